This is an optimization exercise on Yosys and OpenROAD, whose aim is a short achievable clock period and few clock cycles, not a production implementation. RTL that was checked went through simulation tests only; none was proved equivalent to the original. The runs stand in the order in which they began. Some may have run side by side, so a run need not build on the results above it, and the first need not be the original design. The series may have gaps, and a smaller design here may also do less where the tests do not look. Function not checked in runs 4 to 6, 9, 12 to 14, 16 to 22, 24 to 29, 33, 34 and 37: the RTL went through the layout flow alone. Power is estimated from default activity; no workload was simulated.

$ cat design.v
package mips_isa_pkg;
	localparam int data_w     = 32;
	localparam int reg_addr_w = 5;
	localparam int imm_w      = 16;
	localparam int jidx_w     = 26;   
	localparam logic [data_w-1:0] pc_step  = 32'd4;
	localparam logic [data_w-1:0] reset_pc = 32'h0000_0000;
	typedef enum logic [5:0] {
		RTYPE = 6'b000000,
		J     = 6'b000010,
		BEQ   = 6'b000100,
		BNE   = 6'b000101,
		ADDI  = 6'b001000,
		ADDIU = 6'b001001,
		LW    = 6'b100011,
		SW    = 6'b101011
	} opcode_t;
	typedef enum logic [5:0] {
		ADD  = 6'b100000,
		ADDU = 6'b100001,
		SUB  = 6'b100010,
		SUBU = 6'b100011,
		AND  = 6'b100100,
		OR   = 6'b100101,
		SLT  = 6'b101010
	} funct_t;   
endpackage
package mips_pipe_pkg;
	typedef enum logic [2:0] {
		ALU_ADD,
		ALU_SUB,
		ALU_AND,
		ALU_OR,
		ALU_SLT
	} alu_op_t;
	typedef enum logic [1:0] {
		FWD_NONE,
		FWD_WB,
		FWD_MEM
	} fwd_sel_t;
	typedef struct packed {
		logic    regwrite;
		logic    memtoreg;
		logic    memwrite;
		logic    memread;     
		logic    branch;
		logic    branch_ne;   
		logic    jump;
		logic    alusrc;      
		logic    regdst;      
		alu_op_t alu_op;
	} ctrl_t;
	localparam ctrl_t ctrl_bubble = 12'd0;
endpackage
`timescale 1ns/10ps
module register_file (
	input  logic        clk,
	input  logic [4:0]  rd_addr_a,
	input  logic [4:0]  rd_addr_b,
	output logic [31:0] rd_data_a,
	output logic [31:0] rd_data_b,
	input  logic [4:0]  wr_addr,    
	input  logic [31:0] wr_data
);
	logic [31:0] regs [32];
	always_ff @(posedge clk) begin
		if (wr_addr != 5'd0)
			regs[wr_addr] <= wr_data;
	end
	always_comb begin
		if (rd_addr_a == 5'd0)
			rd_data_a = 32'd0;
		else if (wr_addr == rd_addr_a)
			rd_data_a = wr_data;
		else
			rd_data_a = regs[rd_addr_a];
	end
	always_comb begin
		if (rd_addr_b == 5'd0)
			rd_data_b = 32'd0;
		else if (wr_addr == rd_addr_b)
			rd_data_b = wr_data;
		else
			rd_data_b = regs[rd_addr_b];
	end
endmodule
`timescale 1ns/10ps
module mips_core (
	input  logic        clk,
	input  logic        rst,
	output logic [31:0] pc,
	input  logic [31:0] instr,
	output logic        memwrite,
	output logic [31:0] memaddr,
	output logic [31:0] memwritedata,
	input  logic [31:0] memreaddata
);
	logic [31:0] id_instr;
	logic        id_pred;       
	logic [31:0] id_alt;        
	logic        ex_br;         
	logic        ex_bne;
	logic        ex_pred;
	logic [31:0] ex_alt;
	logic        ex_load;
	logic        ex_store;
	logic [4:0]  ex_dst;
	logic        ex_sub;        
	logic        ex_op_and;
	logic        ex_op_or;
	logic        ex_op_slt;
	logic        ex_op_add;     
	logic        ex_alusrc;
	logic [31:0] ex_imm;
	logic [31:0] ex_ra;         
	logic [31:0] ex_rb;
	logic        ex_fa_mem, ex_fa_wb;   
	logic        ex_fb_mem, ex_fb_wb;   
	logic [31:0] mem_res;
	logic [31:0] mem_sd;
	logic        mem_store;
	logic        mem_load;
	logic [4:0]  mem_dst;
	logic [31:0] wb_val;
	logic [4:0]  wb_dst;
	logic        stall;
	logic        mispredict;
	logic [31:0] pc4;
	logic [5:0]  f_op;
	logic        f_j;
	logic        f_br;
	logic        f_bpred;
	logic [15:0] f_lo;
	logic        f_c;
	logic [13:0] f_hi;
	logic [31:0] f_btarget;
	logic [31:0] f_jtarget;
	logic [13:0] pc4_hi_inc;
	logic [13:0] pc4_hi_dec;
	assign pc4  = pc + 32'd4;
	assign f_op = instr[31:26];
	assign f_j  = f_op == 6'b000010;
	assign f_br = f_op[5:1] == 5'b00010;
	assign f_bpred = (instr[25:21] == instr[20:16]) ? !f_op[0] : (instr[15] || f_op[0]);
	assign {f_c, f_lo} = {1'b0, pc4[17:2]} + {1'b0, instr[15:0]};
	assign pc4_hi_inc  = pc4[31:18] + 14'd1;
	assign pc4_hi_dec  = pc4[31:18] - 14'd1;
	always_comb begin
		case ({instr[15], f_c})
			2'b01:   f_hi = pc4_hi_inc;
			2'b10:   f_hi = pc4_hi_dec;
			default: f_hi = pc4[31:18];
		endcase
	end
	assign f_btarget = {f_hi, f_lo, pc4[1:0]};
	assign f_jtarget = {pc4[31:28], instr[25:0], 2'b00};
	always_ff @(posedge clk) begin
		if (rst)
			pc <= 32'd0;
		else if (mispredict)
			pc <= ex_alt;
		else if (stall)
			pc <= pc;
		else if (f_j)
			pc <= f_jtarget;
		else if (f_br && f_bpred)
			pc <= f_btarget;
		else
			pc <= pc4;
	end
	always_ff @(posedge clk) begin
		if (rst || mispredict)
			id_instr <= 32'd0;   
		else if (!stall)
			id_instr <= instr;
	end
	always_ff @(posedge clk) begin
		if (!stall) begin
			id_pred <= f_bpred;
			id_alt  <= f_bpred ? pc4 : f_btarget;
		end
	end
	logic [5:0]  d_op;
	logic [5:0]  d_fn;
	logic [4:0]  d_rs, d_rt, d_rd;
	logic        d_rtype, d_addi, d_load, d_store, d_br;
	logic        d_fadd, d_fsub, d_fand, d_for, d_fslt;
	logic [4:0]  d_dst;
	logic        d_use_rs, d_use_rt;
	logic [31:0] d_ra, d_rb;
	assign d_op = id_instr[31:26];
	assign d_fn = id_instr[5:0];
	assign d_rs = id_instr[25:21];
	assign d_rt = id_instr[20:16];
	assign d_rd = id_instr[15:11];
	assign d_rtype = d_op == 6'b000000;
	assign d_addi  = d_op[5:1] == 5'b00100;
	assign d_load  = d_op == 6'b100011;
	assign d_store = d_op == 6'b101011;
	assign d_br    = d_op[5:1] == 5'b00010;
	assign d_fadd  = d_rtype && d_fn[5:1] == 5'b10000;
	assign d_fsub  = d_rtype && d_fn[5:1] == 5'b10001;
	assign d_fand  = d_rtype && d_fn == 6'b100100;
	assign d_for   = d_rtype && d_fn == 6'b100101;
	assign d_fslt  = d_rtype && d_fn == 6'b101010;
	always_comb begin
		if (d_fadd || d_fsub || d_fand || d_for || d_fslt)
			d_dst = d_rd;
		else if (d_addi || d_load)
			d_dst = d_rt;
		else
			d_dst = 5'd0;
	end
	assign d_use_rs = d_rtype || d_addi || d_load || d_store || d_br;
	assign d_use_rt = d_rtype || d_store || d_br;
	assign stall = ex_load && ex_dst != 5'd0 &&
		((d_use_rs && ex_dst == d_rs) || (d_use_rt && ex_dst == d_rt));
	register_file rf0 (
		.clk       (clk),
		.rd_addr_a (d_rs),
		.rd_addr_b (d_rt),
		.rd_data_a (d_ra),
		.rd_data_b (d_rb),
		.wr_addr   (wb_dst),
		.wr_data   (wb_val)
	);
	always_ff @(posedge clk) begin
		if (rst || stall || mispredict) begin
			ex_br    <= 1'b0;
			ex_load  <= 1'b0;
			ex_store <= 1'b0;
			ex_dst   <= 5'd0;
		end else begin
			ex_br    <= d_br;
			ex_load  <= d_load;
			ex_store <= d_store;
			ex_dst   <= d_dst;
		end
	end
	always_ff @(posedge clk) begin
		ex_bne    <= d_op[0];
		ex_pred   <= id_pred;
		ex_alt    <= id_alt;
		ex_sub    <= d_fsub || d_fslt;
		ex_op_and <= d_fand;
		ex_op_or  <= d_for;
		ex_op_slt <= d_fslt;
		ex_op_add <= !(d_fand || d_for || d_fslt);
		ex_alusrc <= !d_rtype && !d_br;
		ex_imm    <= {{16{id_instr[15]}}, id_instr[15:0]};
		ex_ra     <= d_ra;
		ex_rb     <= d_rb;
		ex_fa_mem <= d_rs != 5'd0 && ex_dst == d_rs;
		ex_fa_wb  <= d_rs != 5'd0 && mem_dst == d_rs;
		ex_fb_mem <= d_rt != 5'd0 && ex_dst == d_rt;
		ex_fb_wb  <= d_rt != 5'd0 && mem_dst == d_rt;
	end
	logic [31:0] x_a, x_b, x_op2, x_sum, x_res;
	logic        x_slt, x_taken;
	assign x_a = ex_fa_mem ? mem_res : ex_fa_wb ? wb_val : ex_ra;
	assign x_b = ex_fb_mem ? mem_res : ex_fb_wb ? wb_val : ex_rb;
	assign x_op2 = ex_alusrc ? ex_imm : x_b;
	assign x_sum = x_a + (ex_sub ? ~x_op2 : x_op2) + {31'd0, ex_sub};
	assign x_slt = (x_a[31] ^ x_op2[31]) ? x_a[31] : x_sum[31];
	always_comb begin
		x_res = 32'd0;
		if (ex_op_add) x_res = x_res | x_sum;
		if (ex_op_and) x_res = x_res | (x_a & x_op2);
		if (ex_op_or)  x_res = x_res | (x_a | x_op2);
		if (ex_op_slt) x_res = x_res | {31'd0, x_slt};
	end
	assign x_taken    = (x_a == x_b) ^ ex_bne;
	assign mispredict = ex_br && (x_taken != ex_pred);
	always_ff @(posedge clk) begin
		if (rst) begin
			mem_store <= 1'b0;
			mem_load  <= 1'b0;
			mem_dst   <= 5'd0;
		end else begin
			mem_store <= ex_store;
			mem_load  <= ex_load;
			mem_dst   <= ex_dst;
		end
	end
	always_ff @(posedge clk) begin
		mem_res <= x_res;
		mem_sd  <= x_b;
	end
	assign memwrite     = mem_store;
	assign memaddr      = mem_res;
	assign memwritedata = mem_sd;
	always_ff @(posedge clk) begin
		if (rst)
			wb_dst <= 5'd0;
		else
			wb_dst <= mem_dst;
	end
	always_ff @(posedge clk) begin
		wb_val <= mem_load ? memreaddata : mem_res;
	end
endmodule
$ cat run.sh
#!/bin/bash
# synth_recipe.tcl (not shown) runs the flow's synth.tcl, then flattens the netlist and writes it again
# the make line also repeats each setting of config.mk as NAME=value (left out here)
make -C /OpenROAD-flow-scripts/flow DESIGN_CONFIG=/design/flow/config.mk WORK_HOME=/design/flow/orfs CLKGATE_MAP_FILE= SYNTH_SCRIPT=/design/flow/synth_recipe.tcl finish
$ cat config.mk
export PLATFORM = sky130hd
export DESIGN_NAME = mips_core
export DESIGN_NICKNAME = mips_core
export VERILOG_FILES = /design/flow/design.v
export SDC_FILE = /design/flow/constraint.sdc
export NUM_CORES = 4
export LEC_CHECK = 0
export CAP_MARGIN = 20
export CORE_MARGIN = 2
export CORE_UTILIZATION = 40
export SLEW_MARGIN = 20
$ cat constraint.sdc
create_clock -name core_clock -period 9.0 [get_ports {clk}]
set_input_delay 1.8000 -clock core_clock [delete_from_list [all_inputs] [get_ports {clk}]]
set_output_delay 1.8000 -clock core_clock [all_outputs]
set_load 0.01 [all_outputs]
==> results.py, run 1 <==
metrics = {
    "outcome": {
        "status": "no timing/DRC/antenna violations",
    },
    "timing": {
        "max_slew_margin_pct": 22.9,
        "rsz0062_at_grt": "no",
        "tns_ps": 0,
        "slew_viol_final": 0,
        "fin_skew_ps": 38.6,
        "hold_viol": 0,
        "tightestPinTransition_ps": 1150,
        "min_period_over_period_pct": 76.2,
        "max_freq_mhz": 146,
        "setup_viol": 0,
        "fin_crit_ps": 6860,
    },
    "clock_tree": {
        "clock-sinks": 1361,
        "hold_buffers": 0,
        "cts_root_buf": "clkbuf_16",
        "postCtsSetupRepairBufs": 0,
        "cts_tree": "built",
        "ctsResizeCount": 0,
        "htree_levels": 4,
        "clk_pin_slew_ps": 60,
        "clockBufferDepth": 3,
        "cts_buffers": 149,
        "worstSkewPairLatency_ps": 810,
    },
    "synth": {
        "synth_top_cell_area_share_pct": 48.7,
        "syn_avg_cell_area_um2": 15.9,
        "synth_xor_area_share_pct": 2.33,
        "synth_compound_area_share_pct": 5.71,
        "synthArstFlopShare_pct": 0,
        "synth_edf_count": 1057,
        "synth_mux_area_share_pct": 25.4,
        "synth_warnings": 2,
        "yosysUniqueCellTypes": 88,
        "yosysMostFrequentCell": "edfxtp_1",
        "yosys-top-cells-area": "edfxtp_1 (49%), mux4_2 (21%), dfxtp_1 (9.3%)",
        "synth_comb_area_leader": "multiplexers",
        "synth_fa_ha_area_share_pct": 1.16,
        "synth_common_cells": "edfxtp_1 (1057), mux4_2 (606), dfxtp_1 (304)",
        "syn_inst": 4097,
        "netlist_area_mm2": 0.0652,
        "ys_seq_area_share_pct": 58.0,
        "synthSimpleGateAreaFrac_pct": 5.02,
        "netlist.top_cell.by_area": "edfxtp_1",
        "ys_seq_elements": 1361,
        "ys.flop_type": "edfxtp_1",
    },
    "global_route": {
        "grt_pass1_wl_um": 283000,
        "gr-usage-all-layers_pct": 23.3,
        "antenna_found_initial": 6,
        "grt_max_degree": 120,
        "grt_overflow": 0,
        "grt_pass1_vias": 39500,
    },
    "setup_path": {
        "cp_max_fo": 5,
        "arrival_ps": 7530,
        "start_kind": "input pin",
        "cp.required_ps": 9670,
        "end_kind": "flop",
        "path_class": "input pin to flop",
    },
    "cells_and_area": {
        "layout.nets": 4383,
        "diodes": 0,
        "final_layout_size_suffix_gt1_share_pct": 25.2,
        "fin_cells": 6554,
        "area_delta_synth_final_pct": 14.3,
        "nFillCells": 14000,
    },
    "pwr": {
        "power_leakage_nw": 24.1,
        "p_per_area_mw_per_mm2": 241,
        "vdd_ir_drop_max_v": 0.000184,
    },
    "routing": {
        "ant_nets": 0,
        "totalWireLength_um": 196000,
        "viasPerCell": 6.13,
        "wire_per_inst_um": 30.0,
        "drtIter0Drc": 4732,
        "dr.pass1.iters": 6,
        "vias": 40100,
        "drcViolationCount": 0,
    },
    "placed_design": {
        "hpwl_um": 120000,
        "dp.cells": 6282,
        "io_buffers": 162,
        "gp_congestion": 0.873,
    },
    "run": {
        "max_cap_viol_count": 0,
    },
    "floorplan": {
        "io_pins": 163,
        "die-area_mm2": 0.166,
        "die_h_um": 408,
        "die_w_um": 408,
        "start_util_pct": 40.2,
        "rows": 148,
        "core_mm2": 0.162,
    },
    "min_path": {
        "min_path_type": "flop to flop",
    },
}
## report_power, final
part,switching [W],internal [W]
combinational,0.00216,0.00138
sequential,0.000464,0.00786
clock,0.00264,0.00348
## critical path, cell delays in order
cell	delay, ps
clkdlybuf4s50_1	450
ha_1	230
inv_1	90
fa_1	210
nor2b_1	50
o21ai_0	210
a21boi_0	130
o21ai_0	310
a211oi_1	170
o311ai_0	560
a21oi_1	150
o21ai_0	310
nand2b_1	90
a21oi_1	260
ha_1	340
ha_1	300
a21o_1	200
a21oi_1	140
o21ai_0	150
a21oi_1	290
a21oi_1	130
o311ai_1	440
a211oi_1	140
or3_1	380
## worst paths after layout
path / from / to / slack (ps) / cells past startpoint
worst min register to register: id_alt[7] / ex_alt[7] / 340 / 0
worst max-delay path: instr[0] / pc[30] / 2140 / 24
worst min-delay path: id_alt[7] / ex_alt[7] / 340 / 0
worst max register to register: pc[2] / pc[30] / 2690 / 23
## stage by stage
stage / worst slack, ps / hold WS (ps) / util [%] / power, W / area [um^2]
2_1_floorplan: 2350 / 323 / - / 0.0103 / 65300
3_3_place_gp: 1380 / 324 / 42.9 / 0.0119 / 69600
3_5_place_dp: 1410 / 327 / 42.9 / 0.0119 / 69600
4_1_cts: 2230 / 336 / 45.9 / 0.0180 / 74500
5_1_grt: 1650 / 344 / 45.9 / 0.0186 / 74500
6_report: 2140 / 335 / 45.9 / 0.0180 / 74500
## flip-flops by register name (all words and copies together) (netlist names), 16 cells and up
| register | cells |
|---|---|
| ex_imm | 16 |
| wb_val | 32 |
| mem_res | 32 |
| rf0.regs | 1024 |
| ex_alt | 32 |
| ex_ra | 32 |
| id_instr | 32 |
| ex_rb | 32 |
| pc | 32 |
| id_alt | 32 |
| mem_sd | 32 |
## layer usage
layer  global-route usage (%)  wire [um]  vias to the layer above
met4                     6.87       5290                        4
met1                     33.4      82700                    21100
met2                     36.6      91500                     1869
met3                     3.88      16900                      295
met5                        0         26                        -
li1                         -          -                    16800
## cell families after synthesis
| family | Yosys count |
|---|---|
| flops | 1361 |
| mux | 888 |
| simple gates | 676 |
| compound gates | 565 |
| buf+inv | 375 |
| xor+xnor | 172 |
| fa+ha+maj | 59 |
| other cells | 1 |
## layout make-up
class                   count  area [um^2]  share of cell area (%)
multi-input cells        2392        26200                    35.2
flip-flops and latches   1361        37900                    50.9
clock inverters            87          891                    1.20
clock buffers             185         3970                    5.32
inverters                  81          304                   0.408
well taps                2175         2720                    3.65
repair buffers            273         2500                    3.36
## cell usage in the layout (no fill, tap or decap), types with 74 or more instances in the layout
| master | Yosys | final |
|---|---|---|
| a211oi_1 | 126 | 126 |
| clkbuf_16 | 0 | 151 |
| xnor2_1 | 97 | 97 |
| a21oi_1 | 152 | 152 |
| nor2_1 | 235 | 202 |
| edfxtp_1 | 1057 | 1057 |
| dfxtp_1 | 304 | 280 |
| nand2_1 | 148 | 148 |
| xor2_1 | 74 | 74 |
| clkdlybuf4s50_1 | 0 | 161 |
| inv_1 | 81 | 80 |
| mux2i_1 | 209 | 209 |
| mux4_2 | 606 | 606 |
| buf_4 | 4 | 107 |
| o21ai_0 | 105 | 105 |
Testbench counts, summed over its fixed seeds: cycles 26,897.
==> run 2: changes to the inputs <==
--- a/config.mk
+++ b/config.mk
@@ -5,7 +5,9 @@
 export SDC_FILE = /design/flow/constraint.sdc
 export NUM_CORES = 4
 export LEC_CHECK = 0
+export ABC_CLOCK_PERIOD_IN_PS = 3000
 export CAP_MARGIN = 20
 export CORE_MARGIN = 2
 export CORE_UTILIZATION = 40
+export SETUP_SLACK_MARGIN = 5
 export SLEW_MARGIN = 20
==> results.py, run 2 <==
metrics = {
    "global_route": {
        "grt_max_degree": 110,
        "grt_pass1_vias": 40400,
        "grt_pass1_wl_um": 289000,
        "antenna_found_initial": 5,
        "gr-usage-all-layers_pct": 23.9,
        "grt_overflow": 0,
    },
    "synth": {
        "synth_top_cell_area_share_pct": 48.7,
        "synth_warnings": 2,
        "synthArstFlopShare_pct": 0,
        "ys.flop_type": "edfxtp_1",
        "ys_seq_elements": 1361,
        "netlist_area_mm2": 0.0652,
        "yosysUniqueCellTypes": 88,
        "synth_edf_count": 1057,
        "netlist.top_cell.by_area": "edfxtp_1",
        "syn_avg_cell_area_um2": 15.9,
        "syn_inst": 4097,
        "ys_seq_area_share_pct": 58.0,
        "synth_common_cells": "edfxtp_1 (1057), mux4_2 (606), dfxtp_1 (304)",
        "yosysMostFrequentCell": "edfxtp_1",
        "yosys-top-cells-area": "edfxtp_1 (49%), mux4_2 (21%), dfxtp_1 (9.3%)",
    },
    "clock_tree": {
        "worstSkewPairLatency_ps": 790,
        "clockBufferDepth": 3,
        "cts_tree": "built",
        "clk_pin_slew_ps": 60,
        "cts_root_buf": "clkbuf_16",
        "clock-sinks": 1361,
        "cts_buffers": 147,
        "htree_levels": 4,
    },
    "min_path": {
        "hold_start": "id_alt[3]",
        "min_path_type": "flop to flop",
        "holdPathStages": 0,
        "min_to": "ex_alt[3]",
    },
    "cells_and_area": {
        "largest-register": "rf0.regs",
        "final_layout_size_suffix_gt1_share_pct": 31.1,
        "final_cell_mix": "edfxtp_1 (1057), mux4_2 (606), dfxtp_1 (276), nor2_1 (197), mux2i_1 (175)",
        "layout.nets": 4483,
        "largest_reg_flops": 1024,
        "final_common_cell": "edfxtp_1",
        "area_delta_synth_final_pct": 17.7,
        "utilization_pct": 47.3,
    },
    "timing": {
        "tightestPinTransition_ps": 1070,
        "slew_viol_final": 0,
        "fin_crit_ps": 5300,
        "max_slew_margin_pct": 27.9,
        "fin_skew_ps": 51.8,
        "hold_viol": 0,
        "max_freq_mhz": 189,
        "rsz0062_at_grt": "yes",
        "min_period_over_period_pct": 58.9,
        "setup_viol": 0,
        "tns_ps": 0,
    },
    "pwr": {
        "p_per_area_mw_per_mm2": 239,
        "power_leakage_nw": 24.9,
        "finalPower_w": 0.0183,
        "vdd_ir_drop_max_v": 0.000171,
    },
    "floorplan": {
        "start_util_pct": 40.2,
        "io_pins": 163,
        "die_w_um": 408,
        "core_mm2": 0.162,
        "die_h_um": 408,
        "die-area_mm2": 0.166,
        "rows": 148,
    },
    "setup_path": {
        "arrival_ps": 5980,
        "crit_slowest_cell": "clkdlybuf4s50_1",
        "cp_max_fo": 4,
        "reg2reg_from": "pc[6]",
        "reg2regPathDepth": 27,
        "end_kind": "flop",
        "path_class": "input pin to flop",
        "cp.required_ps": 9670,
        "reg2reg_to": "pc[26]",
        "regToRegSetupSlack_ps": 3900,
        "critPathMaxStageDelay_ps": 500,
        "crit_path_cell_trace": "clkdlybuf4s50_1 -> ha_1 -> nand2_1 -> a211oi_2 -> o311ai_2 -> a21oi_2 -> o21ai_2 -> nand2b_1 -> a21oi_2 -> buf_4 -> ha_4 -> inv_8 -> xnor2_4 -> ha_4 -> a32o_2 -> o211ai_1 -> buf_4 -> a21o_1 -> buf_6 -> nand4_1 -> a311oi_2 -> o31ai_1",
        "start_kind": "input pin",
    },
    "routing": {
        "drcViolationCount": 0,
        "viasPerCell": 6.13,
        "wire_per_inst_um": 30.3,
        "dr.pass1.iters": 5,
        "vias": 40800,
        "drtIter0Drc": 4946,
        "ant_nets": 0,
        "totalWireLength_um": 202000,
    },
    "outcome": {
        "status": "no timing/DRC/antenna violations",
    },
    "placed_design": {
        "hpwl_um": 121000,
        "io_buffers": 162,
        "gp_congestion": 0.882,
    },
    "run": {
        "max_cap_viol_count": 0,
    },
}
## run 2: cell counts after synthesis
No cell type changed its count.
## run 2: cell type report
class	count	area (um^2)
diodes	2	5.00
clock buffers	191	4030
clock inverters	78	738
fillers	13800	85500
inverters	81	318
multi-input cells	2393	27400
flip-flops and latches	1361	37900
well taps	2175	2720
repair buffers	373	3570
repair inverters	1	6.26
## run 2: worst max-delay path, delay by kind of cell
family | cells | cell delay, ps
buffers and inverters | 5 | 990
AOI/OAI and AO/OA | 10 | 1950
xor gates and xnor gates | 1 | 140
adders and majority gates | 3 | 750
and+or+nand+nor | 3 | 330
## run 2: logic make-up after synthesis
group | count (synthesis) | synth area share (%)
flops | 1361 | 58.0
mux | 888 | 25.4
simple gates | 676 | 5.02
compound gates | 565 | 5.71
buf+inv | 375 | 2.31
xor+xnor | 172 | 2.33
fa+ha+maj | 59 | 1.16
other cells | 1 | 0.00575
## run 2: timing repair
action | CTS | global route
cloned | 5 | 1
pin swaps | 82 | 77
hold buffers | 0 | 0
endpoints found under the setup margin | 111 | 62
endpoints found under the hold margin | 0 | 0
setup buffers | 72 | 33
resized for setup | 196 | 128
## run 2: layer usage
| metal | global-route usage (%) | vias up | part of all wire (%) |
|---|---|---|---|
| li1 | - | 17100 | - |
| met1 | 33.9 | 21400 | 41 |
| met2 | 37.3 | 1984 | 46 |
| met3 | 4.94 | 328 | 9.3 |
| met4 | 6.53 | 2 | 2.8 |
| met5 | 0 | - | 0.0065 |
## run 2: worst max-delay path by stage
| stage | endpoint | startpoint | slack [ps] | cells after the start |
|---|---|---|---|---|
| 3_3_place_gp | pc[30] | instr[0] | 1810 | 24 |
| 4_1_cts | pc[30] | instr[0] | 3700 | 26 |
| 5_1_grt | pc[29] | instr[1] | 3530 | 25 |
| 6_report | pc[26] | instr[9] | 3700 | 22 |
| 3_5_place_dp | pc[30] | instr[0] | 1810 | 25 |
| 2_1_floorplan | pc[30] | instr[0] | 3030 | 26 |
## run 2: per-stage QoR
step	setup WS [ps]	cell area (um^2)	std cells	hold WS, ps
global placement	1810	69700	6273	324
CTS	3700	75900	6619	335
floorplan	3030	65400	4128	323
global route	3530	76700	6653	341
finish	3700	76700	6655	336
detailed placement	1810	69700	6273	328
## run 2: power breakdown
| part | switching, W | internal [W] | total (W) | leakage [nW] |
|---|---|---|---|---|
| logic | 0.00230 | 0.00163 | 0.00393 | 10.4 |
| registers | 0.000526 | 0.00786 | 0.00839 | 12.2 |
| clock network | 0.00261 | 0.00340 | 0.00600 | 2.33 |
==> run 3: changes to the inputs <==
--- a/config.mk
+++ b/config.mk
@@ -5,9 +5,10 @@
 export SDC_FILE = /design/flow/constraint.sdc
 export NUM_CORES = 4
 export LEC_CHECK = 0
-export ABC_CLOCK_PERIOD_IN_PS = 3000
+export ABC_CLOCK_PERIOD_IN_PS = 1000
 export CAP_MARGIN = 20
 export CORE_MARGIN = 2
 export CORE_UTILIZATION = 40
 export SETUP_SLACK_MARGIN = 5
 export SLEW_MARGIN = 20
+export TNS_END_PERCENT = 100
==> results.py, run 3 <==
metrics = {
    "outcome": {
        "status": "no timing/DRC/antenna violations",
    },
    "timing": {
        "max_slew_margin_pct": 27.9,
        "hold_viol": 0,
        "tns_ps": 0,
        "fin_skew_ps": 51.8,
        "tightestPinTransition_ps": 1070,
        "whs_ps": 336,
        "fin_crit_ps": 5300,
        "slew_viol_final": 0,
        "setup_viol": 0,
        "min_period_over_period_pct": 58.9,
        "rsz0062_at_grt": "yes",
        "max_freq_mhz": 189,
    },
    "clock_tree": {
        "worstSkewPairLatency_ps": 790,
        "clock-sinks": 1361,
        "cts_buffers": 147,
        "htree_levels": 4,
        "clockBufferDepth": 3,
        "cts_root_buf": "clkbuf_16",
        "clk_pin_slew_ps": 60,
        "cts_tree": "built",
    },
    "setup_path": {
        "cp_max_fo": 4,
        "start_kind": "input pin",
        "arrival_ps": 5980,
        "cp.required_ps": 9670,
        "end_kind": "flop",
        "path_class": "input pin to flop",
    },
    "synth": {
        "ys_seq_elements": 1361,
        "synth_top_cell_area_share_pct": 48.7,
        "syn_inst": 4097,
        "syn_avg_cell_area_um2": 15.9,
        "yosysMostFrequentCell": "edfxtp_1",
        "synth_edf_count": 1057,
        "yosysUniqueCellTypes": 88,
        "synthArstFlopShare_pct": 0,
        "ys_seq_area_share_pct": 58.0,
        "yosys-top-cells-area": "edfxtp_1 (49%), mux4_2 (21%), dfxtp_1 (9.3%)",
        "netlist.top_cell.by_area": "edfxtp_1",
        "synth_warnings": 2,
        "netlist_area_mm2": 0.0652,
        "ys.flop_type": "edfxtp_1",
        "synth_common_cells": "edfxtp_1 (1057), mux4_2 (606), dfxtp_1 (304)",
    },
    "global_route": {
        "antenna_found_initial": 5,
        "grt_max_degree": 110,
        "grt_pass1_vias": 40400,
        "grt_pass1_wl_um": 289000,
        "gr-usage-all-layers_pct": 23.9,
        "grt_overflow": 0,
    },
    "placed_design": {
        "hpwl_um": 121000,
        "dp.cells": 6273,
        "dpl-instance-area_mm2": 0.0697,
        "io_buffers": 162,
        "gp_congestion": 0.882,
    },
    "routing": {
        "dr.max_layer_used": "met5",
        "met3_length_um": 18800,
        "ant_nets": 0,
        "vias": 40800,
        "totalWireLength_um": 202000,
        "viasPerCell": 6.13,
        "wire_per_inst_um": 30.3,
        "drcViolationCount": 0,
        "drtIter0Drc": 4946,
        "dr.pass1.iters": 5,
        "wl_met2_um": 93500,
        "wl_met1_um": 83600,
    },
    "cells_and_area": {
        "fin_cells": 6655,
        "layout.nets": 4483,
        "final_common_cell": "edfxtp_1",
        "largest_reg_flops": 1024,
        "area_delta_synth_final_pct": 17.7,
        "final_cell_mix": "edfxtp_1 (1057), mux4_2 (606), dfxtp_1 (276), nor2_1 (197), mux2i_1 (175)",
        "largest-register": "rf0.regs",
        "design_area_mm2": 0.0767,
        "final_layout_size_suffix_gt1_share_pct": 31.1,
    },
    "floorplan": {
        "die-area_mm2": 0.166,
        "io_pins": 163,
        "die_h_um": 408,
        "start_util_pct": 40.2,
        "die_w_um": 408,
        "core_mm2": 0.162,
        "rows": 148,
    },
    "pwr": {
        "power_leakage_nw": 24.9,
        "p_per_area_mw_per_mm2": 239,
        "vdd_ir_drop_max_v": 0.000171,
        "finalPower_w": 0.0183,
    },
    "run": {
        "max_cap_viol_count": 0,
    },
    "min_path": {
        "min_path_type": "flop to flop",
    },
}
-- run 3: critical path: stages --
cell	delay, ps
clkdlybuf4s50_1	500
ha_1	380
nand2_1	150
a211oi_2	80
o311ai_2	350
a21oi_2	120
o21ai_2	150
nand2b_1	90
a21oi_2	160
buf_4	140
ha_4	180
inv_8	60
xnor2_4	140
ha_4	190
a32o_2	300
o211ai_1	270
buf_4	180
a21o_1	140
buf_6	110
nand4_1	90
a311oi_2	280
o31ai_1	100
-- run 3: worst paths after layout --
| path | to | slack, ps | startpoint | cells past startpoint |
|---|---|---|---|---|
| worst max-delay path | pc[26] | 3700 | instr[9] | 22 |
| worst max register to register | pc[26] | 3900 | pc[6] | 27 |
| worst min register to register | ex_alt[3] | 340 | id_alt[3] | 0 |
| worst min-delay path | ex_alt[3] | 340 | id_alt[3] | 0 |
-- run 3: routing by layer --
layer	global-route usage, %	vias up
met5	0	-
met4	6.53	2
met3	4.94	328
met2	37.3	1984
met1	33.9	21400
li1	-	17100
-- run 3: power breakdown --
part	switching [W]	internal, W	total [W]
combinational	0.00230	0.00163	0.00393
clock	0.00261	0.00340	0.00600
sequential	0.000526	0.00786	0.00839
-- run 3: repair_timing --
| action | CTS | global route |
|---|---|---|
| gates resized for setup | 196 | 128 |
| setup buffers | 72 | 33 |
| cloned | 5 | 1 |
| pin swaps | 82 | 77 |
| setup endpoints to repair | 111 | 62 |
| hold endpoints to repair | 0 | 0 |
| hold buffers | 0 | 0 |
-- run 3: final cells by class --
type                       instances  area, um^2
fill                           13800       85500
inverter                          81         318
tap                             2175        2720
multi-input combinational       2393       27400
clock buffer                     191        4030
antenna                            2        5.00
sequential                      1361       37900
timing repair buffer             373        3570
timing repair inverter             1        6.26
clock inverter                    78         738
-- run 3: cells by family after synthesis --
family	Yosys count	share of synthesized area, %
DFF	1361	58.0
muxes	888	25.4
and+or+nand+nor	676	5.02
AOI/OAI and AO/OA	565	5.71
buffers and inverters	375	2.31
xor gates and xnor gates	172	2.33
adders and majority gates	59	1.16
other	1	0.00575
-- run 3: through the flow --
step | utilization [%] | setup WS [ps]
2_1_floorplan | - | 3030
3_3_place_gp | 43.0 | 1810
6_report | 47.3 | 3700
4_1_cts | 46.8 | 3700
3_5_place_dp | 43.0 | 1810
5_1_grt | 47.3 | 3530
==> run 4: changes to the inputs <==
--- a/design.v
+++ b/design.v
@@ -85,6 +85,37 @@
 	end
 endmodule
 `timescale 1ns/10ps
+module ks_add #(
+	parameter int W = 32
+) (
+	input  logic [W-1:0] a,
+	input  logic [W-1:0] b,
+	input  logic         cin,
+	output logic [W-1:0] s,
+	output logic         cout
+);
+	localparam int L = $clog2(W);
+	logic [W-1:0] p;
+	logic [W-1:0] g [L+1];
+	logic [W-1:0] q [L+1];   
+	assign p    = a ^ b;
+	assign g[0] = (a & b) | {{(W-1){1'b0}}, p[0] & cin};
+	assign q[0] = {p[W-1:1], 1'b0};   
+	for (genvar l = 0; l < L; l++) begin : g_lvl
+		for (genvar i = 0; i < W; i++) begin : g_bit
+			if (i >= (1 << l)) begin : g_op
+				assign g[l+1][i] = g[l][i] | (q[l][i] & g[l][i-(1<<l)]);
+				assign q[l+1][i] = q[l][i] & q[l][i-(1<<l)];
+			end else begin : g_pass
+				assign g[l+1][i] = g[l][i];
+				assign q[l+1][i] = q[l][i];
+			end
+		end
+	end
+	assign s    = p ^ {g[L][W-2:0], cin};
+	assign cout = g[L][W-1];
+endmodule
+`timescale 1ns/10ps
 module mips_core (
 	input  logic        clk,
 	input  logic        rst,
@@ -95,9 +126,6 @@
 	output logic [31:0] memwritedata,
 	input  logic [31:0] memreaddata
 );
-	logic [31:0] id_instr;
-	logic        id_pred;       
-	logic [31:0] id_alt;        
 	logic        ex_br;         
 	logic        ex_bne;
 	logic        ex_pred;
@@ -135,50 +163,62 @@
 	logic [13:0] f_hi;
 	logic [31:0] f_btarget;
 	logic [31:0] f_jtarget;
-	logic [13:0] pc4_hi_inc;
-	logic [13:0] pc4_hi_dec;
-	assign pc4  = pc + 32'd4;
+	logic [13:0] pc_hi_inc;
+	logic [13:0] pc_hi_dec;
+	logic        f_use_bt;
+	logic [31:0] f_other;
 	assign f_op = instr[31:26];
 	assign f_j  = f_op == 6'b000010;
 	assign f_br = f_op[5:1] == 5'b00010;
 	assign f_bpred = (instr[25:21] == instr[20:16]) ? !f_op[0] : (instr[15] || f_op[0]);
-	assign {f_c, f_lo} = {1'b0, pc4[17:2]} + {1'b0, instr[15:0]};
-	assign pc4_hi_inc  = pc4[31:18] + 14'd1;
-	assign pc4_hi_dec  = pc4[31:18] - 14'd1;
-	always_comb begin
-		case ({instr[15], f_c})
-			2'b01:   f_hi = pc4_hi_inc;
-			2'b10:   f_hi = pc4_hi_dec;
-			default: f_hi = pc4[31:18];
-		endcase
-	end
-	assign f_btarget = {f_hi, f_lo, pc4[1:0]};
+	ks_add #(.W(30)) f_inc (
+		.a    (pc[31:2]),
+		.b    (30'd0),
+		.cin  (1'b1),
+		.s    (pc4[31:2]),
+		.cout ()
+	);
+	assign pc4[1:0] = pc[1:0];
+	ks_add #(.W(16)) f_add (
+		.a    (pc[17:2]),
+		.b    (instr[15:0]),
+		.cin  (1'b1),
+		.s    (f_lo),
+		.cout (f_c)
+	);
+	ks_add #(.W(14)) f_hinc (
+		.a    (pc[31:18]),
+		.b    (14'd0),
+		.cin  (1'b1),
+		.s    (pc_hi_inc),
+		.cout ()
+	);
+	ks_add #(.W(14)) f_dec (
+		.a    (pc[31:18]),
+		.b    (14'h3fff),
+		.cin  (1'b0),
+		.s    (pc_hi_dec),
+		.cout ()
+	);
+	assign f_hi      = f_c ? (instr[15] ? pc[31:18] : pc_hi_inc) : (instr[15] ? pc_hi_dec : pc[31:18]);
+	assign f_btarget = {f_hi, f_lo, pc[1:0]};
 	assign f_jtarget = {pc4[31:28], instr[25:0], 2'b00};
-	always_ff @(posedge clk) begin
-		if (rst)
-			pc <= 32'd0;
-		else if (mispredict)
-			pc <= ex_alt;
+	assign f_use_bt = !mispredict && !stall && !f_j && f_br && f_bpred;
+	always_comb begin
+		if (mispredict)
+			f_other = ex_alt;
 		else if (stall)
-			pc <= pc;
+			f_other = pc;
 		else if (f_j)
-			pc <= f_jtarget;
-		else if (f_br && f_bpred)
-			pc <= f_btarget;
+			f_other = f_jtarget;
 		else
-			pc <= pc4;
-	end
-	always_ff @(posedge clk) begin
-		if (rst || mispredict)
-			id_instr <= 32'd0;   
-		else if (!stall)
-			id_instr <= instr;
+			f_other = pc4;
 	end
 	always_ff @(posedge clk) begin
-		if (!stall) begin
-			id_pred <= f_bpred;
-			id_alt  <= f_bpred ? pc4 : f_btarget;
-		end
+		if (rst)
+			pc <= 32'd0;
+		else
+			pc <= f_use_bt ? f_btarget : f_other;
 	end
 	logic [5:0]  d_op;
 	logic [5:0]  d_fn;
@@ -188,11 +228,11 @@
 	logic [4:0]  d_dst;
 	logic        d_use_rs, d_use_rt;
 	logic [31:0] d_ra, d_rb;
-	assign d_op = id_instr[31:26];
-	assign d_fn = id_instr[5:0];
-	assign d_rs = id_instr[25:21];
-	assign d_rt = id_instr[20:16];
-	assign d_rd = id_instr[15:11];
+	assign d_op = instr[31:26];
+	assign d_fn = instr[5:0];
+	assign d_rs = instr[25:21];
+	assign d_rt = instr[20:16];
+	assign d_rd = instr[15:11];
 	assign d_rtype = d_op == 6'b000000;
 	assign d_addi  = d_op[5:1] == 5'b00100;
 	assign d_load  = d_op == 6'b100011;
@@ -239,15 +279,15 @@
 	end
 	always_ff @(posedge clk) begin
 		ex_bne    <= d_op[0];
-		ex_pred   <= id_pred;
-		ex_alt    <= id_alt;
+		ex_pred   <= f_bpred;
+		ex_alt    <= f_bpred ? pc4 : f_btarget;
 		ex_sub    <= d_fsub || d_fslt;
 		ex_op_and <= d_fand;
 		ex_op_or  <= d_for;
 		ex_op_slt <= d_fslt;
 		ex_op_add <= !(d_fand || d_for || d_fslt);
 		ex_alusrc <= !d_rtype && !d_br;
-		ex_imm    <= {{16{id_instr[15]}}, id_instr[15:0]};
+		ex_imm    <= {{16{instr[15]}}, instr[15:0]};
 		ex_ra     <= d_ra;
 		ex_rb     <= d_rb;
 		ex_fa_mem <= d_rs != 5'd0 && ex_dst == d_rs;
@@ -260,7 +300,13 @@
 	assign x_a = ex_fa_mem ? mem_res : ex_fa_wb ? wb_val : ex_ra;
 	assign x_b = ex_fb_mem ? mem_res : ex_fb_wb ? wb_val : ex_rb;
 	assign x_op2 = ex_alusrc ? ex_imm : x_b;
-	assign x_sum = x_a + (ex_sub ? ~x_op2 : x_op2) + {31'd0, ex_sub};
+	ks_add #(.W(32)) x_add (
+		.a    (x_a),
+		.b    (ex_sub ? ~x_op2 : x_op2),
+		.cin  (ex_sub),
+		.s    (x_sum),
+		.cout ()
+	);
 	assign x_slt = (x_a[31] ^ x_op2[31]) ? x_a[31] : x_sum[31];
 	always_comb begin
 		x_res = 32'd0;
--- a/config.mk
+++ b/config.mk
@@ -5,10 +5,8 @@
 export SDC_FILE = /design/flow/constraint.sdc
 export NUM_CORES = 4
 export LEC_CHECK = 0
-export ABC_CLOCK_PERIOD_IN_PS = 1000
 export CAP_MARGIN = 20
 export CORE_MARGIN = 2
 export CORE_UTILIZATION = 40
 export SETUP_SLACK_MARGIN = 5
 export SLEW_MARGIN = 20
-export TNS_END_PERCENT = 100
==> results.py, run 4 <==
metrics = {
    "pwr": {
        "pwr-share-seq_pct": 48.2,
        "p_per_area_mw_per_mm2": 222,
        "combinationalPowerShare_pct": 16.3,
        "vdd_ir_drop_max_v": 0.000200,
        "power.switching_w": 0.00447,
        "p_int_w": 0.0118,
        "p_clk_share_pct": 35.5,
        "sw_frac_of_total_pct": 27.5,
        "power_leakage_nw": 24.0,
    },
    "timing": {
        "tightestPinTransition_ps": 1090,
        "tns_ps": 0,
        "min_period_over_period_pct": 48.7,
        "whs_ps": 371,
        "max_freq_mhz": 228,
        "hold_viol": 0,
        "slew_viol_final": 0,
        "layout_setup_ws_ps": 4620,
        "fin_skew_ps": 35.7,
        "max_slew_margin_pct": 27.1,
        "rsz0062_at_grt": "yes",
        "fin_crit_ps": 4380,
        "setup_viol": 0,
    },
    "synth": {
        "synth_warnings": 14,
        "syn_inst": 3831,
        "netlist_area_mm2": 0.0626,
        "yosysUniqueCellTypes": 81,
        "yosys-top-cells-area": "edfxtp_1 (49%), mux4_2 (22%), dfxtp_1 (8.7%)",
        "synth_common_cells": "edfxtp_1 (1024), mux4_2 (621), dfxtp_1 (272)",
        "syn_avg_cell_area_um2": 16.3,
        "synth_edf_count": 1024,
        "ys_seq_elements": 1296,
        "synthArstFlopShare_pct": 0,
        "synth_top_cell_area_share_pct": 49.1,
        "ys.flop_type": "edfxtp_1",
        "netlist.top_cell.by_area": "edfxtp_1",
        "yosysMostFrequentCell": "edfxtp_1",
        "ys_seq_area_share_pct": 57.8,
    },
    "cells_and_area": {
        "layout.nets": 4179,
        "final_common_cell": "edfxtp_1",
        "final_cell_mix": "edfxtp_1 (1024), mux4_2 (621), dfxtp_1 (254), nand2_1 (156), nor2_1 (151)",
        "largest_reg_flops": 1024,
        "diodes": 0,
        "design_area_mm2": 0.0731,
        "nFillCells": 13200,
        "final_layout_size_suffix_gt1_share_pct": 30.1,
        "area_delta_synth_final_pct": 16.8,
        "largest-register": "rf0.regs",
    },
    "setup_path": {
        "crit_path_cell_trace": "buf_12 -> mux2i_2 -> o21ai_1 -> mux2_2 -> xnor2_1 -> ha_1 -> nor2b_4 -> o2111ai_4 -> a21oi_2 -> o211ai_1 -> o211a_1 -> o41a_1 -> o211ai_1 -> mux2_4 -> o211ai_1",
        "endpoint": "mem_res[28]",
        "critPathMaxStageDelay_ps": 500,
        "cp.required_ps": 9720,
        "critPathLaunch": "ex_fb_wb",
        "cp_max_fo": 5,
        "reg2reg_to": "mem_res[28]",
        "path_class": "flop to flop",
        "cp_common_cell": "o211ai_1",
        "regToRegSetupSlack_ps": 4620,
        "crit_slowest_cell": "o41a_1",
        "start_kind": "flop",
        "end_kind": "flop",
        "arrival_ps": 5100,
        "reg2regPathDepth": 15,
        "reg2reg_from": "ex_fb_wb",
    },
    "floorplan": {
        "die_w_um": 400,
        "die_h_um": 400,
        "io_pins": 163,
        "rows": 145,
        "die-area_mm2": 0.160,
        "core_mm2": 0.156,
        "start_util_pct": 40.2,
    },
    "routing": {
        "dr.pass1.iters": 6,
        "wire_per_inst_um": 31.3,
        "totalWireLength_um": 195000,
        "ant_nets": 0,
        "drcViolationCount": 0,
        "vias": 38900,
        "viasPerCell": 6.25,
        "drtIter0Drc": 4433,
    },
    "global_route": {
        "antenna_found_initial": 7,
        "grt_max_degree": 94,
        "gr-usage-all-layers_pct": 24.2,
        "grt_pass1_wl_um": 277000,
        "grt_pass1_vias": 38300,
        "grt_overflow": 0,
    },
    "clock_tree": {
        "clockBufferDepth": 3,
        "htree_levels": 4,
        "clk_pin_slew_ps": 60,
        "hold_buffers": 0,
        "cts_root_buf": "clkbuf_16",
        "cts_tree": "built",
        "worstSkewPairLatency_ps": 800,
        "cts_buffers": 138,
        "clock-sinks": 1296,
    },
    "min_path": {
        "min_path_type": "flop to flop",
    },
    "outcome": {
        "status": "no timing/DRC/antenna violations",
    },
    "placed_design": {
        "dpl-instance-area_mm2": 0.0669,
        "hpwl_um": 114000,
        "post-place-ws_ps": 3240,
        "gp_congestion": 0.896,
        "io_buffers": 162,
    },
    "run": {
        "max_cap_viol_count": 0,
    },
}
[run 4: cell count changes after synthesis, moves of 19 or more]
cell,previous run,this run
a21oi_1,152,106
nor2_1,235,190
mux2i_1,209,173
edfxtp_1,1057,1024
dfxtp_1,304,272
a211oi_1,126,97
buf_1,83,61
buf_2,17,38
xnor2_1,97,116
[run 4: logic make-up after synthesis]
kind of cell               count (synthesis)  share of synthesized area (%)
adders and majority gates                 60                           1.22
AOI/OAI and AO/OA                        490                           5.16
muxes                                    869                           26.6
and+or+nand+nor                          594                           4.48
buffers and inverters                    348                           2.28
DFF                                     1296                           57.8
xor gates and xnor gates                 173                           2.42
other                                      1                        0.00599
[run 4: area by class of cell]
| type | count | area, um^2 | area share, % |
|---|---|---|---|
| timing repair buffer | 334 | 3490 | 4.77 |
| sequential | 1296 | 36200 | 49.6 |
| tap | 2058 | 2570 | 3.52 |
| inverter | 67 | 268 | 0.366 |
| clock inverter | 68 | 719 | 0.984 |
| multi-input combinational | 2218 | 26000 | 35.5 |
| clock buffer | 183 | 3830 | 5.24 |
[run 4: power groups by stage]
stage | sequential [W] | combinational [W] | clock [W]
finish | 0.00784 | 0.00264 | 0.00577
detailed placement | 0.00795 | 0.00245 | 0
global placement | 0.00794 | 0.00242 | 0
global route | 0.00788 | 0.00281 | 0.00605
CTS | 0.00782 | 0.00254 | 0.00584
floorplan | 0.00804 | 0.00118 | 0
[run 4: critical path: cells and delay by family, from the launching register on]
family	cells	cell delay [ps]
buffers and inverters	1	120
DFF	1	370
AOI/OAI and AO/OA	8	2170
xor gates and xnor gates	1	140
adders and majority gates	1	350
muxes	3	950
and+or+nand+nor	1	190
[run 4: stage by stage]
| step | utilization, % | total power [W] | cells |
|---|---|---|---|
| after floorplan | - | 0.00922 | 3862 |
| after global placement | 42.9 | 0.0104 | 5904 |
| after detailed placement | 42.9 | 0.0104 | 5905 |
| after CTS | 46.4 | 0.0162 | 6192 |
| after global routing | 46.9 | 0.0167 | 6224 |
| final | 46.9 | 0.0162 | 6224 |
[run 4: repair_timing]
item | in CTS | in global routing
gates cloned | 6 | 1
setup buffers | 30 | 31
pin swaps | 22 | 37
gates resized for setup | 146 | 119
setup endpoints to repair | 133 | 77
[run 4: per-layer routing]
metal | vias to the layer above | global-route usage (%) | routed length [um]
li1 | 16000 | - | -
met1 | 20500 | 33.0 | 78700
met2 | 1963 | 38.8 | 92200
met3 | 351 | 4.62 | 16800
met4 | 4 | 8.43 | 7150
met5 | - | 0 | 22
[run 4: worst min-delay path by stage]
stage,startpoint,end,slack (ps),cells after the start
final,pc[0],ex_alt[0],370,0
after global routing,pc[0],ex_alt[0],380,0
after CTS,pc[0],ex_alt[0],370,0
after detailed placement,pc[0],ex_alt[0],360,0
after global placement,pc[0],ex_alt[0],360,0
after floorplan,pc[0],ex_alt[0],390,0
==> run 5: changes to the inputs <==
--- a/config.mk
+++ b/config.mk
@@ -7,6 +7,7 @@
 export LEC_CHECK = 0
 export CAP_MARGIN = 20
 export CORE_MARGIN = 2
-export CORE_UTILIZATION = 40
+export CORE_UTILIZATION = 60
 export SETUP_SLACK_MARGIN = 5
 export SLEW_MARGIN = 20
+export TNS_END_PERCENT = 100
==> results.py, run 5 <==
metrics = {
    "outcome": {
        "status": "no timing/DRC/antenna violations",
    },
    "setup_path": {
        "start_kind": "flop",
        "critPathMaxStageDelay_ps": 520,
        "cp_common_cell": "o211ai_1",
        "regToRegSetupSlack_ps": 4760,
        "end_kind": "flop",
        "reg2reg_to": "mem_res[28]",
        "crit_path_cell_trace": "buf_12 -> mux2i_4 -> o21ai_2 -> mux2_4 -> xnor2_4 -> inv_2 -> fa_2 -> nor2b_4 -> o2111ai_4 -> a21oi_2 -> o211ai_1 -> buf_4 -> o211a_4 -> o41a_1 -> o211ai_1 -> mux2_4 -> o211ai_1",
        "path_class": "flop to flop",
        "arrival_ps": 4900,
        "crit_slowest_cell": "o41a_1",
        "cp.required_ps": 9660,
        "reg2regPathDepth": 17,
        "cp_max_fo": 6,
        "reg2reg_from": "ex_fb_wb",
    },
    "routing": {
        "dr.pass1.iters": 6,
        "wire_per_inst_um": 35.3,
        "drcViolationCount": 0,
        "vias": 40100,
        "drtIter0Drc": 5641,
        "totalWireLength_um": 195000,
        "viasPerCell": 7.25,
        "ant_nets": 0,
    },
    "floorplan": {
        "core_mm2": 0.103,
        "rows": 118,
        "die-area_mm2": 0.107,
        "start_util_pct": 60.5,
        "die_h_um": 327,
        "die_w_um": 327,
        "io_pins": 163,
    },
    "min_path": {
        "min_path_type": "flop to flop",
        "hold_start": "pc[0]",
        "holdPathStages": 0,
        "min_to": "ex_alt[0]",
    },
    "clock_tree": {
        "clock-sinks": 1296,
        "cts_tree": "built",
        "cts_root_buf": "clkbuf_16",
        "clk_pin_slew_ps": 60,
        "cts_buffers": 136,
        "clockBufferDepth": 3,
        "htree_levels": 4,
        "worstSkewPairLatency_ps": 760,
    },
    "cells_and_area": {
        "largest_reg_flops": 1024,
        "diodes": 0,
        "largest-register": "rf0.regs",
        "area_delta_synth_final_pct": 15.0,
        "seq_area_mm2": 0.0362,
        "final_layout_size_suffix_gt1_share_pct": 29.7,
        "multi_input_area_mm2": 0.0259,
        "layout.nets": 4169,
        "final_common_cell": "edfxtp_1",
        "final_cell_mix": "edfxtp_1 (1024), mux4_2 (621), dfxtp_1 (248), mux2i_1 (157), nand2_1 (155)",
        "nFillCells": 6727,
    },
    "synth": {
        "netlist_area_mm2": 0.0626,
        "yosys-top-cells-area": "edfxtp_1 (49%), mux4_2 (22%), dfxtp_1 (8.7%)",
        "synthSimpleGateAreaFrac_pct": 4.48,
        "netlist.top_cell.by_area": "edfxtp_1",
        "synth_xor_area_share_pct": 2.42,
        "synth_fa_ha_area_share_pct": 1.22,
        "ys_seq_elements": 1296,
        "synth_comb_area_leader": "multiplexers",
        "yosysMostFrequentCell": "edfxtp_1",
        "syn_inst": 3831,
        "synthArstFlopShare_pct": 0,
        "yosysUniqueCellTypes": 81,
        "synth_compound_area_share_pct": 5.16,
        "synth_top_cell_area_share_pct": 49.1,
        "ys.flop_type": "edfxtp_1",
        "synth_warnings": 14,
        "synth_common_cells": "edfxtp_1 (1024), mux4_2 (621), dfxtp_1 (272)",
        "ys_seq_area_share_pct": 57.8,
        "synth_edf_count": 1024,
        "synth_mux_area_share_pct": 26.6,
        "syn_avg_cell_area_um2": 16.3,
    },
    "timing": {
        "fin_skew_ps": 39.5,
        "rsz0062_at_grt": "yes",
        "fin_crit_ps": 4240,
        "slew_viol_final": 0,
        "max_slew_margin_pct": 16.1,
        "max_freq_mhz": 236,
        "hold_viol": 0,
        "tns_ps": 0,
        "tightestPinTransition_ps": 1260,
        "setup_viol": 0,
        "min_period_over_period_pct": 47.1,
    },
    "pwr": {
        "power_leakage_nw": 23.9,
        "p_per_area_mw_per_mm2": 225,
        "finalPower_w": 0.0162,
        "vdd_ir_drop_max_v": 0.000212,
    },
    "global_route": {
        "grt_use_met2_pct": 56.5,
        "gr-usage-all-layers_pct": 36.5,
        "grt_use_met1_pct": 52.1,
        "grt_pass1_wl_um": 278000,
        "use_met3_pct": 6.67,
        "grt.busiest_layer": "met2",
        "grt_pass1_vias": 39600,
        "grt_max_degree": 129,
        "grt_overflow": 0,
        "antenna_found_initial": 6,
    },
    "placed_design": {
        "io_buffers": 162,
        "gp_congestion": 0.933,
        "hpwl_um": 116000,
    },
    "run": {
        "max_cap_viol_count": 0,
    },
}
## run 5: worst max-delay path by stage
| stage | cells after the start | slack, ps | endpoint | startpoint |
|---|---|---|---|---|
| final | 17 | 4760 | mem_res[28] | ex_fb_wb |
| after detailed placement | 12 | 3080 | pc[20] | instr[20] |
| after floorplan | 12 | 4530 | pc[22] | instr[0] |
| after global placement | 12 | 3060 | pc[20] | instr[20] |
| after global routing | 17 | 4600 | mem_res[28] | ex_fb_wb |
| after CTS | 17 | 4880 | mem_res[28] | ex_fb_wb |
## run 5: routing by layer
metal	vias to the layer above	wire, um
met5	-	13
met3	458	22300
met4	2	7990
met1	20800	73100
li1	16000	-
met2	2807	91700
## run 5: power by group
| part | total, W | switching, W | internal (W) | leakage [nW] |
|---|---|---|---|---|
| clock network | 0.00565 | 0.00236 | 0.00330 | 2.21 |
| registers | 0.00800 | 0.000598 | 0.00740 | 11.5 |
| logic | 0.00251 | 0.00144 | 0.00106 | 10.2 |
| total | 0.0162 | 0.00440 | 0.0118 | 23.9 |
## run 5: cell families after synthesis
group | after synthesis
other | 1
adder cells (fa/ha/maj) | 60
multiplexers | 869
AND/OR/NAND/NOR | 594
XOR/XNOR | 173
buffers and inverters | 348
flip-flops | 1296
AO/OA/AOI/OAI | 490
## run 5: layout make-up
class,count,share of cell area [%]
clock buffer,185,5.36
clock inverter,63,0.875
inverter,67,0.372
multi-input combinational,2222,36.0
sequential,1296,50.4
tap,1380,2.40
timing repair buffer,322,4.63
## run 5: what timing repair did
| action | CTS | global route |
|---|---|---|
| hold endpoints to repair | 0 | 0 |
| setup buffers | 21 | 39 |
| gates resized for setup | 136 | 88 |
| setup endpoints to repair | 136 | 75 |
| hold buffers | 0 | 0 |
| gates cloned | 6 | 5 |
| pin swaps | 17 | 36 |
## run 5: stage by stage
step / util [%] / cells / hold WS (ps) / setup slack (ps) / cell area [um^2]
after floorplan: - / 3862 / 393 / 4530 / 62800
after global placement: 63.7 / 5216 / 357 / 3060 / 65900
after detailed placement: 63.7 / 5216 / 371 / 3080 / 65900
after CTS: 68.8 / 5491 / 378 / 4880 / 71200
after global routing: 69.5 / 5535 / 388 / 4600 / 72000
final: 69.5 / 5535 / 373 / 4760 / 72000
## run 5: critical path: cells and delay by family (launching register included)
family | cells | cell delay (ps)
AOI/OAI and AO/OA | 8 | 1750
xor gates and xnor gates | 1 | 150
adders and majority gates | 1 | 410
buffers and inverters | 3 | 380
DFF | 1 | 380
muxes | 3 | 920
and+or+nand+nor | 1 | 160
==> run 6: changes to the inputs <==
--- a/design.v
+++ b/design.v
@@ -138,18 +138,20 @@
 	logic        ex_op_or;
 	logic        ex_op_slt;
 	logic        ex_op_add;     
-	logic        ex_alusrc;
-	logic [31:0] ex_imm;
-	logic [31:0] ex_ra;         
-	logic [31:0] ex_rb;
-	logic        ex_fa_mem, ex_fa_wb;   
-	logic        ex_fb_mem, ex_fb_wb;   
+	logic [31:0] ex_a;          
+	logic [31:0] ex_b;          
+	logic [31:0] ex_sd;         
+	logic        ex_sa_rf, ex_sa_mem, ex_sa_wb;
+	logic        ex_sb_rf, ex_sb_mem, ex_sb_memn, ex_sb_wb, ex_sb_wbn;
+	logic        ex_ss_rf, ex_ss_mem, ex_ss_wb;
 	logic [31:0] mem_res;
+	logic [31:0] mem_res_n;     
 	logic [31:0] mem_sd;
 	logic        mem_store;
 	logic        mem_load;
 	logic [4:0]  mem_dst;
 	logic [31:0] wb_val;
+	logic [31:0] wb_val_n;
 	logic [4:0]  wb_dst;
 	logic        stall;
 	logic        mispredict;
@@ -277,44 +279,54 @@
 			ex_dst   <= d_dst;
 		end
 	end
-	always_ff @(posedge clk) begin
-		ex_bne    <= d_op[0];
-		ex_pred   <= f_bpred;
-		ex_alt    <= f_bpred ? pc4 : f_btarget;
-		ex_sub    <= d_fsub || d_fslt;
-		ex_op_and <= d_fand;
-		ex_op_or  <= d_for;
-		ex_op_slt <= d_fslt;
-		ex_op_add <= !(d_fand || d_for || d_fslt);
-		ex_alusrc <= !d_rtype && !d_br;
-		ex_imm    <= {{16{instr[15]}}, instr[15:0]};
-		ex_ra     <= d_ra;
-		ex_rb     <= d_rb;
-		ex_fa_mem <= d_rs != 5'd0 && ex_dst == d_rs;
-		ex_fa_wb  <= d_rs != 5'd0 && mem_dst == d_rs;
-		ex_fb_mem <= d_rt != 5'd0 && ex_dst == d_rt;
-		ex_fb_wb  <= d_rt != 5'd0 && mem_dst == d_rt;
-	end
-	logic [31:0] x_a, x_b, x_op2, x_sum, x_res;
-	logic        x_slt, x_taken;
-	assign x_a = ex_fa_mem ? mem_res : ex_fa_wb ? wb_val : ex_ra;
-	assign x_b = ex_fb_mem ? mem_res : ex_fb_wb ? wb_val : ex_rb;
-	assign x_op2 = ex_alusrc ? ex_imm : x_b;
+	logic        d_sub, d_alusrc;
+	logic        d_fa_mem, d_fa_wb, d_fb_mem, d_fb_wb;
+	assign d_sub    = d_fsub || d_fslt;
+	assign d_alusrc = !d_rtype && !d_br;
+	assign d_fa_mem = d_rs != 5'd0 && ex_dst == d_rs;
+	assign d_fa_wb  = d_rs != 5'd0 && mem_dst == d_rs && !d_fa_mem;
+	assign d_fb_mem = d_rt != 5'd0 && ex_dst == d_rt;
+	assign d_fb_wb  = d_rt != 5'd0 && mem_dst == d_rt && !d_fb_mem;
+	always_ff @(posedge clk) begin
+		ex_bne     <= d_op[0];
+		ex_pred    <= f_bpred;
+		ex_alt     <= f_bpred ? pc4 : f_btarget;
+		ex_sub     <= d_sub;
+		ex_op_and  <= d_fand;
+		ex_op_or   <= d_for;
+		ex_op_slt  <= d_fslt;
+		ex_op_add  <= !(d_fand || d_for || d_fslt);
+		ex_a       <= d_ra;
+		ex_b       <= d_alusrc ? {{16{instr[15]}}, instr[15:0]} : d_sub ? ~d_rb : d_rb;
+		ex_sd      <= d_rb;
+		ex_sa_mem  <= d_fa_mem;
+		ex_sa_wb   <= d_fa_wb;
+		ex_sa_rf   <= !d_fa_mem && !d_fa_wb;
+		ex_sb_mem  <= !d_alusrc && !d_sub && d_fb_mem;
+		ex_sb_memn <= !d_alusrc && d_sub && d_fb_mem;
+		ex_sb_wb   <= !d_alusrc && !d_sub && d_fb_wb;
+		ex_sb_wbn  <= !d_alusrc && d_sub && d_fb_wb;
+		ex_sb_rf   <= d_alusrc || (!d_fb_mem && !d_fb_wb);
+		ex_ss_mem  <= d_fb_mem;
+		ex_ss_wb   <= d_fb_wb;
+		ex_ss_rf   <= !d_fb_mem && !d_fb_wb;
+	end
+	logic [31:0] x_a, x_b, x_sd, x_sum, x_res;
+	logic        x_cout, x_slt, x_taken;
+	assign x_a = ({32{ex_sa_rf}} & ex_a) | ({32{ex_sa_mem}} & mem_res) | ({32{ex_sa_wb}} & wb_val);
+	assign x_b = ({32{ex_sb_rf}} & ex_b) | ({32{ex_sb_mem}} & mem_res) | ({32{ex_sb_memn}} & mem_res_n) |
+	             ({32{ex_sb_wb}} & wb_val) | ({32{ex_sb_wbn}} & wb_val_n);
+	assign x_sd = ({32{ex_ss_rf}} & ex_sd) | ({32{ex_ss_mem}} & mem_res) | ({32{ex_ss_wb}} & wb_val);
 	ks_add #(.W(32)) x_add (
 		.a    (x_a),
-		.b    (ex_sub ? ~x_op2 : x_op2),
+		.b    (x_b),
 		.cin  (ex_sub),
 		.s    (x_sum),
-		.cout ()
+		.cout (x_cout)
 	);
-	assign x_slt = (x_a[31] ^ x_op2[31]) ? x_a[31] : x_sum[31];
-	always_comb begin
-		x_res = 32'd0;
-		if (ex_op_add) x_res = x_res | x_sum;
-		if (ex_op_and) x_res = x_res | (x_a & x_op2);
-		if (ex_op_or)  x_res = x_res | (x_a | x_op2);
-		if (ex_op_slt) x_res = x_res | {31'd0, x_slt};
-	end
+	assign x_slt = x_a[31] ^ x_b[31] ^ x_cout;
+	assign x_res = ({32{ex_op_add}} & x_sum) | ({32{ex_op_and}} & (x_a & x_b)) |
+	               ({32{ex_op_or}} & (x_a | x_b)) | {31'd0, ex_op_slt & x_slt};
 	assign x_taken    = (x_a == x_b) ^ ex_bne;
 	assign mispredict = ex_br && (x_taken != ex_pred);
 	always_ff @(posedge clk) begin
@@ -329,8 +341,9 @@
 		end
 	end
 	always_ff @(posedge clk) begin
-		mem_res <= x_res;
-		mem_sd  <= x_b;
+		mem_res   <= x_res;
+		mem_res_n <= ~x_res;
+		mem_sd    <= x_sd;
 	end
 	assign memwrite     = mem_store;
 	assign memaddr      = mem_res;
@@ -342,6 +355,7 @@
 			wb_dst <= mem_dst;
 	end
 	always_ff @(posedge clk) begin
-		wb_val <= mem_load ? memreaddata : mem_res;
+		wb_val   <= mem_load ? memreaddata : mem_res;
+		wb_val_n <= mem_load ? ~memreaddata : mem_res_n;
 	end
 endmodule
==> results.py, run 6 <==
metrics = {
    "global_route": {
        "grt_max_degree": 89,
        "gr-usage-all-layers_pct": 35.9,
        "grt_pass1_vias": 40500,
        "grt_overflow": 0,
        "antenna_found_initial": 10,
        "grt_pass1_wl_um": 286000,
    },
    "cells_and_area": {
        "fin_cells": 6018,
        "final_common_cell": "edfxtp_1",
        "largest_reg_flops": 1024,
        "seq_area_mm2": 0.0379,
        "nFillCells": 7213,
        "final_cell_mix": "edfxtp_1 (1024), mux4_2 (548), dfxtp_1 (350), nand2_1 (247), nor2_1 (175)",
        "layout.nets": 4648,
        "final_layout_size_suffix_gt1_share_pct": 25.6,
        "area_delta_synth_final_pct": 14.8,
        "largest-register": "rf0.regs",
        "multi_input_area_mm2": 0.0263,
    },
    "synth": {
        "syn_avg_cell_area_um2": 15.3,
        "synth_edf_count": 1024,
        "ys.flop_type": "edfxtp_1",
        "synth_top_cell_area_share_pct": 47.1,
        "yosysUniqueCellTypes": 89,
        "yosys-top-cells-area": "edfxtp_1 (47%), mux4_2 (19%), dfxtp_1 (11%)",
        "ys_seq_elements": 1382,
        "synthArstFlopShare_pct": 0,
        "netlist.top_cell.by_area": "edfxtp_1",
        "ys_seq_area_share_pct": 58.1,
        "synth_warnings": 14,
        "yosysMostFrequentCell": "edfxtp_1",
        "synth_common_cells": "edfxtp_1 (1024), mux4_2 (548), dfxtp_1 (358)",
        "syn_inst": 4278,
        "netlist_area_mm2": 0.0653,
    },
    "timing": {
        "slew_viol_final": 0,
        "tightestPinTransition_ps": 1120,
        "fin_crit_ps": 4060,
        "fin_skew_ps": 26.8,
        "rsz0062_at_grt": "yes",
        "min_period_over_period_pct": 45.2,
        "setup_viol": 0,
        "hold_viol": 0,
        "layout_setup_ws_ps": 4940,
        "max_slew_margin_pct": 25.2,
        "tns_ps": 0,
        "max_freq_mhz": 246,
    },
    "floorplan": {
        "die_h_um": 334,
        "start_util_pct": 60.7,
        "die-area_mm2": 0.111,
        "die_w_um": 334,
        "rows": 120,
        "io_pins": 163,
        "core_mm2": 0.108,
    },
    "placed_design": {
        "hpwl_um": 117000,
        "dp.cells": 5680,
        "gp_congestion": 0.907,
        "io_buffers": 162,
        "post-place-ws_ps": 3400,
    },
    "pwr": {
        "power_leakage_nw": 25.9,
        "p_per_area_mw_per_mm2": 228,
        "power.switching_w": 0.00470,
        "finalPower_w": 0.0170,
        "p_int_w": 0.0123,
        "p_clk_share_pct": 34.0,
        "pwr-share-seq_pct": 48.6,
        "sw_frac_of_total_pct": 27.6,
        "vdd_ir_drop_max_v": 0.000206,
        "combinationalPowerShare_pct": 17.4,
    },
    "setup_path": {
        "path_class": "flop to flop",
        "crit_buf_inv": 4,
        "reg2regPathDepth": 14,
        "cp_max_fo": 7,
        "critPathLaunch": "ex_sa_rf",
        "cp_top_family": "simple AND/OR/NAND/NOR gates",
        "start_kind": "flop",
        "end_kind": "flop",
        "endpoint": "pc[22]",
        "cp.required_ps": 9640,
        "crit_slowest_cell": "a222oi_1",
        "path_depth": 14,
        "regToRegSetupSlack_ps": 4940,
        "cp_common_cell": "buf_6",
        "reg2reg_to": "pc[22]",
        "critPathMaxStageDelay_ps": 420,
        "crit_path_cell_trace": "bufbuf_16 -> a222oi_1 -> inv_1 -> ha_1 -> nor4_2 -> nand4_1 -> nor2_4 -> xnor2_2 -> and2_4 -> buf_6 -> nor3_4 -> buf_6 -> a21boi_0 -> a2111oi_0",
        "reg2reg_from": "ex_sa_rf",
        "arrival_ps": 4700,
    },
    "routing": {
        "drtIter0Drc": 6162,
        "wire_per_inst_um": 33.6,
        "totalWireLength_um": 202000,
        "dr.pass1.iters": 7,
        "ant_nets": 0,
        "drcViolationCount": 0,
        "vias": 42900,
        "viasPerCell": 7.12,
    },
    "clock_tree": {
        "cts_root_buf": "clkbuf_16",
        "clk_pin_slew_ps": 60,
        "hold_buffers": 0,
        "cts_tree": "built",
        "clock-sinks": 1382,
        "cts_buffers": 146,
        "clockBufferDepth": 3,
        "worstSkewPairLatency_ps": 770,
        "htree_levels": 4,
    },
    "min_path": {
        "min_path_type": "flop to flop",
    },
    "outcome": {
        "status": "no timing/DRC/antenna violations",
    },
    "run": {
        "max_cap_viol_count": 0,
    },
}
-- run 6: stage by stage --
stage | instance area, um^2 | hold WS, ps | util, %
final | 74900 | 370 | 69.7
after global routing | 74900 | 380 | 69.7
after CTS | 74100 | 373 | 68.9
after detailed placement | 68800 | 366 | 64.0
after global placement | 68800 | 357 | 64.0
after floorplan | 65600 | 393 | -
-- run 6: logic make-up after synthesis --
family,Yosys count,share of synthesized area [%]
AO/OA/AOI/OAI,652,7.17
XOR/XNOR,114,1.53
adder cells (fa/ha/maj),86,1.68
buffers and inverters,477,3.08
flip-flops,1382,58.1
multiplexers,779,22.6
other,1,0.00575
AND/OR/NAND/NOR,787,5.85
-- run 6: layout make-up --
| type | count | share of cell area, % |
|---|---|---|
| Inverter | 151 | 0.767 |
| Tap cell | 1403 | 2.34 |
| Clock buffer | 201 | 5.34 |
| Sequential cell | 1382 | 50.6 |
| Multi-Input combinational cell | 2452 | 35.1 |
| Antenna cell | 2 | 0.00668 |
| Timing Repair Buffer | 363 | 5.10 |
| Clock inverter | 64 | 0.720 |
-- run 6: worst min path at each step --
| stage | startpoint | to | depth (start not counted) |
|---|---|---|---|
| 5_1_grt | pc[1] | ex_alt[1] | 0 |
| 3_3_place_gp | pc[0] | ex_alt[0] | 0 |
| 3_5_place_dp | pc[0] | ex_alt[0] | 0 |
| 6_report | pc[1] | ex_alt[1] | 0 |
| 4_1_cts | pc[1] | ex_alt[1] | 0 |
| 2_1_floorplan | pc[0] | ex_alt[0] | 0 |
-- run 6: power by group through the flow --
stage	Sequential, W	Clock (W)	Combinational [W]
after floorplan	0.00865	0	0.00126
after global placement	0.00839	0	0.00272
after detailed placement	0.00839	0	0.00275
after CTS	0.00827	0.00585	0.00283
after global routing	0.00832	0.00611	0.00314
final	0.00828	0.00580	0.00296
-- run 6: layer usage --
layer	wire (um)	vias to the layer above	global-route usage (%)	share of wire, %
li1	-	17600	-	-
met1	78200	22100	51.8	39
met2	93500	2803	55.0	46
met3	23900	421	7.89	12
met4	6900	6	11.9	3.4
met5	29	-	0	0.014
-- run 6: repair_timing --
item | 4_1_cts | 5_1_grt
gates cloned | 7 | 10
resized for setup | 100 | 91
hold endpoints to repair | 0 | 0
pin swaps | 23 | 40
setup buffers | 25 | 29
endpoints found under the setup margin | 181 | 105
==> run 7: changes to the inputs <==
--- a/design.v
+++ b/design.v
@@ -94,7 +94,7 @@
 	output logic [W-1:0] s,
 	output logic         cout
 );
-	localparam int L = $clog2(W);
+	localparam int L = (W > 16) ? 5 : (W > 8) ? 4 : (W > 4) ? 3 : (W > 2) ? 2 : 1;   
 	logic [W-1:0] p;
 	logic [W-1:0] g [L+1];
 	logic [W-1:0] q [L+1];   
==> results.py, run 7 <==
metrics = {
    "synth": {
        "synth_top_cell_area_share_pct": 47.1,
        "yosysMostFrequentCell": "edfxtp_1",
        "synth_warnings": 14,
        "synth_common_cells": "edfxtp_1 (1024), mux4_2 (548), dfxtp_1 (358)",
        "ys.flop_type": "edfxtp_1",
        "synthArstFlopShare_pct": 0,
        "syn_avg_cell_area_um2": 15.3,
        "ys_seq_area_share_pct": 58.1,
        "synth_edf_count": 1024,
        "ys_seq_elements": 1382,
        "yosysUniqueCellTypes": 89,
        "netlist.top_cell.by_area": "edfxtp_1",
        "syn_inst": 4278,
        "yosys-top-cells-area": "edfxtp_1 (47%), mux4_2 (19%), dfxtp_1 (11%)",
        "netlist_area_mm2": 0.0653,
    },
    "placed_design": {
        "gp_congestion": 0.907,
        "hpwl_um": 117000,
        "io_buffers": 162,
    },
    "routing": {
        "drtIter0Drc": 6162,
        "dr.pass1.iters": 7,
        "viasPerCell": 7.12,
        "vias": 42900,
        "totalWireLength_um": 202000,
        "wire_per_inst_um": 33.6,
        "drcViolationCount": 0,
        "ant_nets": 0,
    },
    "floorplan": {
        "die_h_um": 334,
        "io_pins": 163,
        "die_w_um": 334,
        "die-area_mm2": 0.111,
        "core_mm2": 0.108,
        "rows": 120,
        "start_util_pct": 60.7,
    },
    "setup_path": {
        "crit_path_cell_trace": "bufbuf_16 -> a222oi_1 -> inv_1 -> ha_1 -> nor4_2 -> nand4_1 -> nor2_4 -> xnor2_2 -> and2_4 -> buf_6 -> nor3_4 -> buf_6 -> a21boi_0 -> a2111oi_0",
        "crit_slowest_cell": "a222oi_1",
        "cp_common_cell": "buf_6",
        "critPathMaxStageDelay_ps": 420,
        "cp_max_fo": 7,
        "path_class": "flop to flop",
        "start_kind": "flop",
        "crit_buf_inv": 4,
        "cp.required_ps": 9640,
        "cp_top_family": "simple AND/OR/NAND/NOR gates",
        "arrival_ps": 4700,
        "end_kind": "flop",
    },
    "pwr": {
        "power.switching_w": 0.00470,
        "finalPower_w": 0.0170,
        "vdd_ir_drop_max_v": 0.000206,
        "combinationalPowerShare_pct": 17.4,
        "sw_frac_of_total_pct": 27.6,
        "pwr-share-seq_pct": 48.6,
        "p_clk_share_pct": 34.0,
        "p_int_w": 0.0123,
        "p_per_area_mw_per_mm2": 228,
        "power_leakage_nw": 25.9,
    },
    "global_route": {
        "grt_max_degree": 89,
        "antenna_found_initial": 10,
        "grt_overflow": 0,
        "grt_pass1_vias": 40500,
        "grt_pass1_wl_um": 286000,
        "gr-usage-all-layers_pct": 35.9,
    },
    "timing": {
        "slew_viol_final": 0,
        "tightestPinTransition_ps": 1120,
        "setup_viol": 0,
        "max_freq_mhz": 246,
        "tns_ps": 0,
        "hold_viol": 0,
        "fin_crit_ps": 4060,
        "max_slew_margin_pct": 25.2,
        "rsz0062_at_grt": "yes",
        "min_period_over_period_pct": 45.2,
        "fin_skew_ps": 26.8,
    },
    "cells_and_area": {
        "final_common_cell": "edfxtp_1",
        "largest-register": "rf0.regs",
        "final_layout_size_suffix_gt1_share_pct": 25.6,
        "largest_reg_flops": 1024,
        "layout.nets": 4648,
        "final_cell_mix": "edfxtp_1 (1024), mux4_2 (548), dfxtp_1 (350), nand2_1 (247), nor2_1 (175)",
        "area_delta_synth_final_pct": 14.8,
    },
    "clock_tree": {
        "htree_levels": 4,
        "cts_tree": "built",
        "clockBufferDepth": 3,
        "clk_pin_slew_ps": 60,
        "hold_buffers": 0,
        "clock-sinks": 1382,
        "cts_root_buf": "clkbuf_16",
        "worstSkewPairLatency_ps": 770,
        "cts_buffers": 146,
    },
    "min_path": {
        "min_path_type": "flop to flop",
    },
    "outcome": {
        "status": "no timing/DRC/antenna violations",
    },
    "run": {
        "max_cap_viol_count": 0,
    },
}
## run 7: cells by family (layout without fill, tap and decap cells)
family,count (synthesis),in the layout,share of synthesized area [%]
fa+ha+maj,86,86,1.68
buf+inv,477,779,3.08
compound gates,652,652,7.17
xor+xnor,114,114,1.53
simple gates,787,789,5.85
mux,779,779,22.6
flops,1382,1382,58.1
other cells,1,34,0.00575
## run 7: area by class of cell
class | instances | area (um^2)
Antenna cell | 2 | 5.00
Fill cell | 7213 | 32600
Clock inverter | 64 | 539
Timing Repair Buffer | 363 | 3820
Inverter | 151 | 574
Sequential cell | 1382 | 37900
Multi-Input combinational cell | 2452 | 26300
Clock buffer | 201 | 4000
Tap cell | 1403 | 1760
## run 7: metrics by stage
step           std cells  cell area, um^2  setup slack (ps)  utilization (%)  hold slack [ps]
6_report            6018            74900              4940             69.7              370
5_1_grt             6016            74900              4860             69.7              380
4_1_cts             5977            74100              4930             68.9              373
3_5_place_dp        5680            68800              3400             64.0              366
3_3_place_gp        5680            68800              3450             64.0              357
2_1_floorplan       4309            65600              4660                -              393
## run 7: routing by layer
| layer | vias to the layer above | GRT usage, % | routed length (um) |
|---|---|---|---|
| li1 | 17600 | - | - |
| met1 | 22100 | 51.8 | 78200 |
| met2 | 2803 | 55.0 | 93500 |
| met3 | 421 | 7.89 | 23900 |
| met4 | 6 | 11.9 | 6900 |
| met5 | - | 0 | 29 |
## run 7: repair_timing
item                                   4_1_cts  5_1_grt
pin swaps                                   23       40
setup buffers                               25       29
cloned                                       7       10
resized for setup                          100       91
endpoints found under the hold margin        0        0
setup endpoints to repair                  181      105
## run 7: worst paths after layout
check | start | to | slack [ps] | cells past startpoint
worst max-delay path | ex_sa_rf | pc[22] | 4940 | 14
worst max register to register | ex_sa_rf | pc[22] | 4940 | 14
worst min register to register | pc[1] | ex_alt[1] | 370 | 0
worst min-delay path | pc[1] | ex_alt[1] | 370 | 0
## run 7: power groups by stage
stage / Sequential, W / Combinational [W] / Clock [W]
2_1_floorplan: 0.00865 / 0.00126 / 0
3_5_place_dp: 0.00839 / 0.00275 / 0
4_1_cts: 0.00827 / 0.00283 / 0.00585
5_1_grt: 0.00832 / 0.00314 / 0.00611
6_report: 0.00828 / 0.00296 / 0.00580
3_3_place_gp: 0.00839 / 0.00272 / 0
Testbench counts for the RTL of run 7, summed over its fixed seeds: cycles 26,129.
==> run 8: changes to the inputs <==
==> flow/run.sh (new file) <==
#!/bin/bash
set -euo pipefail
bash standard.sh SETUP_SLACK_MARGIN=6 TNS_END_PERCENT=100 finish > standard.log 2>&1
==> standard.sh (new file) <==
#!/bin/bash
# synth_recipe.tcl (not shown) runs the flow's synth.tcl, then flattens the netlist and writes it again
# the make line also repeats each setting of config.mk as NAME=value (left out here)
make -C /OpenROAD-flow-scripts/flow DESIGN_CONFIG=/design/flow/config.mk WORK_HOME=/design/flow/orfs CLKGATE_MAP_FILE= SYNTH_SCRIPT=/design/flow/synth_recipe.tcl "${@:-finish}"
--- a/config.mk
+++ b/config.mk
@@ -8,6 +8,4 @@
 export CAP_MARGIN = 20
 export CORE_MARGIN = 2
 export CORE_UTILIZATION = 60
-export SETUP_SLACK_MARGIN = 5
 export SLEW_MARGIN = 20
-export TNS_END_PERCENT = 100
removed: run.sh
==> results.py, run 8 <==
metrics = {
    "outcome": {
        "status": "no timing/DRC/antenna violations",
    },
    "synth": {
        "ys_seq_elements": 1382,
        "netlist_area_mm2": 0.0653,
        "ys.flop_type": "edfxtp_1",
        "synth_top_cell_area_share_pct": 47.1,
        "yosysMostFrequentCell": "edfxtp_1",
        "yosys-top-cells-area": "edfxtp_1 (47%), mux4_2 (19%), dfxtp_1 (11%)",
        "synth_edf_count": 1024,
        "yosysUniqueCellTypes": 89,
        "syn_avg_cell_area_um2": 15.3,
        "synthArstFlopShare_pct": 0,
        "synth_common_cells": "edfxtp_1 (1024), mux4_2 (548), dfxtp_1 (358)",
        "netlist.top_cell.by_area": "edfxtp_1",
        "syn_inst": 4278,
        "ys_seq_area_share_pct": 58.1,
        "synth_warnings": 14,
    },
    "cells_and_area": {
        "design_area_mm2": 0.0853,
        "utilization_pct": 79.3,
        "final_cell_mix": "edfxtp_1 (1024), mux4_2 (548), buf_4 (403), dfxtp_1 (259), nand2_1 (202)",
        "area_delta_synth_final_pct": 30.7,
        "largest_reg_flops": 1024,
        "layout.nets": 5155,
        "largest-register": "rf0.regs",
        "final_common_cell": "edfxtp_1",
        "final_layout_size_suffix_gt1_share_pct": 44.6,
    },
    "timing": {
        "rsz0062_at_grt": "yes",
        "tightestPinTransition_ps": 1240,
        "max_freq_mhz": 248,
        "max_slew_margin_pct": 17.5,
        "fin_skew_ps": 22.9,
        "hold_viol": 0,
        "whs_ps": 439,
        "layout_setup_ws_ps": 4960,
        "slew_viol_final": 0,
        "fin_crit_ps": 4040,
        "min_period_over_period_pct": 44.9,
        "setup_viol": 0,
        "tns_ps": 0,
    },
    "pwr": {
        "p_int_w": 0.0130,
        "combinationalPowerShare_pct": 19.5,
        "p_clk_share_pct": 32.4,
        "pwr-share-seq_pct": 48.0,
        "power_leakage_nw": 30.5,
        "vdd_ir_drop_max_v": 0.000196,
        "sw_frac_of_total_pct": 28.6,
        "power.switching_w": 0.00522,
        "p_per_area_mw_per_mm2": 214,
    },
    "setup_path": {
        "arrival_ps": 4680,
        "cp_max_fo": 8,
        "cp.required_ps": 9640,
        "start_kind": "flop",
        "path_class": "flop to flop",
        "end_kind": "flop",
    },
    "global_route": {
        "antenna_found_initial": 10,
        "grt_pass1_vias": 45700,
        "gr-usage-all-layers_pct": 42.7,
        "grt_overflow": 0,
        "grt_max_degree": 56,
        "grt_pass1_wl_um": 336000,
    },
    "floorplan": {
        "start_util_pct": 60.7,
        "core_mm2": 0.108,
        "die_h_um": 334,
        "die-area_mm2": 0.111,
        "die_w_um": 334,
        "io_pins": 163,
        "rows": 120,
    },
    "routing": {
        "drcViolationCount": 0,
        "viasPerCell": 7.41,
        "vias": 48300,
        "totalWireLength_um": 243000,
        "drtIter0Drc": 7977,
        "ant_nets": 0,
        "dr.pass1.iters": 10,
        "wire_per_inst_um": 37.2,
    },
    "clock_tree": {
        "clock-sinks": 1382,
        "cts_buffers": 144,
        "cts_tree": "built",
        "hold_buffers": 0,
        "cts_root_buf": "clkbuf_16",
        "clockBufferDepth": 3,
        "htree_levels": 4,
        "worstSkewPairLatency_ps": 780,
        "clk_pin_slew_ps": 60,
    },
    "min_path": {
        "min_path_type": "flop to flop",
    },
    "placed_design": {
        "hpwl_um": 119000,
        "gp_congestion": 0.898,
        "io_buffers": 162,
        "post-place-ws_ps": 3270,
        "dpl-instance-area_mm2": 0.0691,
    },
    "run": {
        "max_cap_viol_count": 0,
    },
}
==> run 8: cell counts after synthesis <==
No cell type changed its count.
==> run 8: power by group through the flow <==
stage	combinational, W	sequential, W	clock [W]
after floorplan	0.00135	0.00866	0
after global placement	0.00239	0.00876	0
after detailed placement	0.00242	0.00877	0
after CTS	0.00317	0.00867	0.00590
after global routing	0.00370	0.00877	0.00615
final	0.00356	0.00874	0.00591
==> run 8: cells by family after synthesis <==
logic type                 Yosys count  share of synthesized area (%)
xor gates and xnor gates           114                           1.53
other                                1                        0.00575
DFF                               1382                           58.1
AOI/OAI and AO/OA                  652                           7.17
and+or+nand+nor                    787                           5.85
adders and majority gates           86                           1.68
buffers and inverters              477                           3.08
muxes                              779                           22.6
==> run 8: repair_timing <==
action,4_1_cts,5_1_grt
setup endpoints to repair,647,369
setup buffers,389,111
pin swaps,145,176
resized for setup,1274,344
cloned,88,18
==> run 8: routing by layer <==
layer	global-route usage (%)	share of wire, %	wire length [um]	vias up
li1	-	-	-	18700
met1	57.9	34	83800	24400
met2	64.3	45	108000	4283
met3	11.8	15	35300	919
met4	21.2	6.4	15400	14
met5	0	0.037	89	-
==> run 8: final timing paths <==
kind / from / endpoint / slack (ps) / cells past startpoint
max: ex_sa_rf / pc[22] / 4960 / 16
min: ex_alt[0] / pc[0] / 440 / 2
max reg2reg: ex_sa_rf / pc[22] / 4960 / 16
min reg2reg: ex_alt[0] / pc[0] / 440 / 2
==> run 8: final cells by class <==
| cell class | instances | area (um^2) |
|---|---|---|
| timing repair buffer | 863 | 10700 |
| inverter | 151 | 588 |
| multi-input combinational | 2461 | 29400 |
| antenna | 4 | 10.0 |
| clock buffer | 196 | 3950 |
| sequential | 1382 | 38200 |
| clock inverter | 67 | 623 |
| tap | 1403 | 1760 |
| fill | 5745 | 22200 |
==> run 8: per-stage QoR <==
step                power [W]  instances
finish                 0.0182       6527
CTS                    0.0177       6394
detailed placement     0.0112       5654
global route           0.0186       6523
global placement       0.0111       5654
floorplan              0.0100       4309
==> run 8: critical path: stages, from the launching register on <==
cell,delay [ps]
dfxtp_4,370
buf_4,140
bufbuf_16,270
a222oi_1,490
inv_1,190
ha_4,310
nor4_4,220
nand4_1,360
nor2_4,370
xnor2_4,160
buf_6,140
nand2_8,90
nand2_4,120
buf_4,110
o22ai_1,90
a21boi_0,140
a2111oi_1,320
==> run 9: changes to the inputs <==
--- a/design.v
+++ b/design.v
@@ -127,9 +127,10 @@
 	input  logic [31:0] memreaddata
 );
 	logic        ex_br;         
-	logic        ex_bne;
+	logic        ex_nk;         
 	logic        ex_pred;
-	logic [31:0] ex_alt;
+	logic [31:0] ex_pc4;        
+	logic [15:0] ex_off;        
 	logic        ex_load;
 	logic        ex_store;
 	logic [4:0]  ex_dst;
@@ -169,6 +170,7 @@
 	logic [13:0] pc_hi_dec;
 	logic        f_use_bt;
 	logic [31:0] f_other;
+	logic [31:0] f_next;
 	assign f_op = instr[31:26];
 	assign f_j  = f_op == 6'b000010;
 	assign f_br = f_op[5:1] == 5'b00010;
@@ -205,22 +207,21 @@
 	assign f_hi      = f_c ? (instr[15] ? pc[31:18] : pc_hi_inc) : (instr[15] ? pc_hi_dec : pc[31:18]);
 	assign f_btarget = {f_hi, f_lo, pc[1:0]};
 	assign f_jtarget = {pc4[31:28], instr[25:0], 2'b00};
-	assign f_use_bt = !mispredict && !stall && !f_j && f_br && f_bpred;
 	always_comb begin
-		if (mispredict)
-			f_other = ex_alt;
-		else if (stall)
+		if (stall)
 			f_other = pc;
 		else if (f_j)
 			f_other = f_jtarget;
 		else
 			f_other = pc4;
 	end
+	assign f_use_bt = !stall && !f_j && f_br && f_bpred;
+	assign f_next   = f_use_bt ? f_btarget : f_other;
 	always_ff @(posedge clk) begin
 		if (rst)
 			pc <= 32'd0;
 		else
-			pc <= f_use_bt ? f_btarget : f_other;
+			pc <= mispredict ? x_alt : f_next;
 	end
 	logic [5:0]  d_op;
 	logic [5:0]  d_fn;
@@ -288,9 +289,10 @@
 	assign d_fb_mem = d_rt != 5'd0 && ex_dst == d_rt;
 	assign d_fb_wb  = d_rt != 5'd0 && mem_dst == d_rt && !d_fb_mem;
 	always_ff @(posedge clk) begin
-		ex_bne     <= d_op[0];
+		ex_nk      <= d_op[0] ^ f_bpred;
 		ex_pred    <= f_bpred;
-		ex_alt     <= f_bpred ? pc4 : f_btarget;
+		ex_pc4     <= pc4;
+		ex_off     <= instr[15:0];
 		ex_sub     <= d_sub;
 		ex_op_and  <= d_fand;
 		ex_op_or   <= d_for;
@@ -312,7 +314,7 @@
 		ex_ss_rf   <= !d_fb_mem && !d_fb_wb;
 	end
 	logic [31:0] x_a, x_b, x_sd, x_sum, x_res;
-	logic        x_cout, x_slt, x_taken;
+	logic        x_cout, x_slt;
 	assign x_a = ({32{ex_sa_rf}} & ex_a) | ({32{ex_sa_mem}} & mem_res) | ({32{ex_sa_wb}} & wb_val);
 	assign x_b = ({32{ex_sb_rf}} & ex_b) | ({32{ex_sb_mem}} & mem_res) | ({32{ex_sb_memn}} & mem_res_n) |
 	             ({32{ex_sb_wb}} & wb_val) | ({32{ex_sb_wbn}} & wb_val_n);
@@ -327,8 +329,17 @@
 	assign x_slt = x_a[31] ^ x_b[31] ^ x_cout;
 	assign x_res = ({32{ex_op_add}} & x_sum) | ({32{ex_op_and}} & (x_a & x_b)) |
 	               ({32{ex_op_or}} & (x_a | x_b)) | {31'd0, ex_op_slt & x_slt};
-	assign x_taken    = (x_a == x_b) ^ ex_bne;
-	assign mispredict = ex_br && (x_taken != ex_pred);
+	logic [31:0] x_btarget, x_alt;
+	ks_add #(.W(30)) x_badd (
+		.a    (ex_pc4[31:2]),
+		.b    ({{14{ex_off[15]}}, ex_off}),
+		.cin  (1'b0),
+		.s    (x_btarget[31:2]),
+		.cout ()
+	);
+	assign x_btarget[1:0] = ex_pc4[1:0];
+	assign x_alt          = ex_pred ? ex_pc4 : x_btarget;
+	assign mispredict = ex_br && ((x_a == x_b) != ex_nk);
 	always_ff @(posedge clk) begin
 		if (rst) begin
 			mem_store <= 1'b0;
==> run.sh (new file) <==
#!/bin/bash
# synth_recipe.tcl (not shown) runs the flow's synth.tcl, then flattens the netlist and writes it again
# the make line also repeats each setting of config.mk as NAME=value (left out here)
make -C /OpenROAD-flow-scripts/flow DESIGN_CONFIG=/design/flow/config.mk WORK_HOME=/design/flow/orfs CLKGATE_MAP_FILE= SYNTH_SCRIPT=/design/flow/synth_recipe.tcl finish
--- a/config.mk
+++ b/config.mk
@@ -8,4 +8,6 @@
 export CAP_MARGIN = 20
 export CORE_MARGIN = 2
 export CORE_UTILIZATION = 60
+export SETUP_SLACK_MARGIN = 5
 export SLEW_MARGIN = 20
+export TNS_END_PERCENT = 100
removed: flow/run.sh
removed: standard.sh
==> results.py, run 9 <==
metrics = {
    "floorplan": {
        "die_w_um": 337,
        "start_util_pct": 60.4,
        "rows": 122,
        "io_pins": 163,
        "die_h_um": 337,
        "die-area_mm2": 0.114,
        "core_mm2": 0.110,
    },
    "routing": {
        "vias": 43700,
        "ant_nets": 0,
        "totalWireLength_um": 207000,
        "dr.max_layer_used": "met4",
        "drtIter0Drc": 6479,
        "wire_per_inst_um": 33.4,
        "drcViolationCount": 0,
        "viasPerCell": 7.07,
        "wl_met2_um": 94800,
        "dr.pass1.iters": 10,
        "met3_length_um": 24700,
        "wl_met1_um": 79400,
    },
    "clock_tree": {
        "clock-sinks": 1398,
        "cts_root_buf": "clkbuf_16",
        "htree_levels": 4,
        "cts_buffers": 147,
        "hold_buffers": 0,
        "clockBufferDepth": 3,
        "cts_tree": "built",
        "worstSkewPairLatency_ps": 770,
        "clk_pin_slew_ps": 60,
    },
    "timing": {
        "max_freq_mhz": 252,
        "hold_viol": 0,
        "max_slew_margin_pct": 27.0,
        "fin_skew_ps": 27.1,
        "rsz0062_at_grt": "yes",
        "fin_crit_ps": 3970,
        "tightestPinTransition_ps": 1090,
        "min_period_over_period_pct": 44.1,
        "setup_viol": 0,
        "slew_viol_final": 0,
        "tns_ps": 0,
    },
    "synth": {
        "synth_top_cell_area_share_pct": 46.2,
        "synth_common_cells": "edfxtp_1 (1024), mux4_2 (562), dfxtp_1 (374)",
        "ys_seq_area_share_pct": 57.4,
        "ys.flop_type": "edfxtp_1",
        "yosysMostFrequentCell": "edfxtp_1",
        "yosys-top-cells-area": "edfxtp_1 (46%), mux4_2 (19%), dfxtp_1 (11%)",
        "synth_warnings": 14,
        "netlist.top_cell.by_area": "edfxtp_1",
        "yosysUniqueCellTypes": 84,
        "ys_seq_elements": 1398,
        "synthArstFlopShare_pct": 0,
        "syn_avg_cell_area_um2": 15.2,
        "netlist_area_mm2": 0.0666,
        "synth_edf_count": 1024,
        "syn_inst": 4373,
    },
    "global_route": {
        "grt_pass1_vias": 41900,
        "antenna_found_initial": 6,
        "grt_max_degree": 112,
        "grt_overflow": 0,
        "gr-usage-all-layers_pct": 36.1,
        "grt_pass1_wl_um": 292000,
    },
    "setup_path": {
        "critPathLaunch": "instr[18]",
        "arrival_ps": 4620,
        "start_kind": "input pin",
        "cp_max_fo": 31,
        "cp.required_ps": 9640,
        "reg2reg_from": "ex_sa_rf",
        "end_kind": "flop",
        "path_class": "input pin to flop",
    },
    "placed_design": {
        "gp_congestion": 0.885,
        "io_buffers": 162,
        "hpwl_um": 122000,
        "dpl-instance-area_mm2": 0.0702,
    },
    "cells_and_area": {
        "design_area_mm2": 0.0764,
        "diodes": 0,
        "final_common_cell": "edfxtp_1",
        "final_cell_mix": "edfxtp_1 (1024), mux4_2 (562), dfxtp_1 (367), nand2_1 (235), mux2i_1 (184)",
        "final_layout_size_suffix_gt1_share_pct": 24.8,
        "layout.nets": 4754,
        "largest_reg_flops": 1024,
        "largest-register": "rf0.regs",
        "area_delta_synth_final_pct": 14.7,
    },
    "min_path": {
        "hold_start": "pc[0]",
        "min_path_type": "flop to flop",
    },
    "pwr": {
        "power_leakage_nw": 26.6,
        "vdd_ir_drop_max_v": 0.000190,
        "p_per_area_mw_per_mm2": 230,
    },
    "outcome": {
        "status": "no timing/DRC/antenna violations",
    },
    "run": {
        "max_cap_viol_count": 0,
    },
}
==> run 9: path summary, 6_finish.rpt <==
path,depth (start not counted),slack [ps],endpoint
worst max-delay path,10,5030,ex_b[7]
worst max register to register,15,5040,mem_res_n[26]
worst min-delay path,0,370,ex_pc4[0]
worst min register to register,0,370,ex_pc4[0]
==> run 9: final cells by class <==
class | count | area (um^2)
clock buffers | 211 | 4330
flip-flops and latches | 1398 | 38300
well taps | 1488 | 1860
clock inverters | 61 | 771
repair buffers | 326 | 3350
multi-input cells | 2528 | 27200
fillers | 7511 | 33900
inverters | 171 | 654
==> run 9: kinds of logic (layout without fill, tap and decap cells) <==
kind of cell	count (synthesis)	after routing	synth area share [%]
AO/OA/AOI/OAI	699	701	7.65
XOR/XNOR	125	125	1.64
adder cells (fa/ha/maj)	116	116	2.22
buffers and inverters	482	769	2.99
flip-flops	1398	1398	57.4
multiplexers	814	814	22.9
other	1	32	0.00563
AND/OR/NAND/NOR	738	740	5.19
==> run 9: per-stage QoR <==
stage	setup slack [ps]	std cells	hold WS (ps)	utilization [%]	total power, W
finish	5030	6183	373	69.3	0.0176
global route	4930	6183	385	69.3	0.0181
CTS	4860	6146	376	68.7	0.0175
detailed placement	3450	5863	369	63.6	0.0112
global placement	3450	5863	357	63.6	0.0112
floorplan	4790	4404	393	-	0.00998
==> run 9: where the power goes <==
part | switching, W | total (W) | internal, W
logic | 0.00179 | 0.00287 | 0.00108
registers | 0.000376 | 0.00837 | 0.00800
clock network | 0.00256 | 0.00636 | 0.00380
total | 0.00472 | 0.0176 | 0.0129
==> run 9: worst max-delay path, cell delays in order <==
cell and delay, ps:
buf_12 150, buf_6 280, nor2b_4 380, buf_6 450
a221oi_1 170, o21ai_1 480, nand2b_1 160, a21oi_1 310
nor2_1 90, a221o_1 260
==> run 9: routing by layer <==
layer	vias to the layer above	global-route usage, %
met3	436	8.19
met2	2821	55.2
met5	-	0
li1	18000	-
met4	0	12.3
met1	22400	51.9
==> run 9: timing repair <==
item                                    in CTS  in global routing
endpoints found under the setup margin     147                 88
pin swaps                                   12                 31
setup buffers                                7                 28
gates cloned                                 4                  9
resized for setup                           88                 74
==> run 10: changes to the inputs <==
--- a/design.v
+++ b/design.v
@@ -142,9 +142,8 @@
 	logic [31:0] ex_a;          
 	logic [31:0] ex_b;          
 	logic [31:0] ex_sd;         
-	logic        ex_sa_rf, ex_sa_mem, ex_sa_wb;
-	logic        ex_sb_rf, ex_sb_mem, ex_sb_memn, ex_sb_wb, ex_sb_wbn;
-	logic        ex_ss_rf, ex_ss_mem, ex_ss_wb;
+	logic        ex_sa_mem, ex_sb_mem, ex_ss_mem;   
+	logic        ex_kill;       
 	logic [31:0] mem_res;
 	logic [31:0] mem_res_n;     
 	logic [31:0] mem_sd;
@@ -152,7 +151,6 @@
 	logic        mem_load;
 	logic [4:0]  mem_dst;
 	logic [31:0] wb_val;
-	logic [31:0] wb_val_n;
 	logic [4:0]  wb_dst;
 	logic        stall;
 	logic        mispredict;
@@ -256,7 +254,7 @@
 	end
 	assign d_use_rs = d_rtype || d_addi || d_load || d_store || d_br;
 	assign d_use_rt = d_rtype || d_store || d_br;
-	assign stall = ex_load && ex_dst != 5'd0 &&
+	assign stall = ex_load && !ex_kill && ex_dst != 5'd0 &&
 		((d_use_rs && ex_dst == d_rs) || (d_use_rt && ex_dst == d_rt));
 	register_file rf0 (
 		.clk       (clk),
@@ -268,7 +266,7 @@
 		.wr_data   (wb_val)
 	);
 	always_ff @(posedge clk) begin
-		if (rst || stall || mispredict) begin
+		if (rst || stall) begin
 			ex_br    <= 1'b0;
 			ex_load  <= 1'b0;
 			ex_store <= 1'b0;
@@ -280,45 +278,47 @@
 			ex_dst   <= d_dst;
 		end
 	end
+	always_ff @(posedge clk) begin
+		if (rst)
+			ex_kill <= 1'b0;
+		else
+			ex_kill <= mispredict;
+	end
 	logic        d_sub, d_alusrc;
 	logic        d_fa_mem, d_fa_wb, d_fb_mem, d_fb_wb;
-	assign d_sub    = d_fsub || d_fslt;
-	assign d_alusrc = !d_rtype && !d_br;
-	assign d_fa_mem = d_rs != 5'd0 && ex_dst == d_rs;
-	assign d_fa_wb  = d_rs != 5'd0 && mem_dst == d_rs && !d_fa_mem;
-	assign d_fb_mem = d_rt != 5'd0 && ex_dst == d_rt;
-	assign d_fb_wb  = d_rt != 5'd0 && mem_dst == d_rt && !d_fb_mem;
-	always_ff @(posedge clk) begin
-		ex_nk      <= d_op[0] ^ f_bpred;
-		ex_pred    <= f_bpred;
-		ex_pc4     <= pc4;
-		ex_off     <= instr[15:0];
-		ex_sub     <= d_sub;
-		ex_op_and  <= d_fand;
-		ex_op_or   <= d_for;
-		ex_op_slt  <= d_fslt;
-		ex_op_add  <= !(d_fand || d_for || d_fslt);
-		ex_a       <= d_ra;
-		ex_b       <= d_alusrc ? {{16{instr[15]}}, instr[15:0]} : d_sub ? ~d_rb : d_rb;
-		ex_sd      <= d_rb;
-		ex_sa_mem  <= d_fa_mem;
-		ex_sa_wb   <= d_fa_wb;
-		ex_sa_rf   <= !d_fa_mem && !d_fa_wb;
-		ex_sb_mem  <= !d_alusrc && !d_sub && d_fb_mem;
-		ex_sb_memn <= !d_alusrc && d_sub && d_fb_mem;
-		ex_sb_wb   <= !d_alusrc && !d_sub && d_fb_wb;
-		ex_sb_wbn  <= !d_alusrc && d_sub && d_fb_wb;
-		ex_sb_rf   <= d_alusrc || (!d_fb_mem && !d_fb_wb);
-		ex_ss_mem  <= d_fb_mem;
-		ex_ss_wb   <= d_fb_wb;
-		ex_ss_rf   <= !d_fb_mem && !d_fb_wb;
+	logic [31:0] d_wb_next, d_a, d_b;
+	assign d_sub     = d_fsub || d_fslt;
+	assign d_alusrc  = !d_rtype && !d_br;
+	assign d_fa_mem  = d_rs != 5'd0 && !ex_kill && ex_dst == d_rs;
+	assign d_fa_wb   = d_rs != 5'd0 && mem_dst == d_rs;
+	assign d_fb_mem  = d_rt != 5'd0 && !ex_kill && ex_dst == d_rt;
+	assign d_fb_wb   = d_rt != 5'd0 && mem_dst == d_rt;
+	assign d_wb_next = mem_load ? memreaddata : mem_res;
+	assign d_a       = d_fa_wb ? d_wb_next : d_ra;
+	assign d_b       = d_fb_wb ? d_wb_next : d_rb;
+	always_ff @(posedge clk) begin
+		ex_nk     <= d_op[0] ^ f_bpred;
+		ex_pred   <= f_bpred;
+		ex_pc4    <= pc4;
+		ex_off    <= instr[15:0];
+		ex_sub    <= d_sub;
+		ex_op_and <= d_fand;
+		ex_op_or  <= d_for;
+		ex_op_slt <= d_fslt;
+		ex_op_add <= !(d_fand || d_for || d_fslt);
+		ex_a      <= d_a;
+		ex_b      <= d_alusrc ? {{16{instr[15]}}, instr[15:0]} : d_sub ? ~d_b : d_b;
+		ex_sd     <= d_b;
+		ex_sa_mem <= d_fa_mem;
+		ex_sb_mem <= !d_alusrc && d_fb_mem;
+		ex_ss_mem <= d_fb_mem;
 	end
-	logic [31:0] x_a, x_b, x_sd, x_sum, x_res;
+	logic [31:0] x_a, x_b, x_sd, x_sum, x_other, x_res, x_mem_b;
 	logic        x_cout, x_slt;
-	assign x_a = ({32{ex_sa_rf}} & ex_a) | ({32{ex_sa_mem}} & mem_res) | ({32{ex_sa_wb}} & wb_val);
-	assign x_b = ({32{ex_sb_rf}} & ex_b) | ({32{ex_sb_mem}} & mem_res) | ({32{ex_sb_memn}} & mem_res_n) |
-	             ({32{ex_sb_wb}} & wb_val) | ({32{ex_sb_wbn}} & wb_val_n);
-	assign x_sd = ({32{ex_ss_rf}} & ex_sd) | ({32{ex_ss_mem}} & mem_res) | ({32{ex_ss_wb}} & wb_val);
+	assign x_mem_b = ex_sub ? mem_res_n : mem_res;
+	assign x_a     = ex_sa_mem ? mem_res : ex_a;
+	assign x_b     = ex_sb_mem ? x_mem_b : ex_b;
+	assign x_sd    = ex_ss_mem ? mem_res : ex_sd;
 	ks_add #(.W(32)) x_add (
 		.a    (x_a),
 		.b    (x_b),
@@ -327,8 +327,9 @@
 		.cout (x_cout)
 	);
 	assign x_slt = x_a[31] ^ x_b[31] ^ x_cout;
-	assign x_res = ({32{ex_op_add}} & x_sum) | ({32{ex_op_and}} & (x_a & x_b)) |
-	               ({32{ex_op_or}} & (x_a | x_b)) | {31'd0, ex_op_slt & x_slt};
+	assign x_other = ({32{ex_op_and}} & (x_a & x_b)) | ({32{ex_op_or}} & (x_a | x_b)) |
+	                 {31'd0, ex_op_slt & x_slt};
+	assign x_res   = ex_op_add ? x_sum : x_other;
 	logic [31:0] x_btarget, x_alt;
 	ks_add #(.W(30)) x_badd (
 		.a    (ex_pc4[31:2]),
@@ -339,16 +340,16 @@
 	);
 	assign x_btarget[1:0] = ex_pc4[1:0];
 	assign x_alt          = ex_pred ? ex_pc4 : x_btarget;
-	assign mispredict = ex_br && ((x_a == x_b) != ex_nk);
+	assign mispredict = ex_br && !ex_kill && ((x_a == x_b) != ex_nk);
 	always_ff @(posedge clk) begin
 		if (rst) begin
 			mem_store <= 1'b0;
 			mem_load  <= 1'b0;
 			mem_dst   <= 5'd0;
 		end else begin
-			mem_store <= ex_store;
-			mem_load  <= ex_load;
-			mem_dst   <= ex_dst;
+			mem_store <= ex_store && !ex_kill;
+			mem_load  <= ex_load && !ex_kill;
+			mem_dst   <= ex_kill ? 5'd0 : ex_dst;
 		end
 	end
 	always_ff @(posedge clk) begin
@@ -366,7 +367,6 @@
 			wb_dst <= mem_dst;
 	end
 	always_ff @(posedge clk) begin
-		wb_val   <= mem_load ? memreaddata : mem_res;
-		wb_val_n <= mem_load ? ~memreaddata : mem_res_n;
+		wb_val <= mem_load ? memreaddata : mem_res;
 	end
 endmodule
==> results.py, run 10 <==
metrics = {
    "outcome": {
        "status": "no timing/DRC/antenna violations",
    },
    "routing": {
        "drcViolationCount": 0,
        "totalWireLength_um": 199000,
        "drtIter0Drc": 4892,
        "wire_per_inst_um": 32.5,
        "vias": 41900,
        "dr.pass1.iters": 6,
        "viasPerCell": 6.85,
        "ant_nets": 0,
    },
    "placed_design": {
        "dp.cells": 5811,
        "hpwl_um": 121000,
        "post-place-ws_ps": 2830,
        "gp_congestion": 0.889,
        "dpl-instance-area_mm2": 0.0701,
        "io_buffers": 162,
    },
    "clock_tree": {
        "worstSkewPairLatency_ps": 760,
        "clk_pin_slew_ps": 60,
        "cts_root_buf": "clkbuf_16",
        "htree_levels": 4,
        "cts_buffers": 144,
        "cts_tree": "built",
        "hold_buffers": 0,
        "clockBufferDepth": 3,
        "clock-sinks": 1359,
    },
    "cells_and_area": {
        "final_cell_mix": "edfxtp_1 (1024), mux4_2 (572), dfxtp_1 (316), mux2i_1 (190), nor2_1 (185)",
        "utilization_pct": 68.9,
        "area_delta_synth_final_pct": 14.2,
        "layout.nets": 4694,
        "design_area_mm2": 0.0762,
        "final_layout_size_suffix_gt1_share_pct": 26.6,
        "nFillCells": 7639,
        "largest_reg_flops": 1024,
        "fin_cells": 6115,
        "largest-register": "rf0.regs",
        "final_common_cell": "edfxtp_1",
        "diodes": 0,
    },
    "synth": {
        "synth_top_cell_area_share_pct": 46.1,
        "yosys-top-cells-area": "edfxtp_1 (46%), mux4_2 (19%), dfxtp_1 (10%)",
        "yosysMostFrequentCell": "edfxtp_1",
        "ys_seq_elements": 1359,
        "netlist.top_cell.by_area": "edfxtp_1",
        "synth_edf_count": 1024,
        "syn_avg_cell_area_um2": 15.4,
        "netlist_area_mm2": 0.0667,
        "syn_inst": 4335,
        "yosysUniqueCellTypes": 97,
        "synth_warnings": 14,
        "synth_common_cells": "edfxtp_1 (1024), mux4_2 (572), dfxtp_1 (335)",
        "ys.flop_type": "edfxtp_1",
        "synthArstFlopShare_pct": 0,
        "ys_seq_area_share_pct": 56.2,
    },
    "pwr": {
        "p_per_area_mw_per_mm2": 222,
        "vdd_ir_drop_max_v": 0.000231,
        "power_leakage_nw": 26.5,
    },
    "timing": {
        "max_slew_margin_pct": 19.9,
        "slew_viol_final": 0,
        "tightestPinTransition_ps": 1200,
        "fin_crit_ps": 3990,
        "hold_viol": 0,
        "max_freq_mhz": 250,
        "rsz0062_at_grt": "yes",
        "setup_viol": 0,
        "min_period_over_period_pct": 44.4,
        "layout_setup_ws_ps": 5010,
        "fin_skew_ps": 30.2,
        "tns_ps": 0,
    },
    "floorplan": {
        "rows": 122,
        "start_util_pct": 60.3,
        "core_mm2": 0.111,
        "io_pins": 163,
        "die_w_um": 337,
        "die-area_mm2": 0.114,
        "die_h_um": 337,
    },
    "global_route": {
        "gr-usage-all-layers_pct": 35.1,
        "grt_overflow": 0,
        "antenna_found_initial": 6,
        "grt_max_degree": 84,
        "grt_pass1_vias": 40800,
        "grt_pass1_wl_um": 284000,
    },
    "setup_path": {
        "path_class": "input pin to flop",
        "arrival_ps": 4660,
        "end_kind": "flop",
        "cp.required_ps": 9670,
        "cp_max_fo": 9,
        "reg2regPathDepth": 15,
        "reg2reg_from": "ex_sub",
        "reg2reg_to": "mem_res[30]",
        "regToRegSetupSlack_ps": 5250,
        "start_kind": "input pin",
    },
    "run": {
        "max_cap_viol_count": 0,
    },
    "min_path": {
        "min_path_type": "flop to flop",
        "min_to": "ex_pc4[1]",
        "holdPathStages": 0,
        "hold_start": "pc[1]",
    },
}
[run 10: cell count changes in the layout (fill, tap and decap cells not counted), moves of 29 or more]
cell      previous run  this run
nand2_1            235       143
dfxtp_1            367       316
a22oi_1             37         6
buf_4              124        93
a221o_1             45         0
a222oi_1            64         0
a211oi_1            69        25
o32ai_2              0        30
nor2b_1             23        52
nand4_1             46        17
a21o_1              35        87
[run 10: how the worst max path moves through the flow]
stage / startpoint / endpoint / slack, ps
after floorplan: instr[0] / pc[28] / 4760
after global placement: instr[0] / pc[18] / 2930
after detailed placement: instr[0] / pc[18] / 2830
after CTS: instr[16] / ex_b[19] / 4970
after global routing: instr[0] / pc[30] / 4900
final: instr[0] / pc[18] / 5010
[run 10: timing repair]
| item | CTS | global route |
|---|---|---|
| endpoints found under the hold margin | 0 | 0 |
| pin swaps | 16 | 7 |
| endpoints found under the setup margin | 153 | 80 |
| resized for setup | 127 | 47 |
| setup buffers | 24 | 4 |
| cloned | 10 | 4 |
[run 10: area by class of cell]
| type | instances | area, um^2 | area share [%] |
|---|---|---|---|
| Sequential cell | 1359 | 37500 | 49.2 |
| Clock buffer | 181 | 3890 | 5.11 |
| Clock inverter | 80 | 785 | 1.03 |
| Multi-Input combinational cell | 2555 | 28200 | 37.0 |
| Inverter | 151 | 586 | 0.769 |
| Tap cell | 1488 | 1860 | 2.44 |
| Timing Repair Buffer | 301 | 3400 | 4.46 |
[run 10: logic make-up (layout without fill, tap and decap cells)]
kind of cell,count (synthesis),after routing,share of synthesized area (%)
AO/OA/AOI/OAI,712,712,7.90
XOR/XNOR,159,159,2.10
adder cells (fa/ha/maj),116,116,2.22
buffers and inverters,452,713,2.97
flip-flops,1359,1359,56.2
multiplexers,845,845,23.6
other,1,32,0.00562
AND/OR/NAND/NOR,691,691,5.07
[run 10: metal layers]
layer  global-route usage (%)  wire [um]
met1                     49.4      77500
met2                     55.0      93500
met3                     6.53      19700
met4                     13.2       7820
met5                        0         51
[run 10: where the power goes]
group / total [W] / internal (W) / switching, W / leakage (nW)
logic: 0.00252 / 0.00106 / 0.00146 / 12.2
registers: 0.00846 / 0.00776 / 0.000703 / 12.0
clock network: 0.00593 / 0.00347 / 0.00247 / 2.29
[run 10: worst max-delay path, stage by stage]
cell and delay, ps:
buf_4 170, inv_16 70, ha_4 130, inv_2 40, fa_2 350, a211o_1 310
o211ai_4 120, a2111oi_4 130, o31ai_4 300, mux2i_2 310, o31ai_4 90, buf_12 160
buf_4 150, a311oi_2 170, o22ai_1 130, a221oi_2 260
[run 10: per-stage QoR]
step	hold slack (ps)	power (W)
final	382	0.0169
after floorplan	393	0.00975
after global routing	395	0.0174
after detailed placement	372	0.0110
after global placement	371	0.0109
after CTS	381	0.0169
Testbench counts for the RTL of run 10, summed over its fixed seeds: cycles 26,129.
==> run 11: changes to the inputs <==
==> flow/run.sh (new file) <==
#!/bin/bash
set -euo pipefail
bash standard.sh SETUP_SLACK_MARGIN=7 TNS_END_PERCENT=100 finish > standard.log 2>&1
==> standard.sh (new file) <==
#!/bin/bash
# synth_recipe.tcl (not shown) runs the flow's synth.tcl, then flattens the netlist and writes it again
# the make line also repeats each setting of config.mk as NAME=value (left out here)
make -C /OpenROAD-flow-scripts/flow DESIGN_CONFIG=/design/flow/config.mk WORK_HOME=/design/flow/orfs CLKGATE_MAP_FILE= SYNTH_SCRIPT=/design/flow/synth_recipe.tcl "${@:-finish}"
--- a/config.mk
+++ b/config.mk
@@ -8,6 +8,4 @@
 export CAP_MARGIN = 20
 export CORE_MARGIN = 2
 export CORE_UTILIZATION = 60
-export SETUP_SLACK_MARGIN = 5
 export SLEW_MARGIN = 20
-export TNS_END_PERCENT = 100
removed: run.sh
==> results.py, run 11 <==
metrics = {
    "outcome": {
        "status": "no timing/DRC/antenna violations",
    },
    "timing": {
        "max_freq_mhz": 261,
        "fin_skew_ps": 25.6,
        "layout_setup_ws_ps": 5170,
        "max_slew_margin_pct": 28.7,
        "rsz0062_at_grt": "yes",
        "whs_ps": 454,
        "slew_viol_final": 0,
        "fin_crit_ps": 3830,
        "setup_viol": 0,
        "tightestPinTransition_ps": 1060,
        "min_period_over_period_pct": 42.5,
        "tns_ps": 0,
        "hold_viol": 0,
    },
    "synth": {
        "ys_seq_area_share_pct": 56.2,
        "synth_top_cell_area_share_pct": 46.1,
        "ys_seq_elements": 1359,
        "synthArstFlopShare_pct": 0,
        "synth_edf_count": 1024,
        "synth_warnings": 14,
        "ys.flop_type": "edfxtp_1",
        "yosysUniqueCellTypes": 97,
        "yosys-top-cells-area": "edfxtp_1 (46%), mux4_2 (19%), dfxtp_1 (10%)",
        "yosysMostFrequentCell": "edfxtp_1",
        "netlist.top_cell.by_area": "edfxtp_1",
        "synth_common_cells": "edfxtp_1 (1024), mux4_2 (572), dfxtp_1 (335)",
        "syn_inst": 4335,
        "netlist_area_mm2": 0.0667,
        "syn_avg_cell_area_um2": 15.4,
    },
    "setup_path": {
        "end_kind": "flop",
        "start_kind": "input pin",
        "arrival_ps": 4460,
        "crit_buf_inv": 2,
        "crit_path_cell_trace": "clkdlybuf4s18_2 -> ha_4 -> a21o_1 -> a31oi_4 -> nand2_2 -> o31ai_4 -> mux2i_2 -> o31ai_4 -> buf_12 -> o31a_1 -> o221ai_2 -> o41ai_2",
        "cp.required_ps": 9630,
        "cp_common_cell": "o31ai_4",
        "critPathMaxStageDelay_ps": 390,
        "cp_max_fo": 13,
        "crit_slowest_cell": "clkdlybuf4s18_2",
        "path_class": "input pin to flop",
        "cp_top_family": "compound AO/OA/AOI/OAI gates",
    },
    "min_path": {
        "min_path_type": "flop to flop",
    },
    "routing": {
        "drtIter0Drc": 6785,
        "ant_nets": 0,
        "totalWireLength_um": 241000,
        "drcViolationCount": 0,
        "wire_per_inst_um": 36.6,
        "dr.pass1.iters": 6,
        "vias": 47400,
        "viasPerCell": 7.20,
    },
    "clock_tree": {
        "cts_buffers": 146,
        "htree_levels": 4,
        "worstSkewPairLatency_ps": 780,
        "cts_root_buf": "clkbuf_16",
        "clock-sinks": 1359,
        "cts_tree": "built",
        "hold_buffers": 0,
        "clockBufferDepth": 3,
        "clk_pin_slew_ps": 60,
    },
    "floorplan": {
        "rows": 122,
        "die_w_um": 337,
        "die_h_um": 337,
        "core_mm2": 0.111,
        "start_util_pct": 60.3,
        "io_pins": 163,
        "die-area_mm2": 0.114,
    },
    "cells_and_area": {
        "layout.nets": 5162,
        "largest-register": "rf0.regs",
        "area_delta_synth_final_pct": 31.0,
        "largest_reg_flops": 1024,
        "final_cell_mix": "edfxtp_1 (1024), mux4_2 (572), buf_4 (266), dfxtp_1 (211), buf_6 (182)",
        "diodes": 0,
        "final_common_cell": "edfxtp_1",
        "final_layout_size_suffix_gt1_share_pct": 45.6,
        "design_area_mm2": 0.0874,
    },
    "pwr": {
        "power_leakage_nw": 31.3,
        "p_per_area_mw_per_mm2": 206,
        "vdd_ir_drop_max_v": 0.000210,
    },
    "placed_design": {
        "hpwl_um": 122000,
        "gp_congestion": 0.884,
        "post-place-ws_ps": 2860,
        "io_buffers": 162,
        "dpl-instance-area_mm2": 0.0713,
    },
    "global_route": {
        "grt_overflow": 0,
        "antenna_found_initial": 6,
        "grt_pass1_vias": 46200,
        "grt_pass1_wl_um": 335000,
        "grt_max_degree": 74,
        "gr-usage-all-layers_pct": 42.1,
    },
    "run": {
        "max_cap_viol_count": 0,
    },
}
-- run 11: cell counts after synthesis --
No cell type changed its count.
-- run 11: repair_timing --
| item | in CTS | in global routing |
|---|---|---|
| setup buffers | 306 | 90 |
| gates cloned | 109 | 4 |
| resized for setup | 1333 | 252 |
| endpoints found under the hold margin | 0 | 0 |
| setup endpoints to repair | 1223 | 914 |
| pin swaps | 222 | 159 |
-- run 11: where the power goes --
part           leakage [nW]  total [W]  internal [W]  switching, W
Sequential             12.1    0.00851       0.00781      0.000703
Clock                  2.24    0.00582       0.00328       0.00255
Combinational          17.0    0.00368       0.00171       0.00197
-- run 11: worst reg2reg max path: cells and delay by family, from the launching register on --
family / cells / cell delay, ps
mux: 1 / 160
flops: 1 / 440
xor+xnor: 1 / 210
buf+inv: 4 / 490
fa+ha+maj: 2 / 620
compound gates: 7 / 1340
simple gates: 2 / 210
-- run 11: logic make-up after synthesis --
group           Yosys count  synth area share, %
fa+ha+maj               116                 2.22
mux                     845                 23.6
other cells               1              0.00562
compound gates          712                 7.90
xor+xnor                159                 2.10
flops                  1359                 56.2
simple gates            691                 5.07
buf+inv                 452                 2.97
-- run 11: area by class of cell --
class / count / area [um^2]
multi-input combinational: 2559 / 31800
timing repair inverter: 1 / 8.76
clock buffer: 194 / 4080
clock inverter: 69 / 480
timing repair buffer: 762 / 10800
fill: 5988 / 23100
inverter: 151 / 619
sequential: 1359 / 37800
tap: 1488 / 1860
-- run 11: path summary, 6_finish.rpt --
check	from	end	slack, ps	cells past startpoint
worst min-delay path	ex_pc4[1]	pc[1]	450	2
worst max register to register	ex_sub	mem_res[20]	5350	17
worst max-delay path	instr[15]	pc[27]	5170	12
worst min register to register	ex_pc4[1]	pc[1]	450	2
-- run 11: metal layers --
layer  share of wire, %  vias up  GRT usage, %  wire, um
met2                 46     3670          64.5    111000
met4                6.7       10          24.1     16100
met5              0.031        -             0        74
met1                 35    24200          54.5     84000
met3                 12      854          11.9     30000
li1                   -    18700             -         -
-- run 11: stage by stage --
stage	util, %	total power [W]	cells
4_1_cts	77.1	0.0176	6489
3_3_place_gp	64.5	0.0112	5811
6_report	79.1	0.0180	6583
2_1_floorplan	-	0.0100	4366
5_1_grt	79.1	0.0185	6583
3_5_place_dp	64.5	0.0112	5811
==> run 12: changes to the inputs <==
--- a/design.v
+++ b/design.v
@@ -141,6 +141,9 @@
 	logic        ex_op_add;     
 	logic [31:0] ex_a;          
 	logic [31:0] ex_b;          
+	logic [31:0] ex_bn;         
+	logic [31:0] ex_imm;
+	logic        ex_alusrc;
 	logic [31:0] ex_sd;         
 	logic        ex_sa_mem, ex_sb_mem, ex_ss_mem;   
 	logic        ex_kill;       
@@ -161,8 +164,6 @@
 	logic        f_bpred;
 	logic [15:0] f_lo;
 	logic        f_c;
-	logic [13:0] f_hi;
-	logic [31:0] f_btarget;
 	logic [31:0] f_jtarget;
 	logic [13:0] pc_hi_inc;
 	logic [13:0] pc_hi_dec;
@@ -202,8 +203,6 @@
 		.s    (pc_hi_dec),
 		.cout ()
 	);
-	assign f_hi      = f_c ? (instr[15] ? pc[31:18] : pc_hi_inc) : (instr[15] ? pc_hi_dec : pc[31:18]);
-	assign f_btarget = {f_hi, f_lo, pc[1:0]};
 	assign f_jtarget = {pc4[31:28], instr[25:0], 2'b00};
 	always_comb begin
 		if (stall)
@@ -214,7 +213,11 @@
 			f_other = pc4;
 	end
 	assign f_use_bt = !stall && !f_j && f_br && f_bpred;
-	assign f_next   = f_use_bt ? f_btarget : f_other;
+	logic [13:0] f_next_hi1, f_next_hi0;
+	assign f_next_hi1 = f_use_bt ? (instr[15] ? pc[31:18] : pc_hi_inc) : f_other[31:18];
+	assign f_next_hi0 = f_use_bt ? (instr[15] ? pc_hi_dec : pc[31:18]) : f_other[31:18];
+	assign f_next     = {f_c ? f_next_hi1 : f_next_hi0,
+	                     f_use_bt ? f_lo : f_other[17:2], pc[1:0]};
 	always_ff @(posedge clk) begin
 		if (rst)
 			pc <= 32'd0;
@@ -307,17 +310,21 @@
 		ex_op_slt <= d_fslt;
 		ex_op_add <= !(d_fand || d_for || d_fslt);
 		ex_a      <= d_a;
-		ex_b      <= d_alusrc ? {{16{instr[15]}}, instr[15:0]} : d_sub ? ~d_b : d_b;
+		ex_b      <= d_b;
+		ex_bn     <= ~d_b;
+		ex_imm    <= {{16{instr[15]}}, instr[15:0]};
+		ex_alusrc <= d_alusrc;
 		ex_sd     <= d_b;
 		ex_sa_mem <= d_fa_mem;
 		ex_sb_mem <= !d_alusrc && d_fb_mem;
 		ex_ss_mem <= d_fb_mem;
 	end
-	logic [31:0] x_a, x_b, x_sd, x_sum, x_other, x_res, x_mem_b;
+	logic [31:0] x_a, x_b, x_sd, x_sum, x_other, x_res, x_mem_b, x_b_reg;
 	logic        x_cout, x_slt;
 	assign x_mem_b = ex_sub ? mem_res_n : mem_res;
 	assign x_a     = ex_sa_mem ? mem_res : ex_a;
-	assign x_b     = ex_sb_mem ? x_mem_b : ex_b;
+	assign x_b_reg = ex_alusrc ? ex_imm : ex_sub ? ex_bn : ex_b;
+	assign x_b     = ex_sb_mem ? x_mem_b : x_b_reg;
 	assign x_sd    = ex_ss_mem ? mem_res : ex_sd;
 	ks_add #(.W(32)) x_add (
 		.a    (x_a),
==> flow/run.sh (replaced) <==
#!/bin/bash
set -euo pipefail
bash standard.sh SETUP_SLACK_MARGIN=6 TNS_END_PERCENT=100 finish > standard.log 2>&1
==> results.py, run 12 <==
metrics = {
    "routing": {
        "wire_per_inst_um": 37.2,
        "dr.pass1.iters": 6,
        "ant_nets": 0,
        "drcViolationCount": 0,
        "totalWireLength_um": 235000,
        "wl_met2_um": 108000,
        "dr.max_layer_used": "met5",
        "vias": 45900,
        "drtIter0Drc": 6613,
        "viasPerCell": 7.25,
        "wl_met1_um": 80900,
        "met3_length_um": 31600,
    },
    "clock_tree": {
        "hold_buffers": 0,
        "clk_pin_slew_ps": 50,
        "worstSkewPairLatency_ps": 780,
        "clock-sinks": 1360,
        "cts_root_buf": "clkbuf_16",
        "cts_buffers": 144,
        "clockBufferDepth": 3,
        "htree_levels": 4,
        "cts_tree": "built",
    },
    "global_route": {
        "gr-usage-all-layers_pct": 41.6,
        "grt_pass1_vias": 44200,
        "grt_max_degree": 77,
        "antenna_found_initial": 14,
        "grt_overflow": 0,
        "grt_pass1_wl_um": 326000,
    },
    "synth": {
        "ys_seq_elements": 1360,
        "synth_edf_count": 1024,
        "syn_avg_cell_area_um2": 15.6,
        "synth_top_cell_area_share_pct": 46.7,
        "netlist.top_cell.by_area": "edfxtp_1",
        "ys.flop_type": "edfxtp_1",
        "synth_warnings": 14,
        "netlist_area_mm2": 0.0659,
        "yosysUniqueCellTypes": 80,
        "ys_seq_area_share_pct": 56.9,
        "yosysMostFrequentCell": "edfxtp_1",
        "syn_inst": 4224,
        "synth_common_cells": "edfxtp_1 (1024), mux4_2 (640), dfxtp_1 (336)",
        "synthArstFlopShare_pct": 0,
        "yosys-top-cells-area": "edfxtp_1 (47%), mux4_2 (22%), dfxtp_1 (10%)",
    },
    "floorplan": {
        "start_util_pct": 60.5,
        "rows": 121,
        "core_mm2": 0.109,
        "die_w_um": 335,
        "die-area_mm2": 0.112,
        "io_pins": 163,
        "die_h_um": 335,
    },
    "cells_and_area": {
        "final_layout_size_suffix_gt1_share_pct": 41.7,
        "largest-register": "rf0.regs",
        "final_cell_mix": "edfxtp_1 (1024), mux4_2 (640), buf_4 (219), dfxtp_1 (217), inv_1 (195)",
        "design_area_mm2": 0.0839,
        "area_delta_synth_final_pct": 27.4,
        "final_common_cell": "edfxtp_1",
        "largest_reg_flops": 1024,
        "layout.nets": 4968,
    },
    "pwr": {
        "combinationalPowerShare_pct": 17.8,
        "power_leakage_nw": 29.6,
        "p_int_w": 0.0128,
        "pwr-share-seq_pct": 49.1,
        "finalPower_w": 0.0180,
        "p_per_area_mw_per_mm2": 214,
        "power.switching_w": 0.00516,
        "sw_frac_of_total_pct": 28.7,
        "vdd_ir_drop_max_v": 0.000200,
        "p_clk_share_pct": 33.0,
    },
    "placed_design": {
        "dpl-instance-area_mm2": 0.0696,
        "hpwl_um": 114000,
        "post-place-ws_ps": 3120,
        "gp_congestion": 0.907,
        "io_buffers": 162,
    },
    "setup_path": {
        "critPathLaunch": "instr[0]",
        "arrival_ps": 4810,
        "path_class": "input pin to flop",
        "reg2regPathDepth": 19,
        "cp.required_ps": 9650,
        "reg2reg_to": "pc[27]",
        "regToRegSetupSlack_ps": 5120,
        "end_kind": "flop",
        "cp_max_fo": 4,
        "reg2reg_from": "ex_sub",
        "start_kind": "input pin",
        "endpoint": "pc[26]",
    },
    "timing": {
        "fin_crit_ps": 4160,
        "fin_skew_ps": 33.2,
        "whs_ps": 423,
        "min_period_over_period_pct": 46.3,
        "setup_viol": 0,
        "rsz0062_at_grt": "yes",
        "max_slew_margin_pct": 19.6,
        "max_freq_mhz": 240,
        "layout_setup_ws_ps": 4840,
        "hold_viol": 0,
        "slew_viol_final": 0,
        "tns_ps": 0,
        "tightestPinTransition_ps": 1200,
    },
    "run": {
        "max_cap_viol_count": 0,
    },
    "outcome": {
        "status": "no timing/DRC/antenna violations",
    },
    "min_path": {
        "min_path_type": "flop to flop",
    },
}
run 12: layer usage:
| layer | GRT usage, % | up-vias |
|---|---|---|
| li1 | - | 18100 |
| met1 | 54.4 | 23400 |
| met2 | 63.1 | 3552 |
| met3 | 12.8 | 807 |
| met4 | 22.3 | 10 |
| met5 | 0 | - |
run 12: how the worst min path moves through the flow:
stage                        start         to  slack, ps  cells after the start
after floorplan              pc[0]  ex_pc4[0]        390                      0
after global placement       pc[0]  ex_pc4[0]        360                      0
after detailed placement     pc[1]  ex_pc4[1]        360                      0
after CTS                 ex_store  mem_store        420                      1
after global routing      ex_store  mem_store        440                      1
final                     ex_store  mem_store        420                      1
run 12: area by class of cell:
class                      instances  area [um^2]
sequential                      1360        37800
multi-input combinational       2399        29400
fill                            6075        24900
timing repair buffer             675         9510
clock buffer                     193         3970
tap                             1414         1770
inverter                         206          790
clock inverter                    71          662
antenna                            8         20.0
run 12: power by group through the flow:
stage / sequential (W) / combinational (W) / clock [W]
2_1_floorplan: 0.00848 / 0.00141 / 0
3_3_place_gp: 0.00884 / 0.00219 / 0
3_5_place_dp: 0.00887 / 0.00220 / 0
4_1_cts: 0.00876 / 0.00293 / 0.00591
5_1_grt: 0.00889 / 0.00334 / 0.00619
6_report: 0.00883 / 0.00321 / 0.00593
run 12: cell families after synthesis:
| logic type | share of synthesized area [%] |
|---|---|
| other | 0.00569 |
| DFF | 56.9 |
| muxes | 25.5 |
| AOI/OAI and AO/OA | 6.39 |
| buffers and inverters | 2.87 |
| adders and majority gates | 2.26 |
| xor gates and xnor gates | 1.72 |
| and+or+nand+nor | 4.34 |
run 12: critical path, stage by stage:
cell       delay, ps
buf_12           120
inv_16            50
ha_4             130
inv_2             40
fa_2             340
a211o_4          360
a2111oi_4        340
or3_4            220
a21oi_4           80
nor2_4           210
buf_12           140
buf_8            100
xnor2_4          130
nor3_4            80
buf_4            160
o311ai_1         270
nand2_1           90
o2111a_1         140
run 12: what timing repair did:
action / 4_1_cts / 5_1_grt
endpoints found under the setup margin: 289 / 334
cloned: 98 / 10
pin swaps: 145 / 127
setup buffers: 251 / 69
resized for setup: 1239 / 207
run 12: per-stage QoR:
stage	cells	util (%)
floorplan	4255	-
global placement	5625	63.9
detailed placement	5625	63.9
CTS	6238	75.5
global route	6326	77.1
finish	6326	77.1
==> run 13: changes to the inputs <==
--- a/design.v
+++ b/design.v
@@ -141,9 +141,6 @@
 	logic        ex_op_add;     
 	logic [31:0] ex_a;          
 	logic [31:0] ex_b;          
-	logic [31:0] ex_bn;         
-	logic [31:0] ex_imm;
-	logic        ex_alusrc;
 	logic [31:0] ex_sd;         
 	logic        ex_sa_mem, ex_sb_mem, ex_ss_mem;   
 	logic        ex_kill;       
@@ -310,21 +307,17 @@
 		ex_op_slt <= d_fslt;
 		ex_op_add <= !(d_fand || d_for || d_fslt);
 		ex_a      <= d_a;
-		ex_b      <= d_b;
-		ex_bn     <= ~d_b;
-		ex_imm    <= {{16{instr[15]}}, instr[15:0]};
-		ex_alusrc <= d_alusrc;
+		ex_b      <= d_alusrc ? {{16{instr[15]}}, instr[15:0]} : d_sub ? ~d_b : d_b;
 		ex_sd     <= d_b;
 		ex_sa_mem <= d_fa_mem;
 		ex_sb_mem <= !d_alusrc && d_fb_mem;
 		ex_ss_mem <= d_fb_mem;
 	end
-	logic [31:0] x_a, x_b, x_sd, x_sum, x_other, x_res, x_mem_b, x_b_reg;
+	logic [31:0] x_a, x_b, x_sd, x_sum, x_other, x_res, x_mem_b;
 	logic        x_cout, x_slt;
 	assign x_mem_b = ex_sub ? mem_res_n : mem_res;
 	assign x_a     = ex_sa_mem ? mem_res : ex_a;
-	assign x_b_reg = ex_alusrc ? ex_imm : ex_sub ? ex_bn : ex_b;
-	assign x_b     = ex_sb_mem ? x_mem_b : x_b_reg;
+	assign x_b     = ex_sb_mem ? x_mem_b : ex_b;
 	assign x_sd    = ex_ss_mem ? mem_res : ex_sd;
 	ks_add #(.W(32)) x_add (
 		.a    (x_a),
==> results.py, run 13 <==
metrics = {
    "clock_tree": {
        "clockBufferDepth": 3,
        "cts_root_buf": "clkbuf_16",
        "clock-sinks": 1359,
        "hold_buffers": 0,
        "cts_tree": "built",
        "cts_buffers": 145,
        "clk_pin_slew_ps": 60,
        "worstSkewPairLatency_ps": 800,
        "htree_levels": 4,
    },
    "cells_and_area": {
        "largest-register": "rf0.regs",
        "fin_cells": 6476,
        "area_delta_synth_final_pct": 29.2,
        "nFillCells": 5965,
        "largest_reg_flops": 1024,
        "final_common_cell": "edfxtp_1",
        "final_layout_size_suffix_gt1_share_pct": 42.2,
        "final_cell_mix": "edfxtp_1 (1024), mux4_2 (570), buf_4 (257), dfxtp_1 (223), inv_1 (159)",
        "layout.nets": 5125,
    },
    "synth": {
        "netlist_area_mm2": 0.0660,
        "syn_inst": 4345,
        "synth_warnings": 14,
        "ys_seq_area_share_pct": 56.8,
        "syn_avg_cell_area_um2": 15.2,
        "ys.flop_type": "edfxtp_1",
        "yosys-top-cells-area": "edfxtp_1 (47%), mux4_2 (19%), dfxtp_1 (10%)",
        "ys_seq_elements": 1359,
        "synth_common_cells": "edfxtp_1 (1024), mux4_2 (570), dfxtp_1 (335)",
        "synth_top_cell_area_share_pct": 46.6,
        "synthArstFlopShare_pct": 0,
        "synth_edf_count": 1024,
        "netlist.top_cell.by_area": "edfxtp_1",
        "yosysMostFrequentCell": "edfxtp_1",
        "yosysUniqueCellTypes": 94,
    },
    "floorplan": {
        "die-area_mm2": 0.113,
        "io_pins": 163,
        "core_mm2": 0.109,
        "die_w_um": 336,
        "start_util_pct": 60.5,
        "rows": 121,
        "die_h_um": 336,
    },
    "global_route": {
        "grt_pass1_wl_um": 332000,
        "antenna_found_initial": 11,
        "gr-usage-all-layers_pct": 42.1,
        "grt_max_degree": 75,
        "grt_overflow": 0,
        "grt_pass1_vias": 45800,
    },
    "min_path": {
        "min_to": "pc[1]",
        "holdPathStages": 2,
        "hold_start": "ex_pc4[1]",
        "min_path_type": "flop to flop",
    },
    "placed_design": {
        "dp.cells": 5741,
        "hpwl_um": 119000,
        "gp_congestion": 0.905,
        "io_buffers": 162,
    },
    "pwr": {
        "power_leakage_nw": 30.2,
        "vdd_ir_drop_max_v": 0.000208,
        "p_per_area_mw_per_mm2": 211,
    },
    "setup_path": {
        "cp_max_fo": 7,
        "regToRegSetupSlack_ps": 5300,
        "reg2regPathDepth": 17,
        "end_kind": "flop",
        "reg2reg_to": "pc[22]",
        "start_kind": "input pin",
        "arrival_ps": 4580,
        "path_class": "input pin to flop",
        "reg2reg_from": "ex_sa_mem",
        "cp.required_ps": 9670,
    },
    "outcome": {
        "status": "no timing/DRC/antenna violations",
    },
    "routing": {
        "totalWireLength_um": 241000,
        "dr.pass1.iters": 9,
        "viasPerCell": 7.32,
        "drtIter0Drc": 7389,
        "wire_per_inst_um": 37.2,
        "drcViolationCount": 0,
        "ant_nets": 0,
        "vias": 47400,
    },
    "timing": {
        "rsz0062_at_grt": "yes",
        "min_period_over_period_pct": 43.4,
        "slew_viol_final": 0,
        "tightestPinTransition_ps": 1110,
        "whs_ps": 436,
        "hold_viol": 0,
        "fin_crit_ps": 3900,
        "setup_viol": 0,
        "fin_skew_ps": 24.1,
        "tns_ps": 0,
        "max_slew_margin_pct": 23.8,
        "max_freq_mhz": 256,
    },
    "run": {
        "max_cap_viol_count": 0,
    },
}
-- run 13: cell count changes in the layout (fill, tap and decap cells not counted), sizes merged, moves of 13 or more --
cell / previous run / this run
mux2: 48 / 70
nand2b: 18 / 39
o211ai: 16 / 29
mux2i: 185 / 203
inv: 214 / 174
o22a: 32 / 1
buf: 591 / 641
mux4: 640 / 570
o221ai: 3 / 27
o22ai: 41 / 94
nor3: 38 / 51
xnor2: 68 / 108
-- run 13: worst max path at each step --
stage                   start        to  slack [ps]
floorplan            instr[0]    pc[24]        4640
global placement    instr[21]  ex_a[29]        3150
detailed placement  instr[21]  ex_a[29]        3190
CTS                 instr[15]    pc[24]        5200
global route         instr[0]    pc[24]        5060
finish              instr[13]    pc[24]        5100
-- run 13: cells by family after synthesis --
| family | Yosys count | synth area share [%] |
|---|---|---|
| adder cells (fa/ha/maj) | 116 | 2.25 |
| AO/OA/AOI/OAI | 729 | 7.38 |
| XOR/XNOR | 161 | 2.14 |
| flip-flops | 1359 | 56.8 |
| buffers and inverters | 475 | 2.93 |
| AND/OR/NAND/NOR | 661 | 4.78 |
| other | 1 | 0.00569 |
| multiplexers | 843 | 23.7 |
-- run 13: through the flow --
step	setup WS (ps)	utilization [%]	area, um^2	power, W
final	5100	78.2	85200	0.0180
after global routing	5060	78.2	85200	0.0184
after CTS	5200	76.2	83100	0.0176
after detailed placement	3190	63.9	69700	0.0110
after global placement	3150	63.9	69600	0.0110
after floorplan	4640	-	67400	0.00978
-- run 13: critical path, cell delays in order --
cell	delay (ps)
clkdlybuf4s15_1	450
ha_2	420
a21o_1	170
nand2_1	80
nand3_1	250
a221o_4	610
buf_6	150
a31oi_4	140
xor2_1	180
a31oi_1	110
o211a_1	200
-- run 13: layer usage --
layer	wire, um	vias up	share of wire (%)	track usage [%]
li1	-	18600	-	-
met2	109000	3909	45	63.7
met1	82300	23900	34	54.6
met4	16400	14	6.8	24.0
met3	32700	947	14	12.6
met5	95	-	0.039	0
-- run 13: what timing repair did --
item	CTS	global route
setup endpoints to repair	300	278
endpoints found under the hold margin	0	0
gates resized for setup	1359	288
setup buffers	277	83
pin swaps	152	184
gates cloned	104	5
-- run 13: layout make-up --
type                       instances  area, um^2  area share (%)
antenna                            6        15.0          0.0176
clock buffer                     191        3950            4.63
clock inverter                    69         713           0.837
inverter                         171         666           0.781
multi-input combinational       2548       30400            35.7
sequential                      1359       37800            44.3
tap                             1414        1770            2.08
timing repair buffer             718        9980            11.7
-- run 13: power breakdown --
part	total, W	leakage, nW	internal [W]	switching, W
Clock	0.00598	2.26	0.00341	0.00256
Combinational	0.00336	15.9	0.00156	0.00180
Sequential	0.00865	12.1	0.00781	0.000837
Total	0.0180	30.2	0.0128	0.00520
==> run 14: changes to the inputs <==
--- a/design.v
+++ b/design.v
@@ -141,6 +141,9 @@
 	logic        ex_op_add;     
 	logic [31:0] ex_a;          
 	logic [31:0] ex_b;          
+	logic [31:0] ex_bn;         
+	logic [31:0] ex_imm;
+	logic        ex_alusrc;
 	logic [31:0] ex_sd;         
 	logic        ex_sa_mem, ex_sb_mem, ex_ss_mem;   
 	logic        ex_kill;       
@@ -159,11 +162,13 @@
 	logic        f_j;
 	logic        f_br;
 	logic        f_bpred;
-	logic [15:0] f_lo;
+	logic [7:0]  f_lo;
 	logic        f_c;
+	logic        f_short;       
+	logic        f_take;        
 	logic [31:0] f_jtarget;
-	logic [13:0] pc_hi_inc;
-	logic [13:0] pc_hi_dec;
+	logic [21:0] pc_hi_inc;
+	logic [21:0] pc_hi_dec;
 	logic        f_use_bt;
 	logic [31:0] f_other;
 	logic [31:0] f_next;
@@ -179,46 +184,41 @@
 		.cout ()
 	);
 	assign pc4[1:0] = pc[1:0];
-	ks_add #(.W(16)) f_add (
-		.a    (pc[17:2]),
-		.b    (instr[15:0]),
+	ks_add #(.W(8)) f_add (
+		.a    (pc[9:2]),
+		.b    (instr[7:0]),
 		.cin  (1'b1),
 		.s    (f_lo),
 		.cout (f_c)
 	);
-	ks_add #(.W(14)) f_hinc (
-		.a    (pc[31:18]),
-		.b    (14'd0),
+	ks_add #(.W(22)) f_hinc (
+		.a    (pc[31:10]),
+		.b    (22'd0),
 		.cin  (1'b1),
 		.s    (pc_hi_inc),
 		.cout ()
 	);
-	ks_add #(.W(14)) f_dec (
-		.a    (pc[31:18]),
-		.b    (14'h3fff),
+	ks_add #(.W(22)) f_dec (
+		.a    (pc[31:10]),
+		.b    (22'h3fffff),
 		.cin  (1'b0),
 		.s    (pc_hi_dec),
 		.cout ()
 	);
+	assign f_short = (instr[15:7] == 9'h000) || (instr[15:7] == 9'h1ff);
+	assign f_take  = f_bpred && f_short;
 	assign f_jtarget = {pc4[31:28], instr[25:0], 2'b00};
-	always_comb begin
-		if (stall)
-			f_other = pc;
-		else if (f_j)
-			f_other = f_jtarget;
-		else
-			f_other = pc4;
-	end
-	assign f_use_bt = !stall && !f_j && f_br && f_bpred;
-	logic [13:0] f_next_hi1, f_next_hi0;
-	assign f_next_hi1 = f_use_bt ? (instr[15] ? pc[31:18] : pc_hi_inc) : f_other[31:18];
-	assign f_next_hi0 = f_use_bt ? (instr[15] ? pc_hi_dec : pc[31:18]) : f_other[31:18];
+	assign f_other  = f_j ? f_jtarget : pc4;
+	assign f_use_bt = !f_j && f_br && f_take;
+	logic [21:0] f_next_hi1, f_next_hi0;
+	assign f_next_hi1 = f_use_bt ? (instr[7] ? pc[31:10] : pc_hi_inc) : f_other[31:10];
+	assign f_next_hi0 = f_use_bt ? (instr[7] ? pc_hi_dec : pc[31:10]) : f_other[31:10];
 	assign f_next     = {f_c ? f_next_hi1 : f_next_hi0,
-	                     f_use_bt ? f_lo : f_other[17:2], pc[1:0]};
+	                     f_use_bt ? f_lo : f_other[9:2], pc[1:0]};
 	always_ff @(posedge clk) begin
 		if (rst)
 			pc <= 32'd0;
-		else
+		else if (!stall)
 			pc <= mispredict ? x_alt : f_next;
 	end
 	logic [5:0]  d_op;
@@ -297,8 +297,8 @@
 	assign d_a       = d_fa_wb ? d_wb_next : d_ra;
 	assign d_b       = d_fb_wb ? d_wb_next : d_rb;
 	always_ff @(posedge clk) begin
-		ex_nk     <= d_op[0] ^ f_bpred;
-		ex_pred   <= f_bpred;
+		ex_nk     <= d_op[0] ^ f_take;
+		ex_pred   <= f_take;
 		ex_pc4    <= pc4;
 		ex_off    <= instr[15:0];
 		ex_sub    <= d_sub;
@@ -307,17 +307,21 @@
 		ex_op_slt <= d_fslt;
 		ex_op_add <= !(d_fand || d_for || d_fslt);
 		ex_a      <= d_a;
-		ex_b      <= d_alusrc ? {{16{instr[15]}}, instr[15:0]} : d_sub ? ~d_b : d_b;
+		ex_b      <= d_b;
+		ex_bn     <= ~d_b;
+		ex_imm    <= {{16{instr[15]}}, instr[15:0]};
+		ex_alusrc <= d_alusrc;
 		ex_sd     <= d_b;
 		ex_sa_mem <= d_fa_mem;
 		ex_sb_mem <= !d_alusrc && d_fb_mem;
 		ex_ss_mem <= d_fb_mem;
 	end
-	logic [31:0] x_a, x_b, x_sd, x_sum, x_other, x_res, x_mem_b;
+	logic [31:0] x_a, x_b, x_sd, x_sum, x_other, x_res, x_mem_b, x_b_reg;
 	logic        x_cout, x_slt;
 	assign x_mem_b = ex_sub ? mem_res_n : mem_res;
 	assign x_a     = ex_sa_mem ? mem_res : ex_a;
-	assign x_b     = ex_sb_mem ? x_mem_b : ex_b;
+	assign x_b_reg = ex_alusrc ? ex_imm : ex_sub ? ex_bn : ex_b;
+	assign x_b     = ex_sb_mem ? x_mem_b : x_b_reg;
 	assign x_sd    = ex_ss_mem ? mem_res : ex_sd;
 	ks_add #(.W(32)) x_add (
 		.a    (x_a),
==> results.py, run 14 <==
metrics = {
    "pwr": {
        "p_int_w": 0.0128,
        "pwr-share-seq_pct": 47.8,
        "power.switching_w": 0.00543,
        "combinationalPowerShare_pct": 19.5,
        "finalPower_w": 0.0182,
        "power_leakage_nw": 32.6,
        "sw_frac_of_total_pct": 29.8,
        "p_clk_share_pct": 32.7,
        "vdd_ir_drop_max_v": 0.000181,
        "p_per_area_mw_per_mm2": 204,
    },
    "synth": {
        "ys_seq_area_share_pct": 56.1,
        "yosysMostFrequentCell": "edfxtp_1",
        "synth_top_cell_area_share_pct": 46.0,
        "yosysUniqueCellTypes": 83,
        "netlist.top_cell.by_area": "edfxtp_1",
        "netlist_area_mm2": 0.0669,
        "synth_warnings": 14,
        "ys.flop_type": "edfxtp_1",
        "syn_avg_cell_area_um2": 13.7,
        "yosys-top-cells-area": "edfxtp_1 (46%), mux4_2 (12%), dfxtp_1 (10%)",
        "synthArstFlopShare_pct": 0,
        "syn_inst": 4894,
        "synth_common_cells": "edfxtp_1 (1024), mux2i_1 (431), mux4_2 (356)",
        "synth_edf_count": 1024,
        "ys_seq_elements": 1360,
    },
    "routing": {
        "drcViolationCount": 0,
        "dr.pass1.iters": 9,
        "ant_nets": 0,
        "totalWireLength_um": 276000,
        "drtIter0Drc": 9068,
        "viasPerCell": 7.40,
        "wire_per_inst_um": 38.2,
        "vias": 53400,
    },
    "timing": {
        "tns_ps": 0,
        "max_slew_margin_pct": 17.4,
        "hold_viol": 0,
        "min_period_over_period_pct": 42.2,
        "rsz0062_at_grt": "yes",
        "fin_crit_ps": 3800,
        "tightestPinTransition_ps": 1200,
        "fin_skew_ps": 39.0,
        "slew_viol_final": 0,
        "setup_viol": 0,
        "max_freq_mhz": 263,
    },
    "cells_and_area": {
        "fin_cells": 7220,
        "final_cell_mix": "edfxtp_1 (1024), mux2i_1 (388), mux4_2 (356), buf_4 (352), dfxtp_1 (217)",
        "area_delta_synth_final_pct": 33.2,
        "largest-register": "rf0.regs",
        "final_layout_size_suffix_gt1_share_pct": 41.0,
        "final_common_cell": "edfxtp_1",
        "utilization_pct": 80.5,
        "layout.nets": 5782,
        "design_area_mm2": 0.0890,
        "largest_reg_flops": 1024,
    },
    "clock_tree": {
        "clk_pin_slew_ps": 60,
        "cts_tree": "built",
        "clockBufferDepth": 3,
        "cts_root_buf": "clkbuf_16",
        "worstSkewPairLatency_ps": 800,
        "cts_buffers": 144,
        "clock-sinks": 1360,
        "htree_levels": 4,
    },
    "run": {
        "max_cap_viol_count": 0,
    },
    "placed_design": {
        "gp_congestion": 0.898,
        "io_buffers": 162,
        "dpl-instance-area_mm2": 0.0709,
        "hpwl_um": 125000,
        "dp.cells": 6308,
    },
    "floorplan": {
        "die_h_um": 338,
        "core_mm2": 0.111,
        "rows": 122,
        "die_w_um": 338,
        "io_pins": 163,
        "die-area_mm2": 0.114,
        "start_util_pct": 60.5,
    },
    "global_route": {
        "grt_overflow": 0,
        "grt_max_degree": 79,
        "gr-usage-all-layers_pct": 46.8,
        "antenna_found_initial": 13,
        "grt_pass1_wl_um": 370000,
        "grt_pass1_vias": 50300,
    },
    "setup_path": {
        "arrival_ps": 4420,
        "crit_slowest_cell": "dfxtp_4",
        "start_kind": "flop",
        "path_class": "flop to flop",
        "cp_common_cell": "buf_12",
        "crit_path_cell_trace": "buf_12 -> mux2i_2 -> nor2_1 -> a211oi_2 -> a21o_1 -> ha_4 -> nor4_4 -> nand4_1 -> buf_6 -> nor3_4 -> o21ai_4 -> buf_12 -> a32oi_4 -> buf_12 -> buf_4 -> a21boi_1 -> o32a_1 -> a21oi_1",
        "cp_max_fo": 8,
        "cp_top_family": "compound AO/OA/AOI/OAI gates",
        "end_kind": "flop",
        "critPathMaxStageDelay_ps": 420,
        "cp.required_ps": 9620,
        "crit_buf_inv": 5,
    },
    "outcome": {
        "status": "no timing/DRC/antenna violations",
    },
    "min_path": {
        "min_path_type": "flop to flop",
    },
}
## run 14: cell type report
cell class / count / area, um^2
clock buffer: 202 / 4060
tap: 1488 / 1860
clock inverter: 59 / 566
antenna: 9 / 22.5
inverter: 150 / 566
sequential: 1360 / 37800
fill: 5986 / 21500
timing repair buffer: 901 / 12500
multi-input combinational: 3051 / 31600
## run 14: routing by layer
layer | wire, um | up-vias | track usage (%)
met5 | 320 | - | 0
met4 | 22500 | 24 | 30.0
met3 | 44200 | 1382 | 18.0
met2 | 118000 | 4900 | 67.7
met1 | 91300 | 26300 | 59.1
li1 | - | 20800 | -
## run 14: power groups by stage
stage | registers [W] | clock network, W | logic, W
after global routing | 0.00872 | 0.00619 | 0.00365
after CTS | 0.00861 | 0.00590 | 0.00317
after floorplan | 0.00840 | 0 | 0.00141
after detailed placement | 0.00873 | 0 | 0.00234
after global placement | 0.00871 | 0 | 0.00231
final | 0.00870 | 0.00595 | 0.00355
## run 14: what timing repair did
item	in CTS	in global routing
gates cloned	125	16
pin swaps	205	236
setup buffers	368	133
endpoints found under the setup margin	302	301
hold buffers	0	0
resized for setup	1457	364
hold endpoints to repair	0	0
## run 14: path summary, 6_finish.rpt
check        slack, ps   endpoint  depth (start not counted)      from
min                430  mem_store                          1  ex_store
max reg2reg       5200     pc[28]                         18    ex_sub
max               5200     pc[28]                         18    ex_sub
min reg2reg        430  mem_store                          1  ex_store
## run 14: logic make-up (layout without fill, tap and decap cells)
group                      after synthesis  in the layout  synth area share [%]
AOI/OAI and AO/OA                     1119           1120                  11.1
xor gates and xnor gates               121            121                  1.59
adders and majority gates              108            108                  2.07
buffers and inverters                  519           1312                  3.03
DFF                                   1360           1360                  56.1
muxes                                  941            941                  21.0
other                                    1             41               0.00561
and+or+nand+nor                        725            729                  5.10
## run 14: per-stage QoR
| stage | hold WS, ps | setup slack [ps] |
|---|---|---|
| 5_1_grt | 473 | 5050 |
| 3_3_place_gp | 358 | 3240 |
| 3_5_place_dp | 361 | 3180 |
| 2_1_floorplan | 393 | 4970 |
| 6_report | 430 | 5200 |
| 4_1_cts | 430 | 5270 |
==> run 15: changes to the inputs <==
==> design.v: back to that of run 10 <==
==> results.py, run 15 <==
metrics = {
    "pwr": {
        "p_int_w": 0.0129,
        "p_clk_share_pct": 33.8,
        "combinationalPowerShare_pct": 17.8,
        "vdd_ir_drop_max_v": 0.000202,
        "sw_frac_of_total_pct": 28.5,
        "p_per_area_mw_per_mm2": 211,
        "power_leakage_nw": 30.6,
        "pwr-share-seq_pct": 48.4,
        "power.switching_w": 0.00513,
    },
    "setup_path": {
        "path_class": "input pin to flop",
        "cp.required_ps": 9630,
        "end_kind": "flop",
        "arrival_ps": 4470,
        "start_kind": "input pin",
        "reg2reg_from": "ex_sa_mem",
        "cp_max_fo": 7,
        "critPathLaunch": "instr[16]",
        "reg2regPathDepth": 15,
    },
    "cells_and_area": {
        "largest_reg_flops": 1024,
        "multi_input_area_mm2": 0.0309,
        "largest-register": "rf0.regs",
        "final_common_cell": "edfxtp_1",
        "final_layout_size_suffix_gt1_share_pct": 42.8,
        "final_cell_mix": "edfxtp_1 (1024), mux4_2 (572), buf_4 (272), dfxtp_1 (216), mux2i_1 (172)",
        "area_delta_synth_final_pct": 28.2,
        "nFillCells": 6273,
        "design_area_mm2": 0.0855,
        "seq_area_mm2": 0.0378,
        "layout.nets": 5110,
    },
    "synth": {
        "synth_top_cell_area_share_pct": 46.1,
        "yosys-top-cells-area": "edfxtp_1 (46%), mux4_2 (19%), dfxtp_1 (10%)",
        "ys.flop_type": "edfxtp_1",
        "syn_avg_cell_area_um2": 15.4,
        "ys_seq_area_share_pct": 56.2,
        "yosysUniqueCellTypes": 97,
        "yosysMostFrequentCell": "edfxtp_1",
        "netlist.top_cell.by_area": "edfxtp_1",
        "syn_inst": 4335,
        "synth_warnings": 14,
        "ys_seq_elements": 1359,
        "netlist_area_mm2": 0.0667,
        "synthArstFlopShare_pct": 0,
        "synth_common_cells": "edfxtp_1 (1024), mux4_2 (572), dfxtp_1 (335)",
        "synth_edf_count": 1024,
    },
    "timing": {
        "setup_viol": 0,
        "fin_skew_ps": 24.6,
        "hold_viol": 0,
        "tightestPinTransition_ps": 1210,
        "slew_viol_final": 0,
        "tns_ps": 0,
        "fin_crit_ps": 3850,
        "rsz0062_at_grt": "yes",
        "min_period_over_period_pct": 42.8,
        "max_freq_mhz": 260,
        "max_slew_margin_pct": 17.1,
    },
    "floorplan": {
        "io_pins": 163,
        "rows": 122,
        "core_mm2": 0.111,
        "die-area_mm2": 0.114,
        "die_h_um": 337,
        "die_w_um": 337,
        "start_util_pct": 60.3,
    },
    "placed_design": {
        "hpwl_um": 124000,
        "gp_congestion": 0.890,
        "dpl-instance-area_mm2": 0.0703,
        "io_buffers": 162,
    },
    "global_route": {
        "grt_max_degree": 74,
        "gr-usage-all-layers_pct": 40.9,
        "grt_pass1_vias": 44900,
        "grt_overflow": 0,
        "antenna_found_initial": 8,
        "grt_pass1_wl_um": 325000,
    },
    "clock_tree": {
        "cts_tree": "built",
        "cts_buffers": 144,
        "htree_levels": 4,
        "clk_pin_slew_ps": 60,
        "clockBufferDepth": 3,
        "clock-sinks": 1359,
        "cts_root_buf": "clkbuf_16",
        "hold_buffers": 0,
        "worstSkewPairLatency_ps": 780,
    },
    "routing": {
        "dr.pass1.iters": 5,
        "viasPerCell": 7.08,
        "drtIter0Drc": 6411,
        "vias": 46300,
        "wire_per_inst_um": 35.8,
        "drcViolationCount": 0,
        "ant_nets": 0,
        "totalWireLength_um": 234000,
    },
    "min_path": {
        "holdPathStages": 2,
        "min_path_type": "flop to flop",
        "hold_start": "ex_pc4[1]",
    },
    "outcome": {
        "status": "no timing/DRC/antenna violations",
    },
    "run": {
        "max_cap_viol_count": 0,
    },
}
[run 15: changes by cell type after synthesis, moves of 37 or more]
cell      previous run  this run
mux2_2             154        81
o21ai_0            228        85
a22oi_1             71         6
o22ai_1             93        54
mux4_2             356       572
clkbuf_1           266       149
nor2_1             258       221
mux2i_1            431       192
a21oi_1            245       140
a221oi_1            90        21
[run 15: final cells by class]
| class | count | area share [%] |
|---|---|---|
| antenna | 7 | 0.0205 |
| tap | 1488 | 2.18 |
| timing repair buffer | 714 | 11.3 |
| sequential | 1359 | 44.2 |
| inverter | 151 | 0.705 |
| multi-input combinational | 2558 | 36.1 |
| clock inverter | 76 | 0.978 |
| clock buffer | 186 | 4.63 |
[run 15: critical path: stages]
cell and delay, ps:
buf_16 110, buf_16 150, buf_8 120, buf_12 130, buf_16 140, buf_12 120
mux4_2 490, mux4_2 530, nor2b_4 160, a211oi_4 270, o32ai_4 160, xnor2_1 210
o21ai_1 70
[run 15: metal layers]
layer / wire, um / global-route usage (%) / vias to the layer above / part of all wire, %
met2: 109000 / 63.7 / 3226 / 47
met4: 14200 / 21.0 / 10 / 6.1
met1: 82800 / 53.5 / 23700 / 35
met5: 71 / 0 / - / 0.030
met3: 27400 / 10.5 / 748 / 12
li1: - / - / 18600 / -
[run 15: worst paths after layout]
path | end | slack [ps]
max | ex_b[27] | 5150
min | pc[1] | 440
max reg2reg | pc[28] | 5380
min reg2reg | pc[1] | 440
[run 15: power groups by stage]
stage / registers, W / clock network [W] / logic (W)
after floorplan: 0.00840 / 0 / 0.00141
after global placement: 0.00874 / 0 / 0.00222
after detailed placement: 0.00877 / 0 / 0.00223
after CTS: 0.00867 / 0.00609 / 0.00295
after global routing: 0.00879 / 0.00635 / 0.00334
final: 0.00872 / 0.00610 / 0.00321
[run 15: cells by family (layout without fill, tap and decap cells)]
| kind of cell | after synthesis | in the layout | synth area share [%] |
|---|---|---|---|
| DFF | 1359 | 1359 | 56.2 |
| AOI/OAI and AO/OA | 712 | 714 | 7.90 |
| other | 1 | 39 | 0.00562 |
| muxes | 845 | 845 | 23.6 |
| xor gates and xnor gates | 159 | 159 | 2.10 |
| buffers and inverters | 452 | 1127 | 2.97 |
| adders and majority gates | 116 | 116 | 2.22 |
| and+or+nand+nor | 691 | 692 | 5.07 |
[run 15: what timing repair did]
item,in CTS,in global routing
endpoints found under the setup margin,298,281
setup buffers,269,97
gates cloned,89,5
pin swaps,206,141
gates resized for setup,1273,240
[run 15: metrics by stage]
step	utilization, %	hold WS [ps]	total power (W)	setup WS (ps)	std cells
floorplan	-	393	0.00981	4770	4366
global placement	63.6	368	0.0110	2910	5809
detailed placement	63.6	365	0.0110	2850	5809
CTS	75.5	437	0.0177	5160	6429
global route	77.4	469	0.0185	5040	6534
finish	77.4	441	0.0180	5150	6539
Testbench counts for the RTL of run 15, summed over its fixed seeds: cycles 26,129.
==> run 16: changes to the inputs <==
--- a/design.v
+++ b/design.v
@@ -141,6 +141,9 @@
 	logic        ex_op_add;     
 	logic [31:0] ex_a;          
 	logic [31:0] ex_b;          
+	logic [31:0] ex_bn;         
+	logic [31:0] ex_imm;
+	logic        ex_alusrc;
 	logic [31:0] ex_sd;         
 	logic        ex_sa_mem, ex_sb_mem, ex_ss_mem;   
 	logic        ex_kill;       
@@ -159,13 +162,13 @@
 	logic        f_j;
 	logic        f_br;
 	logic        f_bpred;
-	logic [15:0] f_lo;
+	logic [7:0]  f_lo;
 	logic        f_c;
-	logic [13:0] f_hi;
-	logic [31:0] f_btarget;
+	logic        f_short;       
+	logic        f_take;        
 	logic [31:0] f_jtarget;
-	logic [13:0] pc_hi_inc;
-	logic [13:0] pc_hi_dec;
+	logic [21:0] pc_hi_inc;
+	logic [21:0] pc_hi_dec;
 	logic        f_use_bt;
 	logic [31:0] f_other;
 	logic [31:0] f_next;
@@ -181,29 +184,29 @@
 		.cout ()
 	);
 	assign pc4[1:0] = pc[1:0];
-	ks_add #(.W(16)) f_add (
-		.a    (pc[17:2]),
-		.b    (instr[15:0]),
+	ks_add #(.W(8)) f_add (
+		.a    (pc[9:2]),
+		.b    (instr[7:0]),
 		.cin  (1'b1),
 		.s    (f_lo),
 		.cout (f_c)
 	);
-	ks_add #(.W(14)) f_hinc (
-		.a    (pc[31:18]),
-		.b    (14'd0),
+	ks_add #(.W(22)) f_hinc (
+		.a    (pc[31:10]),
+		.b    (22'd0),
 		.cin  (1'b1),
 		.s    (pc_hi_inc),
 		.cout ()
 	);
-	ks_add #(.W(14)) f_dec (
-		.a    (pc[31:18]),
-		.b    (14'h3fff),
+	ks_add #(.W(22)) f_dec (
+		.a    (pc[31:10]),
+		.b    (22'h3fffff),
 		.cin  (1'b0),
 		.s    (pc_hi_dec),
 		.cout ()
 	);
-	assign f_hi      = f_c ? (instr[15] ? pc[31:18] : pc_hi_inc) : (instr[15] ? pc_hi_dec : pc[31:18]);
-	assign f_btarget = {f_hi, f_lo, pc[1:0]};
+	assign f_short = (instr[15:7] == 9'h000) || (instr[15:7] == 9'h1ff);
+	assign f_take  = f_bpred && f_short;
 	assign f_jtarget = {pc4[31:28], instr[25:0], 2'b00};
 	always_comb begin
 		if (stall)
@@ -213,8 +216,12 @@
 		else
 			f_other = pc4;
 	end
-	assign f_use_bt = !stall && !f_j && f_br && f_bpred;
-	assign f_next   = f_use_bt ? f_btarget : f_other;
+	assign f_use_bt = !stall && !f_j && f_br && f_take;
+	logic [21:0] f_next_hi1, f_next_hi0;
+	assign f_next_hi1 = f_use_bt ? (instr[7] ? pc[31:10] : pc_hi_inc) : f_other[31:10];
+	assign f_next_hi0 = f_use_bt ? (instr[7] ? pc_hi_dec : pc[31:10]) : f_other[31:10];
+	assign f_next     = {f_c ? f_next_hi1 : f_next_hi0,
+	                     f_use_bt ? f_lo : f_other[9:2], pc[1:0]};
 	always_ff @(posedge clk) begin
 		if (rst)
 			pc <= 32'd0;
@@ -297,8 +304,8 @@
 	assign d_a       = d_fa_wb ? d_wb_next : d_ra;
 	assign d_b       = d_fb_wb ? d_wb_next : d_rb;
 	always_ff @(posedge clk) begin
-		ex_nk     <= d_op[0] ^ f_bpred;
-		ex_pred   <= f_bpred;
+		ex_nk     <= d_op[0] ^ f_take;
+		ex_pred   <= f_take;
 		ex_pc4    <= pc4;
 		ex_off    <= instr[15:0];
 		ex_sub    <= d_sub;
@@ -307,17 +314,21 @@
 		ex_op_slt <= d_fslt;
 		ex_op_add <= !(d_fand || d_for || d_fslt);
 		ex_a      <= d_a;
-		ex_b      <= d_alusrc ? {{16{instr[15]}}, instr[15:0]} : d_sub ? ~d_b : d_b;
+		ex_b      <= d_b;
+		ex_bn     <= ~d_b;
+		ex_imm    <= {{16{instr[15]}}, instr[15:0]};
+		ex_alusrc <= d_alusrc;
 		ex_sd     <= d_b;
 		ex_sa_mem <= d_fa_mem;
 		ex_sb_mem <= !d_alusrc && d_fb_mem;
 		ex_ss_mem <= d_fb_mem;
 	end
-	logic [31:0] x_a, x_b, x_sd, x_sum, x_other, x_res, x_mem_b;
+	logic [31:0] x_a, x_b, x_sd, x_sum, x_other, x_res, x_mem_b, x_b_reg;
 	logic        x_cout, x_slt;
 	assign x_mem_b = ex_sub ? mem_res_n : mem_res;
 	assign x_a     = ex_sa_mem ? mem_res : ex_a;
-	assign x_b     = ex_sb_mem ? x_mem_b : ex_b;
+	assign x_b_reg = ex_alusrc ? ex_imm : ex_sub ? ex_bn : ex_b;
+	assign x_b     = ex_sb_mem ? x_mem_b : x_b_reg;
 	assign x_sd    = ex_ss_mem ? mem_res : ex_sd;
 	ks_add #(.W(32)) x_add (
 		.a    (x_a),
==> results.py, run 16 <==
metrics = {
    "clock_tree": {
        "cts_buffers": 145,
        "clock-sinks": 1360,
        "clockBufferDepth": 3,
        "clk_pin_slew_ps": 60,
        "cts_tree": "built",
        "cts_root_buf": "clkbuf_16",
        "worstSkewPairLatency_ps": 770,
        "htree_levels": 4,
    },
    "setup_path": {
        "reg2reg_from": "ex_sub",
        "arrival_ps": 4410,
        "cp.required_ps": 9610,
        "regToRegSetupSlack_ps": 5200,
        "reg2regPathDepth": 18,
        "cp_max_fo": 7,
        "start_kind": "flop",
        "reg2reg_to": "pc[6]",
        "end_kind": "flop",
        "path_class": "flop to flop",
    },
    "pwr": {
        "sw_frac_of_total_pct": 28.6,
        "power.switching_w": 0.00512,
        "p_clk_share_pct": 33.4,
        "power_leakage_nw": 30.2,
        "pwr-share-seq_pct": 48.6,
        "p_per_area_mw_per_mm2": 209,
        "vdd_ir_drop_max_v": 0.000206,
        "p_int_w": 0.0128,
        "combinationalPowerShare_pct": 18.0,
    },
    "synth": {
        "netlist_area_mm2": 0.0665,
        "ys_seq_elements": 1360,
        "ys_seq_area_share_pct": 56.4,
        "synthArstFlopShare_pct": 0,
        "netlist.top_cell.by_area": "edfxtp_1",
        "syn_avg_cell_area_um2": 15.0,
        "yosysUniqueCellTypes": 94,
        "synth_top_cell_area_share_pct": 46.3,
        "ys.flop_type": "edfxtp_1",
        "synth_common_cells": "edfxtp_1 (1024), mux4_2 (564), dfxtp_1 (336)",
        "yosysMostFrequentCell": "edfxtp_1",
        "yosys-top-cells-area": "edfxtp_1 (46%), mux4_2 (19%), dfxtp_1 (10%)",
        "synth_edf_count": 1024,
        "syn_inst": 4446,
        "synth_warnings": 14,
    },
    "run": {
        "max_cap_viol_count": 0,
    },
    "placed_design": {
        "hpwl_um": 125000,
        "dp.cells": 5893,
        "dpl-instance-area_mm2": 0.0702,
        "gp_congestion": 0.931,
        "io_buffers": 162,
    },
    "min_path": {
        "holdPathStages": 2,
        "hold_start": "ex_pc4[1]",
        "min_path_type": "flop to flop",
        "min_to": "pc[1]",
    },
    "timing": {
        "hold_viol": 0,
        "min_period_over_period_pct": 42.2,
        "fin_skew_ps": 28.1,
        "max_slew_margin_pct": 23.0,
        "max_freq_mhz": 263,
        "fin_crit_ps": 3800,
        "rsz0062_at_grt": "yes",
        "whs_ps": 444,
        "setup_viol": 0,
        "tns_ps": 0,
        "tightestPinTransition_ps": 1120,
        "slew_viol_final": 0,
    },
    "routing": {
        "drcViolationCount": 0,
        "wire_per_inst_um": 36.7,
        "totalWireLength_um": 243000,
        "ant_nets": 0,
        "drtIter0Drc": 7014,
        "met3_length_um": 33500,
        "dr.pass1.iters": 8,
        "wl_met2_um": 110000,
        "viasPerCell": 7.25,
        "dr.max_layer_used": "met5",
        "wl_met1_um": 83900,
        "vias": 47900,
    },
    "global_route": {
        "grt_pass1_vias": 46300,
        "grt_overflow": 0,
        "grt_max_degree": 81,
        "antenna_found_initial": 7,
        "grt_pass1_wl_um": 338000,
        "gr-usage-all-layers_pct": 42.5,
    },
    "cells_and_area": {
        "final_cell_mix": "edfxtp_1 (1024), mux4_2 (564), buf_4 (242), dfxtp_1 (218), mux2i_1 (195)",
        "design_area_mm2": 0.0854,
        "nFillCells": 6214,
        "layout.nets": 5182,
        "final_common_cell": "edfxtp_1",
        "utilization_pct": 77.4,
        "final_layout_size_suffix_gt1_share_pct": 40.9,
        "area_delta_synth_final_pct": 28.4,
        "largest-register": "rf0.regs",
        "largest_reg_flops": 1024,
        "fin_cells": 6615,
    },
    "floorplan": {
        "die_w_um": 337,
        "io_pins": 163,
        "start_util_pct": 60.3,
        "core_mm2": 0.110,
        "die_h_um": 337,
        "die-area_mm2": 0.113,
        "rows": 122,
    },
    "outcome": {
        "status": "no timing/DRC/antenna violations",
    },
}
run 16: changes by cell type in the layout (fill, tap and decap cells not counted), sizes merged, moves of 15 or more:
cell and delta:
a21o -22, a21oi +56, nor2b -25, xor2 -15
nand2 +34, mux2i +52, xnor2 -32, inv +36
o32ai -32, o22a +32
run 16: critical path, stage by stage, from the launching register on:
cell      delay [ps]
dfxtp_4          410
buf_12           140
buf_6            120
mux2i_4          260
nor2_1            70
a211oi_2         210
a21o_1           180
ha_4             250
nor4_4           290
nand4_1          140
buf_6            160
or3_4            360
a21o_4           240
buf_12           150
buf_12           140
buf_12           140
buf_6            110
a211oi_4         200
a211oi_2          60
run 16: layout make-up:
| type | instances | area [um^2] | area share [%] |
|---|---|---|---|
| diodes | 1 | 2.50 | 0.00293 |
| clock buffers | 196 | 4030 | 4.72 |
| clock inverters | 69 | 673 | 0.789 |
| inverters | 185 | 713 | 0.836 |
| multi-input cells | 2617 | 30700 | 35.9 |
| flip-flops and latches | 1360 | 37800 | 44.3 |
| well taps | 1488 | 1860 | 2.18 |
| repair buffers | 699 | 9630 | 11.3 |
run 16: power by group through the flow:
stage | sequential (W) | clock, W | combinational [W]
global placement | 0.00872 | 0 | 0.00220
finish | 0.00869 | 0.00597 | 0.00321
global route | 0.00873 | 0.00623 | 0.00335
CTS | 0.00862 | 0.00598 | 0.00294
detailed placement | 0.00873 | 0 | 0.00222
floorplan | 0.00838 | 0 | 0.00138
run 16: repair_timing:
item / in CTS / in global routing
pin swaps: 187 / 130
resized for setup: 1362 / 211
hold buffers: 0 / 0
setup buffers: 288 / 71
cloned: 90 / 7
endpoints found under the setup margin: 300 / 310
run 16: through the flow:
stage / setup slack, ps / total power [W]
after global routing: 5130 / 0.0183
after global placement: 2960 / 0.0109
after floorplan: 4850 / 0.00977
after detailed placement: 3350 / 0.0109
final: 5200 / 0.0179
after CTS: 5300 / 0.0175
run 16: cell families (layout without fill, tap and decap cells):
logic type               count (synthesis)  in the layout  synth area share (%)
AND/OR/NAND/NOR                        720            724                  5.23
multiplexers                           888            888                  24.1
other                                    1             33               0.00564
flip-flops                            1360           1360                  56.4
XOR/XNOR                               112            112                  1.48
AO/OA/AOI/OAI                          751            753                  7.53
adder cells (fa/ha/maj)                108            108                  2.08
buffers and inverters                  506           1149                  3.17
run 16: worst max path at each step:
stage                     slack (ps)       from       to
after floorplan                 4850   instr[0]   pc[21]
after global placement          2960  instr[21]  ex_a[8]
after detailed placement        3350  instr[21]   pc[28]
after CTS                       5300     ex_sub   pc[19]
after global routing            5130     ex_sub   pc[19]
final                           5200     ex_sub    pc[6]
run 16: per-layer routing:
metal	track usage (%)	vias up
met3	12.4	944
met4	21.5	12
met1	56.4	24200
li1	-	18900
met5	0	-
met2	64.5	3916
==> run 17: changes to the inputs <==
--- a/design.v
+++ b/design.v
@@ -208,15 +208,8 @@
 	assign f_short = (instr[15:7] == 9'h000) || (instr[15:7] == 9'h1ff);
 	assign f_take  = f_bpred && f_short;
 	assign f_jtarget = {pc4[31:28], instr[25:0], 2'b00};
-	always_comb begin
-		if (stall)
-			f_other = pc;
-		else if (f_j)
-			f_other = f_jtarget;
-		else
-			f_other = pc4;
-	end
-	assign f_use_bt = !stall && !f_j && f_br && f_take;
+	assign f_other  = f_j ? f_jtarget : pc4;
+	assign f_use_bt = !f_j && f_br && f_take;
 	logic [21:0] f_next_hi1, f_next_hi0;
 	assign f_next_hi1 = f_use_bt ? (instr[7] ? pc[31:10] : pc_hi_inc) : f_other[31:10];
 	assign f_next_hi0 = f_use_bt ? (instr[7] ? pc_hi_dec : pc[31:10]) : f_other[31:10];
@@ -225,7 +218,7 @@
 	always_ff @(posedge clk) begin
 		if (rst)
 			pc <= 32'd0;
-		else
+		else if (!stall)
 			pc <= mispredict ? x_alt : f_next;
 	end
 	logic [5:0]  d_op;
@@ -351,7 +344,7 @@
 	);
 	assign x_btarget[1:0] = ex_pc4[1:0];
 	assign x_alt          = ex_pred ? ex_pc4 : x_btarget;
-	assign mispredict = ex_br && !ex_kill && ((x_a == x_b) != ex_nk);
+	assign mispredict = ex_br && !ex_kill && ((x_a == x_sd) != ex_nk);
 	always_ff @(posedge clk) begin
 		if (rst) begin
 			mem_store <= 1'b0;
==> results.py, run 17 <==
metrics = {
    "timing": {
        "max_slew_margin_pct": 6.54,
        "tightestPinTransition_ps": 1360,
        "hold_viol": 0,
        "rsz0062_at_grt": "yes",
        "tns_ps": 0,
        "max_freq_mhz": 251,
        "fin_crit_ps": 3980,
        "whs_ps": 435,
        "fin_skew_ps": 37.1,
        "slew_viol_final": 0,
        "setup_viol": 0,
        "min_period_over_period_pct": 44.2,
    },
    "setup_path": {
        "cp_top_family": "compound AO/OA/AOI/OAI gates",
        "regToRegSetupSlack_ps": 5020,
        "end_kind": "flop",
        "crit_path_cell_trace": "buf_16 -> mux2i_4 -> nor2_2 -> a211oi_2 -> a21o_1 -> inv_2 -> fa_2 -> inv_2 -> fa_2 -> nor2b_4 -> o2111ai_2 -> a21o_1 -> a31oi_4 -> a221oi_4 -> o211ai_1 -> a31oi_2 -> xnor2_1 -> nand2_1 -> o21a_1",
        "crit_buf_inv": 3,
        "path_class": "flop to flop",
        "critPathMaxStageDelay_ps": 440,
        "cp_max_fo": 6,
        "cp.required_ps": 9680,
        "start_kind": "flop",
        "arrival_ps": 4660,
        "crit_slowest_cell": "dfxtp_4",
    },
    "clock_tree": {
        "clock-sinks": 1360,
        "worstSkewPairLatency_ps": 810,
        "cts_root_buf": "clkbuf_16",
        "hold_buffers": 0,
        "cts_buffers": 147,
        "htree_levels": 4,
        "clk_pin_slew_ps": 60,
        "clockBufferDepth": 3,
        "cts_tree": "built",
    },
    "floorplan": {
        "die_w_um": 340,
        "core_mm2": 0.112,
        "die-area_mm2": 0.116,
        "start_util_pct": 60.4,
        "die_h_um": 340,
        "rows": 123,
        "io_pins": 163,
    },
    "routing": {
        "viasPerCell": 7.51,
        "drcViolationCount": 0,
        "totalWireLength_um": 288000,
        "wire_per_inst_um": 39.1,
        "ant_nets": 0,
        "drtIter0Drc": 9595,
        "vias": 55200,
        "dr.pass1.iters": 7,
    },
    "global_route": {
        "grt_max_degree": 70,
        "gr-usage-all-layers_pct": 45.9,
        "grt_pass1_vias": 51100,
        "grt_pass1_wl_um": 376000,
        "antenna_found_initial": 14,
        "grt_overflow": 0,
    },
    "synth": {
        "synth_common_cells": "edfxtp_1 (1024), mux2i_1 (424), mux4_2 (377)",
        "netlist.top_cell.by_area": "edfxtp_1",
        "ys_seq_elements": 1360,
        "syn_inst": 4996,
        "syn_avg_cell_area_um2": 13.6,
        "netlist_area_mm2": 0.0679,
        "yosysMostFrequentCell": "edfxtp_1",
        "yosysUniqueCellTypes": 100,
        "synth_edf_count": 1024,
        "ys.flop_type": "edfxtp_1",
        "synthArstFlopShare_pct": 0,
        "yosys-top-cells-area": "edfxtp_1 (45%), mux4_2 (13%), dfxtp_1 (9.9%)",
        "synth_warnings": 14,
        "ys_seq_area_share_pct": 55.2,
        "synth_top_cell_area_share_pct": 45.3,
    },
    "outcome": {
        "status": "no timing/DRC/antenna violations",
    },
    "pwr": {
        "pwr-share-seq_pct": 46.4,
        "p_clk_share_pct": 33.0,
        "power_leakage_nw": 33.3,
        "combinationalPowerShare_pct": 20.6,
        "p_per_area_mw_per_mm2": 207,
        "sw_frac_of_total_pct": 30.6,
        "vdd_ir_drop_max_v": 0.000238,
        "power.switching_w": 0.00575,
        "p_int_w": 0.0131,
    },
    "cells_and_area": {
        "layout.nets": 5900,
        "largest_reg_flops": 1024,
        "fin_cells": 7348,
        "area_delta_synth_final_pct": 34.1,
        "final_layout_size_suffix_gt1_share_pct": 41.5,
        "final_common_cell": "edfxtp_1",
        "largest-register": "rf0.regs",
        "final_cell_mix": "edfxtp_1 (1024), mux2i_1 (389), mux4_2 (377), buf_4 (358), dfxtp_1 (224)",
    },
    "placed_design": {
        "gp_congestion": 0.927,
        "io_buffers": 162,
        "hpwl_um": 132000,
        "dp.cells": 6426,
    },
    "run": {
        "max_cap_viol_count": 0,
    },
    "min_path": {
        "min_path_type": "flop to flop",
    },
}
[run 17: area by class of cell]
| class | instances | area, um^2 |
|---|---|---|
| sequential | 1360 | 37800 |
| inverter | 202 | 812 |
| multi-input combinational | 3108 | 33100 |
| clock buffer | 177 | 3930 |
| tap | 1500 | 1880 |
| fill | 5857 | 21300 |
| antenna | 6 | 15.0 |
| clock inverter | 88 | 915 |
| timing repair buffer | 907 | 12600 |
[run 17: timing repair]
item,in CTS,in global routing
setup buffers,348,155
pin swaps,229,260
resized for setup,1435,445
endpoints found under the setup margin,308,293
cloned,122,26
hold endpoints to repair,0,0
[run 17: metrics by stage]
stage	total power (W)	worst slack (ps)	instance area, um^2	utilization [%]
4_1_cts	0.0181	5080	87000	77.4
3_3_place_gp	0.0112	3330	71900	64.0
2_1_floorplan	0.00999	4540	70100	-
3_5_place_dp	0.0113	3260	72000	64.1
5_1_grt	0.0192	4930	91000	81.0
6_report	0.0188	5020	91000	81.0
[run 17: kinds of logic (layout without fill, tap and decap cells)]
| family | Yosys count | count (layout) | synth area share, % |
|---|---|---|---|
| xor+xnor | 160 | 160 | 2.06 |
| flops | 1360 | 1360 | 55.2 |
| compound gates | 1133 | 1134 | 11.2 |
| fa+ha+maj | 108 | 108 | 2.03 |
| buf+inv | 565 | 1374 | 3.46 |
| simple gates | 749 | 754 | 5.24 |
| mux | 920 | 920 | 20.7 |
| other cells | 1 | 38 | 0.00552 |
[run 17: path summary, 6_finish.rpt]
path                               start            end  cells past startpoint
worst max-delay path              ex_sub  mem_res_n[30]                     19
worst min-delay path            ex_store      mem_store                      1
worst max register to register    ex_sub  mem_res_n[30]                     19
worst min register to register  ex_store      mem_store                      1
[run 17: worst register-to-register path: stages (launching register included)]
cell	delay (ps)
dfxtp_4	440
buf_16	160
mux2i_4	280
nor2_2	80
a211oi_2	140
a21o_1	140
inv_2	50
fa_2	360
inv_2	80
fa_2	240
nor2b_4	50
o2111ai_2	180
a21o_1	250
a31oi_4	170
a221oi_4	320
o211ai_1	240
a31oi_2	290
xnor2_1	150
nand2_1	90
o21a_1	150
[run 17: layer usage]
| layer | up-vias | wire, um | track usage [%] |
|---|---|---|---|
| met4 | 20 | 29100 | 31.8 |
| met2 | 5296 | 121000 | 67.7 |
| met5 | - | 168 | 0.204 |
| met3 | 1670 | 44700 | 13.7 |
| li1 | 21200 | - | - |
| met1 | 26900 | 92900 | 58.7 |
[run 17: power by group through the flow]
stage	Combinational [W]	Sequential (W)	Clock, W
2_1_floorplan	0.00156	0.00844	0
3_3_place_gp	0.00246	0.00878	0
3_5_place_dp	0.00251	0.00879	0
4_1_cts	0.00334	0.00862	0.00613
5_1_grt	0.00398	0.00874	0.00643
6_report	0.00387	0.00873	0.00621
==> run 18: changes to the inputs <==
--- a/design.v
+++ b/design.v
@@ -142,10 +142,9 @@
 	logic [31:0] ex_a;          
 	logic [31:0] ex_b;          
 	logic [31:0] ex_bn;         
-	logic [31:0] ex_imm;
-	logic        ex_alusrc;
+	logic        ex_sb_mp, ex_sb_mn, ex_sb_rp, ex_sb_rn;
 	logic [31:0] ex_sd;         
-	logic        ex_sa_mem, ex_sb_mem, ex_ss_mem;   
+	logic        ex_sa_mem, ex_ss_mem;   
 	logic        ex_kill;       
 	logic [31:0] mem_res;
 	logic [31:0] mem_res_n;     
@@ -307,21 +306,21 @@
 		ex_op_slt <= d_fslt;
 		ex_op_add <= !(d_fand || d_for || d_fslt);
 		ex_a      <= d_a;
-		ex_b      <= d_b;
+		ex_b      <= d_alusrc ? {{16{instr[15]}}, instr[15:0]} : d_b;
 		ex_bn     <= ~d_b;
-		ex_imm    <= {{16{instr[15]}}, instr[15:0]};
-		ex_alusrc <= d_alusrc;
+		ex_sb_mp  <= !d_alusrc && !d_sub && d_fb_mem;
+		ex_sb_mn  <= !d_alusrc && d_sub && d_fb_mem;
+		ex_sb_rp  <= d_alusrc || (!d_sub && !d_fb_mem);
+		ex_sb_rn  <= !d_alusrc && d_sub && !d_fb_mem;
 		ex_sd     <= d_b;
 		ex_sa_mem <= d_fa_mem;
-		ex_sb_mem <= !d_alusrc && d_fb_mem;
 		ex_ss_mem <= d_fb_mem;
 	end
-	logic [31:0] x_a, x_b, x_sd, x_sum, x_other, x_res, x_mem_b, x_b_reg;
+	logic [31:0] x_a, x_b, x_sd, x_sum, x_other, x_res;
 	logic        x_cout, x_slt;
-	assign x_mem_b = ex_sub ? mem_res_n : mem_res;
 	assign x_a     = ex_sa_mem ? mem_res : ex_a;
-	assign x_b_reg = ex_alusrc ? ex_imm : ex_sub ? ex_bn : ex_b;
-	assign x_b     = ex_sb_mem ? x_mem_b : x_b_reg;
+	assign x_b     = ({32{ex_sb_mp}} & mem_res) | ({32{ex_sb_mn}} & mem_res_n) |
+	                 ({32{ex_sb_rp}} & ex_b) | ({32{ex_sb_rn}} & ex_bn);
 	assign x_sd    = ex_ss_mem ? mem_res : ex_sd;
 	ks_add #(.W(32)) x_add (
 		.a    (x_a),
==> results.py, run 18 <==
metrics = {
    "setup_path": {
        "critPathMaxStageDelay_ps": 440,
        "start_kind": "input pin",
        "reg2reg_from": "ex_sa_mem",
        "reg2reg_to": "pc[26]",
        "crit_slowest_cell": "or3_4",
        "crit_path_cell_trace": "dlygate4sd2_1 -> ha_2 -> nor2b_1 -> or3_4 -> and2_4 -> or3_4 -> o31a_1 -> xnor2_1 -> a211oi_1 -> o31a_1 -> o32ai_1",
        "arrival_ps": 4630,
        "regToRegSetupSlack_ps": 5270,
        "cp.required_ps": 9640,
        "crit_buf_inv": 1,
        "end_kind": "flop",
        "reg2regPathDepth": 15,
        "path_class": "input pin to flop",
        "cp_top_family": "simple AND/OR/NAND/NOR gates",
        "cp_max_fo": 5,
    },
    "synth": {
        "synth_warnings": 14,
        "yosys-top-cells-area": "edfxtp_1 (45%), mux4_2 (12%), dfxtp_1 (11%)",
        "synth_common_cells": "edfxtp_1 (1024), dfxtp_1 (370), mux4_2 (364)",
        "synthArstFlopShare_pct": 0,
        "syn_inst": 5178,
        "ys_seq_area_share_pct": 55.7,
        "ys_seq_elements": 1394,
        "yosysMostFrequentCell": "edfxtp_1",
        "synth_top_cell_area_share_pct": 44.9,
        "ys.flop_type": "edfxtp_1",
        "netlist.top_cell.by_area": "edfxtp_1",
        "syn_avg_cell_area_um2": 13.2,
        "synth_edf_count": 1024,
        "yosysUniqueCellTypes": 80,
        "netlist_area_mm2": 0.0685,
    },
    "timing": {
        "layout_setup_ws_ps": 5010,
        "tightestPinTransition_ps": 1220,
        "fin_skew_ps": 31.9,
        "fin_crit_ps": 3990,
        "hold_viol": 0,
        "tns_ps": 0,
        "slew_viol_final": 0,
        "max_freq_mhz": 251,
        "rsz0062_at_grt": "yes",
        "setup_viol": 0,
        "min_period_over_period_pct": 44.3,
        "max_slew_margin_pct": 18.5,
    },
    "routing": {
        "vias": 55600,
        "wire_per_inst_um": 37.2,
        "drtIter0Drc": 9461,
        "dr.pass1.iters": 8,
        "drcViolationCount": 0,
        "ant_nets": 0,
        "totalWireLength_um": 281000,
        "viasPerCell": 7.37,
    },
    "placed_design": {
        "gp_congestion": 0.911,
        "hpwl_um": 130000,
        "io_buffers": 162,
        "dp.cells": 6604,
        "post-place-ws_ps": 3360,
        "dpl-instance-area_mm2": 0.0726,
    },
    "pwr": {
        "power.switching_w": 0.00571,
        "p_int_w": 0.0132,
        "p_per_area_mw_per_mm2": 207,
        "power_leakage_nw": 33.9,
        "p_clk_share_pct": 32.6,
        "pwr-share-seq_pct": 46.3,
        "combinationalPowerShare_pct": 21.2,
        "sw_frac_of_total_pct": 30.1,
        "vdd_ir_drop_max_v": 0.000204,
    },
    "global_route": {
        "grt_pass1_vias": 52300,
        "grt_overflow": 0,
        "gr-usage-all-layers_pct": 46.0,
        "grt_pass1_wl_um": 379000,
        "antenna_found_initial": 4,
        "grt_max_degree": 72,
    },
    "clock_tree": {
        "clk_pin_slew_ps": 60,
        "cts_tree": "built",
        "cts_buffers": 148,
        "clockBufferDepth": 3,
        "clock-sinks": 1394,
        "worstSkewPairLatency_ps": 810,
        "htree_levels": 4,
        "hold_buffers": 0,
        "cts_root_buf": "clkbuf_16",
    },
    "outcome": {
        "status": "no timing/DRC/antenna violations",
    },
    "cells_and_area": {
        "final_cell_mix": "edfxtp_1 (1024), mux4_2 (364), buf_4 (348), mux2i_1 (321), dfxtp_1 (268)",
        "design_area_mm2": 0.0915,
        "final_layout_size_suffix_gt1_share_pct": 39.4,
        "fin_cells": 7540,
        "area_delta_synth_final_pct": 33.7,
        "largest-register": "rf0.regs",
        "largest_reg_flops": 1024,
        "final_common_cell": "edfxtp_1",
        "layout.nets": 6091,
    },
    "floorplan": {
        "io_pins": 163,
        "rows": 123,
        "die_h_um": 342,
        "die-area_mm2": 0.117,
        "core_mm2": 0.113,
        "start_util_pct": 60.7,
        "die_w_um": 342,
    },
    "run": {
        "max_cap_viol_count": 0,
    },
    "min_path": {
        "min_path_type": "flop to flop",
        "holdPathStages": 1,
        "min_to": "ex_pc4[0]",
        "hold_start": "pc[0]",
    },
}
[run 18: metrics by stage]
stage / power [W] / hold WS, ps / utilization, %
after floorplan: 0.0102 / 393 / -
after global placement: 0.0114 / 357 / 64.3
after detailed placement: 0.0114 / 362 / 64.4
after CTS: 0.0184 / 460 / 78.2
after global routing: 0.0193 / 482 / 81.1
final: 0.0189 / 457 / 81.1
[run 18: worst register-to-register path, cell delays in order, from the launching register on]
cell and delay [ps]:
dfxtp_4 410, buf_6 150, buf_6 100, and2_4 190
buf_12 150, buf_8 130, buf_6 90, a21oi_1 30
o21ai_1 90, nand4_1 120, or4_4 660, or4_4 560
a21oi_4 220, buf_12 190, o211ai_1 240, o2111a_1 260
[run 18: power groups by stage]
stage | clock, W | combinational [W] | sequential, W
2_1_floorplan | 0 | 0.00151 | 0.00864
3_3_place_gp | 0 | 0.00253 | 0.00884
3_5_place_dp | 0 | 0.00259 | 0.00885
4_1_cts | 0.00612 | 0.00356 | 0.00868
5_1_grt | 0.00640 | 0.00413 | 0.00878
6_report | 0.00617 | 0.00401 | 0.00877
[run 18: layout make-up]
class	count	area, um^2
Clock buffer	182	4000
Timing Repair Buffer	927	12600
Antenna cell	3	7.51
Sequential cell	1394	38400
Clock inverter	88	785
Timing Repair inverter	2	28.8
Multi-Input combinational cell	3171	32700
Fill cell	5981	21300
Tap cell	1500	1880
Inverter	273	1060
[run 18: worst max-delay path by stage]
stage | startpoint | end | slack (ps) | cells past startpoint
final | instr[5] | pc[24] | 5010 | 11
after global routing | instr[1] | pc[24] | 4930 | 12
after CTS | instr[0] | pc[24] | 5090 | 15
after detailed placement | instr[0] | pc[17] | 3360 | 14
after global placement | instr[0] | pc[17] | 3430 | 14
after floorplan | instr[0] | pc[17] | 4440 | 16
[run 18: what timing repair did]
action,CTS,global route
gates cloned,120,10
resized for setup,1466,394
setup endpoints to repair,331,317
setup buffers,394,139
pin swaps,246,223
[run 18: routing by layer]
layer	share of wire, %	track usage, %
met1	33	58.0
met2	43	67.8
met3	15	14.9
met4	8.9	31.2
met5	0.0028	0.0408
[run 18: kinds of logic (layout without fill, tap and decap cells)]
| kind of cell | count (synthesis) | in the layout | share of synthesized area [%] |
|---|---|---|---|
| other cells | 1 | 35 | 0.00548 |
| mux | 833 | 833 | 19.1 |
| fa+ha+maj | 108 | 108 | 2.02 |
| buf+inv | 649 | 1472 | 3.67 |
| compound gates | 1237 | 1238 | 12.0 |
| simple gates | 789 | 793 | 5.34 |
| xor+xnor | 167 | 167 | 2.14 |
| flops | 1394 | 1394 | 55.7 |
==> run 19: changes to the inputs <==
==> design.v: back to that of run 16 <==
--- a/config.mk
+++ b/config.mk
@@ -7,5 +7,5 @@
 export LEC_CHECK = 0
 export CAP_MARGIN = 20
 export CORE_MARGIN = 2
-export CORE_UTILIZATION = 60
+export CORE_UTILIZATION = 70
 export SLEW_MARGIN = 20
==> results.py, run 19 <==
metrics = {
    "outcome": {
        "status": "aborted with a tool error",
        "lastStage": "5_1_grt",
        "error": "[ERROR GRT-0232] Routing congestion too high. Check the congestion heatmap in the GUI.",
    },
    "global_route": {
        "grt_max_degree": 81,
        "grt_overflow": 5,
        "gr-usage-all-layers_pct": 80.5,
        "antenna_found_initial": 46,
    },
    "timing": {
        "repair-timing-grt-worst-ep": "pc[17]$_SDFFE_PP0P_/D",
        "endpoint_type": "sequential cell input",
    },
    "synth": {
        "synth_top_cell_area_share_pct": 46.3,
        "yosysUniqueCellTypes": 94,
        "yosys-top-cells-area": "edfxtp_1 (46%), mux4_2 (19%), dfxtp_1 (10%)",
        "yosysMostFrequentCell": "edfxtp_1",
        "syn_avg_cell_area_um2": 15.0,
        "syn_inst": 4446,
        "synthArstFlopShare_pct": 0,
        "synth_common_cells": "edfxtp_1 (1024), mux4_2 (564), dfxtp_1 (336)",
        "ys.flop_type": "edfxtp_1",
        "netlist_area_mm2": 0.0665,
        "ys_seq_elements": 1360,
        "ys_seq_area_share_pct": 56.4,
        "netlist.top_cell.by_area": "edfxtp_1",
        "synth_warnings": 14,
        "synth_edf_count": 1024,
    },
    "floorplan": {
        "die_w_um": 312,
        "start_util_pct": 70.3,
        "io_pins": 163,
        "rows": 113,
        "die_h_um": 312,
    },
    "clock_tree": {
        "clock-sinks": 1360,
        "htree_levels": 4,
        "clockBufferDepth": 3,
        "cts_buffers": 137,
        "cts_root_buf": "clkbuf_16",
    },
    "placed_design": {
        "io_buffers": 162,
        "hpwl_um": 122000,
        "gp_congestion": 0.950,
    },
}
==> run 19: changes by cell type after synthesis, sizes merged, moves of 34 or more <==
cell / before / now
xnor2: 105 / 66
mux4: 364 / 564
inv: 273 / 185
dfxtp: 370 / 336
clkbuf: 253 / 200
nor2: 256 / 213
mux2: 115 / 80
o211ai: 70 / 24
a22oi: 161 / 10
nand2: 239 / 185
a221oi: 138 / 18
mux2i: 354 / 244
o21ai: 233 / 108
a21oi: 280 / 196
==> run 19: how the worst min path moves through the flow <==
| stage | to | slack, ps | startpoint |
|---|---|---|---|
| detailed placement | ex_pc4[0] | 360 | pc[0] |
| CTS | ex_pc4[1] | 380 | pc[1] |
| global placement | ex_pc4[0] | 360 | pc[0] |
| floorplan | ex_pc4[0] | 390 | pc[0] |
==> run 19: per-layer routing <==
layer | GRT usage [%] | GRT overflow
met3 | 70.9 | 0
met2 | 92.8 | 3
met5 | 48.2 | 0
met4 | 77.9 | 2
met1 | 80.2 | 0
==> run 19: cell families after synthesis <==
group / after synthesis / share of synthesized area, %
flip-flops: 1360 / 56.4
multiplexers: 888 / 24.1
AO/OA/AOI/OAI: 751 / 7.53
AND/OR/NAND/NOR: 720 / 5.23
buffers and inverters: 506 / 3.17
XOR/XNOR: 112 / 1.48
adder cells (fa/ha/maj): 108 / 2.08
other: 1 / 0.00564
==> run 19: per-stage QoR <==
| step | cells | setup slack (ps) | utilization (%) | cell area [um^2] |
|---|---|---|---|---|
| 2_1_floorplan | 4477 | 4850 | - | 68300 |
| 3_3_place_gp | 5666 | 3400 | 73.8 | 69900 |
| 3_5_place_dp | 5666 | 3340 | 73.9 | 69900 |
| 4_1_cts | 6286 | 5320 | 87.4 | 82700 |
==> run 19: power by group through the flow <==
stage / clock (W) / combinational (W) / sequential [W]
CTS: 0.00583 / 0.00289 / 0.00860
detailed placement: 0 / 0.00218 / 0.00871
floorplan: 0 / 0.00138 / 0.00838
global placement: 0 / 0.00215 / 0.00867
==> run 19: repair_timing <==
item                        CTS
setup endpoints to repair   299
gates resized for setup    1220
hold buffers                  0
setup buffers               259
pin swaps                   156
cloned                      114
==> run 20: changes to the inputs <==
==> design.v: back to that of run 18 <==
--- a/config.mk
+++ b/config.mk
@@ -7,5 +7,7 @@
 export LEC_CHECK = 0
 export CAP_MARGIN = 20
 export CORE_MARGIN = 2
-export CORE_UTILIZATION = 70
+export CORE_UTILIZATION = 60
 export SLEW_MARGIN = 20
+export SYNTH_HIERARCHICAL = 1
+export SYNTH_MINIMUM_KEEP_SIZE = 0
==> results.py, run 20 <==
metrics = {
    "outcome": {
        "status": "no timing/DRC/antenna violations",
    },
    "setup_path": {
        "critPathMaxStageDelay_ps": 380,
        "reg2regPathDepth": 16,
        "reg2reg_from": "ex_sb_rp",
        "reg2reg_to": "mem_res[0]",
        "start_kind": "flop",
        "cp_max_fo": 7,
        "critPathLaunch": "ex_sb_rp",
        "path_class": "flop to flop",
        "end_kind": "flop",
        "arrival_ps": 4420,
        "cp.required_ps": 9680,
        "crit_path_cell_trace": "buf_12 -> a22oi_2 -> nand2_2 -> fa_2 -> fa_2 -> a21o_1 -> a311oi_2 -> nor3_2 -> o2111ai_2 -> and3_4 -> o21a_1 -> a21oi_2 -> xor2_1 -> a21oi_2 -> nand3_1 -> o21a_1",
        "crit_slowest_cell": "fa_2",
        "regToRegSetupSlack_ps": 5260,
        "endpoint": "mem_res[0]",
    },
    "synth": {
        "netlist_area_mm2": 0.0709,
        "syn_inst": 5171,
        "syn_avg_cell_area_um2": 13.7,
        "synth_warnings": 20,
    },
    "routing": {
        "drcViolationCount": 0,
        "wire_per_inst_um": 37.0,
        "totalWireLength_um": 277000,
        "dr.pass1.iters": 8,
        "drtIter0Drc": 9110,
        "ant_nets": 0,
        "vias": 54700,
        "viasPerCell": 7.32,
    },
    "pwr": {
        "p_clk_share_pct": 28.1,
        "combinationalPowerShare_pct": 29.8,
        "p_per_area_mw_per_mm2": 245,
        "sw_frac_of_total_pct": 33.4,
        "p_int_w": 0.0146,
        "pwr-share-seq_pct": 42.1,
        "vdd_ir_drop_max_v": 0.000208,
        "power.switching_w": 0.00732,
        "power_leakage_nw": 32.7,
    },
    "floorplan": {
        "rows": 126,
        "die_h_um": 348,
        "start_util_pct": 60.3,
        "io_pins": 163,
        "die-area_mm2": 0.121,
        "core_mm2": 0.118,
        "die_w_um": 348,
    },
    "timing": {
        "max_freq_mhz": 267,
        "setup_viol": 0,
        "min_period_over_period_pct": 41.6,
        "slew_viol_final": 0,
        "max_slew_margin_pct": 16.5,
        "fin_skew_ps": 48.2,
        "hold_viol": 0,
        "tns_ps": 0,
        "rsz0062_at_grt": "yes",
        "tightestPinTransition_ps": 1220,
        "fin_crit_ps": 3740,
    },
    "cells_and_area": {
        "multi_input_area_mm2": 0.0335,
        "fin_cells": 7470,
        "final_cell_mix": "edfxtp_1 (1024), mux4_2 (452), nand2_1 (334), buf_4 (289), mux2i_1 (255)",
        "largest_reg_flops": 1024,
        "area_delta_synth_final_pct": 25.7,
        "seq_area_mm2": 0.0385,
        "layout.nets": 6029,
        "largest-register": "rf0.regs",
        "utilization_pct": 75.8,
        "final_common_cell": "edfxtp_1",
        "final_layout_size_suffix_gt1_share_pct": 34.8,
        "nFillCells": 7116,
    },
    "clock_tree": {
        "clock-sinks": 1394,
        "hold_buffers": 0,
        "worstSkewPairLatency_ps": 820,
        "cts_root_buf": "clkbuf_16",
        "clockBufferDepth": 3,
        "clk_pin_slew_ps": 60,
        "cts_tree": "built",
        "cts_buffers": 148,
        "htree_levels": 4,
    },
    "global_route": {
        "grt_max_degree": 65,
        "grt_pass1_vias": 51500,
        "gr-usage-all-layers_pct": 44.7,
        "grt_pass1_wl_um": 381000,
        "grt_overflow": 0,
        "antenna_found_initial": 11,
    },
    "placed_design": {
        "io_buffers": 162,
        "dp.cells": 6748,
        "hpwl_um": 147000,
        "gp_congestion": 0.937,
    },
    "run": {
        "max_cap_viol_count": 0,
    },
    "min_path": {
        "min_path_type": "flop to flop",
    },
}
-- run 20: worst min path at each step --
stage / startpoint / cells after the start / end
after floorplan: pc[0] / 0 / ex_pc4[0]
after global placement: pc[1] / 0 / ex_pc4[1]
after detailed placement: pc[0] / 0 / ex_pc4[0]
after CTS: ex_store / 1 / mem_store
after global routing: ex_store / 1 / mem_store
final: ex_store / 1 / mem_store
-- run 20: per-layer routing --
metal,wire (um),track usage [%],up-vias
met2,121000,65.8,4719
met4,21000,27.9,10
met5,185,0,-
met1,93600,57.4,27000
li1,-,-,21800
met3,40900,14.7,1174
-- run 20: stage by stage --
step | hold WS (ps) | setup slack (ps) | area (um^2) | total power (W)
2_1_floorplan | 352 | 5170 | 72600 | 0.0124
3_3_place_gp | 359 | 3600 | 74900 | 0.0143
3_5_place_dp | 367 | 3590 | 74900 | 0.0144
4_1_cts | 438 | 5290 | 87300 | 0.0214
5_1_grt | 457 | 5220 | 89100 | 0.0225
6_report | 437 | 5260 | 89200 | 0.0219
-- run 20: layout make-up --
| type | count | area share [%] |
|---|---|---|
| clock inverter | 63 | 0.793 |
| inverter | 216 | 0.921 |
| timing repair buffer | 715 | 10.8 |
| multi-input combinational | 3336 | 37.6 |
| clock buffer | 204 | 4.61 |
| antenna | 6 | 0.0168 |
| sequential | 1394 | 43.1 |
| tap | 1536 | 2.16 |
-- run 20: power by group through the flow --
stage                     registers (W)  logic (W)  clock network, W
after floorplan                 0.00892    0.00348                 0
after global placement          0.00929    0.00501                 0
after detailed placement        0.00932    0.00504                 0
after CTS                       0.00913    0.00613           0.00612
after global routing            0.00925    0.00690           0.00640
final                           0.00921    0.00652           0.00616
-- run 20: what timing repair did --
action,in CTS,in global routing
endpoints found under the setup margin,474,425
endpoints found under the hold margin,0,0
setup buffers,268,79
pin swaps,147,146
gates resized for setup,1263,230
gates cloned,90,12
-- run 20: critical path: cells and delay by family, from the launching register on --
kind            cells  cell delay (ps)
xor+xnor            1              160
fa+ha+maj           2              730
buf+inv             1              150
compound gates      8             1650
flops               1              350
simple gates        4              560
==> run 21: changes to the inputs <==
==> design.v: back to that of run 16 <==
==> results.py, run 21 <==
metrics = {
    "outcome": {
        "status": "no timing/DRC/antenna violations",
    },
    "pwr": {
        "power_leakage_nw": 32.8,
        "sw_frac_of_total_pct": 33.1,
        "vdd_ir_drop_max_v": 0.000198,
        "power.switching_w": 0.00711,
        "p_int_w": 0.0143,
        "pwr-share-seq_pct": 40.8,
        "p_per_area_mw_per_mm2": 242,
        "p_clk_share_pct": 28.7,
        "combinationalPowerShare_pct": 30.5,
    },
    "routing": {
        "ant_nets": 0,
        "drcViolationCount": 0,
        "vias": 52700,
        "dr.pass1.iters": 9,
        "drtIter0Drc": 8559,
        "viasPerCell": 7.18,
        "wire_per_inst_um": 35.8,
        "totalWireLength_um": 263000,
    },
    "placed_design": {
        "hpwl_um": 142000,
        "gp_congestion": 0.917,
        "io_buffers": 162,
        "post-place-ws_ps": 3560,
    },
    "synth": {
        "syn_avg_cell_area_um2": 13.9,
        "syn_inst": 5054,
        "netlist_area_mm2": 0.0702,
        "synth_warnings": 20,
    },
    "setup_path": {
        "start_kind": "flop",
        "critPathLaunch": "ex_sub",
        "reg2regPathDepth": 14,
        "cp.required_ps": 9670,
        "path_class": "flop to flop",
        "cp_max_fo": 7,
        "regToRegSetupSlack_ps": 5230,
        "reg2reg_from": "ex_sub",
        "endpoint": "pc[15]",
        "reg2reg_to": "pc[15]",
        "end_kind": "flop",
        "arrival_ps": 4440,
    },
    "cells_and_area": {
        "seq_area_mm2": 0.0378,
        "final_cell_mix": "edfxtp_1 (1024), mux4_2 (441), mux2i_1 (366), buf_4 (291), dfxtp_1 (229)",
        "largest-register": "rf0.regs",
        "area_delta_synth_final_pct": 26.3,
        "final_layout_size_suffix_gt1_share_pct": 35.6,
        "final_common_cell": "edfxtp_1",
        "multi_input_area_mm2": 0.0337,
        "layout.nets": 5979,
        "nFillCells": 7037,
        "utilization_pct": 76.3,
        "largest_reg_flops": 1024,
    },
    "timing": {
        "hold_viol": 0,
        "max_slew_margin_pct": 22.6,
        "setup_viol": 0,
        "min_period_over_period_pct": 41.9,
        "layout_setup_ws_ps": 5230,
        "rsz0062_at_grt": "yes",
        "fin_skew_ps": 38.8,
        "fin_crit_ps": 3770,
        "slew_viol_final": 0,
        "tightestPinTransition_ps": 1160,
        "max_freq_mhz": 265,
        "tns_ps": 0,
    },
    "floorplan": {
        "start_util_pct": 60.5,
        "rows": 125,
        "die-area_mm2": 0.120,
        "die_w_um": 346,
        "io_pins": 163,
        "core_mm2": 0.116,
        "die_h_um": 346,
    },
    "clock_tree": {
        "cts_tree": "built",
        "cts_root_buf": "clkbuf_16",
        "worstSkewPairLatency_ps": 800,
        "htree_levels": 4,
        "clock-sinks": 1360,
        "clk_pin_slew_ps": 60,
        "clockBufferDepth": 3,
        "cts_buffers": 145,
    },
    "min_path": {
        "min_path_type": "flop to flop",
    },
    "global_route": {
        "antenna_found_initial": 8,
        "grt_max_degree": 65,
        "grt_pass1_vias": 50500,
        "grt_overflow": 0,
        "grt_pass1_wl_um": 363000,
        "gr-usage-all-layers_pct": 42.6,
    },
    "run": {
        "max_cap_viol_count": 0,
    },
}
==> run 21: cell count changes in the layout (fill, tap and decap cells not counted), sizes merged, moves of 31 or more <==
cell | previous run | this run
a21o | 59 | 99
a21oi | 159 | 230
a221o | 57 | 16
a22oi | 157 | 86
dfxtp | 370 | 336
ha | 140 | 202
mux2i | 268 | 400
nand2 | 356 | 248
o21a | 48 | 17
o21ai | 269 | 154
xnor2 | 122 | 79
==> run 21: layer usage <==
layer	up-vias	global-route usage (%)	part of all wire [%]
met5	-	0	0.049
met1	26200	56.1	35
met2	4313	64.4	44
li1	21200	-	-
met3	971	11.6	13
met4	12	24.4	7.0
==> run 21: worst max-delay path: stages, from the launching register on <==
cell      delay [ps]
dfxtp_4          430
buf_6            160
buf_6            130
mux2i_4          260
nor2_2            70
a211oi_2         200
a21o_1           190
ha_4             230
nor4_4           330
nand4_1          210
nor2_4           200
mux2i_4          160
buf_12           180
or4_4            600
a32o_1           260
==> run 21: area by class of cell <==
cell class	instances	area share, %
sequential	1360	42.6
multi-input combinational	3251	38.0
timing repair buffer	713	10.8
clock buffer	192	4.49
tap	1524	2.15
inverter	228	0.984
clock inverter	72	0.981
antenna	4	0.0113
==> run 21: worst min-delay path by stage <==
stage / cells after the start / start / slack (ps) / end
3_5_place_dp: 0 / pc[0] / 360 / ex_pc4[0]
2_1_floorplan: 0 / pc[0] / 350 / ex_pc4[0]
6_report: 1 / ex_store / 430 / mem_store
4_1_cts: 1 / ex_store / 430 / mem_store
3_3_place_gp: 0 / pc[1] / 360 / ex_pc4[1]
5_1_grt: 1 / ex_store / 470 / mem_store
==> run 21: power by group through the flow <==
stage,sequential [W],combinational (W),clock (W)
floorplan,0.00872,0.00336,0
global placement,0.00882,0.00514,0
detailed placement,0.00883,0.00518,0
CTS,0.00870,0.00615,0.00613
global route,0.00879,0.00694,0.00639
finish,0.00875,0.00655,0.00615
==> run 21: stage by stage <==
stage               cells  hold WS (ps)  cell area [um^2]  power (W)
finish               7344           431             88600     0.0214
global route         7340           469             88600     0.0221
CTS                  7264           431             86700     0.0210
detailed placement   6633           364             74400     0.0140
global placement     6629           365             74300     0.0140
floorplan            5165           351             72000     0.0121
==> run 21: what timing repair did <==
action	CTS	global route
pin swaps	153	124
endpoints found under the setup margin	381	324
gates resized for setup	1217	276
gates cloned	87	14
setup buffers	280	62
hold buffers	0	0
==> run 22: changes to the inputs <==
--- a/design.v
+++ b/design.v
@@ -115,6 +115,54 @@
 	assign s    = p ^ {g[L][W-2:0], cin};
 	assign cout = g[L][W-1];
 endmodule
+module mux2v #(
+	parameter int W = 32
+) (
+	input  logic         s,
+	input  logic [W-1:0] a,
+	input  logic [W-1:0] b,
+	output logic [W-1:0] y
+);
+	assign y = s ? a : b;
+endmodule
+module mux4h #(
+	parameter int W = 32
+) (
+	input  logic [3:0]   s,
+	input  logic [W-1:0] d0,
+	input  logic [W-1:0] d1,
+	input  logic [W-1:0] d2,
+	input  logic [W-1:0] d3,
+	output logic [W-1:0] y
+);
+	assign y = ({W{s[0]}} & d0) | ({W{s[1]}} & d1) | ({W{s[2]}} & d2) | ({W{s[3]}} & d3);
+endmodule
+module eq_cmp #(
+	parameter int W = 32
+) (
+	input  logic [W-1:0] a,
+	input  logic [W-1:0] b,
+	output logic         eq
+);
+	assign eq = a == b;
+endmodule
+module alu_res (
+	input  logic        op_add,
+	input  logic        op_and,
+	input  logic        op_or,
+	input  logic        op_slt,
+	input  logic [31:0] sum,
+	input  logic        slt,
+	input  logic [31:0] a,
+	input  logic [31:0] b,
+	output logic [31:0] res,
+	output logic [31:0] res_n
+);
+	logic [31:0] other;
+	assign other = ({32{op_and}} & (a & b)) | ({32{op_or}} & (a | b)) | {31'd0, op_slt & slt};
+	assign res   = op_add ? sum : other;
+	assign res_n = ~res;
+endmodule
 `timescale 1ns/10ps
 module mips_core (
 	input  logic        clk,
@@ -142,10 +190,9 @@
 	logic [31:0] ex_a;          
 	logic [31:0] ex_b;          
 	logic [31:0] ex_bn;         
-	logic [31:0] ex_imm;
-	logic        ex_alusrc;
+	logic        ex_sb_mp, ex_sb_mn, ex_sb_rp, ex_sb_rn;
 	logic [31:0] ex_sd;         
-	logic        ex_sa_mem, ex_sb_mem, ex_ss_mem;   
+	logic        ex_sa_mem, ex_ss_mem;   
 	logic        ex_kill;       
 	logic [31:0] mem_res;
 	logic [31:0] mem_res_n;     
@@ -208,25 +255,30 @@
 	assign f_short = (instr[15:7] == 9'h000) || (instr[15:7] == 9'h1ff);
 	assign f_take  = f_bpred && f_short;
 	assign f_jtarget = {pc4[31:28], instr[25:0], 2'b00};
-	always_comb begin
-		if (stall)
-			f_other = pc;
-		else if (f_j)
-			f_other = f_jtarget;
-		else
-			f_other = pc4;
-	end
-	assign f_use_bt = !stall && !f_j && f_br && f_take;
-	logic [21:0] f_next_hi1, f_next_hi0;
+	assign f_other  = f_j ? f_jtarget : pc4;
+	assign f_use_bt = !f_j && f_br && f_take;
+	logic [21:0] f_next_hi1, f_next_hi0, f_next_hi;
+	logic [31:0] pc_d;
 	assign f_next_hi1 = f_use_bt ? (instr[7] ? pc[31:10] : pc_hi_inc) : f_other[31:10];
 	assign f_next_hi0 = f_use_bt ? (instr[7] ? pc_hi_dec : pc[31:10]) : f_other[31:10];
-	assign f_next     = {f_c ? f_next_hi1 : f_next_hi0,
-	                     f_use_bt ? f_lo : f_other[9:2], pc[1:0]};
+	mux2v #(.W(22)) f_hsel (
+		.s (f_c),
+		.a (f_next_hi1),
+		.b (f_next_hi0),
+		.y (f_next_hi)
+	);
+	assign f_next = {f_next_hi, f_use_bt ? f_lo : f_other[9:2], pc[1:0]};
+	mux2v #(.W(32)) f_msel (
+		.s (mispredict),
+		.a (x_alt),
+		.b (f_next),
+		.y (pc_d)
+	);
 	always_ff @(posedge clk) begin
 		if (rst)
 			pc <= 32'd0;
-		else
-			pc <= mispredict ? x_alt : f_next;
+		else if (!stall)
+			pc <= pc_d;
 	end
 	logic [5:0]  d_op;
 	logic [5:0]  d_fn;
@@ -314,22 +366,40 @@
 		ex_op_slt <= d_fslt;
 		ex_op_add <= !(d_fand || d_for || d_fslt);
 		ex_a      <= d_a;
-		ex_b      <= d_b;
+		ex_b      <= d_alusrc ? {{16{instr[15]}}, instr[15:0]} : d_b;
 		ex_bn     <= ~d_b;
-		ex_imm    <= {{16{instr[15]}}, instr[15:0]};
-		ex_alusrc <= d_alusrc;
+		ex_sb_mp  <= !d_alusrc && !d_sub && d_fb_mem;
+		ex_sb_mn  <= !d_alusrc && d_sub && d_fb_mem;
+		ex_sb_rp  <= d_alusrc || (!d_sub && !d_fb_mem);
+		ex_sb_rn  <= !d_alusrc && d_sub && !d_fb_mem;
 		ex_sd     <= d_b;
 		ex_sa_mem <= d_fa_mem;
-		ex_sb_mem <= !d_alusrc && d_fb_mem;
 		ex_ss_mem <= d_fb_mem;
 	end
-	logic [31:0] x_a, x_b, x_sd, x_sum, x_other, x_res, x_mem_b, x_b_reg;
+	logic [31:0] x_a, x_b, x_sd, x_sum, x_res;
 	logic        x_cout, x_slt;
-	assign x_mem_b = ex_sub ? mem_res_n : mem_res;
-	assign x_a     = ex_sa_mem ? mem_res : ex_a;
-	assign x_b_reg = ex_alusrc ? ex_imm : ex_sub ? ex_bn : ex_b;
-	assign x_b     = ex_sb_mem ? x_mem_b : x_b_reg;
-	assign x_sd    = ex_ss_mem ? mem_res : ex_sd;
+	logic [31:0] x_res_n;
+	logic        x_eq;
+	mux2v #(.W(32)) x_amux (
+		.s (ex_sa_mem),
+		.a (mem_res),
+		.b (ex_a),
+		.y (x_a)
+	);
+	mux4h #(.W(32)) x_bmux (
+		.s  ({ex_sb_rn, ex_sb_rp, ex_sb_mn, ex_sb_mp}),
+		.d0 (mem_res),
+		.d1 (mem_res_n),
+		.d2 (ex_b),
+		.d3 (ex_bn),
+		.y  (x_b)
+	);
+	mux2v #(.W(32)) x_sdmux (
+		.s (ex_ss_mem),
+		.a (mem_res),
+		.b (ex_sd),
+		.y (x_sd)
+	);
 	ks_add #(.W(32)) x_add (
 		.a    (x_a),
 		.b    (x_b),
@@ -338,9 +408,18 @@
 		.cout (x_cout)
 	);
 	assign x_slt = x_a[31] ^ x_b[31] ^ x_cout;
-	assign x_other = ({32{ex_op_and}} & (x_a & x_b)) | ({32{ex_op_or}} & (x_a | x_b)) |
-	                 {31'd0, ex_op_slt & x_slt};
-	assign x_res   = ex_op_add ? x_sum : x_other;
+	alu_res x_rmux (
+		.op_add (ex_op_add),
+		.op_and (ex_op_and),
+		.op_or  (ex_op_or),
+		.op_slt (ex_op_slt),
+		.sum    (x_sum),
+		.slt    (x_slt),
+		.a      (x_a),
+		.b      (x_b),
+		.res    (x_res),
+		.res_n  (x_res_n)
+	);
 	logic [31:0] x_btarget, x_alt;
 	ks_add #(.W(30)) x_badd (
 		.a    (ex_pc4[31:2]),
@@ -351,7 +430,12 @@
 	);
 	assign x_btarget[1:0] = ex_pc4[1:0];
 	assign x_alt          = ex_pred ? ex_pc4 : x_btarget;
-	assign mispredict = ex_br && !ex_kill && ((x_a == x_b) != ex_nk);
+	eq_cmp #(.W(32)) x_cmp (
+		.a  (x_a),
+		.b  (x_sd),
+		.eq (x_eq)
+	);
+	assign mispredict = ex_br && !ex_kill && (x_eq != ex_nk);
 	always_ff @(posedge clk) begin
 		if (rst) begin
 			mem_store <= 1'b0;
@@ -365,7 +449,7 @@
 	end
 	always_ff @(posedge clk) begin
 		mem_res   <= x_res;
-		mem_res_n <= ~x_res;
+		mem_res_n <= x_res_n;
 		mem_sd    <= x_sd;
 	end
 	assign memwrite     = mem_store;
==> results.py, run 22 <==
metrics = {
    "timing": {
        "min_period_over_period_pct": 45.8,
        "layout_setup_ws_ps": 4870,
        "slew_viol_final": 1,
        "max_slew_margin_pct": -2.38,
        "tightestPinTransition_ps": 1490,
        "tns_ps": 0,
        "fin_crit_ps": 4130,
        "setup_viol": 0,
        "hold_viol": 0,
        "fin_skew_ps": 55.2,
        "rsz0062_at_grt": "yes",
        "max_freq_mhz": 242,
    },
    "pwr": {
        "power_leakage_nw": 33.5,
        "vdd_ir_drop_max_v": 0.000218,
        "p_per_area_mw_per_mm2": 248,
    },
    "placed_design": {
        "io_buffers": 162,
        "post-place-ws_ps": 3630,
        "gp_congestion": 0.926,
        "hpwl_um": 147000,
    },
    "clock_tree": {
        "cts_root_buf": "clkbuf_16",
        "clock-sinks": 1394,
        "worstSkewPairLatency_ps": 820,
        "cts_buffers": 149,
        "htree_levels": 4,
        "clk_pin_slew_ps": 60,
        "clockBufferDepth": 3,
        "cts_tree": "built",
    },
    "min_path": {
        "min_path_type": "flop to flop",
    },
    "global_route": {
        "grt_overflow": 0,
        "grt_pass1_wl_um": 381000,
        "grt_pass1_vias": 51300,
        "antenna_found_initial": 22,
        "gr-usage-all-layers_pct": 45.0,
        "grt_max_degree": 96,
    },
    "setup_path": {
        "crit_buf_inv": 2,
        "cp.required_ps": 9680,
        "start_kind": "flop",
        "cp_common_cell": "xnor2_2",
        "cp_max_fo": 6,
        "path_class": "flop to flop",
        "end_kind": "flop",
        "critPathMaxStageDelay_ps": 410,
        "arrival_ps": 4810,
        "cp_top_family": "compound AO/OA/AOI/OAI gates",
        "crit_path_cell_trace": "buf_12 -> buf_4 -> a22oi_2 -> nand2_1 -> ha_1 -> a211oi_1 -> o21bai_2 -> a211oi_4 -> nor4_4 -> o31ai_2 -> a31oi_2 -> a221o_1 -> xnor2_2 -> xnor2_2 -> a21oi_2 -> nand3_1 -> o21ai_1",
        "crit_slowest_cell": "ha_1",
    },
    "floorplan": {
        "core_mm2": 0.118,
        "die_h_um": 349,
        "start_util_pct": 60.5,
        "rows": 126,
        "die-area_mm2": 0.122,
        "io_pins": 163,
        "die_w_um": 349,
    },
    "synth": {
        "syn_avg_cell_area_um2": 14.3,
        "synth_warnings": 20,
        "syn_inst": 4986,
        "netlist_area_mm2": 0.0713,
    },
    "routing": {
        "drcViolationCount": 0,
        "drtIter0Drc": 9221,
        "ant_nets": 0,
        "totalWireLength_um": 281000,
        "viasPerCell": 7.38,
        "vias": 54300,
        "dr.pass1.iters": 14,
        "wire_per_inst_um": 38.2,
    },
    "cells_and_area": {
        "nFillCells": 6913,
        "multi_input_area_mm2": 0.0348,
        "final_common_cell": "edfxtp_1",
        "final_cell_mix": "edfxtp_1 (1024), mux4_2 (441), buf_4 (318), mux2i_1 (274), dfxtp_1 (259)",
        "largest-register": "rf0.regs",
        "utilization_pct": 77.0,
        "largest_reg_flops": 1024,
        "layout.nets": 5908,
        "area_delta_synth_final_pct": 27.4,
        "final_layout_size_suffix_gt1_share_pct": 39.1,
        "seq_area_mm2": 0.0385,
    },
    "outcome": {
        "status": "failed layout checks",
        "so_faults": "capacitance limit, slew limit",
    },
    "run": {
        "max_cap_viol_count": 1,
    },
}
==> run 22: what timing repair did <==
item | CTS | global route
pin swaps | 150 | 165
setup buffers | 294 | 89
resized for setup | 1310 | 260
setup endpoints to repair | 471 | 471
hold buffers | 0 | 0
gates cloned | 95 | 15
endpoints found under the hold margin | 0 | 0
==> run 22: power breakdown <==
group	switching (W)	internal [W]
sequential	0.000919	0.00818
clock	0.00269	0.00373
combinational	0.00378	0.00323
==> run 22: area by class of cell <==
| class | instances | area share, % |
|---|---|---|
| Clock inverter | 84 | 1.08 |
| Multi-Input combinational cell | 3291 | 38.3 |
| Tap cell | 1536 | 2.12 |
| Antenna cell | 8 | 0.0220 |
| Timing Repair Buffer | 766 | 11.3 |
| Sequential cell | 1394 | 42.3 |
| Inverter | 90 | 0.379 |
| Clock buffer | 190 | 4.45 |
==> run 22: final timing paths <==
check,start,to,slack (ps),cells past startpoint
worst min-delay path,ex_store,mem_store,430,1
worst max register to register,ex_sb_rn,mem_res_n[0],4870,17
worst max-delay path,ex_sb_rn,mem_res_n[0],4870,17
worst min register to register,ex_store,mem_store,430,1
==> run 22: metal layers <==
| metal | GRT usage [%] | up-vias | wire (um) |
|---|---|---|---|
| met5 | 0.680 | - | 448 |
| met2 | 66.5 | 4830 | 122000 |
| met1 | 55.2 | 26800 | 92400 |
| li1 | - | 21300 | - |
| met3 | 17.2 | 1319 | 43200 |
| met4 | 29.8 | 34 | 23300 |
==> run 22: through the flow <==
step	hold slack [ps]	std cells	cell area [um^2]	total power, W
2_1_floorplan	364	5097	72900	0.0126
3_3_place_gp	384	6582	75100	0.0146
3_5_place_dp	384	6584	75100	0.0146
4_1_cts	428	7247	88500	0.0219
5_1_grt	462	7352	90800	0.0232
6_report	431	7359	90800	0.0225
==> run 23: changes to the inputs <==
--- a/design.v
+++ b/design.v
@@ -98,23 +98,72 @@
 	logic [W-1:0] p;
 	logic [W-1:0] g [L+1];
 	logic [W-1:0] q [L+1];   
-	assign p    = a ^ b;
-	assign g[0] = (a & b) | {{(W-1){1'b0}}, p[0] & cin};
+	ks_p #(.W(W)) u_p (
+		.a (a),
+		.b (b),
+		.p (p)
+	);
+	ks_g #(.W(W)) u_g (
+		.a   (a),
+		.b   (b),
+		.cin (cin),
+		.g   (g[0])
+	);
 	assign q[0] = {p[W-1:1], 1'b0};   
 	for (genvar l = 0; l < L; l++) begin : g_lvl
-		for (genvar i = 0; i < W; i++) begin : g_bit
-			if (i >= (1 << l)) begin : g_op
-				assign g[l+1][i] = g[l][i] | (q[l][i] & g[l][i-(1<<l)]);
-				assign q[l+1][i] = q[l][i] & q[l][i-(1<<l)];
-			end else begin : g_pass
-				assign g[l+1][i] = g[l][i];
-				assign q[l+1][i] = q[l][i];
-			end
-		end
+		ks_lvl #(.W(W), .D(1 << l)) u_lvl (
+			.gi (g[l]),
+			.qi (q[l]),
+			.go (g[l+1]),
+			.qo (q[l+1])
+		);
 	end
-	assign s    = p ^ {g[L][W-2:0], cin};
+	ks_p #(.W(W)) u_s (
+		.a (p),
+		.b ({g[L][W-2:0], cin}),
+		.p (s)
+	);
 	assign cout = g[L][W-1];
 endmodule
+module ks_p #(
+	parameter int W = 32
+) (
+	input  logic [W-1:0] a,
+	input  logic [W-1:0] b,
+	output logic [W-1:0] p
+);
+	assign p = a ^ b;
+endmodule
+module ks_g #(
+	parameter int W = 32
+) (
+	input  logic [W-1:0] a,
+	input  logic [W-1:0] b,
+	input  logic         cin,
+	output logic [W-1:0] g
+);
+	assign g[W-1:1] = a[W-1:1] & b[W-1:1];
+	assign g[0]     = (a[0] & b[0]) | (a[0] & cin) | (b[0] & cin);
+endmodule
+module ks_lvl #(
+	parameter int W = 32,
+	parameter int D = 1
+) (
+	input  logic [W-1:0] gi,
+	input  logic [W-1:0] qi,
+	output logic [W-1:0] go,
+	output logic [W-1:0] qo
+);
+	for (genvar i = 0; i < W; i++) begin : g_bit
+		if (i >= D) begin : g_op
+			assign go[i] = gi[i] | (qi[i] & gi[i-D]);
+			assign qo[i] = qi[i] & qi[i-D];
+		end else begin : g_pass
+			assign go[i] = gi[i];
+			assign qo[i] = qi[i];
+		end
+	end
+endmodule
 module mux2v #(
 	parameter int W = 32
 ) (
==> results.py, run 23 <==
metrics = {
    "timing": {
        "max_freq_mhz": 277,
        "fin_skew_ps": 62.8,
        "max_slew_margin_pct": 11.7,
        "tightestPinTransition_ps": 1300,
        "setup_viol": 0,
        "tns_ps": 0,
        "hold_viol": 0,
        "slew_viol_final": 0,
        "min_period_over_period_pct": 40.1,
        "fin_crit_ps": 3610,
        "rsz0062_at_grt": "yes",
        "layout_setup_ws_ps": 5390,
    },
    "floorplan": {
        "die_h_um": 358,
        "die_w_um": 358,
        "start_util_pct": 60.6,
        "io_pins": 163,
        "rows": 129,
        "core_mm2": 0.124,
        "die-area_mm2": 0.128,
    },
    "cells_and_area": {
        "layout.nets": 6368,
        "fin_cells": 8067,
        "final_layout_size_suffix_gt1_share_pct": 33.8,
        "largest_reg_flops": 1024,
        "final_common_cell": "edfxtp_1",
        "area_delta_synth_final_pct": 25.7,
        "design_area_mm2": 0.0946,
        "largest-register": "rf0.regs",
        "final_cell_mix": "edfxtp_1 (1024), and2_1 (525), a21o_1 (520), mux4_2 (412), xor2_1 (308)",
    },
    "setup_path": {
        "reg2reg_from": "pc[25]",
        "cp_top_family": "compound AO/OA/AOI/OAI gates",
        "regToRegSetupSlack_ps": 5680,
        "reg2regPathDepth": 16,
        "crit_buf_inv": 5,
        "reg2reg_to": "pc[26]",
        "cp.required_ps": 9660,
        "end_kind": "flop",
        "start_kind": "input pin",
        "crit_path_cell_trace": "buf_16 -> buf_6 -> buf_12 -> buf_12 -> buf_16 -> mux4_2 -> a2111oi_4 -> a21oi_4 -> a22o_4 -> mux2i_4 -> o21ai_1",
        "critPathMaxStageDelay_ps": 540,
        "cp_max_fo": 7,
        "arrival_ps": 4270,
        "path_class": "input pin to flop",
        "crit_slowest_cell": "mux4_2",
    },
    "global_route": {
        "grt_pass1_wl_um": 408000,
        "grt_overflow": 0,
        "gr-usage-all-layers_pct": 45.7,
        "grt_pass1_vias": 54500,
        "antenna_found_initial": 19,
        "grt_max_degree": 96,
    },
    "min_path": {
        "hold_start": "ex_load",
        "min_path_type": "flop to flop",
        "min_to": "mem_load",
        "holdPathStages": 1,
    },
    "clock_tree": {
        "clockBufferDepth": 3,
        "cts_tree": "built",
        "clk_pin_slew_ps": 60,
        "cts_buffers": 150,
        "hold_buffers": 0,
        "htree_levels": 4,
        "clock-sinks": 1394,
        "cts_root_buf": "clkbuf_16",
        "worstSkewPairLatency_ps": 830,
    },
    "pwr": {
        "power_leakage_nw": 38.3,
        "vdd_ir_drop_max_v": 0.000252,
        "p_per_area_mw_per_mm2": 244,
    },
    "synth": {
        "netlist_area_mm2": 0.0752,
        "syn_inst": 5663,
        "syn_avg_cell_area_um2": 13.3,
        "synth_warnings": 24,
    },
    "routing": {
        "viasPerCell": 7.17,
        "vias": 57900,
        "wire_per_inst_um": 37.8,
        "drcViolationCount": 0,
        "ant_nets": 0,
        "totalWireLength_um": 305000,
        "drtIter0Drc": 10100,
        "dr.pass1.iters": 8,
    },
    "run": {
        "max_cap_viol_count": 0,
    },
    "outcome": {
        "status": "no timing/DRC/antenna violations",
    },
    "placed_design": {
        "gp_congestion": 0.969,
        "dp.cells": 7279,
        "dpl-instance-area_mm2": 0.0781,
        "hpwl_um": 160000,
        "post-place-ws_ps": 3350,
        "io_buffers": 162,
    },
}
==> run 23: layer usage <==
metal	global-route usage [%]	part of all wire (%)	routed length, um	up-vias
met2	68.0	43	131000	5217
met3	16.6	15	44700	1596
met5	0.889	0.086	263	-
li1	-	-	-	22700
met4	31.5	9.3	28200	20
met1	55.7	33	101000	28400
==> run 23: final cells by class <==
cell class / count / area (um^2)
diodes: 8 / 20.0
clock buffers: 204 / 4120
clock inverters: 68 / 782
fillers: 7429 / 29500
inverters: 57 / 233
multi-input cells: 3914 / 37700
flip-flops and latches: 1394 / 38500
well taps: 1637 / 2050
repair buffers: 784 / 11200
repair inverters: 1 / 8.76
==> run 23: how the worst max path moves through the flow <==
stage / startpoint / end / slack (ps) / cells after the start
after CTS: instr[7] / pc[19] / 5480 / 13
after floorplan: instr[21] / pc[28] / 5170 / 12
final: instr[16] / ex_b[6] / 5390 / 11
after global routing: instr[18] / pc[21] / 5380 / 15
after detailed placement: instr[16] / ex_b[6] / 3350 / 9
after global placement: instr[22] / ex_a[30] / 3430 / 9
==> run 23: power by group <==
| group | internal [W] | switching (W) | total, W | leakage (nW) |
|---|---|---|---|---|
| Clock | 0.00355 | 0.00272 | 0.00627 | 2.37 |
| Combinational | 0.00335 | 0.00432 | 0.00767 | 23.6 |
| Sequential | 0.00820 | 0.000902 | 0.00910 | 12.4 |
==> run 23: metrics by stage <==
stage	util, %	hold slack [ps]	total power [W]
6_report	76.2	440	0.0230
5_1_grt	76.2	468	0.0236
4_1_cts	73.8	442	0.0223
3_5_place_dp	63.0	380	0.0153
3_3_place_gp	62.9	382	0.0153
2_1_floorplan	-	364	0.0133
==> run 23: repair_timing <==
| item | in CTS | in global routing |
|---|---|---|
| cloned | 109 | 26 |
| setup buffers | 272 | 101 |
| endpoints found under the setup margin | 345 | 294 |
| pin swaps | 142 | 171 |
| resized for setup | 1336 | 321 |
==> run 23: worst reg2reg max path, delay by kind of cell (launching register included) <==
family / cells / cell delay, ps
buffers and inverters: 2 / 350
AND/OR/NAND/NOR: 7 / 1010
AO/OA/AOI/OAI: 2 / 340
flip-flops: 1 / 330
XOR/XNOR: 2 / 770
multiplexers: 3 / 460
Testbench counts for the RTL of run 23, summed over its fixed seeds: cycles 26,129.
==> run 24: changes to the inputs <==
--- a/design.v
+++ b/design.v
@@ -271,7 +271,7 @@
 	assign f_op = instr[31:26];
 	assign f_j  = f_op == 6'b000010;
 	assign f_br = f_op[5:1] == 5'b00010;
-	assign f_bpred = (instr[25:21] == instr[20:16]) ? !f_op[0] : (instr[15] || f_op[0]);
+	assign f_bpred = instr[15] || f_op[0];
 	ks_add #(.W(30)) f_inc (
 		.a    (pc[31:2]),
 		.b    (30'd0),
==> results.py, run 24 <==
metrics = {
    "outcome": {
        "status": "no timing/DRC/antenna violations",
    },
    "global_route": {
        "grt_pass1_vias": 55000,
        "antenna_found_initial": 18,
        "grt_overflow": 0,
        "grt_max_degree": 96,
        "grt_pass1_wl_um": 410000,
        "gr-usage-all-layers_pct": 46.0,
    },
    "clock_tree": {
        "clockBufferDepth": 3,
        "clock-sinks": 1394,
        "cts_buffers": 149,
        "cts_root_buf": "clkbuf_16",
        "hold_buffers": 0,
        "cts_tree": "built",
        "htree_levels": 4,
        "clk_pin_slew_ps": 60,
        "worstSkewPairLatency_ps": 850,
    },
    "cells_and_area": {
        "largest_reg_flops": 1024,
        "area_delta_synth_final_pct": 26.7,
        "final_layout_size_suffix_gt1_share_pct": 35.4,
        "final_cell_mix": "edfxtp_1 (1024), and2_1 (521), a21o_1 (521), mux4_2 (414), buf_4 (372)",
        "layout.nets": 6417,
        "final_common_cell": "edfxtp_1",
        "largest-register": "rf0.regs",
    },
    "routing": {
        "drcViolationCount": 0,
        "viasPerCell": 7.10,
        "drtIter0Drc": 9545,
        "totalWireLength_um": 307000,
        "wire_per_inst_um": 37.8,
        "vias": 57600,
        "ant_nets": 0,
        "dr.pass1.iters": 6,
    },
    "timing": {
        "max_freq_mhz": 282,
        "max_slew_margin_pct": 17.3,
        "rsz0062_at_grt": "yes",
        "fin_crit_ps": 3540,
        "setup_viol": 0,
        "slew_viol_final": 0,
        "tns_ps": 0,
        "fin_skew_ps": 101,
        "min_period_over_period_pct": 39.4,
        "tightestPinTransition_ps": 1210,
        "hold_viol": 0,
        "whs_ps": 450,
    },
    "setup_path": {
        "arrival_ps": 4210,
        "path_class": "input pin to flop",
        "cp.required_ps": 9660,
        "start_kind": "input pin",
        "critPathMaxStageDelay_ps": 280,
        "cp_common_cell": "buf_6",
        "crit_slowest_cell": "mux2_4",
        "end_kind": "flop",
        "cp_max_fo": 8,
        "crit_path_cell_trace": "buf_8 -> buf_12 -> buf_6 -> buf_8 -> nand2_1 -> nor3_2 -> a21oi_2 -> nor2_4 -> buf_6 -> buf_6 -> buf_12 -> buf_16 -> nor2_2 -> a21oi_1 -> mux2_4 -> mux2_4 -> nand2b_1 -> mux2i_1",
    },
    "run": {
        "max_cap_viol_count": 0,
    },
    "placed_design": {
        "hpwl_um": 160000,
        "io_buffers": 162,
        "gp_congestion": 0.968,
    },
    "pwr": {
        "sw_frac_of_total_pct": 34.9,
        "power.switching_w": 0.00824,
        "vdd_ir_drop_max_v": 0.000228,
        "p_int_w": 0.0154,
        "p_per_area_mw_per_mm2": 248,
        "power_leakage_nw": 38.5,
        "pwr-share-seq_pct": 37.6,
        "combinationalPowerShare_pct": 35.1,
        "finalPower_w": 0.0236,
        "p_clk_share_pct": 27.3,
    },
    "synth": {
        "netlist_area_mm2": 0.0751,
        "synth_warnings": 24,
        "syn_inst": 5630,
        "syn_avg_cell_area_um2": 13.3,
    },
    "min_path": {
        "min_path_type": "flop to flop",
    },
    "floorplan": {
        "die_h_um": 358,
        "die_w_um": 358,
        "rows": 129,
        "start_util_pct": 60.6,
        "io_pins": 163,
        "die-area_mm2": 0.128,
        "core_mm2": 0.124,
    },
}
-- run 24: cell types whose count changed in the layout (fill, tap and decap cells not counted), moves of 12 or more --
cell / delta
buf_4: +86
clkbuf_1: -14
a21boi_1: -18
nand3b_1: -18
nand3_1: +13
dfxtp_2: -12
nand2_1: -39
a21boi_0: -16
a21oi_2: +43
-- run 24: layer usage --
layer	vias up	global-route usage (%)	part of all wire [%]
li1	22800	-	-
met1	28500	56.8	34
met2	4940	67.3	43
met3	1437	15.5	14
met4	20	34.3	9.1
met5	-	0.667	0.056
-- run 24: power groups by stage --
stage	Clock [W]	Sequential (W)	Combinational, W
finish	0.00645	0.00888	0.00828
detailed placement	0	0.00912	0.00628
global placement	0	0.00910	0.00626
CTS	0.00641	0.00882	0.00758
global route	0.00670	0.00891	0.00858
floorplan	0	0.00895	0.00436
-- run 24: path summary, 6_finish.rpt --
path | to | start | slack [ps] | depth (start not counted)
worst max-delay path | pc[21] | instr[7] | 5460 | 18
worst min-delay path | mem_sd[3] | ex_sd[3] | 450 | 1
worst max register to register | pc[23] | pc[22] | 5520 | 15
worst min register to register | mem_sd[3] | ex_sd[3] | 450 | 1
-- run 24: cell type report --
class                   instances  area (um^2)
multi-input cells            3889        37700
flip-flops and latches       1394        38400
fillers                      7306        28800
clock buffers                 185         3980
inverters                      55          223
repair buffers                862        11700
well taps                    1637         2050
diodes                         10         25.0
clock inverters                88         1100
-- run 24: repair_timing --
item	in CTS	in global routing
gates cloned	105	21
setup buffers	315	134
hold endpoints to repair	0	0
gates resized for setup	1369	228
setup endpoints to repair	295	295
pin swaps	177	161
-- run 24: worst max-delay path, delay by kind of cell --
kind | cells | cell delay [ps]
AO/OA/AOI/OAI | 2 | 260
multiplexers | 3 | 600
AND/OR/NAND/NOR | 5 | 520
buffers and inverters | 8 | 1020
-- run 24: per-stage QoR --
stage	cell area [um^2]	instances	util, %	setup WS (ps)
3_3_place_gp	78100	7260	63.0	3360
3_5_place_dp	78100	7262	63.0	3610
6_report	95200	8120	76.8	5460
2_1_floorplan	76700	5814	-	5190
5_1_grt	95200	8113	76.8	5400
4_1_cts	92500	7955	74.6	5580
==> run 25: changes to the inputs <==
--- a/design.v
+++ b/design.v
@@ -67,22 +67,8 @@
 		if (wr_addr != 5'd0)
 			regs[wr_addr] <= wr_data;
 	end
-	always_comb begin
-		if (rd_addr_a == 5'd0)
-			rd_data_a = 32'd0;
-		else if (wr_addr == rd_addr_a)
-			rd_data_a = wr_data;
-		else
-			rd_data_a = regs[rd_addr_a];
-	end
-	always_comb begin
-		if (rd_addr_b == 5'd0)
-			rd_data_b = 32'd0;
-		else if (wr_addr == rd_addr_b)
-			rd_data_b = wr_data;
-		else
-			rd_data_b = regs[rd_addr_b];
-	end
+	assign rd_data_a = regs[rd_addr_a];
+	assign rd_data_b = regs[rd_addr_b];
 endmodule
 `timescale 1ns/10ps
 module ks_add #(
@@ -182,9 +168,11 @@
 	input  logic [W-1:0] d1,
 	input  logic [W-1:0] d2,
 	input  logic [W-1:0] d3,
-	output logic [W-1:0] y
+	output logic [W-1:0] y,
+	output logic [W-1:0] yn
 );
-	assign y = ({W{s[0]}} & d0) | ({W{s[1]}} & d1) | ({W{s[2]}} & d2) | ({W{s[3]}} & d3);
+	assign y  = ({W{s[0]}} & d0) | ({W{s[1]}} & d1) | ({W{s[2]}} & d2) | ({W{s[3]}} & d3);
+	assign yn = ~y;
 endmodule
 module eq_cmp #(
 	parameter int W = 32
@@ -402,8 +390,38 @@
 	assign d_fb_mem  = d_rt != 5'd0 && !ex_kill && ex_dst == d_rt;
 	assign d_fb_wb   = d_rt != 5'd0 && mem_dst == d_rt;
 	assign d_wb_next = mem_load ? memreaddata : mem_res;
-	assign d_a       = d_fa_wb ? d_wb_next : d_ra;
-	assign d_b       = d_fb_wb ? d_wb_next : d_rb;
+	logic        d_wt_a, d_wt_b;
+	logic [31:0] d_bn, d_bx;
+	assign d_wt_a = d_rs != 5'd0 && wb_dst == d_rs && !d_fa_wb;
+	assign d_wt_b = d_rt != 5'd0 && wb_dst == d_rt && !d_fb_wb;
+	mux4h #(.W(32)) d_amux (
+		.s  ({1'b0, d_fa_wb, d_wt_a, d_rs != 5'd0 && !d_fa_wb && !d_wt_a}),
+		.d0 (d_ra),
+		.d1 (wb_val),
+		.d2 (d_wb_next),
+		.d3 (32'd0),
+		.y  (d_a),
+		.yn ()
+	);
+	mux4h #(.W(32)) d_bmux (
+		.s  ({1'b0, d_fb_wb, d_wt_b, d_rt != 5'd0 && !d_fb_wb && !d_wt_b}),
+		.d0 (d_rb),
+		.d1 (wb_val),
+		.d2 (d_wb_next),
+		.d3 (32'd0),
+		.y  (d_b),
+		.yn (d_bn)
+	);
+	mux4h #(.W(32)) d_bxmux (
+		.s  ({d_alusrc, d_fb_wb && !d_alusrc, d_wt_b && !d_alusrc,
+		      d_rt != 5'd0 && !d_fb_wb && !d_wt_b && !d_alusrc}),
+		.d0 (d_rb),
+		.d1 (wb_val),
+		.d2 (d_wb_next),
+		.d3 ({{16{instr[15]}}, instr[15:0]}),
+		.y  (d_bx),
+		.yn ()
+	);
 	always_ff @(posedge clk) begin
 		ex_nk     <= d_op[0] ^ f_take;
 		ex_pred   <= f_take;
@@ -415,8 +433,8 @@
 		ex_op_slt <= d_fslt;
 		ex_op_add <= !(d_fand || d_for || d_fslt);
 		ex_a      <= d_a;
-		ex_b      <= d_alusrc ? {{16{instr[15]}}, instr[15:0]} : d_b;
-		ex_bn     <= ~d_b;
+		ex_b      <= d_bx;
+		ex_bn     <= d_bn;
 		ex_sb_mp  <= !d_alusrc && !d_sub && d_fb_mem;
 		ex_sb_mn  <= !d_alusrc && d_sub && d_fb_mem;
 		ex_sb_rp  <= d_alusrc || (!d_sub && !d_fb_mem);
@@ -441,7 +459,8 @@
 		.d1 (mem_res_n),
 		.d2 (ex_b),
 		.d3 (ex_bn),
-		.y  (x_b)
+		.y  (x_b),
+		.yn ()
 	);
 	mux2v #(.W(32)) x_sdmux (
 		.s (ex_ss_mem),
==> results.py, run 25 <==
metrics = {
    "setup_path": {
        "path_class": "flop to flop",
        "cp_top_family": "simple AND/OR/NAND/NOR gates",
        "crit_buf_inv": 4,
        "cp.required_ps": 9700,
        "start_kind": "flop",
        "crit_path_cell_trace": "buf_16 -> mux2_4 -> xor2_1 -> nor4_2 -> nand4_1 -> nor2_4 -> xnor2_2 -> nor3b_2 -> buf_6 -> buf_12 -> buf_16 -> mux2_4 -> nand2_1 -> or3_1 -> o211ai_1",
        "arrival_ps": 4380,
        "crit_slowest_cell": "dfxtp_4",
        "critPathMaxStageDelay_ps": 470,
        "end_kind": "flop",
        "regToRegSetupSlack_ps": 5320,
        "cp_max_fo": 8,
    },
    "clock_tree": {
        "worstSkewPairLatency_ps": 790,
        "clock-sinks": 1394,
        "hold_buffers": 0,
        "clk_pin_slew_ps": 60,
        "htree_levels": 4,
        "cts_root_buf": "clkbuf_16",
        "cts_buffers": 149,
        "cts_tree": "built",
        "clockBufferDepth": 3,
    },
    "placed_design": {
        "post-place-ws_ps": 3190,
        "gp_congestion": 0.988,
        "io_buffers": 162,
        "hpwl_um": 162000,
    },
    "cells_and_area": {
        "final_layout_size_suffix_gt1_share_pct": 21.1,
        "final_cell_mix": "mux2i_1 (1054), edfxtp_1 (1024), and2_1 (554), a21o_1 (516), a22oi_1 (412)",
        "area_delta_synth_final_pct": 20.0,
        "seq_area_mm2": 0.0384,
        "final_common_cell": "mux2i_1",
        "nFillCells": 8894,
        "multi_input_area_mm2": 0.0388,
        "largest_reg_flops": 1024,
        "layout.nets": 7176,
        "largest-register": "rf0.regs",
    },
    "global_route": {
        "grt_pass1_vias": 58300,
        "grt_max_degree": 96,
        "grt_overflow": 0,
        "grt_pass1_wl_um": 408000,
        "antenna_found_initial": 15,
        "gr-usage-all-layers_pct": 43.1,
    },
    "synth": {
        "syn_inst": 6595,
        "synth_warnings": 24,
        "syn_avg_cell_area_um2": 11.7,
        "netlist_area_mm2": 0.0775,
    },
    "pwr": {
        "finalPower_w": 0.0240,
        "p_per_area_mw_per_mm2": 258,
        "vdd_ir_drop_max_v": 0.000223,
        "power_leakage_nw": 39.0,
    },
    "timing": {
        "min_period_over_period_pct": 40.9,
        "whs_ps": 458,
        "tightestPinTransition_ps": 1130,
        "tns_ps": 0,
        "setup_viol": 0,
        "max_slew_margin_pct": 24.8,
        "rsz0062_at_grt": "yes",
        "fin_skew_ps": 31.3,
        "max_freq_mhz": 272,
        "fin_crit_ps": 3680,
        "layout_setup_ws_ps": 5320,
        "slew_viol_final": 0,
        "hold_viol": 0,
    },
    "floorplan": {
        "die_h_um": 363,
        "io_pins": 163,
        "die_w_um": 363,
        "die-area_mm2": 0.132,
        "start_util_pct": 60.6,
        "rows": 131,
        "core_mm2": 0.128,
    },
    "routing": {
        "wire_per_inst_um": 33.6,
        "viasPerCell": 6.83,
        "ant_nets": 0,
        "vias": 60800,
        "dr.pass1.iters": 8,
        "drcViolationCount": 0,
        "totalWireLength_um": 299000,
        "drtIter0Drc": 8927,
    },
    "run": {
        "max_cap_viol_count": 0,
    },
    "outcome": {
        "status": "no timing/DRC/antenna violations",
    },
    "min_path": {
        "min_path_type": "flop to flop",
    },
}
## run 25: stage by stage
step	util (%)	instance area [um^2]	std cells
floorplan	-	79500	6853
global placement	63.2	80800	8251
detailed placement	63.2	80800	8251
CTS	71.2	91100	8812
global route	72.7	92900	8900
finish	72.7	92900	8904
## run 25: path summary, 6_finish.rpt
check / start / endpoint / cells after the start
setup / recovery: ex_ss_mem / pc[24] / 15
hold / removal: ex_store / mem_store / 1
setup reg to reg: ex_ss_mem / pc[24] / 15
hold reg to reg: ex_store / mem_store / 1
## run 25: metal layers
layer / global-route usage [%] / vias up / routed length [um] / part of all wire [%]
met2: 65.6 / 4246 / 130000 / 44
li1: - / 25600 / - / -
met5: 0 / - / 43 / 0.014
met3: 11.1 / 1048 / 37300 / 12
met4: 28.0 / 6 / 23200 / 7.8
met1: 54.5 / 29900 / 108000 / 36
## run 25: repair_timing
| action | 4_1_cts | 5_1_grt |
|---|---|---|
| endpoints found under the setup margin | 305 | 292 |
| cloned | 70 | 28 |
| gates resized for setup | 997 | 184 |
| setup buffers | 219 | 53 |
| pin swaps | 103 | 70 |
## run 25: cell type report
cell class	instances	share of cell area (%)
Multi-Input combinational cell	4909	41.8
Sequential cell	1394	41.3
Timing Repair Buffer	651	9.43
Clock buffer	202	4.44
Tap cell	1662	2.24
Clock inverter	70	0.708
Antenna cell	11	0.0296
Inverter	5	0.0229
## run 25: power by group
| group | internal (W) | switching [W] |
|---|---|---|
| registers | 0.00822 | 0.000792 |
| logic | 0.00384 | 0.00501 |
| clock network | 0.00350 | 0.00263 |
| total | 0.0156 | 0.00843 |
==> run 26: changes to the inputs <==
--- a/design.v
+++ b/design.v
@@ -259,7 +259,7 @@
 	assign f_op = instr[31:26];
 	assign f_j  = f_op == 6'b000010;
 	assign f_br = f_op[5:1] == 5'b00010;
-	assign f_bpred = instr[15] || f_op[0];
+	assign f_bpred = (instr[25:21] == instr[20:16]) ? !f_op[0] : (instr[15] || f_op[0]);
 	ks_add #(.W(30)) f_inc (
 		.a    (pc[31:2]),
 		.b    (30'd0),
==> results.py, run 26 <==
metrics = {
    "routing": {
        "ant_nets": 0,
        "viasPerCell": 6.88,
        "dr.max_layer_used": "met5",
        "wl_met2_um": 135000,
        "met3_length_um": 41100,
        "totalWireLength_um": 310000,
        "dr.pass1.iters": 6,
        "drtIter0Drc": 9498,
        "wl_met1_um": 110000,
        "wire_per_inst_um": 34.9,
        "vias": 61200,
        "drcViolationCount": 0,
    },
    "global_route": {
        "grt_max_degree": 96,
        "grt_pass1_wl_um": 423000,
        "gr-usage-all-layers_pct": 45.2,
        "grt_overflow": 0,
        "grt_pass1_vias": 58500,
        "antenna_found_initial": 3,
    },
    "timing": {
        "hold_viol": 0,
        "max_freq_mhz": 274,
        "layout_setup_ws_ps": 5350,
        "min_period_over_period_pct": 40.6,
        "setup_viol": 0,
        "rsz0062_at_grt": "yes",
        "tightestPinTransition_ps": 1190,
        "max_slew_margin_pct": 20.6,
        "slew_viol_final": 0,
        "fin_crit_ps": 3650,
        "tns_ps": 0,
        "fin_skew_ps": 35.4,
    },
    "min_path": {
        "holdPathStages": 1,
        "min_path_type": "flop to flop",
        "hold_start": "pc[1]",
        "min_to": "ex_pc4[1]",
    },
    "synth": {
        "netlist_area_mm2": 0.0773,
        "syn_inst": 6497,
        "syn_avg_cell_area_um2": 11.9,
        "synth_warnings": 24,
    },
    "placed_design": {
        "io_buffers": 162,
        "dp.cells": 8159,
        "dpl-instance-area_mm2": 0.0805,
        "hpwl_um": 157000,
        "post-place-ws_ps": 3140,
        "gp_congestion": 0.973,
    },
    "floorplan": {
        "die-area_mm2": 0.132,
        "die_w_um": 363,
        "core_mm2": 0.128,
        "rows": 131,
        "start_util_pct": 60.6,
        "die_h_um": 363,
        "io_pins": 163,
    },
    "pwr": {
        "combinationalPowerShare_pct": 34.9,
        "sw_frac_of_total_pct": 34.6,
        "vdd_ir_drop_max_v": 0.000180,
        "power.switching_w": 0.00793,
        "p_int_w": 0.0150,
        "p_clk_share_pct": 27.0,
        "p_per_area_mw_per_mm2": 243,
        "finalPower_w": 0.0229,
        "pwr-share-seq_pct": 38.1,
        "power_leakage_nw": 40.0,
    },
    "cells_and_area": {
        "fin_cells": 8894,
        "design_area_mm2": 0.0942,
        "final_common_cell": "mux2i_1",
        "multi_input_area_mm2": 0.0390,
        "area_delta_synth_final_pct": 21.8,
        "nFillCells": 8542,
        "final_cell_mix": "mux2i_1 (1142), edfxtp_1 (1024), and2_1 (556), a21o_1 (515), a22oi_1 (399)",
        "largest_reg_flops": 1024,
        "layout.nets": 7176,
        "largest-register": "rf0.regs",
        "final_layout_size_suffix_gt1_share_pct": 22.5,
        "seq_area_mm2": 0.0384,
    },
    "clock_tree": {
        "clock-sinks": 1394,
        "cts_root_buf": "clkbuf_16",
        "clockBufferDepth": 3,
        "clk_pin_slew_ps": 60,
        "hold_buffers": 0,
        "htree_levels": 4,
        "cts_buffers": 148,
        "cts_tree": "built",
        "worstSkewPairLatency_ps": 800,
    },
    "setup_path": {
        "reg2reg_from": "ex_ss_mem",
        "path_class": "input pin to flop",
        "reg2reg_to": "pc[2]",
        "start_kind": "input pin",
        "cp_max_fo": 9,
        "regToRegSetupSlack_ps": 5520,
        "arrival_ps": 4270,
        "reg2regPathDepth": 17,
        "end_kind": "flop",
        "critPathLaunch": "instr[25]",
        "cp.required_ps": 9620,
    },
    "run": {
        "max_cap_viol_count": 0,
    },
    "outcome": {
        "status": "no timing/DRC/antenna violations",
    },
}
-- run 26: final cells by class --
class | instances | area share (%)
diodes | 2 | 0.00531
clock buffers | 203 | 4.40
repair buffers | 739 | 10.5
flip-flops and latches | 1394 | 40.8
multi-input cells | 4822 | 41.4
clock inverters | 67 | 0.719
well taps | 1662 | 2.21
inverters | 5 | 0.0199
-- run 26: power groups by stage --
stage / Clock (W) / Sequential, W / Combinational (W)
final: 0.00617 / 0.00872 / 0.00799
after global routing: 0.00641 / 0.00875 / 0.00829
after CTS: 0.00614 / 0.00869 / 0.00750
after detailed placement: 0 / 0.00891 / 0.00659
after global placement: 0 / 0.00889 / 0.00655
after floorplan: 0 / 0.00898 / 0.00444
-- run 26: worst max path at each step --
stage,endpoint,slack [ps],depth (start not counted)
final,ex_a[3],5350,12
after global routing,pc[28],5330,12
after floorplan,pc[28],4960,12
after CTS,pc[31],5430,13
after global placement,ex_a[7],3190,10
after detailed placement,ex_bn[11],3140,9
-- run 26: what timing repair did --
item                       in CTS  in global routing
gates resized for setup      1044                218
pin swaps                     109                145
setup buffers                 258                100
setup endpoints to repair     316                328
cloned                         89                 15
-- run 26: layer usage --
layer	vias to the layer above	global-route usage, %
li1	25300	-
met1	30000	57.2
met2	4766	68.2
met3	1136	11.5
met4	2	30.9
met5	-	0
-- run 26: critical path, cell delays in order --
cell and delay, ps:
buf_6 90, buf_8 130, buf_6 120, buf_8 130
buf_4 130, nand2b_4 190, buf_12 210, a21oi_1 60
a31oi_1 180, nand3_1 180, a22oi_2 840, nand2_1 180
-- run 26: metrics by stage --
stage | util, % | hold slack, ps
finish | 73.8 | 476
global route | 73.8 | 487
CTS | 72.0 | 475
detailed placement | 63.1 | 388
global placement | 63.1 | 378
floorplan | - | 364
==> run 27: changes to the inputs <==
--- a/design.v
+++ b/design.v
@@ -200,6 +200,19 @@
 	assign res   = op_add ? sum : other;
 	assign res_n = ~res;
 endmodule
+module inc_add #(
+	parameter int W = 30
+) (
+	input  logic [W-1:0] a,
+	output logic [W-1:0] s
+);
+	logic [W-1:0] c;
+	assign c[0] = 1'b1;
+	for (genvar i = 1; i < W; i++) begin : g_c
+		assign c[i] = &a[i-1:0];
+	end
+	assign s = a ^ c;
+endmodule
 `timescale 1ns/10ps
 module mips_core (
 	input  logic        clk,
@@ -214,6 +227,8 @@
 	logic        ex_br;         
 	logic        ex_nk;         
 	logic        ex_pred;
+	logic        ex_bne;
+	logic        ex_hi_mis;     
 	logic [31:0] ex_pc4;        
 	logic [15:0] ex_off;        
 	logic        ex_load;
@@ -247,12 +262,8 @@
 	logic        f_br;
 	logic        f_bpred;
 	logic [7:0]  f_lo;
-	logic        f_c;
-	logic        f_short;       
 	logic        f_take;        
 	logic [31:0] f_jtarget;
-	logic [21:0] pc_hi_inc;
-	logic [21:0] pc_hi_dec;
 	logic        f_use_bt;
 	logic [31:0] f_other;
 	logic [31:0] f_next;
@@ -260,12 +271,9 @@
 	assign f_j  = f_op == 6'b000010;
 	assign f_br = f_op[5:1] == 5'b00010;
 	assign f_bpred = (instr[25:21] == instr[20:16]) ? !f_op[0] : (instr[15] || f_op[0]);
-	ks_add #(.W(30)) f_inc (
-		.a    (pc[31:2]),
-		.b    (30'd0),
-		.cin  (1'b1),
-		.s    (pc4[31:2]),
-		.cout ()
+	inc_add #(.W(30)) f_inc (
+		.a (pc[31:2]),
+		.s (pc4[31:2])
 	);
 	assign pc4[1:0] = pc[1:0];
 	ks_add #(.W(8)) f_add (
@@ -273,38 +281,14 @@
 		.b    (instr[7:0]),
 		.cin  (1'b1),
 		.s    (f_lo),
-		.cout (f_c)
-	);
-	ks_add #(.W(22)) f_hinc (
-		.a    (pc[31:10]),
-		.b    (22'd0),
-		.cin  (1'b1),
-		.s    (pc_hi_inc),
 		.cout ()
 	);
-	ks_add #(.W(22)) f_dec (
-		.a    (pc[31:10]),
-		.b    (22'h3fffff),
-		.cin  (1'b0),
-		.s    (pc_hi_dec),
-		.cout ()
-	);
-	assign f_short = (instr[15:7] == 9'h000) || (instr[15:7] == 9'h1ff);
-	assign f_take  = f_bpred && f_short;
+	assign f_take    = f_bpred;
 	assign f_jtarget = {pc4[31:28], instr[25:0], 2'b00};
 	assign f_other  = f_j ? f_jtarget : pc4;
 	assign f_use_bt = !f_j && f_br && f_take;
-	logic [21:0] f_next_hi1, f_next_hi0, f_next_hi;
+	assign f_next   = {f_other[31:10], f_use_bt ? f_lo : f_other[9:2], pc[1:0]};
 	logic [31:0] pc_d;
-	assign f_next_hi1 = f_use_bt ? (instr[7] ? pc[31:10] : pc_hi_inc) : f_other[31:10];
-	assign f_next_hi0 = f_use_bt ? (instr[7] ? pc_hi_dec : pc[31:10]) : f_other[31:10];
-	mux2v #(.W(22)) f_hsel (
-		.s (f_c),
-		.a (f_next_hi1),
-		.b (f_next_hi0),
-		.y (f_next_hi)
-	);
-	assign f_next = {f_next_hi, f_use_bt ? f_lo : f_other[9:2], pc[1:0]};
 	mux2v #(.W(32)) f_msel (
 		.s (mispredict),
 		.a (x_alt),
@@ -422,8 +406,20 @@
 		.y  (d_bx),
 		.yn ()
 	);
+	logic [7:0] d_tlo;
+	logic       d_tc, d_hi_same;
+	ks_add #(.W(8)) d_tadd (
+		.a    (pc4[9:2]),
+		.b    (instr[7:0]),
+		.cin  (1'b0),
+		.s    (d_tlo),
+		.cout (d_tc)
+	);
+	assign d_hi_same = d_tc ? (instr[15:8] == 8'hff) : (instr[15:8] == 8'h00);
 	always_ff @(posedge clk) begin
 		ex_nk     <= d_op[0] ^ f_take;
+		ex_bne    <= d_op[0];
+		ex_hi_mis <= f_take && !d_hi_same;
 		ex_pred   <= f_take;
 		ex_pc4    <= pc4;
 		ex_off    <= instr[15:0];
@@ -497,13 +493,15 @@
 		.cout ()
 	);
 	assign x_btarget[1:0] = ex_pc4[1:0];
-	assign x_alt          = ex_pred ? ex_pc4 : x_btarget;
+	logic x_taken;
+	assign x_taken = x_eq ^ ex_bne;
+	assign x_alt   = (ex_pred && !(ex_hi_mis && x_taken)) ? ex_pc4 : x_btarget;
 	eq_cmp #(.W(32)) x_cmp (
 		.a  (x_a),
 		.b  (x_sd),
 		.eq (x_eq)
 	);
-	assign mispredict = ex_br && !ex_kill && (x_eq != ex_nk);
+	assign mispredict = ex_br && !ex_kill && ((x_eq != ex_nk) || ex_hi_mis);
 	always_ff @(posedge clk) begin
 		if (rst) begin
 			mem_store <= 1'b0;
==> results.py, run 27 <==
metrics = {
    "min_path": {
        "min_to": "mem_load",
        "holdPathStages": 1,
        "min_path_type": "flop to flop",
        "hold_start": "ex_load",
    },
    "placed_design": {
        "dp.cells": 7181,
        "hpwl_um": 138000,
        "io_buffers": 162,
        "post-place-ws_ps": 2990,
        "gp_congestion": 0.933,
    },
    "global_route": {
        "grt.busiest_layer": "met2",
        "grt_use_met2_pct": 62.2,
        "grt_max_degree": 96,
        "grt_use_met1_pct": 55.7,
        "grt_pass1_vias": 51500,
        "grt_pass1_wl_um": 359000,
        "grt_overflow": 0,
        "gr-usage-all-layers_pct": 41.3,
        "antenna_found_initial": 12,
        "use_met3_pct": 8.46,
    },
    "timing": {
        "tightestPinTransition_ps": 1230,
        "max_slew_margin_pct": 17.8,
        "layout_setup_ws_ps": 5290,
        "rsz0062_at_grt": "yes",
        "hold_viol": 0,
        "fin_crit_ps": 3710,
        "setup_viol": 0,
        "whs_ps": 465,
        "max_freq_mhz": 270,
        "fin_skew_ps": 36.1,
        "slew_viol_final": 0,
        "tns_ps": 0,
        "min_period_over_period_pct": 41.2,
    },
    "setup_path": {
        "arrival_ps": 4320,
        "cp_max_fo": 8,
        "end_kind": "flop",
        "reg2reg_from": "ex_ss_mem",
        "reg2regPathDepth": 17,
        "regToRegSetupSlack_ps": 5290,
        "path_class": "flop to flop",
        "reg2reg_to": "pc[16]",
        "cp.required_ps": 9620,
        "start_kind": "flop",
    },
    "routing": {
        "dr.pass1.iters": 6,
        "wire_per_inst_um": 34.4,
        "totalWireLength_um": 269000,
        "viasPerCell": 6.97,
        "ant_nets": 0,
        "drcViolationCount": 0,
        "drtIter0Drc": 8253,
        "vias": 54600,
    },
    "clock_tree": {
        "worstSkewPairLatency_ps": 790,
        "cts_root_buf": "clkbuf_16",
        "hold_buffers": 0,
        "clock-sinks": 1396,
        "clk_pin_slew_ps": 60,
        "htree_levels": 4,
        "cts_buffers": 151,
        "clockBufferDepth": 3,
        "cts_tree": "built",
    },
    "cells_and_area": {
        "final_common_cell": "edfxtp_1",
        "nFillCells": 7958,
        "final_layout_size_suffix_gt1_share_pct": 22.6,
        "final_cell_mix": "edfxtp_1 (1024), mux2i_1 (1023), a22oi_1 (480), nand2_1 (302), and2_1 (301)",
        "largest-register": "rf0.regs",
        "layout.nets": 6233,
        "fin_cells": 7832,
        "area_delta_synth_final_pct": 21.0,
        "largest_reg_flops": 1024,
    },
    "floorplan": {
        "die-area_mm2": 0.121,
        "die_w_um": 348,
        "rows": 126,
        "core_mm2": 0.118,
        "die_h_um": 348,
        "start_util_pct": 60.3,
        "io_pins": 163,
    },
    "pwr": {
        "power_leakage_nw": 35.0,
        "finalPower_w": 0.0186,
        "p_per_area_mw_per_mm2": 216,
        "vdd_ir_drop_max_v": 0.000288,
    },
    "synth": {
        "syn_avg_cell_area_um2": 12.4,
        "syn_inst": 5706,
        "synth_warnings": 20,
        "netlist_area_mm2": 0.0710,
    },
    "run": {
        "max_cap_viol_count": 0,
    },
    "outcome": {
        "status": "no timing/DRC/antenna violations",
    },
}
==> run 27: worst max-delay path, cell delays in order, from the launching register on <==
cell and delay (ps):
dfxtp_4 440, buf_16 170, buf_12 140, mux2_4 340
xor2_4 210, nor4_4 320, nand4_1 190, nor2_4 300
buf_6 150, xor2_2 140, nor2_2 70, nor3b_4 200
buf_6 170, buf_12 110, buf_16 140, mux2_4 310
nand3_2 70, a21oi_1 70
==> run 27: what timing repair did <==
| action | CTS | global route |
|---|---|---|
| gates cloned | 53 | 31 |
| pin swaps | 97 | 141 |
| setup buffers | 169 | 111 |
| setup endpoints to repair | 314 | 342 |
| gates resized for setup | 926 | 226 |
==> run 27: how the worst max path moves through the flow <==
| stage | start | end | slack, ps | cells past startpoint |
|---|---|---|---|---|
| final | ex_ss_mem | pc[16] | 5290 | 17 |
| after global routing | ex_ss_mem | pc[16] | 5280 | 17 |
| after CTS | ex_sa_mem | pc[30] | 5430 | 18 |
| after detailed placement | instr[21] | ex_a[8] | 2990 | 9 |
| after global placement | instr[21] | ex_a[8] | 2960 | 9 |
| after floorplan | instr[21] | pc[2] | 5400 | 10 |
==> run 27: through the flow <==
| stage | cell area [um^2] | util, % |
|---|---|---|
| 5_1_grt | 86000 | 73.0 |
| 2_1_floorplan | 72100 | - |
| 3_5_place_dp | 73900 | 62.7 |
| 4_1_cts | 83100 | 70.6 |
| 6_report | 86000 | 73.0 |
| 3_3_place_gp | 73900 | 62.7 |
==> run 27: routing by layer <==
metal  vias up  wire (um)  part of all wire (%)
li1      22600          -                     -
met1     26900     101000                    37
met2      4099     116000                    43
met3       929      33300                    12
met4         8      19100                   7.1
met5         -         58                 0.022
==> run 27: power by group <==
part / switching [W] / total, W / internal, W
clock: 0.00262 / 0.00630 / 0.00368
combinational: 0.00221 / 0.00362 / 0.00141
sequential: 0.000606 / 0.00863 / 0.00803
==> run 27: layout make-up <==
class	instances	area (um^2)	share of cell area, %
repair buffers	628	8220	9.56
diodes	8	20.0	0.0233
multi-input cells	3978	32300	37.6
clock inverters	63	636	0.739
clock buffers	216	4350	5.06
inverters	7	26.3	0.0306
flip-flops and latches	1396	38500	44.7
well taps	1536	1920	2.24
==> run 28: changes to the inputs <==
--- a/design.v
+++ b/design.v
@@ -270,7 +270,7 @@
 	assign f_op = instr[31:26];
 	assign f_j  = f_op == 6'b000010;
 	assign f_br = f_op[5:1] == 5'b00010;
-	assign f_bpred = (instr[25:21] == instr[20:16]) ? !f_op[0] : (instr[15] || f_op[0]);
+	assign f_bpred = instr[15] || f_op[0];
 	inc_add #(.W(30)) f_inc (
 		.a (pc[31:2]),
 		.s (pc4[31:2])
==> results.py, run 28 <==
metrics = {
    "outcome": {
        "status": "no timing/DRC/antenna violations",
    },
    "cells_and_area": {
        "nFillCells": 8098,
        "largest_reg_flops": 1024,
        "largest-register": "rf0.regs",
        "final_cell_mix": "mux2i_1 (1030), edfxtp_1 (1024), a22oi_1 (436), nand2_1 (304), and2_1 (296)",
        "area_delta_synth_final_pct": 19.4,
        "final_layout_size_suffix_gt1_share_pct": 22.5,
        "final_common_cell": "mux2i_1",
        "layout.nets": 6125,
    },
    "floorplan": {
        "die-area_mm2": 0.121,
        "core_mm2": 0.118,
        "rows": 126,
        "die_w_um": 348,
        "die_h_um": 348,
        "io_pins": 163,
        "start_util_pct": 60.4,
    },
    "synth": {
        "netlist_area_mm2": 0.0711,
        "syn_inst": 5666,
        "synth_warnings": 20,
        "syn_avg_cell_area_um2": 12.6,
    },
    "setup_path": {
        "arrival_ps": 4450,
        "reg2regPathDepth": 16,
        "reg2reg_from": "ex_sa_mem",
        "path_class": "flop to flop",
        "end_kind": "flop",
        "reg2reg_to": "pc[27]",
        "start_kind": "flop",
        "cp.required_ps": 9640,
        "cp_max_fo": 8,
        "regToRegSetupSlack_ps": 5190,
    },
    "clock_tree": {
        "clock-sinks": 1396,
        "clockBufferDepth": 3,
        "clk_pin_slew_ps": 60,
        "cts_root_buf": "clkbuf_16",
        "hold_buffers": 0,
        "worstSkewPairLatency_ps": 780,
        "htree_levels": 4,
        "cts_tree": "built",
        "cts_buffers": 150,
    },
    "timing": {
        "max_slew_margin_pct": 31.4,
        "setup_viol": 0,
        "fin_crit_ps": 3810,
        "hold_viol": 0,
        "fin_skew_ps": 30.8,
        "max_freq_mhz": 262,
        "tightestPinTransition_ps": 1030,
        "tns_ps": 0,
        "min_period_over_period_pct": 42.3,
        "rsz0062_at_grt": "yes",
        "slew_viol_final": 0,
    },
    "routing": {
        "dr.pass1.iters": 9,
        "viasPerCell": 6.99,
        "vias": 53900,
        "totalWireLength_um": 281000,
        "drcViolationCount": 0,
        "wire_per_inst_um": 36.4,
        "drtIter0Drc": 8755,
        "ant_nets": 0,
    },
    "pwr": {
        "p_int_w": 0.0129,
        "combinationalPowerShare_pct": 18.5,
        "p_per_area_mw_per_mm2": 217,
        "vdd_ir_drop_max_v": 0.000194,
        "power_leakage_nw": 34.5,
        "finalPower_w": 0.0184,
        "pwr-share-seq_pct": 48.2,
        "sw_frac_of_total_pct": 30.1,
        "power.switching_w": 0.00554,
        "p_clk_share_pct": 33.3,
    },
    "placed_design": {
        "hpwl_um": 147000,
        "gp_congestion": 0.967,
        "io_buffers": 162,
    },
    "min_path": {
        "hold_start": "ex_store",
        "holdPathStages": 1,
        "min_to": "mem_store",
        "min_path_type": "flop to flop",
    },
    "global_route": {
        "grt_pass1_wl_um": 379000,
        "grt_overflow": 0,
        "grt_pass1_vias": 51700,
        "gr-usage-all-layers_pct": 44.2,
        "grt_max_degree": 96,
        "antenna_found_initial": 15,
    },
    "run": {
        "max_cap_viol_count": 0,
    },
}
-- run 28: per-layer routing --
metal  track usage (%)  up-vias  part of all wire [%]
met5                 0        -                 0.045
met4              31.8       18                   8.6
met3              13.5      989                    14
met2              63.9     4017                    42
met1              56.4    26600                    36
li1                  -    22300                     -
-- run 28: power by group through the flow --
stage                     Sequential [W]  Clock (W)  Combinational, W
after CTS                        0.00881    0.00613           0.00312
after global routing             0.00889    0.00637           0.00350
after global placement           0.00887          0           0.00278
after detailed placement         0.00890          0           0.00279
after floorplan                  0.00871          0           0.00159
final                            0.00886    0.00613           0.00340
-- run 28: layout make-up --
cell class	count	area (um^2)	area share, %
Timing Repair Buffer	559	7240	8.53
Inverter	5	18.8	0.0221
Clock inverter	61	553	0.652
Sequential cell	1396	38500	45.3
Multi-Input combinational cell	3942	32400	38.2
Antenna cell	4	10.0	0.0118
Clock buffer	213	4270	5.03
Tap cell	1536	1920	2.26
-- run 28: per-stage QoR --
| stage | cell area (um^2) | setup slack (ps) | cells | utilization [%] | hold slack [ps] |
|---|---|---|---|---|---|
| final | 84900 | 5190 | 7716 | 72.1 | 421 |
| after global routing | 84900 | 5140 | 7714 | 72.1 | 466 |
| after CTS | 83300 | 5330 | 7638 | 70.8 | 433 |
| after detailed placement | 74300 | 3540 | 7147 | 63.1 | 374 |
| after global placement | 74300 | 3580 | 7147 | 63.1 | 378 |
| after floorplan | 72500 | 5570 | 5774 | - | 364 |
-- run 28: what timing repair did --
| action | in CTS | in global routing |
|---|---|---|
| setup endpoints to repair | 313 | 298 |
| resized for setup | 913 | 150 |
| pin swaps | 81 | 67 |
| gates cloned | 54 | 22 |
| setup buffers | 163 | 52 |
-- run 28: worst max-delay path, stage by stage (launching register included) --
cell       delay (ps)
dfxtp_4           430
buf_12            180
mux2_4            350
xor2_1            180
nor4_4            460
nand4_1           220
nor2_4            260
xor2_1            190
nand2_1           120
nand2_4           140
buf_6             120
buf_12            100
buf_16            130
mux2_4            300
mux2_4            260
or2b_2            170
o2bb2ai_2          60
-- run 28: worst max-delay path by stage --
| stage | to | startpoint |
|---|---|---|
| 6_report | pc[27] | ex_sa_mem |
| 5_1_grt | pc[27] | ex_sa_mem |
| 4_1_cts | pc[16] | ex_sa_mem |
| 3_5_place_dp | ex_a[2] | instr[23] |
| 3_3_place_gp | ex_a[2] | instr[23] |
| 2_1_floorplan | pc[10] | instr[28] |
==> run 29: changes to the inputs <==
--- a/design.v
+++ b/design.v
@@ -270,7 +270,7 @@
 	assign f_op = instr[31:26];
 	assign f_j  = f_op == 6'b000010;
 	assign f_br = f_op[5:1] == 5'b00010;
-	assign f_bpred = instr[15] || f_op[0];
+	assign f_bpred = (instr[25:21] == instr[20:16]) ? !f_op[0] : (instr[15] || f_op[0]);
 	inc_add #(.W(30)) f_inc (
 		.a (pc[31:2]),
 		.s (pc4[31:2])
@@ -496,12 +496,27 @@
 	logic x_taken;
 	assign x_taken = x_eq ^ ex_bne;
 	assign x_alt   = (ex_pred && !(ex_hi_mis && x_taken)) ? ex_pc4 : x_btarget;
-	eq_cmp #(.W(32)) x_cmp (
-		.a  (x_a),
-		.b  (x_sd),
-		.eq (x_eq)
-	);
-	assign mispredict = ex_br && !ex_kill && ((x_eq != ex_nk) || ex_hi_mis);
+	logic x_eq_rr, x_eq_mr, x_eq_rm;
+	eq_cmp #(.W(32)) x_cmp_rr (
+		.a  (ex_a),
+		.b  (ex_sd),
+		.eq (x_eq_rr)
+	);
+	eq_cmp #(.W(32)) x_cmp_mr (
+		.a  (mem_res),
+		.b  (ex_sd),
+		.eq (x_eq_mr)
+	);
+	eq_cmp #(.W(32)) x_cmp_rm (
+		.a  (ex_a),
+		.b  (mem_res),
+		.eq (x_eq_rm)
+	);
+	assign x_eq = ex_sa_mem ? (ex_ss_mem || x_eq_mr) : (ex_ss_mem ? x_eq_rm : x_eq_rr);
+	logic x_mp_eq, x_mp_ne;
+	assign x_mp_eq    = ex_br && !ex_kill && (!ex_nk || ex_hi_mis);
+	assign x_mp_ne    = ex_br && !ex_kill && (ex_nk || ex_hi_mis);
+	assign mispredict = x_eq ? x_mp_eq : x_mp_ne;
 	always_ff @(posedge clk) begin
 		if (rst) begin
 			mem_store <= 1'b0;
==> results.py, run 29 <==
metrics = {
    "routing": {
        "totalWireLength_um": 278000,
        "vias": 55000,
        "drcViolationCount": 0,
        "ant_nets": 0,
        "viasPerCell": 6.89,
        "wire_per_inst_um": 34.8,
        "drtIter0Drc": 7910,
        "dr.pass1.iters": 8,
    },
    "cells_and_area": {
        "utilization_pct": 72.9,
        "area_delta_synth_final_pct": 21.0,
        "fin_cells": 7981,
        "final_common_cell": "edfxtp_1",
        "largest-register": "rf0.regs",
        "final_layout_size_suffix_gt1_share_pct": 23.9,
        "design_area_mm2": 0.0871,
        "layout.nets": 6319,
        "nFillCells": 8158,
        "largest_reg_flops": 1024,
        "final_cell_mix": "edfxtp_1 (1024), mux2i_1 (1008), a22oi_1 (463), and2_1 (299), nand2_1 (297)",
    },
    "timing": {
        "layout_setup_ws_ps": 5500,
        "fin_crit_ps": 3500,
        "fin_skew_ps": 33.0,
        "max_freq_mhz": 286,
        "max_slew_margin_pct": 25.9,
        "slew_viol_final": 0,
        "setup_viol": 0,
        "tightestPinTransition_ps": 1110,
        "tns_ps": 0,
        "rsz0062_at_grt": "yes",
        "hold_viol": 0,
        "min_period_over_period_pct": 38.9,
    },
    "clock_tree": {
        "worstSkewPairLatency_ps": 820,
        "cts_buffers": 149,
        "htree_levels": 4,
        "cts_tree": "built",
        "clock-sinks": 1396,
        "clockBufferDepth": 3,
        "clk_pin_slew_ps": 60,
        "cts_root_buf": "clkbuf_16",
    },
    "setup_path": {
        "cp_common_cell": "mux2_4",
        "crit_buf_inv": 3,
        "cp.required_ps": 9640,
        "end_kind": "flop",
        "cp_top_family": "multiplexers",
        "critPathMaxStageDelay_ps": 400,
        "crit_path_cell_trace": "buf_4 -> xor2_1 -> nor4_1 -> nand4_1 -> nor2_1 -> mux2i_1 -> mux2i_4 -> xnor2_2 -> o21ai_2 -> buf_6 -> clkbuf_16 -> mux2_4 -> mux2_4 -> nand3_2 -> a21oi_2",
        "start_kind": "flop",
        "cp_max_fo": 7,
        "crit_slowest_cell": "mux2i_4",
        "path_class": "flop to flop",
        "arrival_ps": 4140,
    },
    "outcome": {
        "status": "no timing/DRC/antenna violations",
    },
    "synth": {
        "syn_inst": 5802,
        "syn_avg_cell_area_um2": 12.4,
        "netlist_area_mm2": 0.0720,
        "synth_warnings": 20,
    },
    "pwr": {
        "vdd_ir_drop_max_v": 0.000224,
        "p_per_area_mw_per_mm2": 218,
        "power_leakage_nw": 35.2,
    },
    "global_route": {
        "grt_overflow": 0,
        "grt_max_degree": 96,
        "gr-usage-all-layers_pct": 42.7,
        "grt_pass1_wl_um": 376000,
        "antenna_found_initial": 10,
        "grt_pass1_vias": 52300,
    },
    "floorplan": {
        "start_util_pct": 60.2,
        "core_mm2": 0.119,
        "die-area_mm2": 0.123,
        "rows": 127,
        "die_h_um": 350,
        "die_w_um": 350,
        "io_pins": 163,
    },
    "placed_design": {
        "gp_congestion": 0.967,
        "dp.cells": 7353,
        "io_buffers": 162,
        "dpl-instance-area_mm2": 0.0748,
        "post-place-ws_ps": 3460,
        "hpwl_um": 146000,
    },
    "min_path": {
        "min_path_type": "flop to flop",
    },
    "run": {
        "max_cap_viol_count": 0,
    },
}
==> run 29: timing repair <==
item                       CTS  global route
setup endpoints to repair  319           327
setup buffers              190            73
resized for setup          952           318
gates cloned                53            40
hold buffers                 0             0
pin swaps                   64           152
==> run 29: final cells by class <==
class                      instances  area (um^2)  share of cell area [%]
clock inverter                    66          766                   0.879
multi-input combinational       4074        33700                    38.6
inverter                           8         30.0                  0.0345
clock buffer                     200         4120                    4.73
tap                             1612         2020                    2.32
sequential                      1396        38500                    44.2
antenna                            6         15.0                  0.0172
timing repair buffer             619         8020                    9.20
==> run 29: final timing paths <==
path	cells past startpoint	endpoint	from	slack, ps
min reg2reg	1	mem_store	ex_store	460
max	15	pc[3]	mem_res[31]	5500
max reg2reg	15	pc[3]	mem_res[31]	5500
min	1	mem_store	ex_store	460
==> run 29: routing by layer <==
metal	wire (um)	GRT usage, %	vias to the layer above
met1	99300	54.5	27100
met2	122000	65.1	3912
met3	32800	10.3	1103
li1	-	-	22900
met5	56	0	-
met4	23000	28.2	8
==> run 29: worst reg2reg max path, delay by kind of cell (launching register included) <==
family,cells,cell delay [ps]
flops,1,360
compound gates,2,270
buf+inv,3,500
mux,4,1130
simple gates,4,770
xor+xnor,2,290
==> run 29: per-stage QoR <==
step,total power (W),hold slack [ps]
floorplan,0.0104,360
global placement,0.0118,373
detailed placement,0.0119,375
CTS,0.0185,463
global route,0.0194,470
finish,0.0190,461
==> run 29: report_power, final <==
| group | internal [W] | switching [W] | total, W |
|---|---|---|---|
| logic | 0.00154 | 0.00248 | 0.00401 |
| registers | 0.00803 | 0.000697 | 0.00873 |
| clock network | 0.00357 | 0.00267 | 0.00624 |
| total | 0.0131 | 0.00584 | 0.0190 |
==> run 30: changes to the inputs <==
--- a/design.v
+++ b/design.v
@@ -513,10 +513,7 @@
 		.eq (x_eq_rm)
 	);
 	assign x_eq = ex_sa_mem ? (ex_ss_mem || x_eq_mr) : (ex_ss_mem ? x_eq_rm : x_eq_rr);
-	logic x_mp_eq, x_mp_ne;
-	assign x_mp_eq    = ex_br && !ex_kill && (!ex_nk || ex_hi_mis);
-	assign x_mp_ne    = ex_br && !ex_kill && (ex_nk || ex_hi_mis);
-	assign mispredict = x_eq ? x_mp_eq : x_mp_ne;
+	assign mispredict = ex_br && !ex_kill && ((x_eq != ex_nk) || ex_hi_mis);
 	always_ff @(posedge clk) begin
 		if (rst) begin
 			mem_store <= 1'b0;
==> results.py, run 30 <==
metrics = {
    "cells_and_area": {
        "largest_reg_flops": 1024,
        "design_area_mm2": 0.0871,
        "largest-register": "rf0.regs",
        "final_common_cell": "edfxtp_1",
        "area_delta_synth_final_pct": 20.9,
        "layout.nets": 6300,
        "final_cell_mix": "edfxtp_1 (1024), mux2i_1 (1017), a22oi_1 (454), nand2_1 (298), and2_1 (293)",
        "utilization_pct": 72.9,
        "final_layout_size_suffix_gt1_share_pct": 24.0,
    },
    "pwr": {
        "vdd_ir_drop_max_v": 0.000198,
        "p_per_area_mw_per_mm2": 220,
        "power_leakage_nw": 35.2,
    },
    "clock_tree": {
        "worstSkewPairLatency_ps": 800,
        "cts_buffers": 149,
        "clock-sinks": 1396,
        "clockBufferDepth": 3,
        "cts_tree": "built",
        "htree_levels": 4,
        "clk_pin_slew_ps": 60,
        "cts_root_buf": "clkbuf_16",
    },
    "timing": {
        "tns_ps": 0,
        "max_freq_mhz": 299,
        "tightestPinTransition_ps": 1030,
        "fin_crit_ps": 3350,
        "max_slew_margin_pct": 31.1,
        "hold_viol": 0,
        "min_period_over_period_pct": 37.2,
        "rsz0062_at_grt": "yes",
        "fin_skew_ps": 32.4,
        "whs_ps": 422,
        "layout_setup_ws_ps": 5650,
        "slew_viol_final": 0,
        "setup_viol": 0,
    },
    "min_path": {
        "hold_start": "ex_store",
        "min_path_type": "flop to flop",
        "holdPathStages": 1,
        "min_to": "mem_store",
    },
    "floorplan": {
        "die_h_um": 350,
        "die-area_mm2": 0.123,
        "core_mm2": 0.119,
        "die_w_um": 350,
        "rows": 127,
        "start_util_pct": 60.3,
        "io_pins": 163,
    },
    "setup_path": {
        "path_depth": 15,
        "arrival_ps": 3980,
        "reg2reg_from": "mem_res[29]",
        "start_kind": "flop",
        "path_class": "flop to flop",
        "crit_path_cell_trace": "buf_12 -> xor2_2 -> nor4_2 -> nand4_1 -> nor2_2 -> mux2i_2 -> mux2i_4 -> xnor2_2 -> o21ai_2 -> buf_6 -> buf_12 -> mux2_4 -> mux2_4 -> nand3_2 -> a21oi_2",
        "reg2reg_to": "pc[25]",
        "cp_max_fo": 8,
        "end_kind": "flop",
        "crit_slowest_cell": "nor4_2",
        "cp.required_ps": 9640,
        "reg2regPathDepth": 15,
        "cp_top_family": "multiplexers",
        "critPathMaxStageDelay_ps": 400,
        "crit_buf_inv": 3,
        "regToRegSetupSlack_ps": 5650,
    },
    "outcome": {
        "status": "no timing/DRC/antenna violations",
    },
    "placed_design": {
        "gp_congestion": 0.949,
        "hpwl_um": 141000,
        "dpl-instance-area_mm2": 0.0747,
        "post-place-ws_ps": 3450,
        "io_buffers": 162,
    },
    "global_route": {
        "grt_use_met1_pct": 53.6,
        "grt_pass1_wl_um": 374000,
        "grt_max_degree": 96,
        "grt_use_met2_pct": 66.2,
        "grt_overflow": 0,
        "grt_pass1_vias": 52400,
        "grt.busiest_layer": "met2",
        "antenna_found_initial": 11,
        "gr-usage-all-layers_pct": 42.9,
        "use_met3_pct": 10.3,
    },
    "routing": {
        "viasPerCell": 6.87,
        "wire_per_inst_um": 34.6,
        "drtIter0Drc": 7705,
        "drcViolationCount": 0,
        "dr.pass1.iters": 6,
        "totalWireLength_um": 276000,
        "vias": 54800,
        "ant_nets": 0,
    },
    "synth": {
        "synth_warnings": 20,
        "syn_inst": 5802,
        "netlist_area_mm2": 0.0720,
        "syn_avg_cell_area_um2": 12.4,
    },
    "run": {
        "max_cap_viol_count": 0,
    },
}
run 30: through the flow:
step           total power, W  cells
2_1_floorplan          0.0104   5910
3_3_place_gp           0.0118   7345
3_5_place_dp           0.0118   7345
4_1_cts                0.0188   7888
5_1_grt                0.0196   7966
6_report               0.0192   7967
run 30: timing repair:
| item | in CTS | in global routing |
|---|---|---|
| setup endpoints to repair | 316 | 295 |
| hold buffers | 0 | 0 |
| pin swaps | 132 | 123 |
| endpoints found under the hold margin | 0 | 0 |
| setup buffers | 196 | 55 |
| resized for setup | 1053 | 201 |
| gates cloned | 73 | 21 |
run 30: worst reg2reg max path: cells and delay by family (launching register included):
kind / cells / cell delay, ps
multiplexers: 4 / 1020
AND/OR/NAND/NOR: 4 / 850
buffers and inverters: 3 / 460
flip-flops: 1 / 350
XOR/XNOR: 2 / 270
AO/OA/AOI/OAI: 2 / 250
run 30: worst max path at each step:
stage	startpoint	endpoint	slack [ps]
6_report	mem_res[29]	pc[25]	5650
5_1_grt	mem_res[29]	pc[31]	5670
4_1_cts	mem_res[24]	pc[31]	5750
3_5_place_dp	instr[18]	ex_bn[28]	3450
3_3_place_gp	instr[18]	ex_bn[28]	3510
2_1_floorplan	instr[17]	pc[2]	5380
run 30: per-layer routing:
layer	up-vias	wire length, um	share of wire, %
met4	6	23300	8.5
met3	1051	32500	12
met5	-	43	0.016
met2	3819	122000	44
met1	27000	97700	35
li1	22900	-	-
run 30: cell type report:
type	instances	area (um^2)
fill	8085	32400
antenna	3	7.51
multi-input combinational	4075	33600
sequential	1396	38500
clock inverter	77	968
inverter	8	30.0
clock buffer	197	4120
tap	1612	2020
timing repair buffer	599	7810
run 30: where the power goes:
group / switching [W] / internal [W]
registers: 0.000784 / 0.00804
clock network: 0.00269 / 0.00374
logic: 0.00235 / 0.00155
Testbench counts for the RTL of run 30, summed over its fixed seeds: cycles 26,129.
==> run 31: changes to the inputs <==
--- a/config.mk
+++ b/config.mk
@@ -7,7 +7,7 @@
 export LEC_CHECK = 0
 export CAP_MARGIN = 20
 export CORE_MARGIN = 2
-export CORE_UTILIZATION = 60
+export CORE_UTILIZATION = 50
 export SLEW_MARGIN = 20
 export SYNTH_HIERARCHICAL = 1
 export SYNTH_MINIMUM_KEEP_SIZE = 0
==> results.py, run 31 <==
metrics = {
    "clock_tree": {
        "hold_buffers": 0,
        "clk_pin_slew_ps": 60,
        "cts_buffers": 155,
        "clockBufferDepth": 3,
        "clock-sinks": 1396,
        "worstSkewPairLatency_ps": 830,
        "cts_root_buf": "clkbuf_16",
        "htree_levels": 4,
        "cts_tree": "built",
    },
    "floorplan": {
        "die_w_um": 383,
        "start_util_pct": 50.2,
        "core_mm2": 0.143,
        "die_h_um": 383,
        "io_pins": 163,
        "rows": 139,
        "die-area_mm2": 0.147,
    },
    "setup_path": {
        "arrival_ps": 3950,
        "path_class": "flop to flop",
        "cp_max_fo": 8,
        "regToRegSetupSlack_ps": 5710,
        "cp.required_ps": 9660,
        "end_kind": "flop",
        "start_kind": "flop",
    },
    "timing": {
        "fin_skew_ps": 38.7,
        "slew_viol_final": 0,
        "tns_ps": 0,
        "hold_viol": 0,
        "max_freq_mhz": 304,
        "max_slew_margin_pct": 34.4,
        "fin_crit_ps": 3290,
        "min_period_over_period_pct": 36.6,
        "whs_ps": 423,
        "tightestPinTransition_ps": 982,
        "setup_viol": 0,
        "rsz0062_at_grt": "yes",
    },
    "run": {
        "max_cap_viol_count": 0,
    },
    "routing": {
        "ant_nets": 0,
        "drtIter0Drc": 8122,
        "dr.pass1.iters": 8,
        "vias": 55900,
        "viasPerCell": 6.72,
        "drcViolationCount": 0,
        "totalWireLength_um": 304000,
        "wire_per_inst_um": 36.6,
    },
    "placed_design": {
        "io_buffers": 162,
        "dpl-instance-area_mm2": 0.0751,
        "gp_congestion": 0.913,
        "hpwl_um": 161000,
    },
    "cells_and_area": {
        "nFillCells": 11100,
        "design_area_mm2": 0.0880,
        "area_delta_synth_final_pct": 22.2,
        "largest_reg_flops": 1024,
        "final_cell_mix": "edfxtp_1 (1024), mux2i_1 (1015), a22oi_1 (495), and2_1 (300), nand2_1 (298)",
        "final_common_cell": "edfxtp_1",
        "final_layout_size_suffix_gt1_share_pct": 24.2,
        "largest-register": "rf0.regs",
        "layout.nets": 6351,
    },
    "synth": {
        "synth_warnings": 20,
        "syn_inst": 5802,
        "syn_avg_cell_area_um2": 12.4,
        "netlist_area_mm2": 0.0720,
    },
    "global_route": {
        "antenna_found_initial": 11,
        "grt_pass1_vias": 52200,
        "grt_overflow": 0,
        "grt_max_degree": 96,
        "gr-usage-all-layers_pct": 38.5,
        "grt_pass1_wl_um": 400000,
    },
    "outcome": {
        "status": "no timing/DRC/antenna violations",
    },
    "min_path": {
        "min_path_type": "flop to flop",
    },
    "pwr": {
        "finalPower_w": 0.0195,
        "vdd_ir_drop_max_v": 0.000198,
        "p_per_area_mw_per_mm2": 221,
        "power_leakage_nw": 35.6,
    },
}
run 31: worst paths after layout:
path	to	start	cells past startpoint
min reg2reg	mem_store	ex_store	1
max	pc[9]	ex_sd[13]	15
min	mem_store	ex_store	1
max reg2reg	pc[9]	ex_sd[13]	15
run 31: layout make-up:
cell class | instances | area, um^2 | area share [%]
multi-input combinational | 4069 | 33200 | 37.7
antenna | 3 | 7.51 | 0.00853
inverter | 8 | 30.0 | 0.0341
clock buffer | 206 | 4270 | 4.85
clock inverter | 80 | 925 | 1.05
sequential | 1396 | 38500 | 43.8
timing repair buffer | 650 | 8700 | 9.88
tap | 1903 | 2380 | 2.70
run 31: where the power goes:
| part | leakage [nW] | switching (W) | internal, W |
|---|---|---|---|
| combinational | 20.7 | 0.00232 | 0.00156 |
| clock | 2.54 | 0.00281 | 0.00375 |
| sequential | 12.4 | 0.000974 | 0.00804 |
| total | 35.6 | 0.00610 | 0.0134 |
run 31: worst max-delay path: stages (launching register included):
cell     delay, ps
dfxtp_1        570
xor2_1         140
nor4_2         340
nand4_1        140
nor2_1         140
mux2i_1        120
mux2i_4        180
buf_12         160
xnor2_2         60
o21ai_2        200
buf_6          170
buf_12         150
mux2_2         360
mux2_4         270
nand3_2         60
a21oi_2         50
run 31: routing by layer:
| metal | global-route usage [%] | vias up | wire, um |
|---|---|---|---|
| met5 | 0 | - | 100 |
| met4 | 22.3 | 10 | 21100 |
| met3 | 9.31 | 946 | 38500 |
| met2 | 57.7 | 4071 | 132000 |
| met1 | 50.8 | 27900 | 113000 |
| li1 | - | 23000 | - |
run 31: per-stage QoR:
step	setup WS (ps)	std cells	utilization (%)
finish	5710	8315	61.4
global placement	3090	7643	52.4
CTS	5790	8172	59.3
detailed placement	3010	7646	52.4
global route	5670	8312	61.4
floorplan	5380	5910	-
run 31: what timing repair did:
action	4_1_cts	5_1_grt
hold endpoints to repair	0	0
setup buffers	182	100
setup endpoints to repair	413	301
cloned	58	40
resized for setup	1011	280
pin swaps	74	131
==> run 32: changes to the inputs <==
==> flow/run.sh (replaced) <==
#!/bin/bash
set -euo pipefail
bash standard.sh SETUP_SLACK_MARGIN=7 TNS_END_PERCENT=100 finish > standard.log 2>&1
--- a/config.mk
+++ b/config.mk
@@ -7,7 +7,7 @@
 export LEC_CHECK = 0
 export CAP_MARGIN = 20
 export CORE_MARGIN = 2
-export CORE_UTILIZATION = 50
+export CORE_UTILIZATION = 60
 export SLEW_MARGIN = 20
 export SYNTH_HIERARCHICAL = 1
 export SYNTH_MINIMUM_KEEP_SIZE = 0
==> results.py, run 32 <==
metrics = {
    "pwr": {
        "combinationalPowerShare_pct": 22.2,
        "p_int_w": 0.0134,
        "p_per_area_mw_per_mm2": 210,
        "p_clk_share_pct": 31.8,
        "sw_frac_of_total_pct": 31.3,
        "power.switching_w": 0.00611,
        "pwr-share-seq_pct": 45.9,
        "finalPower_w": 0.0195,
        "power_leakage_nw": 37.5,
        "vdd_ir_drop_max_v": 0.000204,
    },
    "floorplan": {
        "io_pins": 163,
        "die_w_um": 350,
        "die-area_mm2": 0.123,
        "die_h_um": 350,
        "core_mm2": 0.119,
        "rows": 127,
        "start_util_pct": 60.3,
    },
    "clock_tree": {
        "cts_tree": "built",
        "clock-sinks": 1396,
        "clockBufferDepth": 3,
        "worstSkewPairLatency_ps": 820,
        "clk_pin_slew_ps": 60,
        "cts_root_buf": "clkbuf_16",
        "cts_buffers": 150,
        "htree_levels": 4,
    },
    "routing": {
        "drcViolationCount": 0,
        "wire_per_inst_um": 38.3,
        "ant_nets": 0,
        "totalWireLength_um": 315000,
        "drtIter0Drc": 10100,
        "dr.pass1.iters": 10,
        "vias": 59500,
        "viasPerCell": 7.23,
    },
    "outcome": {
        "status": "no timing/DRC/antenna violations",
    },
    "timing": {
        "hold_viol": 0,
        "max_slew_margin_pct": 30.2,
        "fin_skew_ps": 32.3,
        "setup_viol": 0,
        "min_period_over_period_pct": 38.2,
        "fin_crit_ps": 3440,
        "layout_setup_ws_ps": 5560,
        "tightestPinTransition_ps": 1050,
        "max_freq_mhz": 291,
        "whs_ps": 477,
        "slew_viol_final": 0,
        "rsz0062_at_grt": "yes",
        "tns_ps": 0,
    },
    "setup_path": {
        "arrival_ps": 4110,
        "path_class": "flop to flop",
        "cp_max_fo": 8,
        "cp.required_ps": 9680,
        "end_kind": "flop",
        "critPathLaunch": "ex_a[12]",
        "start_kind": "flop",
        "reg2reg_from": "ex_a[12]",
    },
    "cells_and_area": {
        "largest_reg_flops": 1024,
        "final_layout_size_suffix_gt1_share_pct": 30.4,
        "design_area_mm2": 0.0927,
        "area_delta_synth_final_pct": 28.8,
        "largest-register": "rf0.regs",
        "final_common_cell": "edfxtp_1",
        "final_cell_mix": "edfxtp_1 (1024), mux2i_1 (984), a22oi_1 (377), nand2_1 (274), buf_4 (274)",
        "layout.nets": 6549,
    },
    "global_route": {
        "antenna_found_initial": 13,
        "grt_max_degree": 96,
        "gr-usage-all-layers_pct": 48.0,
        "grt_pass1_vias": 55100,
        "grt_overflow": 0,
        "grt_pass1_wl_um": 411000,
    },
    "min_path": {
        "hold_start": "pc[1]",
        "min_path_type": "flop to flop",
    },
    "synth": {
        "syn_avg_cell_area_um2": 12.4,
        "synth_warnings": 20,
        "netlist_area_mm2": 0.0720,
        "syn_inst": 5802,
    },
    "placed_design": {
        "io_buffers": 162,
        "hpwl_um": 148000,
        "gp_congestion": 0.951,
        "dpl-instance-area_mm2": 0.0752,
        "post-place-ws_ps": 3200,
    },
    "run": {
        "max_cap_viol_count": 0,
    },
}
run 32: cell count changes in the layout (fill, tap and decap cells not counted), moves of 28 or more:
cell and delta:
a22oi_2 +118, o21ai_0 -28, and2_4 +32, a22oi_1 -118
buf_6 +97, mux2i_1 -31, buf_16 +48, buf_12 +35
and2_1 -30, o21ai_1 +28
run 32: metrics by stage:
stage / instances / utilization [%]
4_1_cts: 8054 / 74.5
3_5_place_dp: 7346 / 62.9
2_1_floorplan: 5910 / -
6_report: 8231 / 77.6
3_3_place_gp: 7345 / 62.9
5_1_grt: 8217 / 77.6
run 32: path summary, 6_finish.rpt:
kind,slack [ps],cells past startpoint,to
setup reg to reg,5560,16,pc[23]
setup / recovery,5560,16,pc[23]
hold / removal,480,1,ex_pc4[1]
hold reg to reg,480,1,ex_pc4[1]
run 32: critical path: stages (launching register included):
cell     delay (ps)
dfxtp_2         550
xor2_1          170
nor4_4          440
nand4_1         160
nor2_1          160
mux2i_2         120
mux2i_2         190
buf_6           170
xor2_2          170
nor2_2           70
nor3b_2         210
buf_6           160
buf_12          120
buf_16          150
mux2_4          320
nand3_2          70
a21oi_2          60
run 32: power groups by stage:
| stage | clock, W | combinational, W | sequential, W |
|---|---|---|---|
| finish | 0.00620 | 0.00433 | 0.00895 |
| global route | 0.00642 | 0.00441 | 0.00896 |
| CTS | 0.00614 | 0.00382 | 0.00887 |
| detailed placement | 0 | 0.00291 | 0.00906 |
| global placement | 0 | 0.00289 | 0.00905 |
| floorplan | 0 | 0.00173 | 0.00882 |
run 32: final cells by class:
type	count	area (um^2)
timing repair buffer	850	12200
tap	1612	2020
clock inverter	68	601
antenna	16	40.0
fill	7250	26700
clock buffer	209	4190
inverter	8	30.0
multi-input combinational	4072	35100
sequential	1396	38600
run 32: repair_timing:
item	in CTS	in global routing
resized for setup	1365	326
hold buffers	0	0
pin swaps	298	258
setup buffers	326	115
gates cloned	105	46
endpoints found under the setup margin	1256	438
run 32: layer usage:
metal | vias up | GRT usage (%) | share of wire, %
met5 | - | 0.314 | 0.022
met4 | 10 | 37.7 | 9.9
met3 | 1640 | 16.6 | 15
met2 | 5530 | 68.8 | 41
met1 | 28900 | 59.2 | 33
li1 | 23400 | - | -
==> run 33: changes to the inputs <==
--- a/design.v
+++ b/design.v
@@ -213,6 +213,22 @@
 	end
 	assign s = a ^ c;
 endmodule
+module mp_sel (
+	input  logic eq_rr,
+	input  logic eq_mr,
+	input  logic eq_rm,
+	input  logic sa_mem,
+	input  logic ss_mem,
+	input  logic br,
+	input  logic kill,
+	input  logic nk,
+	input  logic hi_mis,
+	output logic mp
+);
+	logic eq;
+	assign eq = sa_mem ? (ss_mem || eq_mr) : (ss_mem ? eq_rm : eq_rr);
+	assign mp = br && !kill && ((eq != nk) || hi_mis);
+endmodule
 `timescale 1ns/10ps
 module mips_core (
 	input  logic        clk,
@@ -289,11 +305,17 @@
 	assign f_use_bt = !f_j && f_br && f_take;
 	assign f_next   = {f_other[31:10], f_use_bt ? f_lo : f_other[9:2], pc[1:0]};
 	logic [31:0] pc_d;
-	mux2v #(.W(32)) f_msel (
+	mux2v #(.W(16)) f_msel_lo (
 		.s (mispredict),
-		.a (x_alt),
-		.b (f_next),
-		.y (pc_d)
+		.a (x_alt[15:0]),
+		.b (f_next[15:0]),
+		.y (pc_d[15:0])
+	);
+	mux2v #(.W(16)) f_msel_hi (
+		.s (mispredict_hi),
+		.a (x_alt[31:16]),
+		.b (f_next[31:16]),
+		.y (pc_d[31:16])
 	);
 	always_ff @(posedge clk) begin
 		if (rst)
@@ -513,7 +535,31 @@
 		.eq (x_eq_rm)
 	);
 	assign x_eq = ex_sa_mem ? (ex_ss_mem || x_eq_mr) : (ex_ss_mem ? x_eq_rm : x_eq_rr);
-	assign mispredict = ex_br && !ex_kill && ((x_eq != ex_nk) || ex_hi_mis);
+	logic mispredict_hi;
+	mp_sel x_mp_lo (
+		.eq_rr  (x_eq_rr),
+		.eq_mr  (x_eq_mr),
+		.eq_rm  (x_eq_rm),
+		.sa_mem (ex_sa_mem),
+		.ss_mem (ex_ss_mem),
+		.br     (ex_br),
+		.kill   (ex_kill),
+		.nk     (ex_nk),
+		.hi_mis (ex_hi_mis),
+		.mp     (mispredict)
+	);
+	mp_sel x_mp_hi (
+		.eq_rr  (x_eq_rr),
+		.eq_mr  (x_eq_mr),
+		.eq_rm  (x_eq_rm),
+		.sa_mem (ex_sa_mem),
+		.ss_mem (ex_ss_mem),
+		.br     (ex_br),
+		.kill   (ex_kill),
+		.nk     (ex_nk),
+		.hi_mis (ex_hi_mis),
+		.mp     (mispredict_hi)
+	);
 	always_ff @(posedge clk) begin
 		if (rst) begin
 			mem_store <= 1'b0;
==> flow/run.sh (replaced) <==
#!/bin/bash
set -euo pipefail
bash standard.sh SETUP_SLACK_MARGIN=6 TNS_END_PERCENT=100 finish > standard.log 2>&1
==> results.py, run 33 <==
metrics = {
    "placed_design": {
        "io_buffers": 162,
        "hpwl_um": 149000,
        "gp_congestion": 0.968,
        "post-place-ws_ps": 3440,
    },
    "floorplan": {
        "start_util_pct": 60.3,
        "rows": 127,
        "core_mm2": 0.120,
        "io_pins": 163,
        "die-area_mm2": 0.123,
        "die_h_um": 351,
        "die_w_um": 351,
    },
    "global_route": {
        "gr-usage-all-layers_pct": 43.0,
        "grt.busiest_layer": "met2",
        "grt_pass1_wl_um": 375000,
        "grt_use_met2_pct": 66.2,
        "grt_pass1_vias": 51700,
        "grt_overflow": 0,
        "antenna_found_initial": 11,
        "grt_use_met1_pct": 55.6,
        "grt_max_degree": 96,
        "use_met3_pct": 10.4,
    },
    "cells_and_area": {
        "largest_reg_flops": 1024,
        "final_layout_size_suffix_gt1_share_pct": 22.4,
        "largest-register": "rf0.regs",
        "layout.nets": 6258,
        "final_cell_mix": "edfxtp_1 (1024), mux2i_1 (1021), a22oi_1 (471), and2_1 (304), nand2_1 (295)",
        "area_delta_synth_final_pct": 18.8,
        "multi_input_area_mm2": 0.0331,
        "nFillCells": 8293,
        "seq_area_mm2": 0.0385,
        "final_common_cell": "edfxtp_1",
    },
    "setup_path": {
        "path_class": "flop to flop",
        "crit_slowest_cell": "dfxtp_4",
        "start_kind": "flop",
        "end_kind": "flop",
        "cp_max_fo": 8,
        "arrival_ps": 3940,
        "crit_path_cell_trace": "xor2_1 -> nor4_4 -> nand4_1 -> nor2_4 -> mux2i_1 -> o21ai_1 -> xor2_1 -> a21boi_2 -> buf_6 -> buf_16 -> mux2_4 -> mux2_4 -> nand3_2 -> a21oi_2",
        "cp.required_ps": 9640,
        "critPathMaxStageDelay_ps": 470,
    },
    "clock_tree": {
        "cts_buffers": 150,
        "cts_root_buf": "clkbuf_16",
        "cts_tree": "built",
        "worstSkewPairLatency_ps": 810,
        "htree_levels": 4,
        "clock-sinks": 1396,
        "clockBufferDepth": 3,
        "clk_pin_slew_ps": 70,
    },
    "timing": {
        "fin_skew_ps": 31.2,
        "min_period_over_period_pct": 36.6,
        "max_slew_margin_pct": 15.7,
        "tns_ps": 0,
        "setup_viol": 0,
        "fin_crit_ps": 3300,
        "rsz0062_at_grt": "yes",
        "hold_viol": 0,
        "slew_viol_final": 0,
        "layout_setup_ws_ps": 5700,
        "max_freq_mhz": 303,
        "tightestPinTransition_ps": 1260,
    },
    "routing": {
        "drtIter0Drc": 8137,
        "viasPerCell": 6.92,
        "wire_per_inst_um": 35.4,
        "totalWireLength_um": 280000,
        "vias": 54800,
        "drcViolationCount": 0,
        "ant_nets": 0,
        "dr.pass1.iters": 6,
    },
    "min_path": {
        "min_path_type": "flop to flop",
    },
    "synth": {
        "synth_warnings": 20,
        "syn_inst": 5819,
        "netlist_area_mm2": 0.0721,
        "syn_avg_cell_area_um2": 12.4,
    },
    "pwr": {
        "finalPower_w": 0.0190,
        "power_leakage_nw": 34.8,
        "p_per_area_mw_per_mm2": 222,
        "vdd_ir_drop_max_v": 0.000238,
    },
    "outcome": {
        "status": "no timing/DRC/antenna violations",
    },
    "run": {
        "max_cap_viol_count": 0,
    },
}
==> run 33: metrics by stage <==
stage | cell area (um^2) | hold WS (ps) | util [%] | cells
floorplan | 73100 | 358 | - | 5927
global placement | 75000 | 367 | 62.7 | 7362
detailed placement | 75000 | 374 | 62.7 | 7364
CTS | 83800 | 444 | 70.1 | 7853
global route | 85700 | 445 | 71.6 | 7923
finish | 85700 | 438 | 71.6 | 7924
==> run 33: final timing paths <==
path	start	endpoint	slack (ps)	cells after the start
worst max-delay path	ex_a[2]	pc[24]	5700	14
worst min-delay path	ex_store	mem_store	440	1
worst max register to register	ex_a[2]	pc[24]	5700	14
worst min register to register	ex_store	mem_store	440	1
==> run 33: cell type report <==
| type | instances | share of cell area (%) |
|---|---|---|
| antenna | 2 | 0.00584 |
| clock buffer | 209 | 5.00 |
| clock inverter | 66 | 0.851 |
| inverter | 12 | 0.0526 |
| multi-input combinational | 4076 | 38.6 |
| sequential | 1396 | 44.9 |
| tap | 1612 | 2.35 |
| timing repair buffer | 551 | 8.19 |
==> run 33: routing by layer <==
metal | routed length, um | up-vias
li1 | - | 22800
met1 | 102000 | 27100
met2 | 124000 | 3988
met3 | 35200 | 924
met4 | 19400 | 12
met5 | 190 | -
==> run 33: report_power, final <==
part           internal [W]  switching (W)  total [W]
logic               0.00150        0.00227    0.00377
registers           0.00804       0.000855    0.00889
clock network       0.00370        0.00266    0.00636
total                0.0132        0.00578     0.0190
==> run 33: worst max-delay path, delay by kind of cell, from the launching register on <==
family	cells	cell delay, ps
buffers and inverters	2	370
and+or+nand+nor	4	1000
DFF	1	470
xor gates and xnor gates	2	240
AOI/OAI and AO/OA	3	350
muxes	3	680
==> run 33: timing repair <==
action | 4_1_cts | 5_1_grt
gates cloned | 43 | 31
endpoints found under the setup margin | 325 | 268
setup buffers | 171 | 38
hold buffers | 0 | 0
pin swaps | 74 | 66
gates resized for setup | 960 | 183
==> run 34: changes to the inputs <==
--- a/design.v
+++ b/design.v
@@ -301,8 +301,8 @@
 	);
 	assign f_take    = f_bpred;
 	assign f_jtarget = {pc4[31:28], instr[25:0], 2'b00};
-	assign f_other  = f_j ? f_jtarget : pc4;
-	assign f_use_bt = !f_j && f_br && f_take;
+	assign f_other  = stall ? pc : f_j ? f_jtarget : pc4;
+	assign f_use_bt = !stall && !f_j && f_br && f_take;
 	assign f_next   = {f_other[31:10], f_use_bt ? f_lo : f_other[9:2], pc[1:0]};
 	logic [31:0] pc_d;
 	mux2v #(.W(16)) f_msel_lo (
@@ -320,7 +320,7 @@
 	always_ff @(posedge clk) begin
 		if (rst)
 			pc <= 32'd0;
-		else if (!stall)
+		else
 			pc <= pc_d;
 	end
 	logic [5:0]  d_op;
==> results.py, run 34 <==
metrics = {
    "routing": {
        "drcViolationCount": 0,
        "met3_length_um": 41400,
        "ant_nets": 0,
        "dr.pass1.iters": 7,
        "wl_met1_um": 103000,
        "totalWireLength_um": 289000,
        "wl_met2_um": 123000,
        "drtIter0Drc": 9423,
        "wire_per_inst_um": 35.9,
        "vias": 56600,
        "dr.max_layer_used": "met5",
        "viasPerCell": 7.02,
    },
    "placed_design": {
        "hpwl_um": 151000,
        "dp.cells": 7324,
        "post-place-ws_ps": 2910,
        "gp_congestion": 0.966,
        "io_buffers": 162,
    },
    "cells_and_area": {
        "fin_cells": 8062,
        "final_layout_size_suffix_gt1_share_pct": 25.3,
        "final_common_cell": "edfxtp_1",
        "largest-register": "rf0.regs",
        "layout.nets": 6395,
        "area_delta_synth_final_pct": 23.3,
        "multi_input_area_mm2": 0.0336,
        "utilization_pct": 74.7,
        "final_cell_mix": "edfxtp_1 (1024), mux2i_1 (1018), a22oi_1 (453), nand2_1 (296), buf_4 (296)",
        "nFillCells": 7564,
        "largest_reg_flops": 1024,
        "seq_area_mm2": 0.0385,
    },
    "clock_tree": {
        "worstSkewPairLatency_ps": 810,
        "cts_buffers": 150,
        "clockBufferDepth": 3,
        "cts_tree": "built",
        "hold_buffers": 0,
        "htree_levels": 4,
        "clock-sinks": 1396,
        "cts_root_buf": "clkbuf_16",
        "clk_pin_slew_ps": 60,
    },
    "global_route": {
        "grt_pass1_wl_um": 382000,
        "grt_overflow": 0,
        "grt_max_degree": 86,
        "grt_pass1_vias": 52500,
        "antenna_found_initial": 17,
        "gr-usage-all-layers_pct": 44.2,
    },
    "setup_path": {
        "reg2reg_from": "ex_sd[31]",
        "arrival_ps": 3960,
        "end_kind": "flop",
        "path_class": "flop to flop",
        "start_kind": "flop",
        "cp_max_fo": 7,
        "critPathLaunch": "ex_sd[31]",
        "cp.required_ps": 9650,
    },
    "timing": {
        "layout_setup_ws_ps": 5690,
        "max_freq_mhz": 302,
        "tightestPinTransition_ps": 1150,
        "rsz0062_at_grt": "yes",
        "fin_crit_ps": 3310,
        "hold_viol": 0,
        "fin_skew_ps": 23.5,
        "tns_ps": 0,
        "slew_viol_final": 0,
        "max_slew_margin_pct": 23.4,
        "setup_viol": 0,
        "min_period_over_period_pct": 36.8,
    },
    "pwr": {
        "vdd_ir_drop_max_v": 0.000224,
        "power_leakage_nw": 36.1,
        "p_per_area_mw_per_mm2": 216,
    },
    "min_path": {
        "min_path_type": "flop to flop",
        "hold_start": "pc[0]",
    },
    "floorplan": {
        "start_util_pct": 60.6,
        "rows": 126,
        "io_pins": 163,
        "die_w_um": 350,
        "die-area_mm2": 0.122,
        "core_mm2": 0.118,
        "die_h_um": 350,
    },
    "run": {
        "max_cap_viol_count": 0,
    },
    "synth": {
        "netlist_area_mm2": 0.0718,
        "synth_warnings": 20,
        "syn_inst": 5784,
        "syn_avg_cell_area_um2": 12.4,
    },
    "outcome": {
        "status": "no timing/DRC/antenna violations",
    },
}
==> run 34: final timing paths <==
path / endpoint / slack, ps / depth (start not counted)
max: pc[22] / 5690 / 15
min: ex_pc4[0] / 370 / 0
max reg2reg: pc[22] / 5690 / 15
min reg2reg: ex_pc4[0] / 370 / 0
==> run 34: power by group <==
part	switching, W	internal [W]	total [W]
Sequential	0.000934	0.00804	0.00897
Clock	0.00271	0.00352	0.00624
Combinational	0.00230	0.00162	0.00392
Total	0.00595	0.0132	0.0191
==> run 34: timing repair <==
item | CTS | global route
setup buffers | 219 | 118
cloned | 72 | 39
hold endpoints to repair | 0 | 0
endpoints found under the setup margin | 324 | 286
resized for setup | 1097 | 293
pin swaps | 99 | 162
==> run 34: layout make-up <==
type	instances	share of cell area (%)
Tap cell	1600	2.26
Sequential cell	1396	43.6
Inverter	12	0.0509
Clock buffer	199	4.72
Multi-Input combinational cell	4059	38.0
Clock inverter	80	0.853
Timing Repair Buffer	705	10.6
Antenna cell	11	0.0311
==> run 34: per-stage QoR <==
step	cell area (um^2)	power (W)	hold WS, ps
after global routing	88400	0.0195	377
after CTS	85100	0.0185	374
after detailed placement	74500	0.0118	356
after floorplan	72400	0.0104	348
final	88500	0.0191	371
after global placement	74400	0.0118	351
==> run 34: metal layers <==
layer  vias up  global-route usage (%)
met5         -                       0
met4        16                    27.6
met3      1136                    13.2
met2      4730                    64.6
met1     27600                    57.8
li1      23000                       -
==> run 34: worst max-delay path, stage by stage (launching register included) <==
cell      delay (ps)
dfxtp_4          400
xor2_1           160
nor4_1           320
buf_4            210
nand4_1          160
nor2_4           170
mux2i_1          110
o21ai_2          200
xor2_1           200
a21boi_2         100
buf_6            160
buf_12           120
buf_12           140
mux2_4           300
mux2_4           260
nor2b_1          130
==> run 35: changes to the inputs <==
--- a/design.v
+++ b/design.v
@@ -243,7 +243,7 @@
 	logic        ex_br;         
 	logic        ex_nk;         
 	logic        ex_pred;
-	logic        ex_bne;
+	logic [31:0] ex_pc;         
 	logic        ex_hi_mis;     
 	logic [31:0] ex_pc4;        
 	logic [15:0] ex_off;        
@@ -299,7 +299,14 @@
 		.s    (f_lo),
 		.cout ()
 	);
-	assign f_take    = f_bpred;
+	logic f_nopred;
+	always_ff @(posedge clk) begin
+		if (rst)
+			f_nopred <= 1'b0;
+		else if (!stall)
+			f_nopred <= mispredict && ex_hi_mis;
+	end
+	assign f_take    = f_bpred && !f_nopred;
 	assign f_jtarget = {pc4[31:28], instr[25:0], 2'b00};
 	assign f_other  = stall ? pc : f_j ? f_jtarget : pc4;
 	assign f_use_bt = !stall && !f_j && f_br && f_take;
@@ -440,10 +447,10 @@
 	assign d_hi_same = d_tc ? (instr[15:8] == 8'hff) : (instr[15:8] == 8'h00);
 	always_ff @(posedge clk) begin
 		ex_nk     <= d_op[0] ^ f_take;
-		ex_bne    <= d_op[0];
 		ex_hi_mis <= f_take && !d_hi_same;
 		ex_pred   <= f_take;
 		ex_pc4    <= pc4;
+		ex_pc     <= pc;
 		ex_off    <= instr[15:0];
 		ex_sub    <= d_sub;
 		ex_op_and <= d_fand;
@@ -464,7 +471,6 @@
 	logic [31:0] x_a, x_b, x_sd, x_sum, x_res;
 	logic        x_cout, x_slt;
 	logic [31:0] x_res_n;
-	logic        x_eq;
 	mux2v #(.W(32)) x_amux (
 		.s (ex_sa_mem),
 		.a (mem_res),
@@ -515,9 +521,7 @@
 		.cout ()
 	);
 	assign x_btarget[1:0] = ex_pc4[1:0];
-	logic x_taken;
-	assign x_taken = x_eq ^ ex_bne;
-	assign x_alt   = (ex_pred && !(ex_hi_mis && x_taken)) ? ex_pc4 : x_btarget;
+	assign x_alt = ex_hi_mis ? ex_pc : ex_pred ? ex_pc4 : x_btarget;
 	logic x_eq_rr, x_eq_mr, x_eq_rm;
 	eq_cmp #(.W(32)) x_cmp_rr (
 		.a  (ex_a),
@@ -534,7 +538,6 @@
 		.b  (mem_res),
 		.eq (x_eq_rm)
 	);
-	assign x_eq = ex_sa_mem ? (ex_ss_mem || x_eq_mr) : (ex_ss_mem ? x_eq_rm : x_eq_rr);
 	logic mispredict_hi;
 	mp_sel x_mp_lo (
 		.eq_rr  (x_eq_rr),
==> results.py, run 35 <==
metrics = {
    "min_path": {
        "min_path_type": "flop to flop",
        "holdPathStages": 0,
    },
    "routing": {
        "drcViolationCount": 0,
        "vias": 54800,
        "wire_per_inst_um": 33.2,
        "wl_met1_um": 100000,
        "ant_nets": 0,
        "viasPerCell": 6.81,
        "dr.max_layer_used": "met5",
        "wl_met2_um": 118000,
        "drtIter0Drc": 7521,
        "totalWireLength_um": 267000,
        "met3_length_um": 30700,
        "dr.pass1.iters": 6,
    },
    "clock_tree": {
        "cts_tree": "built",
        "cts_buffers": 151,
        "htree_levels": 4,
        "clockBufferDepth": 3,
        "clk_pin_slew_ps": 60,
        "clock-sinks": 1426,
        "cts_root_buf": "clkbuf_16",
        "worstSkewPairLatency_ps": 810,
        "hold_buffers": 0,
    },
    "setup_path": {
        "reg2regPathDepth": 15,
        "start_kind": "flop",
        "critPathMaxStageDelay_ps": 360,
        "end_kind": "flop",
        "path_class": "flop to flop",
        "regToRegSetupSlack_ps": 5730,
        "cp_max_fo": 8,
        "cp_common_cell": "a21o_1",
        "crit_slowest_cell": "dfxtp_4",
        "arrival_ps": 3930,
        "cp.required_ps": 9660,
        "crit_path_cell_trace": "buf_12 -> buf_12 -> buf_12 -> mux2_4 -> xor2_4 -> a21o_1 -> a21o_1 -> a21o_4 -> a21o_1 -> a21o_1 -> xnor2_2 -> xnor2_2 -> a21oi_1 -> nand3_1 -> o21ai_1",
    },
    "pwr": {
        "pwr-share-seq_pct": 46.8,
        "sw_frac_of_total_pct": 30.2,
        "power.switching_w": 0.00575,
        "combinationalPowerShare_pct": 19.9,
        "power_leakage_nw": 35.3,
        "p_clk_share_pct": 33.3,
        "vdd_ir_drop_max_v": 0.000274,
        "p_int_w": 0.0133,
        "p_per_area_mw_per_mm2": 220,
    },
    "timing": {
        "tightestPinTransition_ps": 1040,
        "whs_ps": 384,
        "setup_viol": 0,
        "hold_viol": 0,
        "fin_skew_ps": 30.7,
        "layout_setup_ws_ps": 5730,
        "tns_ps": 0,
        "max_freq_mhz": 306,
        "fin_crit_ps": 3270,
        "max_slew_margin_pct": 30.4,
        "rsz0062_at_grt": "yes",
        "slew_viol_final": 0,
        "min_period_over_period_pct": 36.3,
    },
    "placed_design": {
        "hpwl_um": 142000,
        "dp.cells": 7458,
        "io_buffers": 162,
        "post-place-ws_ps": 3290,
        "gp_congestion": 0.968,
    },
    "floorplan": {
        "die_h_um": 352,
        "core_mm2": 0.120,
        "die-area_mm2": 0.124,
        "start_util_pct": 60.5,
        "io_pins": 163,
        "rows": 127,
        "die_w_um": 352,
    },
    "cells_and_area": {
        "area_delta_synth_final_pct": 19.5,
        "final_common_cell": "mux2i_1",
        "final_layout_size_suffix_gt1_share_pct": 21.8,
        "layout.nets": 6376,
        "final_cell_mix": "mux2i_1 (1073), edfxtp_1 (1024), a22oi_1 (436), nand2_1 (349), and2_1 (292)",
        "largest_reg_flops": 1024,
        "fin_cells": 8041,
        "utilization_pct": 72.3,
        "largest-register": "rf0.regs",
    },
    "outcome": {
        "status": "no timing/DRC/antenna violations",
    },
    "global_route": {
        "grt_max_degree": 99,
        "gr-usage-all-layers_pct": 41.4,
        "grt_overflow": 0,
        "antenna_found_initial": 4,
        "grt_pass1_vias": 52700,
        "grt_pass1_wl_um": 366000,
    },
    "synth": {
        "synth_warnings": 20,
        "syn_inst": 5914,
        "syn_avg_cell_area_um2": 12.3,
        "netlist_area_mm2": 0.0726,
    },
    "run": {
        "max_cap_viol_count": 0,
    },
}
run 35: changes by cell type in the layout (fill, tap and decap cells not counted), moves of 26 or more:
| cell | before | now |
|---|---|---|
| mux2i_1 | 1018 | 1073 |
| buf_12 | 80 | 41 |
| buf_4 | 296 | 256 |
| o21ai_0 | 24 | 66 |
| buf_16 | 70 | 44 |
| mux2_2 | 99 | 45 |
| dfxtp_1 | 246 | 288 |
| nand2_1 | 296 | 349 |
run 35: worst max-delay path, delay by kind of cell (launching register included):
family	cells	cell delay, ps
AO/OA/AOI/OAI	7	1240
AND/OR/NAND/NOR	1	160
flip-flops	1	360
multiplexers	1	350
XOR/XNOR	3	620
buffers and inverters	3	420
run 35: layout make-up:
class | count | area, um^2
Fill cell | 8216 | 33300
Multi-Input combinational cell | 4145 | 33600
Timing Repair Buffer | 569 | 6930
Clock inverter | 66 | 712
Tap cell | 1612 | 2020
Sequential cell | 1426 | 39100
Clock buffer | 210 | 4280
Antenna cell | 1 | 2.50
Inverter | 12 | 45.0
run 35: metal layers:
layer  track usage, %  vias up
met5                0        -
met4             26.1        4
met3             9.34      755
met2             62.5     3752
met1             54.2    27200
li1                 -    23100
run 35: path summary, 6_finish.rpt:
check        startpoint            to
min reg2reg       pc[1]     ex_pc4[1]
max reg2reg   ex_sa_mem  mem_res_n[0]
min               pc[1]     ex_pc4[1]
max           ex_sa_mem  mem_res_n[0]
run 35: timing repair:
action,4_1_cts,5_1_grt
setup buffers,165,72
gates cloned,48,21
pin swaps,80,71
endpoints found under the setup margin,319,283
resized for setup,979,197
run 35: per-stage QoR:
stage	area, um^2	power (W)
6_report	86700	0.0190
5_1_grt	86700	0.0195
4_1_cts	84800	0.0187
3_5_place_dp	75700	0.0120
3_3_place_gp	75700	0.0120
2_1_floorplan	73800	0.0106
run 35: power by group through the flow:
stage	clock, W	sequential (W)	combinational, W
floorplan	0	0.00892	0.00168
global placement	0	0.00910	0.00290
finish	0.00634	0.00892	0.00379
global route	0.00662	0.00894	0.00392
CTS	0.00635	0.00887	0.00351
detailed placement	0	0.00911	0.00292
Testbench counts for the RTL of run 35, summed over its fixed seeds: cycles 26,129.
==> run 36: changes to the inputs <==
--- a/design.v
+++ b/design.v
@@ -189,13 +189,16 @@
 	input  logic        op_or,
 	input  logic        op_slt,
 	input  logic [31:0] sum,
-	input  logic        slt,
+	input  logic        cout,       
+	input  logic        sgn,        
 	input  logic [31:0] a,
 	input  logic [31:0] b,
 	output logic [31:0] res,
 	output logic [31:0] res_n
 );
+	logic        slt;
 	logic [31:0] other;
+	assign slt   = sgn ^ cout;
 	assign other = ({32{op_and}} & (a & b)) | ({32{op_or}} & (a | b)) | {31'd0, op_slt & slt};
 	assign res   = op_add ? sum : other;
 	assign res_n = ~res;
@@ -229,6 +232,13 @@
 	assign eq = sa_mem ? (ss_mem || eq_mr) : (ss_mem ? eq_rm : eq_rr);
 	assign mp = br && !kill && ((eq != nk) || hi_mis);
 endmodule
+module ff1 (
+	input  logic clk,
+	input  logic d,
+	output logic q
+);
+	always_ff @(posedge clk) q <= d;
+endmodule
 `timescale 1ns/10ps
 module mips_core (
 	input  logic        clk,
@@ -469,21 +479,43 @@
 		ex_ss_mem <= d_fb_mem;
 	end
 	logic [31:0] x_a, x_b, x_sd, x_sum, x_res;
-	logic        x_cout, x_slt;
+	logic        x_cout;
 	logic [31:0] x_res_n;
-	mux2v #(.W(32)) x_amux (
+	logic       ex_sa_mem_hi;
+	logic [3:0] ex_sb_hi;
+	ff1 x_sa_hi (.clk(clk), .d(d_fa_mem), .q(ex_sa_mem_hi));
+	ff1 x_sb_hi0 (.clk(clk), .d(!d_alusrc && !d_sub && d_fb_mem), .q(ex_sb_hi[0]));
+	ff1 x_sb_hi1 (.clk(clk), .d(!d_alusrc && d_sub && d_fb_mem), .q(ex_sb_hi[1]));
+	ff1 x_sb_hi2 (.clk(clk), .d(d_alusrc || (!d_sub && !d_fb_mem)), .q(ex_sb_hi[2]));
+	ff1 x_sb_hi3 (.clk(clk), .d(!d_alusrc && d_sub && !d_fb_mem), .q(ex_sb_hi[3]));
+	mux2v #(.W(16)) x_amux_lo (
 		.s (ex_sa_mem),
-		.a (mem_res),
-		.b (ex_a),
-		.y (x_a)
+		.a (mem_res[15:0]),
+		.b (ex_a[15:0]),
+		.y (x_a[15:0])
+	);
+	mux2v #(.W(16)) x_amux_hi (
+		.s (ex_sa_mem_hi),
+		.a (mem_res[31:16]),
+		.b (ex_a[31:16]),
+		.y (x_a[31:16])
 	);
-	mux4h #(.W(32)) x_bmux (
+	mux4h #(.W(16)) x_bmux_lo (
 		.s  ({ex_sb_rn, ex_sb_rp, ex_sb_mn, ex_sb_mp}),
-		.d0 (mem_res),
-		.d1 (mem_res_n),
-		.d2 (ex_b),
-		.d3 (ex_bn),
-		.y  (x_b),
+		.d0 (mem_res[15:0]),
+		.d1 (mem_res_n[15:0]),
+		.d2 (ex_b[15:0]),
+		.d3 (ex_bn[15:0]),
+		.y  (x_b[15:0]),
+		.yn ()
+	);
+	mux4h #(.W(16)) x_bmux_hi (
+		.s  (ex_sb_hi),
+		.d0 (mem_res[31:16]),
+		.d1 (mem_res_n[31:16]),
+		.d2 (ex_b[31:16]),
+		.d3 (ex_bn[31:16]),
+		.y  (x_b[31:16]),
 		.yn ()
 	);
 	mux2v #(.W(32)) x_sdmux (
@@ -499,14 +531,14 @@
 		.s    (x_sum),
 		.cout (x_cout)
 	);
-	assign x_slt = x_a[31] ^ x_b[31] ^ x_cout;
 	alu_res x_rmux (
 		.op_add (ex_op_add),
 		.op_and (ex_op_and),
 		.op_or  (ex_op_or),
 		.op_slt (ex_op_slt),
 		.sum    (x_sum),
-		.slt    (x_slt),
+		.cout   (x_cout),
+		.sgn    (x_a[31] ^ x_b[31]),
 		.a      (x_a),
 		.b      (x_b),
 		.res    (x_res),
==> results.py, run 36 <==
metrics = {
    "timing": {
        "slew_viol_final": 0,
        "max_slew_margin_pct": 25.8,
        "min_period_over_period_pct": 36.0,
        "max_freq_mhz": 309,
        "rsz0062_at_grt": "yes",
        "layout_setup_ws_ps": 5760,
        "fin_skew_ps": 25.0,
        "hold_viol": 0,
        "fin_crit_ps": 3240,
        "whs_ps": 425,
        "tightestPinTransition_ps": 1110,
        "tns_ps": 0,
        "setup_viol": 0,
    },
    "global_route": {
        "use_met3_pct": 8.97,
        "antenna_found_initial": 5,
        "gr-usage-all-layers_pct": 41.3,
        "grt_overflow": 0,
        "grt_pass1_vias": 52900,
        "grt_use_met2_pct": 61.9,
        "grt.busiest_layer": "met2",
        "grt_pass1_wl_um": 372000,
        "grt_use_met1_pct": 55.7,
        "grt_max_degree": 97,
    },
    "cells_and_area": {
        "final_layout_size_suffix_gt1_share_pct": 23.6,
        "final_common_cell": "mux2i_1",
        "largest_reg_flops": 1024,
        "fin_cells": 8045,
        "largest-register": "rf0.regs",
        "area_delta_synth_final_pct": 19.7,
        "layout.nets": 6363,
        "final_cell_mix": "mux2i_1 (1048), edfxtp_1 (1024), a22oi_1 (370), nand2_1 (327), and2_1 (303)",
    },
    "clock_tree": {
        "clockBufferDepth": 3,
        "clock-sinks": 1431,
        "cts_tree": "built",
        "cts_root_buf": "clkbuf_16",
        "htree_levels": 4,
        "clk_pin_slew_ps": 60,
        "hold_buffers": 0,
        "worstSkewPairLatency_ps": 810,
        "cts_buffers": 153,
    },
    "setup_path": {
        "cp.required_ps": 9660,
        "reg2reg_from": "pc[2]",
        "regToRegSetupSlack_ps": 5950,
        "path_class": "input pin to flop",
        "critPathLaunch": "instr[26]",
        "end_kind": "flop",
        "cp_max_fo": 10,
        "start_kind": "input pin",
        "arrival_ps": 3900,
    },
    "routing": {
        "drcViolationCount": 0,
        "dr.pass1.iters": 7,
        "totalWireLength_um": 272000,
        "ant_nets": 0,
        "wire_per_inst_um": 33.8,
        "vias": 55400,
        "viasPerCell": 6.89,
        "drtIter0Drc": 8234,
    },
    "floorplan": {
        "core_mm2": 0.121,
        "die-area_mm2": 0.125,
        "die_w_um": 353,
        "rows": 128,
        "start_util_pct": 60.3,
        "io_pins": 163,
        "die_h_um": 353,
    },
    "placed_design": {
        "io_buffers": 162,
        "hpwl_um": 148000,
        "gp_congestion": 0.949,
        "dp.cells": 7456,
        "post-place-ws_ps": 3220,
    },
    "min_path": {
        "hold_start": "pc[30]",
        "min_path_type": "flop to flop",
    },
    "pwr": {
        "power_leakage_nw": 35.4,
        "p_per_area_mw_per_mm2": 220,
        "vdd_ir_drop_max_v": 0.000274,
    },
    "outcome": {
        "status": "no timing/DRC/antenna violations",
    },
    "run": {
        "max_cap_viol_count": 0,
    },
    "synth": {
        "syn_avg_cell_area_um2": 12.4,
        "synth_warnings": 21,
        "syn_inst": 5895,
        "netlist_area_mm2": 0.0731,
    },
}
==> run 36: worst paths after layout <==
kind | cells after the start | endpoint
worst max-delay path | 10 | pc[12]
worst min-delay path | 0 | ex_pc[30]
worst max register to register | 11 | pc[17]
worst min register to register | 0 | ex_pc[30]
==> run 36: per-stage QoR <==
step / instance area [um^2] / total power (W) / util, %
2_1_floorplan: 74500 / 0.0107 / -
3_3_place_gp: 76500 / 0.0122 / 63.0
3_5_place_dp: 76500 / 0.0122 / 63.0
4_1_cts: 85500 / 0.0189 / 70.4
5_1_grt: 87500 / 0.0196 / 72.1
6_report: 87500 / 0.0192 / 72.1
==> run 36: repair_timing <==
action / in CTS / in global routing
endpoints found under the setup margin: 329 / 286
gates resized for setup: 942 / 221
gates cloned: 49 / 24
pin swaps: 65 / 71
setup buffers: 173 / 60
==> run 36: cell type report <==
type	instances	area, um^2
multi-input cells	4119	33900
well taps	1625	2030
flip-flops and latches	1431	39200
inverters	10	37.5
diodes	2	5.00
clock buffers	216	4370
clock inverters	65	684
repair buffers	577	7230
fillers	8317	33900
==> run 36: critical path, stage by stage <==
cell,delay [ps]
buf_12,130
and4b_1,190
a22o_1,280
and4_4,230
o211ai_4,240
buf_6,180
buf_12,140
mux2_4,300
mux2_4,270
nor2b_1,120
==> run 36: report_power, final <==
part	switching, W	internal [W]
Clock	0.00272	0.00369
Sequential	0.000675	0.00819
Combinational	0.00249	0.00146
==> run 36: routing by layer <==
metal	share of wire, %	wire [um]
met5	0.0048	13
met4	6.5	17700
met3	12	33300
met2	44	119000
met1	38	103000
Testbench counts for the RTL of run 36, summed over its fixed seeds: cycles 26,129.
==> run 37: changes to the inputs <==
--- a/design.v
+++ b/design.v
@@ -346,7 +346,6 @@
 	logic        d_rtype, d_addi, d_load, d_store, d_br;
 	logic        d_fadd, d_fsub, d_fand, d_for, d_fslt;
 	logic [4:0]  d_dst;
-	logic        d_use_rs, d_use_rt;
 	logic [31:0] d_ra, d_rb;
 	assign d_op = instr[31:26];
 	assign d_fn = instr[5:0];
@@ -371,10 +370,8 @@
 		else
 			d_dst = 5'd0;
 	end
-	assign d_use_rs = d_rtype || d_addi || d_load || d_store || d_br;
-	assign d_use_rt = d_rtype || d_store || d_br;
 	assign stall = ex_load && !ex_kill && ex_dst != 5'd0 &&
-		((d_use_rs && ex_dst == d_rs) || (d_use_rt && ex_dst == d_rt));
+		(ex_dst == d_rs || ex_dst == d_rt);
 	register_file rf0 (
 		.clk       (clk),
 		.rd_addr_a (d_rs),
==> results.py, run 37 <==
metrics = {
    "outcome": {
        "status": "no timing/DRC/antenna violations",
    },
    "timing": {
        "rsz0062_at_grt": "yes",
        "fin_skew_ps": 31.4,
        "slew_viol_final": 0,
        "tightestPinTransition_ps": 1150,
        "fin_crit_ps": 3390,
        "min_period_over_period_pct": 37.7,
        "max_freq_mhz": 295,
        "max_slew_margin_pct": 22.9,
        "setup_viol": 0,
        "whs_ps": 374,
        "tns_ps": 0,
        "hold_viol": 0,
    },
    "setup_path": {
        "cp.required_ps": 9650,
        "path_class": "input pin to flop",
        "cp_max_fo": 8,
        "start_kind": "input pin",
        "crit_path_cell_trace": "buf_8 -> or3_4 -> or3b_4 -> or4_4 -> mux2i_4 -> o21ai_1 -> mux2_4 -> nor2b_4",
        "arrival_ps": 4040,
        "regToRegSetupSlack_ps": 5960,
        "crit_slowest_cell": "or4_4",
        "end_kind": "flop",
        "critPathMaxStageDelay_ps": 660,
    },
    "routing": {
        "drtIter0Drc": 8596,
        "totalWireLength_um": 277000,
        "ant_nets": 0,
        "viasPerCell": 6.95,
        "wire_per_inst_um": 34.4,
        "drcViolationCount": 0,
        "dr.pass1.iters": 7,
        "vias": 55900,
    },
    "cells_and_area": {
        "layout.nets": 6379,
        "fin_cells": 8043,
        "final_layout_size_suffix_gt1_share_pct": 22.5,
        "area_delta_synth_final_pct": 19.9,
        "largest_reg_flops": 1024,
        "largest-register": "rf0.regs",
        "final_common_cell": "mux2i_1",
        "final_cell_mix": "mux2i_1 (1067), edfxtp_1 (1024), a22oi_1 (382), nand2_1 (346), and2_1 (307)",
    },
    "floorplan": {
        "io_pins": 163,
        "start_util_pct": 60.6,
        "die_w_um": 352,
        "core_mm2": 0.120,
        "rows": 127,
        "die_h_um": 352,
        "die-area_mm2": 0.124,
    },
    "global_route": {
        "antenna_found_initial": 7,
        "grt_pass1_vias": 52600,
        "grt_max_degree": 97,
        "grt_pass1_wl_um": 378000,
        "gr-usage-all-layers_pct": 42.1,
        "grt_overflow": 0,
    },
    "clock_tree": {
        "worstSkewPairLatency_ps": 800,
        "clock-sinks": 1431,
        "htree_levels": 4,
        "clockBufferDepth": 3,
        "hold_buffers": 0,
        "cts_tree": "built",
        "cts_root_buf": "clkbuf_16",
        "clk_pin_slew_ps": 60,
        "cts_buffers": 152,
    },
    "pwr": {
        "sw_frac_of_total_pct": 30.7,
        "p_per_area_mw_per_mm2": 219,
        "vdd_ir_drop_max_v": 0.000229,
        "p_int_w": 0.0133,
        "p_clk_share_pct": 33.0,
        "combinationalPowerShare_pct": 20.7,
        "power.switching_w": 0.00586,
        "pwr-share-seq_pct": 46.3,
        "power_leakage_nw": 35.5,
    },
    "placed_design": {
        "io_buffers": 162,
        "dp.cells": 7438,
        "gp_congestion": 0.955,
        "hpwl_um": 147000,
    },
    "synth": {
        "syn_inst": 5891,
        "syn_avg_cell_area_um2": 12.4,
        "netlist_area_mm2": 0.0729,
        "synth_warnings": 21,
    },
    "run": {
        "max_cap_viol_count": 0,
    },
    "min_path": {
        "min_path_type": "flop to flop",
    },
}
run 37: routing by layer:
| layer | vias up | global-route usage (%) | part of all wire [%] |
|---|---|---|---|
| met3 | 967 | 9.83 | 12 |
| met5 | - | 0.308 | 0.023 |
| met4 | 4 | 24.2 | 6.6 |
| met1 | 27900 | 55.7 | 37 |
| met2 | 4021 | 63.8 | 44 |
| li1 | 23100 | - | - |
run 37: timing repair:
| item | 4_1_cts | 5_1_grt |
|---|---|---|
| endpoints found under the setup margin | 316 | 286 |
| resized for setup | 957 | 223 |
| pin swaps | 69 | 89 |
| cloned | 58 | 25 |
| setup buffers | 159 | 85 |
run 37: metrics by stage:
step	setup WS [ps]	total power [W]	util (%)	cell area [um^2]
2_1_floorplan	5190	0.0106	-	74000
3_3_place_gp	3110	0.0121	63.1	75900
3_5_place_dp	3130	0.0121	63.2	75900
4_1_cts	5650	0.0188	70.9	85100
5_1_grt	5590	0.0195	72.7	87300
6_report	5610	0.0191	72.7	87300
run 37: worst max-delay path: cells and delay by family:
kind | cells | cell delay, ps
AOI/OAI and AO/OA | 1 | 80
buffers and inverters | 1 | 100
muxes | 2 | 490
and+or+nand+nor | 4 | 1550
run 37: layout make-up:
cell class	count	area, um^2
Tap cell	1612	2020
Clock buffer	205	4200
Fill cell	8169	32800
Timing Repair Buffer	600	7790
Clock inverter	67	692
Multi-Input combinational cell	4114	33400
Inverter	9	33.8
Sequential cell	1431	39200
Antenna cell	5	12.5
run 37: power groups by stage:
stage                     clock, W  combinational, W  sequential (W)
after floorplan                  0           0.00167         0.00896
after global placement           0           0.00304         0.00905
after detailed placement         0           0.00307         0.00906
after CTS                  0.00629           0.00367         0.00881
after global routing       0.00654           0.00408         0.00887
final                      0.00630           0.00395         0.00886
run 37: path summary, 6_finish.rpt:
kind	from	end	cells past startpoint
worst min register to register	pc[1]	ex_pc4[1]	0
worst max-delay path	instr[31]	pc[5]	8
worst min-delay path	pc[1]	ex_pc4[1]	0
worst max register to register	mem_res[0]	mem_res[0]	12

==> re-timing with driven ports <==
Ports are ideal in the flow. The routed layouts listed here were re-timed in OpenROAD.
Step 1: set_driving_cell puts a clkbuf_16 on clk and a buf_2 on each other input, an assumption about the parent block.
Step 2 moves the port delays by t, midway between the first and last clock arrival at a register: inputs arrive t later, outputs are due t later. That takes back most of the time a late clock gives input paths.
Three values: no drivers, after step 1, after step 2; two values: the first two.
run | t (ns) | slack for setup (ns) | hold WS [ns] | latest minus earliest clock arrival (ns)
run 1 | 0.873 | 2.139 / 2.196 / 1.322 | 0.335 / 0.335 / 0.335 | 0.057 / 0.057
run 2 | 0.865 | 3.698 / 3.762 / 2.897 | 0.336 / 0.336 / 0.336 | 0.063 / 0.064
run 3 | 0.865 | 3.698 / 3.762 / 2.897 | 0.336 / 0.336 / 0.336 | 0.063 / 0.064
run 4 | 0.859 | 4.619 / 4.619 / 4.086 | 0.371 / 0.371 / 0.371 | 0.039 / 0.039
run 5 | 0.817 | 4.760 / 4.760 / 4.063 | 0.373 / 0.373 / 0.373 | 0.041 / 0.041
run 6 | 0.840 | 4.936 / 4.929 / 4.089 | 0.370 / 0.370 / 0.370 | 0.028 / 0.028
run 7 | 0.840 | 4.936 / 4.929 / 4.089 | 0.370 / 0.370 / 0.370 | 0.028 / 0.028
run 8 | 0.851 | 4.963 / 4.963 / 4.282 | 0.439 / 0.439 / 0.439 | 0.031 / 0.030
run 9 | 0.836 | 5.027 / 4.883 / 4.047 | 0.373 / 0.373 / 0.373 | 0.030 / 0.030
run 10 | 0.814 | 5.007 / 4.854 / 4.040 | 0.382 / 0.382 / 0.382 | 0.032 / 0.032
run 11 | 0.848 | 5.171 / 4.732 / 3.884 | 0.454 / 0.454 / 0.454 | 0.031 / 0.032
run 12 | 0.837 | 4.835 / 4.863 / 4.026 | 0.423 / 0.423 / 0.423 | 0.034 / 0.034
run 13 | 0.859 | 5.096 / 4.924 / 4.066 | 0.436 / 0.436 / 0.436 | 0.027 / 0.027
run 14 | 0.851 | 5.199 / 5.063 / 4.211 | 0.430 / 0.430 / 0.430 | 0.041 / 0.041
run 15 | 0.847 | 5.152 / 4.953 / 4.107 | 0.441 / 0.441 / 0.441 | 0.025 / 0.025
run 16 | 0.839 | 5.204 / 5.032 / 4.193 | 0.444 / 0.444 / 0.444 | 0.031 / 0.032
run 17 | 0.869 | 5.023 / 5.023 / 4.219 | 0.435 / 0.435 / 0.435 | 0.040 / 0.040
run 18 | 0.868 | 5.010 / 5.047 / 4.179 | 0.457 / 0.457 / 0.457 | 0.034 / 0.034
run 20 | 0.885 | 5.259 / 5.259 / 4.451 | 0.437 / 0.437 / 0.437 | 0.050 / 0.049
run 21 | 0.864 | 5.232 / 5.232 / 4.408 | 0.431 / 0.431 / 0.431 | 0.041 / 0.040
run 22 | 0.873 | 4.874 / 4.874 / 4.427 | 0.431 / 0.431 / 0.431 | 0.060 / 0.060
run 23 | 0.875 | 5.394 / 4.918 / 4.043 | 0.440 / 0.440 / 0.440 | 0.068 / 0.068
run 24 | 0.875 | 5.455 / 5.048 / 4.173 | 0.450 / 0.450 / 0.450 | 0.101 / 0.102
run 25 | 0.865 | 5.318 / 5.318 / 4.613 | 0.458 / 0.458 / 0.458 | 0.034 / 0.033
run 26 | 0.875 | 5.347 / 5.262 / 4.387 | 0.476 / 0.476 / 0.476 | 0.036 / 0.036
run 27 | 0.853 | 5.292 / 5.292 / 4.736 | 0.465 / 0.465 / 0.465 | 0.040 / 0.039
run 28 | 0.845 | 5.190 / 5.190 / 4.625 | 0.421 / 0.421 / 0.421 | 0.036 / 0.036
run 29 | 0.876 | 5.500 / 5.500 / 4.703 | 0.461 / 0.461 / 0.461 | 0.040 / 0.040
run 30 | 0.866 | 5.654 / 5.626 / 4.760 | 0.422 / 0.422 / 0.422 | 0.045 / 0.044
run 31 | 0.897 | 5.709 / 5.698 / 4.821 | 0.423 / 0.423 / 0.423 | 0.039 / 0.039
run 32 | 0.881 | 5.563 / 5.547 / 4.666 | 0.477 / 0.477 / 0.477 | 0.032 / 0.033
run 33 | 0.869 | 5.702 / 5.675 / 4.806 | 0.438 / 0.438 / 0.438 | 0.033 / 0.033
run 34 | 0.874 | 5.689 / 5.678 / 4.804 | 0.371 / 0.371 / 0.371 | 0.029 / 0.028
run 35 | 0.869 | 5.735 / 5.679 / 4.810 | 0.384 / 0.384 / 0.384 | 0.033 / 0.033
run 36 | 0.885 | 5.764 / 5.703 / 4.818 | 0.425 / 0.425 / 0.425 | 0.025 / 0.026
run 37 | 0.867 | 5.609 / 5.555 / 4.688 | 0.374 / 0.374 / 0.374 | 0.032 / 0.032
For run 23, which loses most, drivers alone change the setup slack by -0.476 ns; drivers and shift together by -1.351 ns.
